From an optimization exercise on the open Yosys and OpenROAD flow, aimed at small area, a short achievable clock period and few clock cycles; shortcuts taken in it are not production practice.
At most, simulation tests tie the RTL to the original design; equivalence was not proved.
Order is by start time. A run may have started before the one above it ended, and the first run may already hold edits.
The series may have gaps, and a smaller design here may also do less where the tests do not look.
The RTL of runs 7, 9, 12, 16 and 22 was laid out without a check of its function.

`flow/constraint.sdc`:
```
create_clock -name core_clock -period 5.0 [get_ports {clk}]
set_input_delay 1.0000 -clock core_clock [delete_from_list [all_inputs] [get_ports {clk}]]
set_output_delay 1.0000 -clock core_clock [all_outputs]
set_load 0.01 [all_outputs]
```
`flow/design.v`:
```
package ycc_pkg;
    typedef logic [8-1:0] pixel_t;
    typedef enum logic [1:0] {
        IDLE,
        READ,
        DRAIN
    } seqState_t;
    typedef enum logic [1:0] {
        PLANE_R,
        PLANE_G,
        PLANE_B
    } plane_t;
endpackage
`timescale 1ns/1ps
module ycbcrSequencer (
    input  logic                 clk,
    input  logic                 rst_n,
    input  logic                 enable,
    input  logic                 runDone,
    output logic [11-1:0]   sramRaddr,
    output logic                 rdActive,
    output ycc_pkg::plane_t      rdPlane
);
    localparam logic [11-1:0] lastAddr = 3 * 16 - 1;
    ycc_pkg::seqState_t state;
    always_ff @(posedge clk) begin
        if (!rst_n) begin
            state     <= ycc_pkg::IDLE;
            sramRaddr <= '0;
            rdActive  <= 1'b0;
            rdPlane   <= ycc_pkg::PLANE_R;
        end else begin
            unique case (state)
                ycc_pkg::IDLE: begin
                    if (enable) begin
                        state     <= ycc_pkg::READ;
                        sramRaddr <= '0;
                        rdActive  <= 1'b1;
                        rdPlane   <= ycc_pkg::PLANE_R;
                    end
                end
                ycc_pkg::READ: begin
                    if (sramRaddr == lastAddr) begin
                        state     <= ycc_pkg::DRAIN;
                        sramRaddr <= '0;
                        rdActive  <= 1'b0;
                        rdPlane   <= ycc_pkg::PLANE_R;
                    end else begin
                        sramRaddr <= sramRaddr + 1'b1;
                        unique case (rdPlane)
                            ycc_pkg::PLANE_R: rdPlane <= ycc_pkg::PLANE_G;
                            ycc_pkg::PLANE_G: rdPlane <= ycc_pkg::PLANE_B;
                            default: rdPlane <= ycc_pkg::PLANE_R;
                        endcase
                    end
                end
                ycc_pkg::DRAIN: begin
                    if (runDone) begin
                        state <= ycc_pkg::IDLE;
                    end
                end
                default: begin
                    state <= ycc_pkg::IDLE;
                end
            endcase
        end
    end
endmodule
`timescale 1ns/1ps
module planeAligner (
    input  logic                 clk,
    input  logic                 rst_n,
    input  logic                 rdActive,
    input  ycc_pkg::plane_t      rdPlane,
    input  logic [(8 * 8)-1:0]   dataRead,
    output logic [(8 * 8)-1:0]   rWord,
    output logic [(8 * 8)-1:0]   gWord,
    output logic [(8 * 8)-1:0]   bWord,
    output logic                 tripletValid
);
    logic   activeD;
    ycc_pkg::plane_t planeD;
    logic [(8 * 8)-1:0] rHold;
    logic [(8 * 8)-1:0] gHold;
    always_ff @(posedge clk) begin
        if (!rst_n) begin
            activeD      <= 1'b0;
            planeD       <= ycc_pkg::PLANE_R;
            tripletValid <= 1'b0;
        end else begin
            activeD      <= rdActive;
            planeD       <= rdPlane;
            tripletValid <= activeD && (planeD == ycc_pkg::PLANE_B);
        end
    end
    always_ff @(posedge clk) begin
        if (activeD) begin
            unique case (planeD)
                ycc_pkg::PLANE_R: rHold <= dataRead;
                ycc_pkg::PLANE_G: gHold <= dataRead;
                default: begin
                    rWord <= rHold;
                    gWord <= gHold;
                    bWord <= dataRead;
                end
            endcase
        end
    end
endmodule
`timescale 1ns/1ps
module pixelConverter (
    input  logic              clk,
    input  ycc_pkg::pixel_t   r,
    input  ycc_pkg::pixel_t   g,
    input  ycc_pkg::pixel_t   b,
    output ycc_pkg::pixel_t   y,
    output ycc_pkg::pixel_t   cb,
    output ycc_pkg::pixel_t   cr
);
    logic signed [8:0] rS;
    logic signed [8:0] gS;
    logic signed [8:0] bS;
    logic signed [17:0] yR, yG, yB;
    logic signed [17:0] cbR, cbG, cbB;
    logic signed [17:0] crR, crG, crB;
    logic signed [17:0] ySum;
    logic signed [17:0] cbSum;
    logic signed [17:0] crSum;
    logic signed [17:0] yFull;
    logic signed [17:0] cbFull;
    logic signed [17:0] crFull;
    assign rS = $signed({1'b0, r});
    assign gS = $signed({1'b0, g});
    assign bS = $signed({1'b0, b});
    always_ff @(posedge clk) begin
        yR  <= 18'sd66 * rS;
        yG  <= 18'sd129 * gS;
        yB  <= 18'sd25 * bS;
        cbR <= -18'sd38 * rS;
        cbG <= -18'sd74 * gS;
        cbB <= 18'sd112 * bS;
        crR <= 18'sd112 * rS;
        crG <= -18'sd94 * gS;
        crB <= -18'sd18 * bS;
    end
    always_ff @(posedge clk) begin
        ySum  <= yR + yG + yB + 18'sd128;
        cbSum <= cbR + cbG + cbB + 18'sd128;
        crSum <= crR + crG + crB + 18'sd128;
    end
    assign yFull  = (ySum >>> 8) + 18'sd16;
    assign cbFull = (cbSum >>> 8) + 18'sd128;
    assign crFull = (crSum >>> 8) + 18'sd128;
    always_ff @(posedge clk) begin
        y  <= yFull[8-1:0];
        cb <= cbFull[8-1:0];
        cr <= crFull[8-1:0];
    end
endmodule
`timescale 1ns/1ps
module convArray (
    input  logic                 clk,
    input  logic                 rst_n,
    input  logic                 tripletValid,
    input  logic [(8 * 8)-1:0]   rWord,
    input  logic [(8 * 8)-1:0]   gWord,
    input  logic [(8 * 8)-1:0]   bWord,
    output logic [(8 * 8)-1:0]   yWord,
    output logic [(8 * 8)-1:0]   cbWord,
    output logic [(8 * 8)-1:0]   crWord,
    output logic                 yccValid
);
    logic [3-1:0] validPipe;
    for (genvar i = 0; i < 8; i++) begin : gLane
        pixelConverter uConv (
            .clk (clk),
            .r   (rWord[i*8 +: 8]),
            .g   (gWord[i*8 +: 8]),
            .b   (bWord[i*8 +: 8]),
            .y   (yWord[i*8 +: 8]),
            .cb  (cbWord[i*8 +: 8]),
            .cr  (crWord[i*8 +: 8])
        );
    end
    always_ff @(posedge clk) begin
        if (!rst_n) begin
            validPipe <= '0;
        end else begin
            validPipe <= {validPipe[3-2:0], tripletValid};
        end
    end
    assign yccValid = validPipe[3-1];
endmodule
`timescale 1ns/1ps
module componentSerializer (
    input  logic                 clk,
    input  logic                 rst_n,
    input  logic                 yccValid,
    input  logic [(8 * 8)-1:0]   yWord,
    input  logic [(8 * 8)-1:0]   cbWord,
    input  logic [(8 * 8)-1:0]   crWord,
    output logic [(8 * 8)-1:0]   dataWrite,
    output logic [11-1:0]   sramWaddr,
    output logic                 wen,
    output logic                 valid,
    output logic                 runDone
);
    localparam logic [11-1:0] lastAddr = 3 * 16 - 1;
    ycc_pkg::plane_t phase;
    logic [(8 * 8)-1:0] cbHold;
    logic [(8 * 8)-1:0] crHold;
    always_ff @(posedge clk) begin
        if (!rst_n) begin
            phase     <= ycc_pkg::PLANE_R;
            wen       <= 1'b1;
            sramWaddr <= '0;
            valid     <= 1'b0;
        end else begin
            valid <= 1'b0;
            if (!wen) begin
                if (sramWaddr == lastAddr) begin
                    sramWaddr <= '0;
                    valid     <= 1'b1;
                end else begin
                    sramWaddr <= sramWaddr + 1'b1;
                end
            end
            unique case (phase)
                ycc_pkg::PLANE_G: begin
                    wen   <= 1'b0;
                    phase <= ycc_pkg::PLANE_B;
                end
                ycc_pkg::PLANE_B: begin
                    wen   <= 1'b0;
                    phase <= ycc_pkg::PLANE_R;
                end
                default: begin
                    wen <= !yccValid;
                    if (yccValid) begin
                        phase <= ycc_pkg::PLANE_G;
                    end
                end
            endcase
        end
    end
    always_ff @(posedge clk) begin
        if (yccValid) begin
            cbHold <= cbWord;
            crHold <= crWord;
        end
        unique case (phase)
            ycc_pkg::PLANE_G: dataWrite <= cbHold;
            ycc_pkg::PLANE_B: dataWrite <= crHold;
            default: dataWrite <= yWord;
        endcase
    end
    assign runDone = valid;
endmodule
`timescale 1ns/1ps
module ycbcrBlockTop (
    input  logic                 clk,
    input  logic                 rst_n,
    input  logic                 enable,
    input  logic [(8 * 8)-1:0]   dataRead,
    output logic [11-1:0]   sramRaddr,
    output logic [11-1:0]   sramWaddr,
    output logic [(8 * 8)-1:0]   dataWrite,
    output logic                 wen,
    output logic                 valid
);
    logic   rdActive;
    ycc_pkg::plane_t rdPlane;
    logic [(8 * 8)-1:0] rWord;
    logic [(8 * 8)-1:0] gWord;
    logic [(8 * 8)-1:0] bWord;
    logic               tripletValid;
    logic [(8 * 8)-1:0] yWord;
    logic [(8 * 8)-1:0] cbWord;
    logic [(8 * 8)-1:0] crWord;
    logic               yccValid;
    logic runDone;
    ycbcrSequencer uSeq (
        .clk       (clk),
        .rst_n     (rst_n),
        .enable    (enable),
        .runDone   (runDone),
        .sramRaddr (sramRaddr),
        .rdActive  (rdActive),
        .rdPlane   (rdPlane)
    );
    planeAligner uAlign (
        .clk          (clk),
        .rst_n        (rst_n),
        .rdActive     (rdActive),
        .rdPlane      (rdPlane),
        .dataRead     (dataRead),
        .rWord        (rWord),
        .gWord        (gWord),
        .bWord        (bWord),
        .tripletValid (tripletValid)
    );
    convArray uConv (
        .clk          (clk),
        .rst_n        (rst_n),
        .tripletValid (tripletValid),
        .rWord        (rWord),
        .gWord        (gWord),
        .bWord        (bWord),
        .yWord        (yWord),
        .cbWord       (cbWord),
        .crWord       (crWord),
        .yccValid     (yccValid)
    );
    componentSerializer uSer (
        .clk       (clk),
        .rst_n     (rst_n),
        .yccValid  (yccValid),
        .yWord     (yWord),
        .cbWord    (cbWord),
        .crWord    (crWord),
        .dataWrite (dataWrite),
        .sramWaddr (sramWaddr),
        .wen       (wen),
        .valid     (valid),
        .runDone   (runDone)
    );
endmodule
```
`flow/run.sh`:
```
#!/bin/bash
# synth_recipe.tcl (not shown) runs the flow's synth.tcl, then flattens the netlist and writes it again
# the make line also repeats each setting of config.mk as NAME=value (left out here)
make -C /OpenROAD-flow-scripts/flow DESIGN_CONFIG=/design/flow/config.mk WORK_HOME=/design/flow/orfs CLKGATE_MAP_FILE= SYNTH_SCRIPT=/design/flow/synth_recipe.tcl finish
```
`flow/config.mk`:
```
export PLATFORM = sky130hd
export DESIGN_NAME = ycbcrBlockTop
export DESIGN_NICKNAME = ycbcrBlockTop
export VERILOG_FILES = /design/flow/design.v
export SDC_FILE = /design/flow/constraint.sdc
export NUM_CORES = 4
export LEC_CHECK = 0
export CAP_MARGIN = 20
export CORE_MARGIN = 2
export CORE_UTILIZATION = 40
export SLEW_MARGIN = 20
```
==> results of run 1 <==
how the worst max path moves through the flow:
stage / from / endpoint / slack, ns / cells after the start
finish: uAlign.rWord[28]$_DFFE_PP_ / uConv.gLane[3].uConv.cbR[15]$_DFF_P_ / 0.51 / 14
global route: uAlign.gWord[36]$_DFFE_PP_ / uConv.gLane[4].uConv.cbG[15]$_DFF_P_ / 0.20 / 14
CTS: uAlign.gWord[30]$_DFFE_PP_ / uConv.gLane[3].uConv.cbG[15]$_DFF_P_ / 0.49 / 15
detailed placement: uAlign.gWord[30]$_DFFE_PP_ / uConv.gLane[3].uConv.cbG[15]$_DFF_P_ / 0.52 / 15
global placement: uAlign.gWord[30]$_DFFE_PP_ / uConv.gLane[3].uConv.cbG[15]$_DFF_P_ / 0.55 / 15
floorplan: uAlign.gWord[28]$_DFFE_PP_ / uConv.gLane[3].uConv.cbG[15]$_DFF_P_ / 0.59 / 15
layout make-up:
class,instances,area (um^2),share of cell area (%)
inverters,1330,4990,4.13
diodes,2,5.00,0.00414
repair buffers,212,2010,1.66
flip-flops and latches,1838,41300,34.1
clock buffers,273,5800,4.80
well taps,3552,4440,3.67
clock inverters,112,1460,1.21
multi-input cells,5818,61000,50.4
flip-flops by register name (all words and copies together) (netlist names), 80 cells and up:
name                   cells
uConv.gLane.uConv.yR      96
uConv.gLane.uConv.yG     128
uConv.gLane.uConv.cbG    112
uConv.gLane.uConv.crR     80
uConv.gLane.uConv.crG     88
uConv.gLane.uConv.yB     104
uConv.gLane.uConv.crB     96
uConv.gLane.uConv.cbR    120
uConv.gLane.uConv.cbB     80
layer usage:
metal / GRT usage (%) / up-vias
li1: - / 31305
met1: 23.4 / 30741
met2: 30.0 / 776
met3: 2.49 / 363
met4: 4.55 / 12
met5: 0 / -
logic make-up (layout without fill, tap and decap cells):
kind of cell             Yosys count  count (layout)
multiplexers                      11              11
XOR/XNOR                         685             685
AO/OA/AOI/OAI                   1240            1240
flip-flops                      1838            1838
buffers and inverters           1362            1927
other                              0               2
AND/OR/NAND/NOR                  950             950
adder cells (fa/ha/maj)         2932            2932
cell usage after synthesis, types with 74 or more instances:
cell type / count
nand3_1: 76
nand2_1: 242
fa_1: 768
xnor2_1: 458
ha_1: 2164
o21ai_0: 292
nor2_1: 267
edfxtp_1: 448
dfxtp_1: 1390
inv_1: 1330
o21bai_1: 74
xor2_1: 227
a21o_1: 160
a21oi_1: 401
through the flow:
step | setup WS [ns] | area (um^2) | hold slack, ns | instances | utilization, %
floorplan | 0.588 | 107000 | 0.310 | 9018 | -
detailed placement | 0.524 | 114000 | 0.312 | 12750 | 42.5
CTS | 0.489 | 121000 | 0.300 | 13135 | 45.2
global placement | 0.551 | 114000 | 0.310 | 12750 | 42.5
finish | 0.511 | 121000 | 0.299 | 13137 | 45.2
global route | 0.198 | 121000 | 0.310 | 13136 | 45.2
worst reg2reg max path, cell delays in order (launching register included):
cell and delay (ns):
edfxtp_1 0.69, inv_1 0.10, ha_1 0.31, inv_1 0.12
fa_1 0.45, fa_1 0.49, ha_1 0.33, ha_1 0.30
a21o_1 0.15, a21oi_1 0.22, o21bai_1 0.09, a21oi_1 0.24
o21ai_0 0.21, mux2i_1 0.15, a2111oi_0 0.46
cell usage in the layout, fill, tap and decap left out, drive strengths merged, types with 18 or more instances in the layout:
cell type      count
xor2             227
and3              43
xnor2            458
buf               58
nor4              25
a21boi            27
edfxtp           448
clkbuf           273
a22oi             67
o21bai            74
fa               768
bufinv            24
o21ai            295
nand2b            43
a21oi            401
and2              22
or4               18
nand3             76
a21o             160
clkdlybuf4s50    154
nor2b             53
dfxtp           1390
clkinv            63
nand4             23
nor3              67
a31oi             27
inv             1344
nor2             267
ha              2164
nand2            242
o21a              57
==> summary.txt, run 1 <==
Setup path
  • Crit Path Max Fanout: 9
  • Max stage delay on crit path: 0.69 ns
  • Startpoint types: flip-flop
  • CP Capture Type: flip-flop
  • Crit-path most repeated cell: ha_1
  • Worst r2r src: uAlign.rWord[28]$_DFFE_PP_
  • Crit-path slowest cell: edfxtp_1
  • Crit-path cells: inv_1 > ha_1 > inv_1 > fa_1 > fa_1 > ha_1 > ha_1 > a21o_1 > a21oi_1 > o21bai_1 > a21oi_1 > o21ai_0 > mux2i_1 > a2111oi_0
  • Crit path buf inv count: 2
  • Crit path required time: 5.69 ns
  • Worst r2r path cells: 14
  • Critical path's top delay family: adder cells
  • FF-to-FF End: uConv.gLane[3].uConv.cbR[15]$_DFF_P_
  • Critical path data arrival time: 5.17 ns
  • Reg2Reg Setup Slack: 0.51 ns
  • Crit Path Category: reg -> reg

Clock tree
  • Root Driver: clkbuf_16
  • Clk latency of the worst-skew pair: 0.84 ns
  • Resized cells post-CTS: 0
  • Hold bufs inserted after CTS: 0
  • Clock Path Buffers: 3
  • Post-CTS Setup Repair Bufs: 0
  • Number of H-tree levels: 4
  • Worst-path clk slew: 0.06 ns
  • Clock Sinks: 1,838
  • CTS tree: done
  • CTS Buf Count: 202

Synth
  • Synth warn: 5
  • Avg Cell Area, Syn: 11.9 um^2
  • Adder-cell share of the synthesized area: 39.5%
  • Gate Count Post-Synth: 9,018
  • Synthesized area: 107,000 um^2
  • Compound-Gate Fraction of Synth Area: 7.23%
  • Synth Register Bits: 1,838
  • Async SR Flop Fraction: 0%
  • Main flop type after synthesis: dfxtp_1
  • Area leader, netlist: dfxtp_1
  • Post-synthesis xor/xnor area fraction: 5.59%
  • Yosys cell types: 74
  • Main combinational cell family by area after synthesis: adder cells
  • Simple-gate share of the synthesized area: 4.32%
  • Synth area leaders: dfxtp_1 (26%), ha_1 (25%), fa_1 (14%), edfxtp_1 (13%), inv_1 (4.7%)
  • Share of the synthesized area in the top cell type: 25.9%
  • Seq/Total Area, Yosys: 38.5%
  • EDFF count, synth: 448
  • Post-synthesis mux area share: 0.105%

Die
  • I/O pins: 155
  • Rows: 190
  • Die area: 273,000 um^2
  • Die W: 522 um
  • Initial Util: 40.1%
  • Core area: 267,000 um^2
  • Die Span Y: 522 um

Timing
  • Final min period: 4.49 ns
  • Slew @ Worst Pin: 0.908 ns
  • Hold Vio Cnt, Final: 0
  • Clk_skew: 0.0535 ns
  • Fmax: 223 MHz
  • Slew Limit Headroom: 38.8%
  • Setup TNS: 0 ns
  • Setup Viol. Count Final: 0
  • RSZ-0062 raised after global routing: false
  • Slew Viols, Final: 0
  • Crit share post-route: 89.8%

Global routing
  • Vias in the first global route: 67,762
  • GRT Overall Usage: 17.6%
  • Initial antenna violation count: 30
  • GRT overflow: 0
  • First-pass GRT wire length: 375,000 um
  • Largest net degree at the start of global routing: 113

Routing
  • Via count: 63,197
  • Starting DRT DRC Count: 2,501
  • DR pass1 iterations: 6
  • DRT met1 WL: 109,000 um
  • Number of remaining DRC errors: 0
  • Routed length per instance: 18.0 um
  • Metal3 WL: 8130 um
  • WL final: 237,000 um
  • Post-DR vias/cell: 4.81
  • Metal2 WL: 113,000 um
  • Max Used Layer: met5
  • Final ANT Viol Nets: 0

Final layout
  • Fillers: 24,253
  • Layout cell share with drive strength beyond 1: 4.46%
  • P&R area growth vs syn: 12.7%
  • Nets@finish: 12,401

Run status
  • Outcome: no timing/DRC/antenna violations

Place
  • Final HPWL DP: 190,000 um
  • IO buf count: 154
  • GP Congestion: 0.858

Min path
  • Min-delay src: uConv.gLane[4].uConv.crSum[13]$_DFF_P_
  • Hold crit path type: reg -> reg
  • Worst hold endpoint: uConv.gLane[4].uConv.cr[5]$_DFF_P_
  • WHS Path Cells: 0

Job
  • Max cap viols: 0
Testbench counts, summed over its fixed seeds: cycles 2,784.
Power of run 1 is not shown: the default activity estimate is doubtful for this run.
==> run 2: too many edits to list; what changed since run 1 <==
flow/design.v: 327 -> 1131 lines; modules unchanged: 0
  ycbcrBlockTop: edited, 68 -> 1117 lines, shown in part
  removed: ycbcrSequencer, planeAligner, pixelConverter, convArray, componentSerializer
  code outside the modules changed too, not shown
==> module ycbcrBlockTop, changes in run 2, first 57 of 1183 lines <==
@@ -1,68 +1,1117 @@
 module ycbcrBlockTop (
-    input  logic                 clk,
-    input  logic                 rst_n,
-    input  logic                 enable,
-    input  logic [(8 * 8)-1:0]   dataRead,
-    output logic [11-1:0]   sramRaddr,
-    output logic [11-1:0]   sramWaddr,
-    output logic [(8 * 8)-1:0]   dataWrite,
-    output logic                 wen,
-    output logic                 valid
+    input  logic        clk,
+    input  logic        rst_n,
+    input  logic        enable,
+    input  logic [63:0] dataRead,
+    output logic [10:0] sramRaddr,
+    output logic [10:0] sramWaddr,
+    output logic [63:0] dataWrite,
+    output logic        wen,
+    output logic        valid
 );
-    logic   rdActive;
-    ycc_pkg::plane_t rdPlane;
-    logic [(8 * 8)-1:0] rWord;
-    logic [(8 * 8)-1:0] gWord;
-    logic [(8 * 8)-1:0] bWord;
-    logic               tripletValid;
-    logic [(8 * 8)-1:0] yWord;
-    logic [(8 * 8)-1:0] cbWord;
-    logic [(8 * 8)-1:0] crWord;
-    logic               yccValid;
-    logic runDone;
-    ycbcrSequencer uSeq (
-        .clk       (clk),
-        .rst_n     (rst_n),
-        .enable    (enable),
-        .runDone   (runDone),
-        .sramRaddr (sramRaddr),
-        .rdActive  (rdActive),
-        .rdPlane   (rdPlane)
-    );
-    planeAligner uAlign (
-        .clk          (clk),
-        .rst_n        (rst_n),
-        .rdActive     (rdActive),
-        .rdPlane      (rdPlane),
-        .dataRead     (dataRead),
-        .rWord        (rWord),
-        .gWord        (gWord),
-        .bWord        (bWord),
-        .tripletValid (tripletValid)
-    );
-    convArray uConv (
-        .clk          (clk),
-        .rst_n        (rst_n),
-        .tripletValid (tripletValid),
-        .rWord        (rWord),
==> run 2 against run 1 <==
Against the previous run:
- sequential share of layout area decreased by 6.3 points
- via count shrank 67%
- die area shrank 73%
- highest routed layer unchanged
- setup slack got worse by 0.42 ns
- fmax fell by 8.6%
==> summary.txt, run 2 <==
Clock tree
  • Root Driver: clkbuf_16 (unchanged)
  • Hold bufs inserted after CTS: 0 (unchanged)
  • CTS tree: done (unchanged)
  • Clk latency of the worst-skew pair: 0.60 ns (was 0.84 ns)
  • Worst-path clk slew: 0.06 ns (about the same)
  • Clock Sinks: 482 (was 1,838)
  • Clock Path Buffers: 3 (unchanged)
  • CTS Buf Count: 51 (was 202)
  • Number of H-tree levels: 2 (was 4)

Final layout
  • Fin area: 34,700 um^2 (was 121,000 um^2)
  • Commonest non-fill, non-tap cells in the layout: inv_1 (693), dfxtp_1 (479), ha_1 (298), fa_1 (276), nand2_1 (252) (was ha_1 (2,162), dfxtp_1 (1,389), inv_1 (1,330), fa_1 (768), xnor2_1 (458))
  • Fillers: 6,619 (was 24,253)
  • Util after Layout: 48.8% (was 45.2%)
  • Nets@finish: 3,862 (was 12,401)
  • P&R area growth vs syn: 21.1% (was 12.7%)
  • Largest registers: P0 x64, P1 x64, P2 x64 (was uConv.gLane.uConv.yG x128, uConv.gLane.uConv.cbR x120, uConv.gLane.uConv.cbG x112)
  • Layout cell share with drive strength beyond 1: 11.0% (was 4.46%)
  • Most common cell after layout, fill and taps aside: inv_1 (was ha_1)

Synth
  • Synth warn: 1 (was 5)
  • Synthesized area: 28,700 um^2 (was 107,000 um^2)
  • Main flop type after synthesis: dfxtp_1 (unchanged)
  • Yosys cell types: 71 (was 74)
  • Share of the synthesized area in the top cell type: 33.6% (was 25.9%)
  • EDFF count, synth: 0 (was 448)
  • Gate Count Post-Synth: 2,889 (was 9,018)
  • Synth area leaders: dfxtp_1 (34%), fa_1 (19%), ha_1 (13%), inv_1 (9.1%), a222oi_1 (4.5%) (was dfxtp_1 (26%), ha_1 (25%), fa_1 (14%), edfxtp_1 (13%), inv_1 (4.7%))
  • Avg Cell Area, Syn: 9.93 um^2 (was 11.9 um^2)
  • Synth Register Bits: 482 (was 1,838)
  • Area leader, netlist: dfxtp_1 (unchanged)
  • Seq/Total Area, Yosys: 33.6% (was 38.5%)
  • Async SR Flop Fraction: 0% (unchanged)
  • Most numerous cell in the Yosys netlist: inv_1 (was ha_1)
  • Top cells by count, synth: inv_1 (694), dfxtp_1 (482), ha_1 (300), fa_1 (276), nand2_1 (253) (was ha_1 (2,164), dfxtp_1 (1,390), inv_1 (1,330), fa_1 (768), xnor2_1 (458))

Routing
  • DR pass1 iterations: 11 (was 6)
  • Via count: 20,980 (was 63,197)
  • WL final: 81,900 um (was 237,000 um)
  • Post-DR vias/cell: 4.98 (was 4.81)
  • Final ANT Viol Nets: 0 (unchanged)
  • Starting DRT DRC Count: 2,117 (was 2,501)
  • Routed length per instance: 19.5 um (was 18.0 um)
  • Number of remaining DRC errors: 0 (unchanged)

Place
  • IO buf count: 144 (was 154)
  • GP Congestion: 0.947 (was 0.858)
  • Area of placed instances: 32,700 um^2 (was 114,000 um^2)
  • Final HPWL DP: 67,700 um (was 190,000 um)

Timing
  • Worst hold slack: 0.319 ns (was 0.299 ns)
  • Fmax: 204 MHz (was 223 MHz)
  • RSZ-0062 raised after global routing: true (was false)
  • Clk_skew: 0.0225 ns (was 0.0535 ns)
  • Final min period: 4.91 ns (was 4.49 ns)
  • Hold Vio Cnt, Final: 0 (unchanged)
  • Slew @ Worst Pin: 0.770 ns (was 0.908 ns)
  • Crit share post-route: 98.3% (was 89.8%)
  • Slew Viols, Final: 0 (unchanged)
  • Setup Viol. Count Final: 0 (unchanged)
  • Slew Limit Headroom: 48.7% (was 38.8%)

Die
  • Die W: 272 um (was 522 um)
  • Initial Util: 40.3% (was 40.1%)
  • Die area: 73,900 um^2 (was 273,000 um^2)
  • I/O pins: 155 (unchanged)
  • Rows: 98 (was 190)
  • Core area: 71,200 um^2 (was 267,000 um^2)
  • Die Span Y: 272 um (was 522 um)

Job
  • Max cap viols: 0 (unchanged)

Global routing
  • First-pass GRT wire length: 124,000 um (was 375,000 um)
  • Vias in the first global route: 20,581 (was 67,762)
  • Met1 usage: 32.9% (was 23.4%)
  • GRT overflow: 0 (unchanged)
  • Largest net degree at the start of global routing: 65 (was 113)
  • Global routing met3 resource utilization: 4.42% (was 2.49%)
  • GRT Overall Usage: 22.0% (was 17.6%)
  • Initial antenna violation count: 3 (was 30)
  • Busiest grt layer: met1 (was met2)
  • Met2 Track Usage GR: 32.3% (was 30.0%)

Run status
  • Outcome: no timing/DRC/antenna violations (unchanged)

Setup path
  • Crit path required time: 5.48 ns (was 5.69 ns)
  • Crit Path Category: reg -> reg (unchanged)
  • Crit. Startpoint: phv[2]$_SDFF_PN0_ (was uAlign.rWord[28]$_DFFE_PP_)
  • Critical path data arrival time: 5.40 ns (was 5.17 ns)
  • CP Capture Type: flip-flop (unchanged)
  • Startpoint types: flip-flop (unchanged)
  • Crit Path Max Fanout: 14 (was 9)
  • Reg2Reg Setup Slack: 0.09 ns (was 0.51 ns)
  • Worst r2r src: phv[2]$_SDFF_PN0_ (was uAlign.rWord[28]$_DFFE_PP_)

Min path
  • Hold crit path type: reg -> reg (unchanged)
  • Min-delay src: cr2_h1[5]$_DFF_P_ (was uConv.gLane[4].uConv.crSum[13]$_DFF_P_)
run 2: cell count changes after synthesis, moves of 142 or more:
cell,previous run,this run
xnor2_1,458,73
o21ai_0,292,44
nor2_1,267,51
edfxtp_1,448,0
a21oi_1,401,87
inv_1,1330,694
xor2_1,227,32
fa_1,768,276
dfxtp_1,1390,482
a21o_1,160,18
ha_1,2164,300
run 2: final timing paths:
check	endpoint	cells after the start
worst max register to register	cr2_h1[7]$_DFF_P_	18
worst min register to register	cr2_h2[5]$_DFF_P_	0
worst max-delay path	cr2_h1[7]$_DFF_P_	18
worst min-delay path	cr2_h2[5]$_DFF_P_	0
run 2: cells by family after synthesis:
group / share of synthesized area, %
buffers and inverters: 10.7
adder cells (fa/ha/maj): 32.5
AO/OA/AOI/OAI: 13.3
flip-flops: 33.6
AND/OR/NAND/NOR: 6.52
XOR/XNOR: 3.21
multiplexers: 0.140
other: 0.0131
run 2: through the flow:
step / cells / setup WS (ns) / setup TNS [ns]
6_report: 4209 / 0.0869 / 0
5_1_grt: 4208 / -0.0462 / -0.0613
4_1_cts: 4189 / 0.0361 / 0
3_5_place_dp: 4097 / -0.219 / -1.30
3_3_place_gp: 4096 / -0.208 / -1.08
2_1_floorplan: 2898 / -0.0425 / -0.0425
run 2: worst max-delay path, cell delays in order, from the launching register on:
cell,delay [ns]
dfxtp_4,0.42
buf_12,0.16
buf_12,0.14
a22o_1,0.26
fa_1,0.56
inv_1,0.06
fa_1,0.50
fa_1,0.53
fa_1,0.51
inv_1,0.05
ha_1,0.32
a21o_1,0.17
a21oi_1,0.17
o31ai_2,0.11
a21oi_1,0.18
buf_4,0.16
nand2_1,0.09
a31oi_1,0.21
xnor2_1,0.21
run 2: what timing repair did:
item | 4_1_cts | 5_1_grt
pin swaps | 0 | 12
resized for setup | 1 | 25
setup buffers | 0 | 17
gates cloned | 0 | 2
endpoints found under the setup margin | 1 | 33
run 2: final cells by class:
cell class	instances	area [um^2]	area share, %
clock buffers	61	1360	3.93
inverters	694	2610	7.50
multi-input cells	1620	16200	46.6
clock inverters	31	367	1.06
well taps	950	1190	3.42
diodes	1	2.50	0.00721
repair buffers	370	3370	9.69
flip-flops and latches	482	9660	27.8
run 2: per-layer routing:
layer  vias to the layer above  routed length (um)
met5                         -                  11
met2                       716               34600
li1                      10097                   -
met4                         2                1830
met3                        99                6050
met1                     10066               39500
Testbench counts for the RTL of run 2, summed over its fixed seeds: cycles 2,592.
Power of run 2 is not shown: the default activity estimate is doubtful for this run.
==> inputs of run 3 (changes only) <==
--- a/flow/design.v
+++ b/flow/design.v
@@ -44,5 +44,5 @@
             end else begin
                 cnt <= cnt + 6'd1;
-                if (cnt >= 6'd4 && cnt < 6'd52) begin
+                if (cnt >= 6'd5 && cnt < 6'd53) begin
                     wen <= 1'b0;
                     case (wph)
@@ -57,6 +57,6 @@
                     wen <= 1'b1;
                 end
-                if (cnt == 6'd52) valid <= 1'b1;
-                if (cnt == 6'd53) begin busy <= 1'b0; cnt <= 6'd0; end
+                if (cnt == 6'd53) valid <= 1'b1;
+                if (cnt == 6'd54) begin busy <= 1'b0; cnt <= 6'd0; end
             end
         end
@@ -67,4 +67,5 @@
     logic [63:0] P3;
     logic [63:0] P4;
+    logic [63:0] P5;
     always_ff @(posedge clk) begin
         P0 <= dataRead;
@@ -73,9 +74,10 @@
         P3 <= P2;
         P4 <= P3;
+        P5 <= P4;
     end
     logic [7:0] y0_r, y0_g, y0_b, y0_o;
-    assign y0_r = ({8{phv[2]}} & P1[7:0]) | ({8{phv[0]}} & P2[39:32]);
-    assign y0_g = ({8{phv[2]}} & P0[7:0]) | ({8{phv[0]}} & P1[39:32]);
-    assign y0_b = ({8{phv[2]}} & dataRead[7:0]) | ({8{phv[0]}} & P0[39:32]);
+    assign y0_r = ({8{phv[0]}} & P2[7:0]) | ({8{phv[1]}} & P3[39:32]);
+    assign y0_g = ({8{phv[0]}} & P1[7:0]) | ({8{phv[1]}} & P2[39:32]);
+    assign y0_b = ({8{phv[0]}} & P0[7:0]) | ({8{phv[1]}} & P1[39:32]);
     wire t_y0_1 = y0_r[6] ^ y0_r[1] ^ y0_g[7];
     wire t_y0_2 = (y0_r[6] & y0_r[1]) | (y0_r[6] & y0_g[7]) | (y0_r[1] & y0_g[7]);
@@ -161,7 +163,7 @@
     end
     logic [7:0] y1_r, y1_g, y1_b, y1_o;
-    assign y1_r = ({8{phv[2]}} & P1[15:8]) | ({8{phv[0]}} & P2[47:40]);
-    assign y1_g = ({8{phv[2]}} & P0[15:8]) | ({8{phv[0]}} & P1[47:40]);
-    assign y1_b = ({8{phv[2]}} & dataRead[15:8]) | ({8{phv[0]}} & P0[47:40]);
+    assign y1_r = ({8{phv[0]}} & P2[15:8]) | ({8{phv[1]}} & P3[47:40]);
+    assign y1_g = ({8{phv[0]}} & P1[15:8]) | ({8{phv[1]}} & P2[47:40]);
+    assign y1_b = ({8{phv[0]}} & P0[15:8]) | ({8{phv[1]}} & P1[47:40]);
     wire t_y1_1 = y1_r[6] ^ y1_r[1] ^ y1_g[7];
     wire t_y1_2 = (y1_r[6] & y1_r[1]) | (y1_r[6] & y1_g[7]) | (y1_r[1] & y1_g[7]);
@@ -247,7 +249,7 @@
     end
     logic [7:0] y2_r, y2_g, y2_b, y2_o;
-    assign y2_r = ({8{phv[2]}} & P1[23:16]) | ({8{phv[0]}} & P2[55:48]);
-    assign y2_g = ({8{phv[2]}} & P0[23:16]) | ({8{phv[0]}} & P1[55:48]);
-    assign y2_b = ({8{phv[2]}} & dataRead[23:16]) | ({8{phv[0]}} & P0[55:48]);
+    assign y2_r = ({8{phv[0]}} & P2[23:16]) | ({8{phv[1]}} & P3[55:48]);
+    assign y2_g = ({8{phv[0]}} & P1[23:16]) | ({8{phv[1]}} & P2[55:48]);
+    assign y2_b = ({8{phv[0]}} & P0[23:16]) | ({8{phv[1]}} & P1[55:48]);
     wire t_y2_1 = y2_r[6] ^ y2_r[1] ^ y2_g[7];
     wire t_y2_2 = (y2_r[6] & y2_r[1]) | (y2_r[6] & y2_g[7]) | (y2_r[1] & y2_g[7]);
@@ -333,7 +335,7 @@
     end
     logic [7:0] y3_r, y3_g, y3_b, y3_o;
-    assign y3_r = ({8{phv[2]}} & P1[31:24]) | ({8{phv[0]}} & P2[63:56]);
-    assign y3_g = ({8{phv[2]}} & P0[31:24]) | ({8{phv[0]}} & P1[63:56]);
-    assign y3_b = ({8{phv[2]}} & dataRead[31:24]) | ({8{phv[0]}} & P0[63:56]);
+    assign y3_r = ({8{phv[0]}} & P2[31:24]) | ({8{phv[1]}} & P3[63:56]);
+    assign y3_g = ({8{phv[0]}} & P1[31:24]) | ({8{phv[1]}} & P2[63:56]);
+    assign y3_b = ({8{phv[0]}} & P0[31:24]) | ({8{phv[1]}} & P1[63:56]);
     wire t_y3_1 = y3_r[6] ^ y3_r[1] ^ y3_g[7];
     wire t_y3_2 = (y3_r[6] & y3_r[1]) | (y3_r[6] & y3_g[7]) | (y3_r[1] & y3_g[7]);
@@ -419,7 +421,7 @@
     end
     logic [7:0] cr0_r, cr0_g, cr0_b, cr0_o;
-    assign cr0_r = ({8{phv[2]}} & P1[7:0]) | ({8{phv[0]}} & P2[31:24]) | ({8{phv[1]}} & P3[55:48]);
-    assign cr0_g = ({8{phv[2]}} & P0[7:0]) | ({8{phv[0]}} & P1[31:24]) | ({8{phv[1]}} & P2[55:48]);
-    assign cr0_b = ({8{phv[2]}} & dataRead[7:0]) | ({8{phv[0]}} & P0[31:24]) | ({8{phv[1]}} & P1[55:48]);
+    assign cr0_r = ({8{phv[0]}} & P2[7:0]) | ({8{phv[1]}} & P3[31:24]) | ({8{phv[2]}} & P4[55:48]);
+    assign cr0_g = ({8{phv[0]}} & P1[7:0]) | ({8{phv[1]}} & P2[31:24]) | ({8{phv[2]}} & P3[55:48]);
+    assign cr0_b = ({8{phv[0]}} & P0[7:0]) | ({8{phv[1]}} & P1[31:24]) | ({8{phv[2]}} & P2[55:48]);
     wire t_cr0_1 = ~cr0_r[3] ^ cr0_r[0];
     wire t_cr0_2 = ~cr0_r[3] & cr0_r[0];
@@ -527,7 +529,7 @@
     end
     logic [7:0] cr1_r, cr1_g, cr1_b, cr1_o;
-    assign cr1_r = ({8{phv[2]}} & P1[15:8]) | ({8{phv[0]}} & P2[39:32]) | ({8{phv[1]}} & P3[63:56]);
-    assign cr1_g = ({8{phv[2]}} & P0[15:8]) | ({8{phv[0]}} & P1[39:32]) | ({8{phv[1]}} & P2[63:56]);
-    assign cr1_b = ({8{phv[2]}} & dataRead[15:8]) | ({8{phv[0]}} & P0[39:32]) | ({8{phv[1]}} & P1[63:56]);
+    assign cr1_r = ({8{phv[0]}} & P2[15:8]) | ({8{phv[1]}} & P3[39:32]) | ({8{phv[2]}} & P4[63:56]);
+    assign cr1_g = ({8{phv[0]}} & P1[15:8]) | ({8{phv[1]}} & P2[39:32]) | ({8{phv[2]}} & P3[63:56]);
+    assign cr1_b = ({8{phv[0]}} & P0[15:8]) | ({8{phv[1]}} & P1[39:32]) | ({8{phv[2]}} & P2[63:56]);
     wire t_cr1_1 = ~cr1_r[3] ^ cr1_r[0];
     wire t_cr1_2 = ~cr1_r[3] & cr1_r[0];
@@ -635,7 +637,7 @@
     end
     logic [7:0] cr2_r, cr2_g, cr2_b, cr2_o;
-    assign cr2_r = ({8{phv[2]}} & P1[23:16]) | ({8{phv[0]}} & P2[47:40]);
-    assign cr2_g = ({8{phv[2]}} & P0[23:16]) | ({8{phv[0]}} & P1[47:40]);
-    assign cr2_b = ({8{phv[2]}} & dataRead[23:16]) | ({8{phv[0]}} & P0[47:40]);
+    assign cr2_r = ({8{phv[0]}} & P2[23:16]) | ({8{phv[1]}} & P3[47:40]);
+    assign cr2_g = ({8{phv[0]}} & P1[23:16]) | ({8{phv[1]}} & P2[47:40]);
+    assign cr2_b = ({8{phv[0]}} & P0[23:16]) | ({8{phv[1]}} & P1[47:40]);
     wire t_cr2_1 = ~cr2_r[3] ^ cr2_r[0];
     wire t_cr2_2 = ~cr2_r[3] & cr2_r[0];
@@ -743,7 +745,7 @@
     end
     logic [7:0] cb0_r, cb0_g, cb0_b, cb0_o;
-    assign cb0_r = ({8{phv[0]}} & P2[7:0]) | ({8{phv[1]}} & P3[31:24]) | ({8{phv[2]}} & P4[55:48]);
-    assign cb0_g = ({8{phv[0]}} & P1[7:0]) | ({8{phv[1]}} & P2[31:24]) | ({8{phv[2]}} & P3[55:48]);
-    assign cb0_b = ({8{phv[0]}} & P0[7:0]) | ({8{phv[1]}} & P1[31:24]) | ({8{phv[2]}} & P2[55:48]);
+    assign cb0_r = ({8{phv[1]}} & P3[7:0]) | ({8{phv[2]}} & P4[31:24]) | ({8{phv[0]}} & P5[55:48]);
+    assign cb0_g = ({8{phv[1]}} & P2[7:0]) | ({8{phv[2]}} & P3[31:24]) | ({8{phv[0]}} & P4[55:48]);
+    assign cb0_b = ({8{phv[1]}} & P1[7:0]) | ({8{phv[2]}} & P2[31:24]) | ({8{phv[0]}} & P3[55:48]);
     wire t_cb0_1 = cb0_r[5] ^ ~cb0_r[3];
     wire t_cb0_2 = cb0_r[5] & ~cb0_r[3];
@@ -871,7 +873,7 @@
     end
     logic [7:0] cb1_r, cb1_g, cb1_b, cb1_o;
-    assign cb1_r = ({8{phv[0]}} & P2[15:8]) | ({8{phv[1]}} & P3[39:32]) | ({8{phv[2]}} & P4[63:56]);
-    assign cb1_g = ({8{phv[0]}} & P1[15:8]) | ({8{phv[1]}} & P2[39:32]) | ({8{phv[2]}} & P3[63:56]);
-    assign cb1_b = ({8{phv[0]}} & P0[15:8]) | ({8{phv[1]}} & P1[39:32]) | ({8{phv[2]}} & P2[63:56]);
+    assign cb1_r = ({8{phv[1]}} & P3[15:8]) | ({8{phv[2]}} & P4[39:32]) | ({8{phv[0]}} & P5[63:56]);
+    assign cb1_g = ({8{phv[1]}} & P2[15:8]) | ({8{phv[2]}} & P3[39:32]) | ({8{phv[0]}} & P4[63:56]);
+    assign cb1_b = ({8{phv[1]}} & P1[15:8]) | ({8{phv[2]}} & P2[39:32]) | ({8{phv[0]}} & P3[63:56]);
     wire t_cb1_1 = cb1_r[5] ^ ~cb1_r[3];
     wire t_cb1_2 = cb1_r[5] & ~cb1_r[3];
@@ -999,7 +1001,7 @@
     end
     logic [7:0] cb2_r, cb2_g, cb2_b, cb2_o;
-    assign cb2_r = ({8{phv[0]}} & P2[23:16]) | ({8{phv[1]}} & P3[47:40]);
-    assign cb2_g = ({8{phv[0]}} & P1[23:16]) | ({8{phv[1]}} & P2[47:40]);
-    assign cb2_b = ({8{phv[0]}} & P0[23:16]) | ({8{phv[1]}} & P1[47:40]);
+    assign cb2_r = ({8{phv[1]}} & P3[23:16]) | ({8{phv[2]}} & P4[47:40]);
+    assign cb2_g = ({8{phv[1]}} & P2[23:16]) | ({8{phv[2]}} & P3[47:40]);
+    assign cb2_b = ({8{phv[1]}} & P1[23:16]) | ({8{phv[2]}} & P2[47:40]);
     wire t_cb2_1 = cb2_r[5] ^ ~cb2_r[3];
     wire t_cb2_2 = cb2_r[5] & ~cb2_r[3];
@@ -1126,6 +1128,6 @@
         cb2_h3 <= cb2_h2;
     end
-    assign dataWrite = ({64{phv[1]}} & {y3_h1, y2_h1, y1_h1, y0_h1, y3_h2, y2_h2, y1_h2, y0_h2})
-        | ({64{phv[2]}} & {cr1_h1, cr0_h1, cr2_h2, cr1_h2, cr0_h2, cr2_h3, cr1_h3, cr0_h3})
-        | ({64{phv[0]}} & {cb1_h1, cb0_h1, cb2_h2, cb1_h2, cb0_h2, cb2_h3, cb1_h3, cb0_h3});
+    assign dataWrite = ({64{phv[2]}} & {y3_h1, y2_h1, y1_h1, y0_h1, y3_h2, y2_h2, y1_h2, y0_h2})
+        | ({64{phv[0]}} & {cr1_h1, cr0_h1, cr2_h2, cr1_h2, cr0_h2, cr2_h3, cr1_h3, cr0_h3})
+        | ({64{phv[1]}} & {cb1_h1, cb0_h1, cb2_h2, cb1_h2, cb0_h2, cb2_h3, cb1_h3, cb0_h3});
 endmodule
==> run 3 against run 2 <==
Against the previous run:
- still clean on timing, DRC and antenna
- clock-buffer cell count grew 14
- sequential share of layout area grew 2.7 points
- area after synthesis grew 3.7%
- hold slack gained 0.0018 ns
- global-route usage shrank 0.53 points
- core utilization shrank 0.38 points
- final cell count grew 0.52%
- critical path depth is the same
- cell area grew 3.2%
- setup slack gained 0.064 ns
- die area grew 3.7%
- via count is essentially flat
- critical endpoint is now cr1_h1[7]$_DFF_P_
==> summary.txt, run 3 <==
Clock tree
  • Root Driver: clkbuf_16 (unchanged)
  • Number of H-tree levels: 2 (unchanged)
  • Clk latency of the worst-skew pair: 0.63 ns (was 0.60 ns)
  • CTS Buf Count: 58 (was 51)
  • CTS tree: done (unchanged)
  • Worst-path clk slew: 0.06 ns (about the same)
  • Clock Path Buffers: 3 (unchanged)
  • Clock Sinks: 546 (was 482)

Synth
  • Yosys cell types: 65 (was 71)
  • Async SR Flop Fraction: 0% (unchanged)
  • Area leader, netlist: dfxtp_1 (unchanged)
  • Synth area leaders: dfxtp_1 (37%), fa_1 (19%), ha_1 (13%), inv_1 (8.7%), a222oi_1 (4.1%) (was dfxtp_1 (34%), fa_1 (19%), ha_1 (13%), inv_1 (9.1%), a222oi_1 (4.5%))
  • Most numerous cell in the Yosys netlist: inv_1 (unchanged)
  • Synthesized area: 29,800 um^2 (was 28,700 um^2)
  • EDFF count, synth: 0 (unchanged)
  • Synth warn: 1 (unchanged)
  • Top cells by count, synth: inv_1 (689), dfxtp_1 (546), ha_1 (302), fa_1 (276), nand2_1 (204) (was inv_1 (694), dfxtp_1 (482), ha_1 (300), fa_1 (276), nand2_1 (253))
  • Main flop type after synthesis: dfxtp_1 (unchanged)
  • Share of the synthesized area in the top cell type: 36.7% (was 33.6%)
  • Seq/Total Area, Yosys: 36.7% (was 33.6%)
  • Synth Register Bits: 546 (was 482)
  • Gate Count Post-Synth: 2,909 (was 2,889)
  • Avg Cell Area, Syn: 10.2 um^2 (was 9.93 um^2)

Routing
  • Routed length per instance: 19.4 um (was 19.5 um)
  • Via count: 20,975 (was 20,980)
  • WL final: 82,100 um (was 81,900 um)
  • DR pass1 iterations: 9 (was 11)
  • Final ANT Viol Nets: 0 (unchanged)
  • Starting DRT DRC Count: 1,907 (was 2,117)
  • Number of remaining DRC errors: 0 (unchanged)
  • Post-DR vias/cell: 4.96 (was 4.98)

Die
  • Initial Util: 40.2% (was 40.3%)
  • Rows: 100 (was 98)
  • Die area: 76,600 um^2 (was 73,900 um^2)
  • Core area: 74,100 um^2 (was 71,200 um^2)
  • Die Span Y: 277 um (was 272 um)
  • Die W: 277 um (was 272 um)
  • I/O pins: 155 (unchanged)

Place
  • Final HPWL DP: 67,300 um (was 67,700 um)
  • IO buf count: 144 (unchanged)
  • Post-Place Cells: 4,102 (was 4,097)
  • GP Congestion: 0.931 (was 0.947)

Setup path
  • Crit-path cells: buf_12 > nand2_1 > nand3_1 > inv_1 > fa_1 > fa_1 > inv_1 > fa_1 > fa_1 > inv_1 > ha_1 > nand4_1 > a21oi_1 > a22o_1 > o41a_1 > a21o_1 > a21oi_2 > xnor2_1 (was buf_12 > buf_12 > a22o_1 > fa_1 > inv_1 > fa_1 > fa_1 > fa_1 > inv_1 > ha_1 > a21o_1 > a21oi_1 > o31ai_2 > a21oi_1 > buf_4 > nand2_1 > a31oi_1 > xnor2_1)
  • Max stage delay on crit path: 0.57 ns (was 0.56 ns)
  • Crit Path Category: reg -> reg (unchanged)
  • Crit Path Max Fanout: 32 (was 14)
  • CP Capture Type: flip-flop (unchanged)
  • Critical path data arrival time: 5.39 ns (was 5.40 ns)
  • Crit path buf inv count: 4 (was 5)
  • Critical path's top delay family: adder cells (unchanged)
  • Worst r2r path cells: 18 (unchanged)
  • Startpoint types: flip-flop (unchanged)
  • Crit path required time: 5.54 ns (was 5.48 ns)
  • Crit-path slowest cell: fa_1 (unchanged)
  • Worst path depth: 18 (unchanged)
  • Crit-path most repeated cell: fa_1 (unchanged)

Final layout
  • Layout Cells excl Fill: 4,231 (was 4,209)
  • Nets@finish: 3,860 (was 3,862)
  • Commonest non-fill, non-tap cells in the layout: inv_1 (689), dfxtp_1 (543), ha_1 (299), fa_1 (276), nand2_1 (204) (was inv_1 (693), dfxtp_1 (479), ha_1 (298), fa_1 (276), nand2_1 (252))
  • Layout cell share with drive strength beyond 1: 10.1% (was 11.0%)
  • Util after Layout: 48.4% (was 48.8%)
  • P&R area growth vs syn: 20.4% (was 21.1%)
  • Fillers: 6,850 (was 6,619)
  • Number of diodes: 0 (was 1)
  • Most common cell after layout, fill and taps aside: inv_1 (unchanged)

Timing
  • Slew Limit Headroom: 52.0% (was 48.7%)
  • Hold Vio Cnt, Final: 0 (unchanged)
  • Crit share post-route: 97.0% (was 98.3%)
  • Slew Viols, Final: 0 (unchanged)
  • Fmax: 206 MHz (was 204 MHz)
  • Clk_skew: 0.0259 ns (was 0.0225 ns)
  • Slew @ Worst Pin: 0.721 ns (was 0.770 ns)
  • Setup Viol. Count Final: 0 (unchanged)
  • RSZ-0062 raised after global routing: true (unchanged)
  • Final min period: 4.85 ns (was 4.91 ns)

Min path
  • Hold crit path type: reg -> reg (unchanged)
  • WHS Path Cells: 0 (unchanged)

Global routing
  • GRT overflow: 0 (unchanged)
  • Largest net degree at the start of global routing: 49 (was 65)
  • GRT Overall Usage: 21.5% (was 22.0%)
  • Vias in the first global route: 21,155 (was 20,581)
  • First-pass GRT wire length: 126,000 um (was 124,000 um)
  • Initial antenna violation count: 6 (was 3)

Run status
  • Outcome: no timing/DRC/antenna violations (unchanged)

Job
  • Max cap viols: 0 (unchanged)
run 3: cell types whose count changed after synthesis, sizes merged, moves of 5 or more:
cell    before  now
a222oi     128  122
a22oi       58   80
nor2        51   64
dfxtp      482  546
o21bai      16    9
o21ai       46   55
inv        694  689
a21oi       90   73
nand2      253  204
buf         56   49
a22o        39   50
run 3: cell families (layout without fill, tap and decap cells):
logic type | after synthesis | in the layout | synth area share [%]
adder cells (fa/ha/maj) | 585 | 585 | 31.5
buffers and inverters | 788 | 1132 | 10.1
other | 1 | 10 | 0.0126
flip-flops | 546 | 546 | 36.7
AND/OR/NAND/NOR | 396 | 396 | 5.89
multiplexers | 1 | 1 | 0.0336
XOR/XNOR | 108 | 108 | 3.22
AO/OA/AOI/OAI | 484 | 484 | 12.5
run 3: worst paths after layout:
check               startpoint                end  slack, ns
max          phv[0]$_SDFF_PN1_  cr1_h1[7]$_DFF_P_       0.15
min             P0[45]$_DFF_P_     P1[45]$_DFF_P_       0.32
max reg2reg  phv[0]$_SDFF_PN1_  cr1_h1[7]$_DFF_P_       0.15
min reg2reg     P0[45]$_DFF_P_     P1[45]$_DFF_P_       0.32
run 3: cell type report:
type / count / area [um^2] / area share (%)
Clock inverter: 32 / 383 / 1.07
Clock buffer: 75 / 1640 / 4.57
Inverter: 689 / 2590 / 7.22
Timing Repair Buffer: 336 / 3030 / 8.46
Multi-Input combinational cell: 1584 / 16000 / 44.8
Sequential cell: 546 / 10900 / 30.5
Tap cell: 969 / 1210 / 3.38
run 3: metal layers:
| layer | global-route usage, % | vias to the layer above | share of wire, % |
|---|---|---|---|
| met4 | 6.19 | 4 | 3.1 |
| li1 | - | 10107 | - |
| met1 | 30.4 | 10108 | 46 |
| met5 | 0 | - | 0.033 |
| met3 | 3.41 | 114 | 6.1 |
| met2 | 33.9 | 642 | 44 |
run 3: worst reg2reg max path: stages, from the launching register on:
cell     delay [ns]
dfxtp_4        0.47
buf_12         0.23
nand2_1        0.14
nand3_1        0.13
inv_1          0.06
fa_1           0.47
fa_1           0.57
inv_1          0.07
fa_1           0.49
fa_1           0.51
inv_1          0.04
ha_1           0.34
nand4_1        0.09
a21oi_1        0.05
a22o_1         0.28
o41a_1         0.35
a21o_1         0.22
a21oi_2        0.15
xnor2_1        0.12
run 3: repair_timing:
item,CTS,global route
pin swaps,0,22
endpoints found under the hold margin,0,0
setup buffers,0,21
setup endpoints to repair,2,39
hold buffers,0,0
resized for setup,0,23
run 3: metrics by stage:
stage	setup slack, ns	TNS, ns	cell area, um^2	hold slack (ns)
after global routing	-0.0625	-0.126	35800	0.330
after detailed placement	-0.0319	-0.0319	33500	0.312
after CTS	-0.0487	-0.0609	35500	0.325
final	0.151	0	35800	0.321
after global placement	0.0537	0	33500	0.311
after floorplan	-0.0416	-0.0416	29900	0.310
Testbench counts for the RTL of run 3, summed over its fixed seeds: cycles 2,640.
Power of run 3 is not shown: the default activity estimate is doubtful for this run.
--- run 4: outline of the changes from run 3 ---
flow/design.v: 1133 -> 1693 lines; modules unchanged: 0
  ycbcrBlockTop: edited, 1119 -> 1679 lines, shown in part
==> module ycbcrBlockTop as of run 4, first 49 of 1679 lines <==
module ycbcrBlockTop (
    input  logic        clk,
    input  logic        rst_n,
    input  logic        enable,
    input  logic [63:0] dataRead,
    output logic [10:0] sramRaddr,
    output logic [10:0] sramWaddr,
    output logic [63:0] dataWrite,
    output logic        wen,
    output logic        valid
);
    logic       busy;
    logic [5:0] cnt;
    logic [2:0] phv;      
    logic [5:0] wbase;    
    logic [1:0] wph;      
    assign sramRaddr = {5'd0, cnt};
    always_ff @(posedge clk) begin
        if (!rst_n) begin
            busy <= 1'b0; cnt <= 6'd0; phv <= 3'b001;
            wen <= 1'b1; valid <= 1'b0; sramWaddr <= 11'd0;
            wbase <= 6'd0; wph <= 2'd0;
        end else begin
            valid <= 1'b0;
            phv <= {phv[1:0], phv[2]};
            if (!busy) begin
                phv <= 3'b001;
                wbase <= 6'd0; wph <= 2'd0;
                if (enable) begin busy <= 1'b1; cnt <= 6'd1; end
            end else begin
                cnt <= cnt + 6'd1;
                if (cnt >= 6'd5 && cnt < 6'd53) begin
                    wen <= 1'b0;
                    case (wph)
                        2'd0: sramWaddr <= {5'd0, wbase + 6'd0};
                        2'd1: sramWaddr <= {5'd0, wbase + 6'd2};
                        2'd2: sramWaddr <= {5'd0, wbase + 6'd1};
                        default: sramWaddr <= {5'd0, wbase};
                    endcase
                    if (wph == 2'd2) begin wph <= 2'd0; wbase <= wbase + 6'd3; end
                    else wph <= wph + 2'd1;
                end else begin
                    wen <= 1'b1;
                end
                if (cnt == 6'd53) valid <= 1'b1;
                if (cnt == 6'd54) begin busy <= 1'b0; cnt <= 6'd0; end
            end
        end
    end
==> run 4 against run 3 <==
Against the previous run:
- clock-buffer cell count grew 33
- via count up 2.3%
- clock skew is 0.0026 ns higher
- core utilization is 1.1 points lower
- sequential cell count is 211 higher
- sequential share of layout area up 7.9 points
- largest cell class unchanged
- register-to-register slack better by 0.86 ns
- final cell count rose by 3.5%
- die area is 13% higher
- routed wire length increased by 9.3%
- fmax is 22% higher
==> summary.txt, run 4 <==
Timing
  • Fmax: 251 MHz (was 206 MHz)
  • Clk_skew: 0.0285 ns (was 0.0259 ns)
  • Setup Viol. Count Final: 0 (unchanged)
  • Hold Vio Cnt, Final: 0 (unchanged)
  • Crit share post-route: 79.8% (was 97.0%)
  • Final min period: 3.99 ns (was 4.85 ns)
  • Final WS setup: 1.01 ns (was 0.151 ns)
  • Slew @ Worst Pin: 1.13 ns (was 0.721 ns)
  • Setup TNS: 0 ns (unchanged)
  • Slew Viols, Final: 0 (unchanged)
  • Slew Limit Headroom: 24.3% (was 52.0%)
  • RSZ-0062 raised after global routing: false (was true)

Routing
  • Number of remaining DRC errors: 0 (unchanged)
  • DR pass1 iterations: 7 (was 9)
  • Routed length per instance: 20.5 um (was 19.4 um)
  • Post-DR vias/cell: 4.90 (was 4.96)
  • WL final: 89,700 um (was 82,100 um)
  • Final ANT Viol Nets: 0 (unchanged)
  • Via count: 21,454 (was 20,975)
  • Starting DRT DRC Count: 1,966 (was 1,907)

Setup path
  • Worst path depth: 9 (was 18)
  • Crit Path Max Fanout: 66 (was 32)
  • Crit Path Category: reg -> reg (unchanged)
  • Critical path data arrival time: 4.50 ns (was 5.39 ns)
  • Crit-path cells: buf_4 > buf_4 > a22o_1 > inv_1 > fa_1 > inv_1 > fa_1 > fa_1 > fa_1 (was buf_12 > nand2_1 > nand3_1 > inv_1 > fa_1 > fa_1 > inv_1 > fa_1 > fa_1 > inv_1 > ha_1 > nand4_1 > a21oi_1 > a22o_1 > o41a_1 > a21o_1 > a21oi_2 > xnor2_1)
  • Crit-path slowest cell: dfxtp_4 (was fa_1)
  • Crit path buf inv count: 4 (unchanged)
  • Crit path required time: 5.51 ns (was 5.54 ns)
  • Critical path's top delay family: adder cells (unchanged)
  • Crit-path most repeated cell: fa_1 (unchanged)
  • Max stage delay on crit path: 0.90 ns (was 0.57 ns)
  • Startpoint types: flip-flop (unchanged)
  • Worst r2r path cells: 9 (was 18)
  • CP Capture Type: flip-flop (unchanged)

Die
  • Core area: 83,400 um^2 (was 74,100 um^2)
  • Die area: 86,500 um^2 (was 76,600 um^2)
  • Initial Util: 40.3% (was 40.2%)
  • Rows: 106 (was 100)
  • Die Span Y: 294 um (was 277 um)
  • Die W: 294 um (was 277 um)
  • I/O pins: 155 (unchanged)

Global routing
  • Vias in the first global route: 21,789 (was 21,155)
  • GRT Overall Usage: 21.0% (was 21.5%)
  • First-pass GRT wire length: 135,000 um (was 126,000 um)
  • Initial antenna violation count: 5 (was 6)
  • Largest net degree at the start of global routing: 73 (was 49)
  • GRT overflow: 0 (unchanged)

Final layout
  • Layout cell share with drive strength beyond 1: 6.19% (was 10.1%)
  • Util after Layout: 47.3% (was 48.4%)
  • Most common cell after layout, fill and taps aside: dfxtp_1 (was inv_1)
  • P&R area growth vs syn: 17.3% (was 20.4%)
  • Commonest non-fill, non-tap cells in the layout: dfxtp_1 (754), inv_1 (656), ha_1 (289), fa_1 (275), nand2_1 (235) (was inv_1 (689), dfxtp_1 (543), ha_1 (299), fa_1 (276), nand2_1 (204))
  • Nets@finish: 3,859 (was 3,860)

Clock tree
  • Clk latency of the worst-skew pair: 0.64 ns (was 0.63 ns)
  • Clock Sinks: 757 (was 546)
  • Clock Path Buffers: 3 (unchanged)
  • CTS tree: done (unchanged)
  • Worst-path clk slew: 0.06 ns (about the same)
  • Number of H-tree levels: 3 (was 2)
  • CTS Buf Count: 84 (was 58)
  • Post-CTS Setup Repair Bufs: 0 (unchanged)
  • Root Driver: clkbuf_16 (unchanged)
  • Hold bufs inserted after CTS: 0 (unchanged)
  • Resized cells post-CTS: 0 (unchanged)

Synth
  • Synthesized area: 33,600 um^2 (was 29,800 um^2)
  • Top cells by count, synth: dfxtp_1 (757), inv_1 (656), ha_1 (289), fa_1 (275), nand2_1 (235) (was inv_1 (689), dfxtp_1 (546), ha_1 (302), fa_1 (276), nand2_1 (204))
  • EDFF count, synth: 0 (unchanged)
  • Seq/Total Area, Yosys: 45.0% (was 36.7%)
  • Synth Register Bits: 757 (was 546)
  • Main flop type after synthesis: dfxtp_1 (unchanged)
  • Synth area leaders: dfxtp_1 (45%), fa_1 (16%), ha_1 (11%), inv_1 (7.3%), a222oi_1 (3.2%) (was dfxtp_1 (37%), fa_1 (19%), ha_1 (13%), inv_1 (8.7%), a222oi_1 (4.1%))
  • Gate Count Post-Synth: 3,060 (was 2,909)
  • Area leader, netlist: dfxtp_1 (unchanged)
  • Synth warn: 1 (unchanged)
  • Yosys cell types: 71 (was 65)
  • Share of the synthesized area in the top cell type: 45.0% (was 36.7%)
  • Most numerous cell in the Yosys netlist: dfxtp_1 (was inv_1)
  • Avg Cell Area, Syn: 11.0 um^2 (was 10.2 um^2)
  • Async SR Flop Fraction: 0% (unchanged)

Place
  • GP Congestion: 0.906 (was 0.931)
  • IO buf count: 144 (unchanged)
  • Setup WS pre-CTS: 1.04 ns (was -0.0319 ns)
  • Final HPWL DP: 71,900 um (was 67,300 um)

Run status
  • Outcome: no timing/DRC/antenna violations (unchanged)

Job
  • Max cap viols: 0 (unchanged)

Min path
  • Hold crit path type: reg -> reg (unchanged)
  • WHS Path Cells: 0 (unchanged)
run 4: worst paths after layout:
kind / from / endpoint / slack [ns]
min reg2reg: cr1_h2[1]$_DFF_P_ / cr1_h3[1]$_DFF_P_ / 0.35
max: phv[0]$_SDFF_PN1_ / y2_s22$_DFF_P_ / 1.01
max reg2reg: phv[0]$_SDFF_PN1_ / y2_s22$_DFF_P_ / 1.01
min: cr1_h2[1]$_DFF_P_ / cr1_h3[1]$_DFF_P_ / 0.35
run 4: per-stage QoR:
step / instance area [um^2] / hold slack [ns] / std cells
detailed placement: 36300 / 0.336 / 4221
global placement: 36300 / 0.336 / 4221
CTS: 39500 / 0.349 / 4377
floorplan: 33700 / 0.330 / 3069
global route: 39500 / 0.347 / 4378
finish: 39500 / 0.349 / 4379
run 4: worst reg2reg max path, cell delays in order, from the launching register on:
cell     delay [ns]
dfxtp_4        0.90
buf_4          0.40
buf_4          0.30
a22o_1         0.21
inv_1          0.07
fa_1           0.50
inv_1          0.05
fa_1           0.46
fa_1           0.57
fa_1           0.41
run 4: routing by layer:
layer  vias up  share of wire (%)  GRT usage [%]
met3       119                8.8           5.79
li1      10286                  -              -
met5         -              0.019              0
met2       724                 41           29.8
met1     10321                 47           30.5
met4         4                3.1           7.38
run 4: area by class of cell:
cell class              instances  area, um^2
fillers                      7593       44000
multi-input cells            1560       15700
flip-flops and latches        757       15200
inverters                     656        2460
clock buffers                 108        2410
repair buffers                169        1650
well taps                    1080        1350
clock inverters                48         762
diodes                          1        2.50
run 4: cell families after synthesis:
group,after synthesis,synth area share (%)
other,1,0.0111
flip-flops,757,45.0
XOR/XNOR,104,2.71
multiplexers,1,0.0298
buffers and inverters,752,8.50
adder cells (fa/ha/maj),571,27.3
AND/OR/NAND/NOR,425,5.63
AO/OA/AOI/OAI,449,10.8
Testbench counts for the RTL of run 4, summed over its fixed seeds: cycles 2,640.
Power of run 4 is not shown: the default activity estimate is doubtful for this run.
==> inputs of run 5 (changes only) <==
--- a/flow/config.mk
+++ b/flow/config.mk
@@ -9,3 +9,5 @@
 export CORE_MARGIN = 2
 export CORE_UTILIZATION = 40
+export CTS_BUF_LIST = sky130_fd_sc_hd__clkbuf_4 sky130_fd_sc_hd__clkbuf_8
+export CTS_CLUSTER_SIZE = 30
 export SLEW_MARGIN = 20
==> run 5 against run 4 <==
Against the previous run:
- non-clock buffer count unchanged
- area after synthesis unchanged
- clock skew up 0.014 ns
- critical path depth unchanged
- global-route usage is essentially flat
- final cell count is 1.5% higher
- clock-buffer cell count rose by 78
- sequential share of layout area is 0.44 points higher
- sequential cell count is the same
- synthesized cell count unchanged
==> summary.txt, run 5 <==
Setup path
  • Startpoint types: flip-flop (unchanged)
  • Crit Path Category: reg -> reg (unchanged)
  • Crit path required time: 5.61 ns (was 5.51 ns)
  • Worst r2r path cells: 9 (unchanged)
  • CP Capture Type: flip-flop (unchanged)
  • Worst r2r src: phv[0]$_SDFF_PN1_ (unchanged)
  • Crit-path slowest cell: dfxtp_4 (unchanged)
  • FF-to-FF End: y2_s22$_DFF_P_ (unchanged)
  • Crit-path cells: buf_4 > buf_4 > a22o_1 > inv_1 > fa_1 > inv_1 > fa_1 > fa_1 > fa_1 (unchanged)
  • Crit-path most repeated cell: fa_1 (unchanged)
  • Reg2Reg Setup Slack: 0.99 ns (was 1.01 ns)
  • Crit Path Max Fanout: 66 (unchanged)
  • Max stage delay on crit path: 0.89 ns (was 0.90 ns)
  • Critical path data arrival time: 4.62 ns (was 4.50 ns)

Die
  • I/O pins: 155 (unchanged)
  • Die area: 86,500 um^2 (unchanged)
  • Die W: 294 um (unchanged)
  • Die Span Y: 294 um (unchanged)
  • Core area: 83,400 um^2 (unchanged)
  • Initial Util: 40.3% (unchanged)
  • Rows: 106 (unchanged)

Timing
  • Final min period: 4.01 ns (was 3.99 ns)
  • Slew Limit Headroom: 26.4% (was 24.3%)
  • Setup TNS: 0 ns (unchanged)
  • Crit share post-route: 80.2% (was 79.8%)
  • Final WS setup: 0.991 ns (was 1.01 ns)
  • Hold Vio Cnt, Final: 0 (unchanged)
  • Fmax: 249 MHz (was 251 MHz)
  • RSZ-0062 raised after global routing: false (unchanged)
  • Setup Viol. Count Final: 0 (unchanged)
  • Clk_skew: 0.0423 ns (was 0.0285 ns)
  • Slew Viols, Final: 0 (unchanged)
  • Slew @ Worst Pin: 1.10 ns (was 1.13 ns)

Clock tree
  • Clock Sinks: 757 (unchanged)
  • Root Driver: clkbuf_8 (was clkbuf_16)
  • Number of H-tree levels: 3 (unchanged)
  • Clock Path Buffers: 3 (unchanged)
  • CTS tree: done (unchanged)
  • Resized cells post-CTS: 0 (unchanged)
  • CTS Buf Count: 121 (was 84)
  • Clk latency of the worst-skew pair: 0.75 ns (was 0.64 ns)
  • Post-CTS Setup Repair Bufs: 0 (unchanged)
  • Hold bufs inserted after CTS: 0 (unchanged)
  • Worst-path clk slew: 0.06 ns (about the same)

Routing
  • Routed length per instance: 20.2 um (was 20.5 um)
  • WL final: 89,800 um (was 89,700 um)
  • Final ANT Viol Nets: 0 (unchanged)
  • Starting DRT DRC Count: 2,037 (was 1,966)
  • Post-DR vias/cell: 4.88 (was 4.90)
  • Number of remaining DRC errors: 0 (unchanged)
  • DR pass1 iterations: 10 (was 7)
  • Via count: 21,692 (was 21,454)

Synth
  • Top cells by count, synth: dfxtp_1 (757), inv_1 (656), ha_1 (289), fa_1 (275), nand2_1 (235) (unchanged)
  • Async SR Flop Fraction: 0% (unchanged)
  • Synth warn: 1 (unchanged)
  • Avg Cell Area, Syn: 11.0 um^2 (unchanged)
  • Gate Count Post-Synth: 3,060 (unchanged)
  • Share of the synthesized area in the top cell type: 45.0% (unchanged)
  • EDFF count, synth: 0 (unchanged)
  • Yosys cell types: 71 (unchanged)
  • Synthesized area: 33,600 um^2 (unchanged)
  • Main flop type after synthesis: dfxtp_1 (unchanged)
  • Seq/Total Area, Yosys: 45.0% (unchanged)
  • Most numerous cell in the Yosys netlist: dfxtp_1 (unchanged)
  • Area leader, netlist: dfxtp_1 (unchanged)
  • Synth Register Bits: 757 (unchanged)
  • Synth area leaders: dfxtp_1 (45%), fa_1 (16%), ha_1 (11%), inv_1 (7.3%), a222oi_1 (3.2%) (unchanged)

Global routing
  • Vias in the first global route: 22,032 (was 21,789)
  • First-pass GRT wire length: 135,000 um (about the same)
  • Initial antenna violation count: 6 (was 5)
  • GRT overflow: 0 (unchanged)
  • Largest net degree at the start of global routing: 73 (unchanged)
  • GRT Overall Usage: 21.0% (about the same)

Place
  • Setup WS pre-CTS: 1.04 ns (unchanged)
  • Final HPWL DP: 71,900 um (unchanged)
  • GP Congestion: 0.906 (unchanged)
  • IO buf count: 144 (unchanged)

Final layout
  • Commonest non-fill, non-tap cells in the layout: dfxtp_1 (754), inv_1 (656), ha_1 (289), fa_1 (275), nand2_1 (235) (unchanged)
  • Most common cell after layout, fill and taps aside: dfxtp_1 (unchanged)
  • Fillers: 7,669 (was 7,593)
  • P&R area growth vs syn: 16.0% (was 17.3%)
  • Nets@finish: 3,896 (was 3,859)
  • Layout cell share with drive strength beyond 1: 8.18% (was 6.19%)

Min path
  • Min-delay src: cr0_h2[7]$_DFF_P_ (was cr1_h2[1]$_DFF_P_)
  • WHS Path Cells: 0 (unchanged)
  • Hold crit path type: reg -> reg (unchanged)
  • Worst hold endpoint: cr0_h3[7]$_DFF_P_ (was cr1_h3[1]$_DFF_P_)

Job
  • Max cap viols: 0 (unchanged)

Run status
  • Outcome: no timing/DRC/antenna violations (unchanged)
-- run 5: cell counts after synthesis --
No cell type changed its count.
-- run 5: critical path: cells and delay by family, from the launching register on --
family / cells / cell delay, ns
AO/OA/AOI/OAI: 1 / 0.21
buffers and inverters: 4 / 0.79
adder cells (fa/ha/maj): 4 / 1.94
flip-flops: 1 / 0.89
-- run 5: through the flow --
stage / cell area, um^2 / instances / hold slack (ns) / utilization, %
4_1_cts: 39000 / 4441 / 0.350 / 46.8
3_3_place_gp: 36300 / 4221 / 0.336 / 43.5
6_report: 39000 / 4446 / 0.349 / 46.8
5_1_grt: 39000 / 4443 / 0.354 / 46.8
2_1_floorplan: 33700 / 3069 / 0.330 / -
3_5_place_dp: 36300 / 4221 / 0.336 / 43.5
-- run 5: final cells by class --
class | count | area (um^2) | share of cell area (%)
multi-input combinational | 1560 | 15700 | 40.1
sequential | 757 | 15200 | 38.9
inverter | 656 | 2460 | 6.31
clock buffer | 186 | 2310 | 5.92
timing repair buffer | 169 | 1650 | 4.23
tap | 1080 | 1350 | 3.46
clock inverter | 34 | 402 | 1.03
antenna | 4 | 10.0 | 0.0257
-- run 5: metal layers --
layer  up-vias  track usage (%)  part of all wire [%]
li1      10385                -                     -
met3       120             5.89                   9.0
met4         2             6.97                   2.7
met1     10424             30.4                    47
met2       761             29.9                    41
met5         -                0                 0.010
-- run 5: how the worst max path moves through the flow --
stage	end	slack [ns]	depth (start not counted)	startpoint
finish	y2_s22$_DFF_P_	0.99	9	phv[0]$_SDFF_PN1_
detailed placement	cb1_s23$_DFF_P_	1.04	8	phv[0]$_SDFF_PN1_
global route	y2_s22$_DFF_P_	0.87	9	phv[0]$_SDFF_PN1_
floorplan	cb0_s20$_DFF_P_	1.10	12	phv[2]$_SDFF_PN0_
CTS	cb1_s23$_DFF_P_	1.03	8	phv[0]$_SDFF_PN1_
global placement	y2_s22$_DFF_P_	1.10	9	phv[0]$_SDFF_PN1_
-- run 5: cells by family (layout without fill, tap and decap cells) --
group / after synthesis / count (layout) / synth area share, %
flip-flops: 757 / 757 / 45.0
XOR/XNOR: 104 / 104 / 2.71
AO/OA/AOI/OAI: 449 / 449 / 10.8
other: 1 / 14 / 0.0111
adder cells (fa/ha/maj): 571 / 571 / 27.3
AND/OR/NAND/NOR: 425 / 425 / 5.63
buffers and inverters: 752 / 1045 / 8.50
multiplexers: 1 / 1 / 0.0298
Power of run 5 is not shown: the default activity estimate is doubtful for this run.
==> inputs of run 6 (changes only) <==
--- a/flow/config.mk
+++ b/flow/config.mk
@@ -9,5 +9,4 @@
 export CORE_MARGIN = 2
 export CORE_UTILIZATION = 40
-export CTS_BUF_LIST = sky130_fd_sc_hd__clkbuf_4 sky130_fd_sc_hd__clkbuf_8
-export CTS_CLUSTER_SIZE = 30
+export SETUP_SLACK_MARGIN = 1.5
 export SLEW_MARGIN = 20
==> run 6 against run 5 <==
Against the previous run:
- final cell count decreased by 0.34%
- area after synthesis unchanged
- register-to-register slack improved by 0.57 ns
- still clean on timing, DRC and antenna
- via count increased by 2.4%
- fmax increased by 16%
- first-iteration DRC count increased by 23%
- cell area increased by 1.8%
- die area unchanged
- critical path type unchanged
- global-route usage increased by 0.50 points
- critical endpoint is now y1_s22$_DFF_P_
==> summary.txt, run 6 <==
Routing
  • Metal2 WL: 39,200 um (was 36,800 um)
  • Post-DR vias/cell: 5.01 (was 4.88)
  • Routed length per instance: 21.2 um (was 20.2 um)
  • DR pass1 iterations: 7 (was 10)
  • Via count: 22,212 (was 21,692)
  • DRT met1 WL: 44,000 um (was 42,400 um)
  • Starting DRT DRC Count: 2,506 (was 2,037)
  • Number of remaining DRC errors: 0 (unchanged)
  • Metal3 WL: 7950 um (was 8050 um)
  • Final ANT Viol Nets: 0 (unchanged)
  • Max Used Layer: met5 (unchanged)
  • WL final: 94,100 um (was 89,800 um)

Setup path
  • Critical path data arrival time: 3.95 ns (was 4.62 ns)
  • Startpoint types: flip-flop (unchanged)
  • FF-to-FF End: y1_s22$_DFF_P_ (was y2_s22$_DFF_P_)
  • Crit-path cells: buf_8 > buf_16 > buf_12 > nand2_1 > nand2_1 > inv_1 > fa_1 > inv_1 > fa_1 > fa_1 > fa_1 (was buf_4 > buf_4 > a22o_1 > inv_1 > fa_1 > inv_1 > fa_1 > fa_1 > fa_1)
  • Crit-path most repeated cell: fa_1 (unchanged)
  • Worst r2r src: phv[0]$_SDFF_PN1_ (unchanged)
  • Critical path's top delay family: adder cells (unchanged)
  • Crit Path Max Fanout: 26 (was 66)
  • Crit-path slowest cell: fa_1 (was dfxtp_4)
  • Crit path buf inv count: 5 (was 4)
  • Crit path required time: 5.51 ns (was 5.61 ns)
  • Reg2Reg Setup Slack: 1.56 ns (was 0.99 ns)
  • CP Capture Type: flip-flop (unchanged)
  • Crit Path Category: reg -> reg (unchanged)
  • Worst r2r path cells: 11 (was 9)
  • Max stage delay on crit path: 0.60 ns (was 0.89 ns)

Place
  • GP Congestion: 0.933 (was 0.906)
  • Final HPWL DP: 72,300 um (was 71,900 um)
  • IO buf count: 144 (unchanged)
  • Area of placed instances: 36,300 um^2 (about the same)

Timing
  • Slew Viols, Final: 0 (unchanged)
  • Worst hold slack: 0.343 ns (was 0.349 ns)
  • Slew Limit Headroom: 29.3% (was 26.4%)
  • Hold Vio Cnt, Final: 0 (unchanged)
  • Setup TNS: 0 ns (unchanged)
  • RSZ-0062 raised after global routing: true (was false)
  • Clk_skew: 0.0305 ns (was 0.0423 ns)
  • Fmax: 291 MHz (was 249 MHz)
  • Slew @ Worst Pin: 1.06 ns (was 1.10 ns)
  • Setup Viol. Count Final: 0 (unchanged)
  • Crit share post-route: 68.8% (was 80.2%)
  • Final min period: 3.44 ns (was 4.01 ns)

Clock tree
  • CTS tree: done (unchanged)
  • Hold bufs inserted after CTS: 0 (unchanged)
  • CTS Buf Count: 80 (was 121)
  • Clk latency of the worst-skew pair: 0.64 ns (was 0.75 ns)
  • Number of H-tree levels: 3 (unchanged)
  • Clock Path Buffers: 3 (unchanged)
  • Worst-path clk slew: 0.06 ns (about the same)
  • Clock Sinks: 757 (unchanged)
  • Root Driver: clkbuf_16 (was clkbuf_8)

Synth
  • Gate Count Post-Synth: 3,060 (unchanged)
  • Avg Cell Area, Syn: 11.0 um^2 (unchanged)
  • Async SR Flop Fraction: 0% (unchanged)
  • Yosys cell types: 71 (unchanged)
  • Synthesized area: 33,600 um^2 (unchanged)
  • Synth area leaders: dfxtp_1 (45%), fa_1 (16%), ha_1 (11%), inv_1 (7.3%), a222oi_1 (3.2%) (unchanged)
  • Most numerous cell in the Yosys netlist: dfxtp_1 (unchanged)
  • Main flop type after synthesis: dfxtp_1 (unchanged)
  • Synth warn: 1 (unchanged)
  • EDFF count, synth: 0 (unchanged)
  • Area leader, netlist: dfxtp_1 (unchanged)
  • Top cells by count, synth: dfxtp_1 (757), inv_1 (656), ha_1 (289), fa_1 (275), nand2_1 (235) (unchanged)
  • Synth Register Bits: 757 (unchanged)
  • Seq/Total Area, Yosys: 45.0% (unchanged)
  • Share of the synthesized area in the top cell type: 45.0% (unchanged)

Die
  • Die area: 86,500 um^2 (unchanged)
  • I/O pins: 155 (unchanged)
  • Core area: 83,400 um^2 (unchanged)
  • Die W: 294 um (unchanged)
  • Rows: 106 (unchanged)
  • Die Span Y: 294 um (unchanged)
  • Initial Util: 40.3% (unchanged)

Final layout
  • Fin area: 39,700 um^2 (was 39,000 um^2)
  • Layout cell share with drive strength beyond 1: 7.65% (was 8.18%)
  • Nets@finish: 3,917 (was 3,896)
  • Fillers: 7,491 (was 7,669)
  • Most common cell after layout, fill and taps aside: dfxtp_1 (unchanged)
  • P&R area growth vs syn: 18.0% (was 16.0%)
  • Commonest non-fill, non-tap cells in the layout: dfxtp_1 (754), inv_1 (656), ha_1 (289), fa_1 (271), nand2_1 (235) (was dfxtp_1 (754), inv_1 (656), ha_1 (289), fa_1 (275), nand2_1 (235))
  • Util after Layout: 47.6% (was 46.8%)

Global routing
  • GRT overflow: 0 (unchanged)
  • Initial antenna violation count: 6 (unchanged)
  • First-pass GRT wire length: 138,000 um (was 135,000 um)
  • Largest net degree at the start of global routing: 65 (was 73)
  • GRT Overall Usage: 21.5% (was 21.0%)
  • Vias in the first global route: 21,867 (was 22,032)

Min path
  • Worst hold endpoint: cr0_h3[3]$_DFF_P_ (was cr0_h3[7]$_DFF_P_)
  • Hold crit path type: reg -> reg (unchanged)
  • WHS Path Cells: 0 (unchanged)
  • Min-delay src: cr0_h2[3]$_DFF_P_ (was cr0_h2[7]$_DFF_P_)

Run status
  • Outcome: no timing/DRC/antenna violations (unchanged)

Job
  • Max cap viols: 0 (unchanged)
-- run 6: through the flow --
| stage | instances | worst slack [ns] |
|---|---|---|
| 6_report | 4431 | 1.56 |
| 5_1_grt | 4428 | 1.47 |
| 4_1_cts | 4393 | 1.42 |
| 3_5_place_dp | 4220 | 1.03 |
| 3_3_place_gp | 4220 | 1.05 |
| 2_1_floorplan | 3069 | 1.48 |
-- run 6: area by class of cell --
class	instances	area [um^2]	share of cell area (%)
multi-input cells	1560	15700	39.5
clock inverters	31	413	1.04
inverters	656	2460	6.20
clock buffers	113	2330	5.86
diodes	3	7.51	0.0189
flip-flops and latches	757	15200	38.2
well taps	1080	1350	3.40
repair buffers	231	2280	5.74
-- run 6: routing by layer --
layer	global-route usage [%]	vias up
met1	32.4	10729
met2	31.1	923
met4	6.73	2
li1	-	10419
met3	3.69	139
met5	0	-
-- run 6: worst max-delay path by stage --
stage / slack (ns) / from / cells past startpoint / to
2_1_floorplan: 1.48 / phv[2]$_SDFF_PN0_ / 12 / cb1_s22$_DFF_P_
3_3_place_gp: 1.05 / dataRead[6] / 8 / cr0_s22$_DFF_P_
3_5_place_dp: 1.03 / phv[0]$_SDFF_PN1_ / 7 / y1_s22$_DFF_P_
4_1_cts: 1.42 / phv[0]$_SDFF_PN1_ / 9 / y3_s22$_DFF_P_
5_1_grt: 1.47 / phv[0]$_SDFF_PN1_ / 11 / cb0_s23$_DFF_P_
6_report: 1.56 / phv[0]$_SDFF_PN1_ / 11 / y1_s22$_DFF_P_
-- run 6: timing repair --
action / CTS / global route
pin swaps: 13 / 14
setup buffers: 29 / 34
resized for setup: 1 / 8
setup endpoints to repair: 119 / 64
gates cloned: 0 / 1
-- run 6: kinds of logic after synthesis --
kind of cell | count (synthesis) | synth area share (%)
flip-flops | 757 | 45.0
AND/OR/NAND/NOR | 425 | 5.63
buffers and inverters | 752 | 8.50
XOR/XNOR | 104 | 2.71
adder cells (fa/ha/maj) | 571 | 27.3
multiplexers | 1 | 0.0298
other | 1 | 0.0111
AO/OA/AOI/OAI | 449 | 10.8
Power of run 6 is not shown: the default activity estimate is doubtful for this run.
==> inputs of run 7 (changes only) <==
--- a/flow/design.v
+++ b/flow/design.v
@@ -44,5 +44,5 @@
             end else begin
                 cnt <= cnt + 6'd1;
-                if (cnt >= 6'd5 && cnt < 6'd53) begin
+                if (cnt >= 6'd6 && cnt < 6'd54) begin
                     wen <= 1'b0;
                     case (wph)
@@ -57,6 +57,6 @@
                     wen <= 1'b1;
                 end
-                if (cnt == 6'd53) valid <= 1'b1;
-                if (cnt == 6'd54) begin busy <= 1'b0; cnt <= 6'd0; end
+                if (cnt == 6'd54) valid <= 1'b1;
+                if (cnt == 6'd55) begin busy <= 1'b0; cnt <= 6'd0; end
             end
         end
@@ -75,7 +75,9 @@
     end
     logic [7:0] y0_r, y0_g, y0_b, y0_o;
-    assign y0_r = ({8{phv[2]}} & P1[7:0]) | ({8{phv[0]}} & P2[39:32]);
-    assign y0_g = ({8{phv[2]}} & P0[7:0]) | ({8{phv[0]}} & P1[39:32]);
-    assign y0_b = ({8{phv[2]}} & dataRead[7:0]) | ({8{phv[0]}} & P0[39:32]);
+    always_ff @(posedge clk) begin
+        y0_r <= ({8{phv[2]}} & P1[7:0]) | ({8{phv[0]}} & P2[39:32]);
+        y0_g <= ({8{phv[2]}} & P0[7:0]) | ({8{phv[0]}} & P1[39:32]);
+        y0_b <= ({8{phv[2]}} & dataRead[7:0]) | ({8{phv[0]}} & P0[39:32]);
+    end
     wire t_y0_1 = y0_r[6] ^ y0_r[1] ^ y0_g[7];
     wire t_y0_2 = (y0_r[6] & y0_r[1]) | (y0_r[6] & y0_g[7]) | (y0_r[1] & y0_g[7]);
@@ -217,7 +219,9 @@
     end
     logic [7:0] y1_r, y1_g, y1_b, y1_o;
-    assign y1_r = ({8{phv[2]}} & P1[15:8]) | ({8{phv[0]}} & P2[47:40]);
-    assign y1_g = ({8{phv[2]}} & P0[15:8]) | ({8{phv[0]}} & P1[47:40]);
-    assign y1_b = ({8{phv[2]}} & dataRead[15:8]) | ({8{phv[0]}} & P0[47:40]);
+    always_ff @(posedge clk) begin
+        y1_r <= ({8{phv[2]}} & P1[15:8]) | ({8{phv[0]}} & P2[47:40]);
+        y1_g <= ({8{phv[2]}} & P0[15:8]) | ({8{phv[0]}} & P1[47:40]);
+        y1_b <= ({8{phv[2]}} & dataRead[15:8]) | ({8{phv[0]}} & P0[47:40]);
+    end
     wire t_y1_1 = y1_r[6] ^ y1_r[1] ^ y1_g[7];
     wire t_y1_2 = (y1_r[6] & y1_r[1]) | (y1_r[6] & y1_g[7]) | (y1_r[1] & y1_g[7]);
@@ -359,7 +363,9 @@
     end
     logic [7:0] y2_r, y2_g, y2_b, y2_o;
-    assign y2_r = ({8{phv[2]}} & P1[23:16]) | ({8{phv[0]}} & P2[55:48]);
-    assign y2_g = ({8{phv[2]}} & P0[23:16]) | ({8{phv[0]}} & P1[55:48]);
-    assign y2_b = ({8{phv[2]}} & dataRead[23:16]) | ({8{phv[0]}} & P0[55:48]);
+    always_ff @(posedge clk) begin
+        y2_r <= ({8{phv[2]}} & P1[23:16]) | ({8{phv[0]}} & P2[55:48]);
+        y2_g <= ({8{phv[2]}} & P0[23:16]) | ({8{phv[0]}} & P1[55:48]);
+        y2_b <= ({8{phv[2]}} & dataRead[23:16]) | ({8{phv[0]}} & P0[55:48]);
+    end
     wire t_y2_1 = y2_r[6] ^ y2_r[1] ^ y2_g[7];
     wire t_y2_2 = (y2_r[6] & y2_r[1]) | (y2_r[6] & y2_g[7]) | (y2_r[1] & y2_g[7]);
@@ -501,7 +507,9 @@
     end
     logic [7:0] y3_r, y3_g, y3_b, y3_o;
-    assign y3_r = ({8{phv[2]}} & P1[31:24]) | ({8{phv[0]}} & P2[63:56]);
-    assign y3_g = ({8{phv[2]}} & P0[31:24]) | ({8{phv[0]}} & P1[63:56]);
-    assign y3_b = ({8{phv[2]}} & dataRead[31:24]) | ({8{phv[0]}} & P0[63:56]);
+    always_ff @(posedge clk) begin
+        y3_r <= ({8{phv[2]}} & P1[31:24]) | ({8{phv[0]}} & P2[63:56]);
+        y3_g <= ({8{phv[2]}} & P0[31:24]) | ({8{phv[0]}} & P1[63:56]);
+        y3_b <= ({8{phv[2]}} & dataRead[31:24]) | ({8{phv[0]}} & P0[63:56]);
+    end
     wire t_y3_1 = y3_r[6] ^ y3_r[1] ^ y3_g[7];
     wire t_y3_2 = (y3_r[6] & y3_r[1]) | (y3_r[6] & y3_g[7]) | (y3_r[1] & y3_g[7]);
@@ -643,7 +651,9 @@
     end
     logic [7:0] cr0_r, cr0_g, cr0_b, cr0_o;
-    assign cr0_r = ({8{phv[2]}} & P1[7:0]) | ({8{phv[0]}} & P2[31:24]) | ({8{phv[1]}} & P3[55:48]);
-    assign cr0_g = ({8{phv[2]}} & P0[7:0]) | ({8{phv[0]}} & P1[31:24]) | ({8{phv[1]}} & P2[55:48]);
-    assign cr0_b = ({8{phv[2]}} & dataRead[7:0]) | ({8{phv[0]}} & P0[31:24]) | ({8{phv[1]}} & P1[55:48]);
+    always_ff @(posedge clk) begin
+        cr0_r <= ({8{phv[2]}} & P1[7:0]) | ({8{phv[0]}} & P2[31:24]) | ({8{phv[1]}} & P3[55:48]);
+        cr0_g <= ({8{phv[2]}} & P0[7:0]) | ({8{phv[0]}} & P1[31:24]) | ({8{phv[1]}} & P2[55:48]);
+        cr0_b <= ({8{phv[2]}} & dataRead[7:0]) | ({8{phv[0]}} & P0[31:24]) | ({8{phv[1]}} & P1[55:48]);
+    end
     wire t_cr0_1 = cr0_r[3] ^ ~cr0_r[0];
     wire t_cr0_2 = cr0_r[3] & ~cr0_r[0];
@@ -807,7 +817,9 @@
     end
     logic [7:0] cr1_r, cr1_g, cr1_b, cr1_o;
-    assign cr1_r = ({8{phv[2]}} & P1[15:8]) | ({8{phv[0]}} & P2[39:32]) | ({8{phv[1]}} & P3[63:56]);
-    assign cr1_g = ({8{phv[2]}} & P0[15:8]) | ({8{phv[0]}} & P1[39:32]) | ({8{phv[1]}} & P2[63:56]);
-    assign cr1_b = ({8{phv[2]}} & dataRead[15:8]) | ({8{phv[0]}} & P0[39:32]) | ({8{phv[1]}} & P1[63:56]);
+    always_ff @(posedge clk) begin
+        cr1_r <= ({8{phv[2]}} & P1[15:8]) | ({8{phv[0]}} & P2[39:32]) | ({8{phv[1]}} & P3[63:56]);
+        cr1_g <= ({8{phv[2]}} & P0[15:8]) | ({8{phv[0]}} & P1[39:32]) | ({8{phv[1]}} & P2[63:56]);
+        cr1_b <= ({8{phv[2]}} & dataRead[15:8]) | ({8{phv[0]}} & P0[39:32]) | ({8{phv[1]}} & P1[63:56]);
+    end
     wire t_cr1_1 = cr1_r[3] ^ ~cr1_r[0];
     wire t_cr1_2 = cr1_r[3] & ~cr1_r[0];
@@ -971,7 +983,9 @@
     end
     logic [7:0] cr2_r, cr2_g, cr2_b, cr2_o;
-    assign cr2_r = ({8{phv[2]}} & P1[23:16]) | ({8{phv[0]}} & P2[47:40]);
-    assign cr2_g = ({8{phv[2]}} & P0[23:16]) | ({8{phv[0]}} & P1[47:40]);
-    assign cr2_b = ({8{phv[2]}} & dataRead[23:16]) | ({8{phv[0]}} & P0[47:40]);
+    always_ff @(posedge clk) begin
+        cr2_r <= ({8{phv[2]}} & P1[23:16]) | ({8{phv[0]}} & P2[47:40]);
+        cr2_g <= ({8{phv[2]}} & P0[23:16]) | ({8{phv[0]}} & P1[47:40]);
+        cr2_b <= ({8{phv[2]}} & dataRead[23:16]) | ({8{phv[0]}} & P0[47:40]);
+    end
     wire t_cr2_1 = cr2_r[3] ^ ~cr2_r[0];
     wire t_cr2_2 = cr2_r[3] & ~cr2_r[0];
@@ -1135,7 +1149,9 @@
     end
     logic [7:0] cb0_r, cb0_g, cb0_b, cb0_o;
-    assign cb0_r = ({8{phv[0]}} & P2[7:0]) | ({8{phv[1]}} & P3[31:24]) | ({8{phv[2]}} & P4[55:48]);
-    assign cb0_g = ({8{phv[0]}} & P1[7:0]) | ({8{phv[1]}} & P2[31:24]) | ({8{phv[2]}} & P3[55:48]);
-    assign cb0_b = ({8{phv[0]}} & P0[7:0]) | ({8{phv[1]}} & P1[31:24]) | ({8{phv[2]}} & P2[55:48]);
+    always_ff @(posedge clk) begin
+        cb0_r <= ({8{phv[0]}} & P2[7:0]) | ({8{phv[1]}} & P3[31:24]) | ({8{phv[2]}} & P4[55:48]);
+        cb0_g <= ({8{phv[0]}} & P1[7:0]) | ({8{phv[1]}} & P2[31:24]) | ({8{phv[2]}} & P3[55:48]);
+        cb0_b <= ({8{phv[0]}} & P0[7:0]) | ({8{phv[1]}} & P1[31:24]) | ({8{phv[2]}} & P2[55:48]);
+    end
     wire t_cb0_1 = cb0_r[4] ^ cb0_r[3];
     wire t_cb0_2 = cb0_r[4] & cb0_r[3];
@@ -1319,7 +1335,9 @@
     end
     logic [7:0] cb1_r, cb1_g, cb1_b, cb1_o;
-    assign cb1_r = ({8{phv[0]}} & P2[15:8]) | ({8{phv[1]}} & P3[39:32]) | ({8{phv[2]}} & P4[63:56]);
-    assign cb1_g = ({8{phv[0]}} & P1[15:8]) | ({8{phv[1]}} & P2[39:32]) | ({8{phv[2]}} & P3[63:56]);
-    assign cb1_b = ({8{phv[0]}} & P0[15:8]) | ({8{phv[1]}} & P1[39:32]) | ({8{phv[2]}} & P2[63:56]);
+    always_ff @(posedge clk) begin
+        cb1_r <= ({8{phv[0]}} & P2[15:8]) | ({8{phv[1]}} & P3[39:32]) | ({8{phv[2]}} & P4[63:56]);
+        cb1_g <= ({8{phv[0]}} & P1[15:8]) | ({8{phv[1]}} & P2[39:32]) | ({8{phv[2]}} & P3[63:56]);
+        cb1_b <= ({8{phv[0]}} & P0[15:8]) | ({8{phv[1]}} & P1[39:32]) | ({8{phv[2]}} & P2[63:56]);
+    end
     wire t_cb1_1 = cb1_r[4] ^ cb1_r[3];
     wire t_cb1_2 = cb1_r[4] & cb1_r[3];
@@ -1503,7 +1521,9 @@
     end
     logic [7:0] cb2_r, cb2_g, cb2_b, cb2_o;
-    assign cb2_r = ({8{phv[0]}} & P2[23:16]) | ({8{phv[1]}} & P3[47:40]);
-    assign cb2_g = ({8{phv[0]}} & P1[23:16]) | ({8{phv[1]}} & P2[47:40]);
-    assign cb2_b = ({8{phv[0]}} & P0[23:16]) | ({8{phv[1]}} & P1[47:40]);
+    always_ff @(posedge clk) begin
+        cb2_r <= ({8{phv[0]}} & P2[23:16]) | ({8{phv[1]}} & P3[47:40]);
+        cb2_g <= ({8{phv[0]}} & P1[23:16]) | ({8{phv[1]}} & P2[47:40]);
+        cb2_b <= ({8{phv[0]}} & P0[23:16]) | ({8{phv[1]}} & P1[47:40]);
+    end
     wire t_cb2_1 = cb2_r[4] ^ cb2_r[3];
     wire t_cb2_2 = cb2_r[4] & cb2_r[3];
@@ -1687,7 +1707,7 @@
     end
     always_ff @(posedge clk) begin
-        dataWrite <= ({64{phv[1]}} & {y3_h1, y2_h1, y1_h1, y0_h1, y3_h2, y2_h2, y1_h2, y0_h2})
-            | ({64{phv[2]}} & {cr1_h1, cr0_h1, cr2_h2, cr1_h2, cr0_h2, cr2_h3, cr1_h3, cr0_h3})
-            | ({64{phv[0]}} & {cb1_h1, cb0_h1, cb2_h2, cb1_h2, cb0_h2, cb2_h3, cb1_h3, cb0_h3});
+        dataWrite <= ({64{phv[2]}} & {y3_h1, y2_h1, y1_h1, y0_h1, y3_h2, y2_h2, y1_h2, y0_h2})
+            | ({64{phv[0]}} & {cr1_h1, cr0_h1, cr2_h2, cr1_h2, cr0_h2, cr2_h3, cr1_h3, cr0_h3})
+            | ({64{phv[1]}} & {cb1_h1, cb0_h1, cb2_h2, cb1_h2, cb0_h2, cb2_h3, cb1_h3, cb0_h3});
     end
 endmodule
--- a/flow/config.mk
+++ b/flow/config.mk
@@ -9,4 +9,6 @@
 export CORE_MARGIN = 2
 export CORE_UTILIZATION = 40
-export SETUP_SLACK_MARGIN = 1.5
+export CTS_BUF_LIST = sky130_fd_sc_hd__clkbuf_4 sky130_fd_sc_hd__clkbuf_8
+export CTS_CLUSTER_SIZE = 30
+export SETUP_SLACK_MARGIN = 2.2
 export SLEW_MARGIN = 20
==> run 7 against run 6 <==
Against the previous run:
- via count up 6.2%
- still clean on timing, DRC and antenna
- clock skew up 0.014 ns
- die area up 15%
- fmax up 26%
- sequential cell count up 240
- critical endpoint is now cb0_s20$_DFF_P_
- first-iteration DRC count down 26%
- final cell count up 14%
- non-clock buffer count down 82
- critical path depth down 3
- hold slack worse by 0.012 ns
==> summary.txt, run 7 <==
Run status
  • Outcome: no timing/DRC/antenna violations (unchanged)

Final layout
  • Fin area: 45,300 um^2 (was 39,700 um^2)
  • Commonest non-fill, non-tap cells in the layout: dfxtp_1 (977), inv_1 (753), nand2_1 (308), fa_1 (293), ha_1 (280) (was dfxtp_1 (754), inv_1 (656), ha_1 (289), fa_1 (271), nand2_1 (235))
  • Most common cell after layout, fill and taps aside: dfxtp_1 (unchanged)
  • P&R area growth vs syn: 16.7% (was 18.0%)
  • Nets@finish: 4,299 (was 3,917)
  • Layout cell share with drive strength beyond 1: 8.75% (was 7.65%)

Synth
  • EDFF count, synth: 0 (unchanged)
  • Yosys cell types: 65 (was 71)
  • Synth area leaders: dfxtp_1 (51%), fa_1 (15%), ha_1 (9.0%), inv_1 (7.3%), nand2_1 (3.0%) (was dfxtp_1 (45%), fa_1 (16%), ha_1 (11%), inv_1 (7.3%), a222oi_1 (3.2%))
  • Synth Register Bits: 997 (was 757)
  • Main flop type after synthesis: dfxtp_1 (unchanged)
  • Compound-Gate Fraction of Synth Area: 8.94% (was 10.8%)
  • Area leader, netlist: dfxtp_1 (unchanged)
  • Synth warn: 1 (unchanged)
  • Share of the synthesized area in the top cell type: 51.4% (was 45.0%)
  • Async SR Flop Fraction: 0% (unchanged)
  • Gate Count Post-Synth: 3,432 (was 3,060)
  • Synthesized area: 38,800 um^2 (was 33,600 um^2)
  • Adder-cell share of the synthesized area: 24.1% (was 27.3%)
  • Post-synthesis xor/xnor area fraction: 1.69% (was 2.71%)
  • Simple-gate share of the synthesized area: 5.46% (was 5.63%)
  • Most numerous cell in the Yosys netlist: dfxtp_1 (unchanged)
  • Main combinational cell family by area after synthesis: adder cells (unchanged)
  • Post-synthesis mux area share: 0.0258% (was 0.0297%)
  • Avg Cell Area, Syn: 11.3 um^2 (was 11.0 um^2)
  • Seq/Total Area, Yosys: 51.4% (was 45.0%)
  • Top cells by count, synth: dfxtp_1 (997), inv_1 (756), nand2_1 (308), fa_1 (293), ha_1 (280) (was dfxtp_1 (757), inv_1 (656), ha_1 (289), fa_1 (275), nand2_1 (235))

Setup path
  • CP Capture Type: flip-flop (unchanged)
  • Critical path data arrival time: 3.41 ns (was 3.95 ns)
  • Startpoint types: flip-flop (unchanged)
  • Crit path required time: 5.68 ns (was 5.51 ns)
  • Crit Path Max Fanout: 2 (was 26)
  • Crit Path Category: reg -> reg (unchanged)

Global routing
  • GRT Overall Usage: 19.4% (was 21.5%)
  • Vias in the first global route: 24,037 (was 21,867)
  • Largest net degree at the start of global routing: 207 (was 65)
  • First-pass GRT wire length: 142,000 um (was 138,000 um)
  • Initial antenna violation count: 7 (was 6)
  • GRT overflow: 0 (unchanged)

Clock tree
  • Hold bufs inserted after CTS: 0 (unchanged)
  • CTS Buf Count: 163 (was 80)
  • Worst-path clk slew: 0.06 ns (about the same)
  • Clock Sinks: 997 (was 757)
  • Number of H-tree levels: 4 (was 3)
  • Root Driver: clkbuf_8 (was clkbuf_16)
  • Clock Path Buffers: 3 (unchanged)
  • CTS tree: done (unchanged)
  • Clk latency of the worst-skew pair: 0.83 ns (was 0.64 ns)

Routing
  • Routed length per instance: 18.8 um (was 21.2 um)
  • Number of remaining DRC errors: 0 (unchanged)
  • DR pass1 iterations: 10 (was 7)
  • Via count: 23,592 (was 22,212)
  • Final ANT Viol Nets: 0 (unchanged)
  • Starting DRT DRC Count: 1,853 (was 2,506)
  • WL final: 95,400 um (was 94,100 um)
  • Post-DR vias/cell: 4.66 (was 5.01)

Place
  • IO buf count: 144 (unchanged)
  • Area of placed instances: 41,600 um^2 (was 36,300 um^2)
  • GP Congestion: 0.892 (was 0.933)
  • Final HPWL DP: 74,400 um (was 72,300 um)

Job
  • Max cap viols: 0 (unchanged)

Die
  • Die Span Y: 316 um (was 294 um)
  • Core area: 96,400 um^2 (was 83,400 um^2)
  • I/O pins: 155 (unchanged)
  • Rows: 114 (was 106)
  • Die W: 316 um (was 294 um)
  • Initial Util: 40.3% (about the same)
  • Die area: 99,600 um^2 (was 86,500 um^2)

Timing
  • Slew Viols, Final: 0 (unchanged)
  • Setup Viol. Count Final: 0 (unchanged)
  • Clk_skew: 0.0443 ns (was 0.0305 ns)
  • Slew Limit Headroom: 18.1% (was 29.3%)
  • RSZ-0062 raised after global routing: true (unchanged)
  • Crit share post-route: 54.6% (was 68.8%)
  • Final min period: 2.73 ns (was 3.44 ns)
  • Setup TNS: 0 ns (unchanged)
  • Slew @ Worst Pin: 1.22 ns (was 1.06 ns)
  • Hold Vio Cnt, Final: 0 (unchanged)
  • Fmax: 366 MHz (was 291 MHz)

Min path
  • Hold crit path type: reg -> reg (unchanged)
run 7: cell types whose count changed after synthesis, sizes merged, moves of 7 or more:
cell,delta
dfxtp,+240
clkbuf,+8
nor2,-8
buf,-8
xor2,-11
xnor2,-18
maj3,-7
a22oi,-64
fa,+18
nand2,+73
inv,+100
nand3,+11
ha,-9
a21o,+21
run 7: routing by layer:
layer,wire [um],vias to the layer above,track usage (%)
li1,-,11453,-
met1,42500,11284,25.6
met2,42900,699,30.4
met3,6580,154,5.10
met4,3350,2,8.16
met5,10,-,0
run 7: stage by stage:
step	std cells	setup slack, ns	hold WS, ns	util, %
global route	5062	2.15	0.330	47.0
floorplan	3441	2.33	0.310	-
CTS	5061	2.20	0.331	47.0
finish	5065	2.27	0.331	47.0
detailed placement	4770	2.23	0.319	43.1
global placement	4770	2.24	0.314	43.1
run 7: timing repair:
item	CTS	global route
pin swaps	0	1
resized for setup	24	11
endpoints found under the hold margin	0	0
setup buffers	0	0
endpoints found under the setup margin	13	9
run 7: worst paths after layout:
kind,from,cells after the start,slack [ns],endpoint
max,cb0_r[2]$_DFF_P_,8,2.27,cb0_s20$_DFF_P_
min,cr2_b[0]$_DFF_P_,0,0.33,cr2_s18$_DFF_P_
max reg2reg,cb0_r[2]$_DFF_P_,8,2.27,cb0_s20$_DFF_P_
min reg2reg,cr2_b[0]$_DFF_P_,0,0.33,cr2_s18$_DFF_P_
run 7: cell families after synthesis:
kind of cell / count (synthesis)
flops: 997
buf+inv: 852
fa+ha+maj: 573
simple gates: 492
compound gates: 441
xor+xnor: 75
other cells: 1
mux: 1
run 7: cell type report:
cell class,count,area (um^2)
Fill cell,8891,51100
Sequential cell,997,20000
Multi-Input combinational cell,1592,15700
Clock buffer,244,3090
Inverter,756,2840
Tap cell,1276,1600
Timing Repair Buffer,149,1490
Clock inverter,47,608
Antenna cell,4,10.0
run 7: critical path, cell delays in order, from the launching register on:
cell and delay [ns]:
dfxtp_1 0.33, inv_1 0.09, fa_1 0.53, inv_1 0.05, fa_1 0.53, inv_1 0.05
fa_1 0.52, inv_1 0.05, fa_1 0.43
Power of run 7 is not shown: the default activity estimate is doubtful for this run.
==> inputs of run 8 (changes only) <==
==> flow/design.v: back to that of run 4 <==
==> flow/flow/run.sh (new file) <==
#!/bin/bash
# Standard layout, with one netlist clean-up between synthesis and floorplan:
# fixinv.py flips full adders to remove the inverter pairs that Yosys's
# extract_fa leaves between them (logic unchanged, registers untouched).
set -euo pipefail
R=orfs/results/${FLOW_PLATFORM}/ycbcrBlockTop/base
bash standard.sh synth > synth.log 2>&1
cp $R/1_2_yosys.v $R/1_2_yosys.std.v
python3 flow/fixinv.py $R/1_2_yosys.std.v $R/1_2_yosys.v > fixinv.log 2>&1
rm -f $R/1_synth.odb $R/1_synth.sdc
bash standard.sh > layout.log 2>&1
==> flow/flow/fixinv.py (new file) <==
#!/usr/bin/env python3
"""Remove inverters around full adders in a flat Yosys netlist.

A full adder is self-dual: FA(~a, ~b, ~c) = (~sum, ~cout).  Yosys's
extract_fa picks either polarity for each adder it finds, which leaves
pairs of inverters between adders.  For each sky130 fa cell this flips the
adder (feeds it the complements of its inputs, so its outputs carry the
complements of the old ones) whenever that lowers the number of inverter
cells, and repeats until no flip helps.  The logic function of every net
that drives a non-inverter load stays the same.

usage: fixinv.py IN.v OUT.v
"""
import re
import sys
from collections import defaultdict

INV = "sky130_fd_sc_hd__inv_1"
FA_PREFIX = "sky130_fd_sc_hd__fa_"
OUT_PINS = {"Y", "X", "Q", "Q_N", "SUM", "COUT", "HI", "LO"}

CELL_RE = re.compile(r"^\s*(sky130_fd_sc_hd__\w+)\s+(\S+)\s*\((.*?)\);", re.S | re.M)
PIN_RE = re.compile(r"\.(\w+)\(([^()]*)\)")


class Netlist:
    def __init__(self, text):
        first = CELL_RE.search(text)
        self.head = text[:first.start()]
        endm = text.rindex("endmodule")
        self.tail = text[endm:]
        self.cells = {}
        self.order = []
        for m in CELL_RE.finditer(text, first.start(), endm):
            typ, name, body = m.group(1), m.group(2), m.group(3)
            pins = [(p, n.strip()) for p, n in PIN_RE.findall(body)]
            self.cells[name] = [typ, dict(pins), [p for p, _ in pins]]
            self.order.append(name)
        # module ports that are outputs count as fixed loads
        self.outputs = set()
        for m in re.finditer(r"^\s*output\s+(\[(\d+):(\d+)\]\s+)?(\S+);", self.head, re.M):
            if m.group(1):
                hi, lo = int(m.group(2)), int(m.group(3))
                for i in range(min(hi, lo), max(hi, lo) + 1):
                    self.outputs.add(f"{m.group(4)}[{i}]")
            else:
                self.outputs.add(m.group(4))
        self.newnets = []
        self.uid = 0
        self.rebuild()

    def rebuild(self):
        self.drv = {}
        self.loads = defaultdict(list)
        for name, (typ, pins, _) in self.cells.items():
            for p, n in pins.items():
                if p in OUT_PINS:
                    self.drv[n] = (name, p)
                else:
                    self.loads[n].append((name, p))

    def is_inv(self, name):
        return self.cells[name][0] == INV

    def inv_of(self, net):
        """a net carrying ~net that exists already, or None"""
        d = self.drv.get(net)
        if d and self.is_inv(d[0]):
            return self.cells[d[0]][1]["A"]
        for (c, p) in self.loads.get(net, []):
            if self.is_inv(c):
                return self.cells[c][1]["Y"]
        return None

    def fixed_loads(self, net):
        """loads that need the net's own polarity"""
        n = sum(1 for c, p in self.loads.get(net, []) if not self.is_inv(c))
        if net in self.outputs:
            n += 1
        return n

    def flip_gain(self, fa):
        typ, pins, _ = self.cells[fa]
        gain = 0
        for p in ("A", "B", "CIN"):
            n = pins[p]
            d = self.drv.get(n)
            if d and self.is_inv(d[0]):
                # the adder would use the inverter's input; the inverter goes
                # if nothing else uses it
                others = [l for l in self.loads[n] if l != (fa, p)]
                if not others and n not in self.outputs:
                    gain += 1
            elif self.inv_of(n) is None:
                gain -= 1
        for p in ("SUM", "COUT"):
            n = pins[p]
            invloads = [c for c, q in self.loads.get(n, []) if self.is_inv(c)]
            gain += len(invloads)
            if self.fixed_loads(n):
                gain -= 1
        return gain

    def new_net(self):
        self.uid += 1
        n = f"_fixinv_{self.uid}_"
        self.newnets.append(n)
        return n

    def add_inv(self, a, y):
        self.uid += 1
        name = f"_fixinv_c{self.uid}_"
        self.cells[name] = [INV, {"A": a, "Y": y}, ["A", "Y"]]
        self.drv[y] = (name, "Y")
        self.loads[a].append((name, "A"))
        return name

    def remove_cell(self, name):
        typ, pins, _ = self.cells.pop(name)
        for p, n in pins.items():
            if p in OUT_PINS:
                if self.drv.get(n) == (name, p):
                    del self.drv[n]
            else:
                self.loads[n] = [l for l in self.loads[n] if l != (name, p)]

    def connect(self, cell, pin, net):
        typ, pins, _ = self.cells[cell]
        old = pins[pin]
        if pin in OUT_PINS:
            if self.drv.get(old) == (cell, pin):
                del self.drv[old]
            self.drv[net] = (cell, pin)
        else:
            self.loads[old] = [l for l in self.loads[old] if l != (cell, pin)]
            self.loads[net].append((cell, pin))
        pins[pin] = net

    def flip(self, fa):
        typ, pins, _ = self.cells[fa]
        for p in ("A", "B", "CIN"):
            n = pins[p]
            c = self.inv_of(n)
            if c is None:
                c = self.new_net()
                self.add_inv(n, c)
            self.connect(fa, p, c)
            d = self.drv.get(n)
            if d and self.is_inv(d[0]) and not self.loads[n] and n not in self.outputs:
                self.remove_cell(d[0])
        for p in ("SUM", "COUT"):
            old = pins[p]
            new = self.new_net()
            self.connect(fa, p, new)
            # inverters on the old net now just pass on the new one
            for c, q in list(self.loads.get(old, [])):
                if self.is_inv(c):
                    y = self.cells[c][1]["Y"]
                    for lc, lp in list(self.loads.get(y, [])):
                        self.connect(lc, lp, new)
                    if y in self.outputs:
                        # keep the port's net: drive it with a buffer-free inverter pair
                        raise RuntimeError("inverter drives an output port")
                    self.remove_cell(c)
            if self.fixed_loads(old):
                self.add_inv(new, old)

    def write(self):
        out = [self.head]
        for n in self.newnets:
            out.append(f"  wire {n};\n")
        for name in list(self.cells):
            typ, pins, porder = self.cells[name]
            conns = ",\n".join(f"    .{p}({pins[p]}{' ' if pins[p].startswith(chr(92)) else ''})"
                                for p in porder)
            out.append(f"  {typ} {name} (\n{conns}\n  );\n")
        out.append(self.tail)
        return "".join(out)


def main():
    text = open(sys.argv[1]).read()
    nl = Netlist(text)
    ninv0 = sum(1 for c in nl.cells.values() if c[0] == INV)
    fas = [n for n, c in nl.cells.items() if c[0].startswith(FA_PREFIX)]
    flips = 0
    for _ in range(20):
        changed = False
        for fa in fas:
            if nl.flip_gain(fa) > 0:
                nl.flip(fa)
                flips += 1
                changed = True
        if not changed:
            break
    # drop inverters whose output drives nothing
    while True:
        dead = [n for n, c in nl.cells.items()
                if c[0] == INV and not nl.loads.get(c[1]["Y"]) and c[1]["Y"] not in nl.outputs]
        if not dead:
            break
        for n in dead:
            nl.remove_cell(n)
    ninv1 = sum(1 for c in nl.cells.values() if c[0] == INV)
    open(sys.argv[2], "w").write(nl.write())
    print(f"fixinv: {len(fas)} adders, {flips} flips, inverters {ninv0} -> {ninv1}")


if __name__ == "__main__":
    main()
==> flow/standard.sh (new file) <==
#!/bin/bash
# synth_recipe.tcl (not shown) runs the flow's synth.tcl, then flattens the netlist and writes it again
# the make line also repeats each setting of config.mk as NAME=value (left out here)
make -C /OpenROAD-flow-scripts/flow DESIGN_CONFIG=/design/flow/config.mk WORK_HOME=/design/flow/orfs CLKGATE_MAP_FILE= SYNTH_SCRIPT=/design/flow/synth_recipe.tcl "${@:-finish}"
--- a/flow/config.mk
+++ b/flow/config.mk
@@ -9,6 +9,4 @@
 export CORE_MARGIN = 2
 export CORE_UTILIZATION = 40
-export CTS_BUF_LIST = sky130_fd_sc_hd__clkbuf_4 sky130_fd_sc_hd__clkbuf_8
-export CTS_CLUSTER_SIZE = 30
-export SETUP_SLACK_MARGIN = 2.2
+export SETUP_SLACK_MARGIN = 1.5
 export SLEW_MARGIN = 20
removed: flow/run.sh
==> run 8 against run 7 <==
Against the previous run:
- cell area is 14% lower
- area after synthesis shrank 16%
- sequential cell count fell by 240
- non-clock buffer count increased by 80
- critical path depth did not move
- largest cell class is now multi-input gates
- clock skew fell by 0.020 ns
- first-iteration DRC count rose by 26%
- still clean
==> summary.txt, run 8 <==
Setup path
  • Crit path required time: 5.50 ns (was 5.68 ns)
  • Crit-path cells: buf_16 > a222oi_1 > ha_1 > inv_1 > fa_1 > fa_1 > inv_1 > fa_1 (was inv_1 > fa_1 > inv_1 > fa_1 > inv_1 > fa_1 > inv_1 > fa_1)
  • Crit-path most repeated cell: fa_1
  • CP Capture Type: flip-flop (unchanged)
  • Crit-path slowest cell: a222oi_1 (was fa_1)
  • Startpoint types: flip-flop (unchanged)
  • Crit Path Category: reg -> reg (unchanged)
  • Crit path buf inv count: 3 (was 4)
  • Critical path's top delay family: adder cells (unchanged)
  • Critical path data arrival time: 3.91 ns (was 3.41 ns)
  • Crit Path Max Fanout: 21 (was 2)
  • Max stage delay on crit path: 0.71 ns (was 0.53 ns)

Clock tree
  • Clock Sinks: 757 (was 997)
  • Number of H-tree levels: 3 (was 4)
  • Worst-path clk slew: 0.06 ns (about the same)
  • CTS tree: done (unchanged)
  • Root Driver: clkbuf_16 (was clkbuf_8)
  • CTS Buf Count: 80 (was 163)
  • Clock Path Buffers: 3 (unchanged)
  • Clk latency of the worst-skew pair: 0.64 ns (was 0.83 ns)
  • Hold bufs inserted after CTS: 0 (unchanged)

Timing
  • Slew @ Worst Pin: 1.07 ns (was 1.22 ns)
  • Hold Vio Cnt, Final: 0 (unchanged)
  • Slew Limit Headroom: 28.2% (was 18.1%)
  • Fmax: 293 MHz (was 366 MHz)
  • Final WS setup: 1.59 ns (was 2.27 ns)
  • Slew Viols, Final: 0 (unchanged)
  • Final min period: 3.41 ns (was 2.73 ns)
  • Setup Viol. Count Final: 0 (unchanged)
  • Crit share post-route: 68.2% (was 54.6%)
  • RSZ-0062 raised after global routing: true (unchanged)
  • Setup TNS: 0 ns (unchanged)
  • Clk_skew: 0.0244 ns (was 0.0443 ns)

Global routing
  • Initial antenna violation count: 9 (was 7)
  • Vias in the first global route: 22,319 (was 24,037)
  • GRT Overall Usage: 22.5% (was 19.4%)
  • Largest net degree at the start of global routing: 74 (was 207)
  • First-pass GRT wire length: 142,000 um (about the same)
  • GRT overflow: 0 (unchanged)

Min path
  • Hold crit path type: reg -> reg (unchanged)

Routing
  • Number of remaining DRC errors: 0 (unchanged)
  • Via count: 21,450 (was 23,592)
  • Post-DR vias/cell: 5.16 (was 4.66)
  • Routed length per instance: 22.8 um (was 18.8 um)
  • Final ANT Viol Nets: 0 (unchanged)
  • WL final: 95,000 um (was 95,400 um)
  • DR pass1 iterations: 11 (was 10)
  • Starting DRT DRC Count: 2,336 (was 1,853)

Synth
  • Gate Count Post-Synth: 2,810 (was 3,432)
  • Synthesized area: 32,700 um^2 (was 38,800 um^2)
  • Synth warn: 1 (unchanged)
  • Avg Cell Area, Syn: 11.6 um^2 (was 11.3 um^2)

Place
  • IO buf count: 144 (unchanged)
  • Final HPWL DP: 74,700 um (was 74,400 um)
  • Setup WS pre-CTS: 1.02 ns (was 2.23 ns)
  • GP Congestion: 0.907 (was 0.892)
  • Area of placed instances: 35,400 um^2 (was 41,600 um^2)

Final layout
  • Most common cell after layout, fill and taps aside: dfxtp_1 (unchanged)
  • P&R area growth vs syn: 18.5% (was 16.7%)
  • Commonest non-fill, non-tap cells in the layout: dfxtp_1 (754), inv_1 (406), ha_1 (289), fa_1 (275), nand2_1 (235) (was dfxtp_1 (977), inv_1 (753), nand2_1 (308), fa_1 (293), ha_1 (280))
  • Nets@finish: 3,665 (was 4,299)
  • Fillers: 7,254 (was 8,891)
  • Layout cell share with drive strength beyond 1: 8.10% (was 8.75%)
  • Fin area: 38,800 um^2 (was 45,300 um^2)

Die
  • I/O pins: 155 (unchanged)
  • Initial Util: 40.5% (was 40.3%)
  • Die area: 84,100 um^2 (was 99,600 um^2)
  • Die Span Y: 290 um (was 316 um)
  • Die W: 290 um (was 316 um)
  • Rows: 104 (was 114)
  • Core area: 80,700 um^2 (was 96,400 um^2)

Run status
  • Outcome: no timing/DRC/antenna violations (unchanged)

Job
  • Max cap viols: 0 (unchanged)
run 8: routing by layer:
metal / wire length [um] / track usage [%] / up-vias / share of wire (%)
met4: 2620 / 6.67 / 8 / 2.8
li1: - / - / 9886 / -
met3: 6710 / 4.75 / 135 / 7.1
met1: 44900 / 32.6 / 10726 / 47
met5: 57 / 0 / - / 0.060
met2: 40700 / 33.7 / 695 / 43
run 8: layout make-up:
| type | count | area (um^2) | share of cell area [%] |
|---|---|---|---|
| Antenna cell | 1 | 2.50 | 0.00646 |
| Clock buffer | 107 | 2290 | 5.90 |
| Clock inverter | 40 | 553 | 1.43 |
| Inverter | 406 | 1520 | 3.93 |
| Multi-Input combinational cell | 1560 | 15700 | 40.4 |
| Sequential cell | 757 | 15200 | 39.1 |
| Tap cell | 1060 | 1330 | 3.42 |
| Timing Repair Buffer | 229 | 2230 | 5.75 |
run 8: final timing paths:
| check | from | slack [ns] | endpoint | depth (start not counted) |
|---|---|---|---|---|
| hold / removal | cr1_h2[4]$_DFF_P_ | 0.35 | cr1_h3[4]$_DFF_P_ | 0 |
| setup / recovery | phv[0]$_SDFF_PN1_ | 1.59 | cr1_s23$_DFF_P_ | 8 |
| hold reg to reg | cr1_h2[4]$_DFF_P_ | 0.35 | cr1_h3[4]$_DFF_P_ | 0 |
| setup reg to reg | phv[0]$_SDFF_PN1_ | 1.59 | cr1_s23$_DFF_P_ | 8 |
run 8: worst reg2reg max path, delay by kind of cell, from the launching register on:
family	cells	cell delay, ns
flops	1	0.46
fa+ha+maj	4	1.75
buf+inv	3	0.34
compound gates	1	0.73
run 8: what timing repair did:
item | 4_1_cts | 5_1_grt
pin swaps | 26 | 4
endpoints found under the setup margin | 111 | 48
resized for setup | 1 | 1
setup buffers | 54 | 8
gates cloned | 0 | 0
endpoints found under the hold margin | 0 | 0
run 8: per-stage QoR:
step	hold slack (ns)	utilization, %	instances
after floorplan	0.330	-	2819
after global placement	0.334	43.8	3949
after detailed placement	0.338	43.8	3950
after CTS	0.352	47.9	4151
after global routing	0.354	48.0	4159
final	0.350	48.1	4160
Testbench counts for the RTL of run 8, summed over its fixed seeds: cycles 2,640.
Power of run 8 is not shown: the default activity estimate is doubtful for this run.
==> inputs of run 9 (changes only) <==
==> flow/design.v: back to that of run 7 <==
--- a/flow/config.mk
+++ b/flow/config.mk
@@ -9,4 +9,4 @@
 export CORE_MARGIN = 2
 export CORE_UTILIZATION = 40
-export SETUP_SLACK_MARGIN = 1.5
+export SETUP_SLACK_MARGIN = 2.6
 export SLEW_MARGIN = 20
==> run 9 against run 8 <==
Against the previous run:
- critical path depth decreased by 2
- non-clock buffer count decreased by 55
- fmax increased by 35%
- final cell count increased by 11%
- die area increased by 15%
- largest cell class is now registers
- highest routed layer unchanged
==> summary.txt, run 9 <==
Place
  • GP Congestion: 0.893 (was 0.907)
  • IO buf count: 144 (unchanged)
  • Final HPWL DP: 72,700 um (was 74,700 um)

Global routing
  • Largest net degree at the start of global routing: 106 (was 74)
  • GRT overflow: 0 (unchanged)
  • First-pass GRT wire length: 140,000 um (was 142,000 um)
  • Vias in the first global route: 22,873 (was 22,319)
  • Initial antenna violation count: 7 (was 9)
  • GRT Overall Usage: 19.8% (was 22.5%)

Setup path
  • Crit. Startpoint: cb2_r[5]$_DFF_P_ (was phv[0]$_SDFF_PN1_)
  • Startpoint types: flip-flop (unchanged)
  • Crit path required time: 5.55 ns (was 5.50 ns)
  • Crit Path Max Fanout: 3 (was 21)
  • Crit-path cells: fa_2 > inv_1 > fa_2 > fa_2 > inv_2 > fa_1 (was buf_16 > a222oi_1 > ha_1 > inv_1 > fa_1 > fa_1 > inv_1 > fa_1)
  • Crit Path Category: reg -> reg (unchanged)
  • CP Capture Type: flip-flop (unchanged)
  • Critical path data arrival time: 3.08 ns (was 3.91 ns)
  • Crit-path most repeated cell: fa_2 (was fa_1)
  • Critical path destination: cb2_s23$_DFF_P_ (was cr1_s23$_DFF_P_)
  • Reg2Reg Setup Slack: 2.48 ns (was 1.59 ns)
  • Worst r2r src: cb2_r[5]$_DFF_P_ (was phv[0]$_SDFF_PN1_)
  • Worst r2r path cells: 6 (was 8)
  • Max stage delay on crit path: 0.55 ns (was 0.71 ns)
  • Crit-path slowest cell: fa_2 (was a222oi_1)
  • FF-to-FF End: cb2_s23$_DFF_P_ (was cr1_s23$_DFF_P_)

Timing
  • Slew Viols, Final: 0 (unchanged)
  • Setup TNS: 0 ns (unchanged)
  • Slew Limit Headroom: 38.1% (was 28.2%)
  • Fmax: 396 MHz (was 293 MHz)
  • Final min period: 2.52 ns (was 3.41 ns)
  • Setup Viol. Count Final: 0 (unchanged)
  • Clk_skew: 0.0335 ns (was 0.0244 ns)
  • Slew @ Worst Pin: 0.929 ns (was 1.07 ns)
  • Crit share post-route: 50.5% (was 68.2%)
  • Hold Vio Cnt, Final: 0 (unchanged)
  • Worst hold slack: 0.329 ns (was 0.350 ns)
  • RSZ-0062 raised after global routing: true (unchanged)

Die
  • Core area: 93,200 um^2 (was 80,700 um^2)
  • Die area: 96,300 um^2 (was 84,100 um^2)
  • Die W: 310 um (was 290 um)
  • Rows: 112 (was 104)
  • I/O pins: 155 (unchanged)
  • Initial Util: 40.3% (was 40.5%)
  • Die Span Y: 310 um (was 290 um)

Synth
  • Synthesized area: 37,500 um^2 (was 32,700 um^2)
  • Synth warn: 1 (unchanged)
  • Avg Cell Area, Syn: 12.1 um^2 (was 11.6 um^2)
  • Gate Count Post-Synth: 3,090 (was 2,810)

Routing
  • Starting DRT DRC Count: 1,889 (was 2,336)
  • WL final: 93,600 um (was 95,000 um)
  • Number of remaining DRC errors: 0 (unchanged)
  • Post-DR vias/cell: 4.82 (was 5.16)
  • DR pass1 iterations: 9 (was 11)
  • Via count: 22,254 (was 21,450)
  • Routed length per instance: 20.3 um (was 22.8 um)
  • Final ANT Viol Nets: 0 (unchanged)

Final layout
  • Fillers: 8,277 (was 7,254)
  • Nets@finish: 3,919 (was 3,665)
  • Util after Layout: 47.8% (was 48.1%)
  • Most common cell after layout, fill and taps aside: dfxtp_1 (unchanged)
  • P&R area growth vs syn: 18.7% (was 18.5%)
  • Commonest non-fill, non-tap cells in the layout: dfxtp_1 (923), inv_1 (402), nand2_1 (307), ha_1 (276), fa_1 (245) (was dfxtp_1 (754), inv_1 (406), ha_1 (289), fa_1 (275), nand2_1 (235))
  • Register Area: 20,100 um^2 (was 15,200 um^2)
  • Layout cell share with drive strength beyond 1: 12.1% (was 8.10%)
  • Multi-input gate area: 16,200 um^2 (was 15,700 um^2)

Clock tree
  • Clock Sinks: 997 (was 757)
  • CTS Buf Count: 100 (was 80)
  • Hold bufs inserted after CTS: 0 (unchanged)
  • Number of H-tree levels: 3 (unchanged)
  • Root Driver: clkbuf_16 (unchanged)
  • Clock Path Buffers: 3 (unchanged)
  • Clk latency of the worst-skew pair: 0.69 ns (was 0.64 ns)
  • CTS tree: done (unchanged)
  • Worst-path clk slew: 0.06 ns (about the same)

Run status
  • Outcome: no timing/DRC/antenna violations (unchanged)

Min path
  • Hold crit path type: reg -> reg (unchanged)

Job
  • Max cap viols: 0 (unchanged)
run 9: how the worst min path moves through the flow:
| stage | start | end | slack, ns | cells past startpoint |
|---|---|---|---|---|
| floorplan | cr0_b[0]$_DFF_P_ | cr0_s18$_DFF_P_ | 0.31 | 0 |
| global placement | cr2_b[0]$_DFF_P_ | cr2_s18$_DFF_P_ | 0.31 | 0 |
| detailed placement | cr2_b[0]$_DFF_P_ | cr2_s18$_DFF_P_ | 0.32 | 0 |
| finish | cr2_b[0]$_DFF_P_ | cr2_s18$_DFF_P_ | 0.33 | 0 |
| global route | cr2_b[0]$_DFF_P_ | cr2_s18$_DFF_P_ | 0.33 | 0 |
| CTS | cr2_b[0]$_DFF_P_ | cr2_s18$_DFF_P_ | 0.33 | 0 |
run 9: through the flow:
step                std cells  cell area, um^2  setup slack, ns
floorplan                3099            37600             2.59
global placement         4410            40300             2.30
finish                   4618            44600             2.48
CTS                      4604            44100             2.47
global route             4616            44600             2.42
detailed placement       4411            40300             2.26
run 9: layout make-up:
type / instances / share of cell area [%]
timing repair buffer: 174 / 3.55
multi-input combinational: 1592 / 36.4
inverter: 414 / 3.49
antenna: 2 / 0.0112
clock buffer: 134 / 6.28
clock inverter: 51 / 1.68
tap: 1254 / 3.52
sequential: 997 / 45.1
run 9: routing by layer:
| layer | vias up | global-route usage (%) | share of wire [%] |
|---|---|---|---|
| li1 | 10653 | - | - |
| met5 | - | 0 | 0.045 |
| met1 | 10777 | 26.4 | 45 |
| met3 | 191 | 4.49 | 6.3 |
| met2 | 627 | 30.8 | 44 |
| met4 | 6 | 8.48 | 4.3 |
run 9: timing repair:
item / 4_1_cts / 5_1_grt
endpoints found under the setup margin: 164 / 90
gates resized for setup: 191 / 103
setup buffers: 8 / 12
gates cloned: 0 / 0
pin swaps: 51 / 65
run 9: worst max-delay path, delay by kind of cell (launching register included):
family	cells	cell delay, ns
adders and majority gates	4	1.96
buffers and inverters	2	0.09
DFF	1	0.36
Power of run 9 is not shown: the default activity estimate is doubtful for this run.
## Run 10: large edit since run 9, in outline
flow/design.v: 1713 -> 1591 lines; modules unchanged: 0
  ycbcrBlockTop: edited, 1699 -> 1577 lines, shown in part
==> module ycbcrBlockTop, changes in run 10, first 43 of 1321 lines <==
@@ -30,10 +30,10 @@
             end else begin
                 cnt <= cnt + 6'd1;
-                if (cnt >= 6'd6 && cnt < 6'd54) begin
+                if (cnt >= 6'd7 && cnt < 6'd55) begin
                     wen <= 1'b0;
                     case (wph)
                         2'd0: sramWaddr <= {5'd0, wbase + 6'd0};
-                        2'd1: sramWaddr <= {5'd0, wbase + 6'd2};
-                        2'd2: sramWaddr <= {5'd0, wbase + 6'd1};
+                        2'd1: sramWaddr <= {5'd0, wbase + 6'd1};
+                        2'd2: sramWaddr <= {5'd0, wbase + 6'd2};
                         default: sramWaddr <= {5'd0, wbase};
                     endcase
@@ -43,6 +43,6 @@
                     wen <= 1'b1;
                 end
-                if (cnt == 6'd54) valid <= 1'b1;
-                if (cnt == 6'd55) begin busy <= 1'b0; cnt <= 6'd0; end
+                if (cnt == 6'd55) valid <= 1'b1;
+                if (cnt == 6'd56) begin busy <= 1'b0; cnt <= 6'd0; end
             end
         end
@@ -52,5 +52,4 @@
     logic [63:0] P2;
     logic [63:0] P3;
-    logic [63:0] P4;
     always_ff @(posedge clk) begin
         P0 <= dataRead;
@@ -58,12 +57,15 @@
         P2 <= P1;
         P3 <= P2;
-        P4 <= P3;
     end
     logic [7:0] y0_r, y0_g, y0_b, y0_o;
+    logic [7:0] op0_r, op0_g, op0_b;
     always_ff @(posedge clk) begin
-        y0_r <= ({8{phv[2]}} & P1[7:0]) | ({8{phv[0]}} & P2[39:32]);
-        y0_g <= ({8{phv[2]}} & P0[7:0]) | ({8{phv[0]}} & P1[39:32]);
-        y0_b <= ({8{phv[2]}} & dataRead[7:0]) | ({8{phv[0]}} & P0[39:32]);
-    end
+        op0_r <= ({8{phv[2]}} & P1[7:0]) | ({8{phv[0]}} & P2[31:24]) | ({8{phv[1]}} & P3[55:48]);
+        op0_g <= ({8{phv[2]}} & P0[7:0]) | ({8{phv[0]}} & P1[31:24]) | ({8{phv[1]}} & P2[55:48]);
==> run 10 against run 9 <==
Against the previous run:
- still clean on timing, DRC and antenna
- global-route usage is 2.4 points lower
- first-iteration DRC count is 47% lower
- core utilization up 1.8 points
- clock-buffer cell count is 21 lower
- clock skew decreased by 0.014 ns
- fmax down 3.3%
- setup slack got worse by 0.086 ns
- area after synthesis fell by 18%
- register-to-register slack got worse by 0.09 ns
- critical path depth decreased by 1
- die area shrank 18%
- highest routed layer is now met4
==> summary.txt, run 10 <==
Die
  • I/O pins: 155 (unchanged)
  • Die Span Y: 281 um (was 310 um)
  • Rows: 101 (was 112)
  • Die W: 281 um (was 310 um)
  • Core area: 76,100 um^2 (was 93,200 um^2)
  • Die area: 79,200 um^2 (was 96,300 um^2)
  • Initial Util: 40.5% (was 40.3%)

Routing
  • Final ANT Viol Nets: 0 (unchanged)
  • Post-DR vias/cell: 4.71 (was 4.82)
  • WL final: 67,300 um (was 93,600 um)
  • Via count: 17,548 (was 22,254)
  • Routed length per instance: 18.1 um (was 20.3 um)
  • DR pass1 iterations: 6 (was 9)
  • Starting DRT DRC Count: 999 (was 1,889)
  • Number of remaining DRC errors: 0 (unchanged)

Global routing
  • Initial antenna violation count: 2 (was 7)
  • GRT Overall Usage: 17.3% (was 19.8%)
  • Largest net degree at the start of global routing: 84 (was 106)
  • GRT overflow: 0 (unchanged)
  • Vias in the first global route: 18,996 (was 22,873)
  • First-pass GRT wire length: 105,000 um (was 140,000 um)

Setup path
  • FF-to-FF End: y1_s22$_DFF_P_ (was cb2_s23$_DFF_P_)
  • Reg2Reg Setup Slack: 2.39 ns (was 2.48 ns)
  • CP Capture Type: flip-flop (unchanged)
  • Crit Path Max Fanout: 5 (was 3)
  • Critical path data arrival time: 3.12 ns (was 3.08 ns)
  • Critical path destination: y1_s22$_DFF_P_ (was cb2_s23$_DFF_P_)
  • Worst r2r src: op1_g[7]$_DFF_P_ (was cb2_r[5]$_DFF_P_)
  • Crit. Startpoint: op1_g[7]$_DFF_P_ (was cb2_r[5]$_DFF_P_)
  • Crit Path Category: reg -> reg (unchanged)
  • Crit path required time: 5.51 ns (was 5.55 ns)
  • Startpoint types: flip-flop (unchanged)
  • Worst r2r path cells: 5 (was 6)

Clock tree
  • Clk latency of the worst-skew pair: 0.63 ns (was 0.69 ns)
  • Worst-path clk slew: 0.07 ns (was 0.06 ns)
  • Clock Path Buffers: 3 (unchanged)
  • Clock Sinks: 817 (was 997)
  • CTS Buf Count: 85 (was 100)
  • Number of H-tree levels: 3 (unchanged)
  • Root Driver: clkbuf_16 (unchanged)
  • Hold bufs inserted after CTS: 0 (unchanged)
  • CTS tree: done (unchanged)

Timing
  • Slew @ Worst Pin: 1.02 ns (was 0.929 ns)
  • Slew Limit Headroom: 32.1% (was 38.1%)
  • Setup TNS: 0 ns (unchanged)
  • Setup Viol. Count Final: 0 (unchanged)
  • Final min period: 2.61 ns (was 2.52 ns)
  • Crit share post-route: 52.2% (was 50.5%)
  • Fmax: 383 MHz (was 396 MHz)
  • Hold Vio Cnt, Final: 0 (unchanged)
  • Clk_skew: 0.0199 ns (was 0.0335 ns)
  • RSZ-0062 raised after global routing: true (unchanged)
  • Slew Viols, Final: 0 (unchanged)

Final layout
  • Largest registers: P0 x64, P1 x64, dataWrite x64
  • Nets@finish: 3,214 (was 3,919)
  • Most common cell after layout, fill and taps aside: dfxtp_1 (unchanged)
  • Commonest non-fill, non-tap cells in the layout: dfxtp_1 (741), inv_1 (322), ha_1 (245), fa_1 (167), a222oi_1 (101) (was dfxtp_1 (923), inv_1 (402), nand2_1 (307), ha_1 (276), fa_1 (245))
  • Layout cell share with drive strength beyond 1: 18.6% (was 12.1%)
  • Fillers: 6,632 (was 8,277)
  • P&R area growth vs syn: 22.6% (was 18.7%)

Job
  • Max cap viols: 0 (unchanged)

Synth
  • Avg Cell Area, Syn: 13.0 um^2 (was 12.1 um^2)
  • Synth warn: 1 (unchanged)
  • Gate Count Post-Synth: 2,369 (was 3,090)
  • Synthesized area: 30,800 um^2 (was 37,500 um^2)

Run status
  • Outcome: no timing/DRC/antenna violations (unchanged)

Min path
  • Hold crit path type: reg -> reg (unchanged)

Place
  • GP Congestion: 0.880 (was 0.893)
  • Final HPWL DP: 49,700 um (was 72,700 um)
  • IO buf count: 144 (unchanged)
==> run 10: cell type report <==
type	count	area (um^2)	share of cell area, %
flip-flops and latches	817	16600	43.9
multi-input cells	1128	13300	35.3
clock buffers	113	2460	6.51
repair buffers	219	1960	5.21
inverters	371	1510	3.99
well taps	1030	1290	3.42
clock inverters	42	622	1.65
diodes	2	5.00	0.0133
==> run 10: timing repair <==
action | in CTS | in global routing
endpoints found under the setup margin | 168 | 93
resized for setup | 240 | 69
setup buffers | 55 | 17
pin swaps | 58 | 71
==> run 10: through the flow <==
stage | worst slack [ns] | cell area, um^2 | utilization [%] | hold slack [ns] | instances
detailed placement | 2.25 | 33500 | 44.0 | 0.312 | 3493
floorplan | 2.51 | 31000 | - | 0.310 | 2378
CTS | 2.34 | 37300 | 49.0 | 0.324 | 3703
global route | 2.34 | 37700 | 49.6 | 0.324 | 3720
finish | 2.39 | 37700 | 49.6 | 0.322 | 3722
global placement | 2.29 | 33500 | 44.0 | 0.311 | 3493
==> run 10: layer usage <==
layer	part of all wire (%)	track usage, %
met5	0	0
met4	1.9	5.10
met3	4.1	2.98
met2	48	28.6
met1	46	23.3
==> run 10: how the worst min path moves through the flow <==
| stage | end | slack (ns) | depth (start not counted) | start |
|---|---|---|---|---|
| finish | cr1_h3[5]$_DFF_P_ | 0.32 | 0 | cr1_h2[5]$_DFF_P_ |
| global route | cr1_h3[5]$_DFF_P_ | 0.32 | 0 | cr1_h2[5]$_DFF_P_ |
| CTS | cr1_h3[5]$_DFF_P_ | 0.32 | 0 | cr1_h2[5]$_DFF_P_ |
| detailed placement | cr2_h3[0]$_DFF_P_ | 0.31 | 0 | cr2_h2[0]$_DFF_P_ |
| global placement | cb2_h3[2]$_DFF_P_ | 0.31 | 0 | cb2_h2[2]$_DFF_P_ |
| floorplan | P1[48]$_DFF_P_ | 0.31 | 0 | P0[48]$_DFF_P_ |
==> run 10: worst max-delay path, cell delays in order, from the launching register on <==
cell and delay (ns):
dfxtp_4 0.38, buf_6 0.12, fa_2 0.56, fa_2 0.45
fa_2 0.55, fa_2 0.42
Testbench counts for the RTL of run 10, summed over its fixed seeds: cycles 2,736.
Power of run 10 is not shown: the default activity estimate is doubtful for this run.
==> inputs of run 11 (changes only) <==
==> flow/flow/run.sh (replaced) <==
#!/bin/bash
# Standard layout, with two changes:
# - between synthesis and floorplan, fixinv.py flips full adders to remove
#   the inverter pairs that Yosys's extract_fa leaves between them (logic
#   unchanged, registers untouched);
# - the port buffers that global placement inserts are buf_2 cells.
set -euo pipefail
R=orfs/results/${FLOW_PLATFORM}/ycbcrBlockTop/base
bash standard.sh synth > synth.log 2>&1
cp $R/1_2_yosys.v $R/1_2_yosys.std.v
python3 flow/fixinv.py $R/1_2_yosys.std.v $R/1_2_yosys.v > fixinv.log 2>&1
rm -f $R/1_synth.odb $R/1_synth.sdc
bash standard.sh "BUFFER_PORTS_ARGS=-buffer_cell sky130_fd_sc_hd__buf_2" finish > layout.log 2>&1
--- a/flow/config.mk
+++ b/flow/config.mk
@@ -9,4 +9,4 @@
 export CORE_MARGIN = 2
 export CORE_UTILIZATION = 40
-export SETUP_SLACK_MARGIN = 2.6
+export SETUP_SLACK_MARGIN = 3.0
 export SLEW_MARGIN = 20
==> run 11 against run 10 <==
Against the previous run:
- routed wire length up 4.0%
- hold slack worse by 0.021 ns
- first-iteration DRC count down 7.7%
- final cell count up 1.7%
- sequential share of layout area down 1.2 points
- critical endpoint is now cr1_s22$_DFF_P_
==> summary.txt, run 11 <==
Routing
  • WL final: 70,000 um (was 67,300 um)
  • Starting DRT DRC Count: 922 (was 999)
  • Post-DR vias/cell: 4.71 (about the same)
  • Routed length per instance: 18.5 um (was 18.1 um)
  • DR pass1 iterations: 9 (was 6)
  • Number of remaining DRC errors: 0 (unchanged)
  • Final ANT Viol Nets: 0 (unchanged)
  • Via count: 17,834 (was 17,548)

Clock tree
  • Number of H-tree levels: 3 (unchanged)
  • Root Driver: clkbuf_16 (unchanged)
  • Clock Sinks: 817 (unchanged)
  • CTS Buf Count: 83 (was 85)
  • CTS tree: done (unchanged)
  • Clock Path Buffers: 3 (unchanged)
  • Clk latency of the worst-skew pair: 0.65 ns (was 0.63 ns)
  • Worst-path clk slew: 0.07 ns (about the same)

Die
  • Die area: 79,200 um^2 (unchanged)
  • Initial Util: 40.5% (unchanged)
  • Die Span Y: 281 um (unchanged)
  • Rows: 101 (unchanged)
  • I/O pins: 155 (unchanged)
  • Core area: 76,100 um^2 (unchanged)
  • Die W: 281 um (unchanged)

Setup path
  • Crit path required time: 5.50 ns (was 5.51 ns)
  • Startpoint types: flip-flop (unchanged)
  • CP Capture Type: flip-flop (unchanged)
  • Crit Path Category: reg -> reg (unchanged)
  • Crit Path Max Fanout: 4 (was 5)
  • Reg2Reg Setup Slack: 2.42 ns (was 2.39 ns)
  • Crit. Startpoint: op1_g[7]$_DFF_P_ (unchanged)
  • Critical path data arrival time: 3.08 ns (was 3.12 ns)
  • Worst r2r src: op1_g[7]$_DFF_P_ (unchanged)

Final layout
  • Most common cell after layout, fill and taps aside: dfxtp_1 (unchanged)
  • Util after Layout: 51.4% (was 49.6%)
  • P&R area growth vs syn: 27.1% (was 22.6%)
  • Number of diodes: 0 (was 2)
  • Commonest non-fill, non-tap cells in the layout: dfxtp_1 (672), inv_1 (306), ha_1 (217), fa_2 (167), a222oi_1 (101) (was dfxtp_1 (741), inv_1 (322), ha_1 (245), fa_1 (167), a222oi_1 (101))
  • Fin area: 39,100 um^2 (was 37,700 um^2)
  • Layout Cells excl Fill: 3,786 (was 3,722)
  • Nets@finish: 3,280 (was 3,214)
  • Largest registers: P0 x64, P1 x64, dataWrite x64 (unchanged)
  • Layout cell share with drive strength beyond 1: 34.4% (was 18.6%)

Timing
  • Crit share post-route: 51.6% (was 52.2%)
  • Clk_skew: 0.0377 ns (was 0.0199 ns)
  • Fmax: 387 MHz (was 383 MHz)
  • Setup TNS: 0 ns (unchanged)
  • Hold Vio Cnt, Final: 0 (unchanged)
  • Slew Limit Headroom: 50.5% (was 32.1%)
  • Slew Viols, Final: 0 (unchanged)
  • Setup Viol. Count Final: 0 (unchanged)
  • RSZ-0062 raised after global routing: true (unchanged)
  • Slew @ Worst Pin: 0.742 ns (was 1.02 ns)
  • Final min period: 2.58 ns (was 2.61 ns)

Synth
  • Synthesized area: 30,800 um^2 (unchanged)
  • Avg Cell Area, Syn: 13.0 um^2 (unchanged)
  • Synth warn: 1 (unchanged)
  • Gate Count Post-Synth: 2,369 (unchanged)

Place
  • GP Congestion: 0.857 (was 0.880)
  • Post-Place Cells: 3,495 (was 3,493)
  • Area of placed instances: 33,100 um^2 (was 33,500 um^2)
  • IO buf count: 144 (unchanged)
  • Final HPWL DP: 51,000 um (was 49,700 um)

Run status
  • Outcome: no timing/DRC/antenna violations (unchanged)

Global routing
  • Initial antenna violation count: 0 (was 2)
  • Largest net degree at the start of global routing: 64 (was 84)
  • First-pass GRT wire length: 109,000 um (was 105,000 um)
  • Vias in the first global route: 19,235 (was 18,996)
  • GRT Overall Usage: 18.0% (was 17.3%)
  • GRT overflow: 0 (unchanged)

Job
  • Max cap viols: 0 (unchanged)

Min path
  • Hold crit path type: reg -> reg (unchanged)
  • Min-delay src: cr1_h2[1]$_DFF_P_ (was cr1_h2[5]$_DFF_P_)
[run 11: critical path, stage by stage, from the launching register on]
cell and delay [ns]:
dfxtp_4 0.40, inv_8 0.06, fa_2 0.57, fa_2 0.44, fa_2 0.55, fa_2 0.43
[run 11: worst paths after layout]
check,cells past startpoint,to
min reg2reg,0,cr1_h3[1]$_DFF_P_
max reg2reg,5,cr1_s22$_DFF_P_
min,0,cr1_h3[1]$_DFF_P_
max,5,cr1_s22$_DFF_P_
[run 11: routing by layer]
layer / track usage (%) / vias to the layer above / share of wire, %
met2: 29.7 / 356 / 48
met1: 24.0 / 8835 / 46
met4: 5.09 / 0 / 2.3
met5: 0 / - / 0
met3: 3.45 / 104 / 4.2
li1: - / 8539 / -
[run 11: stage by stage]
stage / hold WS [ns] / setup slack (ns)
after floorplan: 0.310 / 2.51
after global placement: 0.310 / 2.33
after detailed placement: 0.312 / 2.32
after CTS: 0.307 / 2.41
after global routing: 0.313 / 2.38
final: 0.302 / 2.42
[run 11: final cells by class]
cell class | count | area (um^2)
clock buffer | 108 | 2360
clock inverter | 45 | 557
fill | 6514 | 37000
inverter | 371 | 1550
multi-input combinational | 1128 | 14300
sequential | 817 | 16700
tap | 1030 | 1290
timing repair buffer | 287 | 2340
[run 11: timing repair]
item	4_1_cts	5_1_grt
hold buffers	0	0
gates resized for setup	386	151
setup buffers	107	31
setup endpoints to repair	276	279
pin swaps	171	132
hold endpoints to repair	0	0
Power of run 11 is not shown: the default activity estimate is doubtful for this run.
## Run 12: large edit since run 11, in outline
flow/design.v: 1591 -> 1495 lines; modules unchanged: 0
  ycbcrBlockTop: edited, 1577 -> 1481 lines, not shown
--- a/flow/config.mk
+++ b/flow/config.mk
@@ -8,5 +8,5 @@
 export CAP_MARGIN = 20
 export CORE_MARGIN = 2
-export CORE_UTILIZATION = 40
+export CORE_UTILIZATION = 60
 export SETUP_SLACK_MARGIN = 3.0
 export SLEW_MARGIN = 20
==> run 12 against run 11 <==
Against the previous run:
- sequential share of layout area rose by 0.71 points
- non-clock buffer count increased by 63
- still clean
- synthesized cell count increased by 15%
- largest cell class unchanged
- sequential cell count up 114
- hold slack improved by 0.018 ns
- core utilization rose by 26 points
- critical path type unchanged
- clock-buffer cell count up 11
==> summary.txt, run 12 <==
Die
  • Initial Util: 61.0% (was 40.5%)
  • Die Span Y: 244 um (was 281 um)
  • Die area: 59,500 um^2 (was 79,200 um^2)
  • Die W: 244 um (was 281 um)
  • Core area: 56,700 um^2 (was 76,100 um^2)
  • I/O pins: 155 (unchanged)
  • Rows: 87 (was 101)

Global routing
  • Met1 usage: 33.0% (was 24.0%)
  • Met2 Track Usage GR: 44.3% (was 29.7%)
  • Vias in the first global route: 21,916 (was 19,235)
  • First-pass GRT wire length: 119,000 um (was 109,000 um)
  • Initial antenna violation count: 6 (was 0)
  • GRT overflow: 0 (unchanged)
  • GRT Overall Usage: 26.2% (was 18.0%)
  • Global routing met3 resource utilization: 5.77% (was 3.45%)
  • Busiest grt layer: met2 (unchanged)
  • Largest net degree at the start of global routing: 53 (was 64)

Routing
  • Starting DRT DRC Count: 1,127 (was 922)
  • Post-DR vias/cell: 5.22 (was 4.71)
  • DR pass1 iterations: 6 (was 9)
  • Final ANT Viol Nets: 0 (unchanged)
  • Number of remaining DRC errors: 0 (unchanged)
  • Routed length per instance: 19.8 um (was 18.5 um)
  • Via count: 20,576 (was 17,834)
  • WL final: 78,200 um (was 70,000 um)

Setup path
  • Crit Path Max Fanout: 10 (was 4)
  • Critical path data arrival time: 3.11 ns (was 3.08 ns)
  • Worst r2r path cells: 12 (was 5)
  • Worst r2r src: phv[2]$_SDFF_PN0_ (was op1_g[7]$_DFF_P_)
  • Crit path buf inv count: 3 (was 1)
  • Max stage delay on crit path: 0.46 ns (was 0.57 ns)
  • Crit-path cells: buf_12 > a222oi_1 > inv_2 > buf_6 > ha_4 > a21o_1 > a21oi_2 > o21bai_1 > a21oi_2 > nor2b_1 > o21ai_1 > xnor2_1 (was inv_8 > fa_2 > fa_2 > fa_2 > fa_2)
  • CP Capture Type: flip-flop (unchanged)
  • Critical path's top delay family: compound AO/OA/AOI/OAI gates (was adder cells)
  • Crit Path Category: reg -> reg (unchanged)
  • FF-to-FF End: op1_g5[9]$_DFF_P_ (was cr1_s22$_DFF_P_)
  • Reg2Reg Setup Slack: 2.45 ns (was 2.42 ns)
  • Crit path required time: 5.56 ns (was 5.50 ns)
  • Crit-path slowest cell: a222oi_1 (was fa_2)
  • Crit-path most repeated cell: a21oi_2 (was fa_2)
  • Worst path depth: 12 (was 5)
  • Startpoint types: flip-flop (unchanged)
  • Critical path destination: op1_g5[9]$_DFF_P_ (was cr1_s22$_DFF_P_)
  • Crit. Startpoint: phv[2]$_SDFF_PN0_ (was op1_g[7]$_DFF_P_)

Timing
  • Slew Limit Headroom: 60.9% (was 50.5%)
  • Fmax: 393 MHz (was 387 MHz)
  • Final WS setup: 2.45 ns (was 2.42 ns)
  • Setup TNS: 0 ns (unchanged)
  • Final min period: 2.55 ns (was 2.58 ns)
  • Worst hold slack: 0.320 ns (was 0.302 ns)
  • Crit share post-route: 50.9% (was 51.6%)
  • Setup Viol. Count Final: 0 (unchanged)
  • Clk_skew: 0.0263 ns (was 0.0377 ns)
  • Slew Viols, Final: 0 (unchanged)
  • Slew @ Worst Pin: 0.586 ns (was 0.742 ns)
  • Hold Vio Cnt, Final: 0 (unchanged)
  • RSZ-0062 raised after global routing: true (unchanged)

Clock tree
  • CTS tree: done (unchanged)
  • Clk latency of the worst-skew pair: 0.65 ns (about the same)
  • Clock Path Buffers: 3 (unchanged)
  • Root Driver: clkbuf_16 (unchanged)
  • Number of H-tree levels: 3 (unchanged)
  • CTS Buf Count: 91 (was 83)
  • Clock Sinks: 931 (was 817)
  • Hold bufs inserted after CTS: 0 (unchanged)
  • Worst-path clk slew: 0.06 ns (was 0.07 ns)

Place
  • IO buf count: 144 (unchanged)
  • GP Congestion: 0.870 (was 0.857)
  • Final HPWL DP: 54,100 um (was 51,000 um)
  • Setup WS pre-CTS: 1.94 ns (was 2.32 ns)

Synth
  • Avg Cell Area, Syn: 12.7 um^2 (was 13.0 um^2)
  • Gate Count Post-Synth: 2,716 (was 2,369)
  • Synthesized area: 34,600 um^2 (was 30,800 um^2)
  • Synth warn: 1 (unchanged)

Final layout
  • Largest registers: P0 x64, P1 x64, dataWrite x64 (unchanged)
  • Layout cell share with drive strength beyond 1: 32.3% (was 34.4%)
  • Most common cell after layout, fill and taps aside: dfxtp_1 (unchanged)
  • P&R area growth vs syn: 26.4% (was 27.1%)
  • Nets@finish: 3,712 (was 3,280)
  • Commonest non-fill, non-tap cells in the layout: dfxtp_1 (776), inv_1 (308), ha_1 (228), fa_1 (181), buf_4 (165) (was dfxtp_1 (672), inv_1 (306), ha_1 (217), fa_2 (167), a222oi_1 (101))

Run status
  • Outcome: no timing/DRC/antenna violations (unchanged)

Min path
  • Hold crit path type: reg -> reg (unchanged)

Job
  • Max cap viols: 0 (unchanged)
run 12: worst min path at each step:
stage	startpoint	to	slack, ns	depth (start not counted)
finish	cb2_h2[3]$_DFF_P_	cb2_h3[3]$_DFF_P_	0.32	0
global route	cb2_h2[3]$_DFF_P_	cb2_h3[3]$_DFF_P_	0.32	0
CTS	cr2_h3[2]$_DFF_P_	cr2_h4[2]$_DFF_P_	0.32	0
detailed placement	op0_r3[2]$_DFF_P_	cb0_s2$_DFF_P_	0.31	0
global placement	cr0_h2[7]$_DFF_P_	cr0_h3[7]$_DFF_P_	0.31	0
floorplan	P0[48]$_DFF_P_	P1[48]$_DFF_P_	0.31	0
run 12: per-stage QoR:
step / cell area [um^2] / std cells / util, %
after floorplan: 35200 / 2725 / -
after global placement: 36500 / 3568 / 64.3
after detailed placement: 36500 / 3568 / 64.3
after CTS: 42100 / 3868 / 74.2
after global routing: 43700 / 3937 / 77.0
final: 43700 / 3939 / 77.0
run 12: layout make-up:
class                      count  area (um^2)
antenna                        3         7.51
inverter                     362         1380
fill                        3461        13000
clock inverter                48          721
clock buffer                 119         2550
multi-input combinational   1370        16300
timing repair buffer         350         2850
tap                          756          946
sequential                   931        19000
run 12: what timing repair did:
item,4_1_cts,5_1_grt
setup buffers,131,66
setup endpoints to repair,336,288
pin swaps,157,193
hold endpoints to repair,0,0
cloned,2,2
resized for setup,333,231
run 12: metal layers:
metal / wire (um) / up-vias
met2: 38100 / 435
met5: 21 / -
met4: 2870 / 4
li1: - / 9879
met1: 33400 / 10096
met3: 3790 / 162
Power of run 12 is not shown: the default activity estimate is doubtful for this run.
==> inputs of run 13 (changes only) <==
==> flow/design.v: back to that of run 10 <==
--- a/flow/config.mk
+++ b/flow/config.mk
@@ -9,4 +9,4 @@
 export CORE_MARGIN = 2
 export CORE_UTILIZATION = 60
-export SETUP_SLACK_MARGIN = 3.0
+export SETUP_SLACK_MARGIN = 2.6
 export SLEW_MARGIN = 20
==> run 13 against run 12 <==
Against the previous run:
- setup slack got worse by 0.058 ns
- core utilization shrank 6.1 points
- critical endpoint is now cr0_s22$_DFF_P_
- register-to-register slack worse by 0.06 ns
- largest cell class unchanged
- via count is 15% lower
- sequential cell count is 114 lower
- first-iteration DRC count down 2.8%
- sequential share of layout area increased by 2.3 points
==> summary.txt, run 13 <==
Job
  • Max cap viols: 0 (unchanged)

Final layout
  • Largest registers: P0 x64, P1 x64, dataWrite x64 (unchanged)
  • P&R area growth vs syn: 17.6% (was 26.4%)
  • Commonest non-fill, non-tap cells in the layout: dfxtp_1 (753), inv_1 (327), ha_1 (251), fa_1 (189), buf_2 (144) (was dfxtp_1 (776), inv_1 (308), ha_1 (228), fa_1 (181), buf_4 (165))
  • Layout Cells excl Fill: 3,355 (was 3,939)
  • Most common cell after layout, fill and taps aside: dfxtp_1 (unchanged)
  • Number of diodes: 0 (was 3)
  • Fillers: 3,584 (was 3,461)
  • Layout cell share with drive strength beyond 1: 21.6% (was 32.3%)
  • Nets@finish: 3,200 (was 3,712)

Setup path
  • Crit. Startpoint: op0_r[1]$_DFF_P_ (was phv[2]$_SDFF_PN0_)
  • Worst r2r path cells: 5 (was 12)
  • CP Capture Type: flip-flop (unchanged)
  • Startpoint types: flip-flop (unchanged)
  • Crit path required time: 5.50 ns (was 5.56 ns)
  • Crit Path Category: reg -> reg (unchanged)
  • Critical path data arrival time: 3.11 ns (about the same)
  • Worst r2r src: op0_r[1]$_DFF_P_ (was phv[2]$_SDFF_PN0_)
  • Crit Path Max Fanout: 4 (was 10)

Place
  • Post-Place Cells: 3,143 (was 3,568)
  • IO buf count: 144 (unchanged)
  • Setup WS pre-CTS: 2.34 ns (was 1.94 ns)
  • GP Congestion: 0.874 (was 0.870)
  • Final HPWL DP: 47,500 um (was 54,100 um)

Clock tree
  • CTS tree: done (unchanged)
  • Clk latency of the worst-skew pair: 0.64 ns (was 0.65 ns)
  • Hold bufs inserted after CTS: 0 (unchanged)
  • Clock Sinks: 817 (was 931)
  • CTS Buf Count: 80 (was 91)
  • Worst-path clk slew: 0.06 ns (about the same)
  • Root Driver: clkbuf_16 (unchanged)
  • Clock Path Buffers: 3 (unchanged)
  • Number of H-tree levels: 3 (unchanged)

Die
  • Die area: 53,100 um^2 (was 59,500 um^2)
  • Rows: 83 (was 87)
  • Die Span Y: 231 um (was 244 um)
  • I/O pins: 155 (unchanged)
  • Initial Util: 60.4% (was 61.0%)
  • Core area: 51,000 um^2 (was 56,700 um^2)
  • Die W: 231 um (was 244 um)

Min path
  • Hold crit path type: reg -> reg (unchanged)
  • WHS Path Cells: 0 (unchanged)
  • Min-delay src: cb2_h2[7]$_DFF_P_ (was cb2_h2[3]$_DFF_P_)

Global routing
  • Initial antenna violation count: 4 (was 6)
  • First-pass GRT wire length: 101,000 um (was 119,000 um)
  • GRT Overall Usage: 24.9% (was 26.2%)
  • GRT overflow: 0 (unchanged)
  • Vias in the first global route: 18,516 (was 21,916)
  • Largest net degree at the start of global routing: 78 (was 53)

Timing
  • Hold Vio Cnt, Final: 0 (unchanged)
  • Fmax: 384 MHz (was 393 MHz)
  • Crit share post-route: 52.1% (was 50.9%)
  • Final WS setup: 2.40 ns (was 2.45 ns)
  • Setup TNS: 0 ns (unchanged)
  • Setup Viol. Count Final: 0 (unchanged)
  • RSZ-0062 raised after global routing: true (unchanged)
  • Final min period: 2.60 ns (was 2.55 ns)
  • Slew Viols, Final: 0 (unchanged)
  • Slew Limit Headroom: 43.9% (was 60.9%)
  • Clk_skew: 0.0431 ns (was 0.0263 ns)
  • Slew @ Worst Pin: 0.842 ns (was 0.586 ns)

Routing
  • Via count: 17,528 (was 20,576)
  • Starting DRT DRC Count: 1,095 (was 1,127)
  • Post-DR vias/cell: 5.22 (about the same)
  • WL final: 64,400 um (was 78,200 um)
  • Final ANT Viol Nets: 0 (unchanged)
  • DR pass1 iterations: 9 (was 6)
  • Routed length per instance: 19.2 um (was 19.8 um)
  • Number of remaining DRC errors: 0 (unchanged)

Run status
  • Outcome: no timing/DRC/antenna violations (unchanged)

Synth
  • Synthesized area: 30,800 um^2 (was 34,600 um^2)
  • Avg Cell Area, Syn: 13.0 um^2 (was 12.7 um^2)
  • Synth warn: 1 (unchanged)
  • Gate Count Post-Synth: 2,369 (was 2,716)
==> run 13: area by class of cell <==
| class | instances | area [um^2] | area share (%) |
|---|---|---|---|
| clock inverter | 34 | 473 | 1.31 |
| multi-input combinational | 1128 | 13200 | 36.4 |
| clock buffer | 115 | 2370 | 6.56 |
| inverter | 371 | 1490 | 4.12 |
| sequential | 817 | 16600 | 45.8 |
| timing repair buffer | 210 | 1270 | 3.51 |
| tap | 680 | 851 | 2.35 |
==> run 13: worst paths after layout <==
check	to	slack, ns
worst min register to register	cb2_h3[7]$_DFF_P_	0.32
worst min-delay path	cb2_h3[7]$_DFF_P_	0.32
worst max-delay path	cr0_s22$_DFF_P_	2.40
worst max register to register	cr0_s22$_DFF_P_	2.40
==> run 13: per-layer routing <==
layer  up-vias  share of wire, %  GRT usage, %
met5         -             0.020             0
met4         2               2.1          6.53
met3        93               4.2          4.36
met2       357                49          41.7
met1      8692                45          33.7
li1       8384                 -             -
==> run 13: what timing repair did <==
action,in CTS,in global routing
pin swaps,62,54
resized for setup,104,67
hold endpoints to repair,0,0
setup buffers,47,16
setup endpoints to repair,83,88
==> run 13: stage by stage <==
step	util [%]	instance area (um^2)	hold slack [ns]
floorplan	-	31000	0.310
CTS	70.3	35800	0.317
global route	71.0	36200	0.320
global placement	63.5	32400	0.310
detailed placement	63.5	32400	0.312
finish	71.0	36200	0.319
==> run 13: critical path, stage by stage, from the launching register on <==
cell	delay (ns)
dfxtp_4	0.39
inv_2	0.05
fa_2	0.57
fa_2	0.45
fa_2	0.56
fa_2	0.44
Testbench counts for the RTL of run 13, summed over its fixed seeds: cycles 2,736.
Power of run 13 is not shown: the default activity estimate is doubtful for this run.
==> inputs of run 14 (changes only) <==
--- a/flow/config.mk
+++ b/flow/config.mk
@@ -9,4 +9,6 @@
 export CORE_MARGIN = 2
 export CORE_UTILIZATION = 60
+export CTS_CLUSTER_DIAMETER = 100
+export CTS_CLUSTER_SIZE = 25
 export SETUP_SLACK_MARGIN = 2.6
 export SLEW_MARGIN = 20
==> run 14 against run 13 <==
Against the previous run:
- clock skew shrank 0.026 ns
- critical path type unchanged
- sequential share of layout area grew 1.8 points
- area after synthesis stayed put
- critical path depth is 1 higher
- first-iteration DRC count shrank 0.82%
- setup slack improved by 0.0023 ns
- fmax about the same
- register-to-register slack hardly changed
- routed wire length fell by 1.8%
- via count fell by 1.8%
==> summary.txt, run 14 <==
Final layout
  • Largest registers: P0 x64, P1 x64, dataWrite x64 (unchanged)
  • Fillers: 3,787 (was 3,584)
  • Multi-input gate area: 13,300 um^2 (was 13,200 um^2)
  • Commonest non-fill, non-tap cells in the layout: dfxtp_1 (754), inv_1 (325), ha_1 (246), fa_1 (172), buf_2 (144) (was dfxtp_1 (753), inv_1 (327), ha_1 (251), fa_1 (189), buf_2 (144))
  • P&R area growth vs syn: 13.2% (was 17.6%)
  • Most common cell after layout, fill and taps aside: dfxtp_1 (unchanged)
  • Number of diodes: 0 (unchanged)
  • Register Area: 16,600 um^2 (about the same)
  • Layout cell share with drive strength beyond 1: 20.9% (was 21.6%)
  • Nets@finish: 3,183 (was 3,200)

Timing
  • Hold Vio Cnt, Final: 0 (unchanged)
  • Slew Limit Headroom: 45.1% (was 43.9%)
  • RSZ-0062 raised after global routing: true (unchanged)
  • Slew @ Worst Pin: 0.823 ns (was 0.842 ns)
  • Fmax: 384 MHz (about the same)
  • Setup Viol. Count Final: 0 (unchanged)
  • Crit share post-route: 52.0% (was 52.1%)
  • Clk_skew: 0.0170 ns (was 0.0431 ns)
  • Slew Viols, Final: 0 (unchanged)
  • Setup TNS: 0 ns (unchanged)
  • Final min period: 2.60 ns (about the same)

Synth
  • Gate Count Post-Synth: 2,369 (unchanged)
  • Synthesized area: 30,800 um^2 (unchanged)
  • Synth warn: 1 (unchanged)
  • Avg Cell Area, Syn: 13.0 um^2 (unchanged)

Clock tree
  • Clock Path Buffers: 3 (unchanged)
  • Hold bufs inserted after CTS: 0 (unchanged)
  • CTS tree: done (unchanged)
  • CTS Buf Count: 39 (was 80)
  • Clk latency of the worst-skew pair: 0.60 ns (was 0.64 ns)
  • Clock Sinks: 817 (unchanged)
  • Number of H-tree levels: 2 (was 3)
  • Worst-path clk slew: 0.10 ns (was 0.06 ns)
  • Root Driver: clkbuf_16 (unchanged)

Setup path
  • Critical path data arrival time: 3.14 ns (was 3.11 ns)
  • Crit path required time: 5.54 ns (was 5.50 ns)
  • CP Capture Type: flip-flop (unchanged)
  • Crit Path Max Fanout: 2 (was 4)
  • Worst r2r src: op1_r[2]$_DFF_P_ (was op0_r[1]$_DFF_P_)
  • Crit. Startpoint: op1_r[2]$_DFF_P_ (was op0_r[1]$_DFF_P_)
  • Startpoint types: flip-flop (unchanged)
  • Reg2Reg Setup Slack: 2.40 ns (about the same)
  • Crit Path Category: reg -> reg (unchanged)

Min path
  • Hold crit path type: reg -> reg (unchanged)
  • Min-delay src: cb2_h2[7]$_DFF_P_ (unchanged)

Place
  • IO buf count: 144 (unchanged)
  • Final HPWL DP: 47,500 um (unchanged)
  • GP Congestion: 0.874 (unchanged)

Routing
  • Via count: 17,216 (was 17,528)
  • Number of remaining DRC errors: 0 (unchanged)
  • WL final: 63,200 um (was 64,400 um)
  • Post-DR vias/cell: 5.24 (was 5.22)
  • DR pass1 iterations: 6 (was 9)
  • Starting DRT DRC Count: 1,086 (was 1,095)
  • Final ANT Viol Nets: 0 (unchanged)
  • Routed length per instance: 19.2 um (about the same)

Die
  • Initial Util: 60.4% (unchanged)
  • Die area: 53,100 um^2 (unchanged)
  • Die W: 231 um (unchanged)
  • Die Span Y: 231 um (unchanged)
  • Rows: 83 (unchanged)
  • Core area: 51,000 um^2 (unchanged)
  • I/O pins: 155 (unchanged)

Global routing
  • GRT Overall Usage: 24.2% (was 24.9%)
  • Largest net degree at the start of global routing: 78 (unchanged)
  • First-pass GRT wire length: 98,200 um (was 101,000 um)
  • GRT overflow: 0 (unchanged)
  • Initial antenna violation count: 3 (was 4)
  • Vias in the first global route: 17,918 (was 18,516)

Run status
  • Outcome: no timing/DRC/antenna violations (unchanged)

Job
  • Max cap viols: 0 (unchanged)
==> run 14: layout make-up <==
| cell class | instances | share of cell area (%) |
|---|---|---|
| inverter | 371 | 4.28 |
| multi-input combinational | 1128 | 38.2 |
| sequential | 817 | 47.5 |
| clock inverter | 6 | 0.262 |
| clock buffer | 51 | 3.02 |
| timing repair buffer | 234 | 4.24 |
| tap | 680 | 2.44 |
==> run 14: metal layers <==
metal	global-route usage (%)	routed length (um)	vias to the layer above
met4	4.94	1080	0
met1	33.7	29100	8575
met2	40.4	30500	282
met5	0	0	-
met3	3.74	2470	72
li1	-	-	8287
==> run 14: timing repair <==
item,CTS,global route
setup buffers,58,29
pin swaps,76,77
setup endpoints to repair,84,92
resized for setup,129,83
==> run 14: metrics by stage <==
step	util, %	hold slack, ns	instance area, um^2	instances	worst slack, ns
6_report	68.3	0.332	34800	3287	2.40
2_1_floorplan	-	0.310	31000	2378	2.51
3_3_place_gp	63.5	0.310	32400	3143	2.38
3_5_place_dp	63.5	0.312	32400	3143	2.34
4_1_cts	67.2	0.332	34300	3258	2.41
5_1_grt	68.3	0.340	34800	3287	2.36
==> run 14: final timing paths <==
path / end / cells after the start
hold / removal: cb2_h3[7]$_DFF_P_ / 0
setup / recovery: cb1_s20$_DFF_P_ / 6
setup reg to reg: cb1_s20$_DFF_P_ / 6
hold reg to reg: cb2_h3[7]$_DFF_P_ / 0
==> run 14: worst max-delay path, stage by stage (launching register included) <==
cell and delay, ns:
dfxtp_4 0.38, inv_4 0.04, fa_2 0.59, inv_2 0.04
fa_2 0.53, fa_2 0.45, fa_2 0.53
Power of run 14 is not shown: the default activity estimate is doubtful for this run.
==> inputs of run 15 (changes only) <==
--- a/flow/config.mk
+++ b/flow/config.mk
@@ -9,6 +9,6 @@
 export CORE_MARGIN = 2
 export CORE_UTILIZATION = 60
-export CTS_CLUSTER_DIAMETER = 100
-export CTS_CLUSTER_SIZE = 25
+export CTS_CLUSTER_DIAMETER = 80
+export CTS_CLUSTER_SIZE = 20
 export SETUP_SLACK_MARGIN = 2.6
 export SLEW_MARGIN = 20
==> run 15 against run 14 <==
Against the previous run:
- sequential cell count unchanged
- fmax decreased by 0.32%
- cell area decreased by 0.35%
- core utilization decreased by 0.24 points
- clock-buffer cell count increased by 12
- setup slack got worse by 0.0083 ns
- register-to-register slack about the same
- global-route usage increased by 0.057 points
- largest cell class unchanged
- die area unchanged
- non-clock buffer count decreased by 17
- critical path depth decreased by 1
==> summary.txt, run 15 <==
Synth
  • Synth warn: 1 (unchanged)
  • Synthesized area: 30,800 um^2 (unchanged)
  • Avg Cell Area, Syn: 13.0 um^2 (unchanged)
  • Gate Count Post-Synth: 2,369 (unchanged)

Global routing
  • Initial antenna violation count: 2 (was 3)
  • GRT Overall Usage: 24.2% (about the same)
  • First-pass GRT wire length: 98,400 um (was 98,200 um)
  • Vias in the first global route: 17,919 (was 17,918)
  • Largest net degree at the start of global routing: 78 (unchanged)
  • GRT overflow: 0 (unchanged)

Setup path
  • Crit Path Category: reg -> reg (unchanged)
  • Crit-path most repeated cell: fa_2 (unchanged)
  • Crit-path cells: inv_2 > fa_2 > fa_2 > fa_2 > fa_2 (was inv_4 > fa_2 > inv_2 > fa_2 > fa_2 > fa_2)
  • Crit path required time: 5.48 ns (was 5.54 ns)
  • Crit path buf inv count: 1 (was 2)
  • Critical path data arrival time: 3.09 ns (was 3.14 ns)
  • Max stage delay on crit path: 0.57 ns (was 0.59 ns)
  • Startpoint types: flip-flop (unchanged)
  • Crit Path Max Fanout: 4 (was 2)
  • CP Capture Type: flip-flop (unchanged)
  • Crit-path slowest cell: fa_2 (unchanged)
  • Critical path's top delay family: adder cells (unchanged)

Timing
  • RSZ-0062 raised after global routing: true (unchanged)
  • Clk_skew: 0.0264 ns (was 0.0170 ns)
  • Slew Limit Headroom: 44.5% (was 45.1%)
  • Hold Vio Cnt, Final: 0 (unchanged)
  • Setup TNS: 0 ns (unchanged)
  • Slew @ Worst Pin: 0.833 ns (was 0.823 ns)
  • Fmax: 383 MHz (was 384 MHz)
  • Final min period: 2.61 ns (was 2.60 ns)
  • Setup Viol. Count Final: 0 (unchanged)
  • Slew Viols, Final: 0 (unchanged)
  • Crit share post-route: 52.2% (was 52.0%)

Clock tree
  • CTS Buf Count: 47 (was 39)
  • Clk latency of the worst-skew pair: 0.62 ns (was 0.60 ns)
  • Worst-path clk slew: 0.08 ns (was 0.10 ns)
  • Root Driver: clkbuf_16 (unchanged)
  • Clock Sinks: 817 (unchanged)
  • Number of H-tree levels: 2 (unchanged)
  • CTS tree: done (unchanged)
  • Clock Path Buffers: 3 (unchanged)

Min path
  • Hold crit path type: reg -> reg (unchanged)

Final layout
  • Fin area: 34,700 um^2 (was 34,800 um^2)
  • Nets@finish: 3,174 (was 3,183)
  • Most common cell after layout, fill and taps aside: dfxtp_1 (unchanged)
  • Largest registers: P0 x64, P1 x64, dataWrite x64 (unchanged)
  • Commonest non-fill, non-tap cells in the layout: dfxtp_1 (754), inv_1 (325), ha_1 (250), fa_1 (193), buf_2 (144) (was dfxtp_1 (754), inv_1 (325), ha_1 (246), fa_1 (172), buf_2 (144))
  • Layout cell share with drive strength beyond 1: 19.4% (was 20.9%)
  • Fillers: 3,769 (was 3,787)
  • P&R area growth vs syn: 12.8% (was 13.2%)
  • Layout Cells excl Fill: 3,284 (was 3,287)

Die
  • Die Span Y: 231 um (unchanged)
  • Die W: 231 um (unchanged)
  • Initial Util: 60.4% (unchanged)
  • Core area: 51,000 um^2 (unchanged)
  • Die area: 53,100 um^2 (unchanged)
  • I/O pins: 155 (unchanged)
  • Rows: 83 (unchanged)

Job
  • Max cap viols: 0 (unchanged)

Routing
  • Via count: 17,185 (was 17,216)
  • Post-DR vias/cell: 5.23 (was 5.24)
  • DR pass1 iterations: 7 (was 6)
  • Number of remaining DRC errors: 0 (unchanged)
  • Starting DRT DRC Count: 1,153 (was 1,086)
  • Final ANT Viol Nets: 0 (unchanged)
  • Routed length per instance: 19.2 um (about the same)
  • WL final: 63,000 um (was 63,200 um)

Place
  • GP Congestion: 0.874 (unchanged)
  • Post-Place Cells: 3,143 (unchanged)
  • Area of placed instances: 32,400 um^2 (unchanged)
  • IO buf count: 144 (unchanged)
  • Final HPWL DP: 47,500 um (unchanged)

Run status
  • Outcome: no timing/DRC/antenna violations (unchanged)
## run 15: worst paths after layout
check | to | slack [ns] | cells after the start | startpoint
worst max-delay path | cr0_s22$_DFF_P_ | 2.39 | 5 | op0_r[1]$_DFF_P_
worst min-delay path | cb2_h3[7]$_DFF_P_ | 0.33 | 0 | cb2_h2[7]$_DFF_P_
worst max register to register | cr0_s22$_DFF_P_ | 2.39 | 5 | op0_r[1]$_DFF_P_
worst min register to register | cb2_h3[7]$_DFF_P_ | 0.33 | 0 | cb2_h2[7]$_DFF_P_
## run 15: what timing repair did
action | in CTS | in global routing
hold buffers | 0 | 0
gates cloned | 0 | 0
resized for setup | 119 | 51
pin swaps | 64 | 56
setup endpoints to repair | 84 | 91
setup buffers | 54 | 16
## run 15: through the flow
step / worst slack (ns) / hold WS (ns) / util, %
after floorplan: 2.51 / 0.310 / -
after detailed placement: 2.34 / 0.312 / 63.5
after global placement: 2.38 / 0.310 / 63.5
final: 2.39 / 0.328 / 68.1
after CTS: 2.42 / 0.326 / 67.5
after global routing: 2.35 / 0.333 / 68.1
## run 15: area by class of cell
type	count	area [um^2]	area share (%)
tap	680	851	2.45
multi-input combinational	1128	13200	37.9
timing repair buffer	217	1330	3.82
sequential	817	16600	47.7
clock buffer	63	1250	3.59
antenna	2	5.00	0.0144
clock inverter	6	78.8	0.227
inverter	371	1490	4.28
## run 15: per-layer routing
layer	routed length [um]	track usage [%]	part of all wire (%)
met1	29000	34.0	46
met2	30500	40.5	48
met3	2480	3.67	3.9
met4	1050	4.74	1.7
met5	0	0	0
Power of run 15 is not shown: the default activity estimate is doubtful for this run.
==> inputs of run 16 (changes only) <==
--- a/flow/design.v
+++ b/flow/design.v
@@ -124,30 +124,4 @@
     wire t_y0_41 = y0_r[6] ^ y0_g[5];
     wire t_y0_42 = y0_r[6] & y0_g[5];
-    wire t_y0_43 = y0_r[0] ^ y0_g[1];
-    wire t_y0_44 = y0_r[0] & y0_g[1];
-    wire t_y0_45 = y0_r[1] ^ y0_g[2] ^ y0_b[2];
-    wire t_y0_46 = (y0_r[1] & y0_g[2]) | (y0_r[1] & y0_b[2]) | (y0_g[2] & y0_b[2]);
-    wire t_y0_47 = t_y0_23 ^ y0_b[3] ^ y0_b[0];
-    wire t_y0_48 = (t_y0_23 & y0_b[3]) | (t_y0_23 & y0_b[0]) | (y0_b[3] & y0_b[0]);
-    wire t_y0_49 = t_y0_24 ^ t_y0_25 ^ y0_b[0];
-    wire t_y0_50 = (t_y0_24 & t_y0_25) | (t_y0_24 & y0_b[0]) | (t_y0_25 & y0_b[0]);
-    wire t_y0_51 = t_y0_26 ^ t_y0_27 ^ y0_b[1];
-    wire t_y0_52 = (t_y0_26 & t_y0_27) | (t_y0_26 & y0_b[1]) | (t_y0_27 & y0_b[1]);
-    wire t_y0_53 = t_y0_28 ^ t_y0_29 ^ y0_b[2];
-    wire t_y0_54 = (t_y0_28 & t_y0_29) | (t_y0_28 & y0_b[2]) | (t_y0_29 & y0_b[2]);
-    wire t_y0_55 = t_y0_30 ^ t_y0_31 ^ t_y0_13;
-    wire t_y0_56 = (t_y0_30 & t_y0_31) | (t_y0_30 & t_y0_13) | (t_y0_31 & t_y0_13);
-    wire t_y0_57 = t_y0_32 ^ t_y0_33 ^ t_y0_17;
-    wire t_y0_58 = (t_y0_32 & t_y0_33) | (t_y0_32 & t_y0_17) | (t_y0_33 & t_y0_17);
-    wire t_y0_59 = t_y0_34 ^ t_y0_35 ^ y0_b[5];
-    wire t_y0_60 = (t_y0_34 & t_y0_35) | (t_y0_34 & y0_b[5]) | (t_y0_35 & y0_b[5]);
-    wire t_y0_61 = t_y0_36 ^ t_y0_37 ^ y0_b[6];
-    wire t_y0_62 = (t_y0_36 & t_y0_37) | (t_y0_36 & y0_b[6]) | (t_y0_37 & y0_b[6]);
-    wire t_y0_63 = t_y0_38 ^ t_y0_39 ^ y0_b[7];
-    wire t_y0_64 = (t_y0_38 & t_y0_39) | (t_y0_38 & y0_b[7]) | (t_y0_39 & y0_b[7]);
-    wire t_y0_65 = t_y0_40 ^ t_y0_41 ^ 1'b1;
-    wire t_y0_66 = (t_y0_40 & t_y0_41) | (t_y0_40 & 1'b1) | (t_y0_41 & 1'b1);
-    wire t_y0_67 = t_y0_42 ^ y0_r[7] ^ y0_g[6];
-    wire t_y0_68 = (t_y0_42 & y0_r[7]) | (t_y0_42 & y0_g[6]) | (y0_r[7] & y0_g[6]);
     logic y0_s0;
     logic y0_s1;
@@ -180,40 +154,89 @@
     logic y0_s28;
     logic y0_s29;
+    logic y0_s30;
+    logic y0_s31;
+    logic y0_s32;
+    logic y0_s33;
+    logic y0_s34;
+    logic y0_s35;
+    logic y0_s36;
+    logic y0_s37;
+    logic y0_s38;
+    logic y0_s39;
+    logic y0_s40;
     always_ff @(posedge clk) begin
         y0_s0 <= y0_g[0];
-        y0_s1 <= t_y0_43;
-        y0_s2 <= t_y0_44;
-        y0_s3 <= t_y0_46;
-        y0_s4 <= t_y0_48;
-        y0_s5 <= t_y0_50;
-        y0_s6 <= t_y0_52;
-        y0_s7 <= t_y0_54;
-        y0_s8 <= t_y0_56;
-        y0_s9 <= t_y0_58;
-        y0_s10 <= t_y0_60;
-        y0_s11 <= t_y0_62;
-        y0_s12 <= t_y0_64;
-        y0_s13 <= t_y0_66;
-        y0_s14 <= t_y0_68;
-        y0_s15 <= y0_b[0];
+        y0_s1 <= y0_b[0];
+        y0_s2 <= y0_r[0];
+        y0_s3 <= y0_g[1];
+        y0_s4 <= y0_b[1];
+        y0_s5 <= y0_r[1];
+        y0_s6 <= y0_g[2];
+        y0_s7 <= y0_b[2];
+        y0_s8 <= t_y0_23;
+        y0_s9 <= y0_b[3];
+        y0_s10 <= y0_b[0];
+        y0_s11 <= t_y0_24;
+        y0_s12 <= t_y0_25;
+        y0_s13 <= y0_b[0];
+        y0_s14 <= t_y0_26;
+        y0_s15 <= t_y0_27;
         y0_s16 <= y0_b[1];
-        y0_s17 <= t_y0_45;
-        y0_s18 <= t_y0_47;
-        y0_s19 <= t_y0_49;
-        y0_s20 <= t_y0_51;
-        y0_s21 <= t_y0_53;
-        y0_s22 <= t_y0_55;
-        y0_s23 <= t_y0_57;
-        y0_s24 <= t_y0_59;
-        y0_s25 <= t_y0_61;
-        y0_s26 <= t_y0_63;
-        y0_s27 <= t_y0_65;
-        y0_s28 <= t_y0_67;
-        y0_s29 <= y0_g[7];
+        y0_s17 <= t_y0_28;
+        y0_s18 <= t_y0_29;
+        y0_s19 <= y0_b[2];
+        y0_s20 <= t_y0_30;
+        y0_s21 <= t_y0_31;
+        y0_s22 <= t_y0_13;
+        y0_s23 <= t_y0_32;
+        y0_s24 <= t_y0_33;
+        y0_s25 <= t_y0_17;
+        y0_s26 <= t_y0_34;
+        y0_s27 <= t_y0_35;
+        y0_s28 <= y0_b[5];
+        y0_s29 <= t_y0_36;
+        y0_s30 <= t_y0_37;
+        y0_s31 <= y0_b[6];
+        y0_s32 <= t_y0_38;
+        y0_s33 <= t_y0_39;
+        y0_s34 <= y0_b[7];
+        y0_s35 <= t_y0_40;
+        y0_s36 <= t_y0_41;
+        y0_s37 <= t_y0_42;
+        y0_s38 <= y0_r[7];
+        y0_s39 <= y0_g[6];
+        y0_s40 <= y0_g[7];
     end
-    logic [15:0] y0_sum;
-    assign y0_sum = {1'b0, y0_s14, y0_s13, y0_s12, y0_s11, y0_s10, y0_s9, y0_s8, y0_s7, y0_s6, y0_s5, y0_s4, y0_s3, y0_s2, y0_s1, y0_s0} + {1'b0, y0_s29, y0_s28, y0_s27, y0_s26, y0_s25, y0_s24, y0_s23, y0_s22, y0_s21, y0_s20, y0_s19, y0_s18, y0_s17, y0_s16, y0_s15};
     logic [7:0] y0_h1;
-    assign y0_h1 = y0_sum[15:8];
+    wire f_y0_1 = y0_s2 ^ y0_s3;
+    wire f_y0_2 = y0_s2 & y0_s3;
+    wire f_y0_3 = y0_s5 ^ y0_s6 ^ y0_s7;
+    wire f_y0_4 = (y0_s5 & y0_s6) | (y0_s5 & y0_s7) | (y0_s6 & y0_s7);
+    wire f_y0_5 = y0_s8 ^ y0_s9 ^ y0_s10;
+    wire f_y0_6 = (y0_s8 & y0_s9) | (y0_s8 & y0_s10) | (y0_s9 & y0_s10);
+    wire f_y0_7 = y0_s11 ^ y0_s12 ^ y0_s13;
+    wire f_y0_8 = (y0_s11 & y0_s12) | (y0_s11 & y0_s13) | (y0_s12 & y0_s13);
+    wire f_y0_9 = y0_s14 ^ y0_s15 ^ y0_s16;
+    wire f_y0_10 = (y0_s14 & y0_s15) | (y0_s14 & y0_s16) | (y0_s15 & y0_s16);
+    wire f_y0_11 = y0_s17 ^ y0_s18 ^ y0_s19;
+    wire f_y0_12 = (y0_s17 & y0_s18) | (y0_s17 & y0_s19) | (y0_s18 & y0_s19);
+    wire f_y0_13 = y0_s20 ^ y0_s21 ^ y0_s22;
+    wire f_y0_14 = (y0_s20 & y0_s21) | (y0_s20 & y0_s22) | (y0_s21 & y0_s22);
+    wire f_y0_15 = y0_s23 ^ y0_s24 ^ y0_s25;
+    wire f_y0_16 = (y0_s23 & y0_s24) | (y0_s23 & y0_s25) | (y0_s24 & y0_s25);
+    wire f_y0_17 = y0_s26 ^ y0_s27 ^ y0_s28;
+    wire f_y0_18 = (y0_s26 & y0_s27) | (y0_s26 & y0_s28) | (y0_s27 & y0_s28);
+    wire f_y0_19 = y0_s29 ^ y0_s30 ^ y0_s31;
+    wire f_y0_20 = (y0_s29 & y0_s30) | (y0_s29 & y0_s31) | (y0_s30 & y0_s31);
+    wire f_y0_21 = y0_s32 ^ y0_s33 ^ y0_s34;
+    wire f_y0_22 = (y0_s32 & y0_s33) | (y0_s32 & y0_s34) | (y0_s33 & y0_s34);
+    wire f_y0_23 = y0_s35 ^ y0_s36 ^ 1'b1;
+    wire f_y0_24 = (y0_s35 & y0_s36) | (y0_s35 & 1'b1) | (y0_s36 & 1'b1);
+    wire f_y0_25 = y0_s37 ^ y0_s38 ^ y0_s39;
+    wire f_y0_26 = (y0_s37 & y0_s38) | (y0_s37 & y0_s39) | (y0_s38 & y0_s39);
+    wire [15:0] f_y0_27 = {1'b0, f_y0_26, f_y0_24, f_y0_22, f_y0_20, f_y0_18, f_y0_16, f_y0_14, f_y0_12, f_y0_10, f_y0_8, f_y0_6, f_y0_4, f_y0_2, f_y0_1, y0_s0};
+    wire [15:0] f_y0_28 = {1'b0, y0_s40, f_y0_25, f_y0_23, f_y0_21, f_y0_19, f_y0_17, f_y0_15, f_y0_13, f_y0_11, f_y0_9, f_y0_7, f_y0_5, f_y0_3, y0_s4, y0_s1};
+    wire [15:0] f_y0_29 = f_y0_27 + f_y0_28;
+    assign y0_h1 = f_y0_29[15:8];
     logic [7:0] y0_h2;
     logic [7:0] y0_h3;
@@ -274,30 +297,4 @@
     wire t_y1_41 = y1_r[6] ^ y1_g[5];
     wire t_y1_42 = y1_r[6] & y1_g[5];
-    wire t_y1_43 = y1_r[0] ^ y1_g[1];
-    wire t_y1_44 = y1_r[0] & y1_g[1];
-    wire t_y1_45 = y1_r[1] ^ y1_g[2] ^ y1_b[2];
-    wire t_y1_46 = (y1_r[1] & y1_g[2]) | (y1_r[1] & y1_b[2]) | (y1_g[2] & y1_b[2]);
-    wire t_y1_47 = t_y1_23 ^ y1_b[3] ^ y1_b[0];
-    wire t_y1_48 = (t_y1_23 & y1_b[3]) | (t_y1_23 & y1_b[0]) | (y1_b[3] & y1_b[0]);
-    wire t_y1_49 = t_y1_24 ^ t_y1_25 ^ y1_b[0];
-    wire t_y1_50 = (t_y1_24 & t_y1_25) | (t_y1_24 & y1_b[0]) | (t_y1_25 & y1_b[0]);
-    wire t_y1_51 = t_y1_26 ^ t_y1_27 ^ y1_b[1];
-    wire t_y1_52 = (t_y1_26 & t_y1_27) | (t_y1_26 & y1_b[1]) | (t_y1_27 & y1_b[1]);
-    wire t_y1_53 = t_y1_28 ^ t_y1_29 ^ y1_b[2];
-    wire t_y1_54 = (t_y1_28 & t_y1_29) | (t_y1_28 & y1_b[2]) | (t_y1_29 & y1_b[2]);
-    wire t_y1_55 = t_y1_30 ^ t_y1_31 ^ t_y1_13;
-    wire t_y1_56 = (t_y1_30 & t_y1_31) | (t_y1_30 & t_y1_13) | (t_y1_31 & t_y1_13);
-    wire t_y1_57 = t_y1_32 ^ t_y1_33 ^ t_y1_17;
-    wire t_y1_58 = (t_y1_32 & t_y1_33) | (t_y1_32 & t_y1_17) | (t_y1_33 & t_y1_17);
-    wire t_y1_59 = t_y1_34 ^ t_y1_35 ^ y1_b[5];
-    wire t_y1_60 = (t_y1_34 & t_y1_35) | (t_y1_34 & y1_b[5]) | (t_y1_35 & y1_b[5]);
-    wire t_y1_61 = t_y1_36 ^ t_y1_37 ^ y1_b[6];
-    wire t_y1_62 = (t_y1_36 & t_y1_37) | (t_y1_36 & y1_b[6]) | (t_y1_37 & y1_b[6]);
-    wire t_y1_63 = t_y1_38 ^ t_y1_39 ^ y1_b[7];
-    wire t_y1_64 = (t_y1_38 & t_y1_39) | (t_y1_38 & y1_b[7]) | (t_y1_39 & y1_b[7]);
-    wire t_y1_65 = t_y1_40 ^ t_y1_41 ^ 1'b1;
-    wire t_y1_66 = (t_y1_40 & t_y1_41) | (t_y1_40 & 1'b1) | (t_y1_41 & 1'b1);
-    wire t_y1_67 = t_y1_42 ^ y1_r[7] ^ y1_g[6];
-    wire t_y1_68 = (t_y1_42 & y1_r[7]) | (t_y1_42 & y1_g[6]) | (y1_r[7] & y1_g[6]);
     logic y1_s0;
     logic y1_s1;
@@ -330,40 +327,89 @@
     logic y1_s28;
     logic y1_s29;
+    logic y1_s30;
+    logic y1_s31;
+    logic y1_s32;
+    logic y1_s33;
+    logic y1_s34;
+    logic y1_s35;
+    logic y1_s36;
+    logic y1_s37;
+    logic y1_s38;
+    logic y1_s39;
+    logic y1_s40;
     always_ff @(posedge clk) begin
         y1_s0 <= y1_g[0];
-        y1_s1 <= t_y1_43;
-        y1_s2 <= t_y1_44;
-        y1_s3 <= t_y1_46;
-        y1_s4 <= t_y1_48;
-        y1_s5 <= t_y1_50;
-        y1_s6 <= t_y1_52;
-        y1_s7 <= t_y1_54;
-        y1_s8 <= t_y1_56;
-        y1_s9 <= t_y1_58;
-        y1_s10 <= t_y1_60;
-        y1_s11 <= t_y1_62;
-        y1_s12 <= t_y1_64;
-        y1_s13 <= t_y1_66;
-        y1_s14 <= t_y1_68;
-        y1_s15 <= y1_b[0];
+        y1_s1 <= y1_b[0];
+        y1_s2 <= y1_r[0];
+        y1_s3 <= y1_g[1];
+        y1_s4 <= y1_b[1];
+        y1_s5 <= y1_r[1];
+        y1_s6 <= y1_g[2];
+        y1_s7 <= y1_b[2];
+        y1_s8 <= t_y1_23;
+        y1_s9 <= y1_b[3];
+        y1_s10 <= y1_b[0];
+        y1_s11 <= t_y1_24;
+        y1_s12 <= t_y1_25;
+        y1_s13 <= y1_b[0];
+        y1_s14 <= t_y1_26;
+        y1_s15 <= t_y1_27;
         y1_s16 <= y1_b[1];
-        y1_s17 <= t_y1_45;
-        y1_s18 <= t_y1_47;
-        y1_s19 <= t_y1_49;
-        y1_s20 <= t_y1_51;
-        y1_s21 <= t_y1_53;
-        y1_s22 <= t_y1_55;
-        y1_s23 <= t_y1_57;
-        y1_s24 <= t_y1_59;
-        y1_s25 <= t_y1_61;
-        y1_s26 <= t_y1_63;
-        y1_s27 <= t_y1_65;
-        y1_s28 <= t_y1_67;
-        y1_s29 <= y1_g[7];
+        y1_s17 <= t_y1_28;
+        y1_s18 <= t_y1_29;
+        y1_s19 <= y1_b[2];
+        y1_s20 <= t_y1_30;
+        y1_s21 <= t_y1_31;
+        y1_s22 <= t_y1_13;
+        y1_s23 <= t_y1_32;
+        y1_s24 <= t_y1_33;
+        y1_s25 <= t_y1_17;
+        y1_s26 <= t_y1_34;
+        y1_s27 <= t_y1_35;
+        y1_s28 <= y1_b[5];
+        y1_s29 <= t_y1_36;
+        y1_s30 <= t_y1_37;
+        y1_s31 <= y1_b[6];
+        y1_s32 <= t_y1_38;
+        y1_s33 <= t_y1_39;
+        y1_s34 <= y1_b[7];
+        y1_s35 <= t_y1_40;
+        y1_s36 <= t_y1_41;
+        y1_s37 <= t_y1_42;
+        y1_s38 <= y1_r[7];
+        y1_s39 <= y1_g[6];
+        y1_s40 <= y1_g[7];
     end
-    logic [15:0] y1_sum;
-    assign y1_sum = {1'b0, y1_s14, y1_s13, y1_s12, y1_s11, y1_s10, y1_s9, y1_s8, y1_s7, y1_s6, y1_s5, y1_s4, y1_s3, y1_s2, y1_s1, y1_s0} + {1'b0, y1_s29, y1_s28, y1_s27, y1_s26, y1_s25, y1_s24, y1_s23, y1_s22, y1_s21, y1_s20, y1_s19, y1_s18, y1_s17, y1_s16, y1_s15};
     logic [7:0] y1_h1;
-    assign y1_h1 = y1_sum[15:8];
+    wire f_y1_1 = y1_s2 ^ y1_s3;
+    wire f_y1_2 = y1_s2 & y1_s3;
+    wire f_y1_3 = y1_s5 ^ y1_s6 ^ y1_s7;
+    wire f_y1_4 = (y1_s5 & y1_s6) | (y1_s5 & y1_s7) | (y1_s6 & y1_s7);
+    wire f_y1_5 = y1_s8 ^ y1_s9 ^ y1_s10;
+    wire f_y1_6 = (y1_s8 & y1_s9) | (y1_s8 & y1_s10) | (y1_s9 & y1_s10);
+    wire f_y1_7 = y1_s11 ^ y1_s12 ^ y1_s13;
+    wire f_y1_8 = (y1_s11 & y1_s12) | (y1_s11 & y1_s13) | (y1_s12 & y1_s13);
+    wire f_y1_9 = y1_s14 ^ y1_s15 ^ y1_s16;
+    wire f_y1_10 = (y1_s14 & y1_s15) | (y1_s14 & y1_s16) | (y1_s15 & y1_s16);
+    wire f_y1_11 = y1_s17 ^ y1_s18 ^ y1_s19;
+    wire f_y1_12 = (y1_s17 & y1_s18) | (y1_s17 & y1_s19) | (y1_s18 & y1_s19);
+    wire f_y1_13 = y1_s20 ^ y1_s21 ^ y1_s22;
+    wire f_y1_14 = (y1_s20 & y1_s21) | (y1_s20 & y1_s22) | (y1_s21 & y1_s22);
+    wire f_y1_15 = y1_s23 ^ y1_s24 ^ y1_s25;
+    wire f_y1_16 = (y1_s23 & y1_s24) | (y1_s23 & y1_s25) | (y1_s24 & y1_s25);
+    wire f_y1_17 = y1_s26 ^ y1_s27 ^ y1_s28;
+    wire f_y1_18 = (y1_s26 & y1_s27) | (y1_s26 & y1_s28) | (y1_s27 & y1_s28);
+    wire f_y1_19 = y1_s29 ^ y1_s30 ^ y1_s31;
+    wire f_y1_20 = (y1_s29 & y1_s30) | (y1_s29 & y1_s31) | (y1_s30 & y1_s31);
+    wire f_y1_21 = y1_s32 ^ y1_s33 ^ y1_s34;
+    wire f_y1_22 = (y1_s32 & y1_s33) | (y1_s32 & y1_s34) | (y1_s33 & y1_s34);
+    wire f_y1_23 = y1_s35 ^ y1_s36 ^ 1'b1;
+    wire f_y1_24 = (y1_s35 & y1_s36) | (y1_s35 & 1'b1) | (y1_s36 & 1'b1);
+    wire f_y1_25 = y1_s37 ^ y1_s38 ^ y1_s39;
+    wire f_y1_26 = (y1_s37 & y1_s38) | (y1_s37 & y1_s39) | (y1_s38 & y1_s39);
+    wire [15:0] f_y1_27 = {1'b0, f_y1_26, f_y1_24, f_y1_22, f_y1_20, f_y1_18, f_y1_16, f_y1_14, f_y1_12, f_y1_10, f_y1_8, f_y1_6, f_y1_4, f_y1_2, f_y1_1, y1_s0};
+    wire [15:0] f_y1_28 = {1'b0, y1_s40, f_y1_25, f_y1_23, f_y1_21, f_y1_19, f_y1_17, f_y1_15, f_y1_13, f_y1_11, f_y1_9, f_y1_7, f_y1_5, f_y1_3, y1_s4, y1_s1};
+    wire [15:0] f_y1_29 = f_y1_27 + f_y1_28;
+    assign y1_h1 = f_y1_29[15:8];
     logic [7:0] y1_h2;
     logic [7:0] y1_h3;
@@ -424,30 +470,4 @@
     wire t_y2_41 = y2_r[6] ^ y2_g[5];
     wire t_y2_42 = y2_r[6] & y2_g[5];
-    wire t_y2_43 = y2_r[0] ^ y2_g[1];
-    wire t_y2_44 = y2_r[0] & y2_g[1];
-    wire t_y2_45 = y2_r[1] ^ y2_g[2] ^ y2_b[2];
-    wire t_y2_46 = (y2_r[1] & y2_g[2]) | (y2_r[1] & y2_b[2]) | (y2_g[2] & y2_b[2]);
-    wire t_y2_47 = t_y2_23 ^ y2_b[3] ^ y2_b[0];
-    wire t_y2_48 = (t_y2_23 & y2_b[3]) | (t_y2_23 & y2_b[0]) | (y2_b[3] & y2_b[0]);
-    wire t_y2_49 = t_y2_24 ^ t_y2_25 ^ y2_b[0];
-    wire t_y2_50 = (t_y2_24 & t_y2_25) | (t_y2_24 & y2_b[0]) | (t_y2_25 & y2_b[0]);
-    wire t_y2_51 = t_y2_26 ^ t_y2_27 ^ y2_b[1];
-    wire t_y2_52 = (t_y2_26 & t_y2_27) | (t_y2_26 & y2_b[1]) | (t_y2_27 & y2_b[1]);
-    wire t_y2_53 = t_y2_28 ^ t_y2_29 ^ y2_b[2];
-    wire t_y2_54 = (t_y2_28 & t_y2_29) | (t_y2_28 & y2_b[2]) | (t_y2_29 & y2_b[2]);
-    wire t_y2_55 = t_y2_30 ^ t_y2_31 ^ t_y2_13;
-    wire t_y2_56 = (t_y2_30 & t_y2_31) | (t_y2_30 & t_y2_13) | (t_y2_31 & t_y2_13);
-    wire t_y2_57 = t_y2_32 ^ t_y2_33 ^ t_y2_17;
-    wire t_y2_58 = (t_y2_32 & t_y2_33) | (t_y2_32 & t_y2_17) | (t_y2_33 & t_y2_17);
-    wire t_y2_59 = t_y2_34 ^ t_y2_35 ^ y2_b[5];
-    wire t_y2_60 = (t_y2_34 & t_y2_35) | (t_y2_34 & y2_b[5]) | (t_y2_35 & y2_b[5]);
-    wire t_y2_61 = t_y2_36 ^ t_y2_37 ^ y2_b[6];
-    wire t_y2_62 = (t_y2_36 & t_y2_37) | (t_y2_36 & y2_b[6]) | (t_y2_37 & y2_b[6]);
-    wire t_y2_63 = t_y2_38 ^ t_y2_39 ^ y2_b[7];
-    wire t_y2_64 = (t_y2_38 & t_y2_39) | (t_y2_38 & y2_b[7]) | (t_y2_39 & y2_b[7]);
-    wire t_y2_65 = t_y2_40 ^ t_y2_41 ^ 1'b1;
-    wire t_y2_66 = (t_y2_40 & t_y2_41) | (t_y2_40 & 1'b1) | (t_y2_41 & 1'b1);
-    wire t_y2_67 = t_y2_42 ^ y2_r[7] ^ y2_g[6];
-    wire t_y2_68 = (t_y2_42 & y2_r[7]) | (t_y2_42 & y2_g[6]) | (y2_r[7] & y2_g[6]);
     logic y2_s0;
     logic y2_s1;
@@ -480,40 +500,89 @@
     logic y2_s28;
     logic y2_s29;
+    logic y2_s30;
+    logic y2_s31;
+    logic y2_s32;
+    logic y2_s33;
+    logic y2_s34;
+    logic y2_s35;
+    logic y2_s36;
+    logic y2_s37;
+    logic y2_s38;
+    logic y2_s39;
+    logic y2_s40;
     always_ff @(posedge clk) begin
         y2_s0 <= y2_g[0];
-        y2_s1 <= t_y2_43;
-        y2_s2 <= t_y2_44;
-        y2_s3 <= t_y2_46;
-        y2_s4 <= t_y2_48;
-        y2_s5 <= t_y2_50;
-        y2_s6 <= t_y2_52;
-        y2_s7 <= t_y2_54;
-        y2_s8 <= t_y2_56;
-        y2_s9 <= t_y2_58;
-        y2_s10 <= t_y2_60;
-        y2_s11 <= t_y2_62;
-        y2_s12 <= t_y2_64;
-        y2_s13 <= t_y2_66;
-        y2_s14 <= t_y2_68;
-        y2_s15 <= y2_b[0];
+        y2_s1 <= y2_b[0];
+        y2_s2 <= y2_r[0];
+        y2_s3 <= y2_g[1];
+        y2_s4 <= y2_b[1];
+        y2_s5 <= y2_r[1];
+        y2_s6 <= y2_g[2];
+        y2_s7 <= y2_b[2];
+        y2_s8 <= t_y2_23;
+        y2_s9 <= y2_b[3];
+        y2_s10 <= y2_b[0];
+        y2_s11 <= t_y2_24;
+        y2_s12 <= t_y2_25;
+        y2_s13 <= y2_b[0];
+        y2_s14 <= t_y2_26;
+        y2_s15 <= t_y2_27;
         y2_s16 <= y2_b[1];
-        y2_s17 <= t_y2_45;
-        y2_s18 <= t_y2_47;
-        y2_s19 <= t_y2_49;
-        y2_s20 <= t_y2_51;
-        y2_s21 <= t_y2_53;
-        y2_s22 <= t_y2_55;
-        y2_s23 <= t_y2_57;
-        y2_s24 <= t_y2_59;
-        y2_s25 <= t_y2_61;
-        y2_s26 <= t_y2_63;
-        y2_s27 <= t_y2_65;
-        y2_s28 <= t_y2_67;
-        y2_s29 <= y2_g[7];
+        y2_s17 <= t_y2_28;
+        y2_s18 <= t_y2_29;
+        y2_s19 <= y2_b[2];
+        y2_s20 <= t_y2_30;
+        y2_s21 <= t_y2_31;
+        y2_s22 <= t_y2_13;
+        y2_s23 <= t_y2_32;
+        y2_s24 <= t_y2_33;
+        y2_s25 <= t_y2_17;
+        y2_s26 <= t_y2_34;
+        y2_s27 <= t_y2_35;
+        y2_s28 <= y2_b[5];
+        y2_s29 <= t_y2_36;
+        y2_s30 <= t_y2_37;
+        y2_s31 <= y2_b[6];
+        y2_s32 <= t_y2_38;
+        y2_s33 <= t_y2_39;
+        y2_s34 <= y2_b[7];
+        y2_s35 <= t_y2_40;
+        y2_s36 <= t_y2_41;
+        y2_s37 <= t_y2_42;
+        y2_s38 <= y2_r[7];
+        y2_s39 <= y2_g[6];
+        y2_s40 <= y2_g[7];
     end
-    logic [15:0] y2_sum;
-    assign y2_sum = {1'b0, y2_s14, y2_s13, y2_s12, y2_s11, y2_s10, y2_s9, y2_s8, y2_s7, y2_s6, y2_s5, y2_s4, y2_s3, y2_s2, y2_s1, y2_s0} + {1'b0, y2_s29, y2_s28, y2_s27, y2_s26, y2_s25, y2_s24, y2_s23, y2_s22, y2_s21, y2_s20, y2_s19, y2_s18, y2_s17, y2_s16, y2_s15};
     logic [7:0] y2_h1;
-    assign y2_h1 = y2_sum[15:8];
+    wire f_y2_1 = y2_s2 ^ y2_s3;
+    wire f_y2_2 = y2_s2 & y2_s3;
+    wire f_y2_3 = y2_s5 ^ y2_s6 ^ y2_s7;
+    wire f_y2_4 = (y2_s5 & y2_s6) | (y2_s5 & y2_s7) | (y2_s6 & y2_s7);
+    wire f_y2_5 = y2_s8 ^ y2_s9 ^ y2_s10;
+    wire f_y2_6 = (y2_s8 & y2_s9) | (y2_s8 & y2_s10) | (y2_s9 & y2_s10);
+    wire f_y2_7 = y2_s11 ^ y2_s12 ^ y2_s13;
+    wire f_y2_8 = (y2_s11 & y2_s12) | (y2_s11 & y2_s13) | (y2_s12 & y2_s13);
+    wire f_y2_9 = y2_s14 ^ y2_s15 ^ y2_s16;
+    wire f_y2_10 = (y2_s14 & y2_s15) | (y2_s14 & y2_s16) | (y2_s15 & y2_s16);
+    wire f_y2_11 = y2_s17 ^ y2_s18 ^ y2_s19;
+    wire f_y2_12 = (y2_s17 & y2_s18) | (y2_s17 & y2_s19) | (y2_s18 & y2_s19);
+    wire f_y2_13 = y2_s20 ^ y2_s21 ^ y2_s22;
+    wire f_y2_14 = (y2_s20 & y2_s21) | (y2_s20 & y2_s22) | (y2_s21 & y2_s22);
+    wire f_y2_15 = y2_s23 ^ y2_s24 ^ y2_s25;
+    wire f_y2_16 = (y2_s23 & y2_s24) | (y2_s23 & y2_s25) | (y2_s24 & y2_s25);
+    wire f_y2_17 = y2_s26 ^ y2_s27 ^ y2_s28;
+    wire f_y2_18 = (y2_s26 & y2_s27) | (y2_s26 & y2_s28) | (y2_s27 & y2_s28);
+    wire f_y2_19 = y2_s29 ^ y2_s30 ^ y2_s31;
+    wire f_y2_20 = (y2_s29 & y2_s30) | (y2_s29 & y2_s31) | (y2_s30 & y2_s31);
+    wire f_y2_21 = y2_s32 ^ y2_s33 ^ y2_s34;
+    wire f_y2_22 = (y2_s32 & y2_s33) | (y2_s32 & y2_s34) | (y2_s33 & y2_s34);
+    wire f_y2_23 = y2_s35 ^ y2_s36 ^ 1'b1;
+    wire f_y2_24 = (y2_s35 & y2_s36) | (y2_s35 & 1'b1) | (y2_s36 & 1'b1);
+    wire f_y2_25 = y2_s37 ^ y2_s38 ^ y2_s39;
+    wire f_y2_26 = (y2_s37 & y2_s38) | (y2_s37 & y2_s39) | (y2_s38 & y2_s39);
+    wire [15:0] f_y2_27 = {1'b0, f_y2_26, f_y2_24, f_y2_22, f_y2_20, f_y2_18, f_y2_16, f_y2_14, f_y2_12, f_y2_10, f_y2_8, f_y2_6, f_y2_4, f_y2_2, f_y2_1, y2_s0};
+    wire [15:0] f_y2_28 = {1'b0, y2_s40, f_y2_25, f_y2_23, f_y2_21, f_y2_19, f_y2_17, f_y2_15, f_y2_13, f_y2_11, f_y2_9, f_y2_7, f_y2_5, f_y2_3, y2_s4, y2_s1};
+    wire [15:0] f_y2_29 = f_y2_27 + f_y2_28;
+    assign y2_h1 = f_y2_29[15:8];
     logic [7:0] y2_h2;
     logic [7:0] y2_h3;
@@ -610,32 +679,4 @@
     wire t_cb0_83 = t_cb0_60 ^ cb0_g[7] ^ ~cb0_b[6];
     wire t_cb0_84 = (t_cb0_60 & cb0_g[7]) | (t_cb0_60 & ~cb0_b[6]) | (cb0_g[7] & ~cb0_b[6]);
-    wire t_cb0_85 = cb0_r[0] ^ cb0_g[0];
-    wire t_cb0_86 = cb0_r[0] & cb0_g[0];
-    wire t_cb0_87 = t_cb0_61 ^ cb0_g[1] ^ 1'b1;
-    wire t_cb0_88 = (t_cb0_61 & cb0_g[1]) | (t_cb0_61 & 1'b1) | (cb0_g[1] & 1'b1);
-    wire t_cb0_89 = t_cb0_62 ^ t_cb0_63 ^ 1'b1;
-    wire t_cb0_90 = (t_cb0_62 & t_cb0_63) | (t_cb0_62 & 1'b1) | (t_cb0_63 & 1'b1);
-    wire t_cb0_91 = t_cb0_64 ^ t_cb0_65 ^ 1'b1;
-    wire t_cb0_92 = (t_cb0_64 & t_cb0_65) | (t_cb0_64 & 1'b1) | (t_cb0_65 & 1'b1);
-    wire t_cb0_93 = t_cb0_66 ^ t_cb0_67 ^ t_cb0_33;
-    wire t_cb0_94 = (t_cb0_66 & t_cb0_67) | (t_cb0_66 & t_cb0_33) | (t_cb0_67 & t_cb0_33);
-    wire t_cb0_95 = t_cb0_68 ^ t_cb0_69 ^ t_cb0_37;
-    wire t_cb0_96 = (t_cb0_68 & t_cb0_69) | (t_cb0_68 & t_cb0_37) | (t_cb0_69 & t_cb0_37);
-    wire t_cb0_97 = t_cb0_70 ^ t_cb0_71 ^ t_cb0_41;
-    wire t_cb0_98 = (t_cb0_70 & t_cb0_71) | (t_cb0_70 & t_cb0_41) | (t_cb0_71 & t_cb0_41);
-    wire t_cb0_99 = t_cb0_72 ^ t_cb0_73 ^ t_cb0_45;
-    wire t_cb0_100 = (t_cb0_72 & t_cb0_73) | (t_cb0_72 & t_cb0_45) | (t_cb0_73 & t_cb0_45);
-    wire t_cb0_101 = t_cb0_74 ^ t_cb0_75 ^ t_cb0_49;
-    wire t_cb0_102 = (t_cb0_74 & t_cb0_75) | (t_cb0_74 & t_cb0_49) | (t_cb0_75 & t_cb0_49);
-    wire t_cb0_103 = t_cb0_76 ^ t_cb0_77 ^ t_cb0_53;
-    wire t_cb0_104 = (t_cb0_76 & t_cb0_77) | (t_cb0_76 & t_cb0_53) | (t_cb0_77 & t_cb0_53);
-    wire t_cb0_105 = t_cb0_78 ^ t_cb0_79 ^ t_cb0_57;
-    wire t_cb0_106 = (t_cb0_78 & t_cb0_79) | (t_cb0_78 & t_cb0_57) | (t_cb0_79 & t_cb0_57);
-    wire t_cb0_107 = t_cb0_80 ^ t_cb0_81 ^ 1'b1;
-    wire t_cb0_108 = (t_cb0_80 & t_cb0_81) | (t_cb0_80 & 1'b1) | (t_cb0_81 & 1'b1);
-    wire t_cb0_109 = t_cb0_82 ^ t_cb0_83 ^ 1'b1;
-    wire t_cb0_110 = (t_cb0_82 & t_cb0_83) | (t_cb0_82 & 1'b1) | (t_cb0_83 & 1'b1);
-    wire t_cb0_111 = t_cb0_84 ^ ~cb0_b[7] ^ 1'b1;
-    wire t_cb0_112 = (t_cb0_84 & ~cb0_b[7]) | (t_cb0_84 & 1'b1) | (~cb0_b[7] & 1'b1);
     logic cb0_s0;
     logic cb0_s1;
@@ -666,38 +707,81 @@
     logic cb0_s26;
     logic cb0_s27;
+    logic cb0_s28;
+    logic cb0_s29;
+    logic cb0_s30;
+    logic cb0_s31;
+    logic cb0_s32;
+    logic cb0_s33;
+    logic cb0_s34;
     always_ff @(posedge clk) begin
-        cb0_s0 <= t_cb0_85;
-        cb0_s1 <= t_cb0_86;
-        cb0_s2 <= t_cb0_88;
-        cb0_s3 <= t_cb0_90;
-        cb0_s4 <= t_cb0_92;
-        cb0_s5 <= t_cb0_94;
-        cb0_s6 <= t_cb0_96;
-        cb0_s7 <= t_cb0_98;
-        cb0_s8 <= t_cb0_100;
-        cb0_s9 <= t_cb0_102;
-        cb0_s10 <= t_cb0_104;
-        cb0_s11 <= t_cb0_106;
-        cb0_s12 <= t_cb0_108;
-        cb0_s13 <= t_cb0_110;
-        cb0_s14 <= t_cb0_112;
-        cb0_s15 <= t_cb0_87;
-        cb0_s16 <= t_cb0_89;
-        cb0_s17 <= t_cb0_91;
-        cb0_s18 <= t_cb0_93;
-        cb0_s19 <= t_cb0_95;
-        cb0_s20 <= t_cb0_97;
-        cb0_s21 <= t_cb0_99;
-        cb0_s22 <= t_cb0_101;
-        cb0_s23 <= t_cb0_103;
-        cb0_s24 <= t_cb0_105;
-        cb0_s25 <= t_cb0_107;
-        cb0_s26 <= t_cb0_109;
-        cb0_s27 <= t_cb0_111;
+        cb0_s0 <= cb0_r[0];
+        cb0_s1 <= cb0_g[0];
+        cb0_s2 <= t_cb0_61;
+        cb0_s3 <= cb0_g[1];
+        cb0_s4 <= t_cb0_62;
+        cb0_s5 <= t_cb0_63;
+        cb0_s6 <= t_cb0_64;
+        cb0_s7 <= t_cb0_65;
+        cb0_s8 <= t_cb0_66;
+        cb0_s9 <= t_cb0_67;
+        cb0_s10 <= t_cb0_33;
+        cb0_s11 <= t_cb0_68;
+        cb0_s12 <= t_cb0_69;
+        cb0_s13 <= t_cb0_37;
+        cb0_s14 <= t_cb0_70;
+        cb0_s15 <= t_cb0_71;
+        cb0_s16 <= t_cb0_41;
+        cb0_s17 <= t_cb0_72;
+        cb0_s18 <= t_cb0_73;
+        cb0_s19 <= t_cb0_45;
+        cb0_s20 <= t_cb0_74;
+        cb0_s21 <= t_cb0_75;
+        cb0_s22 <= t_cb0_49;
+        cb0_s23 <= t_cb0_76;
+        cb0_s24 <= t_cb0_77;
+        cb0_s25 <= t_cb0_53;
+        cb0_s26 <= t_cb0_78;
+        cb0_s27 <= t_cb0_79;
+        cb0_s28 <= t_cb0_57;
+        cb0_s29 <= t_cb0_80;
+        cb0_s30 <= t_cb0_81;
+        cb0_s31 <= t_cb0_82;
+        cb0_s32 <= t_cb0_83;
+        cb0_s33 <= t_cb0_84;
+        cb0_s34 <= ~cb0_b[7];
     end
-    logic [15:0] cb0_sum;
-    assign cb0_sum = {cb0_s14, cb0_s13, cb0_s12, cb0_s11, cb0_s10, cb0_s9, cb0_s8, cb0_s7, cb0_s6, cb0_s5, cb0_s4, cb0_s3, cb0_s2, cb0_s1, cb0_s0, 1'b1} + {1'b1, cb0_s27, cb0_s26, cb0_s25, cb0_s24, cb0_s23, cb0_s22, cb0_s21, cb0_s20, cb0_s19, cb0_s18, cb0_s17, cb0_s16, cb0_s15, 1'b1, 1'b0};
     logic [7:0] cb0_h1;
-    assign cb0_h1 = ~cb0_sum[15:8];
+    wire f_cb0_1 = cb0_s0 ^ cb0_s1;
+    wire f_cb0_2 = cb0_s0 & cb0_s1;
+    wire f_cb0_3 = cb0_s2 ^ cb0_s3 ^ 1'b1;
+    wire f_cb0_4 = (cb0_s2 & cb0_s3) | (cb0_s2 & 1'b1) | (cb0_s3 & 1'b1);
+    wire f_cb0_5 = cb0_s4 ^ cb0_s5 ^ 1'b1;
+    wire f_cb0_6 = (cb0_s4 & cb0_s5) | (cb0_s4 & 1'b1) | (cb0_s5 & 1'b1);
+    wire f_cb0_7 = cb0_s6 ^ cb0_s7 ^ 1'b1;
+    wire f_cb0_8 = (cb0_s6 & cb0_s7) | (cb0_s6 & 1'b1) | (cb0_s7 & 1'b1);
+    wire f_cb0_9 = cb0_s8 ^ cb0_s9 ^ cb0_s10;
+    wire f_cb0_10 = (cb0_s8 & cb0_s9) | (cb0_s8 & cb0_s10) | (cb0_s9 & cb0_s10);
+    wire f_cb0_11 = cb0_s11 ^ cb0_s12 ^ cb0_s13;
+    wire f_cb0_12 = (cb0_s11 & cb0_s12) | (cb0_s11 & cb0_s13) | (cb0_s12 & cb0_s13);
+    wire f_cb0_13 = cb0_s14 ^ cb0_s15 ^ cb0_s16;
+    wire f_cb0_14 = (cb0_s14 & cb0_s15) | (cb0_s14 & cb0_s16) | (cb0_s15 & cb0_s16);
+    wire f_cb0_15 = cb0_s17 ^ cb0_s18 ^ cb0_s19;
+    wire f_cb0_16 = (cb0_s17 & cb0_s18) | (cb0_s17 & cb0_s19) | (cb0_s18 & cb0_s19);
+    wire f_cb0_17 = cb0_s20 ^ cb0_s21 ^ cb0_s22;
+    wire f_cb0_18 = (cb0_s20 & cb0_s21) | (cb0_s20 & cb0_s22) | (cb0_s21 & cb0_s22);
+    wire f_cb0_19 = cb0_s23 ^ cb0_s24 ^ cb0_s25;
+    wire f_cb0_20 = (cb0_s23 & cb0_s24) | (cb0_s23 & cb0_s25) | (cb0_s24 & cb0_s25);
+    wire f_cb0_21 = cb0_s26 ^ cb0_s27 ^ cb0_s28;
+    wire f_cb0_22 = (cb0_s26 & cb0_s27) | (cb0_s26 & cb0_s28) | (cb0_s27 & cb0_s28);
+    wire f_cb0_23 = cb0_s29 ^ cb0_s30 ^ 1'b1;
+    wire f_cb0_24 = (cb0_s29 & cb0_s30) | (cb0_s29 & 1'b1) | (cb0_s30 & 1'b1);
+    wire f_cb0_25 = cb0_s31 ^ cb0_s32 ^ 1'b1;
+    wire f_cb0_26 = (cb0_s31 & cb0_s32) | (cb0_s31 & 1'b1) | (cb0_s32 & 1'b1);
+    wire f_cb0_27 = cb0_s33 ^ cb0_s34 ^ 1'b1;
+    wire f_cb0_28 = (cb0_s33 & cb0_s34) | (cb0_s33 & 1'b1) | (cb0_s34 & 1'b1);
+    wire [15:0] f_cb0_29 = {f_cb0_28, f_cb0_26, f_cb0_24, f_cb0_22, f_cb0_20, f_cb0_18, f_cb0_16, f_cb0_14, f_cb0_12, f_cb0_10, f_cb0_8, f_cb0_6, f_cb0_4, f_cb0_2, f_cb0_1, 1'b1};
+    wire [15:0] f_cb0_30 = {1'b1, f_cb0_27, f_cb0_25, f_cb0_23, f_cb0_21, f_cb0_19, f_cb0_17, f_cb0_15, f_cb0_13, f_cb0_11, f_cb0_9, f_cb0_7, f_cb0_5, f_cb0_3, 1'b1, 1'b0};
+    wire [15:0] f_cb0_31 = f_cb0_29 + f_cb0_30;
+    assign cb0_h1 = ~f_cb0_31[15:8];
     logic [7:0] cb0_h2;
     logic [7:0] cb0_h3;
@@ -796,32 +880,4 @@
     wire t_cb1_83 = t_cb1_60 ^ cb1_g[7] ^ ~cb1_b[6];
     wire t_cb1_84 = (t_cb1_60 & cb1_g[7]) | (t_cb1_60 & ~cb1_b[6]) | (cb1_g[7] & ~cb1_b[6]);
-    wire t_cb1_85 = cb1_r[0] ^ cb1_g[0];
-    wire t_cb1_86 = cb1_r[0] & cb1_g[0];
-    wire t_cb1_87 = t_cb1_61 ^ cb1_g[1] ^ 1'b1;
-    wire t_cb1_88 = (t_cb1_61 & cb1_g[1]) | (t_cb1_61 & 1'b1) | (cb1_g[1] & 1'b1);
-    wire t_cb1_89 = t_cb1_62 ^ t_cb1_63 ^ 1'b1;
-    wire t_cb1_90 = (t_cb1_62 & t_cb1_63) | (t_cb1_62 & 1'b1) | (t_cb1_63 & 1'b1);
-    wire t_cb1_91 = t_cb1_64 ^ t_cb1_65 ^ 1'b1;
-    wire t_cb1_92 = (t_cb1_64 & t_cb1_65) | (t_cb1_64 & 1'b1) | (t_cb1_65 & 1'b1);
-    wire t_cb1_93 = t_cb1_66 ^ t_cb1_67 ^ t_cb1_33;
-    wire t_cb1_94 = (t_cb1_66 & t_cb1_67) | (t_cb1_66 & t_cb1_33) | (t_cb1_67 & t_cb1_33);
-    wire t_cb1_95 = t_cb1_68 ^ t_cb1_69 ^ t_cb1_37;
-    wire t_cb1_96 = (t_cb1_68 & t_cb1_69) | (t_cb1_68 & t_cb1_37) | (t_cb1_69 & t_cb1_37);
-    wire t_cb1_97 = t_cb1_70 ^ t_cb1_71 ^ t_cb1_41;
-    wire t_cb1_98 = (t_cb1_70 & t_cb1_71) | (t_cb1_70 & t_cb1_41) | (t_cb1_71 & t_cb1_41);
-    wire t_cb1_99 = t_cb1_72 ^ t_cb1_73 ^ t_cb1_45;
-    wire t_cb1_100 = (t_cb1_72 & t_cb1_73) | (t_cb1_72 & t_cb1_45) | (t_cb1_73 & t_cb1_45);
-    wire t_cb1_101 = t_cb1_74 ^ t_cb1_75 ^ t_cb1_49;
-    wire t_cb1_102 = (t_cb1_74 & t_cb1_75) | (t_cb1_74 & t_cb1_49) | (t_cb1_75 & t_cb1_49);
-    wire t_cb1_103 = t_cb1_76 ^ t_cb1_77 ^ t_cb1_53;
-    wire t_cb1_104 = (t_cb1_76 & t_cb1_77) | (t_cb1_76 & t_cb1_53) | (t_cb1_77 & t_cb1_53);
-    wire t_cb1_105 = t_cb1_78 ^ t_cb1_79 ^ t_cb1_57;
-    wire t_cb1_106 = (t_cb1_78 & t_cb1_79) | (t_cb1_78 & t_cb1_57) | (t_cb1_79 & t_cb1_57);
-    wire t_cb1_107 = t_cb1_80 ^ t_cb1_81 ^ 1'b1;
-    wire t_cb1_108 = (t_cb1_80 & t_cb1_81) | (t_cb1_80 & 1'b1) | (t_cb1_81 & 1'b1);
-    wire t_cb1_109 = t_cb1_82 ^ t_cb1_83 ^ 1'b1;
-    wire t_cb1_110 = (t_cb1_82 & t_cb1_83) | (t_cb1_82 & 1'b1) | (t_cb1_83 & 1'b1);
-    wire t_cb1_111 = t_cb1_84 ^ ~cb1_b[7] ^ 1'b1;
-    wire t_cb1_112 = (t_cb1_84 & ~cb1_b[7]) | (t_cb1_84 & 1'b1) | (~cb1_b[7] & 1'b1);
     logic cb1_s0;
     logic cb1_s1;
@@ -852,38 +908,81 @@
     logic cb1_s26;
     logic cb1_s27;
+    logic cb1_s28;
+    logic cb1_s29;
+    logic cb1_s30;
+    logic cb1_s31;
+    logic cb1_s32;
+    logic cb1_s33;
+    logic cb1_s34;
     always_ff @(posedge clk) begin
-        cb1_s0 <= t_cb1_85;
-        cb1_s1 <= t_cb1_86;
-        cb1_s2 <= t_cb1_88;
-        cb1_s3 <= t_cb1_90;
-        cb1_s4 <= t_cb1_92;
-        cb1_s5 <= t_cb1_94;
-        cb1_s6 <= t_cb1_96;
-        cb1_s7 <= t_cb1_98;
-        cb1_s8 <= t_cb1_100;
-        cb1_s9 <= t_cb1_102;
-        cb1_s10 <= t_cb1_104;
-        cb1_s11 <= t_cb1_106;
-        cb1_s12 <= t_cb1_108;
-        cb1_s13 <= t_cb1_110;
-        cb1_s14 <= t_cb1_112;
-        cb1_s15 <= t_cb1_87;
-        cb1_s16 <= t_cb1_89;
-        cb1_s17 <= t_cb1_91;
-        cb1_s18 <= t_cb1_93;
-        cb1_s19 <= t_cb1_95;
-        cb1_s20 <= t_cb1_97;
-        cb1_s21 <= t_cb1_99;
-        cb1_s22 <= t_cb1_101;
-        cb1_s23 <= t_cb1_103;
-        cb1_s24 <= t_cb1_105;
-        cb1_s25 <= t_cb1_107;
-        cb1_s26 <= t_cb1_109;
-        cb1_s27 <= t_cb1_111;
+        cb1_s0 <= cb1_r[0];
+        cb1_s1 <= cb1_g[0];
+        cb1_s2 <= t_cb1_61;
+        cb1_s3 <= cb1_g[1];
+        cb1_s4 <= t_cb1_62;
+        cb1_s5 <= t_cb1_63;
+        cb1_s6 <= t_cb1_64;
+        cb1_s7 <= t_cb1_65;
+        cb1_s8 <= t_cb1_66;
+        cb1_s9 <= t_cb1_67;
+        cb1_s10 <= t_cb1_33;
+        cb1_s11 <= t_cb1_68;
+        cb1_s12 <= t_cb1_69;
+        cb1_s13 <= t_cb1_37;
+        cb1_s14 <= t_cb1_70;
+        cb1_s15 <= t_cb1_71;
+        cb1_s16 <= t_cb1_41;
+        cb1_s17 <= t_cb1_72;
+        cb1_s18 <= t_cb1_73;
+        cb1_s19 <= t_cb1_45;
+        cb1_s20 <= t_cb1_74;
+        cb1_s21 <= t_cb1_75;
+        cb1_s22 <= t_cb1_49;
+        cb1_s23 <= t_cb1_76;
+        cb1_s24 <= t_cb1_77;
+        cb1_s25 <= t_cb1_53;
+        cb1_s26 <= t_cb1_78;
+        cb1_s27 <= t_cb1_79;
+        cb1_s28 <= t_cb1_57;
+        cb1_s29 <= t_cb1_80;
+        cb1_s30 <= t_cb1_81;
+        cb1_s31 <= t_cb1_82;
+        cb1_s32 <= t_cb1_83;
+        cb1_s33 <= t_cb1_84;
+        cb1_s34 <= ~cb1_b[7];
     end
-    logic [15:0] cb1_sum;
-    assign cb1_sum = {cb1_s14, cb1_s13, cb1_s12, cb1_s11, cb1_s10, cb1_s9, cb1_s8, cb1_s7, cb1_s6, cb1_s5, cb1_s4, cb1_s3, cb1_s2, cb1_s1, cb1_s0, 1'b1} + {1'b1, cb1_s27, cb1_s26, cb1_s25, cb1_s24, cb1_s23, cb1_s22, cb1_s21, cb1_s20, cb1_s19, cb1_s18, cb1_s17, cb1_s16, cb1_s15, 1'b1, 1'b0};
     logic [7:0] cb1_h1;
-    assign cb1_h1 = ~cb1_sum[15:8];
+    wire f_cb1_1 = cb1_s0 ^ cb1_s1;
+    wire f_cb1_2 = cb1_s0 & cb1_s1;
+    wire f_cb1_3 = cb1_s2 ^ cb1_s3 ^ 1'b1;
+    wire f_cb1_4 = (cb1_s2 & cb1_s3) | (cb1_s2 & 1'b1) | (cb1_s3 & 1'b1);
+    wire f_cb1_5 = cb1_s4 ^ cb1_s5 ^ 1'b1;
+    wire f_cb1_6 = (cb1_s4 & cb1_s5) | (cb1_s4 & 1'b1) | (cb1_s5 & 1'b1);
+    wire f_cb1_7 = cb1_s6 ^ cb1_s7 ^ 1'b1;
+    wire f_cb1_8 = (cb1_s6 & cb1_s7) | (cb1_s6 & 1'b1) | (cb1_s7 & 1'b1);
+    wire f_cb1_9 = cb1_s8 ^ cb1_s9 ^ cb1_s10;
+    wire f_cb1_10 = (cb1_s8 & cb1_s9) | (cb1_s8 & cb1_s10) | (cb1_s9 & cb1_s10);
+    wire f_cb1_11 = cb1_s11 ^ cb1_s12 ^ cb1_s13;
+    wire f_cb1_12 = (cb1_s11 & cb1_s12) | (cb1_s11 & cb1_s13) | (cb1_s12 & cb1_s13);
+    wire f_cb1_13 = cb1_s14 ^ cb1_s15 ^ cb1_s16;
+    wire f_cb1_14 = (cb1_s14 & cb1_s15) | (cb1_s14 & cb1_s16) | (cb1_s15 & cb1_s16);
+    wire f_cb1_15 = cb1_s17 ^ cb1_s18 ^ cb1_s19;
+    wire f_cb1_16 = (cb1_s17 & cb1_s18) | (cb1_s17 & cb1_s19) | (cb1_s18 & cb1_s19);
+    wire f_cb1_17 = cb1_s20 ^ cb1_s21 ^ cb1_s22;
+    wire f_cb1_18 = (cb1_s20 & cb1_s21) | (cb1_s20 & cb1_s22) | (cb1_s21 & cb1_s22);
+    wire f_cb1_19 = cb1_s23 ^ cb1_s24 ^ cb1_s25;
+    wire f_cb1_20 = (cb1_s23 & cb1_s24) | (cb1_s23 & cb1_s25) | (cb1_s24 & cb1_s25);
+    wire f_cb1_21 = cb1_s26 ^ cb1_s27 ^ cb1_s28;
+    wire f_cb1_22 = (cb1_s26 & cb1_s27) | (cb1_s26 & cb1_s28) | (cb1_s27 & cb1_s28);
+    wire f_cb1_23 = cb1_s29 ^ cb1_s30 ^ 1'b1;
+    wire f_cb1_24 = (cb1_s29 & cb1_s30) | (cb1_s29 & 1'b1) | (cb1_s30 & 1'b1);
+    wire f_cb1_25 = cb1_s31 ^ cb1_s32 ^ 1'b1;
+    wire f_cb1_26 = (cb1_s31 & cb1_s32) | (cb1_s31 & 1'b1) | (cb1_s32 & 1'b1);
+    wire f_cb1_27 = cb1_s33 ^ cb1_s34 ^ 1'b1;
+    wire f_cb1_28 = (cb1_s33 & cb1_s34) | (cb1_s33 & 1'b1) | (cb1_s34 & 1'b1);
+    wire [15:0] f_cb1_29 = {f_cb1_28, f_cb1_26, f_cb1_24, f_cb1_22, f_cb1_20, f_cb1_18, f_cb1_16, f_cb1_14, f_cb1_12, f_cb1_10, f_cb1_8, f_cb1_6, f_cb1_4, f_cb1_2, f_cb1_1, 1'b1};
+    wire [15:0] f_cb1_30 = {1'b1, f_cb1_27, f_cb1_25, f_cb1_23, f_cb1_21, f_cb1_19, f_cb1_17, f_cb1_15, f_cb1_13, f_cb1_11, f_cb1_9, f_cb1_7, f_cb1_5, f_cb1_3, 1'b1, 1'b0};
+    wire [15:0] f_cb1_31 = f_cb1_29 + f_cb1_30;
+    assign cb1_h1 = ~f_cb1_31[15:8];
     logic [7:0] cb1_h2;
     logic [7:0] cb1_h3;
@@ -982,32 +1081,4 @@
     wire t_cb2_83 = t_cb2_60 ^ cb2_g[7] ^ ~cb2_b[6];
     wire t_cb2_84 = (t_cb2_60 & cb2_g[7]) | (t_cb2_60 & ~cb2_b[6]) | (cb2_g[7] & ~cb2_b[6]);
-    wire t_cb2_85 = cb2_r[0] ^ cb2_g[0];
-    wire t_cb2_86 = cb2_r[0] & cb2_g[0];
-    wire t_cb2_87 = t_cb2_61 ^ cb2_g[1] ^ 1'b1;
-    wire t_cb2_88 = (t_cb2_61 & cb2_g[1]) | (t_cb2_61 & 1'b1) | (cb2_g[1] & 1'b1);
-    wire t_cb2_89 = t_cb2_62 ^ t_cb2_63 ^ 1'b1;
-    wire t_cb2_90 = (t_cb2_62 & t_cb2_63) | (t_cb2_62 & 1'b1) | (t_cb2_63 & 1'b1);
-    wire t_cb2_91 = t_cb2_64 ^ t_cb2_65 ^ 1'b1;
-    wire t_cb2_92 = (t_cb2_64 & t_cb2_65) | (t_cb2_64 & 1'b1) | (t_cb2_65 & 1'b1);
-    wire t_cb2_93 = t_cb2_66 ^ t_cb2_67 ^ t_cb2_33;
-    wire t_cb2_94 = (t_cb2_66 & t_cb2_67) | (t_cb2_66 & t_cb2_33) | (t_cb2_67 & t_cb2_33);
-    wire t_cb2_95 = t_cb2_68 ^ t_cb2_69 ^ t_cb2_37;
-    wire t_cb2_96 = (t_cb2_68 & t_cb2_69) | (t_cb2_68 & t_cb2_37) | (t_cb2_69 & t_cb2_37);
-    wire t_cb2_97 = t_cb2_70 ^ t_cb2_71 ^ t_cb2_41;
-    wire t_cb2_98 = (t_cb2_70 & t_cb2_71) | (t_cb2_70 & t_cb2_41) | (t_cb2_71 & t_cb2_41);
-    wire t_cb2_99 = t_cb2_72 ^ t_cb2_73 ^ t_cb2_45;
-    wire t_cb2_100 = (t_cb2_72 & t_cb2_73) | (t_cb2_72 & t_cb2_45) | (t_cb2_73 & t_cb2_45);
-    wire t_cb2_101 = t_cb2_74 ^ t_cb2_75 ^ t_cb2_49;
-    wire t_cb2_102 = (t_cb2_74 & t_cb2_75) | (t_cb2_74 & t_cb2_49) | (t_cb2_75 & t_cb2_49);
-    wire t_cb2_103 = t_cb2_76 ^ t_cb2_77 ^ t_cb2_53;
-    wire t_cb2_104 = (t_cb2_76 & t_cb2_77) | (t_cb2_76 & t_cb2_53) | (t_cb2_77 & t_cb2_53);
-    wire t_cb2_105 = t_cb2_78 ^ t_cb2_79 ^ t_cb2_57;
-    wire t_cb2_106 = (t_cb2_78 & t_cb2_79) | (t_cb2_78 & t_cb2_57) | (t_cb2_79 & t_cb2_57);
-    wire t_cb2_107 = t_cb2_80 ^ t_cb2_81 ^ 1'b1;
-    wire t_cb2_108 = (t_cb2_80 & t_cb2_81) | (t_cb2_80 & 1'b1) | (t_cb2_81 & 1'b1);
-    wire t_cb2_109 = t_cb2_82 ^ t_cb2_83 ^ 1'b1;
-    wire t_cb2_110 = (t_cb2_82 & t_cb2_83) | (t_cb2_82 & 1'b1) | (t_cb2_83 & 1'b1);
-    wire t_cb2_111 = t_cb2_84 ^ ~cb2_b[7] ^ 1'b1;
-    wire t_cb2_112 = (t_cb2_84 & ~cb2_b[7]) | (t_cb2_84 & 1'b1) | (~cb2_b[7] & 1'b1);
     logic cb2_s0;
     logic cb2_s1;
@@ -1038,38 +1109,81 @@
     logic cb2_s26;
     logic cb2_s27;
+    logic cb2_s28;
+    logic cb2_s29;
+    logic cb2_s30;
+    logic cb2_s31;
+    logic cb2_s32;
+    logic cb2_s33;
+    logic cb2_s34;
     always_ff @(posedge clk) begin
-        cb2_s0 <= t_cb2_85;
-        cb2_s1 <= t_cb2_86;
-        cb2_s2 <= t_cb2_88;
-        cb2_s3 <= t_cb2_90;
-        cb2_s4 <= t_cb2_92;
-        cb2_s5 <= t_cb2_94;
-        cb2_s6 <= t_cb2_96;
-        cb2_s7 <= t_cb2_98;
-        cb2_s8 <= t_cb2_100;
-        cb2_s9 <= t_cb2_102;
-        cb2_s10 <= t_cb2_104;
-        cb2_s11 <= t_cb2_106;
-        cb2_s12 <= t_cb2_108;
-        cb2_s13 <= t_cb2_110;
-        cb2_s14 <= t_cb2_112;
-        cb2_s15 <= t_cb2_87;
-        cb2_s16 <= t_cb2_89;
-        cb2_s17 <= t_cb2_91;
-        cb2_s18 <= t_cb2_93;
-        cb2_s19 <= t_cb2_95;
-        cb2_s20 <= t_cb2_97;
-        cb2_s21 <= t_cb2_99;
-        cb2_s22 <= t_cb2_101;
-        cb2_s23 <= t_cb2_103;
-        cb2_s24 <= t_cb2_105;
-        cb2_s25 <= t_cb2_107;
-        cb2_s26 <= t_cb2_109;
-        cb2_s27 <= t_cb2_111;
+        cb2_s0 <= cb2_r[0];
+        cb2_s1 <= cb2_g[0];
+        cb2_s2 <= t_cb2_61;
+        cb2_s3 <= cb2_g[1];
+        cb2_s4 <= t_cb2_62;
+        cb2_s5 <= t_cb2_63;
+        cb2_s6 <= t_cb2_64;
+        cb2_s7 <= t_cb2_65;
+        cb2_s8 <= t_cb2_66;
+        cb2_s9 <= t_cb2_67;
+        cb2_s10 <= t_cb2_33;
+        cb2_s11 <= t_cb2_68;
+        cb2_s12 <= t_cb2_69;
+        cb2_s13 <= t_cb2_37;
+        cb2_s14 <= t_cb2_70;
+        cb2_s15 <= t_cb2_71;
+        cb2_s16 <= t_cb2_41;
+        cb2_s17 <= t_cb2_72;
+        cb2_s18 <= t_cb2_73;
+        cb2_s19 <= t_cb2_45;
+        cb2_s20 <= t_cb2_74;
+        cb2_s21 <= t_cb2_75;
+        cb2_s22 <= t_cb2_49;
+        cb2_s23 <= t_cb2_76;
+        cb2_s24 <= t_cb2_77;
+        cb2_s25 <= t_cb2_53;
+        cb2_s26 <= t_cb2_78;
+        cb2_s27 <= t_cb2_79;
+        cb2_s28 <= t_cb2_57;
+        cb2_s29 <= t_cb2_80;
+        cb2_s30 <= t_cb2_81;
+        cb2_s31 <= t_cb2_82;
+        cb2_s32 <= t_cb2_83;
+        cb2_s33 <= t_cb2_84;
+        cb2_s34 <= ~cb2_b[7];
     end
-    logic [15:0] cb2_sum;
-    assign cb2_sum = {cb2_s14, cb2_s13, cb2_s12, cb2_s11, cb2_s10, cb2_s9, cb2_s8, cb2_s7, cb2_s6, cb2_s5, cb2_s4, cb2_s3, cb2_s2, cb2_s1, cb2_s0, 1'b1} + {1'b1, cb2_s27, cb2_s26, cb2_s25, cb2_s24, cb2_s23, cb2_s22, cb2_s21, cb2_s20, cb2_s19, cb2_s18, cb2_s17, cb2_s16, cb2_s15, 1'b1, 1'b0};
     logic [7:0] cb2_h1;
-    assign cb2_h1 = ~cb2_sum[15:8];
+    wire f_cb2_1 = cb2_s0 ^ cb2_s1;
+    wire f_cb2_2 = cb2_s0 & cb2_s1;
+    wire f_cb2_3 = cb2_s2 ^ cb2_s3 ^ 1'b1;
+    wire f_cb2_4 = (cb2_s2 & cb2_s3) | (cb2_s2 & 1'b1) | (cb2_s3 & 1'b1);
+    wire f_cb2_5 = cb2_s4 ^ cb2_s5 ^ 1'b1;
+    wire f_cb2_6 = (cb2_s4 & cb2_s5) | (cb2_s4 & 1'b1) | (cb2_s5 & 1'b1);
+    wire f_cb2_7 = cb2_s6 ^ cb2_s7 ^ 1'b1;
+    wire f_cb2_8 = (cb2_s6 & cb2_s7) | (cb2_s6 & 1'b1) | (cb2_s7 & 1'b1);
+    wire f_cb2_9 = cb2_s8 ^ cb2_s9 ^ cb2_s10;
+    wire f_cb2_10 = (cb2_s8 & cb2_s9) | (cb2_s8 & cb2_s10) | (cb2_s9 & cb2_s10);
+    wire f_cb2_11 = cb2_s11 ^ cb2_s12 ^ cb2_s13;
+    wire f_cb2_12 = (cb2_s11 & cb2_s12) | (cb2_s11 & cb2_s13) | (cb2_s12 & cb2_s13);
+    wire f_cb2_13 = cb2_s14 ^ cb2_s15 ^ cb2_s16;
+    wire f_cb2_14 = (cb2_s14 & cb2_s15) | (cb2_s14 & cb2_s16) | (cb2_s15 & cb2_s16);
+    wire f_cb2_15 = cb2_s17 ^ cb2_s18 ^ cb2_s19;
+    wire f_cb2_16 = (cb2_s17 & cb2_s18) | (cb2_s17 & cb2_s19) | (cb2_s18 & cb2_s19);
+    wire f_cb2_17 = cb2_s20 ^ cb2_s21 ^ cb2_s22;
+    wire f_cb2_18 = (cb2_s20 & cb2_s21) | (cb2_s20 & cb2_s22) | (cb2_s21 & cb2_s22);
+    wire f_cb2_19 = cb2_s23 ^ cb2_s24 ^ cb2_s25;
+    wire f_cb2_20 = (cb2_s23 & cb2_s24) | (cb2_s23 & cb2_s25) | (cb2_s24 & cb2_s25);
+    wire f_cb2_21 = cb2_s26 ^ cb2_s27 ^ cb2_s28;
+    wire f_cb2_22 = (cb2_s26 & cb2_s27) | (cb2_s26 & cb2_s28) | (cb2_s27 & cb2_s28);
+    wire f_cb2_23 = cb2_s29 ^ cb2_s30 ^ 1'b1;
+    wire f_cb2_24 = (cb2_s29 & cb2_s30) | (cb2_s29 & 1'b1) | (cb2_s30 & 1'b1);
+    wire f_cb2_25 = cb2_s31 ^ cb2_s32 ^ 1'b1;
+    wire f_cb2_26 = (cb2_s31 & cb2_s32) | (cb2_s31 & 1'b1) | (cb2_s32 & 1'b1);
+    wire f_cb2_27 = cb2_s33 ^ cb2_s34 ^ 1'b1;
+    wire f_cb2_28 = (cb2_s33 & cb2_s34) | (cb2_s33 & 1'b1) | (cb2_s34 & 1'b1);
+    wire [15:0] f_cb2_29 = {f_cb2_28, f_cb2_26, f_cb2_24, f_cb2_22, f_cb2_20, f_cb2_18, f_cb2_16, f_cb2_14, f_cb2_12, f_cb2_10, f_cb2_8, f_cb2_6, f_cb2_4, f_cb2_2, f_cb2_1, 1'b1};
+    wire [15:0] f_cb2_30 = {1'b1, f_cb2_27, f_cb2_25, f_cb2_23, f_cb2_21, f_cb2_19, f_cb2_17, f_cb2_15, f_cb2_13, f_cb2_11, f_cb2_9, f_cb2_7, f_cb2_5, f_cb2_3, 1'b1, 1'b0};
+    wire [15:0] f_cb2_31 = f_cb2_29 + f_cb2_30;
+    assign cb2_h1 = ~f_cb2_31[15:8];
     logic [7:0] cb2_h2;
     logic [7:0] cb2_h3;
@@ -1148,28 +1262,4 @@
     wire t_cr0_63 = t_cr0_42 ^ ~cr0_r[7];
     wire t_cr0_64 = t_cr0_42 & ~cr0_r[7];
-    wire t_cr0_65 = t_cr0_43 ^ cr0_b[3];
-    wire t_cr0_66 = t_cr0_43 & cr0_b[3];
-    wire t_cr0_67 = t_cr0_44 ^ t_cr0_45 ^ cr0_b[1];
-    wire t_cr0_68 = (t_cr0_44 & t_cr0_45) | (t_cr0_44 & cr0_b[1]) | (t_cr0_45 & cr0_b[1]);
-    wire t_cr0_69 = t_cr0_46 ^ t_cr0_47 ^ cr0_b[2];
-    wire t_cr0_70 = (t_cr0_46 & t_cr0_47) | (t_cr0_46 & cr0_b[2]) | (t_cr0_47 & cr0_b[2]);
-    wire t_cr0_71 = t_cr0_48 ^ t_cr0_49 ^ t_cr0_19;
-    wire t_cr0_72 = (t_cr0_48 & t_cr0_49) | (t_cr0_48 & t_cr0_19) | (t_cr0_49 & t_cr0_19);
-    wire t_cr0_73 = t_cr0_50 ^ t_cr0_51 ^ t_cr0_23;
-    wire t_cr0_74 = (t_cr0_50 & t_cr0_51) | (t_cr0_50 & t_cr0_23) | (t_cr0_51 & t_cr0_23);
-    wire t_cr0_75 = t_cr0_52 ^ t_cr0_53 ^ t_cr0_27;
-    wire t_cr0_76 = (t_cr0_52 & t_cr0_53) | (t_cr0_52 & t_cr0_27) | (t_cr0_53 & t_cr0_27);
-    wire t_cr0_77 = t_cr0_54 ^ t_cr0_55 ^ t_cr0_31;
-    wire t_cr0_78 = (t_cr0_54 & t_cr0_55) | (t_cr0_54 & t_cr0_31) | (t_cr0_55 & t_cr0_31);
-    wire t_cr0_79 = t_cr0_56 ^ t_cr0_57 ^ t_cr0_35;
-    wire t_cr0_80 = (t_cr0_56 & t_cr0_57) | (t_cr0_56 & t_cr0_35) | (t_cr0_57 & t_cr0_35);
-    wire t_cr0_81 = t_cr0_58 ^ t_cr0_59 ^ t_cr0_39;
-    wire t_cr0_82 = (t_cr0_58 & t_cr0_59) | (t_cr0_58 & t_cr0_39) | (t_cr0_59 & t_cr0_39);
-    wire t_cr0_83 = t_cr0_60 ^ t_cr0_61 ^ 1'b1;
-    wire t_cr0_84 = (t_cr0_60 & t_cr0_61) | (t_cr0_60 & 1'b1) | (t_cr0_61 & 1'b1);
-    wire t_cr0_85 = t_cr0_62 ^ t_cr0_63 ^ 1'b1;
-    wire t_cr0_86 = (t_cr0_62 & t_cr0_63) | (t_cr0_62 & 1'b1) | (t_cr0_63 & 1'b1);
-    wire t_cr0_87 = t_cr0_64 ^ 1'b1;
-    wire t_cr0_88 = t_cr0_64 & 1'b1;
     logic cr0_s0;
     logic cr0_s1;
@@ -1202,40 +1292,81 @@
     logic cr0_s28;
     logic cr0_s29;
+    logic cr0_s30;
+    logic cr0_s31;
+    logic cr0_s32;
+    logic cr0_s33;
+    logic cr0_s34;
+    logic cr0_s35;
+    logic cr0_s36;
+    logic cr0_s37;
     always_ff @(posedge clk) begin
         cr0_s0 <= ~cr0_g[0];
-        cr0_s1 <= ~cr0_g[1];
-        cr0_s2 <= ~cr0_g[2];
-        cr0_s3 <= t_cr0_65;
-        cr0_s4 <= t_cr0_66;
-        cr0_s5 <= t_cr0_68;
-        cr0_s6 <= t_cr0_70;
-        cr0_s7 <= t_cr0_72;
-        cr0_s8 <= t_cr0_74;
-        cr0_s9 <= t_cr0_76;
-        cr0_s10 <= t_cr0_78;
-        cr0_s11 <= t_cr0_80;
-        cr0_s12 <= t_cr0_82;
-        cr0_s13 <= t_cr0_84;
-        cr0_s14 <= t_cr0_86;
-        cr0_s15 <= cr0_b[0];
-        cr0_s16 <= cr0_b[1];
-        cr0_s17 <= cr0_b[2];
-        cr0_s18 <= cr0_b[0];
-        cr0_s19 <= t_cr0_67;
-        cr0_s20 <= t_cr0_69;
-        cr0_s21 <= t_cr0_71;
-        cr0_s22 <= t_cr0_73;
-        cr0_s23 <= t_cr0_75;
-        cr0_s24 <= t_cr0_77;
-        cr0_s25 <= t_cr0_79;
-        cr0_s26 <= t_cr0_81;
-        cr0_s27 <= t_cr0_83;
-        cr0_s28 <= t_cr0_85;
-        cr0_s29 <= t_cr0_87;
+        cr0_s1 <= cr0_b[0];
+        cr0_s2 <= ~cr0_g[1];
+        cr0_s3 <= cr0_b[1];
+        cr0_s4 <= ~cr0_g[2];
+        cr0_s5 <= cr0_b[2];
+        cr0_s6 <= t_cr0_43;
+        cr0_s7 <= cr0_b[3];
+        cr0_s8 <= cr0_b[0];
+        cr0_s9 <= t_cr0_44;
+        cr0_s10 <= t_cr0_45;
+        cr0_s11 <= cr0_b[1];
+        cr0_s12 <= t_cr0_46;
+        cr0_s13 <= t_cr0_47;
+        cr0_s14 <= cr0_b[2];
+        cr0_s15 <= t_cr0_48;
+        cr0_s16 <= t_cr0_49;
+        cr0_s17 <= t_cr0_19;
+        cr0_s18 <= t_cr0_50;
+        cr0_s19 <= t_cr0_51;
+        cr0_s20 <= t_cr0_23;
+        cr0_s21 <= t_cr0_52;
+        cr0_s22 <= t_cr0_53;
+        cr0_s23 <= t_cr0_27;
+        cr0_s24 <= t_cr0_54;
+        cr0_s25 <= t_cr0_55;
+        cr0_s26 <= t_cr0_31;
+        cr0_s27 <= t_cr0_56;
+        cr0_s28 <= t_cr0_57;
+        cr0_s29 <= t_cr0_35;
+        cr0_s30 <= t_cr0_58;
+        cr0_s31 <= t_cr0_59;
+        cr0_s32 <= t_cr0_39;
+        cr0_s33 <= t_cr0_60;
+        cr0_s34 <= t_cr0_61;
+        cr0_s35 <= t_cr0_62;
+        cr0_s36 <= t_cr0_63;
+        cr0_s37 <= t_cr0_64;
     end
-    logic [15:0] cr0_sum;
-    assign cr0_sum = {cr0_s14, cr0_s13, cr0_s12, cr0_s11, cr0_s10, cr0_s9, cr0_s8, cr0_s7, cr0_s6, cr0_s5, cr0_s4, cr0_s3, cr0_s2, cr0_s1, cr0_s0, 1'b1} + {cr0_s29, cr0_s28, cr0_s27, cr0_s26, cr0_s25, cr0_s24, cr0_s23, cr0_s22, cr0_s21, cr0_s20, cr0_s19, cr0_s18, cr0_s17, cr0_s16, cr0_s15, 1'b0};
     logic [7:0] cr0_h1;
-    assign cr0_h1 = ~cr0_sum[15:8];
+    wire f_cr0_1 = cr0_s6 ^ cr0_s7;
+    wire f_cr0_2 = cr0_s6 & cr0_s7;
+    wire f_cr0_3 = cr0_s9 ^ cr0_s10 ^ cr0_s11;
+    wire f_cr0_4 = (cr0_s9 & cr0_s10) | (cr0_s9 & cr0_s11) | (cr0_s10 & cr0_s11);
+    wire f_cr0_5 = cr0_s12 ^ cr0_s13 ^ cr0_s14;
+    wire f_cr0_6 = (cr0_s12 & cr0_s13) | (cr0_s12 & cr0_s14) | (cr0_s13 & cr0_s14);
+    wire f_cr0_7 = cr0_s15 ^ cr0_s16 ^ cr0_s17;
+    wire f_cr0_8 = (cr0_s15 & cr0_s16) | (cr0_s15 & cr0_s17) | (cr0_s16 & cr0_s17);
+    wire f_cr0_9 = cr0_s18 ^ cr0_s19 ^ cr0_s20;
+    wire f_cr0_10 = (cr0_s18 & cr0_s19) | (cr0_s18 & cr0_s20) | (cr0_s19 & cr0_s20);
+    wire f_cr0_11 = cr0_s21 ^ cr0_s22 ^ cr0_s23;
+    wire f_cr0_12 = (cr0_s21 & cr0_s22) | (cr0_s21 & cr0_s23) | (cr0_s22 & cr0_s23);
+    wire f_cr0_13 = cr0_s24 ^ cr0_s25 ^ cr0_s26;
+    wire f_cr0_14 = (cr0_s24 & cr0_s25) | (cr0_s24 & cr0_s26) | (cr0_s25 & cr0_s26);
+    wire f_cr0_15 = cr0_s27 ^ cr0_s28 ^ cr0_s29;
+    wire f_cr0_16 = (cr0_s27 & cr0_s28) | (cr0_s27 & cr0_s29) | (cr0_s28 & cr0_s29);
+    wire f_cr0_17 = cr0_s30 ^ cr0_s31 ^ cr0_s32;
+    wire f_cr0_18 = (cr0_s30 & cr0_s31) | (cr0_s30 & cr0_s32) | (cr0_s31 & cr0_s32);
+    wire f_cr0_19 = cr0_s33 ^ cr0_s34 ^ 1'b1;
+    wire f_cr0_20 = (cr0_s33 & cr0_s34) | (cr0_s33 & 1'b1) | (cr0_s34 & 1'b1);
+    wire f_cr0_21 = cr0_s35 ^ cr0_s36 ^ 1'b1;
+    wire f_cr0_22 = (cr0_s35 & cr0_s36) | (cr0_s35 & 1'b1) | (cr0_s36 & 1'b1);
+    wire f_cr0_23 = cr0_s37 ^ 1'b1;
+    wire f_cr0_24 = cr0_s37 & 1'b1;
+    wire [15:0] f_cr0_25 = {f_cr0_22, f_cr0_20, f_cr0_18, f_cr0_16, f_cr0_14, f_cr0_12, f_cr0_10, f_cr0_8, f_cr0_6, f_cr0_4, f_cr0_2, f_cr0_1, cr0_s4, cr0_s2, cr0_s0, 1'b1};
+    wire [15:0] f_cr0_26 = {f_cr0_23, f_cr0_21, f_cr0_19, f_cr0_17, f_cr0_15, f_cr0_13, f_cr0_11, f_cr0_9, f_cr0_7, f_cr0_5, f_cr0_3, cr0_s8, cr0_s5, cr0_s3, cr0_s1, 1'b0};
+    wire [15:0] f_cr0_27 = f_cr0_25 + f_cr0_26;
+    assign cr0_h1 = ~f_cr0_27[15:8];
     logic [7:0] cr0_h2;
     logic [7:0] cr0_h3;
@@ -1316,28 +1447,4 @@
     wire t_cr1_63 = t_cr1_42 ^ ~cr1_r[7];
     wire t_cr1_64 = t_cr1_42 & ~cr1_r[7];
-    wire t_cr1_65 = t_cr1_43 ^ cr1_b[3];
-    wire t_cr1_66 = t_cr1_43 & cr1_b[3];
-    wire t_cr1_67 = t_cr1_44 ^ t_cr1_45 ^ cr1_b[1];
-    wire t_cr1_68 = (t_cr1_44 & t_cr1_45) | (t_cr1_44 & cr1_b[1]) | (t_cr1_45 & cr1_b[1]);
-    wire t_cr1_69 = t_cr1_46 ^ t_cr1_47 ^ cr1_b[2];
-    wire t_cr1_70 = (t_cr1_46 & t_cr1_47) | (t_cr1_46 & cr1_b[2]) | (t_cr1_47 & cr1_b[2]);
-    wire t_cr1_71 = t_cr1_48 ^ t_cr1_49 ^ t_cr1_19;
-    wire t_cr1_72 = (t_cr1_48 & t_cr1_49) | (t_cr1_48 & t_cr1_19) | (t_cr1_49 & t_cr1_19);
-    wire t_cr1_73 = t_cr1_50 ^ t_cr1_51 ^ t_cr1_23;
-    wire t_cr1_74 = (t_cr1_50 & t_cr1_51) | (t_cr1_50 & t_cr1_23) | (t_cr1_51 & t_cr1_23);
-    wire t_cr1_75 = t_cr1_52 ^ t_cr1_53 ^ t_cr1_27;
-    wire t_cr1_76 = (t_cr1_52 & t_cr1_53) | (t_cr1_52 & t_cr1_27) | (t_cr1_53 & t_cr1_27);
-    wire t_cr1_77 = t_cr1_54 ^ t_cr1_55 ^ t_cr1_31;
-    wire t_cr1_78 = (t_cr1_54 & t_cr1_55) | (t_cr1_54 & t_cr1_31) | (t_cr1_55 & t_cr1_31);
-    wire t_cr1_79 = t_cr1_56 ^ t_cr1_57 ^ t_cr1_35;
-    wire t_cr1_80 = (t_cr1_56 & t_cr1_57) | (t_cr1_56 & t_cr1_35) | (t_cr1_57 & t_cr1_35);
-    wire t_cr1_81 = t_cr1_58 ^ t_cr1_59 ^ t_cr1_39;
-    wire t_cr1_82 = (t_cr1_58 & t_cr1_59) | (t_cr1_58 & t_cr1_39) | (t_cr1_59 & t_cr1_39);
-    wire t_cr1_83 = t_cr1_60 ^ t_cr1_61 ^ 1'b1;
-    wire t_cr1_84 = (t_cr1_60 & t_cr1_61) | (t_cr1_60 & 1'b1) | (t_cr1_61 & 1'b1);
-    wire t_cr1_85 = t_cr1_62 ^ t_cr1_63 ^ 1'b1;
-    wire t_cr1_86 = (t_cr1_62 & t_cr1_63) | (t_cr1_62 & 1'b1) | (t_cr1_63 & 1'b1);
-    wire t_cr1_87 = t_cr1_64 ^ 1'b1;
-    wire t_cr1_88 = t_cr1_64 & 1'b1;
     logic cr1_s0;
     logic cr1_s1;
@@ -1370,40 +1477,81 @@
     logic cr1_s28;
     logic cr1_s29;
+    logic cr1_s30;
+    logic cr1_s31;
+    logic cr1_s32;
+    logic cr1_s33;
+    logic cr1_s34;
+    logic cr1_s35;
+    logic cr1_s36;
+    logic cr1_s37;
     always_ff @(posedge clk) begin
         cr1_s0 <= ~cr1_g[0];
-        cr1_s1 <= ~cr1_g[1];
-        cr1_s2 <= ~cr1_g[2];
-        cr1_s3 <= t_cr1_65;
-        cr1_s4 <= t_cr1_66;
-        cr1_s5 <= t_cr1_68;
-        cr1_s6 <= t_cr1_70;
-        cr1_s7 <= t_cr1_72;
-        cr1_s8 <= t_cr1_74;
-        cr1_s9 <= t_cr1_76;
-        cr1_s10 <= t_cr1_78;
-        cr1_s11 <= t_cr1_80;
-        cr1_s12 <= t_cr1_82;
-        cr1_s13 <= t_cr1_84;
-        cr1_s14 <= t_cr1_86;
-        cr1_s15 <= cr1_b[0];
-        cr1_s16 <= cr1_b[1];
-        cr1_s17 <= cr1_b[2];
-        cr1_s18 <= cr1_b[0];
-        cr1_s19 <= t_cr1_67;
-        cr1_s20 <= t_cr1_69;
-        cr1_s21 <= t_cr1_71;
-        cr1_s22 <= t_cr1_73;
-        cr1_s23 <= t_cr1_75;
-        cr1_s24 <= t_cr1_77;
-        cr1_s25 <= t_cr1_79;
-        cr1_s26 <= t_cr1_81;
-        cr1_s27 <= t_cr1_83;
-        cr1_s28 <= t_cr1_85;
-        cr1_s29 <= t_cr1_87;
+        cr1_s1 <= cr1_b[0];
+        cr1_s2 <= ~cr1_g[1];
+        cr1_s3 <= cr1_b[1];
+        cr1_s4 <= ~cr1_g[2];
+        cr1_s5 <= cr1_b[2];
+        cr1_s6 <= t_cr1_43;
+        cr1_s7 <= cr1_b[3];
+        cr1_s8 <= cr1_b[0];
+        cr1_s9 <= t_cr1_44;
+        cr1_s10 <= t_cr1_45;
+        cr1_s11 <= cr1_b[1];
+        cr1_s12 <= t_cr1_46;
+        cr1_s13 <= t_cr1_47;
+        cr1_s14 <= cr1_b[2];
+        cr1_s15 <= t_cr1_48;
+        cr1_s16 <= t_cr1_49;
+        cr1_s17 <= t_cr1_19;
+        cr1_s18 <= t_cr1_50;
+        cr1_s19 <= t_cr1_51;
+        cr1_s20 <= t_cr1_23;
+        cr1_s21 <= t_cr1_52;
+        cr1_s22 <= t_cr1_53;
+        cr1_s23 <= t_cr1_27;
+        cr1_s24 <= t_cr1_54;
+        cr1_s25 <= t_cr1_55;
+        cr1_s26 <= t_cr1_31;
+        cr1_s27 <= t_cr1_56;
+        cr1_s28 <= t_cr1_57;
+        cr1_s29 <= t_cr1_35;
+        cr1_s30 <= t_cr1_58;
+        cr1_s31 <= t_cr1_59;
+        cr1_s32 <= t_cr1_39;
+        cr1_s33 <= t_cr1_60;
+        cr1_s34 <= t_cr1_61;
+        cr1_s35 <= t_cr1_62;
+        cr1_s36 <= t_cr1_63;
+        cr1_s37 <= t_cr1_64;
     end
-    logic [15:0] cr1_sum;
-    assign cr1_sum = {cr1_s14, cr1_s13, cr1_s12, cr1_s11, cr1_s10, cr1_s9, cr1_s8, cr1_s7, cr1_s6, cr1_s5, cr1_s4, cr1_s3, cr1_s2, cr1_s1, cr1_s0, 1'b1} + {cr1_s29, cr1_s28, cr1_s27, cr1_s26, cr1_s25, cr1_s24, cr1_s23, cr1_s22, cr1_s21, cr1_s20, cr1_s19, cr1_s18, cr1_s17, cr1_s16, cr1_s15, 1'b0};
     logic [7:0] cr1_h1;
-    assign cr1_h1 = ~cr1_sum[15:8];
+    wire f_cr1_1 = cr1_s6 ^ cr1_s7;
+    wire f_cr1_2 = cr1_s6 & cr1_s7;
+    wire f_cr1_3 = cr1_s9 ^ cr1_s10 ^ cr1_s11;
+    wire f_cr1_4 = (cr1_s9 & cr1_s10) | (cr1_s9 & cr1_s11) | (cr1_s10 & cr1_s11);
+    wire f_cr1_5 = cr1_s12 ^ cr1_s13 ^ cr1_s14;
+    wire f_cr1_6 = (cr1_s12 & cr1_s13) | (cr1_s12 & cr1_s14) | (cr1_s13 & cr1_s14);
+    wire f_cr1_7 = cr1_s15 ^ cr1_s16 ^ cr1_s17;
+    wire f_cr1_8 = (cr1_s15 & cr1_s16) | (cr1_s15 & cr1_s17) | (cr1_s16 & cr1_s17);
+    wire f_cr1_9 = cr1_s18 ^ cr1_s19 ^ cr1_s20;
+    wire f_cr1_10 = (cr1_s18 & cr1_s19) | (cr1_s18 & cr1_s20) | (cr1_s19 & cr1_s20);
+    wire f_cr1_11 = cr1_s21 ^ cr1_s22 ^ cr1_s23;
+    wire f_cr1_12 = (cr1_s21 & cr1_s22) | (cr1_s21 & cr1_s23) | (cr1_s22 & cr1_s23);
+    wire f_cr1_13 = cr1_s24 ^ cr1_s25 ^ cr1_s26;
+    wire f_cr1_14 = (cr1_s24 & cr1_s25) | (cr1_s24 & cr1_s26) | (cr1_s25 & cr1_s26);
+    wire f_cr1_15 = cr1_s27 ^ cr1_s28 ^ cr1_s29;
+    wire f_cr1_16 = (cr1_s27 & cr1_s28) | (cr1_s27 & cr1_s29) | (cr1_s28 & cr1_s29);
+    wire f_cr1_17 = cr1_s30 ^ cr1_s31 ^ cr1_s32;
+    wire f_cr1_18 = (cr1_s30 & cr1_s31) | (cr1_s30 & cr1_s32) | (cr1_s31 & cr1_s32);
+    wire f_cr1_19 = cr1_s33 ^ cr1_s34 ^ 1'b1;
+    wire f_cr1_20 = (cr1_s33 & cr1_s34) | (cr1_s33 & 1'b1) | (cr1_s34 & 1'b1);
+    wire f_cr1_21 = cr1_s35 ^ cr1_s36 ^ 1'b1;
+    wire f_cr1_22 = (cr1_s35 & cr1_s36) | (cr1_s35 & 1'b1) | (cr1_s36 & 1'b1);
+    wire f_cr1_23 = cr1_s37 ^ 1'b1;
+    wire f_cr1_24 = cr1_s37 & 1'b1;
+    wire [15:0] f_cr1_25 = {f_cr1_22, f_cr1_20, f_cr1_18, f_cr1_16, f_cr1_14, f_cr1_12, f_cr1_10, f_cr1_8, f_cr1_6, f_cr1_4, f_cr1_2, f_cr1_1, cr1_s4, cr1_s2, cr1_s0, 1'b1};
+    wire [15:0] f_cr1_26 = {f_cr1_23, f_cr1_21, f_cr1_19, f_cr1_17, f_cr1_15, f_cr1_13, f_cr1_11, f_cr1_9, f_cr1_7, f_cr1_5, f_cr1_3, cr1_s8, cr1_s5, cr1_s3, cr1_s1, 1'b0};
+    wire [15:0] f_cr1_27 = f_cr1_25 + f_cr1_26;
+    assign cr1_h1 = ~f_cr1_27[15:8];
     logic [7:0] cr1_h2;
     logic [7:0] cr1_h3;
@@ -1484,28 +1632,4 @@
     wire t_cr2_63 = t_cr2_42 ^ ~cr2_r[7];
     wire t_cr2_64 = t_cr2_42 & ~cr2_r[7];
-    wire t_cr2_65 = t_cr2_43 ^ cr2_b[3];
-    wire t_cr2_66 = t_cr2_43 & cr2_b[3];
-    wire t_cr2_67 = t_cr2_44 ^ t_cr2_45 ^ cr2_b[1];
-    wire t_cr2_68 = (t_cr2_44 & t_cr2_45) | (t_cr2_44 & cr2_b[1]) | (t_cr2_45 & cr2_b[1]);
-    wire t_cr2_69 = t_cr2_46 ^ t_cr2_47 ^ cr2_b[2];
-    wire t_cr2_70 = (t_cr2_46 & t_cr2_47) | (t_cr2_46 & cr2_b[2]) | (t_cr2_47 & cr2_b[2]);
-    wire t_cr2_71 = t_cr2_48 ^ t_cr2_49 ^ t_cr2_19;
-    wire t_cr2_72 = (t_cr2_48 & t_cr2_49) | (t_cr2_48 & t_cr2_19) | (t_cr2_49 & t_cr2_19);
-    wire t_cr2_73 = t_cr2_50 ^ t_cr2_51 ^ t_cr2_23;
-    wire t_cr2_74 = (t_cr2_50 & t_cr2_51) | (t_cr2_50 & t_cr2_23) | (t_cr2_51 & t_cr2_23);
-    wire t_cr2_75 = t_cr2_52 ^ t_cr2_53 ^ t_cr2_27;
-    wire t_cr2_76 = (t_cr2_52 & t_cr2_53) | (t_cr2_52 & t_cr2_27) | (t_cr2_53 & t_cr2_27);
-    wire t_cr2_77 = t_cr2_54 ^ t_cr2_55 ^ t_cr2_31;
-    wire t_cr2_78 = (t_cr2_54 & t_cr2_55) | (t_cr2_54 & t_cr2_31) | (t_cr2_55 & t_cr2_31);
-    wire t_cr2_79 = t_cr2_56 ^ t_cr2_57 ^ t_cr2_35;
-    wire t_cr2_80 = (t_cr2_56 & t_cr2_57) | (t_cr2_56 & t_cr2_35) | (t_cr2_57 & t_cr2_35);
-    wire t_cr2_81 = t_cr2_58 ^ t_cr2_59 ^ t_cr2_39;
-    wire t_cr2_82 = (t_cr2_58 & t_cr2_59) | (t_cr2_58 & t_cr2_39) | (t_cr2_59 & t_cr2_39);
-    wire t_cr2_83 = t_cr2_60 ^ t_cr2_61 ^ 1'b1;
-    wire t_cr2_84 = (t_cr2_60 & t_cr2_61) | (t_cr2_60 & 1'b1) | (t_cr2_61 & 1'b1);
-    wire t_cr2_85 = t_cr2_62 ^ t_cr2_63 ^ 1'b1;
-    wire t_cr2_86 = (t_cr2_62 & t_cr2_63) | (t_cr2_62 & 1'b1) | (t_cr2_63 & 1'b1);
-    wire t_cr2_87 = t_cr2_64 ^ 1'b1;
-    wire t_cr2_88 = t_cr2_64 & 1'b1;
     logic cr2_s0;
     logic cr2_s1;
@@ -1538,40 +1662,81 @@
     logic cr2_s28;
     logic cr2_s29;
+    logic cr2_s30;
+    logic cr2_s31;
+    logic cr2_s32;
+    logic cr2_s33;
+    logic cr2_s34;
+    logic cr2_s35;
+    logic cr2_s36;
+    logic cr2_s37;
     always_ff @(posedge clk) begin
         cr2_s0 <= ~cr2_g[0];
-        cr2_s1 <= ~cr2_g[1];
-        cr2_s2 <= ~cr2_g[2];
-        cr2_s3 <= t_cr2_65;
-        cr2_s4 <= t_cr2_66;
-        cr2_s5 <= t_cr2_68;
-        cr2_s6 <= t_cr2_70;
-        cr2_s7 <= t_cr2_72;
-        cr2_s8 <= t_cr2_74;
-        cr2_s9 <= t_cr2_76;
-        cr2_s10 <= t_cr2_78;
-        cr2_s11 <= t_cr2_80;
-        cr2_s12 <= t_cr2_82;
-        cr2_s13 <= t_cr2_84;
-        cr2_s14 <= t_cr2_86;
-        cr2_s15 <= cr2_b[0];
-        cr2_s16 <= cr2_b[1];
-        cr2_s17 <= cr2_b[2];
-        cr2_s18 <= cr2_b[0];
-        cr2_s19 <= t_cr2_67;
-        cr2_s20 <= t_cr2_69;
-        cr2_s21 <= t_cr2_71;
-        cr2_s22 <= t_cr2_73;
-        cr2_s23 <= t_cr2_75;
-        cr2_s24 <= t_cr2_77;
-        cr2_s25 <= t_cr2_79;
-        cr2_s26 <= t_cr2_81;
-        cr2_s27 <= t_cr2_83;
-        cr2_s28 <= t_cr2_85;
-        cr2_s29 <= t_cr2_87;
+        cr2_s1 <= cr2_b[0];
+        cr2_s2 <= ~cr2_g[1];
+        cr2_s3 <= cr2_b[1];
+        cr2_s4 <= ~cr2_g[2];
+        cr2_s5 <= cr2_b[2];
+        cr2_s6 <= t_cr2_43;
+        cr2_s7 <= cr2_b[3];
+        cr2_s8 <= cr2_b[0];
+        cr2_s9 <= t_cr2_44;
+        cr2_s10 <= t_cr2_45;
+        cr2_s11 <= cr2_b[1];
+        cr2_s12 <= t_cr2_46;
+        cr2_s13 <= t_cr2_47;
+        cr2_s14 <= cr2_b[2];
+        cr2_s15 <= t_cr2_48;
+        cr2_s16 <= t_cr2_49;
+        cr2_s17 <= t_cr2_19;
+        cr2_s18 <= t_cr2_50;
+        cr2_s19 <= t_cr2_51;
+        cr2_s20 <= t_cr2_23;
+        cr2_s21 <= t_cr2_52;
+        cr2_s22 <= t_cr2_53;
+        cr2_s23 <= t_cr2_27;
+        cr2_s24 <= t_cr2_54;
+        cr2_s25 <= t_cr2_55;
+        cr2_s26 <= t_cr2_31;
+        cr2_s27 <= t_cr2_56;
+        cr2_s28 <= t_cr2_57;
+        cr2_s29 <= t_cr2_35;
+        cr2_s30 <= t_cr2_58;
+        cr2_s31 <= t_cr2_59;
+        cr2_s32 <= t_cr2_39;
+        cr2_s33 <= t_cr2_60;
+        cr2_s34 <= t_cr2_61;
+        cr2_s35 <= t_cr2_62;
+        cr2_s36 <= t_cr2_63;
+        cr2_s37 <= t_cr2_64;
     end
-    logic [15:0] cr2_sum;
-    assign cr2_sum = {cr2_s14, cr2_s13, cr2_s12, cr2_s11, cr2_s10, cr2_s9, cr2_s8, cr2_s7, cr2_s6, cr2_s5, cr2_s4, cr2_s3, cr2_s2, cr2_s1, cr2_s0, 1'b1} + {cr2_s29, cr2_s28, cr2_s27, cr2_s26, cr2_s25, cr2_s24, cr2_s23, cr2_s22, cr2_s21, cr2_s20, cr2_s19, cr2_s18, cr2_s17, cr2_s16, cr2_s15, 1'b0};
     logic [7:0] cr2_h1;
-    assign cr2_h1 = ~cr2_sum[15:8];
+    wire f_cr2_1 = cr2_s6 ^ cr2_s7;
+    wire f_cr2_2 = cr2_s6 & cr2_s7;
+    wire f_cr2_3 = cr2_s9 ^ cr2_s10 ^ cr2_s11;
+    wire f_cr2_4 = (cr2_s9 & cr2_s10) | (cr2_s9 & cr2_s11) | (cr2_s10 & cr2_s11);
+    wire f_cr2_5 = cr2_s12 ^ cr2_s13 ^ cr2_s14;
+    wire f_cr2_6 = (cr2_s12 & cr2_s13) | (cr2_s12 & cr2_s14) | (cr2_s13 & cr2_s14);
+    wire f_cr2_7 = cr2_s15 ^ cr2_s16 ^ cr2_s17;
+    wire f_cr2_8 = (cr2_s15 & cr2_s16) | (cr2_s15 & cr2_s17) | (cr2_s16 & cr2_s17);
+    wire f_cr2_9 = cr2_s18 ^ cr2_s19 ^ cr2_s20;
+    wire f_cr2_10 = (cr2_s18 & cr2_s19) | (cr2_s18 & cr2_s20) | (cr2_s19 & cr2_s20);
+    wire f_cr2_11 = cr2_s21 ^ cr2_s22 ^ cr2_s23;
+    wire f_cr2_12 = (cr2_s21 & cr2_s22) | (cr2_s21 & cr2_s23) | (cr2_s22 & cr2_s23);
+    wire f_cr2_13 = cr2_s24 ^ cr2_s25 ^ cr2_s26;
+    wire f_cr2_14 = (cr2_s24 & cr2_s25) | (cr2_s24 & cr2_s26) | (cr2_s25 & cr2_s26);
+    wire f_cr2_15 = cr2_s27 ^ cr2_s28 ^ cr2_s29;
+    wire f_cr2_16 = (cr2_s27 & cr2_s28) | (cr2_s27 & cr2_s29) | (cr2_s28 & cr2_s29);
+    wire f_cr2_17 = cr2_s30 ^ cr2_s31 ^ cr2_s32;
+    wire f_cr2_18 = (cr2_s30 & cr2_s31) | (cr2_s30 & cr2_s32) | (cr2_s31 & cr2_s32);
+    wire f_cr2_19 = cr2_s33 ^ cr2_s34 ^ 1'b1;
+    wire f_cr2_20 = (cr2_s33 & cr2_s34) | (cr2_s33 & 1'b1) | (cr2_s34 & 1'b1);
+    wire f_cr2_21 = cr2_s35 ^ cr2_s36 ^ 1'b1;
+    wire f_cr2_22 = (cr2_s35 & cr2_s36) | (cr2_s35 & 1'b1) | (cr2_s36 & 1'b1);
+    wire f_cr2_23 = cr2_s37 ^ 1'b1;
+    wire f_cr2_24 = cr2_s37 & 1'b1;
+    wire [15:0] f_cr2_25 = {f_cr2_22, f_cr2_20, f_cr2_18, f_cr2_16, f_cr2_14, f_cr2_12, f_cr2_10, f_cr2_8, f_cr2_6, f_cr2_4, f_cr2_2, f_cr2_1, cr2_s4, cr2_s2, cr2_s0, 1'b1};
+    wire [15:0] f_cr2_26 = {f_cr2_23, f_cr2_21, f_cr2_19, f_cr2_17, f_cr2_15, f_cr2_13, f_cr2_11, f_cr2_9, f_cr2_7, f_cr2_5, f_cr2_3, cr2_s8, cr2_s5, cr2_s3, cr2_s1, 1'b0};
+    wire [15:0] f_cr2_27 = f_cr2_25 + f_cr2_26;
+    assign cr2_h1 = ~f_cr2_27[15:8];
     logic [7:0] cr2_h2;
     logic [7:0] cr2_h3;
--- a/flow/config.mk
+++ b/flow/config.mk
@@ -9,6 +9,4 @@
 export CORE_MARGIN = 2
 export CORE_UTILIZATION = 60
-export CTS_CLUSTER_DIAMETER = 80
-export CTS_CLUSTER_SIZE = 20
-export SETUP_SLACK_MARGIN = 2.6
+export SETUP_SLACK_MARGIN = 3.0
 export SLEW_MARGIN = 20
==> run 16 against run 15 <==
Against the previous run:
- register-to-register slack better by 0.08 ns
- highest routed layer unchanged
- via count up 5.5%
- fmax up 3.2%
- routed wire length up 2.1%
- setup slack better by 0.082 ns
- cell area up 12%
- global-route usage down 0.17 points
- die area up 3.2%
- area after synthesis up 3.3%
- sequential cell count up 45
- final cell count up 5.6%
- non-clock buffer count up 45
==> summary.txt, run 16 <==
Run status
  • Outcome: no timing/DRC/antenna violations (unchanged)

Synth
  • Synthesized area: 31,800 um^2 (was 30,800 um^2)
  • Synth warn: 1 (unchanged)
  • Gate Count Post-Synth: 2,416 (was 2,369)
  • Avg Cell Area, Syn: 13.2 um^2 (was 13.0 um^2)

Global routing
  • Largest net degree at the start of global routing: 74 (was 78)
  • GRT overflow: 0 (unchanged)
  • First-pass GRT wire length: 101,000 um (was 98,400 um)
  • Initial antenna violation count: 1 (was 2)
  • GRT Overall Usage: 24.1% (was 24.2%)
  • Vias in the first global route: 19,317 (was 17,919)

Timing
  • Slew @ Worst Pin: 0.670 ns (was 0.833 ns)
  • Fmax: 395 MHz (was 383 MHz)
  • Setup Viol. Count Final: 0 (unchanged)
  • Slew Limit Headroom: 55.4% (was 44.5%)
  • Final min period: 2.53 ns (was 2.61 ns)
  • Slew Viols, Final: 0 (unchanged)
  • Clk_skew: 0.0175 ns (was 0.0264 ns)
  • Hold Vio Cnt, Final: 0 (unchanged)
  • Crit share post-route: 50.6% (was 52.2%)
  • RSZ-0062 raised after global routing: true (unchanged)
  • Setup TNS: 0 ns (unchanged)

Routing
  • WL final: 64,300 um (was 63,000 um)
  • Routed length per instance: 18.5 um (was 19.2 um)
  • Post-DR vias/cell: 5.23 (about the same)
  • Starting DRT DRC Count: 944 (was 1,153)
  • Via count: 18,133 (was 17,185)
  • DR pass1 iterations: 9 (was 7)
  • Final ANT Viol Nets: 0 (unchanged)
  • Number of remaining DRC errors: 0 (unchanged)

Min path
  • Hold crit path type: reg -> reg (unchanged)

Place
  • Post-Place Cells: 3,197 (was 3,143)
  • Final HPWL DP: 43,600 um (was 47,500 um)
  • IO buf count: 144 (unchanged)
  • GP Congestion: 0.854 (was 0.874)

Die
  • Die W: 234 um (was 231 um)
  • Die area: 54,900 um^2 (was 53,100 um^2)
  • Initial Util: 60.6% (was 60.4%)
  • Die Span Y: 234 um (was 231 um)
  • I/O pins: 155 (unchanged)
  • Rows: 84 (was 83)
  • Core area: 52,400 um^2 (was 51,000 um^2)

Clock tree
  • Clock Path Buffers: 3 (unchanged)
  • Root Driver: clkbuf_16 (unchanged)
  • CTS tree: done (unchanged)
  • Clk latency of the worst-skew pair: 0.62 ns (about the same)
  • Number of H-tree levels: 3 (was 2)
  • Clock Sinks: 862 (was 817)
  • CTS Buf Count: 84 (was 47)
  • Worst-path clk slew: 0.06 ns (was 0.08 ns)

Setup path
  • Crit path required time: 5.56 ns (was 5.48 ns)
  • Critical path data arrival time: 3.09 ns (about the same)
  • CP Capture Type: flip-flop (unchanged)
  • Startpoint types: flip-flop (unchanged)
  • Crit Path Max Fanout: 3 (was 4)
  • Crit Path Category: reg -> reg (unchanged)

Final layout
  • Largest registers: P0 x64, P1 x64, dataWrite x64 (unchanged)
  • Commonest non-fill, non-tap cells in the layout: dfxtp_1 (734), inv_1 (362), fa_1 (248), ha_1 (233), a222oi_1 (102) (was dfxtp_1 (754), inv_1 (325), ha_1 (250), fa_1 (193), buf_2 (144))
  • Nets@finish: 3,303 (was 3,174)
  • Number of diodes: 0 (was 2)
  • Layout cell share with drive strength beyond 1: 26.2% (was 19.4%)
  • P&R area growth vs syn: 22.2% (was 12.8%)
  • Layout Cells excl Fill: 3,468 (was 3,284)
  • Most common cell after layout, fill and taps aside: dfxtp_1 (unchanged)

Job
  • Max cap viols: 0 (unchanged)
==> run 16: cell count changes in the layout (fill, tap and decap cells not counted), moves of 19 or more <==
| cell | delta |
|---|---|
| buf_2 | -51 |
| a21oi_1 | -20 |
| buf_4 | +27 |
| buf_6 | +67 |
| clkbuf_16 | +39 |
| fa_1 | +55 |
| dfxtp_1 | -20 |
| dfxtp_4 | +19 |
| fa_2 | -55 |
| inv_1 | +37 |
| dfxtp_2 | +46 |
==> run 16: metrics by stage <==
stage | cell area [um^2] | hold slack [ns] | util (%) | worst slack, ns
floorplan | 32100 | 0.310 | - | 2.67
global placement | 33400 | 0.310 | 63.7 | 2.40
detailed placement | 33400 | 0.312 | 63.7 | 2.35
CTS | 37800 | 0.319 | 72.1 | 2.48
global route | 38900 | 0.326 | 74.1 | 2.39
finish | 38900 | 0.323 | 74.1 | 2.47
==> run 16: repair_timing <==
item / in CTS / in global routing
endpoints found under the setup margin: 307 / 215
hold buffers: 0 / 0
pin swaps: 87 / 91
setup buffers: 68 / 47
gates resized for setup: 269 / 141
cloned: 0 / 1
endpoints found under the hold margin: 0 / 0
==> run 16: metal layers <==
metal | share of wire [%] | vias to the layer above | global-route usage (%)
met3 | 4.8 | 115 | 4.29
met1 | 42 | 8984 | 30.2
met2 | 50 | 429 | 42.3
met4 | 2.5 | 0 | 7.63
li1 | - | 8605 | -
met5 | 0 | - | 0
==> run 16: path summary, 6_finish.rpt <==
check                                        from           endpoint  slack, ns  depth (start not counted)
worst max-delay path              cb1_s17$_DFF_P_  cb1_h2[4]$_DFF_P_       2.47                          9
worst min-delay path            cr0_h2[5]$_DFF_P_  cr0_h3[5]$_DFF_P_       0.32                          0
worst max register to register    cb1_s17$_DFF_P_  cb1_h2[4]$_DFF_P_       2.47                          9
worst min register to register  cr0_h2[5]$_DFF_P_  cr0_h3[5]$_DFF_P_       0.32                          0
==> run 16: cell type report <==
cell class	instances	area, um^2
Fill cell	3510	13600
Inverter	371	1390
Clock buffer	112	2350
Multi-Input combinational cell	1130	14100
Tap cell	688	861
Clock inverter	43	547
Timing Repair Buffer	262	2070
Sequential cell	862	17600
==> run 16: critical path, cell delays in order (launching register included) <==
cell and delay [ns]:
dfxtp_1 0.31, fa_1 0.47, ha_1 0.41, o21a_1 0.18, o31ai_4 0.29, a211oi_4 0.11, buf_4 0.16, o21a_1 0.17
or3_1 0.31, nand2_1 0.06
Power of run 16 is not shown: the default activity estimate is doubtful for this run.
==> inputs of run 17 (changes only) <==
--- a/flow/design.v
+++ b/flow/design.v
@@ -124,4 +124,30 @@
     wire t_y0_41 = y0_r[6] ^ y0_g[5];
     wire t_y0_42 = y0_r[6] & y0_g[5];
+    wire t_y0_43 = y0_r[0] ^ y0_g[1];
+    wire t_y0_44 = y0_r[0] & y0_g[1];
+    wire t_y0_45 = y0_r[1] ^ y0_g[2] ^ y0_b[2];
+    wire t_y0_46 = (y0_r[1] & y0_g[2]) | (y0_r[1] & y0_b[2]) | (y0_g[2] & y0_b[2]);
+    wire t_y0_47 = t_y0_23 ^ y0_b[3] ^ y0_b[0];
+    wire t_y0_48 = (t_y0_23 & y0_b[3]) | (t_y0_23 & y0_b[0]) | (y0_b[3] & y0_b[0]);
+    wire t_y0_49 = t_y0_24 ^ t_y0_25 ^ y0_b[0];
+    wire t_y0_50 = (t_y0_24 & t_y0_25) | (t_y0_24 & y0_b[0]) | (t_y0_25 & y0_b[0]);
+    wire t_y0_51 = t_y0_26 ^ t_y0_27 ^ y0_b[1];
+    wire t_y0_52 = (t_y0_26 & t_y0_27) | (t_y0_26 & y0_b[1]) | (t_y0_27 & y0_b[1]);
+    wire t_y0_53 = t_y0_28 ^ t_y0_29 ^ y0_b[2];
+    wire t_y0_54 = (t_y0_28 & t_y0_29) | (t_y0_28 & y0_b[2]) | (t_y0_29 & y0_b[2]);
+    wire t_y0_55 = t_y0_30 ^ t_y0_31 ^ t_y0_13;
+    wire t_y0_56 = (t_y0_30 & t_y0_31) | (t_y0_30 & t_y0_13) | (t_y0_31 & t_y0_13);
+    wire t_y0_57 = t_y0_32 ^ t_y0_33 ^ t_y0_17;
+    wire t_y0_58 = (t_y0_32 & t_y0_33) | (t_y0_32 & t_y0_17) | (t_y0_33 & t_y0_17);
+    wire t_y0_59 = t_y0_34 ^ t_y0_35 ^ y0_b[5];
+    wire t_y0_60 = (t_y0_34 & t_y0_35) | (t_y0_34 & y0_b[5]) | (t_y0_35 & y0_b[5]);
+    wire t_y0_61 = t_y0_36 ^ t_y0_37 ^ y0_b[6];
+    wire t_y0_62 = (t_y0_36 & t_y0_37) | (t_y0_36 & y0_b[6]) | (t_y0_37 & y0_b[6]);
+    wire t_y0_63 = t_y0_38 ^ t_y0_39 ^ y0_b[7];
+    wire t_y0_64 = (t_y0_38 & t_y0_39) | (t_y0_38 & y0_b[7]) | (t_y0_39 & y0_b[7]);
+    wire t_y0_65 = t_y0_40 ^ t_y0_41 ^ 1'b1;
+    wire t_y0_66 = (t_y0_40 & t_y0_41) | (t_y0_40 & 1'b1) | (t_y0_41 & 1'b1);
+    wire t_y0_67 = t_y0_42 ^ y0_r[7] ^ y0_g[6];
+    wire t_y0_68 = (t_y0_42 & y0_r[7]) | (t_y0_42 & y0_g[6]) | (y0_r[7] & y0_g[6]);
     logic y0_s0;
     logic y0_s1;
@@ -154,89 +180,40 @@
     logic y0_s28;
     logic y0_s29;
-    logic y0_s30;
-    logic y0_s31;
-    logic y0_s32;
-    logic y0_s33;
-    logic y0_s34;
-    logic y0_s35;
-    logic y0_s36;
-    logic y0_s37;
-    logic y0_s38;
-    logic y0_s39;
-    logic y0_s40;
     always_ff @(posedge clk) begin
         y0_s0 <= y0_g[0];
-        y0_s1 <= y0_b[0];
-        y0_s2 <= y0_r[0];
-        y0_s3 <= y0_g[1];
-        y0_s4 <= y0_b[1];
-        y0_s5 <= y0_r[1];
-        y0_s6 <= y0_g[2];
-        y0_s7 <= y0_b[2];
-        y0_s8 <= t_y0_23;
-        y0_s9 <= y0_b[3];
-        y0_s10 <= y0_b[0];
-        y0_s11 <= t_y0_24;
-        y0_s12 <= t_y0_25;
-        y0_s13 <= y0_b[0];
-        y0_s14 <= t_y0_26;
-        y0_s15 <= t_y0_27;
+        y0_s1 <= t_y0_43;
+        y0_s2 <= t_y0_44;
+        y0_s3 <= t_y0_46;
+        y0_s4 <= t_y0_48;
+        y0_s5 <= t_y0_50;
+        y0_s6 <= t_y0_52;
+        y0_s7 <= t_y0_54;
+        y0_s8 <= t_y0_56;
+        y0_s9 <= t_y0_58;
+        y0_s10 <= t_y0_60;
+        y0_s11 <= t_y0_62;
+        y0_s12 <= t_y0_64;
+        y0_s13 <= t_y0_66;
+        y0_s14 <= t_y0_68;
+        y0_s15 <= y0_b[0];
         y0_s16 <= y0_b[1];
-        y0_s17 <= t_y0_28;
-        y0_s18 <= t_y0_29;
-        y0_s19 <= y0_b[2];
-        y0_s20 <= t_y0_30;
-        y0_s21 <= t_y0_31;
-        y0_s22 <= t_y0_13;
-        y0_s23 <= t_y0_32;
-        y0_s24 <= t_y0_33;
-        y0_s25 <= t_y0_17;
-        y0_s26 <= t_y0_34;
-        y0_s27 <= t_y0_35;
-        y0_s28 <= y0_b[5];
-        y0_s29 <= t_y0_36;
-        y0_s30 <= t_y0_37;
-        y0_s31 <= y0_b[6];
-        y0_s32 <= t_y0_38;
-        y0_s33 <= t_y0_39;
-        y0_s34 <= y0_b[7];
-        y0_s35 <= t_y0_40;
-        y0_s36 <= t_y0_41;
-        y0_s37 <= t_y0_42;
-        y0_s38 <= y0_r[7];
-        y0_s39 <= y0_g[6];
-        y0_s40 <= y0_g[7];
+        y0_s17 <= t_y0_45;
+        y0_s18 <= t_y0_47;
+        y0_s19 <= t_y0_49;
+        y0_s20 <= t_y0_51;
+        y0_s21 <= t_y0_53;
+        y0_s22 <= t_y0_55;
+        y0_s23 <= t_y0_57;
+        y0_s24 <= t_y0_59;
+        y0_s25 <= t_y0_61;
+        y0_s26 <= t_y0_63;
+        y0_s27 <= t_y0_65;
+        y0_s28 <= t_y0_67;
+        y0_s29 <= y0_g[7];
     end
     logic [7:0] y0_h1;
-    wire f_y0_1 = y0_s2 ^ y0_s3;
-    wire f_y0_2 = y0_s2 & y0_s3;
-    wire f_y0_3 = y0_s5 ^ y0_s6 ^ y0_s7;
-    wire f_y0_4 = (y0_s5 & y0_s6) | (y0_s5 & y0_s7) | (y0_s6 & y0_s7);
-    wire f_y0_5 = y0_s8 ^ y0_s9 ^ y0_s10;
-    wire f_y0_6 = (y0_s8 & y0_s9) | (y0_s8 & y0_s10) | (y0_s9 & y0_s10);
-    wire f_y0_7 = y0_s11 ^ y0_s12 ^ y0_s13;
-    wire f_y0_8 = (y0_s11 & y0_s12) | (y0_s11 & y0_s13) | (y0_s12 & y0_s13);
-    wire f_y0_9 = y0_s14 ^ y0_s15 ^ y0_s16;
-    wire f_y0_10 = (y0_s14 & y0_s15) | (y0_s14 & y0_s16) | (y0_s15 & y0_s16);
-    wire f_y0_11 = y0_s17 ^ y0_s18 ^ y0_s19;
-    wire f_y0_12 = (y0_s17 & y0_s18) | (y0_s17 & y0_s19) | (y0_s18 & y0_s19);
-    wire f_y0_13 = y0_s20 ^ y0_s21 ^ y0_s22;
-    wire f_y0_14 = (y0_s20 & y0_s21) | (y0_s20 & y0_s22) | (y0_s21 & y0_s22);
-    wire f_y0_15 = y0_s23 ^ y0_s24 ^ y0_s25;
-    wire f_y0_16 = (y0_s23 & y0_s24) | (y0_s23 & y0_s25) | (y0_s24 & y0_s25);
-    wire f_y0_17 = y0_s26 ^ y0_s27 ^ y0_s28;
-    wire f_y0_18 = (y0_s26 & y0_s27) | (y0_s26 & y0_s28) | (y0_s27 & y0_s28);
-    wire f_y0_19 = y0_s29 ^ y0_s30 ^ y0_s31;
-    wire f_y0_20 = (y0_s29 & y0_s30) | (y0_s29 & y0_s31) | (y0_s30 & y0_s31);
-    wire f_y0_21 = y0_s32 ^ y0_s33 ^ y0_s34;
-    wire f_y0_22 = (y0_s32 & y0_s33) | (y0_s32 & y0_s34) | (y0_s33 & y0_s34);
-    wire f_y0_23 = y0_s35 ^ y0_s36 ^ 1'b1;
-    wire f_y0_24 = (y0_s35 & y0_s36) | (y0_s35 & 1'b1) | (y0_s36 & 1'b1);
-    wire f_y0_25 = y0_s37 ^ y0_s38 ^ y0_s39;
-    wire f_y0_26 = (y0_s37 & y0_s38) | (y0_s37 & y0_s39) | (y0_s38 & y0_s39);
-    wire [15:0] f_y0_27 = {1'b0, f_y0_26, f_y0_24, f_y0_22, f_y0_20, f_y0_18, f_y0_16, f_y0_14, f_y0_12, f_y0_10, f_y0_8, f_y0_6, f_y0_4, f_y0_2, f_y0_1, y0_s0};
-    wire [15:0] f_y0_28 = {1'b0, y0_s40, f_y0_25, f_y0_23, f_y0_21, f_y0_19, f_y0_17, f_y0_15, f_y0_13, f_y0_11, f_y0_9, f_y0_7, f_y0_5, f_y0_3, y0_s4, y0_s1};
-    wire [15:0] f_y0_29 = f_y0_27 + f_y0_28;
-    assign y0_h1 = f_y0_29[15:8];
+    logic [15:0] y0_sum;
+    assign y0_sum = {1'b0, y0_s14, y0_s13, y0_s12, y0_s11, y0_s10, y0_s9, y0_s8, y0_s7, y0_s6, y0_s5, y0_s4, y0_s3, y0_s2, y0_s1, y0_s0} + {1'b0, y0_s29, y0_s28, y0_s27, y0_s26, y0_s25, y0_s24, y0_s23, y0_s22, y0_s21, y0_s20, y0_s19, y0_s18, y0_s17, y0_s16, y0_s15};
+    assign y0_h1 = y0_sum[15:8];
     logic [7:0] y0_h2;
     logic [7:0] y0_h3;
@@ -297,4 +274,30 @@
     wire t_y1_41 = y1_r[6] ^ y1_g[5];
     wire t_y1_42 = y1_r[6] & y1_g[5];
+    wire t_y1_43 = y1_r[0] ^ y1_g[1];
+    wire t_y1_44 = y1_r[0] & y1_g[1];
+    wire t_y1_45 = y1_r[1] ^ y1_g[2] ^ y1_b[2];
+    wire t_y1_46 = (y1_r[1] & y1_g[2]) | (y1_r[1] & y1_b[2]) | (y1_g[2] & y1_b[2]);
+    wire t_y1_47 = t_y1_23 ^ y1_b[3] ^ y1_b[0];
+    wire t_y1_48 = (t_y1_23 & y1_b[3]) | (t_y1_23 & y1_b[0]) | (y1_b[3] & y1_b[0]);
+    wire t_y1_49 = t_y1_24 ^ t_y1_25 ^ y1_b[0];
+    wire t_y1_50 = (t_y1_24 & t_y1_25) | (t_y1_24 & y1_b[0]) | (t_y1_25 & y1_b[0]);
+    wire t_y1_51 = t_y1_26 ^ t_y1_27 ^ y1_b[1];
+    wire t_y1_52 = (t_y1_26 & t_y1_27) | (t_y1_26 & y1_b[1]) | (t_y1_27 & y1_b[1]);
+    wire t_y1_53 = t_y1_28 ^ t_y1_29 ^ y1_b[2];
+    wire t_y1_54 = (t_y1_28 & t_y1_29) | (t_y1_28 & y1_b[2]) | (t_y1_29 & y1_b[2]);
+    wire t_y1_55 = t_y1_30 ^ t_y1_31 ^ t_y1_13;
+    wire t_y1_56 = (t_y1_30 & t_y1_31) | (t_y1_30 & t_y1_13) | (t_y1_31 & t_y1_13);
+    wire t_y1_57 = t_y1_32 ^ t_y1_33 ^ t_y1_17;
+    wire t_y1_58 = (t_y1_32 & t_y1_33) | (t_y1_32 & t_y1_17) | (t_y1_33 & t_y1_17);
+    wire t_y1_59 = t_y1_34 ^ t_y1_35 ^ y1_b[5];
+    wire t_y1_60 = (t_y1_34 & t_y1_35) | (t_y1_34 & y1_b[5]) | (t_y1_35 & y1_b[5]);
+    wire t_y1_61 = t_y1_36 ^ t_y1_37 ^ y1_b[6];
+    wire t_y1_62 = (t_y1_36 & t_y1_37) | (t_y1_36 & y1_b[6]) | (t_y1_37 & y1_b[6]);
+    wire t_y1_63 = t_y1_38 ^ t_y1_39 ^ y1_b[7];
+    wire t_y1_64 = (t_y1_38 & t_y1_39) | (t_y1_38 & y1_b[7]) | (t_y1_39 & y1_b[7]);
+    wire t_y1_65 = t_y1_40 ^ t_y1_41 ^ 1'b1;
+    wire t_y1_66 = (t_y1_40 & t_y1_41) | (t_y1_40 & 1'b1) | (t_y1_41 & 1'b1);
+    wire t_y1_67 = t_y1_42 ^ y1_r[7] ^ y1_g[6];
+    wire t_y1_68 = (t_y1_42 & y1_r[7]) | (t_y1_42 & y1_g[6]) | (y1_r[7] & y1_g[6]);
     logic y1_s0;
     logic y1_s1;
@@ -327,89 +330,40 @@
     logic y1_s28;
     logic y1_s29;
-    logic y1_s30;
-    logic y1_s31;
-    logic y1_s32;
-    logic y1_s33;
-    logic y1_s34;
-    logic y1_s35;
-    logic y1_s36;
-    logic y1_s37;
-    logic y1_s38;
-    logic y1_s39;
-    logic y1_s40;
     always_ff @(posedge clk) begin
         y1_s0 <= y1_g[0];
-        y1_s1 <= y1_b[0];
-        y1_s2 <= y1_r[0];
-        y1_s3 <= y1_g[1];
-        y1_s4 <= y1_b[1];
-        y1_s5 <= y1_r[1];
-        y1_s6 <= y1_g[2];
-        y1_s7 <= y1_b[2];
-        y1_s8 <= t_y1_23;
-        y1_s9 <= y1_b[3];
-        y1_s10 <= y1_b[0];
-        y1_s11 <= t_y1_24;
-        y1_s12 <= t_y1_25;
-        y1_s13 <= y1_b[0];
-        y1_s14 <= t_y1_26;
-        y1_s15 <= t_y1_27;
+        y1_s1 <= t_y1_43;
+        y1_s2 <= t_y1_44;
+        y1_s3 <= t_y1_46;
+        y1_s4 <= t_y1_48;
+        y1_s5 <= t_y1_50;
+        y1_s6 <= t_y1_52;
+        y1_s7 <= t_y1_54;
+        y1_s8 <= t_y1_56;
+        y1_s9 <= t_y1_58;
+        y1_s10 <= t_y1_60;
+        y1_s11 <= t_y1_62;
+        y1_s12 <= t_y1_64;
+        y1_s13 <= t_y1_66;
+        y1_s14 <= t_y1_68;
+        y1_s15 <= y1_b[0];
         y1_s16 <= y1_b[1];
-        y1_s17 <= t_y1_28;
-        y1_s18 <= t_y1_29;
-        y1_s19 <= y1_b[2];
-        y1_s20 <= t_y1_30;
-        y1_s21 <= t_y1_31;
-        y1_s22 <= t_y1_13;
-        y1_s23 <= t_y1_32;
-        y1_s24 <= t_y1_33;
-        y1_s25 <= t_y1_17;
-        y1_s26 <= t_y1_34;
-        y1_s27 <= t_y1_35;
-        y1_s28 <= y1_b[5];
-        y1_s29 <= t_y1_36;
-        y1_s30 <= t_y1_37;
-        y1_s31 <= y1_b[6];
-        y1_s32 <= t_y1_38;
-        y1_s33 <= t_y1_39;
-        y1_s34 <= y1_b[7];
-        y1_s35 <= t_y1_40;
-        y1_s36 <= t_y1_41;
-        y1_s37 <= t_y1_42;
-        y1_s38 <= y1_r[7];
-        y1_s39 <= y1_g[6];
-        y1_s40 <= y1_g[7];
+        y1_s17 <= t_y1_45;
+        y1_s18 <= t_y1_47;
+        y1_s19 <= t_y1_49;
+        y1_s20 <= t_y1_51;
+        y1_s21 <= t_y1_53;
+        y1_s22 <= t_y1_55;
+        y1_s23 <= t_y1_57;
+        y1_s24 <= t_y1_59;
+        y1_s25 <= t_y1_61;
+        y1_s26 <= t_y1_63;
+        y1_s27 <= t_y1_65;
+        y1_s28 <= t_y1_67;
+        y1_s29 <= y1_g[7];
     end
     logic [7:0] y1_h1;
-    wire f_y1_1 = y1_s2 ^ y1_s3;
-    wire f_y1_2 = y1_s2 & y1_s3;
-    wire f_y1_3 = y1_s5 ^ y1_s6 ^ y1_s7;
-    wire f_y1_4 = (y1_s5 & y1_s6) | (y1_s5 & y1_s7) | (y1_s6 & y1_s7);
-    wire f_y1_5 = y1_s8 ^ y1_s9 ^ y1_s10;
-    wire f_y1_6 = (y1_s8 & y1_s9) | (y1_s8 & y1_s10) | (y1_s9 & y1_s10);
-    wire f_y1_7 = y1_s11 ^ y1_s12 ^ y1_s13;
-    wire f_y1_8 = (y1_s11 & y1_s12) | (y1_s11 & y1_s13) | (y1_s12 & y1_s13);
-    wire f_y1_9 = y1_s14 ^ y1_s15 ^ y1_s16;
-    wire f_y1_10 = (y1_s14 & y1_s15) | (y1_s14 & y1_s16) | (y1_s15 & y1_s16);
-    wire f_y1_11 = y1_s17 ^ y1_s18 ^ y1_s19;
-    wire f_y1_12 = (y1_s17 & y1_s18) | (y1_s17 & y1_s19) | (y1_s18 & y1_s19);
-    wire f_y1_13 = y1_s20 ^ y1_s21 ^ y1_s22;
-    wire f_y1_14 = (y1_s20 & y1_s21) | (y1_s20 & y1_s22) | (y1_s21 & y1_s22);
-    wire f_y1_15 = y1_s23 ^ y1_s24 ^ y1_s25;
-    wire f_y1_16 = (y1_s23 & y1_s24) | (y1_s23 & y1_s25) | (y1_s24 & y1_s25);
-    wire f_y1_17 = y1_s26 ^ y1_s27 ^ y1_s28;
-    wire f_y1_18 = (y1_s26 & y1_s27) | (y1_s26 & y1_s28) | (y1_s27 & y1_s28);
-    wire f_y1_19 = y1_s29 ^ y1_s30 ^ y1_s31;
-    wire f_y1_20 = (y1_s29 & y1_s30) | (y1_s29 & y1_s31) | (y1_s30 & y1_s31);
-    wire f_y1_21 = y1_s32 ^ y1_s33 ^ y1_s34;
-    wire f_y1_22 = (y1_s32 & y1_s33) | (y1_s32 & y1_s34) | (y1_s33 & y1_s34);
-    wire f_y1_23 = y1_s35 ^ y1_s36 ^ 1'b1;
-    wire f_y1_24 = (y1_s35 & y1_s36) | (y1_s35 & 1'b1) | (y1_s36 & 1'b1);
-    wire f_y1_25 = y1_s37 ^ y1_s38 ^ y1_s39;
-    wire f_y1_26 = (y1_s37 & y1_s38) | (y1_s37 & y1_s39) | (y1_s38 & y1_s39);
-    wire [15:0] f_y1_27 = {1'b0, f_y1_26, f_y1_24, f_y1_22, f_y1_20, f_y1_18, f_y1_16, f_y1_14, f_y1_12, f_y1_10, f_y1_8, f_y1_6, f_y1_4, f_y1_2, f_y1_1, y1_s0};
-    wire [15:0] f_y1_28 = {1'b0, y1_s40, f_y1_25, f_y1_23, f_y1_21, f_y1_19, f_y1_17, f_y1_15, f_y1_13, f_y1_11, f_y1_9, f_y1_7, f_y1_5, f_y1_3, y1_s4, y1_s1};
-    wire [15:0] f_y1_29 = f_y1_27 + f_y1_28;
-    assign y1_h1 = f_y1_29[15:8];
+    logic [15:0] y1_sum;
+    assign y1_sum = {1'b0, y1_s14, y1_s13, y1_s12, y1_s11, y1_s10, y1_s9, y1_s8, y1_s7, y1_s6, y1_s5, y1_s4, y1_s3, y1_s2, y1_s1, y1_s0} + {1'b0, y1_s29, y1_s28, y1_s27, y1_s26, y1_s25, y1_s24, y1_s23, y1_s22, y1_s21, y1_s20, y1_s19, y1_s18, y1_s17, y1_s16, y1_s15};
+    assign y1_h1 = y1_sum[15:8];
     logic [7:0] y1_h2;
     logic [7:0] y1_h3;
@@ -470,4 +424,30 @@
     wire t_y2_41 = y2_r[6] ^ y2_g[5];
     wire t_y2_42 = y2_r[6] & y2_g[5];
+    wire t_y2_43 = y2_r[0] ^ y2_g[1];
+    wire t_y2_44 = y2_r[0] & y2_g[1];
+    wire t_y2_45 = y2_r[1] ^ y2_g[2] ^ y2_b[2];
+    wire t_y2_46 = (y2_r[1] & y2_g[2]) | (y2_r[1] & y2_b[2]) | (y2_g[2] & y2_b[2]);
+    wire t_y2_47 = t_y2_23 ^ y2_b[3] ^ y2_b[0];
+    wire t_y2_48 = (t_y2_23 & y2_b[3]) | (t_y2_23 & y2_b[0]) | (y2_b[3] & y2_b[0]);
+    wire t_y2_49 = t_y2_24 ^ t_y2_25 ^ y2_b[0];
+    wire t_y2_50 = (t_y2_24 & t_y2_25) | (t_y2_24 & y2_b[0]) | (t_y2_25 & y2_b[0]);
+    wire t_y2_51 = t_y2_26 ^ t_y2_27 ^ y2_b[1];
+    wire t_y2_52 = (t_y2_26 & t_y2_27) | (t_y2_26 & y2_b[1]) | (t_y2_27 & y2_b[1]);
+    wire t_y2_53 = t_y2_28 ^ t_y2_29 ^ y2_b[2];
+    wire t_y2_54 = (t_y2_28 & t_y2_29) | (t_y2_28 & y2_b[2]) | (t_y2_29 & y2_b[2]);
+    wire t_y2_55 = t_y2_30 ^ t_y2_31 ^ t_y2_13;
+    wire t_y2_56 = (t_y2_30 & t_y2_31) | (t_y2_30 & t_y2_13) | (t_y2_31 & t_y2_13);
+    wire t_y2_57 = t_y2_32 ^ t_y2_33 ^ t_y2_17;
+    wire t_y2_58 = (t_y2_32 & t_y2_33) | (t_y2_32 & t_y2_17) | (t_y2_33 & t_y2_17);
+    wire t_y2_59 = t_y2_34 ^ t_y2_35 ^ y2_b[5];
+    wire t_y2_60 = (t_y2_34 & t_y2_35) | (t_y2_34 & y2_b[5]) | (t_y2_35 & y2_b[5]);
+    wire t_y2_61 = t_y2_36 ^ t_y2_37 ^ y2_b[6];
+    wire t_y2_62 = (t_y2_36 & t_y2_37) | (t_y2_36 & y2_b[6]) | (t_y2_37 & y2_b[6]);
+    wire t_y2_63 = t_y2_38 ^ t_y2_39 ^ y2_b[7];
+    wire t_y2_64 = (t_y2_38 & t_y2_39) | (t_y2_38 & y2_b[7]) | (t_y2_39 & y2_b[7]);
+    wire t_y2_65 = t_y2_40 ^ t_y2_41 ^ 1'b1;
+    wire t_y2_66 = (t_y2_40 & t_y2_41) | (t_y2_40 & 1'b1) | (t_y2_41 & 1'b1);
+    wire t_y2_67 = t_y2_42 ^ y2_r[7] ^ y2_g[6];
+    wire t_y2_68 = (t_y2_42 & y2_r[7]) | (t_y2_42 & y2_g[6]) | (y2_r[7] & y2_g[6]);
     logic y2_s0;
     logic y2_s1;
@@ -500,89 +480,40 @@
     logic y2_s28;
     logic y2_s29;
-    logic y2_s30;
-    logic y2_s31;
-    logic y2_s32;
-    logic y2_s33;
-    logic y2_s34;
-    logic y2_s35;
-    logic y2_s36;
-    logic y2_s37;
-    logic y2_s38;
-    logic y2_s39;
-    logic y2_s40;
     always_ff @(posedge clk) begin
         y2_s0 <= y2_g[0];
-        y2_s1 <= y2_b[0];
-        y2_s2 <= y2_r[0];
-        y2_s3 <= y2_g[1];
-        y2_s4 <= y2_b[1];
-        y2_s5 <= y2_r[1];
-        y2_s6 <= y2_g[2];
-        y2_s7 <= y2_b[2];
-        y2_s8 <= t_y2_23;
-        y2_s9 <= y2_b[3];
-        y2_s10 <= y2_b[0];
-        y2_s11 <= t_y2_24;
-        y2_s12 <= t_y2_25;
-        y2_s13 <= y2_b[0];
-        y2_s14 <= t_y2_26;
-        y2_s15 <= t_y2_27;
+        y2_s1 <= t_y2_43;
+        y2_s2 <= t_y2_44;
+        y2_s3 <= t_y2_46;
+        y2_s4 <= t_y2_48;
+        y2_s5 <= t_y2_50;
+        y2_s6 <= t_y2_52;
+        y2_s7 <= t_y2_54;
+        y2_s8 <= t_y2_56;
+        y2_s9 <= t_y2_58;
+        y2_s10 <= t_y2_60;
+        y2_s11 <= t_y2_62;
+        y2_s12 <= t_y2_64;
+        y2_s13 <= t_y2_66;
+        y2_s14 <= t_y2_68;
+        y2_s15 <= y2_b[0];
         y2_s16 <= y2_b[1];
-        y2_s17 <= t_y2_28;
-        y2_s18 <= t_y2_29;
-        y2_s19 <= y2_b[2];
-        y2_s20 <= t_y2_30;
-        y2_s21 <= t_y2_31;
-        y2_s22 <= t_y2_13;
-        y2_s23 <= t_y2_32;
-        y2_s24 <= t_y2_33;
-        y2_s25 <= t_y2_17;
-        y2_s26 <= t_y2_34;
-        y2_s27 <= t_y2_35;
-        y2_s28 <= y2_b[5];
-        y2_s29 <= t_y2_36;
-        y2_s30 <= t_y2_37;
-        y2_s31 <= y2_b[6];
-        y2_s32 <= t_y2_38;
-        y2_s33 <= t_y2_39;
-        y2_s34 <= y2_b[7];
-        y2_s35 <= t_y2_40;
-        y2_s36 <= t_y2_41;
-        y2_s37 <= t_y2_42;
-        y2_s38 <= y2_r[7];
-        y2_s39 <= y2_g[6];
-        y2_s40 <= y2_g[7];
+        y2_s17 <= t_y2_45;
+        y2_s18 <= t_y2_47;
+        y2_s19 <= t_y2_49;
+        y2_s20 <= t_y2_51;
+        y2_s21 <= t_y2_53;
+        y2_s22 <= t_y2_55;
+        y2_s23 <= t_y2_57;
+        y2_s24 <= t_y2_59;
+        y2_s25 <= t_y2_61;
+        y2_s26 <= t_y2_63;
+        y2_s27 <= t_y2_65;
+        y2_s28 <= t_y2_67;
+        y2_s29 <= y2_g[7];
     end
     logic [7:0] y2_h1;
-    wire f_y2_1 = y2_s2 ^ y2_s3;
-    wire f_y2_2 = y2_s2 & y2_s3;
-    wire f_y2_3 = y2_s5 ^ y2_s6 ^ y2_s7;
-    wire f_y2_4 = (y2_s5 & y2_s6) | (y2_s5 & y2_s7) | (y2_s6 & y2_s7);
-    wire f_y2_5 = y2_s8 ^ y2_s9 ^ y2_s10;
-    wire f_y2_6 = (y2_s8 & y2_s9) | (y2_s8 & y2_s10) | (y2_s9 & y2_s10);
-    wire f_y2_7 = y2_s11 ^ y2_s12 ^ y2_s13;
-    wire f_y2_8 = (y2_s11 & y2_s12) | (y2_s11 & y2_s13) | (y2_s12 & y2_s13);
-    wire f_y2_9 = y2_s14 ^ y2_s15 ^ y2_s16;
-    wire f_y2_10 = (y2_s14 & y2_s15) | (y2_s14 & y2_s16) | (y2_s15 & y2_s16);
-    wire f_y2_11 = y2_s17 ^ y2_s18 ^ y2_s19;
-    wire f_y2_12 = (y2_s17 & y2_s18) | (y2_s17 & y2_s19) | (y2_s18 & y2_s19);
-    wire f_y2_13 = y2_s20 ^ y2_s21 ^ y2_s22;
-    wire f_y2_14 = (y2_s20 & y2_s21) | (y2_s20 & y2_s22) | (y2_s21 & y2_s22);
-    wire f_y2_15 = y2_s23 ^ y2_s24 ^ y2_s25;
-    wire f_y2_16 = (y2_s23 & y2_s24) | (y2_s23 & y2_s25) | (y2_s24 & y2_s25);
-    wire f_y2_17 = y2_s26 ^ y2_s27 ^ y2_s28;
-    wire f_y2_18 = (y2_s26 & y2_s27) | (y2_s26 & y2_s28) | (y2_s27 & y2_s28);
-    wire f_y2_19 = y2_s29 ^ y2_s30 ^ y2_s31;
-    wire f_y2_20 = (y2_s29 & y2_s30) | (y2_s29 & y2_s31) | (y2_s30 & y2_s31);
-    wire f_y2_21 = y2_s32 ^ y2_s33 ^ y2_s34;
-    wire f_y2_22 = (y2_s32 & y2_s33) | (y2_s32 & y2_s34) | (y2_s33 & y2_s34);
-    wire f_y2_23 = y2_s35 ^ y2_s36 ^ 1'b1;
-    wire f_y2_24 = (y2_s35 & y2_s36) | (y2_s35 & 1'b1) | (y2_s36 & 1'b1);
-    wire f_y2_25 = y2_s37 ^ y2_s38 ^ y2_s39;
-    wire f_y2_26 = (y2_s37 & y2_s38) | (y2_s37 & y2_s39) | (y2_s38 & y2_s39);
-    wire [15:0] f_y2_27 = {1'b0, f_y2_26, f_y2_24, f_y2_22, f_y2_20, f_y2_18, f_y2_16, f_y2_14, f_y2_12, f_y2_10, f_y2_8, f_y2_6, f_y2_4, f_y2_2, f_y2_1, y2_s0};
-    wire [15:0] f_y2_28 = {1'b0, y2_s40, f_y2_25, f_y2_23, f_y2_21, f_y2_19, f_y2_17, f_y2_15, f_y2_13, f_y2_11, f_y2_9, f_y2_7, f_y2_5, f_y2_3, y2_s4, y2_s1};
-    wire [15:0] f_y2_29 = f_y2_27 + f_y2_28;
-    assign y2_h1 = f_y2_29[15:8];
+    logic [15:0] y2_sum;
+    assign y2_sum = {1'b0, y2_s14, y2_s13, y2_s12, y2_s11, y2_s10, y2_s9, y2_s8, y2_s7, y2_s6, y2_s5, y2_s4, y2_s3, y2_s2, y2_s1, y2_s0} + {1'b0, y2_s29, y2_s28, y2_s27, y2_s26, y2_s25, y2_s24, y2_s23, y2_s22, y2_s21, y2_s20, y2_s19, y2_s18, y2_s17, y2_s16, y2_s15};
+    assign y2_h1 = y2_sum[15:8];
     logic [7:0] y2_h2;
     logic [7:0] y2_h3;
@@ -679,4 +610,32 @@
     wire t_cb0_83 = t_cb0_60 ^ cb0_g[7] ^ ~cb0_b[6];
     wire t_cb0_84 = (t_cb0_60 & cb0_g[7]) | (t_cb0_60 & ~cb0_b[6]) | (cb0_g[7] & ~cb0_b[6]);
+    wire t_cb0_85 = cb0_r[0] ^ cb0_g[0];
+    wire t_cb0_86 = cb0_r[0] & cb0_g[0];
+    wire t_cb0_87 = t_cb0_61 ^ cb0_g[1] ^ 1'b1;
+    wire t_cb0_88 = (t_cb0_61 & cb0_g[1]) | (t_cb0_61 & 1'b1) | (cb0_g[1] & 1'b1);
+    wire t_cb0_89 = t_cb0_62 ^ t_cb0_63 ^ 1'b1;
+    wire t_cb0_90 = (t_cb0_62 & t_cb0_63) | (t_cb0_62 & 1'b1) | (t_cb0_63 & 1'b1);
+    wire t_cb0_91 = t_cb0_64 ^ t_cb0_65 ^ 1'b1;
+    wire t_cb0_92 = (t_cb0_64 & t_cb0_65) | (t_cb0_64 & 1'b1) | (t_cb0_65 & 1'b1);
+    wire t_cb0_93 = t_cb0_66 ^ t_cb0_67 ^ t_cb0_33;
+    wire t_cb0_94 = (t_cb0_66 & t_cb0_67) | (t_cb0_66 & t_cb0_33) | (t_cb0_67 & t_cb0_33);
+    wire t_cb0_95 = t_cb0_68 ^ t_cb0_69 ^ t_cb0_37;
+    wire t_cb0_96 = (t_cb0_68 & t_cb0_69) | (t_cb0_68 & t_cb0_37) | (t_cb0_69 & t_cb0_37);
+    wire t_cb0_97 = t_cb0_70 ^ t_cb0_71 ^ t_cb0_41;
+    wire t_cb0_98 = (t_cb0_70 & t_cb0_71) | (t_cb0_70 & t_cb0_41) | (t_cb0_71 & t_cb0_41);
+    wire t_cb0_99 = t_cb0_72 ^ t_cb0_73 ^ t_cb0_45;
+    wire t_cb0_100 = (t_cb0_72 & t_cb0_73) | (t_cb0_72 & t_cb0_45) | (t_cb0_73 & t_cb0_45);
+    wire t_cb0_101 = t_cb0_74 ^ t_cb0_75 ^ t_cb0_49;
+    wire t_cb0_102 = (t_cb0_74 & t_cb0_75) | (t_cb0_74 & t_cb0_49) | (t_cb0_75 & t_cb0_49);
+    wire t_cb0_103 = t_cb0_76 ^ t_cb0_77 ^ t_cb0_53;
+    wire t_cb0_104 = (t_cb0_76 & t_cb0_77) | (t_cb0_76 & t_cb0_53) | (t_cb0_77 & t_cb0_53);
+    wire t_cb0_105 = t_cb0_78 ^ t_cb0_79 ^ t_cb0_57;
+    wire t_cb0_106 = (t_cb0_78 & t_cb0_79) | (t_cb0_78 & t_cb0_57) | (t_cb0_79 & t_cb0_57);
+    wire t_cb0_107 = t_cb0_80 ^ t_cb0_81 ^ 1'b1;
+    wire t_cb0_108 = (t_cb0_80 & t_cb0_81) | (t_cb0_80 & 1'b1) | (t_cb0_81 & 1'b1);
+    wire t_cb0_109 = t_cb0_82 ^ t_cb0_83 ^ 1'b1;
+    wire t_cb0_110 = (t_cb0_82 & t_cb0_83) | (t_cb0_82 & 1'b1) | (t_cb0_83 & 1'b1);
+    wire t_cb0_111 = t_cb0_84 ^ ~cb0_b[7] ^ 1'b1;
+    wire t_cb0_112 = (t_cb0_84 & ~cb0_b[7]) | (t_cb0_84 & 1'b1) | (~cb0_b[7] & 1'b1);
     logic cb0_s0;
     logic cb0_s1;
@@ -707,81 +666,38 @@
     logic cb0_s26;
     logic cb0_s27;
-    logic cb0_s28;
-    logic cb0_s29;
-    logic cb0_s30;
-    logic cb0_s31;
-    logic cb0_s32;
-    logic cb0_s33;
-    logic cb0_s34;
     always_ff @(posedge clk) begin
-        cb0_s0 <= cb0_r[0];
-        cb0_s1 <= cb0_g[0];
-        cb0_s2 <= t_cb0_61;
-        cb0_s3 <= cb0_g[1];
-        cb0_s4 <= t_cb0_62;
-        cb0_s5 <= t_cb0_63;
-        cb0_s6 <= t_cb0_64;
-        cb0_s7 <= t_cb0_65;
-        cb0_s8 <= t_cb0_66;
-        cb0_s9 <= t_cb0_67;
-        cb0_s10 <= t_cb0_33;
-        cb0_s11 <= t_cb0_68;
-        cb0_s12 <= t_cb0_69;
-        cb0_s13 <= t_cb0_37;
-        cb0_s14 <= t_cb0_70;
-        cb0_s15 <= t_cb0_71;
-        cb0_s16 <= t_cb0_41;
-        cb0_s17 <= t_cb0_72;
-        cb0_s18 <= t_cb0_73;
-        cb0_s19 <= t_cb0_45;
-        cb0_s20 <= t_cb0_74;
-        cb0_s21 <= t_cb0_75;
-        cb0_s22 <= t_cb0_49;
-        cb0_s23 <= t_cb0_76;
-        cb0_s24 <= t_cb0_77;
-        cb0_s25 <= t_cb0_53;
-        cb0_s26 <= t_cb0_78;
-        cb0_s27 <= t_cb0_79;
-        cb0_s28 <= t_cb0_57;
-        cb0_s29 <= t_cb0_80;
-        cb0_s30 <= t_cb0_81;
-        cb0_s31 <= t_cb0_82;
-        cb0_s32 <= t_cb0_83;
-        cb0_s33 <= t_cb0_84;
-        cb0_s34 <= ~cb0_b[7];
+        cb0_s0 <= t_cb0_85;
+        cb0_s1 <= t_cb0_86;
+        cb0_s2 <= t_cb0_88;
+        cb0_s3 <= t_cb0_90;
+        cb0_s4 <= t_cb0_92;
+        cb0_s5 <= t_cb0_94;
+        cb0_s6 <= t_cb0_96;
+        cb0_s7 <= t_cb0_98;
+        cb0_s8 <= t_cb0_100;
+        cb0_s9 <= t_cb0_102;
+        cb0_s10 <= t_cb0_104;
+        cb0_s11 <= t_cb0_106;
+        cb0_s12 <= t_cb0_108;
+        cb0_s13 <= t_cb0_110;
+        cb0_s14 <= t_cb0_112;
+        cb0_s15 <= t_cb0_87;
+        cb0_s16 <= t_cb0_89;
+        cb0_s17 <= t_cb0_91;
+        cb0_s18 <= t_cb0_93;
+        cb0_s19 <= t_cb0_95;
+        cb0_s20 <= t_cb0_97;
+        cb0_s21 <= t_cb0_99;
+        cb0_s22 <= t_cb0_101;
+        cb0_s23 <= t_cb0_103;
+        cb0_s24 <= t_cb0_105;
+        cb0_s25 <= t_cb0_107;
+        cb0_s26 <= t_cb0_109;
+        cb0_s27 <= t_cb0_111;
     end
     logic [7:0] cb0_h1;
-    wire f_cb0_1 = cb0_s0 ^ cb0_s1;
-    wire f_cb0_2 = cb0_s0 & cb0_s1;
-    wire f_cb0_3 = cb0_s2 ^ cb0_s3 ^ 1'b1;
-    wire f_cb0_4 = (cb0_s2 & cb0_s3) | (cb0_s2 & 1'b1) | (cb0_s3 & 1'b1);
-    wire f_cb0_5 = cb0_s4 ^ cb0_s5 ^ 1'b1;
-    wire f_cb0_6 = (cb0_s4 & cb0_s5) | (cb0_s4 & 1'b1) | (cb0_s5 & 1'b1);
-    wire f_cb0_7 = cb0_s6 ^ cb0_s7 ^ 1'b1;
-    wire f_cb0_8 = (cb0_s6 & cb0_s7) | (cb0_s6 & 1'b1) | (cb0_s7 & 1'b1);
-    wire f_cb0_9 = cb0_s8 ^ cb0_s9 ^ cb0_s10;
-    wire f_cb0_10 = (cb0_s8 & cb0_s9) | (cb0_s8 & cb0_s10) | (cb0_s9 & cb0_s10);
-    wire f_cb0_11 = cb0_s11 ^ cb0_s12 ^ cb0_s13;
-    wire f_cb0_12 = (cb0_s11 & cb0_s12) | (cb0_s11 & cb0_s13) | (cb0_s12 & cb0_s13);
-    wire f_cb0_13 = cb0_s14 ^ cb0_s15 ^ cb0_s16;
-    wire f_cb0_14 = (cb0_s14 & cb0_s15) | (cb0_s14 & cb0_s16) | (cb0_s15 & cb0_s16);
-    wire f_cb0_15 = cb0_s17 ^ cb0_s18 ^ cb0_s19;
-    wire f_cb0_16 = (cb0_s17 & cb0_s18) | (cb0_s17 & cb0_s19) | (cb0_s18 & cb0_s19);
-    wire f_cb0_17 = cb0_s20 ^ cb0_s21 ^ cb0_s22;
-    wire f_cb0_18 = (cb0_s20 & cb0_s21) | (cb0_s20 & cb0_s22) | (cb0_s21 & cb0_s22);
-    wire f_cb0_19 = cb0_s23 ^ cb0_s24 ^ cb0_s25;
-    wire f_cb0_20 = (cb0_s23 & cb0_s24) | (cb0_s23 & cb0_s25) | (cb0_s24 & cb0_s25);
-    wire f_cb0_21 = cb0_s26 ^ cb0_s27 ^ cb0_s28;
-    wire f_cb0_22 = (cb0_s26 & cb0_s27) | (cb0_s26 & cb0_s28) | (cb0_s27 & cb0_s28);
-    wire f_cb0_23 = cb0_s29 ^ cb0_s30 ^ 1'b1;
-    wire f_cb0_24 = (cb0_s29 & cb0_s30) | (cb0_s29 & 1'b1) | (cb0_s30 & 1'b1);
-    wire f_cb0_25 = cb0_s31 ^ cb0_s32 ^ 1'b1;
-    wire f_cb0_26 = (cb0_s31 & cb0_s32) | (cb0_s31 & 1'b1) | (cb0_s32 & 1'b1);
-    wire f_cb0_27 = cb0_s33 ^ cb0_s34 ^ 1'b1;
-    wire f_cb0_28 = (cb0_s33 & cb0_s34) | (cb0_s33 & 1'b1) | (cb0_s34 & 1'b1);
-    wire [15:0] f_cb0_29 = {f_cb0_28, f_cb0_26, f_cb0_24, f_cb0_22, f_cb0_20, f_cb0_18, f_cb0_16, f_cb0_14, f_cb0_12, f_cb0_10, f_cb0_8, f_cb0_6, f_cb0_4, f_cb0_2, f_cb0_1, 1'b1};
-    wire [15:0] f_cb0_30 = {1'b1, f_cb0_27, f_cb0_25, f_cb0_23, f_cb0_21, f_cb0_19, f_cb0_17, f_cb0_15, f_cb0_13, f_cb0_11, f_cb0_9, f_cb0_7, f_cb0_5, f_cb0_3, 1'b1, 1'b0};
-    wire [15:0] f_cb0_31 = f_cb0_29 + f_cb0_30;
-    assign cb0_h1 = ~f_cb0_31[15:8];
+    logic [15:0] cb0_sum;
+    assign cb0_sum = {cb0_s14, cb0_s13, cb0_s12, cb0_s11, cb0_s10, cb0_s9, cb0_s8, cb0_s7, cb0_s6, cb0_s5, cb0_s4, cb0_s3, cb0_s2, cb0_s1, cb0_s0, 1'b1} + {1'b1, cb0_s27, cb0_s26, cb0_s25, cb0_s24, cb0_s23, cb0_s22, cb0_s21, cb0_s20, cb0_s19, cb0_s18, cb0_s17, cb0_s16, cb0_s15, 1'b1, 1'b0};
+    assign cb0_h1 = ~cb0_sum[15:8];
     logic [7:0] cb0_h2;
     logic [7:0] cb0_h3;
@@ -880,4 +796,32 @@
     wire t_cb1_83 = t_cb1_60 ^ cb1_g[7] ^ ~cb1_b[6];
     wire t_cb1_84 = (t_cb1_60 & cb1_g[7]) | (t_cb1_60 & ~cb1_b[6]) | (cb1_g[7] & ~cb1_b[6]);
+    wire t_cb1_85 = cb1_r[0] ^ cb1_g[0];
+    wire t_cb1_86 = cb1_r[0] & cb1_g[0];
+    wire t_cb1_87 = t_cb1_61 ^ cb1_g[1] ^ 1'b1;
+    wire t_cb1_88 = (t_cb1_61 & cb1_g[1]) | (t_cb1_61 & 1'b1) | (cb1_g[1] & 1'b1);
+    wire t_cb1_89 = t_cb1_62 ^ t_cb1_63 ^ 1'b1;
+    wire t_cb1_90 = (t_cb1_62 & t_cb1_63) | (t_cb1_62 & 1'b1) | (t_cb1_63 & 1'b1);
+    wire t_cb1_91 = t_cb1_64 ^ t_cb1_65 ^ 1'b1;
+    wire t_cb1_92 = (t_cb1_64 & t_cb1_65) | (t_cb1_64 & 1'b1) | (t_cb1_65 & 1'b1);
+    wire t_cb1_93 = t_cb1_66 ^ t_cb1_67 ^ t_cb1_33;
+    wire t_cb1_94 = (t_cb1_66 & t_cb1_67) | (t_cb1_66 & t_cb1_33) | (t_cb1_67 & t_cb1_33);
+    wire t_cb1_95 = t_cb1_68 ^ t_cb1_69 ^ t_cb1_37;
+    wire t_cb1_96 = (t_cb1_68 & t_cb1_69) | (t_cb1_68 & t_cb1_37) | (t_cb1_69 & t_cb1_37);
+    wire t_cb1_97 = t_cb1_70 ^ t_cb1_71 ^ t_cb1_41;
+    wire t_cb1_98 = (t_cb1_70 & t_cb1_71) | (t_cb1_70 & t_cb1_41) | (t_cb1_71 & t_cb1_41);
+    wire t_cb1_99 = t_cb1_72 ^ t_cb1_73 ^ t_cb1_45;
+    wire t_cb1_100 = (t_cb1_72 & t_cb1_73) | (t_cb1_72 & t_cb1_45) | (t_cb1_73 & t_cb1_45);
+    wire t_cb1_101 = t_cb1_74 ^ t_cb1_75 ^ t_cb1_49;
+    wire t_cb1_102 = (t_cb1_74 & t_cb1_75) | (t_cb1_74 & t_cb1_49) | (t_cb1_75 & t_cb1_49);
+    wire t_cb1_103 = t_cb1_76 ^ t_cb1_77 ^ t_cb1_53;
+    wire t_cb1_104 = (t_cb1_76 & t_cb1_77) | (t_cb1_76 & t_cb1_53) | (t_cb1_77 & t_cb1_53);
+    wire t_cb1_105 = t_cb1_78 ^ t_cb1_79 ^ t_cb1_57;
+    wire t_cb1_106 = (t_cb1_78 & t_cb1_79) | (t_cb1_78 & t_cb1_57) | (t_cb1_79 & t_cb1_57);
+    wire t_cb1_107 = t_cb1_80 ^ t_cb1_81 ^ 1'b1;
+    wire t_cb1_108 = (t_cb1_80 & t_cb1_81) | (t_cb1_80 & 1'b1) | (t_cb1_81 & 1'b1);
+    wire t_cb1_109 = t_cb1_82 ^ t_cb1_83 ^ 1'b1;
+    wire t_cb1_110 = (t_cb1_82 & t_cb1_83) | (t_cb1_82 & 1'b1) | (t_cb1_83 & 1'b1);
+    wire t_cb1_111 = t_cb1_84 ^ ~cb1_b[7] ^ 1'b1;
+    wire t_cb1_112 = (t_cb1_84 & ~cb1_b[7]) | (t_cb1_84 & 1'b1) | (~cb1_b[7] & 1'b1);
     logic cb1_s0;
     logic cb1_s1;
@@ -908,81 +852,38 @@
     logic cb1_s26;
     logic cb1_s27;
-    logic cb1_s28;
-    logic cb1_s29;
-    logic cb1_s30;
-    logic cb1_s31;
-    logic cb1_s32;
-    logic cb1_s33;
-    logic cb1_s34;
     always_ff @(posedge clk) begin
-        cb1_s0 <= cb1_r[0];
-        cb1_s1 <= cb1_g[0];
-        cb1_s2 <= t_cb1_61;
-        cb1_s3 <= cb1_g[1];
-        cb1_s4 <= t_cb1_62;
-        cb1_s5 <= t_cb1_63;
-        cb1_s6 <= t_cb1_64;
-        cb1_s7 <= t_cb1_65;
-        cb1_s8 <= t_cb1_66;
-        cb1_s9 <= t_cb1_67;
-        cb1_s10 <= t_cb1_33;
-        cb1_s11 <= t_cb1_68;
-        cb1_s12 <= t_cb1_69;
-        cb1_s13 <= t_cb1_37;
-        cb1_s14 <= t_cb1_70;
-        cb1_s15 <= t_cb1_71;
-        cb1_s16 <= t_cb1_41;
-        cb1_s17 <= t_cb1_72;
-        cb1_s18 <= t_cb1_73;
-        cb1_s19 <= t_cb1_45;
-        cb1_s20 <= t_cb1_74;
-        cb1_s21 <= t_cb1_75;
-        cb1_s22 <= t_cb1_49;
-        cb1_s23 <= t_cb1_76;
-        cb1_s24 <= t_cb1_77;
-        cb1_s25 <= t_cb1_53;
-        cb1_s26 <= t_cb1_78;
-        cb1_s27 <= t_cb1_79;
-        cb1_s28 <= t_cb1_57;
-        cb1_s29 <= t_cb1_80;
-        cb1_s30 <= t_cb1_81;
-        cb1_s31 <= t_cb1_82;
-        cb1_s32 <= t_cb1_83;
-        cb1_s33 <= t_cb1_84;
-        cb1_s34 <= ~cb1_b[7];
+        cb1_s0 <= t_cb1_85;
+        cb1_s1 <= t_cb1_86;
+        cb1_s2 <= t_cb1_88;
+        cb1_s3 <= t_cb1_90;
+        cb1_s4 <= t_cb1_92;
+        cb1_s5 <= t_cb1_94;
+        cb1_s6 <= t_cb1_96;
+        cb1_s7 <= t_cb1_98;
+        cb1_s8 <= t_cb1_100;
+        cb1_s9 <= t_cb1_102;
+        cb1_s10 <= t_cb1_104;
+        cb1_s11 <= t_cb1_106;
+        cb1_s12 <= t_cb1_108;
+        cb1_s13 <= t_cb1_110;
+        cb1_s14 <= t_cb1_112;
+        cb1_s15 <= t_cb1_87;
+        cb1_s16 <= t_cb1_89;
+        cb1_s17 <= t_cb1_91;
+        cb1_s18 <= t_cb1_93;
+        cb1_s19 <= t_cb1_95;
+        cb1_s20 <= t_cb1_97;
+        cb1_s21 <= t_cb1_99;
+        cb1_s22 <= t_cb1_101;
+        cb1_s23 <= t_cb1_103;
+        cb1_s24 <= t_cb1_105;
+        cb1_s25 <= t_cb1_107;
+        cb1_s26 <= t_cb1_109;
+        cb1_s27 <= t_cb1_111;
     end
     logic [7:0] cb1_h1;
-    wire f_cb1_1 = cb1_s0 ^ cb1_s1;
-    wire f_cb1_2 = cb1_s0 & cb1_s1;
-    wire f_cb1_3 = cb1_s2 ^ cb1_s3 ^ 1'b1;
-    wire f_cb1_4 = (cb1_s2 & cb1_s3) | (cb1_s2 & 1'b1) | (cb1_s3 & 1'b1);
-    wire f_cb1_5 = cb1_s4 ^ cb1_s5 ^ 1'b1;
-    wire f_cb1_6 = (cb1_s4 & cb1_s5) | (cb1_s4 & 1'b1) | (cb1_s5 & 1'b1);
-    wire f_cb1_7 = cb1_s6 ^ cb1_s7 ^ 1'b1;
-    wire f_cb1_8 = (cb1_s6 & cb1_s7) | (cb1_s6 & 1'b1) | (cb1_s7 & 1'b1);
-    wire f_cb1_9 = cb1_s8 ^ cb1_s9 ^ cb1_s10;
-    wire f_cb1_10 = (cb1_s8 & cb1_s9) | (cb1_s8 & cb1_s10) | (cb1_s9 & cb1_s10);
-    wire f_cb1_11 = cb1_s11 ^ cb1_s12 ^ cb1_s13;
-    wire f_cb1_12 = (cb1_s11 & cb1_s12) | (cb1_s11 & cb1_s13) | (cb1_s12 & cb1_s13);
-    wire f_cb1_13 = cb1_s14 ^ cb1_s15 ^ cb1_s16;
-    wire f_cb1_14 = (cb1_s14 & cb1_s15) | (cb1_s14 & cb1_s16) | (cb1_s15 & cb1_s16);
-    wire f_cb1_15 = cb1_s17 ^ cb1_s18 ^ cb1_s19;
-    wire f_cb1_16 = (cb1_s17 & cb1_s18) | (cb1_s17 & cb1_s19) | (cb1_s18 & cb1_s19);
-    wire f_cb1_17 = cb1_s20 ^ cb1_s21 ^ cb1_s22;
-    wire f_cb1_18 = (cb1_s20 & cb1_s21) | (cb1_s20 & cb1_s22) | (cb1_s21 & cb1_s22);
-    wire f_cb1_19 = cb1_s23 ^ cb1_s24 ^ cb1_s25;
-    wire f_cb1_20 = (cb1_s23 & cb1_s24) | (cb1_s23 & cb1_s25) | (cb1_s24 & cb1_s25);
-    wire f_cb1_21 = cb1_s26 ^ cb1_s27 ^ cb1_s28;
-    wire f_cb1_22 = (cb1_s26 & cb1_s27) | (cb1_s26 & cb1_s28) | (cb1_s27 & cb1_s28);
-    wire f_cb1_23 = cb1_s29 ^ cb1_s30 ^ 1'b1;
-    wire f_cb1_24 = (cb1_s29 & cb1_s30) | (cb1_s29 & 1'b1) | (cb1_s30 & 1'b1);
-    wire f_cb1_25 = cb1_s31 ^ cb1_s32 ^ 1'b1;
-    wire f_cb1_26 = (cb1_s31 & cb1_s32) | (cb1_s31 & 1'b1) | (cb1_s32 & 1'b1);
-    wire f_cb1_27 = cb1_s33 ^ cb1_s34 ^ 1'b1;
-    wire f_cb1_28 = (cb1_s33 & cb1_s34) | (cb1_s33 & 1'b1) | (cb1_s34 & 1'b1);
-    wire [15:0] f_cb1_29 = {f_cb1_28, f_cb1_26, f_cb1_24, f_cb1_22, f_cb1_20, f_cb1_18, f_cb1_16, f_cb1_14, f_cb1_12, f_cb1_10, f_cb1_8, f_cb1_6, f_cb1_4, f_cb1_2, f_cb1_1, 1'b1};
-    wire [15:0] f_cb1_30 = {1'b1, f_cb1_27, f_cb1_25, f_cb1_23, f_cb1_21, f_cb1_19, f_cb1_17, f_cb1_15, f_cb1_13, f_cb1_11, f_cb1_9, f_cb1_7, f_cb1_5, f_cb1_3, 1'b1, 1'b0};
-    wire [15:0] f_cb1_31 = f_cb1_29 + f_cb1_30;
-    assign cb1_h1 = ~f_cb1_31[15:8];
+    logic [15:0] cb1_sum;
+    assign cb1_sum = {cb1_s14, cb1_s13, cb1_s12, cb1_s11, cb1_s10, cb1_s9, cb1_s8, cb1_s7, cb1_s6, cb1_s5, cb1_s4, cb1_s3, cb1_s2, cb1_s1, cb1_s0, 1'b1} + {1'b1, cb1_s27, cb1_s26, cb1_s25, cb1_s24, cb1_s23, cb1_s22, cb1_s21, cb1_s20, cb1_s19, cb1_s18, cb1_s17, cb1_s16, cb1_s15, 1'b1, 1'b0};
+    assign cb1_h1 = ~cb1_sum[15:8];
     logic [7:0] cb1_h2;
     logic [7:0] cb1_h3;
@@ -1081,4 +982,32 @@
     wire t_cb2_83 = t_cb2_60 ^ cb2_g[7] ^ ~cb2_b[6];
     wire t_cb2_84 = (t_cb2_60 & cb2_g[7]) | (t_cb2_60 & ~cb2_b[6]) | (cb2_g[7] & ~cb2_b[6]);
+    wire t_cb2_85 = cb2_r[0] ^ cb2_g[0];
+    wire t_cb2_86 = cb2_r[0] & cb2_g[0];
+    wire t_cb2_87 = t_cb2_61 ^ cb2_g[1] ^ 1'b1;
+    wire t_cb2_88 = (t_cb2_61 & cb2_g[1]) | (t_cb2_61 & 1'b1) | (cb2_g[1] & 1'b1);
+    wire t_cb2_89 = t_cb2_62 ^ t_cb2_63 ^ 1'b1;
+    wire t_cb2_90 = (t_cb2_62 & t_cb2_63) | (t_cb2_62 & 1'b1) | (t_cb2_63 & 1'b1);
+    wire t_cb2_91 = t_cb2_64 ^ t_cb2_65 ^ 1'b1;
+    wire t_cb2_92 = (t_cb2_64 & t_cb2_65) | (t_cb2_64 & 1'b1) | (t_cb2_65 & 1'b1);
+    wire t_cb2_93 = t_cb2_66 ^ t_cb2_67 ^ t_cb2_33;
+    wire t_cb2_94 = (t_cb2_66 & t_cb2_67) | (t_cb2_66 & t_cb2_33) | (t_cb2_67 & t_cb2_33);
+    wire t_cb2_95 = t_cb2_68 ^ t_cb2_69 ^ t_cb2_37;
+    wire t_cb2_96 = (t_cb2_68 & t_cb2_69) | (t_cb2_68 & t_cb2_37) | (t_cb2_69 & t_cb2_37);
+    wire t_cb2_97 = t_cb2_70 ^ t_cb2_71 ^ t_cb2_41;
+    wire t_cb2_98 = (t_cb2_70 & t_cb2_71) | (t_cb2_70 & t_cb2_41) | (t_cb2_71 & t_cb2_41);
+    wire t_cb2_99 = t_cb2_72 ^ t_cb2_73 ^ t_cb2_45;
+    wire t_cb2_100 = (t_cb2_72 & t_cb2_73) | (t_cb2_72 & t_cb2_45) | (t_cb2_73 & t_cb2_45);
+    wire t_cb2_101 = t_cb2_74 ^ t_cb2_75 ^ t_cb2_49;
+    wire t_cb2_102 = (t_cb2_74 & t_cb2_75) | (t_cb2_74 & t_cb2_49) | (t_cb2_75 & t_cb2_49);
+    wire t_cb2_103 = t_cb2_76 ^ t_cb2_77 ^ t_cb2_53;
+    wire t_cb2_104 = (t_cb2_76 & t_cb2_77) | (t_cb2_76 & t_cb2_53) | (t_cb2_77 & t_cb2_53);
+    wire t_cb2_105 = t_cb2_78 ^ t_cb2_79 ^ t_cb2_57;
+    wire t_cb2_106 = (t_cb2_78 & t_cb2_79) | (t_cb2_78 & t_cb2_57) | (t_cb2_79 & t_cb2_57);
+    wire t_cb2_107 = t_cb2_80 ^ t_cb2_81 ^ 1'b1;
+    wire t_cb2_108 = (t_cb2_80 & t_cb2_81) | (t_cb2_80 & 1'b1) | (t_cb2_81 & 1'b1);
+    wire t_cb2_109 = t_cb2_82 ^ t_cb2_83 ^ 1'b1;
+    wire t_cb2_110 = (t_cb2_82 & t_cb2_83) | (t_cb2_82 & 1'b1) | (t_cb2_83 & 1'b1);
+    wire t_cb2_111 = t_cb2_84 ^ ~cb2_b[7] ^ 1'b1;
+    wire t_cb2_112 = (t_cb2_84 & ~cb2_b[7]) | (t_cb2_84 & 1'b1) | (~cb2_b[7] & 1'b1);
     logic cb2_s0;
     logic cb2_s1;
@@ -1109,81 +1038,38 @@
     logic cb2_s26;
     logic cb2_s27;
-    logic cb2_s28;
-    logic cb2_s29;
-    logic cb2_s30;
-    logic cb2_s31;
-    logic cb2_s32;
-    logic cb2_s33;
-    logic cb2_s34;
     always_ff @(posedge clk) begin
-        cb2_s0 <= cb2_r[0];
-        cb2_s1 <= cb2_g[0];
-        cb2_s2 <= t_cb2_61;
-        cb2_s3 <= cb2_g[1];
-        cb2_s4 <= t_cb2_62;
-        cb2_s5 <= t_cb2_63;
-        cb2_s6 <= t_cb2_64;
-        cb2_s7 <= t_cb2_65;
-        cb2_s8 <= t_cb2_66;
-        cb2_s9 <= t_cb2_67;
-        cb2_s10 <= t_cb2_33;
-        cb2_s11 <= t_cb2_68;
-        cb2_s12 <= t_cb2_69;
-        cb2_s13 <= t_cb2_37;
-        cb2_s14 <= t_cb2_70;
-        cb2_s15 <= t_cb2_71;
-        cb2_s16 <= t_cb2_41;
-        cb2_s17 <= t_cb2_72;
-        cb2_s18 <= t_cb2_73;
-        cb2_s19 <= t_cb2_45;
-        cb2_s20 <= t_cb2_74;
-        cb2_s21 <= t_cb2_75;
-        cb2_s22 <= t_cb2_49;
-        cb2_s23 <= t_cb2_76;
-        cb2_s24 <= t_cb2_77;
-        cb2_s25 <= t_cb2_53;
-        cb2_s26 <= t_cb2_78;
-        cb2_s27 <= t_cb2_79;
-        cb2_s28 <= t_cb2_57;
-        cb2_s29 <= t_cb2_80;
-        cb2_s30 <= t_cb2_81;
-        cb2_s31 <= t_cb2_82;
-        cb2_s32 <= t_cb2_83;
-        cb2_s33 <= t_cb2_84;
-        cb2_s34 <= ~cb2_b[7];
+        cb2_s0 <= t_cb2_85;
+        cb2_s1 <= t_cb2_86;
+        cb2_s2 <= t_cb2_88;
+        cb2_s3 <= t_cb2_90;
+        cb2_s4 <= t_cb2_92;
+        cb2_s5 <= t_cb2_94;
+        cb2_s6 <= t_cb2_96;
+        cb2_s7 <= t_cb2_98;
+        cb2_s8 <= t_cb2_100;
+        cb2_s9 <= t_cb2_102;
+        cb2_s10 <= t_cb2_104;
+        cb2_s11 <= t_cb2_106;
+        cb2_s12 <= t_cb2_108;
+        cb2_s13 <= t_cb2_110;
+        cb2_s14 <= t_cb2_112;
+        cb2_s15 <= t_cb2_87;
+        cb2_s16 <= t_cb2_89;
+        cb2_s17 <= t_cb2_91;
+        cb2_s18 <= t_cb2_93;
+        cb2_s19 <= t_cb2_95;
+        cb2_s20 <= t_cb2_97;
+        cb2_s21 <= t_cb2_99;
+        cb2_s22 <= t_cb2_101;
+        cb2_s23 <= t_cb2_103;
+        cb2_s24 <= t_cb2_105;
+        cb2_s25 <= t_cb2_107;
+        cb2_s26 <= t_cb2_109;
+        cb2_s27 <= t_cb2_111;
     end
     logic [7:0] cb2_h1;
-    wire f_cb2_1 = cb2_s0 ^ cb2_s1;
-    wire f_cb2_2 = cb2_s0 & cb2_s1;
-    wire f_cb2_3 = cb2_s2 ^ cb2_s3 ^ 1'b1;
-    wire f_cb2_4 = (cb2_s2 & cb2_s3) | (cb2_s2 & 1'b1) | (cb2_s3 & 1'b1);
-    wire f_cb2_5 = cb2_s4 ^ cb2_s5 ^ 1'b1;
-    wire f_cb2_6 = (cb2_s4 & cb2_s5) | (cb2_s4 & 1'b1) | (cb2_s5 & 1'b1);
-    wire f_cb2_7 = cb2_s6 ^ cb2_s7 ^ 1'b1;
-    wire f_cb2_8 = (cb2_s6 & cb2_s7) | (cb2_s6 & 1'b1) | (cb2_s7 & 1'b1);
-    wire f_cb2_9 = cb2_s8 ^ cb2_s9 ^ cb2_s10;
-    wire f_cb2_10 = (cb2_s8 & cb2_s9) | (cb2_s8 & cb2_s10) | (cb2_s9 & cb2_s10);
-    wire f_cb2_11 = cb2_s11 ^ cb2_s12 ^ cb2_s13;
-    wire f_cb2_12 = (cb2_s11 & cb2_s12) | (cb2_s11 & cb2_s13) | (cb2_s12 & cb2_s13);
-    wire f_cb2_13 = cb2_s14 ^ cb2_s15 ^ cb2_s16;
-    wire f_cb2_14 = (cb2_s14 & cb2_s15) | (cb2_s14 & cb2_s16) | (cb2_s15 & cb2_s16);
-    wire f_cb2_15 = cb2_s17 ^ cb2_s18 ^ cb2_s19;
-    wire f_cb2_16 = (cb2_s17 & cb2_s18) | (cb2_s17 & cb2_s19) | (cb2_s18 & cb2_s19);
-    wire f_cb2_17 = cb2_s20 ^ cb2_s21 ^ cb2_s22;
-    wire f_cb2_18 = (cb2_s20 & cb2_s21) | (cb2_s20 & cb2_s22) | (cb2_s21 & cb2_s22);
-    wire f_cb2_19 = cb2_s23 ^ cb2_s24 ^ cb2_s25;
-    wire f_cb2_20 = (cb2_s23 & cb2_s24) | (cb2_s23 & cb2_s25) | (cb2_s24 & cb2_s25);
-    wire f_cb2_21 = cb2_s26 ^ cb2_s27 ^ cb2_s28;
-    wire f_cb2_22 = (cb2_s26 & cb2_s27) | (cb2_s26 & cb2_s28) | (cb2_s27 & cb2_s28);
-    wire f_cb2_23 = cb2_s29 ^ cb2_s30 ^ 1'b1;
-    wire f_cb2_24 = (cb2_s29 & cb2_s30) | (cb2_s29 & 1'b1) | (cb2_s30 & 1'b1);
-    wire f_cb2_25 = cb2_s31 ^ cb2_s32 ^ 1'b1;
-    wire f_cb2_26 = (cb2_s31 & cb2_s32) | (cb2_s31 & 1'b1) | (cb2_s32 & 1'b1);
-    wire f_cb2_27 = cb2_s33 ^ cb2_s34 ^ 1'b1;
-    wire f_cb2_28 = (cb2_s33 & cb2_s34) | (cb2_s33 & 1'b1) | (cb2_s34 & 1'b1);
-    wire [15:0] f_cb2_29 = {f_cb2_28, f_cb2_26, f_cb2_24, f_cb2_22, f_cb2_20, f_cb2_18, f_cb2_16, f_cb2_14, f_cb2_12, f_cb2_10, f_cb2_8, f_cb2_6, f_cb2_4, f_cb2_2, f_cb2_1, 1'b1};
-    wire [15:0] f_cb2_30 = {1'b1, f_cb2_27, f_cb2_25, f_cb2_23, f_cb2_21, f_cb2_19, f_cb2_17, f_cb2_15, f_cb2_13, f_cb2_11, f_cb2_9, f_cb2_7, f_cb2_5, f_cb2_3, 1'b1, 1'b0};
-    wire [15:0] f_cb2_31 = f_cb2_29 + f_cb2_30;
-    assign cb2_h1 = ~f_cb2_31[15:8];
+    logic [15:0] cb2_sum;
+    assign cb2_sum = {cb2_s14, cb2_s13, cb2_s12, cb2_s11, cb2_s10, cb2_s9, cb2_s8, cb2_s7, cb2_s6, cb2_s5, cb2_s4, cb2_s3, cb2_s2, cb2_s1, cb2_s0, 1'b1} + {1'b1, cb2_s27, cb2_s26, cb2_s25, cb2_s24, cb2_s23, cb2_s22, cb2_s21, cb2_s20, cb2_s19, cb2_s18, cb2_s17, cb2_s16, cb2_s15, 1'b1, 1'b0};
+    assign cb2_h1 = ~cb2_sum[15:8];
     logic [7:0] cb2_h2;
     logic [7:0] cb2_h3;
@@ -1262,4 +1148,28 @@
     wire t_cr0_63 = t_cr0_42 ^ ~cr0_r[7];
     wire t_cr0_64 = t_cr0_42 & ~cr0_r[7];
+    wire t_cr0_65 = t_cr0_43 ^ cr0_b[3];
+    wire t_cr0_66 = t_cr0_43 & cr0_b[3];
+    wire t_cr0_67 = t_cr0_44 ^ t_cr0_45 ^ cr0_b[1];
+    wire t_cr0_68 = (t_cr0_44 & t_cr0_45) | (t_cr0_44 & cr0_b[1]) | (t_cr0_45 & cr0_b[1]);
+    wire t_cr0_69 = t_cr0_46 ^ t_cr0_47 ^ cr0_b[2];
+    wire t_cr0_70 = (t_cr0_46 & t_cr0_47) | (t_cr0_46 & cr0_b[2]) | (t_cr0_47 & cr0_b[2]);
+    wire t_cr0_71 = t_cr0_48 ^ t_cr0_49 ^ t_cr0_19;
+    wire t_cr0_72 = (t_cr0_48 & t_cr0_49) | (t_cr0_48 & t_cr0_19) | (t_cr0_49 & t_cr0_19);
+    wire t_cr0_73 = t_cr0_50 ^ t_cr0_51 ^ t_cr0_23;
+    wire t_cr0_74 = (t_cr0_50 & t_cr0_51) | (t_cr0_50 & t_cr0_23) | (t_cr0_51 & t_cr0_23);
+    wire t_cr0_75 = t_cr0_52 ^ t_cr0_53 ^ t_cr0_27;
+    wire t_cr0_76 = (t_cr0_52 & t_cr0_53) | (t_cr0_52 & t_cr0_27) | (t_cr0_53 & t_cr0_27);
+    wire t_cr0_77 = t_cr0_54 ^ t_cr0_55 ^ t_cr0_31;
+    wire t_cr0_78 = (t_cr0_54 & t_cr0_55) | (t_cr0_54 & t_cr0_31) | (t_cr0_55 & t_cr0_31);
+    wire t_cr0_79 = t_cr0_56 ^ t_cr0_57 ^ t_cr0_35;
+    wire t_cr0_80 = (t_cr0_56 & t_cr0_57) | (t_cr0_56 & t_cr0_35) | (t_cr0_57 & t_cr0_35);
+    wire t_cr0_81 = t_cr0_58 ^ t_cr0_59 ^ t_cr0_39;
+    wire t_cr0_82 = (t_cr0_58 & t_cr0_59) | (t_cr0_58 & t_cr0_39) | (t_cr0_59 & t_cr0_39);
+    wire t_cr0_83 = t_cr0_60 ^ t_cr0_61 ^ 1'b1;
+    wire t_cr0_84 = (t_cr0_60 & t_cr0_61) | (t_cr0_60 & 1'b1) | (t_cr0_61 & 1'b1);
+    wire t_cr0_85 = t_cr0_62 ^ t_cr0_63 ^ 1'b1;
+    wire t_cr0_86 = (t_cr0_62 & t_cr0_63) | (t_cr0_62 & 1'b1) | (t_cr0_63 & 1'b1);
+    wire t_cr0_87 = t_cr0_64 ^ 1'b1;
+    wire t_cr0_88 = t_cr0_64 & 1'b1;
     logic cr0_s0;
     logic cr0_s1;
@@ -1292,81 +1202,40 @@
     logic cr0_s28;
     logic cr0_s29;
-    logic cr0_s30;
-    logic cr0_s31;
-    logic cr0_s32;
-    logic cr0_s33;
-    logic cr0_s34;
-    logic cr0_s35;
-    logic cr0_s36;
-    logic cr0_s37;
     always_ff @(posedge clk) begin
         cr0_s0 <= ~cr0_g[0];
-        cr0_s1 <= cr0_b[0];
-        cr0_s2 <= ~cr0_g[1];
-        cr0_s3 <= cr0_b[1];
-        cr0_s4 <= ~cr0_g[2];
-        cr0_s5 <= cr0_b[2];
-        cr0_s6 <= t_cr0_43;
-        cr0_s7 <= cr0_b[3];
-        cr0_s8 <= cr0_b[0];
-        cr0_s9 <= t_cr0_44;
-        cr0_s10 <= t_cr0_45;
-        cr0_s11 <= cr0_b[1];
-        cr0_s12 <= t_cr0_46;
-        cr0_s13 <= t_cr0_47;
-        cr0_s14 <= cr0_b[2];
-        cr0_s15 <= t_cr0_48;
-        cr0_s16 <= t_cr0_49;
-        cr0_s17 <= t_cr0_19;
-        cr0_s18 <= t_cr0_50;
-        cr0_s19 <= t_cr0_51;
-        cr0_s20 <= t_cr0_23;
-        cr0_s21 <= t_cr0_52;
-        cr0_s22 <= t_cr0_53;
-        cr0_s23 <= t_cr0_27;
-        cr0_s24 <= t_cr0_54;
-        cr0_s25 <= t_cr0_55;
-        cr0_s26 <= t_cr0_31;
-        cr0_s27 <= t_cr0_56;
-        cr0_s28 <= t_cr0_57;
-        cr0_s29 <= t_cr0_35;
-        cr0_s30 <= t_cr0_58;
-        cr0_s31 <= t_cr0_59;
-        cr0_s32 <= t_cr0_39;
-        cr0_s33 <= t_cr0_60;
-        cr0_s34 <= t_cr0_61;
-        cr0_s35 <= t_cr0_62;
-        cr0_s36 <= t_cr0_63;
-        cr0_s37 <= t_cr0_64;
+        cr0_s1 <= ~cr0_g[1];
+        cr0_s2 <= ~cr0_g[2];
+        cr0_s3 <= t_cr0_65;
+        cr0_s4 <= t_cr0_66;
+        cr0_s5 <= t_cr0_68;
+        cr0_s6 <= t_cr0_70;
+        cr0_s7 <= t_cr0_72;
+        cr0_s8 <= t_cr0_74;
+        cr0_s9 <= t_cr0_76;
+        cr0_s10 <= t_cr0_78;
+        cr0_s11 <= t_cr0_80;
+        cr0_s12 <= t_cr0_82;
+        cr0_s13 <= t_cr0_84;
+        cr0_s14 <= t_cr0_86;
+        cr0_s15 <= cr0_b[0];
+        cr0_s16 <= cr0_b[1];
+        cr0_s17 <= cr0_b[2];
+        cr0_s18 <= cr0_b[0];
+        cr0_s19 <= t_cr0_67;
+        cr0_s20 <= t_cr0_69;
+        cr0_s21 <= t_cr0_71;
+        cr0_s22 <= t_cr0_73;
+        cr0_s23 <= t_cr0_75;
+        cr0_s24 <= t_cr0_77;
+        cr0_s25 <= t_cr0_79;
+        cr0_s26 <= t_cr0_81;
+        cr0_s27 <= t_cr0_83;
+        cr0_s28 <= t_cr0_85;
+        cr0_s29 <= t_cr0_87;
     end
     logic [7:0] cr0_h1;
-    wire f_cr0_1 = cr0_s6 ^ cr0_s7;
-    wire f_cr0_2 = cr0_s6 & cr0_s7;
-    wire f_cr0_3 = cr0_s9 ^ cr0_s10 ^ cr0_s11;
-    wire f_cr0_4 = (cr0_s9 & cr0_s10) | (cr0_s9 & cr0_s11) | (cr0_s10 & cr0_s11);
-    wire f_cr0_5 = cr0_s12 ^ cr0_s13 ^ cr0_s14;
-    wire f_cr0_6 = (cr0_s12 & cr0_s13) | (cr0_s12 & cr0_s14) | (cr0_s13 & cr0_s14);
-    wire f_cr0_7 = cr0_s15 ^ cr0_s16 ^ cr0_s17;
-    wire f_cr0_8 = (cr0_s15 & cr0_s16) | (cr0_s15 & cr0_s17) | (cr0_s16 & cr0_s17);
-    wire f_cr0_9 = cr0_s18 ^ cr0_s19 ^ cr0_s20;
-    wire f_cr0_10 = (cr0_s18 & cr0_s19) | (cr0_s18 & cr0_s20) | (cr0_s19 & cr0_s20);
-    wire f_cr0_11 = cr0_s21 ^ cr0_s22 ^ cr0_s23;
-    wire f_cr0_12 = (cr0_s21 & cr0_s22) | (cr0_s21 & cr0_s23) | (cr0_s22 & cr0_s23);
-    wire f_cr0_13 = cr0_s24 ^ cr0_s25 ^ cr0_s26;
-    wire f_cr0_14 = (cr0_s24 & cr0_s25) | (cr0_s24 & cr0_s26) | (cr0_s25 & cr0_s26);
-    wire f_cr0_15 = cr0_s27 ^ cr0_s28 ^ cr0_s29;
-    wire f_cr0_16 = (cr0_s27 & cr0_s28) | (cr0_s27 & cr0_s29) | (cr0_s28 & cr0_s29);
-    wire f_cr0_17 = cr0_s30 ^ cr0_s31 ^ cr0_s32;
-    wire f_cr0_18 = (cr0_s30 & cr0_s31) | (cr0_s30 & cr0_s32) | (cr0_s31 & cr0_s32);
-    wire f_cr0_19 = cr0_s33 ^ cr0_s34 ^ 1'b1;
-    wire f_cr0_20 = (cr0_s33 & cr0_s34) | (cr0_s33 & 1'b1) | (cr0_s34 & 1'b1);
-    wire f_cr0_21 = cr0_s35 ^ cr0_s36 ^ 1'b1;
-    wire f_cr0_22 = (cr0_s35 & cr0_s36) | (cr0_s35 & 1'b1) | (cr0_s36 & 1'b1);
-    wire f_cr0_23 = cr0_s37 ^ 1'b1;
-    wire f_cr0_24 = cr0_s37 & 1'b1;
-    wire [15:0] f_cr0_25 = {f_cr0_22, f_cr0_20, f_cr0_18, f_cr0_16, f_cr0_14, f_cr0_12, f_cr0_10, f_cr0_8, f_cr0_6, f_cr0_4, f_cr0_2, f_cr0_1, cr0_s4, cr0_s2, cr0_s0, 1'b1};
-    wire [15:0] f_cr0_26 = {f_cr0_23, f_cr0_21, f_cr0_19, f_cr0_17, f_cr0_15, f_cr0_13, f_cr0_11, f_cr0_9, f_cr0_7, f_cr0_5, f_cr0_3, cr0_s8, cr0_s5, cr0_s3, cr0_s1, 1'b0};
-    wire [15:0] f_cr0_27 = f_cr0_25 + f_cr0_26;
-    assign cr0_h1 = ~f_cr0_27[15:8];
+    logic [15:0] cr0_sum;
+    assign cr0_sum = {cr0_s14, cr0_s13, cr0_s12, cr0_s11, cr0_s10, cr0_s9, cr0_s8, cr0_s7, cr0_s6, cr0_s5, cr0_s4, cr0_s3, cr0_s2, cr0_s1, cr0_s0, 1'b1} + {cr0_s29, cr0_s28, cr0_s27, cr0_s26, cr0_s25, cr0_s24, cr0_s23, cr0_s22, cr0_s21, cr0_s20, cr0_s19, cr0_s18, cr0_s17, cr0_s16, cr0_s15, 1'b0};
+    assign cr0_h1 = ~cr0_sum[15:8];
     logic [7:0] cr0_h2;
     logic [7:0] cr0_h3;
@@ -1447,4 +1316,28 @@
     wire t_cr1_63 = t_cr1_42 ^ ~cr1_r[7];
     wire t_cr1_64 = t_cr1_42 & ~cr1_r[7];
+    wire t_cr1_65 = t_cr1_43 ^ cr1_b[3];
+    wire t_cr1_66 = t_cr1_43 & cr1_b[3];
+    wire t_cr1_67 = t_cr1_44 ^ t_cr1_45 ^ cr1_b[1];
+    wire t_cr1_68 = (t_cr1_44 & t_cr1_45) | (t_cr1_44 & cr1_b[1]) | (t_cr1_45 & cr1_b[1]);
+    wire t_cr1_69 = t_cr1_46 ^ t_cr1_47 ^ cr1_b[2];
+    wire t_cr1_70 = (t_cr1_46 & t_cr1_47) | (t_cr1_46 & cr1_b[2]) | (t_cr1_47 & cr1_b[2]);
+    wire t_cr1_71 = t_cr1_48 ^ t_cr1_49 ^ t_cr1_19;
+    wire t_cr1_72 = (t_cr1_48 & t_cr1_49) | (t_cr1_48 & t_cr1_19) | (t_cr1_49 & t_cr1_19);
+    wire t_cr1_73 = t_cr1_50 ^ t_cr1_51 ^ t_cr1_23;
+    wire t_cr1_74 = (t_cr1_50 & t_cr1_51) | (t_cr1_50 & t_cr1_23) | (t_cr1_51 & t_cr1_23);
+    wire t_cr1_75 = t_cr1_52 ^ t_cr1_53 ^ t_cr1_27;
+    wire t_cr1_76 = (t_cr1_52 & t_cr1_53) | (t_cr1_52 & t_cr1_27) | (t_cr1_53 & t_cr1_27);
+    wire t_cr1_77 = t_cr1_54 ^ t_cr1_55 ^ t_cr1_31;
+    wire t_cr1_78 = (t_cr1_54 & t_cr1_55) | (t_cr1_54 & t_cr1_31) | (t_cr1_55 & t_cr1_31);
+    wire t_cr1_79 = t_cr1_56 ^ t_cr1_57 ^ t_cr1_35;
+    wire t_cr1_80 = (t_cr1_56 & t_cr1_57) | (t_cr1_56 & t_cr1_35) | (t_cr1_57 & t_cr1_35);
+    wire t_cr1_81 = t_cr1_58 ^ t_cr1_59 ^ t_cr1_39;
+    wire t_cr1_82 = (t_cr1_58 & t_cr1_59) | (t_cr1_58 & t_cr1_39) | (t_cr1_59 & t_cr1_39);
+    wire t_cr1_83 = t_cr1_60 ^ t_cr1_61 ^ 1'b1;
+    wire t_cr1_84 = (t_cr1_60 & t_cr1_61) | (t_cr1_60 & 1'b1) | (t_cr1_61 & 1'b1);
+    wire t_cr1_85 = t_cr1_62 ^ t_cr1_63 ^ 1'b1;
+    wire t_cr1_86 = (t_cr1_62 & t_cr1_63) | (t_cr1_62 & 1'b1) | (t_cr1_63 & 1'b1);
+    wire t_cr1_87 = t_cr1_64 ^ 1'b1;
+    wire t_cr1_88 = t_cr1_64 & 1'b1;
     logic cr1_s0;
     logic cr1_s1;
@@ -1477,81 +1370,40 @@
     logic cr1_s28;
     logic cr1_s29;
-    logic cr1_s30;
-    logic cr1_s31;
-    logic cr1_s32;
-    logic cr1_s33;
-    logic cr1_s34;
-    logic cr1_s35;
-    logic cr1_s36;
-    logic cr1_s37;
     always_ff @(posedge clk) begin
         cr1_s0 <= ~cr1_g[0];
-        cr1_s1 <= cr1_b[0];
-        cr1_s2 <= ~cr1_g[1];
-        cr1_s3 <= cr1_b[1];
-        cr1_s4 <= ~cr1_g[2];
-        cr1_s5 <= cr1_b[2];
-        cr1_s6 <= t_cr1_43;
-        cr1_s7 <= cr1_b[3];
-        cr1_s8 <= cr1_b[0];
-        cr1_s9 <= t_cr1_44;
-        cr1_s10 <= t_cr1_45;
-        cr1_s11 <= cr1_b[1];
-        cr1_s12 <= t_cr1_46;
-        cr1_s13 <= t_cr1_47;
-        cr1_s14 <= cr1_b[2];
-        cr1_s15 <= t_cr1_48;
-        cr1_s16 <= t_cr1_49;
-        cr1_s17 <= t_cr1_19;
-        cr1_s18 <= t_cr1_50;
-        cr1_s19 <= t_cr1_51;
-        cr1_s20 <= t_cr1_23;
-        cr1_s21 <= t_cr1_52;
-        cr1_s22 <= t_cr1_53;
-        cr1_s23 <= t_cr1_27;
-        cr1_s24 <= t_cr1_54;
-        cr1_s25 <= t_cr1_55;
-        cr1_s26 <= t_cr1_31;
-        cr1_s27 <= t_cr1_56;
-        cr1_s28 <= t_cr1_57;
-        cr1_s29 <= t_cr1_35;
-        cr1_s30 <= t_cr1_58;
-        cr1_s31 <= t_cr1_59;
-        cr1_s32 <= t_cr1_39;
-        cr1_s33 <= t_cr1_60;
-        cr1_s34 <= t_cr1_61;
-        cr1_s35 <= t_cr1_62;
-        cr1_s36 <= t_cr1_63;
-        cr1_s37 <= t_cr1_64;
+        cr1_s1 <= ~cr1_g[1];
+        cr1_s2 <= ~cr1_g[2];
+        cr1_s3 <= t_cr1_65;
+        cr1_s4 <= t_cr1_66;
+        cr1_s5 <= t_cr1_68;
+        cr1_s6 <= t_cr1_70;
+        cr1_s7 <= t_cr1_72;
+        cr1_s8 <= t_cr1_74;
+        cr1_s9 <= t_cr1_76;
+        cr1_s10 <= t_cr1_78;
+        cr1_s11 <= t_cr1_80;
+        cr1_s12 <= t_cr1_82;
+        cr1_s13 <= t_cr1_84;
+        cr1_s14 <= t_cr1_86;
+        cr1_s15 <= cr1_b[0];
+        cr1_s16 <= cr1_b[1];
+        cr1_s17 <= cr1_b[2];
+        cr1_s18 <= cr1_b[0];
+        cr1_s19 <= t_cr1_67;
+        cr1_s20 <= t_cr1_69;
+        cr1_s21 <= t_cr1_71;
+        cr1_s22 <= t_cr1_73;
+        cr1_s23 <= t_cr1_75;
+        cr1_s24 <= t_cr1_77;
+        cr1_s25 <= t_cr1_79;
+        cr1_s26 <= t_cr1_81;
+        cr1_s27 <= t_cr1_83;
+        cr1_s28 <= t_cr1_85;
+        cr1_s29 <= t_cr1_87;
     end
     logic [7:0] cr1_h1;
-    wire f_cr1_1 = cr1_s6 ^ cr1_s7;
-    wire f_cr1_2 = cr1_s6 & cr1_s7;
-    wire f_cr1_3 = cr1_s9 ^ cr1_s10 ^ cr1_s11;
-    wire f_cr1_4 = (cr1_s9 & cr1_s10) | (cr1_s9 & cr1_s11) | (cr1_s10 & cr1_s11);
-    wire f_cr1_5 = cr1_s12 ^ cr1_s13 ^ cr1_s14;
-    wire f_cr1_6 = (cr1_s12 & cr1_s13) | (cr1_s12 & cr1_s14) | (cr1_s13 & cr1_s14);
-    wire f_cr1_7 = cr1_s15 ^ cr1_s16 ^ cr1_s17;
-    wire f_cr1_8 = (cr1_s15 & cr1_s16) | (cr1_s15 & cr1_s17) | (cr1_s16 & cr1_s17);
-    wire f_cr1_9 = cr1_s18 ^ cr1_s19 ^ cr1_s20;
-    wire f_cr1_10 = (cr1_s18 & cr1_s19) | (cr1_s18 & cr1_s20) | (cr1_s19 & cr1_s20);
-    wire f_cr1_11 = cr1_s21 ^ cr1_s22 ^ cr1_s23;
-    wire f_cr1_12 = (cr1_s21 & cr1_s22) | (cr1_s21 & cr1_s23) | (cr1_s22 & cr1_s23);
-    wire f_cr1_13 = cr1_s24 ^ cr1_s25 ^ cr1_s26;
-    wire f_cr1_14 = (cr1_s24 & cr1_s25) | (cr1_s24 & cr1_s26) | (cr1_s25 & cr1_s26);
-    wire f_cr1_15 = cr1_s27 ^ cr1_s28 ^ cr1_s29;
-    wire f_cr1_16 = (cr1_s27 & cr1_s28) | (cr1_s27 & cr1_s29) | (cr1_s28 & cr1_s29);
-    wire f_cr1_17 = cr1_s30 ^ cr1_s31 ^ cr1_s32;
-    wire f_cr1_18 = (cr1_s30 & cr1_s31) | (cr1_s30 & cr1_s32) | (cr1_s31 & cr1_s32);
-    wire f_cr1_19 = cr1_s33 ^ cr1_s34 ^ 1'b1;
-    wire f_cr1_20 = (cr1_s33 & cr1_s34) | (cr1_s33 & 1'b1) | (cr1_s34 & 1'b1);
-    wire f_cr1_21 = cr1_s35 ^ cr1_s36 ^ 1'b1;
-    wire f_cr1_22 = (cr1_s35 & cr1_s36) | (cr1_s35 & 1'b1) | (cr1_s36 & 1'b1);
-    wire f_cr1_23 = cr1_s37 ^ 1'b1;
-    wire f_cr1_24 = cr1_s37 & 1'b1;
-    wire [15:0] f_cr1_25 = {f_cr1_22, f_cr1_20, f_cr1_18, f_cr1_16, f_cr1_14, f_cr1_12, f_cr1_10, f_cr1_8, f_cr1_6, f_cr1_4, f_cr1_2, f_cr1_1, cr1_s4, cr1_s2, cr1_s0, 1'b1};
-    wire [15:0] f_cr1_26 = {f_cr1_23, f_cr1_21, f_cr1_19, f_cr1_17, f_cr1_15, f_cr1_13, f_cr1_11, f_cr1_9, f_cr1_7, f_cr1_5, f_cr1_3, cr1_s8, cr1_s5, cr1_s3, cr1_s1, 1'b0};
-    wire [15:0] f_cr1_27 = f_cr1_25 + f_cr1_26;
-    assign cr1_h1 = ~f_cr1_27[15:8];
+    logic [15:0] cr1_sum;
+    assign cr1_sum = {cr1_s14, cr1_s13, cr1_s12, cr1_s11, cr1_s10, cr1_s9, cr1_s8, cr1_s7, cr1_s6, cr1_s5, cr1_s4, cr1_s3, cr1_s2, cr1_s1, cr1_s0, 1'b1} + {cr1_s29, cr1_s28, cr1_s27, cr1_s26, cr1_s25, cr1_s24, cr1_s23, cr1_s22, cr1_s21, cr1_s20, cr1_s19, cr1_s18, cr1_s17, cr1_s16, cr1_s15, 1'b0};
+    assign cr1_h1 = ~cr1_sum[15:8];
     logic [7:0] cr1_h2;
     logic [7:0] cr1_h3;
@@ -1632,4 +1484,28 @@
     wire t_cr2_63 = t_cr2_42 ^ ~cr2_r[7];
     wire t_cr2_64 = t_cr2_42 & ~cr2_r[7];
+    wire t_cr2_65 = t_cr2_43 ^ cr2_b[3];
+    wire t_cr2_66 = t_cr2_43 & cr2_b[3];
+    wire t_cr2_67 = t_cr2_44 ^ t_cr2_45 ^ cr2_b[1];
+    wire t_cr2_68 = (t_cr2_44 & t_cr2_45) | (t_cr2_44 & cr2_b[1]) | (t_cr2_45 & cr2_b[1]);
+    wire t_cr2_69 = t_cr2_46 ^ t_cr2_47 ^ cr2_b[2];
+    wire t_cr2_70 = (t_cr2_46 & t_cr2_47) | (t_cr2_46 & cr2_b[2]) | (t_cr2_47 & cr2_b[2]);
+    wire t_cr2_71 = t_cr2_48 ^ t_cr2_49 ^ t_cr2_19;
+    wire t_cr2_72 = (t_cr2_48 & t_cr2_49) | (t_cr2_48 & t_cr2_19) | (t_cr2_49 & t_cr2_19);
+    wire t_cr2_73 = t_cr2_50 ^ t_cr2_51 ^ t_cr2_23;
+    wire t_cr2_74 = (t_cr2_50 & t_cr2_51) | (t_cr2_50 & t_cr2_23) | (t_cr2_51 & t_cr2_23);
+    wire t_cr2_75 = t_cr2_52 ^ t_cr2_53 ^ t_cr2_27;
+    wire t_cr2_76 = (t_cr2_52 & t_cr2_53) | (t_cr2_52 & t_cr2_27) | (t_cr2_53 & t_cr2_27);
+    wire t_cr2_77 = t_cr2_54 ^ t_cr2_55 ^ t_cr2_31;
+    wire t_cr2_78 = (t_cr2_54 & t_cr2_55) | (t_cr2_54 & t_cr2_31) | (t_cr2_55 & t_cr2_31);
+    wire t_cr2_79 = t_cr2_56 ^ t_cr2_57 ^ t_cr2_35;
+    wire t_cr2_80 = (t_cr2_56 & t_cr2_57) | (t_cr2_56 & t_cr2_35) | (t_cr2_57 & t_cr2_35);
+    wire t_cr2_81 = t_cr2_58 ^ t_cr2_59 ^ t_cr2_39;
+    wire t_cr2_82 = (t_cr2_58 & t_cr2_59) | (t_cr2_58 & t_cr2_39) | (t_cr2_59 & t_cr2_39);
+    wire t_cr2_83 = t_cr2_60 ^ t_cr2_61 ^ 1'b1;
+    wire t_cr2_84 = (t_cr2_60 & t_cr2_61) | (t_cr2_60 & 1'b1) | (t_cr2_61 & 1'b1);
+    wire t_cr2_85 = t_cr2_62 ^ t_cr2_63 ^ 1'b1;
+    wire t_cr2_86 = (t_cr2_62 & t_cr2_63) | (t_cr2_62 & 1'b1) | (t_cr2_63 & 1'b1);
+    wire t_cr2_87 = t_cr2_64 ^ 1'b1;
+    wire t_cr2_88 = t_cr2_64 & 1'b1;
     logic cr2_s0;
     logic cr2_s1;
@@ -1662,81 +1538,40 @@
     logic cr2_s28;
     logic cr2_s29;
-    logic cr2_s30;
-    logic cr2_s31;
-    logic cr2_s32;
-    logic cr2_s33;
-    logic cr2_s34;
-    logic cr2_s35;
-    logic cr2_s36;
-    logic cr2_s37;
     always_ff @(posedge clk) begin
         cr2_s0 <= ~cr2_g[0];
-        cr2_s1 <= cr2_b[0];
-        cr2_s2 <= ~cr2_g[1];
-        cr2_s3 <= cr2_b[1];
-        cr2_s4 <= ~cr2_g[2];
-        cr2_s5 <= cr2_b[2];
-        cr2_s6 <= t_cr2_43;
-        cr2_s7 <= cr2_b[3];
-        cr2_s8 <= cr2_b[0];
-        cr2_s9 <= t_cr2_44;
-        cr2_s10 <= t_cr2_45;
-        cr2_s11 <= cr2_b[1];
-        cr2_s12 <= t_cr2_46;
-        cr2_s13 <= t_cr2_47;
-        cr2_s14 <= cr2_b[2];
-        cr2_s15 <= t_cr2_48;
-        cr2_s16 <= t_cr2_49;
-        cr2_s17 <= t_cr2_19;
-        cr2_s18 <= t_cr2_50;
-        cr2_s19 <= t_cr2_51;
-        cr2_s20 <= t_cr2_23;
-        cr2_s21 <= t_cr2_52;
-        cr2_s22 <= t_cr2_53;
-        cr2_s23 <= t_cr2_27;
-        cr2_s24 <= t_cr2_54;
-        cr2_s25 <= t_cr2_55;
-        cr2_s26 <= t_cr2_31;
-        cr2_s27 <= t_cr2_56;
-        cr2_s28 <= t_cr2_57;
-        cr2_s29 <= t_cr2_35;
-        cr2_s30 <= t_cr2_58;
-        cr2_s31 <= t_cr2_59;
-        cr2_s32 <= t_cr2_39;
-        cr2_s33 <= t_cr2_60;
-        cr2_s34 <= t_cr2_61;
-        cr2_s35 <= t_cr2_62;
-        cr2_s36 <= t_cr2_63;
-        cr2_s37 <= t_cr2_64;
+        cr2_s1 <= ~cr2_g[1];
+        cr2_s2 <= ~cr2_g[2];
+        cr2_s3 <= t_cr2_65;
+        cr2_s4 <= t_cr2_66;
+        cr2_s5 <= t_cr2_68;
+        cr2_s6 <= t_cr2_70;
+        cr2_s7 <= t_cr2_72;
+        cr2_s8 <= t_cr2_74;
+        cr2_s9 <= t_cr2_76;
+        cr2_s10 <= t_cr2_78;
+        cr2_s11 <= t_cr2_80;
+        cr2_s12 <= t_cr2_82;
+        cr2_s13 <= t_cr2_84;
+        cr2_s14 <= t_cr2_86;
+        cr2_s15 <= cr2_b[0];
+        cr2_s16 <= cr2_b[1];
+        cr2_s17 <= cr2_b[2];
+        cr2_s18 <= cr2_b[0];
+        cr2_s19 <= t_cr2_67;
+        cr2_s20 <= t_cr2_69;
+        cr2_s21 <= t_cr2_71;
+        cr2_s22 <= t_cr2_73;
+        cr2_s23 <= t_cr2_75;
+        cr2_s24 <= t_cr2_77;
+        cr2_s25 <= t_cr2_79;
+        cr2_s26 <= t_cr2_81;
+        cr2_s27 <= t_cr2_83;
+        cr2_s28 <= t_cr2_85;
+        cr2_s29 <= t_cr2_87;
     end
     logic [7:0] cr2_h1;
-    wire f_cr2_1 = cr2_s6 ^ cr2_s7;
-    wire f_cr2_2 = cr2_s6 & cr2_s7;
-    wire f_cr2_3 = cr2_s9 ^ cr2_s10 ^ cr2_s11;
-    wire f_cr2_4 = (cr2_s9 & cr2_s10) | (cr2_s9 & cr2_s11) | (cr2_s10 & cr2_s11);
-    wire f_cr2_5 = cr2_s12 ^ cr2_s13 ^ cr2_s14;
-    wire f_cr2_6 = (cr2_s12 & cr2_s13) | (cr2_s12 & cr2_s14) | (cr2_s13 & cr2_s14);
-    wire f_cr2_7 = cr2_s15 ^ cr2_s16 ^ cr2_s17;
-    wire f_cr2_8 = (cr2_s15 & cr2_s16) | (cr2_s15 & cr2_s17) | (cr2_s16 & cr2_s17);
-    wire f_cr2_9 = cr2_s18 ^ cr2_s19 ^ cr2_s20;
-    wire f_cr2_10 = (cr2_s18 & cr2_s19) | (cr2_s18 & cr2_s20) | (cr2_s19 & cr2_s20);
-    wire f_cr2_11 = cr2_s21 ^ cr2_s22 ^ cr2_s23;
-    wire f_cr2_12 = (cr2_s21 & cr2_s22) | (cr2_s21 & cr2_s23) | (cr2_s22 & cr2_s23);
-    wire f_cr2_13 = cr2_s24 ^ cr2_s25 ^ cr2_s26;
-    wire f_cr2_14 = (cr2_s24 & cr2_s25) | (cr2_s24 & cr2_s26) | (cr2_s25 & cr2_s26);
-    wire f_cr2_15 = cr2_s27 ^ cr2_s28 ^ cr2_s29;
-    wire f_cr2_16 = (cr2_s27 & cr2_s28) | (cr2_s27 & cr2_s29) | (cr2_s28 & cr2_s29);
-    wire f_cr2_17 = cr2_s30 ^ cr2_s31 ^ cr2_s32;
-    wire f_cr2_18 = (cr2_s30 & cr2_s31) | (cr2_s30 & cr2_s32) | (cr2_s31 & cr2_s32);
-    wire f_cr2_19 = cr2_s33 ^ cr2_s34 ^ 1'b1;
-    wire f_cr2_20 = (cr2_s33 & cr2_s34) | (cr2_s33 & 1'b1) | (cr2_s34 & 1'b1);
-    wire f_cr2_21 = cr2_s35 ^ cr2_s36 ^ 1'b1;
-    wire f_cr2_22 = (cr2_s35 & cr2_s36) | (cr2_s35 & 1'b1) | (cr2_s36 & 1'b1);
-    wire f_cr2_23 = cr2_s37 ^ 1'b1;
-    wire f_cr2_24 = cr2_s37 & 1'b1;
-    wire [15:0] f_cr2_25 = {f_cr2_22, f_cr2_20, f_cr2_18, f_cr2_16, f_cr2_14, f_cr2_12, f_cr2_10, f_cr2_8, f_cr2_6, f_cr2_4, f_cr2_2, f_cr2_1, cr2_s4, cr2_s2, cr2_s0, 1'b1};
-    wire [15:0] f_cr2_26 = {f_cr2_23, f_cr2_21, f_cr2_19, f_cr2_17, f_cr2_15, f_cr2_13, f_cr2_11, f_cr2_9, f_cr2_7, f_cr2_5, f_cr2_3, cr2_s8, cr2_s5, cr2_s3, cr2_s1, 1'b0};
-    wire [15:0] f_cr2_27 = f_cr2_25 + f_cr2_26;
-    assign cr2_h1 = ~f_cr2_27[15:8];
+    logic [15:0] cr2_sum;
+    assign cr2_sum = {cr2_s14, cr2_s13, cr2_s12, cr2_s11, cr2_s10, cr2_s9, cr2_s8, cr2_s7, cr2_s6, cr2_s5, cr2_s4, cr2_s3, cr2_s2, cr2_s1, cr2_s0, 1'b1} + {cr2_s29, cr2_s28, cr2_s27, cr2_s26, cr2_s25, cr2_s24, cr2_s23, cr2_s22, cr2_s21, cr2_s20, cr2_s19, cr2_s18, cr2_s17, cr2_s16, cr2_s15, 1'b0};
+    assign cr2_h1 = ~cr2_sum[15:8];
     logic [7:0] cr2_h2;
     logic [7:0] cr2_h3;
--- a/flow/config.mk
+++ b/flow/config.mk
@@ -9,4 +9,6 @@
 export CORE_MARGIN = 2
 export CORE_UTILIZATION = 60
-export SETUP_SLACK_MARGIN = 3.0
+export CTS_CLUSTER_DIAMETER = 80
+export CTS_CLUSTER_SIZE = 20
+export SETUP_SLACK_MARGIN = 2.6
 export SLEW_MARGIN = 20
==> run 17 against run 16 <==
Against the previous run:
- sequential share of layout area is 2.4 points higher
- sequential cell count is 45 lower
- core utilization is 6.0 points lower
- critical path depth is 4 lower
- critical path type unchanged
- via count is 5.2% lower
- fmax is 3.1% lower
- routed wire length is 2.1% lower
- hold slack better by 0.0057 ns
- area after synthesis is 3.2% lower
- setup slack worse by 0.082 ns
- die area is 3.1% lower
- still clean on timing, DRC and antenna
==> summary.txt, run 17 <==
Run status
  • Outcome: no timing/DRC/antenna violations (unchanged)

Routing
  • Number of remaining DRC errors: 0 (unchanged)
  • Starting DRT DRC Count: 1,153 (was 944)
  • Post-DR vias/cell: 5.23 (about the same)
  • Via count: 17,185 (was 18,133)
  • DR pass1 iterations: 7 (was 9)
  • Final ANT Viol Nets: 0 (unchanged)
  • WL final: 63,000 um (was 64,300 um)
  • Routed length per instance: 19.2 um (was 18.5 um)

Clock tree
  • Worst-path clk slew: 0.08 ns (was 0.06 ns)
  • Root Driver: clkbuf_16 (unchanged)
  • CTS tree: done (unchanged)
  • Clock Sinks: 817 (was 862)
  • Number of H-tree levels: 2 (was 3)
  • CTS Buf Count: 47 (was 84)
  • Clock Path Buffers: 3 (unchanged)
  • Clk latency of the worst-skew pair: 0.62 ns (about the same)

Global routing
  • GRT Overall Usage: 24.2% (was 24.1%)
  • GRT overflow: 0 (unchanged)
  • Initial antenna violation count: 2 (was 1)
  • Vias in the first global route: 17,919 (was 19,317)
  • First-pass GRT wire length: 98,400 um (was 101,000 um)
  • Largest net degree at the start of global routing: 78 (was 74)

Timing
  • Slew @ Worst Pin: 0.833 ns (was 0.670 ns)
  • Hold Vio Cnt, Final: 0 (unchanged)
  • Clk_skew: 0.0264 ns (was 0.0175 ns)
  • Fmax: 383 MHz (was 395 MHz)
  • Worst hold slack: 0.328 ns (was 0.323 ns)
  • Crit share post-route: 52.2% (was 50.6%)
  • Final min period: 2.61 ns (was 2.53 ns)
  • RSZ-0062 raised after global routing: true (unchanged)
  • Slew Limit Headroom: 44.5% (was 55.4%)
  • Slew Viols, Final: 0 (unchanged)
  • Setup TNS: 0 ns (unchanged)
  • Setup Viol. Count Final: 0 (unchanged)

Die
  • Core area: 51,000 um^2 (was 52,400 um^2)
  • Initial Util: 60.4% (was 60.6%)
  • I/O pins: 155 (unchanged)
  • Die W: 231 um (was 234 um)
  • Rows: 83 (was 84)
  • Die Span Y: 231 um (was 234 um)
  • Die area: 53,100 um^2 (was 54,900 um^2)

Synth
  • Avg Cell Area, Syn: 13.0 um^2 (was 13.2 um^2)
  • Synth warn: 1 (unchanged)
  • Synthesized area: 30,800 um^2 (was 31,800 um^2)
  • Gate Count Post-Synth: 2,369 (was 2,416)

Final layout
  • Nets@finish: 3,174 (was 3,303)
  • Largest registers: P0 x64, P1 x64, dataWrite x64 (unchanged)
  • Fillers: 3,769 (was 3,510)
  • Util after Layout: 68.1% (was 74.1%)
  • P&R area growth vs syn: 12.8% (was 22.2%)
  • Layout Cells excl Fill: 3,284 (was 3,468)
  • Layout cell share with drive strength beyond 1: 19.4% (was 26.2%)
  • Most common cell after layout, fill and taps aside: dfxtp_1 (unchanged)
  • Commonest non-fill, non-tap cells in the layout: dfxtp_1 (754), inv_1 (325), ha_1 (250), fa_1 (193), buf_2 (144) (was dfxtp_1 (734), inv_1 (362), fa_1 (248), ha_1 (233), a222oi_1 (102))

Place
  • Final HPWL DP: 47,500 um (was 43,600 um)
  • GP Congestion: 0.874 (was 0.854)
  • IO buf count: 144 (unchanged)
  • Post-Place Cells: 3,143 (was 3,197)

Setup path
  • Crit Path Category: reg -> reg (unchanged)
  • CP Capture Type: flip-flop (unchanged)
  • Startpoint types: flip-flop (unchanged)
  • Crit path required time: 5.48 ns (was 5.56 ns)
  • Critical path data arrival time: 3.09 ns (about the same)
  • Crit Path Max Fanout: 4 (was 3)

Job
  • Max cap viols: 0 (unchanged)

Min path
  • Hold crit path type: reg -> reg (unchanged)
run 17: cell types whose count changed in the layout (fill, tap and decap cells not counted), moves of 19 or more:
cell / previous run / this run
buf_6: 72 / 5
fa_1: 248 / 193
fa_2: 19 / 74
buf_2: 93 / 144
dfxtp_2: 59 / 13
clkbuf_16: 86 / 47
inv_1: 362 / 325
buf_4: 92 / 65
a21oi_1: 33 / 53
dfxtp_1: 734 / 754
dfxtp_4: 69 / 50
run 17: area by class of cell:
class / count / area (um^2) / area share [%]
inverter: 371 / 1490 / 4.28
antenna: 2 / 5.00 / 0.0144
sequential: 817 / 16600 / 47.7
tap: 680 / 851 / 2.45
timing repair buffer: 217 / 1330 / 3.82
multi-input combinational: 1128 / 13200 / 37.9
clock inverter: 6 / 78.8 / 0.227
clock buffer: 63 / 1250 / 3.59
run 17: worst paths after layout:
path                     start           endpoint  slack (ns)  depth (start not counted)
max           op0_r[1]$_DFF_P_    cr0_s22$_DFF_P_        2.39                          5
min          cb2_h2[7]$_DFF_P_  cb2_h3[7]$_DFF_P_        0.33                          0
min reg2reg  cb2_h2[7]$_DFF_P_  cb2_h3[7]$_DFF_P_        0.33                          0
max reg2reg   op0_r[1]$_DFF_P_    cr0_s22$_DFF_P_        2.39                          5
run 17: layer usage:
metal  vias to the layer above  share of wire (%)  global-route usage, %
met4                         0                1.7                   4.74
met2                       293                 48                   40.5
li1                       8279                  -                      -
met1                      8544                 46                   34.0
met3                        69                3.9                   3.67
met5                         -                  0                      0
run 17: worst max-delay path: stages (launching register included):
cell and delay, ns:
dfxtp_4 0.39, inv_2 0.05, fa_2 0.57, fa_2 0.46, fa_2 0.56, fa_2 0.44
run 17: timing repair:
item	in CTS	in global routing
setup buffers	54	16
hold buffers	0	0
resized for setup	119	51
setup endpoints to repair	84	91
pin swaps	64	56
run 17: through the flow:
stage          setup WS (ns)  cell area (um^2)
3_3_place_gp            2.38             32400
6_report                2.39             34700
4_1_cts                 2.42             34400
2_1_floorplan           2.51             31000
3_5_place_dp            2.34             32400
5_1_grt                 2.35             34700
Testbench counts for the RTL of run 17, summed over its fixed seeds: cycles 2,736.
Power of run 17 is not shown: the default activity estimate is doubtful for this run.
==> inputs of run 18 (changes only) <==
--- a/flow/config.mk
+++ b/flow/config.mk
@@ -11,4 +11,4 @@
 export CTS_CLUSTER_DIAMETER = 80
 export CTS_CLUSTER_SIZE = 20
-export SETUP_SLACK_MARGIN = 2.6
+export SETUP_SLACK_MARGIN = 2.3
 export SLEW_MARGIN = 20
==> run 18 against run 17 <==
Against the previous run:
- clock skew down 0.0076 ns
- fmax decreased by 2.7%
- global-route usage fell by 0.47 points
- critical path depth grew 2
- setup slack worse by 0.073 ns
- first-iteration DRC count stayed put
- via count fell by 0.62%
- final cell count down 1.2%
- critical endpoint is now cb0_s24$_DFF_P_
- synthesized cell count unchanged
- die area did not move
- hold slack is essentially flat
- core utilization down 1.4 points
==> summary.txt, run 18 <==
Setup path
  • Crit path buf inv count: 3 (was 1)
  • FF-to-FF End: cb0_s24$_DFF_P_ (was cr0_s22$_DFF_P_)
  • Reg2Reg Setup Slack: 2.32 ns (was 2.39 ns)
  • Crit path required time: 5.51 ns (was 5.48 ns)
  • Critical path data arrival time: 3.20 ns (was 3.09 ns)
  • Crit Path Category: reg -> reg (unchanged)
  • Crit. Startpoint: op0_g[7]$_DFF_P_ (was op0_r[1]$_DFF_P_)
  • Worst path depth: 7 (was 5)
  • Worst r2r src: op0_g[7]$_DFF_P_ (was op0_r[1]$_DFF_P_)
  • Crit-path slowest cell: fa_1 (was fa_2)
  • Crit Path Max Fanout: 3 (was 4)
  • CP Capture Type: flip-flop (unchanged)
  • Crit-path most repeated cell: fa_1 (was fa_2)
  • Startpoint types: flip-flop (unchanged)
  • Critical path's top delay family: adder cells (unchanged)
  • Crit-path cells: clkinvlp_4 > buf_4 > fa_1 > fa_1 > fa_1 > fa_1 > inv_1 (was inv_2 > fa_2 > fa_2 > fa_2 > fa_2)
  • Max stage delay on crit path: 0.54 ns (was 0.57 ns)
  • Worst r2r path cells: 7 (was 5)

Routing
  • Starting DRT DRC Count: 1,153 (unchanged)
  • Number of remaining DRC errors: 0 (unchanged)
  • Via count: 17,079 (was 17,185)
  • WL final: 61,600 um (was 63,000 um)
  • Routed length per instance: 19.0 um (was 19.2 um)
  • Post-DR vias/cell: 5.26 (was 5.23)
  • Final ANT Viol Nets: 0 (unchanged)
  • DR pass1 iterations: 9 (was 7)

Clock tree
  • Hold bufs inserted after CTS: 0 (unchanged)
  • Clock Sinks: 817 (unchanged)
  • CTS tree: done (unchanged)
  • Number of H-tree levels: 2 (unchanged)
  • Worst-path clk slew: 0.08 ns (about the same)
  • Root Driver: clkbuf_16 (unchanged)
  • Clk latency of the worst-skew pair: 0.62 ns (about the same)
  • CTS Buf Count: 48 (was 47)
  • Clock Path Buffers: 3 (unchanged)

Final layout
  • Most common cell after layout, fill and taps aside: dfxtp_1 (unchanged)
  • Fillers: 3,860 (was 3,769)
  • Layout cell share with drive strength beyond 1: 13.9% (was 19.4%)
  • Commonest non-fill, non-tap cells in the layout: dfxtp_1 (764), inv_1 (346), fa_1 (264), ha_1 (258), buf_2 (144) (was dfxtp_1 (754), inv_1 (325), ha_1 (250), fa_1 (193), buf_2 (144))
  • Largest registers: P0 x64, P1 x64, dataWrite x64 (unchanged)
  • Number of diodes: 0 (was 2)
  • Register Area: 16,500 um^2 (was 16,600 um^2)
  • Nets@finish: 3,147 (was 3,174)
  • P&R area growth vs syn: 10.5% (was 12.8%)
  • Multi-input gate area: 12,800 um^2 (was 13,200 um^2)

Global routing
  • Initial antenna violation count: 0 (was 2)
  • Largest net degree at the start of global routing: 78 (unchanged)
  • GRT Overall Usage: 23.8% (was 24.2%)
  • GRT overflow: 0 (unchanged)
  • Vias in the first global route: 17,822 (was 17,919)
  • First-pass GRT wire length: 97,300 um (was 98,400 um)

Die
  • Die Span Y: 231 um (unchanged)
  • Die W: 231 um (unchanged)
  • Core area: 51,000 um^2 (unchanged)
  • Die area: 53,100 um^2 (unchanged)
  • Initial Util: 60.4% (unchanged)
  • I/O pins: 155 (unchanged)
  • Rows: 83 (unchanged)

Min path
  • WHS Path Cells: 0 (unchanged)
  • Hold crit path type: reg -> reg (unchanged)
  • Min-delay src: cr2_h2[1]$_DFF_P_ (was cb2_h2[7]$_DFF_P_)
  • Worst hold endpoint: cr2_h3[1]$_DFF_P_ (was cb2_h3[7]$_DFF_P_)

Place
  • Final HPWL DP: 47,100 um (was 47,500 um)
  • GP Congestion: 0.889 (was 0.874)
  • IO buf count: 144 (unchanged)

Timing
  • Slew Limit Headroom: 39.7% (was 44.5%)
  • Crit share post-route: 53.7% (was 52.2%)
  • Setup TNS: 0 ns (unchanged)
  • Setup Viol. Count Final: 0 (unchanged)
  • Worst hold slack: 0.329 ns (was 0.328 ns)
  • Fmax: 373 MHz (was 383 MHz)
  • Clk_skew: 0.0187 ns (was 0.0264 ns)
  • Slew Viols, Final: 0 (unchanged)
  • RSZ-0062 raised after global routing: true (unchanged)
  • Slew @ Worst Pin: 0.905 ns (was 0.833 ns)
  • Hold Vio Cnt, Final: 0 (unchanged)
  • Final min period: 2.68 ns (was 2.61 ns)

Synth
  • Synthesized area: 30,800 um^2 (unchanged)
  • Synth warn: 1 (unchanged)
  • Avg Cell Area, Syn: 13.0 um^2 (unchanged)
  • Gate Count Post-Synth: 2,369 (unchanged)

Job
  • Max cap viols: 0 (unchanged)

Run status
  • Outcome: no timing/DRC/antenna violations (unchanged)
[run 18: changes by cell type in the layout (fill, tap and decap cells not counted), moves of 8 or more]
cell	previous run	this run
inv_1	325	346
inv_4	13	1
buf_4	65	44
inv_6	9	1
ha_1	250	258
fa_1	193	264
clkbuf_1	15	2
fa_2	74	3
dfxtp_4	50	37
clkinvlp_4	0	10
dfxtp_1	754	764
[run 18: per-layer routing]
layer | part of all wire (%) | up-vias | routed length [um] | GRT usage, %
met5 | 0 | - | 0 | 0
met4 | 2.5 | 0 | 1540 | 6.90
met3 | 3.9 | 85 | 2430 | 3.29
met2 | 48 | 331 | 29600 | 39.1
met1 | 46 | 8472 | 28000 | 33.2
li1 | - | 8191 | - | -
[run 18: worst register-to-register path: stages (launching register included)]
cell	delay (ns)
dfxtp_4	0.37
clkinvlp_4	0.11
buf_4	0.16
fa_1	0.52
fa_1	0.43
fa_1	0.41
fa_1	0.54
inv_1	0.04
[run 18: how the worst max path moves through the flow]
| stage | to | slack [ns] |
|---|---|---|
| after CTS | cb1_s22$_DFF_P_ | 2.25 |
| final | cb0_s24$_DFF_P_ | 2.32 |
| after global routing | cb2_s23$_DFF_P_ | 2.23 |
| after global placement | cb2_s22$_DFF_P_ | 2.16 |
| after floorplan | cb2_s22$_DFF_P_ | 2.30 |
| after detailed placement | cb2_s22$_DFF_P_ | 2.09 |
[run 18: cell type report]
class,instances,area share (%)
clock buffers,52,3.63
well taps,680,2.50
multi-input cells,1128,37.6
inverters,371,4.20
clock inverters,8,0.346
repair buffers,189,3.15
flip-flops and latches,817,48.5
[run 18: through the flow]
step,area (um^2),setup slack [ns],instances,utilization [%]
2_1_floorplan,30800,2.30,2378,-
3_3_place_gp,32200,2.16,3144,63.1
3_5_place_dp,32200,2.09,3144,63.1
4_1_cts,33800,2.25,3220,66.2
5_1_grt,34000,2.23,3245,66.7
6_report,34000,2.32,3245,66.7
[run 18: what timing repair did]
| item | CTS | global route |
|---|---|---|
| endpoints found under the setup margin | 54 | 28 |
| setup buffers | 16 | 25 |
| gates cloned | 0 | 0 |
| pin swaps | 4 | 13 |
| resized for setup | 74 | 36 |
Power of run 18 is not shown: the default activity estimate is doubtful for this run.
==> inputs of run 19 (changes only) <==
--- a/flow/config.mk
+++ b/flow/config.mk
@@ -6,4 +6,5 @@
 export NUM_CORES = 4
 export LEC_CHECK = 0
+export ABC_AREA = 1
 export CAP_MARGIN = 20
 export CORE_MARGIN = 2
@@ -11,4 +12,4 @@
 export CTS_CLUSTER_DIAMETER = 80
 export CTS_CLUSTER_SIZE = 20
-export SETUP_SLACK_MARGIN = 2.3
+export SETUP_SLACK_MARGIN = 2.6
 export SLEW_MARGIN = 20
==> run 19 against run 18 <==
Against the previous run:
- still clean on timing, DRC and antenna
- clock skew down 0.0034 ns
- first-iteration DRC count up 22%
- synthesized cell count up 41%
- sequential share of layout area down 4.8 points
- core utilization up 1.9 points
- cell area up 11%
- non-clock buffer count up 32
- hold slack worse by 0.0026 ns
- fmax up 4.2%
- global-route usage up 3.8 points
- final cell count up 34%
- largest cell class unchanged
==> summary.txt, run 19 <==
Final layout
  • Layout cell share with drive strength beyond 1: 14.1% (was 13.9%)
  • P&R area growth vs syn: 12.4% (was 10.5%)
  • Register Area: 16,600 um^2 (was 16,500 um^2)
  • Largest registers: P0 x64, P1 x64, dataWrite x64 (unchanged)
  • Nets@finish: 4,154 (was 3,147)
  • Most common cell after layout, fill and taps aside: nand2_1 (was dfxtp_1)
  • Fillers: 4,270 (was 3,860)
  • Multi-input gate area: 15,800 um^2 (was 12,800 um^2)
  • Commonest non-fill, non-tap cells in the layout: nand2_1 (776), dfxtp_1 (750), inv_1 (402), ha_1 (251), nand3_1 (223) (was dfxtp_1 (764), inv_1 (346), fa_1 (264), ha_1 (258), buf_2 (144))

Setup path
  • FF-to-FF End: cb1_s20$_DFF_P_ (was cb0_s24$_DFF_P_)
  • Crit Path Category: reg -> reg (unchanged)
  • Crit Path Max Fanout: 2 (was 3)
  • Critical path data arrival time: 3.14 ns (was 3.20 ns)
  • Reg2Reg Setup Slack: 2.42 ns (was 2.32 ns)
  • Critical path destination: cb1_s20$_DFF_P_ (was cb0_s24$_DFF_P_)
  • Worst r2r path cells: 6 (was 7)
  • Worst r2r src: op1_r[2]$_DFF_P_ (was op0_g[7]$_DFF_P_)
  • Crit. Startpoint: op1_r[2]$_DFF_P_ (was op0_g[7]$_DFF_P_)
  • CP Capture Type: flip-flop (unchanged)
  • Crit path required time: 5.56 ns (was 5.51 ns)
  • Startpoint types: flip-flop (unchanged)

Timing
  • RSZ-0062 raised after global routing: true (unchanged)
  • Worst hold slack: 0.326 ns (was 0.329 ns)
  • Hold Vio Cnt, Final: 0 (unchanged)
  • Slew @ Worst Pin: 1.09 ns (was 0.905 ns)
  • Clk_skew: 0.0153 ns (was 0.0187 ns)
  • Crit share post-route: 51.5% (was 53.7%)
  • Fmax: 388 MHz (was 373 MHz)
  • Slew Viols, Final: 0 (unchanged)
  • Setup Viol. Count Final: 0 (unchanged)
  • Final WS setup: 2.42 ns (was 2.32 ns)
  • Final min period: 2.58 ns (was 2.68 ns)
  • Setup TNS: 0 ns (unchanged)
  • Slew Limit Headroom: 27.5% (was 39.7%)

Die
  • I/O pins: 155 (unchanged)
  • Core area: 55,300 um^2 (was 51,000 um^2)
  • Initial Util: 61.0% (was 60.4%)
  • Die W: 241 um (was 231 um)
  • Die Span Y: 241 um (was 231 um)
  • Die area: 58,200 um^2 (was 53,100 um^2)
  • Rows: 86 (was 83)

Clock tree
  • CTS tree: done (unchanged)
  • Number of H-tree levels: 2 (unchanged)
  • Clk latency of the worst-skew pair: 0.61 ns (was 0.62 ns)
  • CTS Buf Count: 50 (was 48)
  • Worst-path clk slew: 0.08 ns (about the same)
  • Root Driver: clkbuf_16 (unchanged)
  • Clock Sinks: 817 (unchanged)
  • Clock Path Buffers: 3 (unchanged)

Global routing
  • Initial antenna violation count: 2 (was 0)
  • Vias in the first global route: 22,735 (was 17,822)
  • Largest net degree at the start of global routing: 91 (was 78)
  • GRT overflow: 0 (unchanged)
  • GRT Overall Usage: 27.6% (was 23.8%)
  • First-pass GRT wire length: 123,000 um (was 97,300 um)

Place
  • IO buf count: 144 (unchanged)
  • GP Congestion: 0.984 (was 0.889)
  • Setup WS pre-CTS: 2.33 ns (was 2.09 ns)
  • Final HPWL DP: 61,000 um (was 47,100 um)

Routing
  • Number of remaining DRC errors: 0 (unchanged)
  • Starting DRT DRC Count: 1,405 (was 1,153)
  • Post-DR vias/cell: 5.15 (was 5.26)
  • DR pass1 iterations: 5 (was 9)
  • Routed length per instance: 18.0 um (was 19.0 um)
  • Final ANT Viol Nets: 0 (unchanged)
  • Via count: 22,314 (was 17,079)
  • WL final: 78,000 um (was 61,600 um)

Run status
  • Outcome: no timing/DRC/antenna violations (unchanged)

Synth
  • Synth warn: 1 (unchanged)
  • Gate Count Post-Synth: 3,336 (was 2,369)
  • Synthesized area: 33,800 um^2 (was 30,800 um^2)
  • Avg Cell Area, Syn: 10.1 um^2 (was 13.0 um^2)

Min path
  • Hold crit path type: reg -> reg (unchanged)

Job
  • Max cap viols: 0 (unchanged)
-- run 19: how the worst min path moves through the flow --
stage,start,cells after the start,slack [ns],to
2_1_floorplan,P0[48]$_DFF_P_,0,0.31,P1[48]$_DFF_P_
5_1_grt,cr0_h2[4]$_DFF_P_,0,0.33,cr0_h3[4]$_DFF_P_
6_report,cr1_h2[3]$_DFF_P_,0,0.33,cr1_h3[3]$_DFF_P_
3_3_place_gp,cr2_h3[5]$_DFF_P_,0,0.31,cr2_h4[5]$_DFF_P_
4_1_cts,cr1_h2[3]$_DFF_P_,0,0.33,cr1_h3[3]$_DFF_P_
3_5_place_dp,cr0_h2[4]$_DFF_P_,0,0.31,cr0_h3[4]$_DFF_P_
-- run 19: critical path: stages, from the launching register on --
cell,delay (ns)
dfxtp_4,0.37
inv_4,0.04
fa_2,0.56
inv_2,0.04
fa_2,0.55
fa_2,0.45
fa_2,0.52
-- run 19: routing by layer --
metal	wire, um	track usage [%]
met5	0	0
met4	1730	6.79
met3	3270	3.45
met2	38800	48.3
met1	34200	36.4
-- run 19: layout make-up --
class / instances / area share (%)
Tap cell: 748 / 2.47
Antenna cell: 2 / 0.0132
Sequential cell: 817 / 43.7
Inverter: 452 / 4.76
Timing Repair Buffer: 221 / 3.55
Clock buffer: 65 / 3.56
Clock inverter: 11 / 0.452
Multi-Input combinational cell: 2020 / 41.5
-- run 19: repair_timing --
action                                  in CTS  in global routing
pin swaps                                   64                 60
hold buffers                                 0                  0
endpoints found under the setup margin      81                 76
setup buffers                               55                 18
resized for setup                          106                 58
endpoints found under the hold margin        0                  0
-- run 19: stage by stage --
step                      cells  cell area (um^2)  utilization [%]
after floorplan            3345             34000                -
after global placement     4185             35400             64.0
after detailed placement   4185             35400             64.0
after CTS                  4316             37600             68.0
after global routing       4334             37900             68.6
final                      4336             37900             68.6
Power of run 19 is not shown: the default activity estimate is doubtful for this run.
==> inputs of run 20 (changes only) <==
--- a/flow/config.mk
+++ b/flow/config.mk
@@ -6,8 +6,7 @@
 export NUM_CORES = 4
 export LEC_CHECK = 0
-export ABC_AREA = 1
 export CAP_MARGIN = 20
 export CORE_MARGIN = 2
-export CORE_UTILIZATION = 60
+export CORE_UTILIZATION = 70
 export CTS_CLUSTER_DIAMETER = 80
 export CTS_CLUSTER_SIZE = 20
==> run 20 against run 19 <==
Against the previous run:
- first-iteration DRC count fell by 5.3%
- fmax fell by 0.59%
- core utilization rose by 12 points
- setup slack got worse by 0.015 ns
- sequential cell count did not move
- critical path depth fell by 1
- synthesized cell count fell by 29%
- area after synthesis fell by 8.8%
- cell area fell by 7.9%
==> summary.txt, run 20 <==
Run status
  • Outcome: no timing/DRC/antenna violations (unchanged)

Global routing
  • Largest net degree at the start of global routing: 136 (was 91)
  • GRT overflow: 0 (unchanged)
  • First-pass GRT wire length: 100,000 um (was 123,000 um)
  • Initial antenna violation count: 1 (was 2)
  • Vias in the first global route: 18,470 (was 22,735)
  • GRT Overall Usage: 28.9% (was 27.6%)

Setup path
  • Startpoint types: flip-flop (unchanged)
  • Worst r2r src: op1_r[6]$_DFF_P_ (was op1_r[2]$_DFF_P_)
  • Crit. Startpoint: op1_r[6]$_DFF_P_ (was op1_r[2]$_DFF_P_)
  • CP Capture Type: flip-flop (unchanged)
  • Critical path data arrival time: 3.07 ns (was 3.14 ns)
  • Crit path required time: 5.48 ns (was 5.56 ns)
  • Crit Path Max Fanout: 2 (unchanged)
  • Reg2Reg Setup Slack: 2.41 ns (was 2.42 ns)
  • Crit Path Category: reg -> reg (unchanged)

Job
  • Max cap viols: 0 (unchanged)

Synth
  • Synthesized area: 30,800 um^2 (was 33,800 um^2)
  • Gate Count Post-Synth: 2,369 (was 3,336)
  • Avg Cell Area, Syn: 13.0 um^2 (was 10.1 um^2)
  • Synth warn: 1 (unchanged)

Final layout
  • Layout cell share with drive strength beyond 1: 21.2% (was 14.1%)
  • Largest registers: P0 x64, P1 x64, dataWrite x64 (unchanged)
  • Fillers: 2,505 (was 4,270)
  • Util after Layout: 80.7% (was 68.6%)
  • Multi-input gate area: 13,200 um^2 (was 15,800 um^2)
  • Register Area: 16,600 um^2 (about the same)
  • Most common cell after layout, fill and taps aside: dfxtp_1 (was nand2_1)
  • P&R area growth vs syn: 13.5% (was 12.4%)
  • Number of diodes: 0 (was 2)
  • Nets@finish: 3,195 (was 4,154)
  • Commonest non-fill, non-tap cells in the layout: dfxtp_1 (752), inv_1 (323), ha_1 (245), fa_1 (175), buf_2 (144) (was nand2_1 (776), dfxtp_1 (750), inv_1 (402), ha_1 (251), nand3_1 (223))

Routing
  • WL final: 64,800 um (was 78,000 um)
  • Routed length per instance: 20.2 um (was 18.0 um)
  • Number of remaining DRC errors: 0 (unchanged)
  • Post-DR vias/cell: 5.52 (was 5.15)
  • DR pass1 iterations: 9 (was 5)
  • Via count: 17,706 (was 22,314)
  • Final ANT Viol Nets: 0 (unchanged)
  • Starting DRT DRC Count: 1,331 (was 1,405)

Timing
  • Clk_skew: 0.0193 ns (was 0.0153 ns)
  • Setup Viol. Count Final: 0 (unchanged)
  • Final min period: 2.59 ns (was 2.58 ns)
  • Hold Vio Cnt, Final: 0 (unchanged)
  • Crit share post-route: 51.8% (was 51.5%)
  • Fmax: 386 MHz (was 388 MHz)
  • Slew Limit Headroom: 31.7% (was 27.5%)
  • Setup TNS: 0 ns (unchanged)
  • Slew Viols, Final: 0 (unchanged)
  • RSZ-0062 raised after global routing: true (unchanged)
  • Slew @ Worst Pin: 1.03 ns (was 1.09 ns)

Die
  • Core area: 43,300 um^2 (was 55,300 um^2)
  • I/O pins: 155 (unchanged)
  • Die W: 214 um (was 241 um)
  • Initial Util: 71.2% (was 61.0%)
  • Die area: 45,700 um^2 (was 58,200 um^2)
  • Rows: 76 (was 86)
  • Die Span Y: 214 um (was 241 um)

Place
  • Final HPWL DP: 47,900 um (was 61,000 um)
  • IO buf count: 144 (unchanged)
  • GP Congestion: 0.937 (was 0.984)

Clock tree
  • Clock Sinks: 817 (unchanged)
  • Clock Path Buffers: 3 (unchanged)
  • Clk latency of the worst-skew pair: 0.62 ns (was 0.61 ns)
  • Number of H-tree levels: 2 (unchanged)
  • Worst-path clk slew: 0.08 ns (about the same)
  • CTS Buf Count: 49 (was 50)
  • Root Driver: clkbuf_16 (unchanged)
  • CTS tree: done (unchanged)

Min path
  • Min-delay src: cr1_h2[4]$_DFF_P_ (was cr1_h2[3]$_DFF_P_)
  • Hold crit path type: reg -> reg (unchanged)
==> run 20: changes by cell type in the layout (fill, tap and decap cells not counted), sizes merged, moves of 20 or more <==
cell	change
nand2	-742
nand3	-209
o21ai	-20
and2	-21
a21oi	-58
nor2	-56
a222oi	+101
inv	-82
==> run 20: final timing paths <==
kind,endpoint,cells past startpoint
worst max register to register,y1_s22$_DFF_P_,5
worst min-delay path,cr1_h3[4]$_DFF_P_,0
worst max-delay path,y1_s22$_DFF_P_,5
worst min register to register,cr1_h3[4]$_DFF_P_,0
==> run 20: final cells by class <==
class	instances	share of cell area (%)
Sequential cell	817	47.4
Multi-Input combinational cell	1128	37.9
Inverter	371	4.29
Timing Repair Buffer	236	4.27
Clock buffer	63	3.69
Tap cell	585	2.10
Clock inverter	10	0.319
==> run 20: worst max-delay path, stage by stage, from the launching register on <==
cell and delay [ns]:
dfxtp_4 0.36, buf_6 0.12, fa_2 0.55, fa_2 0.45
fa_2 0.55, fa_2 0.44
==> run 20: what timing repair did <==
item / in CTS / in global routing
endpoints found under the setup margin: 81 / 86
resized for setup: 127 / 84
pin swaps: 71 / 76
setup buffers: 61 / 27
hold buffers: 0 / 0
endpoints found under the hold margin: 0 / 0
==> run 20: through the flow <==
step           cell area, um^2  hold WS (ns)  cells  setup WS [ns]
2_1_floorplan            31000         0.310   2378           2.51
3_3_place_gp             32200         0.311   3049           2.40
3_5_place_dp             32200         0.313   3049           2.36
4_1_cts                  34400         0.327   3183           2.43
5_1_grt                  34900         0.335   3210           2.37
6_report                 34900         0.323   3210           2.41
==> run 20: routing by layer <==
layer	GRT usage, %	up-vias	part of all wire (%)
met5	0	-	0.020
met4	7.97	2	2.9
met3	4.26	113	4.6
met2	48.5	472	49
met1	39.8	8790	44
li1	-	8329	-
Power of run 20 is not shown: the default activity estimate is doubtful for this run.
==> inputs of run 21 (changes only) <==
--- a/flow/design.v
+++ b/flow/design.v
@@ -213,7 +213,90 @@
     end
     logic [7:0] y0_h1;
-    logic [15:0] y0_sum;
-    assign y0_sum = {1'b0, y0_s14, y0_s13, y0_s12, y0_s11, y0_s10, y0_s9, y0_s8, y0_s7, y0_s6, y0_s5, y0_s4, y0_s3, y0_s2, y0_s1, y0_s0} + {1'b0, y0_s29, y0_s28, y0_s27, y0_s26, y0_s25, y0_s24, y0_s23, y0_s22, y0_s21, y0_s20, y0_s19, y0_s18, y0_s17, y0_s16, y0_s15};
-    assign y0_h1 = y0_sum[15:8];
+    wire a_y0_c1 = y0_s0 & y0_s15;
+    wire a_y0_c2 = y0_s0 | y0_s15;
+    wire a_y0_c3 = y0_s1 & y0_s16;
+    wire a_y0_c4 = y0_s1 | y0_s16;
+    wire a_y0_c5 = y0_s2 & y0_s17;
+    wire a_y0_c6 = y0_s2 | y0_s17;
+    wire a_y0_c7 = y0_s3 & y0_s18;
+    wire a_y0_c8 = y0_s3 | y0_s18;
+    wire a_y0_c9 = y0_s4 & y0_s19;
+    wire a_y0_c10 = y0_s4 | y0_s19;
+    wire a_y0_c11 = y0_s5 & y0_s20;
+    wire a_y0_c12 = y0_s5 | y0_s20;
+    wire a_y0_c13 = y0_s6 & y0_s21;
+    wire a_y0_c14 = y0_s6 | y0_s21;
+    wire a_y0_c15 = y0_s7 & y0_s22;
+    wire a_y0_c16 = y0_s7 | y0_s22;
+    wire a_y0_c17 = a_y0_c3 | (a_y0_c4 & a_y0_c1);
+    wire a_y0_c18 = a_y0_c4 & a_y0_c2;
+    wire a_y0_c19 = a_y0_c7 | (a_y0_c8 & a_y0_c5);
+    wire a_y0_c20 = a_y0_c8 & a_y0_c6;
+    wire a_y0_c21 = a_y0_c11 | (a_y0_c12 & a_y0_c9);
+    wire a_y0_c22 = a_y0_c12 & a_y0_c10;
+    wire a_y0_c23 = a_y0_c15 | (a_y0_c16 & a_y0_c13);
+    wire a_y0_c24 = a_y0_c16 & a_y0_c14;
+    wire a_y0_c25 = a_y0_c19 | (a_y0_c20 & a_y0_c17);
+    wire a_y0_c26 = a_y0_c20 & a_y0_c18;
+    wire a_y0_c27 = a_y0_c23 | (a_y0_c24 & a_y0_c21);
+    wire a_y0_c28 = a_y0_c24 & a_y0_c22;
+    wire a_y0_c29 = a_y0_c27 | (a_y0_c28 & a_y0_c25);
+    wire a_y0_c30 = a_y0_c28 & a_y0_c26;
+    wire a_y0_c31 = y0_s8 ^ y0_s23;
+    wire a_y0_c32 = y0_s9 ^ y0_s24;
+    wire a_y0_c33 = y0_s10 ^ y0_s25;
+    wire a_y0_c34 = y0_s11 ^ y0_s26;
+    wire a_y0_c35 = y0_s12 ^ y0_s27;
+    wire a_y0_c36 = y0_s13 ^ y0_s28;
+    wire a_y0_c37 = y0_s14 ^ y0_s29;
+    wire a_y0_c38 = 1'b0 ^ 1'b0;
+    wire a_y0_c39 = y0_s8 & y0_s23;
+    wire a_y0_c40 = y0_s9 & y0_s24;
+    wire a_y0_c41 = y0_s10 & y0_s25;
+    wire a_y0_c42 = y0_s11 & y0_s26;
+    wire a_y0_c43 = y0_s12 & y0_s27;
+    wire a_y0_c44 = y0_s13 & y0_s28;
+    wire a_y0_c45 = y0_s14 & y0_s29;
+    wire a_y0_c46 = 1'b0 & 1'b0;
+    wire a_y0_c47 = a_y0_c40 | (a_y0_c32 & a_y0_c39);
+    wire a_y0_c48 = a_y0_c32 & a_y0_c31;
+    wire a_y0_c49 = a_y0_c42 | (a_y0_c34 & a_y0_c41);
+    wire a_y0_c50 = a_y0_c34 & a_y0_c33;
+    wire a_y0_c51 = a_y0_c44 | (a_y0_c36 & a_y0_c43);
+    wire a_y0_c52 = a_y0_c36 & a_y0_c35;
+    wire a_y0_c53 = a_y0_c46 | (a_y0_c38 & a_y0_c45);
+    wire a_y0_c54 = a_y0_c38 & a_y0_c37;
+    wire a_y0_c55 = a_y0_c41 | (a_y0_c33 & a_y0_c47);
+    wire a_y0_c56 = a_y0_c33 & a_y0_c48;
+    wire a_y0_c57 = a_y0_c49 | (a_y0_c50 & a_y0_c47);
+    wire a_y0_c58 = a_y0_c50 & a_y0_c48;
+    wire a_y0_c59 = a_y0_c45 | (a_y0_c37 & a_y0_c51);
+    wire a_y0_c60 = a_y0_c37 & a_y0_c52;
+    wire a_y0_c61 = a_y0_c53 | (a_y0_c54 & a_y0_c51);
+    wire a_y0_c62 = a_y0_c54 & a_y0_c52;
+    wire a_y0_c63 = a_y0_c43 | (a_y0_c35 & a_y0_c57);
+    wire a_y0_c64 = a_y0_c35 & a_y0_c58;
+    wire a_y0_c65 = a_y0_c51 | (a_y0_c52 & a_y0_c57);
+    wire a_y0_c66 = a_y0_c52 & a_y0_c58;
+    wire a_y0_c67 = a_y0_c59 | (a_y0_c60 & a_y0_c57);
+    wire a_y0_c68 = a_y0_c60 & a_y0_c58;
+    wire a_y0_c69 = a_y0_c61 | (a_y0_c62 & a_y0_c57);
+    wire a_y0_c70 = a_y0_c62 & a_y0_c58;
+    wire a_y0_c71 = a_y0_c31 ^ a_y0_c29;
+    wire a_y0_c72 = a_y0_c39 | (a_y0_c31 & a_y0_c29);
+    wire a_y0_c73 = a_y0_c32 ^ a_y0_c72;
+    wire a_y0_c74 = a_y0_c47 | (a_y0_c48 & a_y0_c29);
+    wire a_y0_c75 = a_y0_c33 ^ a_y0_c74;
+    wire a_y0_c76 = a_y0_c55 | (a_y0_c56 & a_y0_c29);
+    wire a_y0_c77 = a_y0_c34 ^ a_y0_c76;
+    wire a_y0_c78 = a_y0_c57 | (a_y0_c58 & a_y0_c29);
+    wire a_y0_c79 = a_y0_c35 ^ a_y0_c78;
+    wire a_y0_c80 = a_y0_c63 | (a_y0_c64 & a_y0_c29);
+    wire a_y0_c81 = a_y0_c36 ^ a_y0_c80;
+    wire a_y0_c82 = a_y0_c65 | (a_y0_c66 & a_y0_c29);
+    wire a_y0_c83 = a_y0_c37 ^ a_y0_c82;
+    wire a_y0_c84 = a_y0_c67 | (a_y0_c68 & a_y0_c29);
+    wire a_y0_c85 = a_y0_c38 ^ a_y0_c84;
+    assign y0_h1 = {a_y0_c85, a_y0_c83, a_y0_c81, a_y0_c79, a_y0_c77, a_y0_c75, a_y0_c73, a_y0_c71};
     logic [7:0] y0_h2;
     logic [7:0] y0_h3;
@@ -363,7 +446,90 @@
     end
     logic [7:0] y1_h1;
-    logic [15:0] y1_sum;
-    assign y1_sum = {1'b0, y1_s14, y1_s13, y1_s12, y1_s11, y1_s10, y1_s9, y1_s8, y1_s7, y1_s6, y1_s5, y1_s4, y1_s3, y1_s2, y1_s1, y1_s0} + {1'b0, y1_s29, y1_s28, y1_s27, y1_s26, y1_s25, y1_s24, y1_s23, y1_s22, y1_s21, y1_s20, y1_s19, y1_s18, y1_s17, y1_s16, y1_s15};
-    assign y1_h1 = y1_sum[15:8];
+    wire a_y1_c1 = y1_s0 & y1_s15;
+    wire a_y1_c2 = y1_s0 | y1_s15;
+    wire a_y1_c3 = y1_s1 & y1_s16;
+    wire a_y1_c4 = y1_s1 | y1_s16;
+    wire a_y1_c5 = y1_s2 & y1_s17;
+    wire a_y1_c6 = y1_s2 | y1_s17;
+    wire a_y1_c7 = y1_s3 & y1_s18;
+    wire a_y1_c8 = y1_s3 | y1_s18;
+    wire a_y1_c9 = y1_s4 & y1_s19;
+    wire a_y1_c10 = y1_s4 | y1_s19;
+    wire a_y1_c11 = y1_s5 & y1_s20;
+    wire a_y1_c12 = y1_s5 | y1_s20;
+    wire a_y1_c13 = y1_s6 & y1_s21;
+    wire a_y1_c14 = y1_s6 | y1_s21;
+    wire a_y1_c15 = y1_s7 & y1_s22;
+    wire a_y1_c16 = y1_s7 | y1_s22;
+    wire a_y1_c17 = a_y1_c3 | (a_y1_c4 & a_y1_c1);
+    wire a_y1_c18 = a_y1_c4 & a_y1_c2;
+    wire a_y1_c19 = a_y1_c7 | (a_y1_c8 & a_y1_c5);
+    wire a_y1_c20 = a_y1_c8 & a_y1_c6;
+    wire a_y1_c21 = a_y1_c11 | (a_y1_c12 & a_y1_c9);
+    wire a_y1_c22 = a_y1_c12 & a_y1_c10;
+    wire a_y1_c23 = a_y1_c15 | (a_y1_c16 & a_y1_c13);
+    wire a_y1_c24 = a_y1_c16 & a_y1_c14;
+    wire a_y1_c25 = a_y1_c19 | (a_y1_c20 & a_y1_c17);
+    wire a_y1_c26 = a_y1_c20 & a_y1_c18;
+    wire a_y1_c27 = a_y1_c23 | (a_y1_c24 & a_y1_c21);
+    wire a_y1_c28 = a_y1_c24 & a_y1_c22;
+    wire a_y1_c29 = a_y1_c27 | (a_y1_c28 & a_y1_c25);
+    wire a_y1_c30 = a_y1_c28 & a_y1_c26;
+    wire a_y1_c31 = y1_s8 ^ y1_s23;
+    wire a_y1_c32 = y1_s9 ^ y1_s24;
+    wire a_y1_c33 = y1_s10 ^ y1_s25;
+    wire a_y1_c34 = y1_s11 ^ y1_s26;
+    wire a_y1_c35 = y1_s12 ^ y1_s27;
+    wire a_y1_c36 = y1_s13 ^ y1_s28;
+    wire a_y1_c37 = y1_s14 ^ y1_s29;
+    wire a_y1_c38 = 1'b0 ^ 1'b0;
+    wire a_y1_c39 = y1_s8 & y1_s23;
+    wire a_y1_c40 = y1_s9 & y1_s24;
+    wire a_y1_c41 = y1_s10 & y1_s25;
+    wire a_y1_c42 = y1_s11 & y1_s26;
+    wire a_y1_c43 = y1_s12 & y1_s27;
+    wire a_y1_c44 = y1_s13 & y1_s28;
+    wire a_y1_c45 = y1_s14 & y1_s29;
+    wire a_y1_c46 = 1'b0 & 1'b0;
+    wire a_y1_c47 = a_y1_c40 | (a_y1_c32 & a_y1_c39);
+    wire a_y1_c48 = a_y1_c32 & a_y1_c31;
+    wire a_y1_c49 = a_y1_c42 | (a_y1_c34 & a_y1_c41);
+    wire a_y1_c50 = a_y1_c34 & a_y1_c33;
+    wire a_y1_c51 = a_y1_c44 | (a_y1_c36 & a_y1_c43);
+    wire a_y1_c52 = a_y1_c36 & a_y1_c35;
+    wire a_y1_c53 = a_y1_c46 | (a_y1_c38 & a_y1_c45);
+    wire a_y1_c54 = a_y1_c38 & a_y1_c37;
+    wire a_y1_c55 = a_y1_c41 | (a_y1_c33 & a_y1_c47);
+    wire a_y1_c56 = a_y1_c33 & a_y1_c48;
+    wire a_y1_c57 = a_y1_c49 | (a_y1_c50 & a_y1_c47);
+    wire a_y1_c58 = a_y1_c50 & a_y1_c48;
+    wire a_y1_c59 = a_y1_c45 | (a_y1_c37 & a_y1_c51);
+    wire a_y1_c60 = a_y1_c37 & a_y1_c52;
+    wire a_y1_c61 = a_y1_c53 | (a_y1_c54 & a_y1_c51);
+    wire a_y1_c62 = a_y1_c54 & a_y1_c52;
+    wire a_y1_c63 = a_y1_c43 | (a_y1_c35 & a_y1_c57);
+    wire a_y1_c64 = a_y1_c35 & a_y1_c58;
+    wire a_y1_c65 = a_y1_c51 | (a_y1_c52 & a_y1_c57);
+    wire a_y1_c66 = a_y1_c52 & a_y1_c58;
+    wire a_y1_c67 = a_y1_c59 | (a_y1_c60 & a_y1_c57);
+    wire a_y1_c68 = a_y1_c60 & a_y1_c58;
+    wire a_y1_c69 = a_y1_c61 | (a_y1_c62 & a_y1_c57);
+    wire a_y1_c70 = a_y1_c62 & a_y1_c58;
+    wire a_y1_c71 = a_y1_c31 ^ a_y1_c29;
+    wire a_y1_c72 = a_y1_c39 | (a_y1_c31 & a_y1_c29);
+    wire a_y1_c73 = a_y1_c32 ^ a_y1_c72;
+    wire a_y1_c74 = a_y1_c47 | (a_y1_c48 & a_y1_c29);
+    wire a_y1_c75 = a_y1_c33 ^ a_y1_c74;
+    wire a_y1_c76 = a_y1_c55 | (a_y1_c56 & a_y1_c29);
+    wire a_y1_c77 = a_y1_c34 ^ a_y1_c76;
+    wire a_y1_c78 = a_y1_c57 | (a_y1_c58 & a_y1_c29);
+    wire a_y1_c79 = a_y1_c35 ^ a_y1_c78;
+    wire a_y1_c80 = a_y1_c63 | (a_y1_c64 & a_y1_c29);
+    wire a_y1_c81 = a_y1_c36 ^ a_y1_c80;
+    wire a_y1_c82 = a_y1_c65 | (a_y1_c66 & a_y1_c29);
+    wire a_y1_c83 = a_y1_c37 ^ a_y1_c82;
+    wire a_y1_c84 = a_y1_c67 | (a_y1_c68 & a_y1_c29);
+    wire a_y1_c85 = a_y1_c38 ^ a_y1_c84;
+    assign y1_h1 = {a_y1_c85, a_y1_c83, a_y1_c81, a_y1_c79, a_y1_c77, a_y1_c75, a_y1_c73, a_y1_c71};
     logic [7:0] y1_h2;
     logic [7:0] y1_h3;
@@ -513,7 +679,90 @@
     end
     logic [7:0] y2_h1;
-    logic [15:0] y2_sum;
-    assign y2_sum = {1'b0, y2_s14, y2_s13, y2_s12, y2_s11, y2_s10, y2_s9, y2_s8, y2_s7, y2_s6, y2_s5, y2_s4, y2_s3, y2_s2, y2_s1, y2_s0} + {1'b0, y2_s29, y2_s28, y2_s27, y2_s26, y2_s25, y2_s24, y2_s23, y2_s22, y2_s21, y2_s20, y2_s19, y2_s18, y2_s17, y2_s16, y2_s15};
-    assign y2_h1 = y2_sum[15:8];
+    wire a_y2_c1 = y2_s0 & y2_s15;
+    wire a_y2_c2 = y2_s0 | y2_s15;
+    wire a_y2_c3 = y2_s1 & y2_s16;
+    wire a_y2_c4 = y2_s1 | y2_s16;
+    wire a_y2_c5 = y2_s2 & y2_s17;
+    wire a_y2_c6 = y2_s2 | y2_s17;
+    wire a_y2_c7 = y2_s3 & y2_s18;
+    wire a_y2_c8 = y2_s3 | y2_s18;
+    wire a_y2_c9 = y2_s4 & y2_s19;
+    wire a_y2_c10 = y2_s4 | y2_s19;
+    wire a_y2_c11 = y2_s5 & y2_s20;
+    wire a_y2_c12 = y2_s5 | y2_s20;
+    wire a_y2_c13 = y2_s6 & y2_s21;
+    wire a_y2_c14 = y2_s6 | y2_s21;
+    wire a_y2_c15 = y2_s7 & y2_s22;
+    wire a_y2_c16 = y2_s7 | y2_s22;
+    wire a_y2_c17 = a_y2_c3 | (a_y2_c4 & a_y2_c1);
+    wire a_y2_c18 = a_y2_c4 & a_y2_c2;
+    wire a_y2_c19 = a_y2_c7 | (a_y2_c8 & a_y2_c5);
+    wire a_y2_c20 = a_y2_c8 & a_y2_c6;
+    wire a_y2_c21 = a_y2_c11 | (a_y2_c12 & a_y2_c9);
+    wire a_y2_c22 = a_y2_c12 & a_y2_c10;
+    wire a_y2_c23 = a_y2_c15 | (a_y2_c16 & a_y2_c13);
+    wire a_y2_c24 = a_y2_c16 & a_y2_c14;
+    wire a_y2_c25 = a_y2_c19 | (a_y2_c20 & a_y2_c17);
+    wire a_y2_c26 = a_y2_c20 & a_y2_c18;
+    wire a_y2_c27 = a_y2_c23 | (a_y2_c24 & a_y2_c21);
+    wire a_y2_c28 = a_y2_c24 & a_y2_c22;
+    wire a_y2_c29 = a_y2_c27 | (a_y2_c28 & a_y2_c25);
+    wire a_y2_c30 = a_y2_c28 & a_y2_c26;
+    wire a_y2_c31 = y2_s8 ^ y2_s23;
+    wire a_y2_c32 = y2_s9 ^ y2_s24;
+    wire a_y2_c33 = y2_s10 ^ y2_s25;
+    wire a_y2_c34 = y2_s11 ^ y2_s26;
+    wire a_y2_c35 = y2_s12 ^ y2_s27;
+    wire a_y2_c36 = y2_s13 ^ y2_s28;
+    wire a_y2_c37 = y2_s14 ^ y2_s29;
+    wire a_y2_c38 = 1'b0 ^ 1'b0;
+    wire a_y2_c39 = y2_s8 & y2_s23;
+    wire a_y2_c40 = y2_s9 & y2_s24;
+    wire a_y2_c41 = y2_s10 & y2_s25;
+    wire a_y2_c42 = y2_s11 & y2_s26;
+    wire a_y2_c43 = y2_s12 & y2_s27;
+    wire a_y2_c44 = y2_s13 & y2_s28;
+    wire a_y2_c45 = y2_s14 & y2_s29;
+    wire a_y2_c46 = 1'b0 & 1'b0;
+    wire a_y2_c47 = a_y2_c40 | (a_y2_c32 & a_y2_c39);
+    wire a_y2_c48 = a_y2_c32 & a_y2_c31;
+    wire a_y2_c49 = a_y2_c42 | (a_y2_c34 & a_y2_c41);
+    wire a_y2_c50 = a_y2_c34 & a_y2_c33;
+    wire a_y2_c51 = a_y2_c44 | (a_y2_c36 & a_y2_c43);
+    wire a_y2_c52 = a_y2_c36 & a_y2_c35;
+    wire a_y2_c53 = a_y2_c46 | (a_y2_c38 & a_y2_c45);
+    wire a_y2_c54 = a_y2_c38 & a_y2_c37;
+    wire a_y2_c55 = a_y2_c41 | (a_y2_c33 & a_y2_c47);
+    wire a_y2_c56 = a_y2_c33 & a_y2_c48;
+    wire a_y2_c57 = a_y2_c49 | (a_y2_c50 & a_y2_c47);
+    wire a_y2_c58 = a_y2_c50 & a_y2_c48;
+    wire a_y2_c59 = a_y2_c45 | (a_y2_c37 & a_y2_c51);
+    wire a_y2_c60 = a_y2_c37 & a_y2_c52;
+    wire a_y2_c61 = a_y2_c53 | (a_y2_c54 & a_y2_c51);
+    wire a_y2_c62 = a_y2_c54 & a_y2_c52;
+    wire a_y2_c63 = a_y2_c43 | (a_y2_c35 & a_y2_c57);
+    wire a_y2_c64 = a_y2_c35 & a_y2_c58;
+    wire a_y2_c65 = a_y2_c51 | (a_y2_c52 & a_y2_c57);
+    wire a_y2_c66 = a_y2_c52 & a_y2_c58;
+    wire a_y2_c67 = a_y2_c59 | (a_y2_c60 & a_y2_c57);
+    wire a_y2_c68 = a_y2_c60 & a_y2_c58;
+    wire a_y2_c69 = a_y2_c61 | (a_y2_c62 & a_y2_c57);
+    wire a_y2_c70 = a_y2_c62 & a_y2_c58;
+    wire a_y2_c71 = a_y2_c31 ^ a_y2_c29;
+    wire a_y2_c72 = a_y2_c39 | (a_y2_c31 & a_y2_c29);
+    wire a_y2_c73 = a_y2_c32 ^ a_y2_c72;
+    wire a_y2_c74 = a_y2_c47 | (a_y2_c48 & a_y2_c29);
+    wire a_y2_c75 = a_y2_c33 ^ a_y2_c74;
+    wire a_y2_c76 = a_y2_c55 | (a_y2_c56 & a_y2_c29);
+    wire a_y2_c77 = a_y2_c34 ^ a_y2_c76;
+    wire a_y2_c78 = a_y2_c57 | (a_y2_c58 & a_y2_c29);
+    wire a_y2_c79 = a_y2_c35 ^ a_y2_c78;
+    wire a_y2_c80 = a_y2_c63 | (a_y2_c64 & a_y2_c29);
+    wire a_y2_c81 = a_y2_c36 ^ a_y2_c80;
+    wire a_y2_c82 = a_y2_c65 | (a_y2_c66 & a_y2_c29);
+    wire a_y2_c83 = a_y2_c37 ^ a_y2_c82;
+    wire a_y2_c84 = a_y2_c67 | (a_y2_c68 & a_y2_c29);
+    wire a_y2_c85 = a_y2_c38 ^ a_y2_c84;
+    assign y2_h1 = {a_y2_c85, a_y2_c83, a_y2_c81, a_y2_c79, a_y2_c77, a_y2_c75, a_y2_c73, a_y2_c71};
     logic [7:0] y2_h2;
     logic [7:0] y2_h3;
@@ -697,7 +946,90 @@
     end
     logic [7:0] cb0_h1;
-    logic [15:0] cb0_sum;
-    assign cb0_sum = {cb0_s14, cb0_s13, cb0_s12, cb0_s11, cb0_s10, cb0_s9, cb0_s8, cb0_s7, cb0_s6, cb0_s5, cb0_s4, cb0_s3, cb0_s2, cb0_s1, cb0_s0, 1'b1} + {1'b1, cb0_s27, cb0_s26, cb0_s25, cb0_s24, cb0_s23, cb0_s22, cb0_s21, cb0_s20, cb0_s19, cb0_s18, cb0_s17, cb0_s16, cb0_s15, 1'b1, 1'b0};
-    assign cb0_h1 = ~cb0_sum[15:8];
+    wire a_cb0_c1 = 1'b1 & 1'b0;
+    wire a_cb0_c2 = 1'b1 | 1'b0;
+    wire a_cb0_c3 = cb0_s0 & 1'b1;
+    wire a_cb0_c4 = cb0_s0 | 1'b1;
+    wire a_cb0_c5 = cb0_s1 & cb0_s15;
+    wire a_cb0_c6 = cb0_s1 | cb0_s15;
+    wire a_cb0_c7 = cb0_s2 & cb0_s16;
+    wire a_cb0_c8 = cb0_s2 | cb0_s16;
+    wire a_cb0_c9 = cb0_s3 & cb0_s17;
+    wire a_cb0_c10 = cb0_s3 | cb0_s17;
+    wire a_cb0_c11 = cb0_s4 & cb0_s18;
+    wire a_cb0_c12 = cb0_s4 | cb0_s18;
+    wire a_cb0_c13 = cb0_s5 & cb0_s19;
+    wire a_cb0_c14 = cb0_s5 | cb0_s19;
+    wire a_cb0_c15 = cb0_s6 & cb0_s20;
+    wire a_cb0_c16 = cb0_s6 | cb0_s20;
+    wire a_cb0_c17 = a_cb0_c3 | (a_cb0_c4 & a_cb0_c1);
+    wire a_cb0_c18 = a_cb0_c4 & a_cb0_c2;
+    wire a_cb0_c19 = a_cb0_c7 | (a_cb0_c8 & a_cb0_c5);
+    wire a_cb0_c20 = a_cb0_c8 & a_cb0_c6;
+    wire a_cb0_c21 = a_cb0_c11 | (a_cb0_c12 & a_cb0_c9);
+    wire a_cb0_c22 = a_cb0_c12 & a_cb0_c10;
+    wire a_cb0_c23 = a_cb0_c15 | (a_cb0_c16 & a_cb0_c13);
+    wire a_cb0_c24 = a_cb0_c16 & a_cb0_c14;
+    wire a_cb0_c25 = a_cb0_c19 | (a_cb0_c20 & a_cb0_c17);
+    wire a_cb0_c26 = a_cb0_c20 & a_cb0_c18;
+    wire a_cb0_c27 = a_cb0_c23 | (a_cb0_c24 & a_cb0_c21);
+    wire a_cb0_c28 = a_cb0_c24 & a_cb0_c22;
+    wire a_cb0_c29 = a_cb0_c27 | (a_cb0_c28 & a_cb0_c25);
+    wire a_cb0_c30 = a_cb0_c28 & a_cb0_c26;
+    wire a_cb0_c31 = cb0_s7 ^ cb0_s21;
+    wire a_cb0_c32 = cb0_s8 ^ cb0_s22;
+    wire a_cb0_c33 = cb0_s9 ^ cb0_s23;
+    wire a_cb0_c34 = cb0_s10 ^ cb0_s24;
+    wire a_cb0_c35 = cb0_s11 ^ cb0_s25;
+    wire a_cb0_c36 = cb0_s12 ^ cb0_s26;
+    wire a_cb0_c37 = cb0_s13 ^ cb0_s27;
+    wire a_cb0_c38 = cb0_s14 ^ 1'b1;
+    wire a_cb0_c39 = cb0_s7 & cb0_s21;
+    wire a_cb0_c40 = cb0_s8 & cb0_s22;
+    wire a_cb0_c41 = cb0_s9 & cb0_s23;
+    wire a_cb0_c42 = cb0_s10 & cb0_s24;
+    wire a_cb0_c43 = cb0_s11 & cb0_s25;
+    wire a_cb0_c44 = cb0_s12 & cb0_s26;
+    wire a_cb0_c45 = cb0_s13 & cb0_s27;
+    wire a_cb0_c46 = cb0_s14 & 1'b1;
+    wire a_cb0_c47 = a_cb0_c40 | (a_cb0_c32 & a_cb0_c39);
+    wire a_cb0_c48 = a_cb0_c32 & a_cb0_c31;
+    wire a_cb0_c49 = a_cb0_c42 | (a_cb0_c34 & a_cb0_c41);
+    wire a_cb0_c50 = a_cb0_c34 & a_cb0_c33;
+    wire a_cb0_c51 = a_cb0_c44 | (a_cb0_c36 & a_cb0_c43);
+    wire a_cb0_c52 = a_cb0_c36 & a_cb0_c35;
+    wire a_cb0_c53 = a_cb0_c46 | (a_cb0_c38 & a_cb0_c45);
+    wire a_cb0_c54 = a_cb0_c38 & a_cb0_c37;
+    wire a_cb0_c55 = a_cb0_c41 | (a_cb0_c33 & a_cb0_c47);
+    wire a_cb0_c56 = a_cb0_c33 & a_cb0_c48;
+    wire a_cb0_c57 = a_cb0_c49 | (a_cb0_c50 & a_cb0_c47);
+    wire a_cb0_c58 = a_cb0_c50 & a_cb0_c48;
+    wire a_cb0_c59 = a_cb0_c45 | (a_cb0_c37 & a_cb0_c51);
+    wire a_cb0_c60 = a_cb0_c37 & a_cb0_c52;
+    wire a_cb0_c61 = a_cb0_c53 | (a_cb0_c54 & a_cb0_c51);
+    wire a_cb0_c62 = a_cb0_c54 & a_cb0_c52;
+    wire a_cb0_c63 = a_cb0_c43 | (a_cb0_c35 & a_cb0_c57);
+    wire a_cb0_c64 = a_cb0_c35 & a_cb0_c58;
+    wire a_cb0_c65 = a_cb0_c51 | (a_cb0_c52 & a_cb0_c57);
+    wire a_cb0_c66 = a_cb0_c52 & a_cb0_c58;
+    wire a_cb0_c67 = a_cb0_c59 | (a_cb0_c60 & a_cb0_c57);
+    wire a_cb0_c68 = a_cb0_c60 & a_cb0_c58;
+    wire a_cb0_c69 = a_cb0_c61 | (a_cb0_c62 & a_cb0_c57);
+    wire a_cb0_c70 = a_cb0_c62 & a_cb0_c58;
+    wire a_cb0_c71 = a_cb0_c31 ^ a_cb0_c29;
+    wire a_cb0_c72 = a_cb0_c39 | (a_cb0_c31 & a_cb0_c29);
+    wire a_cb0_c73 = a_cb0_c32 ^ a_cb0_c72;
+    wire a_cb0_c74 = a_cb0_c47 | (a_cb0_c48 & a_cb0_c29);
+    wire a_cb0_c75 = a_cb0_c33 ^ a_cb0_c74;
+    wire a_cb0_c76 = a_cb0_c55 | (a_cb0_c56 & a_cb0_c29);
+    wire a_cb0_c77 = a_cb0_c34 ^ a_cb0_c76;
+    wire a_cb0_c78 = a_cb0_c57 | (a_cb0_c58 & a_cb0_c29);
+    wire a_cb0_c79 = a_cb0_c35 ^ a_cb0_c78;
+    wire a_cb0_c80 = a_cb0_c63 | (a_cb0_c64 & a_cb0_c29);
+    wire a_cb0_c81 = a_cb0_c36 ^ a_cb0_c80;
+    wire a_cb0_c82 = a_cb0_c65 | (a_cb0_c66 & a_cb0_c29);
+    wire a_cb0_c83 = a_cb0_c37 ^ a_cb0_c82;
+    wire a_cb0_c84 = a_cb0_c67 | (a_cb0_c68 & a_cb0_c29);
+    wire a_cb0_c85 = a_cb0_c38 ^ a_cb0_c84;
+    assign cb0_h1 = ~{a_cb0_c85, a_cb0_c83, a_cb0_c81, a_cb0_c79, a_cb0_c77, a_cb0_c75, a_cb0_c73, a_cb0_c71};
     logic [7:0] cb0_h2;
     logic [7:0] cb0_h3;
@@ -883,7 +1215,90 @@
     end
     logic [7:0] cb1_h1;
-    logic [15:0] cb1_sum;
-    assign cb1_sum = {cb1_s14, cb1_s13, cb1_s12, cb1_s11, cb1_s10, cb1_s9, cb1_s8, cb1_s7, cb1_s6, cb1_s5, cb1_s4, cb1_s3, cb1_s2, cb1_s1, cb1_s0, 1'b1} + {1'b1, cb1_s27, cb1_s26, cb1_s25, cb1_s24, cb1_s23, cb1_s22, cb1_s21, cb1_s20, cb1_s19, cb1_s18, cb1_s17, cb1_s16, cb1_s15, 1'b1, 1'b0};
-    assign cb1_h1 = ~cb1_sum[15:8];
+    wire a_cb1_c1 = 1'b1 & 1'b0;
+    wire a_cb1_c2 = 1'b1 | 1'b0;
+    wire a_cb1_c3 = cb1_s0 & 1'b1;
+    wire a_cb1_c4 = cb1_s0 | 1'b1;
+    wire a_cb1_c5 = cb1_s1 & cb1_s15;
+    wire a_cb1_c6 = cb1_s1 | cb1_s15;
+    wire a_cb1_c7 = cb1_s2 & cb1_s16;
+    wire a_cb1_c8 = cb1_s2 | cb1_s16;
+    wire a_cb1_c9 = cb1_s3 & cb1_s17;
+    wire a_cb1_c10 = cb1_s3 | cb1_s17;
+    wire a_cb1_c11 = cb1_s4 & cb1_s18;
+    wire a_cb1_c12 = cb1_s4 | cb1_s18;
+    wire a_cb1_c13 = cb1_s5 & cb1_s19;
+    wire a_cb1_c14 = cb1_s5 | cb1_s19;
+    wire a_cb1_c15 = cb1_s6 & cb1_s20;
+    wire a_cb1_c16 = cb1_s6 | cb1_s20;
+    wire a_cb1_c17 = a_cb1_c3 | (a_cb1_c4 & a_cb1_c1);
+    wire a_cb1_c18 = a_cb1_c4 & a_cb1_c2;
+    wire a_cb1_c19 = a_cb1_c7 | (a_cb1_c8 & a_cb1_c5);
+    wire a_cb1_c20 = a_cb1_c8 & a_cb1_c6;
+    wire a_cb1_c21 = a_cb1_c11 | (a_cb1_c12 & a_cb1_c9);
+    wire a_cb1_c22 = a_cb1_c12 & a_cb1_c10;
+    wire a_cb1_c23 = a_cb1_c15 | (a_cb1_c16 & a_cb1_c13);
+    wire a_cb1_c24 = a_cb1_c16 & a_cb1_c14;
+    wire a_cb1_c25 = a_cb1_c19 | (a_cb1_c20 & a_cb1_c17);
+    wire a_cb1_c26 = a_cb1_c20 & a_cb1_c18;
+    wire a_cb1_c27 = a_cb1_c23 | (a_cb1_c24 & a_cb1_c21);
+    wire a_cb1_c28 = a_cb1_c24 & a_cb1_c22;
+    wire a_cb1_c29 = a_cb1_c27 | (a_cb1_c28 & a_cb1_c25);
+    wire a_cb1_c30 = a_cb1_c28 & a_cb1_c26;
+    wire a_cb1_c31 = cb1_s7 ^ cb1_s21;
+    wire a_cb1_c32 = cb1_s8 ^ cb1_s22;
+    wire a_cb1_c33 = cb1_s9 ^ cb1_s23;
+    wire a_cb1_c34 = cb1_s10 ^ cb1_s24;
+    wire a_cb1_c35 = cb1_s11 ^ cb1_s25;
+    wire a_cb1_c36 = cb1_s12 ^ cb1_s26;
+    wire a_cb1_c37 = cb1_s13 ^ cb1_s27;
+    wire a_cb1_c38 = cb1_s14 ^ 1'b1;
+    wire a_cb1_c39 = cb1_s7 & cb1_s21;
+    wire a_cb1_c40 = cb1_s8 & cb1_s22;
+    wire a_cb1_c41 = cb1_s9 & cb1_s23;
+    wire a_cb1_c42 = cb1_s10 & cb1_s24;
+    wire a_cb1_c43 = cb1_s11 & cb1_s25;
+    wire a_cb1_c44 = cb1_s12 & cb1_s26;
+    wire a_cb1_c45 = cb1_s13 & cb1_s27;
+    wire a_cb1_c46 = cb1_s14 & 1'b1;
+    wire a_cb1_c47 = a_cb1_c40 | (a_cb1_c32 & a_cb1_c39);
+    wire a_cb1_c48 = a_cb1_c32 & a_cb1_c31;
+    wire a_cb1_c49 = a_cb1_c42 | (a_cb1_c34 & a_cb1_c41);
+    wire a_cb1_c50 = a_cb1_c34 & a_cb1_c33;
+    wire a_cb1_c51 = a_cb1_c44 | (a_cb1_c36 & a_cb1_c43);
+    wire a_cb1_c52 = a_cb1_c36 & a_cb1_c35;
+    wire a_cb1_c53 = a_cb1_c46 | (a_cb1_c38 & a_cb1_c45);
+    wire a_cb1_c54 = a_cb1_c38 & a_cb1_c37;
+    wire a_cb1_c55 = a_cb1_c41 | (a_cb1_c33 & a_cb1_c47);
+    wire a_cb1_c56 = a_cb1_c33 & a_cb1_c48;
+    wire a_cb1_c57 = a_cb1_c49 | (a_cb1_c50 & a_cb1_c47);
+    wire a_cb1_c58 = a_cb1_c50 & a_cb1_c48;
+    wire a_cb1_c59 = a_cb1_c45 | (a_cb1_c37 & a_cb1_c51);
+    wire a_cb1_c60 = a_cb1_c37 & a_cb1_c52;
+    wire a_cb1_c61 = a_cb1_c53 | (a_cb1_c54 & a_cb1_c51);
+    wire a_cb1_c62 = a_cb1_c54 & a_cb1_c52;
+    wire a_cb1_c63 = a_cb1_c43 | (a_cb1_c35 & a_cb1_c57);
+    wire a_cb1_c64 = a_cb1_c35 & a_cb1_c58;
+    wire a_cb1_c65 = a_cb1_c51 | (a_cb1_c52 & a_cb1_c57);
+    wire a_cb1_c66 = a_cb1_c52 & a_cb1_c58;
+    wire a_cb1_c67 = a_cb1_c59 | (a_cb1_c60 & a_cb1_c57);
+    wire a_cb1_c68 = a_cb1_c60 & a_cb1_c58;
+    wire a_cb1_c69 = a_cb1_c61 | (a_cb1_c62 & a_cb1_c57);
+    wire a_cb1_c70 = a_cb1_c62 & a_cb1_c58;
+    wire a_cb1_c71 = a_cb1_c31 ^ a_cb1_c29;
+    wire a_cb1_c72 = a_cb1_c39 | (a_cb1_c31 & a_cb1_c29);
+    wire a_cb1_c73 = a_cb1_c32 ^ a_cb1_c72;
+    wire a_cb1_c74 = a_cb1_c47 | (a_cb1_c48 & a_cb1_c29);
+    wire a_cb1_c75 = a_cb1_c33 ^ a_cb1_c74;
+    wire a_cb1_c76 = a_cb1_c55 | (a_cb1_c56 & a_cb1_c29);
+    wire a_cb1_c77 = a_cb1_c34 ^ a_cb1_c76;
+    wire a_cb1_c78 = a_cb1_c57 | (a_cb1_c58 & a_cb1_c29);
+    wire a_cb1_c79 = a_cb1_c35 ^ a_cb1_c78;
+    wire a_cb1_c80 = a_cb1_c63 | (a_cb1_c64 & a_cb1_c29);
+    wire a_cb1_c81 = a_cb1_c36 ^ a_cb1_c80;
+    wire a_cb1_c82 = a_cb1_c65 | (a_cb1_c66 & a_cb1_c29);
+    wire a_cb1_c83 = a_cb1_c37 ^ a_cb1_c82;
+    wire a_cb1_c84 = a_cb1_c67 | (a_cb1_c68 & a_cb1_c29);
+    wire a_cb1_c85 = a_cb1_c38 ^ a_cb1_c84;
+    assign cb1_h1 = ~{a_cb1_c85, a_cb1_c83, a_cb1_c81, a_cb1_c79, a_cb1_c77, a_cb1_c75, a_cb1_c73, a_cb1_c71};
     logic [7:0] cb1_h2;
     logic [7:0] cb1_h3;
@@ -1069,7 +1484,90 @@
     end
     logic [7:0] cb2_h1;
-    logic [15:0] cb2_sum;
-    assign cb2_sum = {cb2_s14, cb2_s13, cb2_s12, cb2_s11, cb2_s10, cb2_s9, cb2_s8, cb2_s7, cb2_s6, cb2_s5, cb2_s4, cb2_s3, cb2_s2, cb2_s1, cb2_s0, 1'b1} + {1'b1, cb2_s27, cb2_s26, cb2_s25, cb2_s24, cb2_s23, cb2_s22, cb2_s21, cb2_s20, cb2_s19, cb2_s18, cb2_s17, cb2_s16, cb2_s15, 1'b1, 1'b0};
-    assign cb2_h1 = ~cb2_sum[15:8];
+    wire a_cb2_c1 = 1'b1 & 1'b0;
+    wire a_cb2_c2 = 1'b1 | 1'b0;
+    wire a_cb2_c3 = cb2_s0 & 1'b1;
+    wire a_cb2_c4 = cb2_s0 | 1'b1;
+    wire a_cb2_c5 = cb2_s1 & cb2_s15;
+    wire a_cb2_c6 = cb2_s1 | cb2_s15;
+    wire a_cb2_c7 = cb2_s2 & cb2_s16;
+    wire a_cb2_c8 = cb2_s2 | cb2_s16;
+    wire a_cb2_c9 = cb2_s3 & cb2_s17;
+    wire a_cb2_c10 = cb2_s3 | cb2_s17;
+    wire a_cb2_c11 = cb2_s4 & cb2_s18;
+    wire a_cb2_c12 = cb2_s4 | cb2_s18;
+    wire a_cb2_c13 = cb2_s5 & cb2_s19;
+    wire a_cb2_c14 = cb2_s5 | cb2_s19;
+    wire a_cb2_c15 = cb2_s6 & cb2_s20;
+    wire a_cb2_c16 = cb2_s6 | cb2_s20;
+    wire a_cb2_c17 = a_cb2_c3 | (a_cb2_c4 & a_cb2_c1);
+    wire a_cb2_c18 = a_cb2_c4 & a_cb2_c2;
+    wire a_cb2_c19 = a_cb2_c7 | (a_cb2_c8 & a_cb2_c5);
+    wire a_cb2_c20 = a_cb2_c8 & a_cb2_c6;
+    wire a_cb2_c21 = a_cb2_c11 | (a_cb2_c12 & a_cb2_c9);
+    wire a_cb2_c22 = a_cb2_c12 & a_cb2_c10;
+    wire a_cb2_c23 = a_cb2_c15 | (a_cb2_c16 & a_cb2_c13);
+    wire a_cb2_c24 = a_cb2_c16 & a_cb2_c14;
+    wire a_cb2_c25 = a_cb2_c19 | (a_cb2_c20 & a_cb2_c17);
+    wire a_cb2_c26 = a_cb2_c20 & a_cb2_c18;
+    wire a_cb2_c27 = a_cb2_c23 | (a_cb2_c24 & a_cb2_c21);
+    wire a_cb2_c28 = a_cb2_c24 & a_cb2_c22;
+    wire a_cb2_c29 = a_cb2_c27 | (a_cb2_c28 & a_cb2_c25);
+    wire a_cb2_c30 = a_cb2_c28 & a_cb2_c26;
+    wire a_cb2_c31 = cb2_s7 ^ cb2_s21;
+    wire a_cb2_c32 = cb2_s8 ^ cb2_s22;
+    wire a_cb2_c33 = cb2_s9 ^ cb2_s23;
+    wire a_cb2_c34 = cb2_s10 ^ cb2_s24;
+    wire a_cb2_c35 = cb2_s11 ^ cb2_s25;
+    wire a_cb2_c36 = cb2_s12 ^ cb2_s26;
+    wire a_cb2_c37 = cb2_s13 ^ cb2_s27;
+    wire a_cb2_c38 = cb2_s14 ^ 1'b1;
+    wire a_cb2_c39 = cb2_s7 & cb2_s21;
+    wire a_cb2_c40 = cb2_s8 & cb2_s22;
+    wire a_cb2_c41 = cb2_s9 & cb2_s23;
+    wire a_cb2_c42 = cb2_s10 & cb2_s24;
+    wire a_cb2_c43 = cb2_s11 & cb2_s25;
+    wire a_cb2_c44 = cb2_s12 & cb2_s26;
+    wire a_cb2_c45 = cb2_s13 & cb2_s27;
+    wire a_cb2_c46 = cb2_s14 & 1'b1;
+    wire a_cb2_c47 = a_cb2_c40 | (a_cb2_c32 & a_cb2_c39);
+    wire a_cb2_c48 = a_cb2_c32 & a_cb2_c31;
+    wire a_cb2_c49 = a_cb2_c42 | (a_cb2_c34 & a_cb2_c41);
+    wire a_cb2_c50 = a_cb2_c34 & a_cb2_c33;
+    wire a_cb2_c51 = a_cb2_c44 | (a_cb2_c36 & a_cb2_c43);
+    wire a_cb2_c52 = a_cb2_c36 & a_cb2_c35;
+    wire a_cb2_c53 = a_cb2_c46 | (a_cb2_c38 & a_cb2_c45);
+    wire a_cb2_c54 = a_cb2_c38 & a_cb2_c37;
+    wire a_cb2_c55 = a_cb2_c41 | (a_cb2_c33 & a_cb2_c47);
+    wire a_cb2_c56 = a_cb2_c33 & a_cb2_c48;
+    wire a_cb2_c57 = a_cb2_c49 | (a_cb2_c50 & a_cb2_c47);
+    wire a_cb2_c58 = a_cb2_c50 & a_cb2_c48;
+    wire a_cb2_c59 = a_cb2_c45 | (a_cb2_c37 & a_cb2_c51);
+    wire a_cb2_c60 = a_cb2_c37 & a_cb2_c52;
+    wire a_cb2_c61 = a_cb2_c53 | (a_cb2_c54 & a_cb2_c51);
+    wire a_cb2_c62 = a_cb2_c54 & a_cb2_c52;
+    wire a_cb2_c63 = a_cb2_c43 | (a_cb2_c35 & a_cb2_c57);
+    wire a_cb2_c64 = a_cb2_c35 & a_cb2_c58;
+    wire a_cb2_c65 = a_cb2_c51 | (a_cb2_c52 & a_cb2_c57);
+    wire a_cb2_c66 = a_cb2_c52 & a_cb2_c58;
+    wire a_cb2_c67 = a_cb2_c59 | (a_cb2_c60 & a_cb2_c57);
+    wire a_cb2_c68 = a_cb2_c60 & a_cb2_c58;
+    wire a_cb2_c69 = a_cb2_c61 | (a_cb2_c62 & a_cb2_c57);
+    wire a_cb2_c70 = a_cb2_c62 & a_cb2_c58;
+    wire a_cb2_c71 = a_cb2_c31 ^ a_cb2_c29;
+    wire a_cb2_c72 = a_cb2_c39 | (a_cb2_c31 & a_cb2_c29);
+    wire a_cb2_c73 = a_cb2_c32 ^ a_cb2_c72;
+    wire a_cb2_c74 = a_cb2_c47 | (a_cb2_c48 & a_cb2_c29);
+    wire a_cb2_c75 = a_cb2_c33 ^ a_cb2_c74;
+    wire a_cb2_c76 = a_cb2_c55 | (a_cb2_c56 & a_cb2_c29);
+    wire a_cb2_c77 = a_cb2_c34 ^ a_cb2_c76;
+    wire a_cb2_c78 = a_cb2_c57 | (a_cb2_c58 & a_cb2_c29);
+    wire a_cb2_c79 = a_cb2_c35 ^ a_cb2_c78;
+    wire a_cb2_c80 = a_cb2_c63 | (a_cb2_c64 & a_cb2_c29);
+    wire a_cb2_c81 = a_cb2_c36 ^ a_cb2_c80;
+    wire a_cb2_c82 = a_cb2_c65 | (a_cb2_c66 & a_cb2_c29);
+    wire a_cb2_c83 = a_cb2_c37 ^ a_cb2_c82;
+    wire a_cb2_c84 = a_cb2_c67 | (a_cb2_c68 & a_cb2_c29);
+    wire a_cb2_c85 = a_cb2_c38 ^ a_cb2_c84;
+    assign cb2_h1 = ~{a_cb2_c85, a_cb2_c83, a_cb2_c81, a_cb2_c79, a_cb2_c77, a_cb2_c75, a_cb2_c73, a_cb2_c71};
     logic [7:0] cb2_h2;
     logic [7:0] cb2_h3;
@@ -1235,7 +1733,90 @@
     end
     logic [7:0] cr0_h1;
-    logic [15:0] cr0_sum;
-    assign cr0_sum = {cr0_s14, cr0_s13, cr0_s12, cr0_s11, cr0_s10, cr0_s9, cr0_s8, cr0_s7, cr0_s6, cr0_s5, cr0_s4, cr0_s3, cr0_s2, cr0_s1, cr0_s0, 1'b1} + {cr0_s29, cr0_s28, cr0_s27, cr0_s26, cr0_s25, cr0_s24, cr0_s23, cr0_s22, cr0_s21, cr0_s20, cr0_s19, cr0_s18, cr0_s17, cr0_s16, cr0_s15, 1'b0};
-    assign cr0_h1 = ~cr0_sum[15:8];
+    wire a_cr0_c1 = 1'b1 & 1'b0;
+    wire a_cr0_c2 = 1'b1 | 1'b0;
+    wire a_cr0_c3 = cr0_s0 & cr0_s15;
+    wire a_cr0_c4 = cr0_s0 | cr0_s15;
+    wire a_cr0_c5 = cr0_s1 & cr0_s16;
+    wire a_cr0_c6 = cr0_s1 | cr0_s16;
+    wire a_cr0_c7 = cr0_s2 & cr0_s17;
+    wire a_cr0_c8 = cr0_s2 | cr0_s17;
+    wire a_cr0_c9 = cr0_s3 & cr0_s18;
+    wire a_cr0_c10 = cr0_s3 | cr0_s18;
+    wire a_cr0_c11 = cr0_s4 & cr0_s19;
+    wire a_cr0_c12 = cr0_s4 | cr0_s19;
+    wire a_cr0_c13 = cr0_s5 & cr0_s20;
+    wire a_cr0_c14 = cr0_s5 | cr0_s20;
+    wire a_cr0_c15 = cr0_s6 & cr0_s21;
+    wire a_cr0_c16 = cr0_s6 | cr0_s21;
+    wire a_cr0_c17 = a_cr0_c3 | (a_cr0_c4 & a_cr0_c1);
+    wire a_cr0_c18 = a_cr0_c4 & a_cr0_c2;
+    wire a_cr0_c19 = a_cr0_c7 | (a_cr0_c8 & a_cr0_c5);
+    wire a_cr0_c20 = a_cr0_c8 & a_cr0_c6;
+    wire a_cr0_c21 = a_cr0_c11 | (a_cr0_c12 & a_cr0_c9);
+    wire a_cr0_c22 = a_cr0_c12 & a_cr0_c10;
+    wire a_cr0_c23 = a_cr0_c15 | (a_cr0_c16 & a_cr0_c13);
+    wire a_cr0_c24 = a_cr0_c16 & a_cr0_c14;
+    wire a_cr0_c25 = a_cr0_c19 | (a_cr0_c20 & a_cr0_c17);
+    wire a_cr0_c26 = a_cr0_c20 & a_cr0_c18;
+    wire a_cr0_c27 = a_cr0_c23 | (a_cr0_c24 & a_cr0_c21);
+    wire a_cr0_c28 = a_cr0_c24 & a_cr0_c22;
+    wire a_cr0_c29 = a_cr0_c27 | (a_cr0_c28 & a_cr0_c25);
+    wire a_cr0_c30 = a_cr0_c28 & a_cr0_c26;
+    wire a_cr0_c31 = cr0_s7 ^ cr0_s22;
+    wire a_cr0_c32 = cr0_s8 ^ cr0_s23;
+    wire a_cr0_c33 = cr0_s9 ^ cr0_s24;
+    wire a_cr0_c34 = cr0_s10 ^ cr0_s25;
+    wire a_cr0_c35 = cr0_s11 ^ cr0_s26;
+    wire a_cr0_c36 = cr0_s12 ^ cr0_s27;
+    wire a_cr0_c37 = cr0_s13 ^ cr0_s28;
+    wire a_cr0_c38 = cr0_s14 ^ cr0_s29;
+    wire a_cr0_c39 = cr0_s7 & cr0_s22;
+    wire a_cr0_c40 = cr0_s8 & cr0_s23;
+    wire a_cr0_c41 = cr0_s9 & cr0_s24;
+    wire a_cr0_c42 = cr0_s10 & cr0_s25;
+    wire a_cr0_c43 = cr0_s11 & cr0_s26;
+    wire a_cr0_c44 = cr0_s12 & cr0_s27;
+    wire a_cr0_c45 = cr0_s13 & cr0_s28;
+    wire a_cr0_c46 = cr0_s14 & cr0_s29;
+    wire a_cr0_c47 = a_cr0_c40 | (a_cr0_c32 & a_cr0_c39);
+    wire a_cr0_c48 = a_cr0_c32 & a_cr0_c31;
+    wire a_cr0_c49 = a_cr0_c42 | (a_cr0_c34 & a_cr0_c41);
+    wire a_cr0_c50 = a_cr0_c34 & a_cr0_c33;
+    wire a_cr0_c51 = a_cr0_c44 | (a_cr0_c36 & a_cr0_c43);
+    wire a_cr0_c52 = a_cr0_c36 & a_cr0_c35;
+    wire a_cr0_c53 = a_cr0_c46 | (a_cr0_c38 & a_cr0_c45);
+    wire a_cr0_c54 = a_cr0_c38 & a_cr0_c37;
+    wire a_cr0_c55 = a_cr0_c41 | (a_cr0_c33 & a_cr0_c47);
+    wire a_cr0_c56 = a_cr0_c33 & a_cr0_c48;
+    wire a_cr0_c57 = a_cr0_c49 | (a_cr0_c50 & a_cr0_c47);
+    wire a_cr0_c58 = a_cr0_c50 & a_cr0_c48;
+    wire a_cr0_c59 = a_cr0_c45 | (a_cr0_c37 & a_cr0_c51);
+    wire a_cr0_c60 = a_cr0_c37 & a_cr0_c52;
+    wire a_cr0_c61 = a_cr0_c53 | (a_cr0_c54 & a_cr0_c51);
+    wire a_cr0_c62 = a_cr0_c54 & a_cr0_c52;
+    wire a_cr0_c63 = a_cr0_c43 | (a_cr0_c35 & a_cr0_c57);
+    wire a_cr0_c64 = a_cr0_c35 & a_cr0_c58;
+    wire a_cr0_c65 = a_cr0_c51 | (a_cr0_c52 & a_cr0_c57);
+    wire a_cr0_c66 = a_cr0_c52 & a_cr0_c58;
+    wire a_cr0_c67 = a_cr0_c59 | (a_cr0_c60 & a_cr0_c57);
+    wire a_cr0_c68 = a_cr0_c60 & a_cr0_c58;
+    wire a_cr0_c69 = a_cr0_c61 | (a_cr0_c62 & a_cr0_c57);
+    wire a_cr0_c70 = a_cr0_c62 & a_cr0_c58;
+    wire a_cr0_c71 = a_cr0_c31 ^ a_cr0_c29;
+    wire a_cr0_c72 = a_cr0_c39 | (a_cr0_c31 & a_cr0_c29);
+    wire a_cr0_c73 = a_cr0_c32 ^ a_cr0_c72;
+    wire a_cr0_c74 = a_cr0_c47 | (a_cr0_c48 & a_cr0_c29);
+    wire a_cr0_c75 = a_cr0_c33 ^ a_cr0_c74;
+    wire a_cr0_c76 = a_cr0_c55 | (a_cr0_c56 & a_cr0_c29);
+    wire a_cr0_c77 = a_cr0_c34 ^ a_cr0_c76;
+    wire a_cr0_c78 = a_cr0_c57 | (a_cr0_c58 & a_cr0_c29);
+    wire a_cr0_c79 = a_cr0_c35 ^ a_cr0_c78;
+    wire a_cr0_c80 = a_cr0_c63 | (a_cr0_c64 & a_cr0_c29);
+    wire a_cr0_c81 = a_cr0_c36 ^ a_cr0_c80;
+    wire a_cr0_c82 = a_cr0_c65 | (a_cr0_c66 & a_cr0_c29);
+    wire a_cr0_c83 = a_cr0_c37 ^ a_cr0_c82;
+    wire a_cr0_c84 = a_cr0_c67 | (a_cr0_c68 & a_cr0_c29);
+    wire a_cr0_c85 = a_cr0_c38 ^ a_cr0_c84;
+    assign cr0_h1 = ~{a_cr0_c85, a_cr0_c83, a_cr0_c81, a_cr0_c79, a_cr0_c77, a_cr0_c75, a_cr0_c73, a_cr0_c71};
     logic [7:0] cr0_h2;
     logic [7:0] cr0_h3;
@@ -1403,7 +1984,90 @@
     end
     logic [7:0] cr1_h1;
-    logic [15:0] cr1_sum;
-    assign cr1_sum = {cr1_s14, cr1_s13, cr1_s12, cr1_s11, cr1_s10, cr1_s9, cr1_s8, cr1_s7, cr1_s6, cr1_s5, cr1_s4, cr1_s3, cr1_s2, cr1_s1, cr1_s0, 1'b1} + {cr1_s29, cr1_s28, cr1_s27, cr1_s26, cr1_s25, cr1_s24, cr1_s23, cr1_s22, cr1_s21, cr1_s20, cr1_s19, cr1_s18, cr1_s17, cr1_s16, cr1_s15, 1'b0};
-    assign cr1_h1 = ~cr1_sum[15:8];
+    wire a_cr1_c1 = 1'b1 & 1'b0;
+    wire a_cr1_c2 = 1'b1 | 1'b0;
+    wire a_cr1_c3 = cr1_s0 & cr1_s15;
+    wire a_cr1_c4 = cr1_s0 | cr1_s15;
+    wire a_cr1_c5 = cr1_s1 & cr1_s16;
+    wire a_cr1_c6 = cr1_s1 | cr1_s16;
+    wire a_cr1_c7 = cr1_s2 & cr1_s17;
+    wire a_cr1_c8 = cr1_s2 | cr1_s17;
+    wire a_cr1_c9 = cr1_s3 & cr1_s18;
+    wire a_cr1_c10 = cr1_s3 | cr1_s18;
+    wire a_cr1_c11 = cr1_s4 & cr1_s19;
+    wire a_cr1_c12 = cr1_s4 | cr1_s19;
+    wire a_cr1_c13 = cr1_s5 & cr1_s20;
+    wire a_cr1_c14 = cr1_s5 | cr1_s20;
+    wire a_cr1_c15 = cr1_s6 & cr1_s21;
+    wire a_cr1_c16 = cr1_s6 | cr1_s21;
+    wire a_cr1_c17 = a_cr1_c3 | (a_cr1_c4 & a_cr1_c1);
+    wire a_cr1_c18 = a_cr1_c4 & a_cr1_c2;
+    wire a_cr1_c19 = a_cr1_c7 | (a_cr1_c8 & a_cr1_c5);
+    wire a_cr1_c20 = a_cr1_c8 & a_cr1_c6;
+    wire a_cr1_c21 = a_cr1_c11 | (a_cr1_c12 & a_cr1_c9);
+    wire a_cr1_c22 = a_cr1_c12 & a_cr1_c10;
+    wire a_cr1_c23 = a_cr1_c15 | (a_cr1_c16 & a_cr1_c13);
+    wire a_cr1_c24 = a_cr1_c16 & a_cr1_c14;
+    wire a_cr1_c25 = a_cr1_c19 | (a_cr1_c20 & a_cr1_c17);
+    wire a_cr1_c26 = a_cr1_c20 & a_cr1_c18;
+    wire a_cr1_c27 = a_cr1_c23 | (a_cr1_c24 & a_cr1_c21);
+    wire a_cr1_c28 = a_cr1_c24 & a_cr1_c22;
+    wire a_cr1_c29 = a_cr1_c27 | (a_cr1_c28 & a_cr1_c25);
+    wire a_cr1_c30 = a_cr1_c28 & a_cr1_c26;
+    wire a_cr1_c31 = cr1_s7 ^ cr1_s22;
+    wire a_cr1_c32 = cr1_s8 ^ cr1_s23;
+    wire a_cr1_c33 = cr1_s9 ^ cr1_s24;
+    wire a_cr1_c34 = cr1_s10 ^ cr1_s25;
+    wire a_cr1_c35 = cr1_s11 ^ cr1_s26;
+    wire a_cr1_c36 = cr1_s12 ^ cr1_s27;
+    wire a_cr1_c37 = cr1_s13 ^ cr1_s28;
+    wire a_cr1_c38 = cr1_s14 ^ cr1_s29;
+    wire a_cr1_c39 = cr1_s7 & cr1_s22;
+    wire a_cr1_c40 = cr1_s8 & cr1_s23;
+    wire a_cr1_c41 = cr1_s9 & cr1_s24;
+    wire a_cr1_c42 = cr1_s10 & cr1_s25;
+    wire a_cr1_c43 = cr1_s11 & cr1_s26;
+    wire a_cr1_c44 = cr1_s12 & cr1_s27;
+    wire a_cr1_c45 = cr1_s13 & cr1_s28;
+    wire a_cr1_c46 = cr1_s14 & cr1_s29;
+    wire a_cr1_c47 = a_cr1_c40 | (a_cr1_c32 & a_cr1_c39);
+    wire a_cr1_c48 = a_cr1_c32 & a_cr1_c31;
+    wire a_cr1_c49 = a_cr1_c42 | (a_cr1_c34 & a_cr1_c41);
+    wire a_cr1_c50 = a_cr1_c34 & a_cr1_c33;
+    wire a_cr1_c51 = a_cr1_c44 | (a_cr1_c36 & a_cr1_c43);
+    wire a_cr1_c52 = a_cr1_c36 & a_cr1_c35;
+    wire a_cr1_c53 = a_cr1_c46 | (a_cr1_c38 & a_cr1_c45);
+    wire a_cr1_c54 = a_cr1_c38 & a_cr1_c37;
+    wire a_cr1_c55 = a_cr1_c41 | (a_cr1_c33 & a_cr1_c47);
+    wire a_cr1_c56 = a_cr1_c33 & a_cr1_c48;
+    wire a_cr1_c57 = a_cr1_c49 | (a_cr1_c50 & a_cr1_c47);
+    wire a_cr1_c58 = a_cr1_c50 & a_cr1_c48;
+    wire a_cr1_c59 = a_cr1_c45 | (a_cr1_c37 & a_cr1_c51);
+    wire a_cr1_c60 = a_cr1_c37 & a_cr1_c52;
+    wire a_cr1_c61 = a_cr1_c53 | (a_cr1_c54 & a_cr1_c51);
+    wire a_cr1_c62 = a_cr1_c54 & a_cr1_c52;
+    wire a_cr1_c63 = a_cr1_c43 | (a_cr1_c35 & a_cr1_c57);
+    wire a_cr1_c64 = a_cr1_c35 & a_cr1_c58;
+    wire a_cr1_c65 = a_cr1_c51 | (a_cr1_c52 & a_cr1_c57);
+    wire a_cr1_c66 = a_cr1_c52 & a_cr1_c58;
+    wire a_cr1_c67 = a_cr1_c59 | (a_cr1_c60 & a_cr1_c57);
+    wire a_cr1_c68 = a_cr1_c60 & a_cr1_c58;
+    wire a_cr1_c69 = a_cr1_c61 | (a_cr1_c62 & a_cr1_c57);
+    wire a_cr1_c70 = a_cr1_c62 & a_cr1_c58;
+    wire a_cr1_c71 = a_cr1_c31 ^ a_cr1_c29;
+    wire a_cr1_c72 = a_cr1_c39 | (a_cr1_c31 & a_cr1_c29);
+    wire a_cr1_c73 = a_cr1_c32 ^ a_cr1_c72;
+    wire a_cr1_c74 = a_cr1_c47 | (a_cr1_c48 & a_cr1_c29);
+    wire a_cr1_c75 = a_cr1_c33 ^ a_cr1_c74;
+    wire a_cr1_c76 = a_cr1_c55 | (a_cr1_c56 & a_cr1_c29);
+    wire a_cr1_c77 = a_cr1_c34 ^ a_cr1_c76;
+    wire a_cr1_c78 = a_cr1_c57 | (a_cr1_c58 & a_cr1_c29);
+    wire a_cr1_c79 = a_cr1_c35 ^ a_cr1_c78;
+    wire a_cr1_c80 = a_cr1_c63 | (a_cr1_c64 & a_cr1_c29);
+    wire a_cr1_c81 = a_cr1_c36 ^ a_cr1_c80;
+    wire a_cr1_c82 = a_cr1_c65 | (a_cr1_c66 & a_cr1_c29);
+    wire a_cr1_c83 = a_cr1_c37 ^ a_cr1_c82;
+    wire a_cr1_c84 = a_cr1_c67 | (a_cr1_c68 & a_cr1_c29);
+    wire a_cr1_c85 = a_cr1_c38 ^ a_cr1_c84;
+    assign cr1_h1 = ~{a_cr1_c85, a_cr1_c83, a_cr1_c81, a_cr1_c79, a_cr1_c77, a_cr1_c75, a_cr1_c73, a_cr1_c71};
     logic [7:0] cr1_h2;
     logic [7:0] cr1_h3;
@@ -1571,7 +2235,90 @@
     end
     logic [7:0] cr2_h1;
-    logic [15:0] cr2_sum;
-    assign cr2_sum = {cr2_s14, cr2_s13, cr2_s12, cr2_s11, cr2_s10, cr2_s9, cr2_s8, cr2_s7, cr2_s6, cr2_s5, cr2_s4, cr2_s3, cr2_s2, cr2_s1, cr2_s0, 1'b1} + {cr2_s29, cr2_s28, cr2_s27, cr2_s26, cr2_s25, cr2_s24, cr2_s23, cr2_s22, cr2_s21, cr2_s20, cr2_s19, cr2_s18, cr2_s17, cr2_s16, cr2_s15, 1'b0};
-    assign cr2_h1 = ~cr2_sum[15:8];
+    wire a_cr2_c1 = 1'b1 & 1'b0;
+    wire a_cr2_c2 = 1'b1 | 1'b0;
+    wire a_cr2_c3 = cr2_s0 & cr2_s15;
+    wire a_cr2_c4 = cr2_s0 | cr2_s15;
+    wire a_cr2_c5 = cr2_s1 & cr2_s16;
+    wire a_cr2_c6 = cr2_s1 | cr2_s16;
+    wire a_cr2_c7 = cr2_s2 & cr2_s17;
+    wire a_cr2_c8 = cr2_s2 | cr2_s17;
+    wire a_cr2_c9 = cr2_s3 & cr2_s18;
+    wire a_cr2_c10 = cr2_s3 | cr2_s18;
+    wire a_cr2_c11 = cr2_s4 & cr2_s19;
+    wire a_cr2_c12 = cr2_s4 | cr2_s19;
+    wire a_cr2_c13 = cr2_s5 & cr2_s20;
+    wire a_cr2_c14 = cr2_s5 | cr2_s20;
+    wire a_cr2_c15 = cr2_s6 & cr2_s21;
+    wire a_cr2_c16 = cr2_s6 | cr2_s21;
+    wire a_cr2_c17 = a_cr2_c3 | (a_cr2_c4 & a_cr2_c1);
+    wire a_cr2_c18 = a_cr2_c4 & a_cr2_c2;
+    wire a_cr2_c19 = a_cr2_c7 | (a_cr2_c8 & a_cr2_c5);
+    wire a_cr2_c20 = a_cr2_c8 & a_cr2_c6;
+    wire a_cr2_c21 = a_cr2_c11 | (a_cr2_c12 & a_cr2_c9);
+    wire a_cr2_c22 = a_cr2_c12 & a_cr2_c10;
+    wire a_cr2_c23 = a_cr2_c15 | (a_cr2_c16 & a_cr2_c13);
+    wire a_cr2_c24 = a_cr2_c16 & a_cr2_c14;
+    wire a_cr2_c25 = a_cr2_c19 | (a_cr2_c20 & a_cr2_c17);
+    wire a_cr2_c26 = a_cr2_c20 & a_cr2_c18;
+    wire a_cr2_c27 = a_cr2_c23 | (a_cr2_c24 & a_cr2_c21);
+    wire a_cr2_c28 = a_cr2_c24 & a_cr2_c22;
+    wire a_cr2_c29 = a_cr2_c27 | (a_cr2_c28 & a_cr2_c25);
+    wire a_cr2_c30 = a_cr2_c28 & a_cr2_c26;
+    wire a_cr2_c31 = cr2_s7 ^ cr2_s22;
+    wire a_cr2_c32 = cr2_s8 ^ cr2_s23;
+    wire a_cr2_c33 = cr2_s9 ^ cr2_s24;
+    wire a_cr2_c34 = cr2_s10 ^ cr2_s25;
+    wire a_cr2_c35 = cr2_s11 ^ cr2_s26;
+    wire a_cr2_c36 = cr2_s12 ^ cr2_s27;
+    wire a_cr2_c37 = cr2_s13 ^ cr2_s28;
+    wire a_cr2_c38 = cr2_s14 ^ cr2_s29;
+    wire a_cr2_c39 = cr2_s7 & cr2_s22;
+    wire a_cr2_c40 = cr2_s8 & cr2_s23;
+    wire a_cr2_c41 = cr2_s9 & cr2_s24;
+    wire a_cr2_c42 = cr2_s10 & cr2_s25;
+    wire a_cr2_c43 = cr2_s11 & cr2_s26;
+    wire a_cr2_c44 = cr2_s12 & cr2_s27;
+    wire a_cr2_c45 = cr2_s13 & cr2_s28;
+    wire a_cr2_c46 = cr2_s14 & cr2_s29;
+    wire a_cr2_c47 = a_cr2_c40 | (a_cr2_c32 & a_cr2_c39);
+    wire a_cr2_c48 = a_cr2_c32 & a_cr2_c31;
+    wire a_cr2_c49 = a_cr2_c42 | (a_cr2_c34 & a_cr2_c41);
+    wire a_cr2_c50 = a_cr2_c34 & a_cr2_c33;
+    wire a_cr2_c51 = a_cr2_c44 | (a_cr2_c36 & a_cr2_c43);
+    wire a_cr2_c52 = a_cr2_c36 & a_cr2_c35;
+    wire a_cr2_c53 = a_cr2_c46 | (a_cr2_c38 & a_cr2_c45);
+    wire a_cr2_c54 = a_cr2_c38 & a_cr2_c37;
+    wire a_cr2_c55 = a_cr2_c41 | (a_cr2_c33 & a_cr2_c47);
+    wire a_cr2_c56 = a_cr2_c33 & a_cr2_c48;
+    wire a_cr2_c57 = a_cr2_c49 | (a_cr2_c50 & a_cr2_c47);
+    wire a_cr2_c58 = a_cr2_c50 & a_cr2_c48;
+    wire a_cr2_c59 = a_cr2_c45 | (a_cr2_c37 & a_cr2_c51);
+    wire a_cr2_c60 = a_cr2_c37 & a_cr2_c52;
+    wire a_cr2_c61 = a_cr2_c53 | (a_cr2_c54 & a_cr2_c51);
+    wire a_cr2_c62 = a_cr2_c54 & a_cr2_c52;
+    wire a_cr2_c63 = a_cr2_c43 | (a_cr2_c35 & a_cr2_c57);
+    wire a_cr2_c64 = a_cr2_c35 & a_cr2_c58;
+    wire a_cr2_c65 = a_cr2_c51 | (a_cr2_c52 & a_cr2_c57);
+    wire a_cr2_c66 = a_cr2_c52 & a_cr2_c58;
+    wire a_cr2_c67 = a_cr2_c59 | (a_cr2_c60 & a_cr2_c57);
+    wire a_cr2_c68 = a_cr2_c60 & a_cr2_c58;
+    wire a_cr2_c69 = a_cr2_c61 | (a_cr2_c62 & a_cr2_c57);
+    wire a_cr2_c70 = a_cr2_c62 & a_cr2_c58;
+    wire a_cr2_c71 = a_cr2_c31 ^ a_cr2_c29;
+    wire a_cr2_c72 = a_cr2_c39 | (a_cr2_c31 & a_cr2_c29);
+    wire a_cr2_c73 = a_cr2_c32 ^ a_cr2_c72;
+    wire a_cr2_c74 = a_cr2_c47 | (a_cr2_c48 & a_cr2_c29);
+    wire a_cr2_c75 = a_cr2_c33 ^ a_cr2_c74;
+    wire a_cr2_c76 = a_cr2_c55 | (a_cr2_c56 & a_cr2_c29);
+    wire a_cr2_c77 = a_cr2_c34 ^ a_cr2_c76;
+    wire a_cr2_c78 = a_cr2_c57 | (a_cr2_c58 & a_cr2_c29);
+    wire a_cr2_c79 = a_cr2_c35 ^ a_cr2_c78;
+    wire a_cr2_c80 = a_cr2_c63 | (a_cr2_c64 & a_cr2_c29);
+    wire a_cr2_c81 = a_cr2_c36 ^ a_cr2_c80;
+    wire a_cr2_c82 = a_cr2_c65 | (a_cr2_c66 & a_cr2_c29);
+    wire a_cr2_c83 = a_cr2_c37 ^ a_cr2_c82;
+    wire a_cr2_c84 = a_cr2_c67 | (a_cr2_c68 & a_cr2_c29);
+    wire a_cr2_c85 = a_cr2_c38 ^ a_cr2_c84;
+    assign cr2_h1 = ~{a_cr2_c85, a_cr2_c83, a_cr2_c81, a_cr2_c79, a_cr2_c77, a_cr2_c75, a_cr2_c73, a_cr2_c71};
     logic [7:0] cr2_h2;
     logic [7:0] cr2_h3;
--- a/flow/config.mk
+++ b/flow/config.mk
@@ -8,5 +8,5 @@
 export CAP_MARGIN = 20
 export CORE_MARGIN = 2
-export CORE_UTILIZATION = 70
+export CORE_UTILIZATION = 60
 export CTS_CLUSTER_DIAMETER = 80
 export CTS_CLUSTER_SIZE = 20
==> run 21 against run 20 <==
Against the previous run:
- synthesized cell count up 0.59%
- final cell count increased by 2.6%
- first-iteration DRC count fell by 23%
- critical path type unchanged
- non-clock buffer count fell by 14
- largest cell class unchanged
- routed wire length fell by 4.4%
- core utilization fell by 12 points
- critical path depth is 1 higher
- die area is 16% higher
- clock-buffer cell count is 2 higher
- sequential share of layout area rose by 0.42 points
- setup slack got worse by 0.015 ns
- highest routed layer is now met4
==> summary.txt, run 21 <==
Final layout
  • Layout cell share with drive strength beyond 1: 19.7% (was 21.2%)
  • Register Area: 16,600 um^2 (about the same)
  • Fillers: 3,696 (was 2,505)
  • Multi-input gate area: 13,000 um^2 (was 13,200 um^2)
  • P&R area growth vs syn: 12.9% (was 13.5%)
  • Nets@finish: 3,145 (was 3,195)
  • Largest registers: P0 x64, P1 x64, dataWrite x64 (unchanged)
  • Commonest non-fill, non-tap cells in the layout: dfxtp_1 (751), inv_1 (335), ha_1 (192), fa_1 (188), buf_2 (144) (was dfxtp_1 (752), inv_1 (323), ha_1 (245), fa_1 (175), buf_2 (144))
  • Most common cell after layout, fill and taps aside: dfxtp_1 (unchanged)

Min path
  • Hold crit path type: reg -> reg (unchanged)
  • Worst hold endpoint: cr1_h3[1]$_DFF_P_ (was cr1_h3[4]$_DFF_P_)
  • WHS Path Cells: 0 (unchanged)
  • Min-delay src: cr1_h2[1]$_DFF_P_ (was cr1_h2[4]$_DFF_P_)

Timing
  • Fmax: 384 MHz (was 386 MHz)
  • Slew Limit Headroom: 39.3% (was 31.7%)
  • Hold Vio Cnt, Final: 0 (unchanged)
  • RSZ-0062 raised after global routing: true (unchanged)
  • Slew Viols, Final: 0 (unchanged)
  • Final min period: 2.61 ns (was 2.59 ns)
  • Slew @ Worst Pin: 0.911 ns (was 1.03 ns)
  • Clk_skew: 0.0267 ns (was 0.0193 ns)
  • Setup Viol. Count Final: 0 (unchanged)
  • Setup TNS: 0 ns (unchanged)
  • Crit share post-route: 52.1% (was 51.8%)

Clock tree
  • Root Driver: clkbuf_16 (unchanged)
  • Clock Path Buffers: 3 (unchanged)
  • Clock Sinks: 817 (unchanged)
  • Number of H-tree levels: 2 (unchanged)
  • CTS tree: done (unchanged)
  • CTS Buf Count: 47 (was 49)
  • Hold bufs inserted after CTS: 0 (unchanged)
  • Worst-path clk slew: 0.08 ns (about the same)
  • Clk latency of the worst-skew pair: 0.62 ns (about the same)

Setup path
  • Crit-path slowest cell: fa_2 (unchanged)
  • Crit-path cells: inv_6 > fa_1 > fa_2 > fa_2 > fa_2 > inv_1 (was buf_6 > fa_2 > fa_2 > fa_2 > fa_2)
  • Max stage delay on crit path: 0.56 ns (was 0.55 ns)
  • Critical path data arrival time: 3.11 ns (was 3.07 ns)
  • Crit Path Category: reg -> reg (unchanged)
  • Startpoint types: flip-flop (unchanged)
  • Crit Path Max Fanout: 3 (was 2)
  • Crit path required time: 5.50 ns (was 5.48 ns)
  • Crit-path most repeated cell: fa_2 (unchanged)
  • Worst r2r path cells: 6 (was 5)
  • CP Capture Type: flip-flop (unchanged)
  • FF-to-FF End: cb2_s23$_DFF_P_ (was y1_s22$_DFF_P_)
  • Worst r2r src: op2_r[5]$_DFF_P_ (was op1_r[6]$_DFF_P_)
  • Reg2Reg Setup Slack: 2.39 ns (was 2.41 ns)

Place
  • GP Congestion: 0.920 (was 0.937)
  • IO buf count: 144 (unchanged)
  • Final HPWL DP: 46,600 um (was 47,900 um)

Die
  • Die Span Y: 230 um (was 214 um)
  • Initial Util: 61.0% (was 71.2%)
  • Die area: 52,900 um^2 (was 45,700 um^2)
  • Rows: 82 (was 76)
  • Core area: 50,300 um^2 (was 43,300 um^2)
  • I/O pins: 155 (unchanged)
  • Die W: 230 um (was 214 um)

Routing
  • Via count: 17,322 (was 17,706)
  • Starting DRT DRC Count: 1,021 (was 1,331)
  • Final ANT Viol Nets: 0 (unchanged)
  • WL final: 62,000 um (was 64,800 um)
  • Routed length per instance: 18.8 um (was 20.2 um)
  • Post-DR vias/cell: 5.26 (was 5.52)
  • DR pass1 iterations: 8 (was 9)
  • Number of remaining DRC errors: 0 (unchanged)

Run status
  • Outcome: no timing/DRC/antenna violations (unchanged)

Synth
  • Synth warn: 1 (unchanged)
  • Synthesized area: 30,700 um^2 (was 30,800 um^2)
  • Avg Cell Area, Syn: 12.9 um^2 (was 13.0 um^2)
  • Gate Count Post-Synth: 2,383 (was 2,369)

Job
  • Max cap viols: 0 (unchanged)

Global routing
  • Initial antenna violation count: 0 (was 1)
  • Vias in the first global route: 18,176 (was 18,470)
  • First-pass GRT wire length: 98,300 um (was 100,000 um)
  • GRT Overall Usage: 23.9% (was 28.9%)
  • Largest net degree at the start of global routing: 74 (was 136)
  • GRT overflow: 0 (unchanged)
[run 21: worst max path at each step]
| stage | startpoint | end | slack [ns] | cells past startpoint |
|---|---|---|---|---|
| floorplan | op1_g[4]$_DFF_P_ | cb1_s23$_DFF_P_ | 2.47 | 6 |
| global placement | op2_g[3]$_DFF_P_ | cb2_s23$_DFF_P_ | 2.32 | 6 |
| global route | op0_r[5]$_DFF_P_ | cb0_s20$_DFF_P_ | 2.35 | 6 |
| finish | op2_r[5]$_DFF_P_ | cb2_s23$_DFF_P_ | 2.39 | 6 |
| detailed placement | op2_g[3]$_DFF_P_ | cb2_s23$_DFF_P_ | 2.29 | 6 |
| CTS | op2_r[2]$_DFF_P_ | cb2_s20$_DFF_P_ | 2.41 | 6 |
[run 21: layout make-up]
cell class | instances | area share, %
timing repair buffer | 222 | 3.91
inverter | 385 | 4.44
sequential | 817 | 47.8
clock buffer | 65 | 3.62
antenna | 1 | 0.00723
tap | 672 | 2.43
multi-input combinational | 1128 | 37.5
clock inverter | 5 | 0.224
[run 21: layer usage]
| layer | vias to the layer above | GRT usage (%) | part of all wire [%] |
|---|---|---|---|
| li1 | 8355 | - | - |
| met1 | 8594 | 31.4 | 44 |
| met2 | 294 | 42.3 | 51 |
| met3 | 79 | 3.51 | 3.7 |
| met4 | 0 | 4.80 | 1.7 |
| met5 | - | 0 | 0 |
[run 21: critical path: cells and delay by family (launching register included)]
| kind | cells | cell delay [ns] |
|---|---|---|
| adder cells (fa/ha/maj) | 4 | 2.03 |
| flip-flops | 1 | 0.39 |
| buffers and inverters | 2 | 0.08 |
[run 21: through the flow]
step                      cells  setup WS (ns)  util, %  instance area (um^2)  hold slack (ns)
after global routing       3294           2.35     68.9                 34600            0.330
after CTS                  3280           2.41     68.2                 34300            0.318
after floorplan            2392           2.47        -                 30900            0.310
after global placement     3151           2.32     64.1                 32200            0.311
after detailed placement   3151           2.29     64.1                 32200            0.312
final                      3295           2.39     68.9                 34600            0.314
[run 21: what timing repair did]
action,CTS,global route
pin swaps,46,50
setup buffers,59,14
gates resized for setup,116,62
cloned,0,0
endpoints found under the setup margin,85,84
Testbench counts for the RTL of run 21, summed over its fixed seeds: cycles 2,736.
Power of run 21 is not shown: the default activity estimate is doubtful for this run.
==> inputs of run 22 (changes only) <==
==> flow/design.v: back to that of run 16 <==
--- a/flow/config.mk
+++ b/flow/config.mk
@@ -6,4 +6,5 @@
 export NUM_CORES = 4
 export LEC_CHECK = 0
+export ABC_CLOCK_PERIOD_IN_PS = 1800
 export CAP_MARGIN = 20
 export CORE_MARGIN = 2
@@ -11,4 +12,4 @@
 export CTS_CLUSTER_DIAMETER = 80
 export CTS_CLUSTER_SIZE = 20
-export SETUP_SLACK_MARGIN = 2.6
+export SETUP_SLACK_MARGIN = 2.9
 export SLEW_MARGIN = 20
==> run 22 against run 21 <==
Against the previous run:
- global-route usage down 0.86 points
- routed wire length up 0.91%
- still clean on timing, DRC and antenna
- cell area up 6.3%
- critical path depth up 4
- first-iteration DRC count down 2.9%
- setup slack worse by 0.015 ns
- register-to-register slack worse by 0.02 ns
- die area up 3.6%
- clock skew up 0.0023 ns
- via count up 1.9%
- clock-buffer cell count down 12
- sequential share of layout area down 0.23 points
==> summary.txt, run 22 <==
Synth
  • Synthesized area: 31,800 um^2 (was 30,700 um^2)
  • Gate Count Post-Synth: 2,416 (was 2,383)
  • Avg Cell Area, Syn: 13.2 um^2 (was 12.9 um^2)
  • Synth warn: 1 (unchanged)

Place
  • GP Congestion: 0.872 (was 0.920)
  • Final HPWL DP: 43,200 um (was 46,600 um)
  • IO buf count: 144 (unchanged)

Global routing
  • Largest net degree at the start of global routing: 89 (was 74)
  • Initial antenna violation count: 1 (was 0)
  • First-pass GRT wire length: 96,900 um (was 98,300 um)
  • GRT overflow: 0 (unchanged)
  • GRT Overall Usage: 23.1% (was 23.9%)
  • Vias in the first global route: 18,307 (was 18,176)

Routing
  • Via count: 17,643 (was 17,322)
  • Number of remaining DRC errors: 0 (unchanged)
  • DR pass1 iterations: 6 (was 8)
  • Final ANT Viol Nets: 0 (unchanged)
  • Starting DRT DRC Count: 991 (was 1,021)
  • WL final: 62,500 um (was 62,000 um)
  • Routed length per instance: 18.6 um (was 18.8 um)
  • Post-DR vias/cell: 5.25 (was 5.26)

Clock tree
  • Clk latency of the worst-skew pair: 0.61 ns (was 0.62 ns)
  • Root Driver: clkbuf_16 (unchanged)
  • CTS Buf Count: 49 (was 47)
  • Number of H-tree levels: 2 (unchanged)
  • Hold bufs inserted after CTS: 0 (unchanged)
  • Worst-path clk slew: 0.08 ns (about the same)
  • CTS tree: done (unchanged)
  • Clock Sinks: 862 (was 817)
  • Clock Path Buffers: 3 (unchanged)

Timing
  • Clk_skew: 0.0289 ns (was 0.0267 ns)
  • Setup Viol. Count Final: 0 (unchanged)
  • Slew Limit Headroom: 48.6% (was 39.3%)
  • Slew Viols, Final: 0 (unchanged)
  • Slew @ Worst Pin: 0.771 ns (was 0.911 ns)
  • Fmax: 381 MHz (was 384 MHz)
  • RSZ-0062 raised after global routing: true (unchanged)
  • Hold Vio Cnt, Final: 0 (unchanged)
  • Setup TNS: 0 ns (unchanged)
  • Crit share post-route: 52.4% (was 52.1%)
  • Final min period: 2.62 ns (was 2.61 ns)

Die
  • Die W: 234 um (was 230 um)
  • Rows: 84 (was 82)
  • I/O pins: 155 (unchanged)
  • Core area: 52,400 um^2 (was 50,300 um^2)
  • Die area: 54,900 um^2 (was 52,900 um^2)
  • Die Span Y: 234 um (was 230 um)
  • Initial Util: 60.6% (was 61.0%)

Setup path
  • CP Capture Type: flip-flop (unchanged)
  • Startpoint types: flip-flop (unchanged)
  • Critical path data arrival time: 3.10 ns (was 3.11 ns)
  • Crit Path Category: reg -> reg (unchanged)
  • Crit path required time: 5.48 ns (was 5.50 ns)
  • Crit Path Max Fanout: 4 (was 3)

Final layout
  • P&R area growth vs syn: 15.8% (was 12.9%)
  • Layout cell share with drive strength beyond 1: 22.0% (was 19.7%)
  • Nets@finish: 3,259 (was 3,145)
  • Most common cell after layout, fill and taps aside: dfxtp_1 (unchanged)
  • Commonest non-fill, non-tap cells in the layout: dfxtp_1 (758), inv_1 (370), fa_1 (263), ha_1 (239), buf_2 (130) (was dfxtp_1 (751), inv_1 (335), ha_1 (192), fa_1 (188), buf_2 (144))
  • Largest registers: P0 x64, P1 x64, dataWrite x64 (unchanged)

Run status
  • Outcome: no timing/DRC/antenna violations (unchanged)

Min path
  • Hold crit path type: reg -> reg (unchanged)

Job
  • Max cap viols: 0 (unchanged)
## run 22: critical path, cell delays in order, from the launching register on
cell and delay, ns:
dfxtp_4 0.36, fa_1 0.58, ha_4 0.23, a2111oi_4 0.37, o31a_4 0.25, buf_4 0.12, buf_6 0.08, o21ai_4 0.06
a31oi_4 0.17, xnor2_2 0.10, a21o_1 0.19
## run 22: what timing repair did
| action | 4_1_cts | 5_1_grt |
|---|---|---|
| setup endpoints to repair | 234 | 180 |
| gates resized for setup | 225 | 119 |
| pin swaps | 98 | 81 |
| setup buffers | 55 | 51 |
## run 22: metal layers
metal / up-vias / track usage [%] / share of wire, %
li1: 8444 / - / -
met1: 8778 / 31.0 / 45
met2: 327 / 39.2 / 49
met3: 94 / 3.09 / 3.8
met4: 0 / 6.86 / 2.5
met5: - / 0 / 0
## run 22: per-stage QoR
| step | worst slack (ns) | area (um^2) | instances | hold WS, ns | util [%] |
|---|---|---|---|---|---|
| final | 2.38 | 36800 | 3361 | 0.325 | 70.2 |
| after global routing | 2.30 | 36800 | 3360 | 0.334 | 70.2 |
| after CTS | 2.43 | 35900 | 3309 | 0.331 | 68.4 |
| after detailed placement | 2.35 | 33300 | 3198 | 0.312 | 63.5 |
| after global placement | 2.40 | 33300 | 3198 | 0.310 | 63.5 |
| after floorplan | 2.67 | 32000 | 2425 | 0.310 | - |
## run 22: final cells by class
cell class	instances	area, um^2
timing repair buffer	254	1800
clock inverter	3	46.3
multi-input combinational	1129	13900
antenna	1	2.50
inverter	371	1390
sequential	862	17500
clock buffer	53	1250
fill	3740	15600
tap	688	861
## run 22: final timing paths
kind | from | to | slack, ns | cells past startpoint
worst max-delay path | cr1_s11$_DFF_P_ | dataWrite[60]$_DFF_P_ | 2.38 | 10
worst min-delay path | cb2_h2[0]$_DFF_P_ | cb2_h3[0]$_DFF_P_ | 0.32 | 0
worst max register to register | cr1_s11$_DFF_P_ | dataWrite[60]$_DFF_P_ | 2.38 | 10
worst min register to register | cb2_h2[0]$_DFF_P_ | cb2_h3[0]$_DFF_P_ | 0.32 | 0
Power of run 22 is not shown: the default activity estimate is doubtful for this run.
==> inputs of run 23 (changes only) <==
==> flow/design.v: back to that of run 17 <==
--- a/flow/config.mk
+++ b/flow/config.mk
@@ -6,5 +6,4 @@
 export NUM_CORES = 4
 export LEC_CHECK = 0
-export ABC_CLOCK_PERIOD_IN_PS = 1800
 export CAP_MARGIN = 20
 export CORE_MARGIN = 2
@@ -12,4 +11,5 @@
 export CTS_CLUSTER_DIAMETER = 80
 export CTS_CLUSTER_SIZE = 20
-export SETUP_SLACK_MARGIN = 2.9
+export GPL_TIMING_DRIVEN = 0
+export SETUP_SLACK_MARGIN = 2.6
 export SLEW_MARGIN = 20
==> run 23 against run 22 <==
Against the previous run:
- still clean on timing, DRC and antenna
- critical path depth decreased by 4
- clock skew is essentially flat
- clock-buffer cell count grew 7
- die area shrank 3.1%
- fmax decreased by 1.1%
- largest cell class unchanged
==> summary.txt, run 23 <==
Setup path
  • Crit-path most repeated cell: fa_2
  • Critical path's top delay family: adder cells (was compound AO/OA/AOI/OAI gates)
  • Startpoint types: flip-flop (unchanged)
  • Critical path data arrival time: 3.16 ns (was 3.10 ns)
  • Max stage delay on crit path: 0.54 ns (was 0.58 ns)
  • Crit Path Max Fanout: 4 (unchanged)
  • Crit path buf inv count: 2 (unchanged)
  • FF-to-FF End: cb1_s23$_DFF_P_ (was dataWrite[60]$_DFF_P_)
  • Crit Path Category: reg -> reg (unchanged)
  • Reg2Reg Setup Slack: 2.35 ns (was 2.38 ns)
  • Crit-path cells: inv_6 > fa_2 > fa_2 > fa_2 > fa_1 > inv_1 (was fa_1 > ha_4 > a2111oi_4 > o31a_4 > buf_4 > buf_6 > o21ai_4 > a31oi_4 > xnor2_2 > a21o_1)
  • Worst r2r src: op1_g[4]$_DFF_P_ (was cr1_s11$_DFF_P_)
  • CP Capture Type: flip-flop (unchanged)
  • Crit path required time: 5.50 ns (was 5.48 ns)
  • Worst r2r path cells: 6 (was 10)
  • Crit-path slowest cell: fa_2 (was fa_1)

Min path
  • WHS Path Cells: 0 (unchanged)
  • Hold crit path type: reg -> reg (unchanged)
  • Min-delay src: P0[56]$_DFF_P_ (was cb2_h2[0]$_DFF_P_)
  • Worst hold endpoint: P1[56]$_DFF_P_ (was cb2_h3[0]$_DFF_P_)

Timing
  • Setup TNS: 0 ns (unchanged)
  • RSZ-0062 raised after global routing: true (unchanged)
  • Final min period: 2.65 ns (was 2.62 ns)
  • Setup Viol. Count Final: 0 (unchanged)
  • Slew Viols, Final: 0 (unchanged)
  • Clk_skew: 0.0287 ns (was 0.0289 ns)
  • Fmax: 377 MHz (was 381 MHz)
  • Slew Limit Headroom: 39.1% (was 48.6%)
  • Slew @ Worst Pin: 0.914 ns (was 0.771 ns)
  • Worst hold slack: 0.321 ns (was 0.325 ns)
  • Hold Vio Cnt, Final: 0 (unchanged)
  • Crit share post-route: 53.0% (was 52.4%)

Final layout
  • Multi-input gate area: 13,300 um^2 (was 13,900 um^2)
  • Most common cell after layout, fill and taps aside: dfxtp_1 (unchanged)
  • Number of diodes: 0 (was 1)
  • Layout cell share with drive strength beyond 1: 21.1% (was 22.0%)
  • Commonest non-fill, non-tap cells in the layout: dfxtp_1 (757), inv_1 (320), ha_1 (247), fa_1 (169), buf_2 (144) (was dfxtp_1 (758), inv_1 (370), fa_1 (263), ha_1 (239), buf_2 (130))
  • Fillers: 3,695 (was 3,740)
  • Register Area: 16,600 um^2 (was 17,500 um^2)
  • P&R area growth vs syn: 14.8% (was 15.8%)
  • Nets@finish: 3,258 (was 3,259)
  • Largest registers: P0 x64, P1 x64, dataWrite x64 (unchanged)
  • Layout Cells excl Fill: 3,363 (was 3,361)

Die
  • Core area: 51,000 um^2 (was 52,400 um^2)
  • I/O pins: 155 (unchanged)
  • Die W: 231 um (was 234 um)
  • Die area: 53,100 um^2 (was 54,900 um^2)
  • Initial Util: 60.4% (was 60.6%)
  • Die Span Y: 231 um (was 234 um)
  • Rows: 83 (was 84)

Routing
  • Max Used Layer: met4 (unchanged)
  • DR pass1 iterations: 8 (was 6)
  • Post-DR vias/cell: 5.30 (was 5.25)
  • Final ANT Viol Nets: 0 (unchanged)
  • Via count: 17,829 (was 17,643)
  • WL final: 67,200 um (was 62,500 um)
  • Metal2 WL: 32,600 um (was 30,700 um)
  • DRT met1 WL: 29,100 um (was 27,900 um)
  • Number of remaining DRC errors: 0 (unchanged)
  • Metal3 WL: 3660 um (was 2350 um)
  • Starting DRT DRC Count: 1,261 (was 991)
  • Routed length per instance: 20.0 um (was 18.6 um)

Clock tree
  • CTS Buf Count: 48 (was 49)
  • Hold bufs inserted after CTS: 0 (unchanged)
  • CTS tree: done (unchanged)
  • Clock Sinks: 817 (was 862)
  • Clock Path Buffers: 3 (unchanged)
  • Clk latency of the worst-skew pair: 0.63 ns (was 0.61 ns)
  • Root Driver: clkbuf_16 (unchanged)
  • Worst-path clk slew: 0.08 ns (about the same)
  • Number of H-tree levels: 2 (unchanged)

Global routing
  • GRT Overall Usage: 25.7% (was 23.1%)
  • GRT overflow: 0 (unchanged)
  • Largest net degree at the start of global routing: 22 (was 89)
  • First-pass GRT wire length: 103,000 um (was 96,900 um)
  • Vias in the first global route: 18,616 (was 18,307)
  • Initial antenna violation count: 0 (was 1)

Synth
  • Gate Count Post-Synth: 2,369 (was 2,416)
  • Synth warn: 1 (unchanged)
  • Avg Cell Area, Syn: 13.0 um^2 (was 13.2 um^2)
  • Synthesized area: 30,800 um^2 (was 31,800 um^2)

Run status
  • Outcome: no timing/DRC/antenna violations (unchanged)

Place
  • IO buf count: 144 (unchanged)
  • Final HPWL DP: 50,500 um (was 43,200 um)
  • GP Congestion: 0.926 (was 0.872)
  • Post-Place Cells: 3,202 (was 3,198)

Job
  • Max cap viols: 0 (unchanged)
-- run 23: repair_timing --
item / CTS / global route
resized for setup: 157 / 67
pin swaps: 72 / 65
endpoints found under the hold margin: 0 / 0
endpoints found under the setup margin: 98 / 92
setup buffers: 72 / 22
-- run 23: worst register-to-register path, cell delays in order (launching register included) --
cell and delay [ns]:
dfxtp_4 0.41, inv_6 0.06, fa_2 0.47, fa_2 0.54
fa_2 0.45, fa_1 0.53, inv_1 0.05
-- run 23: routing by layer --
| metal | vias to the layer above | global-route usage, % |
|---|---|---|
| met1 | 8862 | 33.7 |
| li1 | 8443 | - |
| met4 | 0 | 6.94 |
| met5 | - | 0 |
| met2 | 419 | 43.8 |
| met3 | 105 | 5.13 |
-- run 23: final cells by class --
cell class,instances,area share (%)
repair buffers,238,4.30
inverters,371,4.28
plain buffers,62,0.772
flip-flops and latches,817,46.8
multi-input cells,1128,37.5
clock inverters,7,0.329
clock buffers,60,3.55
well taps,680,2.41
-- run 23: through the flow --
stage	instance area, um^2	worst slack, ns	utilization, %
2_1_floorplan	31000	2.51	-
3_3_place_gp	32600	2.17	63.9
3_5_place_dp	32600	2.16	63.9
4_1_cts	34900	2.35	68.5
5_1_grt	35300	2.32	69.3
6_report	35300	2.35	69.3
-- run 23: worst max-delay path by stage --
stage                           startpoint         endpoint  slack, ns  cells past startpoint
after floorplan           op0_r[6]$_DFF_P_  cb0_s20$_DFF_P_       2.51                      6
after global placement    op1_g[3]$_DFF_P_  cb1_s23$_DFF_P_       2.17                      6
after detailed placement  op1_g[3]$_DFF_P_  cb1_s23$_DFF_P_       2.16                      6
after CTS                 op1_g[4]$_DFF_P_  cb1_s23$_DFF_P_       2.35                      6
after global routing      op1_g[3]$_DFF_P_  cb1_s23$_DFF_P_       2.32                      6
final                     op1_g[4]$_DFF_P_  cb1_s23$_DFF_P_       2.35                      6
Testbench counts for the RTL of run 23, summed over its fixed seeds: cycles 2,736.
Power of run 23 is not shown: the default activity estimate is doubtful for this run.
==> inputs of run 24 (changes only) <==
==> flow/design.v: back to that of run 21 <==
--- a/flow/config.mk
+++ b/flow/config.mk
@@ -11,5 +11,4 @@
 export CTS_CLUSTER_DIAMETER = 80
 export CTS_CLUSTER_SIZE = 20
-export GPL_TIMING_DRIVEN = 0
-export SETUP_SLACK_MARGIN = 2.6
+export SETUP_SLACK_MARGIN = 2.45
 export SLEW_MARGIN = 20
==> run 24 against run 23 <==
Against the previous run:
- cell area decreased by 3.7%
- sequential cell count unchanged
- hold slack improved by 0.0063 ns
- largest cell class unchanged
- still clean
- final cell count decreased by 3.2%
- sequential share of layout area increased by 1.8 points
- die area decreased by 0.39%
- setup slack improved by 0.057 ns
==> summary.txt, run 24 <==
Timing
  • Slew Viols, Final: 0 (unchanged)
  • Final min period: 2.59 ns (was 2.65 ns)
  • Slew Limit Headroom: 33.2% (was 39.1%)
  • Hold Vio Cnt, Final: 0 (unchanged)
  • Clk_skew: 0.0217 ns (was 0.0287 ns)
  • Setup Viol. Count Final: 0 (unchanged)
  • RSZ-0062 raised after global routing: true (unchanged)
  • Fmax: 385 MHz (was 377 MHz)
  • Final WS setup: 2.41 ns (was 2.35 ns)
  • Slew @ Worst Pin: 0.992 ns (was 0.914 ns)
  • Crit share post-route: 51.9% (was 53.0%)
  • Setup TNS: 0 ns (unchanged)

Clock tree
  • Number of H-tree levels: 2 (unchanged)
  • Clock Sinks: 817 (unchanged)
  • Worst-path clk slew: 0.08 ns (about the same)
  • Clk latency of the worst-skew pair: 0.62 ns (was 0.63 ns)
  • Hold bufs inserted after CTS: 0 (unchanged)
  • CTS Buf Count: 47 (was 48)
  • Clock Path Buffers: 3 (unchanged)
  • CTS tree: done (unchanged)
  • Root Driver: clkbuf_16 (unchanged)

Routing
  • Post-DR vias/cell: 5.32 (was 5.30)
  • Via count: 17,319 (was 17,829)
  • Number of remaining DRC errors: 0 (unchanged)
  • Starting DRT DRC Count: 1,140 (was 1,261)
  • WL final: 63,500 um (was 67,200 um)
  • Routed length per instance: 19.5 um (was 20.0 um)
  • Final ANT Viol Nets: 0 (unchanged)
  • DR pass1 iterations: 8 (unchanged)

Setup path
  • Critical path data arrival time: 3.15 ns (was 3.16 ns)
  • Crit path required time: 5.56 ns (was 5.50 ns)
  • FF-to-FF End: cb1_s19$_DFF_P_ (was cb1_s23$_DFF_P_)
  • Critical path destination: cb1_s19$_DFF_P_ (was cb1_s23$_DFF_P_)
  • Reg2Reg Setup Slack: 2.41 ns (was 2.35 ns)
  • Crit-path slowest cell: fa_2 (unchanged)
  • Crit-path cells: buf_4 > fa_1 > fa_2 > fa_1 > fa_2 (was inv_6 > fa_2 > fa_2 > fa_2 > fa_1 > inv_1)
  • Worst path depth: 5 (was 6)
  • Crit. Startpoint: op1_r[5]$_DFF_P_ (was op1_g[4]$_DFF_P_)
  • Crit path buf inv count: 1 (was 2)
  • Critical path's top delay family: adder cells (unchanged)
  • Startpoint types: flip-flop (unchanged)
  • Worst r2r path cells: 5 (was 6)
  • CP Capture Type: flip-flop (unchanged)
  • Crit Path Category: reg -> reg (unchanged)
  • Max stage delay on crit path: 0.57 ns (was 0.54 ns)
  • Worst r2r src: op1_r[5]$_DFF_P_ (was op1_g[4]$_DFF_P_)
  • Crit Path Max Fanout: 3 (was 4)

Die
  • Die W: 230 um (was 231 um)
  • Rows: 82 (was 83)
  • I/O pins: 155 (unchanged)
  • Initial Util: 61.0% (was 60.4%)
  • Die Span Y: 230 um (was 231 um)
  • Core area: 50,300 um^2 (was 51,000 um^2)
  • Die area: 52,900 um^2 (was 53,100 um^2)

Final layout
  • Layout cell share with drive strength beyond 1: 15.9% (was 21.1%)
  • Fillers: 3,728 (was 3,695)
  • Number of diodes: 0 (unchanged)
  • Largest registers: P0 x64, P1 x64, dataWrite x64 (unchanged)
  • P&R area growth vs syn: 11.1% (was 14.8%)
  • Register Area: 16,500 um^2 (was 16,600 um^2)
  • Most common cell after layout, fill and taps aside: dfxtp_1 (unchanged)
  • Nets@finish: 3,119 (was 3,258)
  • Multi-input gate area: 12,700 um^2 (was 13,300 um^2)
  • Commonest non-fill, non-tap cells in the layout: dfxtp_1 (757), inv_1 (347), fa_1 (238), ha_1 (201), buf_2 (144) (was dfxtp_1 (757), inv_1 (320), ha_1 (247), fa_1 (169), buf_2 (144))

Place
  • Final HPWL DP: 48,200 um (was 50,500 um)
  • GP Congestion: 0.913 (was 0.926)
  • IO buf count: 144 (unchanged)
  • Setup WS pre-CTS: 2.20 ns (was 2.16 ns)

Global routing
  • Initial antenna violation count: 1 (was 0)
  • GRT Overall Usage: 24.3% (was 25.7%)
  • First-pass GRT wire length: 99,400 um (was 103,000 um)
  • GRT overflow: 0 (unchanged)
  • Vias in the first global route: 18,049 (was 18,616)
  • Largest net degree at the start of global routing: 76 (was 22)

Job
  • Max cap viols: 0 (unchanged)

Run status
  • Outcome: no timing/DRC/antenna violations (unchanged)

Synth
  • Synth warn: 1 (unchanged)
  • Avg Cell Area, Syn: 12.9 um^2 (was 13.0 um^2)
  • Synthesized area: 30,700 um^2 (was 30,800 um^2)
  • Gate Count Post-Synth: 2,383 (was 2,369)

Min path
  • Hold crit path type: reg -> reg (unchanged)
[run 24: cell type report]
cell class              instances  area share [%]
inverters                     385            4.44
well taps                     672            2.47
repair buffers                196            3.34
clock buffers                  54            3.53
clock inverters                 5           0.224
flip-flops and latches        817            48.6
multi-input cells            1128            37.4
[run 24: repair_timing]
action                                  in CTS  in global routing
endpoints found under the hold margin        0                  0
pin swaps                                   11                 23
gates resized for setup                     98                 56
setup buffers                               26                 23
endpoints found under the setup margin      64                 40
[run 24: worst reg2reg max path, stage by stage (launching register included)]
cell	delay, ns
dfxtp_4	0.36
buf_4	0.14
fa_1	0.45
fa_2	0.57
fa_1	0.46
fa_2	0.55
[run 24: worst min path at each step]
stage / startpoint / end / slack [ns] / cells after the start
3_3_place_gp: cb2_h2[7]$_DFF_P_ / cb2_h3[7]$_DFF_P_ / 0.31 / 0
6_report: cr2_h2[2]$_DFF_P_ / cr2_h3[2]$_DFF_P_ / 0.33 / 0
5_1_grt: cr2_h2[2]$_DFF_P_ / cr2_h3[2]$_DFF_P_ / 0.33 / 0
4_1_cts: cr2_h2[2]$_DFF_P_ / cr2_h3[2]$_DFF_P_ / 0.33 / 0
2_1_floorplan: P0[48]$_DFF_P_ / P1[48]$_DFF_P_ / 0.31 / 0
3_5_place_dp: cb2_h2[1]$_DFF_P_ / cb2_h3[1]$_DFF_P_ / 0.31 / 0
[run 24: metrics by stage]
stage / hold slack (ns) / area (um^2) / util [%] / instances
global placement: 0.310 / 32100 / 63.8 / 3149
floorplan: 0.310 / 30700 / - / 2392
detailed placement: 0.312 / 32100 / 63.8 / 3149
finish: 0.327 / 34100 / 67.7 / 3257
global route: 0.331 / 34100 / 67.7 / 3257
CTS: 0.330 / 33700 / 67.1 / 3234
[run 24: routing by layer]
metal | GRT usage [%] | wire length, um | up-vias
met1 | 33.6 | 28700 | 8630
li1 | - | - | 8271
met2 | 40.2 | 30600 | 325
met4 | 6.92 | 1740 | 0
met5 | 0 | 0 | -
met3 | 3.77 | 2430 | 93
Testbench counts for the RTL of run 24, summed over its fixed seeds: cycles 2,736.
Power of run 24 is not shown: the default activity estimate is doubtful for this run.

==> what the ideal ports hide <==
No port has a modelled driver above. Below, the same layouts with a new extraction and two added sets of constraints.
Step 1 assumes that a clkbuf_16 drives the clock port and a buf_2 every other input.
Step 2, shift: input delay + t, output delay - t, t = (earliest + latest rising clock arrival at the registers) / 2. This alone moves slack from input paths to output paths.
Slacks: ideal / step 1 / step 2; pairs: ideal / step 1.
run	shift t [ns]	slack for setup (ns)	worst hold slack (ns)	worst data-port slew with drivers (ns)	pins driven straight from the clock port
run 1	0.908	0.511 / 0.511 / 0.511	0.299 / 0.299 / 0.299	0.13	1
run 2	0.653	0.087 / 0.087 / -0.262	0.319 / 0.319 / 0.319	0.10	1
run 3	0.680	0.151 / 0.151 / 0.151	0.321 / 0.321 / 0.321	0.08	1
run 4	0.690	1.010 / 1.010 / 1.010	0.349 / 0.349 / 0.349	0.15	1
run 5	0.792	0.991 / 0.991 / 0.991	0.349 / 0.349 / 0.349	0.14	1
run 6	0.691	1.558 / 1.558 / 0.935	0.343 / 0.343 / 0.343	0.11	1
run 7	0.870	2.269 / 2.239 / 2.269	0.331 / 0.331 / 0.331	0.05	1
run 8	0.690	1.592 / 1.592 / 1.099	0.350 / 0.350 / 0.350	0.06	1
run 9	0.743	2.476 / 2.476 / 2.267	0.329 / 0.329 / 0.329	0.07	1
run 10	0.686	2.390 / 2.390 / 2.301	0.322 / 0.322 / 0.322	0.07	1
run 11	0.695	2.419 / 2.419 / 2.419	0.302 / 0.302 / 0.302	0.05	1
run 12	0.698	2.453 / 2.453 / 2.007	0.320 / 0.320 / 0.320	0.13	1
run 13	0.678	2.396 / 2.396 / 2.396	0.319 / 0.319 / 0.319	0.05	1
run 14	0.649	2.398 / 2.398 / 2.398	0.332 / 0.332 / 0.332	0.05	1
run 15	0.666	2.390 / 2.390 / 2.390	0.328 / 0.328 / 0.328	0.05	1
run 16	0.671	2.471 / 2.471 / 2.471	0.323 / 0.323 / 0.323	0.04	1
run 17	0.666	2.390 / 2.390 / 2.390	0.328 / 0.328 / 0.328	0.05	1
run 18	0.667	2.317 / 2.317 / 2.317	0.329 / 0.329 / 0.329	0.06	1
run 19	0.669	2.424 / 2.424 / 2.424	0.326 / 0.326 / 0.326	0.05	1
run 20	0.664	2.408 / 2.408 / 2.408	0.323 / 0.323 / 0.323	0.06	1
run 21	0.661	2.393 / 2.393 / 2.393	0.314 / 0.314 / 0.314	0.05	1
run 22	0.653	2.378 / 2.378 / 2.378	0.325 / 0.325 / 0.325	0.04	1
run 23	0.677	2.348 / 2.348 / 2.348	0.321 / 0.321 / 0.321	0.06	1
run 24	0.667	2.406 / 2.406 / 2.406	0.327 / 0.327 / 0.327	0.06	1
With both steps, setup timing fails in run 2, where it was met with ideal ports. For run 6, which loses most, drivers alone change the setup slack by 0.000 ns; drivers and shift together by -0.623 ns.
